Background: an optimization exercise with open tools, aiming at small area and a short achievable clock period. Do not read the settings as production practice.
The RTL was checked by simulation tests, not by an equivalence proof against the original design.
The runs stand in the order in which they began. Some may have run side by side, so a run need not build on the results above it, and the first need not be the original design.
Not every run is shown, and edits may drop behaviour that the tests do not exercise.

===== run.sh =====
#!/bin/bash
# synth_recipe.tcl (not shown) runs the flow's synth.tcl, then flattens the netlist and writes it again
# the make line also repeats each setting of config.mk as NAME=value (left out here)
make -C /OpenROAD-flow-scripts/flow DESIGN_CONFIG=/design/flow/config.mk WORK_HOME=/design/flow/orfs CLKGATE_MAP_FILE= SYNTH_SCRIPT=/design/flow/synth_recipe.tcl finish

===== config.mk =====
export PLATFORM = sky130hd
export DESIGN_NAME = datapath_top
export DESIGN_NICKNAME = datapath_top
export VERILOG_FILES = /design/flow/design.v
export SDC_FILE = /design/flow/constraint.sdc
export NUM_CORES = 4
export LEC_CHECK = 0
export CAP_MARGIN = 20
export CORE_MARGIN = 2
export CORE_UTILIZATION = 40
export SLEW_MARGIN = 20

===== constraint.sdc =====
create_clock -name core_clock -period 7.5 [get_ports {clk}]
set_input_delay 1.5000 -clock core_clock [delete_from_list [all_inputs] [get_ports {clk}]]
set_output_delay 1.5000 -clock core_clock [all_outputs]
set_load 0.01 [all_outputs]

===== design.v =====
package mips_pkg;
	localparam int word_width = 32;
	localparam int reg_addr_width = 5;
	typedef logic [word_width-1:0] word_t;
	typedef logic [reg_addr_width-1:0] reg_addr_t;
	localparam logic [5:0] op_rtype = 6'b000000;
	localparam logic [5:0] op_lw    = 6'b100011;
	localparam logic [5:0] op_sw    = 6'b101011;
	localparam logic [5:0] op_beq   = 6'b000100;
	localparam logic [5:0] fn_add = 6'b100000;
	localparam logic [5:0] fn_sub = 6'b100010;
	localparam logic [5:0] fn_and = 6'b100100;
	localparam logic [5:0] fn_or  = 6'b100101;
	localparam logic [5:0] fn_slt = 6'b101010;
	typedef enum logic [1:0] {
		alu_op_add   = 2'b00,
		alu_op_sub   = 2'b01,
		alu_op_funct = 2'b10
	} alu_op_t;
	typedef enum logic [2:0] {
		alu_and = 3'b000,
		alu_or  = 3'b001,
		alu_add = 3'b010,
		alu_sub = 3'b110,
		alu_slt = 3'b111
	} alu_ctrl_t;
	typedef struct packed {
		logic    reg_write;
		logic    mem_to_reg;
		logic    branch;
		logic    mem_read;
		logic    mem_write;
		logic    reg_dest;
		logic    alu_src;
		alu_op_t alu_op;
	} ctrl_t;
endpackage
`timescale 1ns/1ps
module register_file (
	input  logic                clk,
	input  logic                reset_n,
	input  mips_pkg::reg_addr_t rs_addr,
	input  mips_pkg::reg_addr_t rt_addr,
	output mips_pkg::word_t     rs_data,
	output mips_pkg::word_t     rt_data,
	input  logic                wb_en,
	input  mips_pkg::reg_addr_t wb_addr,
	input  mips_pkg::word_t     wb_data
);
	mips_pkg::word_t regs [0:31];
	function automatic logic [31:0] read_port(input logic [4:0] addr);
		logic [31:0] value;
		if (addr == '0) begin
			value = '0;
		end else if (wb_en && (wb_addr == addr)) begin
			value = wb_data;
		end else begin
			value = regs[addr];
		end
		read_port = value;
	endfunction
	always_comb begin
		rs_data = read_port(rs_addr);
		rt_data = read_port(rt_addr);
	end
	always_ff @(posedge clk) begin
		if (!reset_n) begin
			for (int i = 0; i < 32; i++) begin
				regs[i] <= '0;
			end
		end else if (wb_en && (wb_addr != '0)) begin
			regs[wb_addr] <= wb_data;
		end
	end
endmodule
`timescale 1ns/1ps
module decode_stage (
	input  logic                clk,
	input  logic                reset_n,
	input  mips_pkg::word_t     instr,
	input  mips_pkg::word_t     pc_plus4,
	output mips_pkg::ctrl_t     dec_ctrl,
	output mips_pkg::word_t     dec_next_pc,
	output mips_pkg::word_t     dec_read_data_1,
	output mips_pkg::word_t     dec_read_data_2,
	output mips_pkg::word_t     dec_ext_offset,
	output mips_pkg::reg_addr_t dec_rt,
	output mips_pkg::reg_addr_t dec_rd,
	input  logic                wb_en,
	input  mips_pkg::reg_addr_t wb_addr,
	input  mips_pkg::word_t     wb_data
);
	mips_pkg::word_t if_id_instr;
	mips_pkg::word_t if_id_pc;
	logic [5:0] opcode;
	logic [5:0] funct;
	mips_pkg::reg_addr_t rs;
	mips_pkg::reg_addr_t rt;
	mips_pkg::reg_addr_t rd;
	mips_pkg::ctrl_t ctrl;
	mips_pkg::word_t rs_data;
	mips_pkg::word_t rt_data;
	always_ff @(posedge clk) begin
		if (!reset_n) begin
			if_id_instr <= '0;
			if_id_pc <= '0;
		end else begin
			if_id_instr <= instr;
			if_id_pc <= pc_plus4;
		end
	end
	assign opcode = if_id_instr[31:26];
	assign funct = if_id_instr[5:0];
	assign rs = if_id_instr[25:21];
	assign rt = if_id_instr[20:16];
	assign rd = if_id_instr[15:11];
	always_comb begin
		ctrl = '0;
		case (opcode)
			mips_pkg::op_rtype: begin
				if ((funct == mips_pkg::fn_add) || (funct == mips_pkg::fn_sub) ||
					(funct == mips_pkg::fn_and) || (funct == mips_pkg::fn_or) ||
					(funct == mips_pkg::fn_slt)) begin
					ctrl.reg_write = 1'b1;
					ctrl.reg_dest = 1'b1;
					ctrl.alu_op = mips_pkg::alu_op_funct;
				end
			end
			mips_pkg::op_lw: begin
				ctrl.reg_write = 1'b1;
				ctrl.mem_to_reg = 1'b1;
				ctrl.mem_read = 1'b1;
				ctrl.alu_src = 1'b1;
				ctrl.alu_op = mips_pkg::alu_op_add;
			end
			mips_pkg::op_sw: begin
				ctrl.mem_write = 1'b1;
				ctrl.alu_src = 1'b1;
				ctrl.alu_op = mips_pkg::alu_op_add;
			end
			mips_pkg::op_beq: begin
				ctrl.branch = 1'b1;
				ctrl.alu_op = mips_pkg::alu_op_sub;
			end
			default: begin
				ctrl = '0;
			end
		endcase
	end
	register_file u_register_file (
		.clk     (clk),
		.reset_n (reset_n),
		.rs_addr (rs),
		.rt_addr (rt),
		.rs_data (rs_data),
		.rt_data (rt_data),
		.wb_en   (wb_en),
		.wb_addr (wb_addr),
		.wb_data (wb_data)
	);
	assign dec_ctrl = ctrl;
	assign dec_next_pc = if_id_pc;
	assign dec_read_data_1 = rs_data;
	assign dec_read_data_2 = rt_data;
	assign dec_ext_offset = {{16{if_id_instr[15]}}, if_id_instr[15:0]};
	assign dec_rt = rt;
	assign dec_rd = rd;
endmodule
`timescale 1ns/1ps
module id_ex (
	input  logic  clk,
	input  logic  reset_n,
	input mips_pkg::ctrl_t     dec_ctrl,
	input mips_pkg::word_t     dec_next_pc,
	input mips_pkg::word_t     dec_read_data_1,
	input mips_pkg::word_t     dec_read_data_2,
	input mips_pkg::word_t     dec_ext_offset,
	input mips_pkg::reg_addr_t dec_rt,
	input mips_pkg::reg_addr_t dec_rd,
	output mips_pkg::ctrl_t     ex_ctrl,
	output mips_pkg::word_t     ex_next_pc,
	output mips_pkg::word_t     ex_read_data_1,
	output mips_pkg::word_t     ex_read_data_2,
	output mips_pkg::word_t     ex_ext_offset,
	output mips_pkg::reg_addr_t ex_rt,
	output mips_pkg::reg_addr_t ex_rd
);
	mips_pkg::ctrl_t ctrl_q;
	mips_pkg::word_t next_pc_q;
	mips_pkg::word_t read_data_1_q;
	mips_pkg::word_t read_data_2_q;
	mips_pkg::word_t ext_offset_q;
	mips_pkg::reg_addr_t rt_q;
	mips_pkg::reg_addr_t rd_q;
	always_ff @(posedge clk) begin
		if (!reset_n) begin
			ctrl_q <= '0;
			next_pc_q <= '0;
			read_data_1_q <= '0;
			read_data_2_q <= '0;
			ext_offset_q <= '0;
			rt_q <= '0;
			rd_q <= '0;
		end else begin
			ctrl_q <= dec_ctrl;
			next_pc_q <= dec_next_pc;
			read_data_1_q <= dec_read_data_1;
			read_data_2_q <= dec_read_data_2;
			ext_offset_q <= dec_ext_offset;
			rt_q <= dec_rt;
			rd_q <= dec_rd;
		end
	end
	assign ex_ctrl = ctrl_q;
	assign ex_next_pc = next_pc_q;
	assign ex_read_data_1 = read_data_1_q;
	assign ex_read_data_2 = read_data_2_q;
	assign ex_ext_offset = ext_offset_q;
	assign ex_rt = rt_q;
	assign ex_rd = rd_q;
endmodule
`timescale 1ns/1ps
module execute_stage (
	input mips_pkg::ctrl_t     ex_ctrl,
	input mips_pkg::word_t     ex_next_pc,
	input mips_pkg::word_t     ex_read_data_1,
	input mips_pkg::word_t     ex_read_data_2,
	input mips_pkg::word_t     ex_ext_offset,
	input mips_pkg::reg_addr_t ex_rt,
	input mips_pkg::reg_addr_t ex_rd,
	input  mips_pkg::word_t     load_data,
	output mips_pkg::word_t     alu_result,
	output mips_pkg::word_t     mem_addr,
	output mips_pkg::word_t     mem_wdata,
	output logic                mem_read,
	output logic                mem_write,
	output logic                branch_taken,
	output mips_pkg::word_t     branch_target,
	output logic                wb_en,
	output mips_pkg::reg_addr_t wb_addr,
	output mips_pkg::word_t     wb_data
);
	mips_pkg::alu_ctrl_t alu_ctrl;
	mips_pkg::word_t alu_a;
	mips_pkg::word_t alu_b;
	mips_pkg::word_t result;
	logic [5:0] funct;
	logic zero;
	assign funct = ex_ext_offset[5:0];
	always_comb begin
		case (ex_ctrl.alu_op)
			mips_pkg::alu_op_add: alu_ctrl = mips_pkg::alu_add;
			mips_pkg::alu_op_sub: alu_ctrl = mips_pkg::alu_sub;
			default: begin
				case (funct)
					mips_pkg::fn_add: alu_ctrl = mips_pkg::alu_add;
					mips_pkg::fn_sub: alu_ctrl = mips_pkg::alu_sub;
					mips_pkg::fn_or:  alu_ctrl = mips_pkg::alu_or;
					mips_pkg::fn_slt: alu_ctrl = mips_pkg::alu_slt;
					default:          alu_ctrl = mips_pkg::alu_and;
				endcase
			end
		endcase
	end
	assign alu_a = ex_read_data_1;
	assign alu_b = ex_ctrl.alu_src ? ex_ext_offset : ex_read_data_2;
	always_comb begin
		case (alu_ctrl)
			mips_pkg::alu_and: result = alu_a & alu_b;
			mips_pkg::alu_or:  result = alu_a | alu_b;
			mips_pkg::alu_add: result = alu_a + alu_b;
			mips_pkg::alu_sub: result = alu_a - alu_b;
			mips_pkg::alu_slt: begin
				result = '0;
				result[0] = $signed(alu_a) < $signed(alu_b);
			end
			default: result = '0;
		endcase
	end
	assign zero = (result == '0);
	assign alu_result = result;
	assign branch_taken = ex_ctrl.branch & zero;
	assign branch_target = ex_next_pc + {ex_ext_offset[29:0], 2'b00};
	assign mem_addr = result;
	assign mem_wdata = ex_read_data_2;
	assign mem_read = ex_ctrl.mem_read;
	assign mem_write = ex_ctrl.mem_write;
	assign wb_en = ex_ctrl.reg_write;
	assign wb_addr = ex_ctrl.reg_dest ? ex_rd : ex_rt;
	assign wb_data = ex_ctrl.mem_to_reg ? load_data : result;
endmodule
`timescale 1ns/1ps
module datapath_top (
	input  logic            clk,
	input  logic            reset_n,
	input  mips_pkg::word_t instr,
	input  mips_pkg::word_t pc_plus4,
	input  mips_pkg::word_t load_data,
	output mips_pkg::word_t alu_result,
	output mips_pkg::word_t mem_addr,
	output mips_pkg::word_t mem_wdata,
	output logic            mem_read,
	output logic            mem_write,
	output logic            branch_taken,
	output mips_pkg::word_t branch_target
);
	logic wb_en;
	mips_pkg::reg_addr_t wb_addr;
	mips_pkg::word_t wb_data;
	mips_pkg::ctrl_t dec_ctrl;
	mips_pkg::word_t dec_next_pc;
	mips_pkg::word_t dec_read_data_1;
	mips_pkg::word_t dec_read_data_2;
	mips_pkg::word_t dec_ext_offset;
	mips_pkg::reg_addr_t dec_rt;
	mips_pkg::reg_addr_t dec_rd;
	mips_pkg::ctrl_t ex_ctrl;
	mips_pkg::word_t ex_next_pc;
	mips_pkg::word_t ex_read_data_1;
	mips_pkg::word_t ex_read_data_2;
	mips_pkg::word_t ex_ext_offset;
	mips_pkg::reg_addr_t ex_rt;
	mips_pkg::reg_addr_t ex_rd;
	decode_stage u_decode_stage (
		.clk      (clk),
		.reset_n  (reset_n),
		.instr    (instr),
		.pc_plus4 (pc_plus4),
		.dec_ctrl (dec_ctrl),
		.dec_next_pc (dec_next_pc),
		.dec_read_data_1 (dec_read_data_1),
		.dec_read_data_2 (dec_read_data_2),
		.dec_ext_offset (dec_ext_offset),
		.dec_rt (dec_rt),
		.dec_rd (dec_rd),
		.wb_en    (wb_en),
		.wb_addr  (wb_addr),
		.wb_data  (wb_data)
	);
	id_ex u_id_ex (
		.clk     (clk),
		.reset_n (reset_n),
		.dec_ctrl (dec_ctrl),
		.dec_next_pc (dec_next_pc),
		.dec_read_data_1 (dec_read_data_1),
		.dec_read_data_2 (dec_read_data_2),
		.dec_ext_offset (dec_ext_offset),
		.dec_rt (dec_rt),
		.dec_rd (dec_rd),
		.ex_ctrl (ex_ctrl),
		.ex_next_pc (ex_next_pc),
		.ex_read_data_1 (ex_read_data_1),
		.ex_read_data_2 (ex_read_data_2),
		.ex_ext_offset (ex_ext_offset),
		.ex_rt (ex_rt),
		.ex_rd (ex_rd)
	);
	execute_stage u_execute_stage (
		.ex_ctrl (ex_ctrl),
		.ex_next_pc (ex_next_pc),
		.ex_read_data_1 (ex_read_data_1),
		.ex_read_data_2 (ex_read_data_2),
		.ex_ext_offset (ex_ext_offset),
		.ex_rt (ex_rt),
		.ex_rd (ex_rd),
		.load_data     (load_data),
		.alu_result    (alu_result),
		.mem_addr      (mem_addr),
		.mem_wdata     (mem_wdata),
		.mem_read      (mem_read),
		.mem_write     (mem_write),
		.branch_taken  (branch_taken),
		.branch_target (branch_target),
		.wb_en         (wb_en),
		.wb_addr       (wb_addr),
		.wb_data       (wb_data)
	);
endmodule

==> flow_results.xml, run 1 <==
<?xml version="1.0" encoding="UTF-8"?>
<metrics>
  <group name="setup_path">
    <metric name="crit_top_cell" unit="">sky130_fd_sc_hd__a211o_1</metric>
    <metric name="timing_worst_setup_path_type" unit="">reg -&gt; out</metric>
    <metric name="timing.critical_path.fanout_max" unit="">14</metric>
    <metric name="critical_path_arrival" unit="ns">5.73</metric>
    <metric name="worstSetupStartpointType" unit="">flip-flop</metric>
    <metric name="cp_cell_sequence" unit="">buf_6, mux2i_2, inv_1, ha_1, a211o_1, a2111oi_4, buf_4, o2111ai_1, a31oi_2, o21a_1, o211ai_1, a211o_1, or4_4, nor4_2, and4b_1, and4_1, clkdlybuf4s50_1</metric>
    <metric name="worst_path_largest_cell_delay" unit="ns">0.54</metric>
    <metric name="worst_ep_required" unit="ns">6.00</metric>
    <metric name="crit_path_end_kind" unit="">primary output</metric>
    <metric name="crit_path_top_delay_cell" unit="">sky130_fd_sc_hd__clkdlybuf4s50_1</metric>
  </group>
  <group name="routing">
    <metric name="drcViolationCount" unit="">0</metric>
    <metric name="routed-wl-met2" unit="um">112000</metric>
    <metric name="m1WireLength" unit="um">93500</metric>
    <metric name="drtIter0Drc" unit="">6026</metric>
    <metric name="drtAntennaViolNets" unit="">0</metric>
    <metric name="route.vias.total" unit="">50500</metric>
    <metric name="vias_per_cell" unit="">6.25</metric>
    <metric name="detail_route.wirelength" unit="um">240000</metric>
    <metric name="first_pass_drt_iterations" unit="">6</metric>
    <metric name="met3_wirelength" unit="um">25600</metric>
    <metric name="wl_per_cell" unit="um">29.7</metric>
    <metric name="dr.max_layer_used" unit="">met4</metric>
  </group>
  <group name="place">
    <metric name="finalWeightedCongestion" unit="">0.887</metric>
    <metric name="hpwl" unit="um">146000</metric>
    <metric name="placement.io_buffers" unit="">228</metric>
  </group>
  <group name="yosys">
    <metric name="synthTopCellsByArea" unit="">sky130_fd_sc_hd__edfxtp_1 (47%), sky130_fd_sc_hd__mux4_2 (9.0%), sky130_fd_sc_hd__nor2_1 (7.8%)</metric>
    <metric name="ys_async_sr_fraction" unit="%">0</metric>
    <metric name="synthFlopType" unit="">sky130_fd_sc_hd__edfxtp_1</metric>
    <metric name="ys_warn_count" unit="">4</metric>
    <metric name="syn-cell-area" unit="um^2">65900</metric>
    <metric name="synth.top_cell.area_share" unit="%">46.7</metric>
    <metric name="yosysUniqueCellTypes" unit="">107</metric>
    <metric name="syn_inst" unit="">5766</metric>
    <metric name="synthesized_area_per_cell" unit="um^2">11.4</metric>
    <metric name="netlist.top_cell.by_area" unit="">sky130_fd_sc_hd__edfxtp_1</metric>
    <metric name="synth_edf_count" unit="">1024</metric>
    <metric name="synth.yosys.seq_area_share" unit="%">52.4</metric>
    <metric name="synth_seq_cells" unit="">1212</metric>
  </group>
  <group name="clock_network">
    <metric name="root_buffer" unit="">sky130_fd_sc_hd__clkbuf_16</metric>
    <metric name="clkSlewWorstSetupHoldPaths" unit="ns">0.06</metric>
    <metric name="cts_hold_repair.buffers" unit="">0</metric>
    <metric name="cts_max_level" unit="">4</metric>
    <metric name="worst_skew_pair.late_latency" unit="ns">0.81</metric>
    <metric name="tritoncts" unit="">done</metric>
    <metric name="clkSinkCount" unit="">1212</metric>
    <metric name="tritoncts.num_buffers" unit="">136</metric>
    <metric name="cts_max_path_buffers" unit="">3</metric>
  </group>
  <group name="job">
    <metric name="timing.max_cap.violations" unit="">0</metric>
  </group>
  <group name="timing">
    <metric name="post-route-period-util" unit="%">96.4</metric>
    <metric name="setup_viol" unit="">0</metric>
    <metric name="skew" unit="ns">0.0422</metric>
    <metric name="max_fclk" unit="MHz">138</metric>
    <metric name="relSlewSlack" unit="%">21.0</metric>
    <metric name="tightest_slew" unit="ns">1.17</metric>
    <metric name="finalMaxSlewViolations" unit="">0</metric>
    <metric name="finalHoldViolCount" unit="">0</metric>
    <metric name="final.min_clock_period" unit="ns">7.23</metric>
  </group>
  <group name="final_layout">
    <metric name="post_route_cells_drive_above_1_share" unit="%">15.6</metric>
    <metric name="nFillCells" unit="">14600</metric>
    <metric name="nNetsFinal" unit="">6027</metric>
    <metric name="syn_to_final_growth" unit="%">14.2</metric>
    <metric name="fin_util" unit="%">46.1</metric>
  </group>
  <group name="die">
    <metric name="initial_core_util" unit="%">40.4</metric>
    <metric name="die_height" unit="um">410</metric>
    <metric name="rows" unit="">148</metric>
    <metric name="die_outline_area" unit="um^2">168000</metric>
    <metric name="core_area" unit="um^2">163000</metric>
    <metric name="dieWidth" unit="um">410</metric>
    <metric name="boundaryPins" unit="">229</metric>
  </group>
  <group name="global_routing">
    <metric name="grt_total_ovfl" unit="">0</metric>
    <metric name="antenna_found_initial" unit="">4</metric>
    <metric name="pin_count_of_the_biggest_net_entering_global_routing" unit="">112</metric>
    <metric name="grt_use_total" unit="%">27.9</metric>
    <metric name="grt_pass1_vias" unit="">49400</metric>
    <metric name="grt_first_pass_wirelength" unit="um">343000</metric>
  </group>
  <group name="outcome">
    <metric name="run_status" unit="">finished clean</metric>
  </group>
  <group name="hold_path">
    <metric name="path_class_of_the_lowest_slack_min_delay_path" unit="">reg -&gt; reg</metric>
  </group>
</metrics>
worst max-delay path: cells and delay by family, from the launching register on:
kind                       cells  cell delay, ns
adders and majority gates      1            0.24
buffers and inverters          4            1.02
muxes                          1            0.30
DFF                            1            0.39
AOI/OAI and AO/OA              7            1.97
and+or+nand+nor                4            1.01
routing by layer:
layer | global-route usage, % | vias to the layer above
met3 | 6.11 | 523
met1 | 36.7 | 25500
met2 | 45.1 | 3049
met4 | 10.6 | 0
li1 | - | 21400
met5 | 0 | -
flip-flops by register name, indices dropped and copies added, names as in the netlist:
signal,count
u_decode_stage.if_id_instr,32
u_decode_stage.if_id_pc,32
u_decode_stage.u_register_file.regs,1024
u_id_ex.ctrl_q,7
u_id_ex.ext_offset_q,12
u_id_ex.next_pc_q,32
u_id_ex.rd_q,4
u_id_ex.read_data_1_q,32
u_id_ex.read_data_2_q,32
u_id_ex.rt_q,5
synthesized netlist by cell type, types with 7 or more instances:
library cell,number
sky130_fd_sc_hd__a211o_1,11
sky130_fd_sc_hd__a211oi_1,14
sky130_fd_sc_hd__a21o_1,23
sky130_fd_sc_hd__a21oi_1,290
sky130_fd_sc_hd__a221oi_1,169
sky130_fd_sc_hd__a22oi_1,92
sky130_fd_sc_hd__a31oi_1,12
sky130_fd_sc_hd__and2_1,122
sky130_fd_sc_hd__and3_1,9
sky130_fd_sc_hd__buf_1,63
sky130_fd_sc_hd__buf_2,45
sky130_fd_sc_hd__buf_4,34
sky130_fd_sc_hd__clkbuf_1,389
sky130_fd_sc_hd__dfxtp_1,188
sky130_fd_sc_hd__edfxtp_1,1024
sky130_fd_sc_hd__ha_1,129
sky130_fd_sc_hd__inv_1,115
sky130_fd_sc_hd__mux2_2,130
sky130_fd_sc_hd__mux2i_1,434
sky130_fd_sc_hd__mux4_2,262
sky130_fd_sc_hd__nand2_1,114
sky130_fd_sc_hd__nand2b_1,15
sky130_fd_sc_hd__nand3_1,31
sky130_fd_sc_hd__nand4_1,12
sky130_fd_sc_hd__nor2_1,1377
sky130_fd_sc_hd__nor2b_1,24
sky130_fd_sc_hd__nor3_1,30
sky130_fd_sc_hd__nor4_1,16
sky130_fd_sc_hd__o211ai_1,62
sky130_fd_sc_hd__o21a_1,25
sky130_fd_sc_hd__o21ai_0,244
sky130_fd_sc_hd__o21bai_1,13
sky130_fd_sc_hd__o221a_2,8
sky130_fd_sc_hd__o221ai_1,8
sky130_fd_sc_hd__o22ai_1,20
sky130_fd_sc_hd__o31ai_1,7
sky130_fd_sc_hd__or2_2,13
sky130_fd_sc_hd__xnor2_1,31
sky130_fd_sc_hd__xor2_1,10
cells in the final DEF, fill, tap and decap left out, types with 130 or more instances in the layout:
cell / count
sky130_fd_sc_hd__nor2_1: 1375
sky130_fd_sc_hd__edfxtp_1: 1024
sky130_fd_sc_hd__mux2i_1: 403
sky130_fd_sc_hd__a21oi_1: 288
sky130_fd_sc_hd__mux4_2: 262
sky130_fd_sc_hd__o21ai_0: 243
sky130_fd_sc_hd__clkdlybuf4s50_1: 227
sky130_fd_sc_hd__dfxtp_1: 176
sky130_fd_sc_hd__a221oi_1: 169
sky130_fd_sc_hd__buf_4: 149
sky130_fd_sc_hd__clkbuf_16: 137
sky130_fd_sc_hd__mux2_2: 130
what timing repair did:
item	in CTS	in global routing
resized for setup	4	14
setup buffers	0	1
endpoints found under the setup margin	1	1
pin swaps	1	3
area by class of cell:
cell class,count,area (um^2),share of cell area [%]
diodes,1,2.50,0.00332
clock buffers,179,3680,4.88
clock inverters,68,658,0.874
inverters,117,439,0.583
multi-input cells,3937,29500,39.2
flip-flops and latches,1212,34600,45.9
well taps,2175,2720,3.61
repair buffers,393,3690,4.90
worst paths after layout:
kind | startpoint | end | slack, ns | cells after the start
worst max-delay path | u_id_ex.ctrl_q[2] | branch_taken | 0.27 | 17
worst min-delay path | u_decode_stage.if_id_instr[15] | u_id_ex.ext_offset_q[15] | 0.43 | 1
worst max register to register | u_id_ex.ctrl_q[2] | u_id_ex.read_data_2_q[31] | 2.31 | 14
worst min register to register | u_decode_stage.if_id_instr[15] | u_id_ex.ext_offset_q[15] | 0.43 | 1
stage by stage:
step	cells	worst slack [ns]	area, um^2	hold slack (ns)	TNS (ns)
floorplan	5797	1.28	66000	0.412	0
global placement	7827	0.644	70800	0.415	0
detailed placement	7831	0.598	70800	0.419	0
CTS	8078	0.00950	75200	0.422	0
global route	8081	-0.00161	75300	0.433	-0.00161
finish	8082	0.270	75300	0.431	0
kinds of logic (layout without fill, tap and decap cells):
logic type                 after synthesis  after routing  share of synthesized area [%]
xor gates and xnor gates                42             42                          0.570
adders and majority gates              132            132                           2.54
buffers and inverters                  648            757                           3.97
AOI/OAI and AO/OA                     1095           1095                           11.1
and+or+nand+nor                       1807           1807                           11.6
muxes                                  829            829                           17.8
other                                    1             33                        0.00569
DFF                                   1212           1212                           52.4
Power of run 1 is not shown: the default activity estimate is doubtful for this run.
==> inputs of run 2 (changes only) <==
==> design.v (replaced) <==
package mips_pkg;
	localparam int word_width = 32;
	localparam int reg_addr_width = 5;
	typedef logic [word_width-1:0] word_t;
	typedef logic [reg_addr_width-1:0] reg_addr_t;
	localparam logic [5:0] op_rtype = 6'b000000;
	localparam logic [5:0] op_lw    = 6'b100011;
	localparam logic [5:0] op_sw    = 6'b101011;
	localparam logic [5:0] op_beq   = 6'b000100;
	localparam logic [5:0] fn_add = 6'b100000;
	localparam logic [5:0] fn_sub = 6'b100010;
	localparam logic [5:0] fn_and = 6'b100100;
	localparam logic [5:0] fn_or  = 6'b100101;
	localparam logic [5:0] fn_slt = 6'b101010;
	typedef struct packed {
		logic alu_src;    
		logic alu_sub;    
		logic alu_and;
		logic alu_or;
		logic alu_slt;
		logic mem_read;
		logic mem_write;
		logic branch;
	} ctrl_t;
endpackage
`timescale 1ns/1ps
module register_file (
	input  logic                clk,
	input  logic                reset_n,
	input  mips_pkg::reg_addr_t rs_addr,
	input  mips_pkg::reg_addr_t rt_addr,
	output mips_pkg::word_t     rs_data,
	output mips_pkg::word_t     rt_data,
	input  mips_pkg::reg_addr_t wb_addr,    
	input  mips_pkg::word_t     wb_data
);
	logic [31:1][31:0] regs;
	mips_pkg::word_t wdata;
	assign wdata = reset_n ? wb_data : '0;
	always_ff @(posedge clk) begin
		for (int i = 1; i < 32; i++) begin
			if (!reset_n || (wb_addr == i[4:0])) begin
				regs[i] <= wdata;
			end
		end
	end
	always_comb begin
		rs_data = '0;
		rt_data = '0;
		for (int i = 1; i < 32; i++) begin
			rs_data = rs_data | ({32{rs_addr == i[4:0]}} & regs[i]);
			rt_data = rt_data | ({32{rt_addr == i[4:0]}} & regs[i]);
		end
	end
endmodule
`timescale 1ns/1ps
module decode_stage (
	input  logic                clk,
	input  logic                reset_n,
	input  mips_pkg::word_t     instr,
	input  mips_pkg::word_t     pc_plus4,
	output mips_pkg::ctrl_t     id_ctrl,
	output mips_pkg::reg_addr_t id_rs,
	output mips_pkg::reg_addr_t id_rt,
	output mips_pkg::reg_addr_t id_wb_addr,
	output logic [15:0]         id_imm,
	output mips_pkg::word_t     id_pc,
	output logic                id_byp_rs,
	output logic                id_byp_rt
);
	logic [5:0] opcode;
	logic [5:0] funct;
	logic fn_ok;
	logic is_r, is_lw, is_sw, is_beq;
	mips_pkg::ctrl_t ctrl;
	mips_pkg::reg_addr_t wb_addr;
	assign opcode = instr[31:26];
	assign funct = instr[5:0];
	assign fn_ok = (funct == mips_pkg::fn_add) || (funct == mips_pkg::fn_sub) ||
		(funct == mips_pkg::fn_and) || (funct == mips_pkg::fn_or) ||
		(funct == mips_pkg::fn_slt);
	assign is_r = (opcode == mips_pkg::op_rtype) && fn_ok;
	assign is_lw = (opcode == mips_pkg::op_lw);
	assign is_sw = (opcode == mips_pkg::op_sw);
	assign is_beq = (opcode == mips_pkg::op_beq);
	always_comb begin
		ctrl = '0;
		ctrl.alu_src = is_lw | is_sw;
		ctrl.alu_sub = is_beq | (is_r & ((funct == mips_pkg::fn_sub) || (funct == mips_pkg::fn_slt)));
		ctrl.alu_and = is_r & (funct == mips_pkg::fn_and);
		ctrl.alu_or = is_r & (funct == mips_pkg::fn_or);
		ctrl.alu_slt = is_r & (funct == mips_pkg::fn_slt);
		ctrl.mem_read = is_lw;
		ctrl.mem_write = is_sw;
		ctrl.branch = is_beq;
	end
	assign wb_addr = is_r ? instr[15:11] : (is_lw ? instr[20:16] : 5'd0);
	always_ff @(posedge clk) begin
		if (!reset_n) begin
			id_ctrl <= '0;
			id_rs <= '0;
			id_rt <= '0;
			id_wb_addr <= '0;
			id_imm <= '0;
			id_pc <= '0;
			id_byp_rs <= 1'b0;
			id_byp_rt <= 1'b0;
		end else begin
			id_ctrl <= ctrl;
			id_rs <= instr[25:21];
			id_rt <= instr[20:16];
			id_wb_addr <= wb_addr;
			id_imm <= instr[15:0];
			id_pc <= pc_plus4;
			id_byp_rs <= (id_wb_addr != 5'd0) && (id_wb_addr == instr[25:21]);
			id_byp_rt <= (id_wb_addr != 5'd0) && (id_wb_addr == instr[20:16]);
		end
	end
endmodule
`timescale 1ns/1ps
module id_ex (
	input  logic                clk,
	input  logic                reset_n,
	input  mips_pkg::word_t     result_d,
	input  mips_pkg::word_t     rt_val_d,
	input  mips_pkg::word_t     target_d,
	input  logic                mem_read_d,
	input  logic                mem_write_d,
	input  logic                taken_d,
	input  mips_pkg::reg_addr_t wb_addr_d,
	output mips_pkg::word_t     result_q,
	output mips_pkg::word_t     rt_val_q,
	output mips_pkg::word_t     target_q,
	output logic                mem_read_q,
	output logic                mem_write_q,
	output logic                taken_q,
	output mips_pkg::reg_addr_t wb_addr_q
);
	always_ff @(posedge clk) begin
		if (!reset_n) begin
			result_q <= '0;
			rt_val_q <= '0;
			target_q <= '0;
			mem_read_q <= 1'b0;
			mem_write_q <= 1'b0;
			taken_q <= 1'b0;
			wb_addr_q <= '0;
		end else begin
			result_q <= result_d;
			rt_val_q <= rt_val_d;
			target_q <= target_d;
			mem_read_q <= mem_read_d;
			mem_write_q <= mem_write_d;
			taken_q <= taken_d;
			wb_addr_q <= wb_addr_d;
		end
	end
endmodule
`timescale 1ns/1ps
module execute_stage (
	input  mips_pkg::ctrl_t ctrl,
	input  mips_pkg::word_t a,
	input  mips_pkg::word_t rt_val,
	input  logic [15:0]     imm,
	input  mips_pkg::word_t pc,
	output mips_pkg::word_t result,
	output logic            branch_taken,
	output mips_pkg::word_t branch_target
);
	mips_pkg::word_t ext;
	mips_pkg::word_t b;
	mips_pkg::word_t sum;
	logic slt;
	assign ext = {{16{imm[15]}}, imm};
	assign b = ctrl.alu_src ? ext : rt_val;
	assign sum = a + (b ^ {32{ctrl.alu_sub}}) + {31'd0, ctrl.alu_sub};
	assign slt = (a[31] ^ b[31]) ? a[31] : sum[31];
	always_comb begin
		if (ctrl.alu_and) result = a & b;
		else if (ctrl.alu_or) result = a | b;
		else if (ctrl.alu_slt) result = {31'd0, slt};
		else result = sum;
	end
	assign branch_taken = ctrl.branch & (a == rt_val);
	assign branch_target = pc + {ext[29:0], 2'b00};
endmodule
`timescale 1ns/1ps
module datapath_top (
	input  logic            clk,
	input  logic            reset_n,
	input  mips_pkg::word_t instr,
	input  mips_pkg::word_t pc_plus4,
	input  mips_pkg::word_t load_data,
	output mips_pkg::word_t alu_result,
	output mips_pkg::word_t mem_addr,
	output mips_pkg::word_t mem_wdata,
	output logic            mem_read,
	output logic            mem_write,
	output logic            branch_taken,
	output mips_pkg::word_t branch_target
);
	mips_pkg::ctrl_t id_ctrl;
	mips_pkg::reg_addr_t id_rs;
	mips_pkg::reg_addr_t id_rt;
	mips_pkg::reg_addr_t id_wb_addr;
	logic [15:0] id_imm;
	mips_pkg::word_t id_pc;
	logic id_byp_rs;
	logic id_byp_rt;
	mips_pkg::word_t rf_rs;
	mips_pkg::word_t rf_rt;
	mips_pkg::word_t wb_data;
	mips_pkg::word_t op_a;
	mips_pkg::word_t op_rt;
	mips_pkg::word_t result_d;
	mips_pkg::word_t target_d;
	logic taken_d;
	mips_pkg::word_t ex_result;
	mips_pkg::reg_addr_t ex_wb_addr;
	decode_stage u_decode_stage (
		.clk        (clk),
		.reset_n    (reset_n),
		.instr      (instr),
		.pc_plus4   (pc_plus4),
		.id_ctrl    (id_ctrl),
		.id_rs      (id_rs),
		.id_rt      (id_rt),
		.id_wb_addr (id_wb_addr),
		.id_imm     (id_imm),
		.id_pc      (id_pc),
		.id_byp_rs  (id_byp_rs),
		.id_byp_rt  (id_byp_rt)
	);
	register_file u_register_file (
		.clk     (clk),
		.reset_n (reset_n),
		.rs_addr (id_rs),
		.rt_addr (id_rt),
		.rs_data (rf_rs),
		.rt_data (rf_rt),
		.wb_addr (ex_wb_addr),
		.wb_data (wb_data)
	);
	assign wb_data = mem_read ? load_data : ex_result;
	assign op_a = id_byp_rs ? wb_data : rf_rs;
	assign op_rt = id_byp_rt ? wb_data : rf_rt;
	execute_stage u_execute_stage (
		.ctrl          (id_ctrl),
		.a             (op_a),
		.rt_val        (op_rt),
		.imm           (id_imm),
		.pc            (id_pc),
		.result        (result_d),
		.branch_taken  (taken_d),
		.branch_target (target_d)
	);
	id_ex u_id_ex (
		.clk         (clk),
		.reset_n     (reset_n),
		.result_d    (result_d),
		.rt_val_d    (op_rt),
		.target_d    (target_d),
		.mem_read_d  (id_ctrl.mem_read),
		.mem_write_d (id_ctrl.mem_write),
		.taken_d     (taken_d),
		.wb_addr_d   (id_wb_addr),
		.result_q    (ex_result),
		.rt_val_q    (mem_wdata),
		.target_q    (branch_target),
		.mem_read_q  (mem_read),
		.mem_write_q (mem_write),
		.taken_q     (branch_taken),
		.wb_addr_q   (ex_wb_addr)
	);
	assign alu_result = ex_result;
	assign mem_addr = ex_result;
endmodule
==> run 2 against run 1 <==
  * Still clean
  * First-iteration DRC count grew 82%
  * Sequential cell count shrank 43
  * Sequential share of layout area grew 8.0 points
  * Global-route usage grew 9.1 points
  * Utilization grew 1.7 points
  * Wire length grew 5.6%
  * Synthesized cell count shrank 31%
  * Critical path depth grew 7
  * Worst hold slack gained 0.0048 ns
  * Register-to-register slack lost 1.7 ns
  * Area after synthesis shrank 21%
  * Largest cell class unchanged
==> flow_results.xml, run 2 <==
<?xml version="1.0" encoding="UTF-8"?>
<metrics>
  <group name="clock_network">
    <metric name="clkSlewWorstSetupHoldPaths" unit="ns">0.07</metric>
    <metric name="cts_max_level" unit="">3</metric>
    <metric name="cts_setup_buffers" unit="">0</metric>
    <metric name="cts_hold_repair.buffers" unit="">0</metric>
    <metric name="tritoncts.num_buffers" unit="">118</metric>
    <metric name="clkSinkCount" unit="">1169</metric>
    <metric name="cts_max_path_buffers" unit="">3</metric>
    <metric name="cts_repair_resize_count" unit="">0</metric>
    <metric name="tritoncts" unit="">done</metric>
    <metric name="worst_skew_pair.late_latency" unit="ns">0.81</metric>
    <metric name="root_buffer" unit="">sky130_fd_sc_hd__clkbuf_16</metric>
  </group>
  <group name="place">
    <metric name="placement.io_buffers" unit="">228</metric>
    <metric name="hpwl" unit="um">150000</metric>
    <metric name="finalWeightedCongestion" unit="">1.00</metric>
  </group>
  <group name="timing">
    <metric name="tightest_slew" unit="ns">1.35</metric>
    <metric name="max_fclk" unit="MHz">145</metric>
    <metric name="fin_setup_tns" unit="ns">0</metric>
    <metric name="relSlewSlack" unit="%">9.59</metric>
    <metric name="setup_viol" unit="">0</metric>
    <metric name="post-route-period-util" unit="%">91.8</metric>
    <metric name="grt_setup_unrepaired" unit="">no</metric>
    <metric name="finalHoldWorstSlack" unit="ns">0.436</metric>
    <metric name="finalMaxSlewViolations" unit="">0</metric>
    <metric name="skew" unit="ns">0.0433</metric>
    <metric name="final.min_clock_period" unit="ns">6.89</metric>
    <metric name="finalHoldViolCount" unit="">0</metric>
  </group>
  <group name="global_routing">
    <metric name="grt_first_pass_wirelength" unit="um">338000</metric>
    <metric name="grt_use_total" unit="%">37.0</metric>
    <metric name="antenna_found_initial" unit="">3</metric>
    <metric name="grt_total_ovfl" unit="">0</metric>
    <metric name="grt_pass1_vias" unit="">41400</metric>
    <metric name="pin_count_of_the_biggest_net_entering_global_routing" unit="">69</metric>
  </group>
  <group name="die">
    <metric name="boundaryPins" unit="">229</metric>
    <metric name="die_height" unit="um">364</metric>
    <metric name="rows" unit="">132</metric>
    <metric name="dieWidth" unit="um">364</metric>
    <metric name="core_area" unit="um^2">129000</metric>
    <metric name="initial_core_util" unit="%">40.2</metric>
    <metric name="die_outline_area" unit="um^2">133000</metric>
  </group>
  <group name="final_layout">
    <metric name="post_route_cells_drive_above_1_share" unit="%">12.5</metric>
    <metric name="nNetsFinal" unit="">4407</metric>
    <metric name="syn_to_final_growth" unit="%">19.0</metric>
    <metric name="layout_commonest_cell" unit="">sky130_fd_sc_hd__edfxtp_1</metric>
    <metric name="most-common-layout-cells" unit="">sky130_fd_sc_hd__edfxtp_1 (992), sky130_fd_sc_hd__a22oi_1 (447), sky130_fd_sc_hd__a221oi_1 (247)</metric>
    <metric name="largest-register" unit="">u_register_file.regs</metric>
    <metric name="nFillCells" unit="">11400</metric>
    <metric name="largest_reg_flops" unit="">992</metric>
  </group>
  <group name="setup_path">
    <metric name="timing_worst_setup_path_type" unit="">reg -&gt; reg</metric>
    <metric name="crit_top_cell" unit="">sky130_fd_sc_hd__a21oi_1</metric>
    <metric name="worst_path_largest_cell_delay" unit="ns">0.88</metric>
    <metric name="worst_ep_required" unit="ns">8.20</metric>
    <metric name="r2r-start" unit="">u_decode_stage.id_rt[0]</metric>
    <metric name="timing.critical_path.to" unit="">u_id_ex.result_q[30]</metric>
    <metric name="critical_path_cell_count" unit="">24</metric>
    <metric name="crit_path_end_kind" unit="">flip-flop</metric>
    <metric name="timing.reg2reg.worst_path_depth" unit="">24</metric>
    <metric name="worstSetupStartpointType" unit="">flip-flop</metric>
    <metric name="cp_cell_sequence" unit="">or2_1, nor2_4, buf_4, a22o_1, a221oi_1, nand3_1, nor4_1, buf_4, a21oi_1, mux2i_1, xnor2_1, ha_1, nand2_1, a211oi_1, o21ai_0, a21oi_1, a21oi_1, a21oi_1, nand4_1, nand4_1, a31oi_1, a21oi_1, xnor2_1, a22o_1</metric>
    <metric name="timing.critical_path.fanout_max" unit="">13</metric>
    <metric name="startpoint" unit="">u_decode_stage.id_rt[0]</metric>
    <metric name="regToRegSetupSlack" unit="ns">0.61</metric>
    <metric name="critical_path_arrival" unit="ns">7.58</metric>
    <metric name="cp.buffers_inverters" unit="">2</metric>
    <metric name="crit_family" unit="">simple AND/OR/NAND/NOR gates</metric>
    <metric name="crit_path_top_delay_cell" unit="">sky130_fd_sc_hd__nor4_1</metric>
    <metric name="worst_flop_to_flop_path_endpoint" unit="">u_id_ex.result_q[30]</metric>
  </group>
  <group name="yosys">
    <metric name="syn_inst" unit="">3970</metric>
    <metric name="ys_warn_count" unit="">4</metric>
    <metric name="synth.yosys.seq_area_share" unit="%">64.1</metric>
    <metric name="syn-cell-area" unit="um^2">52000</metric>
    <metric name="synth_top_cells_by_count" unit="">sky130_fd_sc_hd__edfxtp_1 (992), sky130_fd_sc_hd__a22oi_1 (447), sky130_fd_sc_hd__a221oi_1 (247)</metric>
    <metric name="synth_edf_count" unit="">992</metric>
    <metric name="most_common_cell_in_the_netlist" unit="">sky130_fd_sc_hd__edfxtp_1</metric>
    <metric name="yosysUniqueCellTypes" unit="">88</metric>
    <metric name="synth.top_cell.area_share" unit="%">57.3</metric>
    <metric name="netlist.top_cell.by_area" unit="">sky130_fd_sc_hd__edfxtp_1</metric>
    <metric name="synthTopCellsByArea" unit="">sky130_fd_sc_hd__edfxtp_1 (57%), sky130_fd_sc_hd__dfxtp_1 (6.8%), sky130_fd_sc_hd__a22oi_1 (6.5%)</metric>
    <metric name="ys_async_sr_fraction" unit="%">0</metric>
    <metric name="synth_seq_cells" unit="">1169</metric>
    <metric name="synthFlopType" unit="">sky130_fd_sc_hd__edfxtp_1</metric>
    <metric name="synthesized_area_per_cell" unit="um^2">13.1</metric>
  </group>
  <group name="routing">
    <metric name="drtIter0Drc" unit="">11000</metric>
    <metric name="detail_route.wirelength" unit="um">254000</metric>
    <metric name="drtAntennaViolNets" unit="">0</metric>
    <metric name="first_pass_drt_iterations" unit="">13</metric>
    <metric name="wl_per_cell" unit="um">41.6</metric>
    <metric name="route.vias.total" unit="">44800</metric>
    <metric name="vias_per_cell" unit="">7.35</metric>
    <metric name="drcViolationCount" unit="">0</metric>
  </group>
  <group name="outcome">
    <metric name="run_status" unit="">finished clean</metric>
  </group>
  <group name="hold_path">
    <metric name="path_class_of_the_lowest_slack_min_delay_path" unit="">reg -&gt; reg</metric>
  </group>
  <group name="job">
    <metric name="timing.max_cap.violations" unit="">0</metric>
  </group>
</metrics>
run 2: cell count changes after synthesis, moves of 209 or more:
| cell | before | now |
|---|---|---|
| sky130_fd_sc_hd__a22o_1 | 2 | 243 |
| sky130_fd_sc_hd__a22oi_1 | 92 | 447 |
| sky130_fd_sc_hd__clkbuf_1 | 389 | 180 |
| sky130_fd_sc_hd__nor2_1 | 1377 | 188 |
| sky130_fd_sc_hd__mux4_2 | 262 | 0 |
| sky130_fd_sc_hd__mux2i_1 | 434 | 55 |
run 2: per-stage QoR:
step	cells	util, %	setup slack (ns)	instance area (um^2)
2_1_floorplan	3970	-	2.66	52000
3_3_place_gp	5867	44.8	0.977	57800
3_5_place_dp	5867	44.8	0.981	57800
4_1_cts	6089	47.9	0.970	61800
5_1_grt	6090	47.9	0.279	61800
6_report	6094	47.9	0.613	61800
run 2: cell families (layout without fill, tap and decap cells):
group / count (synthesis) / count (layout) / share of synthesized area (%)
fa+ha+maj: 63 / 63 / 1.55
compound gates: 1374 / 1374 / 19.7
other cells: 0 / 4 / 0
simple gates: 814 / 814 / 8.43
xor+xnor: 119 / 119 / 2.01
buf+inv: 374 / 752 / 3.04
flops: 1169 / 1169 / 64.1
mux: 57 / 57 / 1.10
run 2: how the worst min path moves through the flow:
stage / slack, ns / endpoint / from / depth (start not counted)
6_report: 0.44 / u_id_ex.mem_read_q / u_decode_stage.id_ctrl[2] / 1
5_1_grt: 0.46 / u_id_ex.target_q[0] / u_decode_stage.id_pc[0] / 1
4_1_cts: 0.44 / u_id_ex.mem_read_q / u_decode_stage.id_ctrl[2] / 1
3_5_place_dp: 0.42 / u_id_ex.mem_read_q / u_decode_stage.id_ctrl[2] / 1
3_3_place_gp: 0.42 / u_id_ex.mem_read_q / u_decode_stage.id_ctrl[2] / 1
2_1_floorplan: 0.41 / u_id_ex.mem_read_q / u_decode_stage.id_ctrl[2] / 1
run 2: worst reg2reg max path, cell delays in order (launching register included):
cell and delay, ns:
sky130_fd_sc_hd__dfxtp_1 0.53, sky130_fd_sc_hd__or2_1 0.73, sky130_fd_sc_hd__nor2_4 0.36, sky130_fd_sc_hd__buf_4 0.35, sky130_fd_sc_hd__a22o_1 0.22, sky130_fd_sc_hd__a221oi_1 0.23
sky130_fd_sc_hd__nand3_1 0.12, sky130_fd_sc_hd__nor4_1 0.88, sky130_fd_sc_hd__buf_4 0.24, sky130_fd_sc_hd__a21oi_1 0.09, sky130_fd_sc_hd__mux2i_1 0.32, sky130_fd_sc_hd__xnor2_1 0.11
sky130_fd_sc_hd__ha_1 0.43, sky130_fd_sc_hd__nand2_1 0.09, sky130_fd_sc_hd__a211oi_1 0.22, sky130_fd_sc_hd__o21ai_0 0.21, sky130_fd_sc_hd__a21oi_1 0.32, sky130_fd_sc_hd__a21oi_1 0.18
sky130_fd_sc_hd__a21oi_1 0.30, sky130_fd_sc_hd__nand4_1 0.17, sky130_fd_sc_hd__nand4_1 0.11, sky130_fd_sc_hd__a31oi_1 0.12, sky130_fd_sc_hd__a21oi_1 0.20, sky130_fd_sc_hd__xnor2_1 0.10
sky130_fd_sc_hd__a22o_1 0.18
run 2: final cells by class:
class                           instances  area, um^2  area share [%]
Tap cell                             1742        2180            3.52
Multi-Input combinational cell       2427       17900            28.9
Inverter                               73         275           0.445
Clock inverter                         82         902            1.46
Sequential cell                      1169       33300            53.9
Timing Repair Buffer                  457        4190            6.77
Antenna cell                            4        10.0          0.0162
Clock buffer                          140        3080            4.98
run 2: per-layer routing:
metal | vias to the layer above | global-route usage, % | wire length [um]
met1 | 21500 | 46.0 | 85900
met3 | 1534 | 16.9 | 44300
met4 | 9 | 24.1 | 23000
met5 | - | 1.05 | 197
li1 | 16700 | - | -
met2 | 5071 | 51.3 | 100000
Power of run 2 is not shown: the default activity estimate is doubtful for this run.
==> inputs of run 3 (changes only) <==
--- a/design.v
+++ b/design.v
@@ -28,6 +28,6 @@
 	input  logic                clk,
 	input  logic                reset_n,
-	input  mips_pkg::reg_addr_t rs_addr,
-	input  mips_pkg::reg_addr_t rt_addr,
+	input  logic [31:1]         rs_sel,
+	input  logic [31:1]         rt_sel,
 	output mips_pkg::word_t     rs_data,
 	output mips_pkg::word_t     rt_data,
@@ -49,6 +49,6 @@
 		rt_data = '0;
 		for (int i = 1; i < 32; i++) begin
-			rs_data = rs_data | ({32{rs_addr == i[4:0]}} & regs[i]);
-			rt_data = rt_data | ({32{rt_addr == i[4:0]}} & regs[i]);
+			rs_data = rs_data | ({32{rs_sel[i]}} & regs[i]);
+			rt_data = rt_data | ({32{rt_sel[i]}} & regs[i]);
 		end
 	end
@@ -61,11 +61,11 @@
 	input  mips_pkg::word_t     pc_plus4,
 	output mips_pkg::ctrl_t     id_ctrl,
-	output mips_pkg::reg_addr_t id_rs,
-	output mips_pkg::reg_addr_t id_rt,
+	output logic [31:1]         id_rs_sel,
+	output logic [31:1]         id_rt_sel,
+	output logic [1:0]          id_rs_byp,
+	output logic [1:0]          id_rt_byp,
 	output mips_pkg::reg_addr_t id_wb_addr,
 	output logic [15:0]         id_imm,
-	output mips_pkg::word_t     id_pc,
-	output logic                id_byp_rs,
-	output logic                id_byp_rt
+	output mips_pkg::word_t     id_pc
 );
 	logic [5:0] opcode;
@@ -75,6 +75,12 @@
 	mips_pkg::ctrl_t ctrl;
 	mips_pkg::reg_addr_t wb_addr;
+	mips_pkg::reg_addr_t rs;
+	mips_pkg::reg_addr_t rt;
+	logic byp_rs, byp_rt;
+	logic [31:1] rs_sel, rt_sel;
 	assign opcode = instr[31:26];
 	assign funct = instr[5:0];
+	assign rs = instr[25:21];
+	assign rt = instr[20:16];
 	assign fn_ok = (funct == mips_pkg::fn_add) || (funct == mips_pkg::fn_sub) ||
 		(funct == mips_pkg::fn_and) || (funct == mips_pkg::fn_or) ||
@@ -95,24 +101,32 @@
 		ctrl.branch = is_beq;
 	end
-	assign wb_addr = is_r ? instr[15:11] : (is_lw ? instr[20:16] : 5'd0);
+	assign wb_addr = is_r ? instr[15:11] : (is_lw ? rt : 5'd0);
+	assign byp_rs = (id_wb_addr != 5'd0) && (id_wb_addr == rs);
+	assign byp_rt = (id_wb_addr != 5'd0) && (id_wb_addr == rt);
+	always_comb begin
+		for (int i = 1; i < 32; i++) begin
+			rs_sel[i] = !byp_rs && (rs == i[4:0]);
+			rt_sel[i] = !byp_rt && (rt == i[4:0]);
+		end
+	end
 	always_ff @(posedge clk) begin
 		if (!reset_n) begin
 			id_ctrl <= '0;
-			id_rs <= '0;
-			id_rt <= '0;
+			id_rs_sel <= '0;
+			id_rt_sel <= '0;
+			id_rs_byp <= '0;
+			id_rt_byp <= '0;
 			id_wb_addr <= '0;
 			id_imm <= '0;
 			id_pc <= '0;
-			id_byp_rs <= 1'b0;
-			id_byp_rt <= 1'b0;
 		end else begin
 			id_ctrl <= ctrl;
-			id_rs <= instr[25:21];
-			id_rt <= instr[20:16];
+			id_rs_sel <= rs_sel;
+			id_rt_sel <= rt_sel;
+			id_rs_byp <= {byp_rs & id_ctrl.mem_read, byp_rs & !id_ctrl.mem_read};
+			id_rt_byp <= {byp_rt & id_ctrl.mem_read, byp_rt & !id_ctrl.mem_read};
 			id_wb_addr <= wb_addr;
 			id_imm <= instr[15:0];
 			id_pc <= pc_plus4;
-			id_byp_rs <= (id_wb_addr != 5'd0) && (id_wb_addr == instr[25:21]);
-			id_byp_rt <= (id_wb_addr != 5'd0) && (id_wb_addr == instr[20:16]);
 		end
 	end
@@ -138,19 +152,19 @@
 );
 	always_ff @(posedge clk) begin
+		result_q <= result_d;
+		taken_q <= taken_d;
+	end
+	always_ff @(posedge clk) begin
 		if (!reset_n) begin
-			result_q <= '0;
 			rt_val_q <= '0;
 			target_q <= '0;
 			mem_read_q <= 1'b0;
 			mem_write_q <= 1'b0;
-			taken_q <= 1'b0;
 			wb_addr_q <= '0;
 		end else begin
-			result_q <= result_d;
 			rt_val_q <= rt_val_d;
 			target_q <= target_d;
 			mem_read_q <= mem_read_d;
 			mem_write_q <= mem_write_d;
-			taken_q <= taken_d;
 			wb_addr_q <= wb_addr_d;
 		end
@@ -158,29 +172,175 @@
 endmodule
 `timescale 1ns/1ps
+module alu_bit_in (
+	input  logic rf_a,
+	input  logic rf_rt,
+	input  logic ex_res,
+	input  logic ld,
+	input  logic a_byp_ex,
+	input  logic a_byp_ld,
+	input  logic rt_byp_ex,
+	input  logic rt_byp_ld,
+	input  logic imm,
+	input  logic alu_src,
+	input  logic sub,
+	output logic a,
+	output logic rt,
+	output logic g,
+	output logic p,
+	output logic t
+);
+	logic bx;
+	assign a = rf_a | (a_byp_ex & ex_res) | (a_byp_ld & ld);
+	assign rt = rf_rt | (rt_byp_ex & ex_res) | (rt_byp_ld & ld);
+	assign bx = (alu_src ? imm : rt) ^ sub;
+	assign g = a & bx;
+	assign p = a ^ bx;
+	assign t = a | bx;
+endmodule
+module ks_aoi (
+	input  logic gi,
+	input  logic pi,
+	input  logic gj,
+	input  logic pj,
+	output logic gn,
+	output logic pn
+);
+	assign gn = ~(gi | (pi & gj));
+	assign pn = ~(pi & pj);
+endmodule
+module ks_oai (
+	input  logic gin,
+	input  logic pin,
+	input  logic gjn,
+	input  logic pjn,
+	output logic g,
+	output logic p
+);
+	assign g = ~(gin & (pin | gjn));
+	assign p = ~(pin | pjn);
+endmodule
+module ks_inv2 (
+	input  logic g,
+	input  logic p,
+	output logic gn,
+	output logic pn
+);
+	assign gn = ~g;
+	assign pn = ~p;
+endmodule
+module alu_bit_out (
+	input  logic p,
+	input  logic cn,
+	input  logic g,
+	input  logic t,
+	input  logic sel_sum,
+	input  logic sel_and,
+	input  logic sel_or,
+	output logic result
+);
+	assign result = (sel_sum & ~(p ^ cn)) | (sel_and & g) | (sel_or & t);
+endmodule
 module execute_stage (
+	input  logic            reset_n,
 	input  mips_pkg::ctrl_t ctrl,
-	input  mips_pkg::word_t a,
-	input  mips_pkg::word_t rt_val,
+	input  mips_pkg::word_t rf_a,
+	input  mips_pkg::word_t rf_rt,
+	input  mips_pkg::word_t ex_result,
+	input  mips_pkg::word_t load_data,
+	input  logic [1:0]      rs_byp,     
+	input  logic [1:0]      rt_byp,
 	input  logic [15:0]     imm,
 	input  mips_pkg::word_t pc,
 	output mips_pkg::word_t result,
+	output mips_pkg::word_t rt_val,
 	output logic            branch_taken,
 	output mips_pkg::word_t branch_target
 );
 	mips_pkg::word_t ext;
-	mips_pkg::word_t b;
-	mips_pkg::word_t sum;
+	mips_pkg::word_t a;
+	mips_pkg::word_t g;
+	mips_pkg::word_t p;
+	mips_pkg::word_t t;
+	mips_pkg::word_t cn;
+	logic sel_sum, sel_and, sel_or, sel_slt;
 	logic slt;
+	mips_pkg::word_t res;
 	assign ext = {{16{imm[15]}}, imm};
-	assign b = ctrl.alu_src ? ext : rt_val;
-	assign sum = a + (b ^ {32{ctrl.alu_sub}}) + {31'd0, ctrl.alu_sub};
-	assign slt = (a[31] ^ b[31]) ? a[31] : sum[31];
-	always_comb begin
-		if (ctrl.alu_and) result = a & b;
-		else if (ctrl.alu_or) result = a | b;
-		else if (ctrl.alu_slt) result = {31'd0, slt};
-		else result = sum;
+	for (genvar i = 0; i < 32; i++) begin : g_in
+		alu_bit_in u_in (
+			.rf_a      (rf_a[i]),
+			.rf_rt     (rf_rt[i]),
+			.ex_res    (ex_result[i]),
+			.ld        (load_data[i]),
+			.a_byp_ex  (rs_byp[0]),
+			.a_byp_ld  (rs_byp[1]),
+			.rt_byp_ex (rt_byp[0]),
+			.rt_byp_ld (rt_byp[1]),
+			.imm       (ext[i]),
+			.alu_src   (ctrl.alu_src),
+			.sub       (ctrl.alu_sub),
+			.a         (a[i]),
+			.rt        (rt_val[i]),
+			.g         (g[i]),
+			.p         (p[i]),
+			.t         (t[i])
+		);
 	end
-	assign branch_taken = ctrl.branch & (a == rt_val);
+	logic [31:0] lg [0:5];
+	logic [31:0] lp [0:5];
+	assign lg[0] = {g[30:0], ctrl.alu_sub};
+	assign lp[0] = {p[30:0], 1'b0};
+	for (genvar l = 0; l < 5; l++) begin : g_lvl
+		for (genvar k = 0; k < 32; k++) begin : g_pos
+			if (k >= (1 << l)) begin : g_comb
+				if ((l % 2) == 0) begin : g_aoi
+					ks_aoi u_c (
+						.gi (lg[l][k]),
+						.pi (lp[l][k]),
+						.gj (lg[l][k - (1 << l)]),
+						.pj (lp[l][k - (1 << l)]),
+						.gn (lg[l + 1][k]),
+						.pn (lp[l + 1][k])
+					);
+				end else begin : g_oai
+					ks_oai u_c (
+						.gin (lg[l][k]),
+						.pin (lp[l][k]),
+						.gjn (lg[l][k - (1 << l)]),
+						.pjn (lp[l][k - (1 << l)]),
+						.g   (lg[l + 1][k]),
+						.p   (lp[l + 1][k])
+					);
+				end
+			end else begin : g_pass
+				ks_inv2 u_c (
+					.g  (lg[l][k]),
+					.p  (lp[l][k]),
+					.gn (lg[l + 1][k]),
+					.pn (lp[l + 1][k])
+				);
+			end
+		end
+	end
+	assign cn = lg[5];
+	assign sel_sum = reset_n & ~ctrl.alu_and & ~ctrl.alu_or & ~ctrl.alu_slt;
+	assign sel_and = reset_n & ctrl.alu_and;
+	assign sel_or = reset_n & ctrl.alu_or;
+	assign sel_slt = reset_n & ctrl.alu_slt;
+	for (genvar i = 0; i < 32; i++) begin : g_out
+		alu_bit_out u_out (
+			.p       (p[i]),
+			.cn      (cn[i]),
+			.g       (g[i]),
+			.t       (t[i]),
+			.sel_sum (sel_sum),
+			.sel_and (sel_and),
+			.sel_or  (sel_or),
+			.result  (res[i])
+		);
+	end
+	assign slt = (a[31] ^ rt_val[31]) ? a[31] : ~(p[31] ^ cn[31]);
+	assign result = {res[31:1], res[0] | (sel_slt & slt)};
+	assign branch_taken = reset_n & ctrl.branch & (a == rt_val);
 	assign branch_target = pc + {ext[29:0], 2'b00};
 endmodule
@@ -201,15 +361,14 @@
 );
 	mips_pkg::ctrl_t id_ctrl;
-	mips_pkg::reg_addr_t id_rs;
-	mips_pkg::reg_addr_t id_rt;
+	logic [31:1] id_rs_sel;
+	logic [31:1] id_rt_sel;
+	logic [1:0] id_rs_byp;
+	logic [1:0] id_rt_byp;
 	mips_pkg::reg_addr_t id_wb_addr;
 	logic [15:0] id_imm;
 	mips_pkg::word_t id_pc;
-	logic id_byp_rs;
-	logic id_byp_rt;
+	mips_pkg::word_t wb_data;
 	mips_pkg::word_t rf_rs;
 	mips_pkg::word_t rf_rt;
-	mips_pkg::word_t wb_data;
-	mips_pkg::word_t op_a;
 	mips_pkg::word_t op_rt;
 	mips_pkg::word_t result_d;
@@ -224,28 +383,32 @@
 		.pc_plus4   (pc_plus4),
 		.id_ctrl    (id_ctrl),
-		.id_rs      (id_rs),
-		.id_rt      (id_rt),
+		.id_rs_sel  (id_rs_sel),
+		.id_rt_sel  (id_rt_sel),
+		.id_rs_byp  (id_rs_byp),
+		.id_rt_byp  (id_rt_byp),
 		.id_wb_addr (id_wb_addr),
 		.id_imm     (id_imm),
-		.id_pc      (id_pc),
-		.id_byp_rs  (id_byp_rs),
-		.id_byp_rt  (id_byp_rt)
+		.id_pc      (id_pc)
 	);
 	register_file u_register_file (
 		.clk     (clk),
 		.reset_n (reset_n),
-		.rs_addr (id_rs),
-		.rt_addr (id_rt),
-		.rs_data (rf_rs),
-		.rt_data (rf_rt),
+		.rs_sel    (id_rs_sel),
+		.rt_sel    (id_rt_sel),
+		.rs_data   (rf_rs),
+		.rt_data   (rf_rt),
 		.wb_addr (ex_wb_addr),
 		.wb_data (wb_data)
 	);
 	assign wb_data = mem_read ? load_data : ex_result;
-	assign op_a = id_byp_rs ? wb_data : rf_rs;
-	assign op_rt = id_byp_rt ? wb_data : rf_rt;
 	execute_stage u_execute_stage (
+		.reset_n       (reset_n),
 		.ctrl          (id_ctrl),
-		.a             (op_a),
+		.rf_a          (rf_rs),
+		.rf_rt         (rf_rt),
+		.ex_result     (ex_result),
+		.load_data     (load_data),
+		.rs_byp        (id_rs_byp),
+		.rt_byp        (id_rt_byp),
 		.rt_val        (op_rt),
 		.imm           (id_imm),
--- a/config.mk
+++ b/config.mk
@@ -9,3 +9,5 @@
 export CORE_MARGIN = 2
 export CORE_UTILIZATION = 40
+export SETUP_SLACK_MARGIN = 4.5
 export SLEW_MARGIN = 20
+export SYNTH_HIERARCHICAL = 1
==> run 3 against run 2 <==
  * First-iteration DRC count decreased by 36%
  * Sequential share of layout area shrank 2.0 points
  * Largest cell class unchanged
  * Still clean on timing, DRC and antenna
  * Synthesized cell count rose by 4.1%
  * Highest routed layer unchanged
  * Critical endpoint is now u_id_ex.result_q[0]
==> flow_results.xml, run 3 <==
<?xml version="1.0" encoding="UTF-8"?>
<metrics>
  <group name="die">
    <metric name="boundaryPins" unit="">229</metric>
    <metric name="core_area" unit="um^2">139000</metric>
    <metric name="initial_core_util" unit="%">40.1</metric>
    <metric name="rows" unit="">137</metric>
    <metric name="die_outline_area" unit="um^2">142000</metric>
    <metric name="die_height" unit="um">377</metric>
    <metric name="dieWidth" unit="um">377</metric>
  </group>
  <group name="clock_network">
    <metric name="clkSinkCount" unit="">1223</metric>
    <metric name="cts_max_level" unit="">3</metric>
    <metric name="cts_max_path_buffers" unit="">3</metric>
    <metric name="tritoncts.num_buffers" unit="">120</metric>
    <metric name="worst_skew_pair.late_latency" unit="ns">0.79</metric>
    <metric name="root_buffer" unit="">sky130_fd_sc_hd__clkbuf_16</metric>
    <metric name="cts_hold_repair.buffers" unit="">0</metric>
    <metric name="tritoncts" unit="">done</metric>
    <metric name="clkSlewWorstSetupHoldPaths" unit="ns">0.07</metric>
  </group>
  <group name="global_routing">
    <metric name="grt_total_ovfl" unit="">0</metric>
    <metric name="grt_use_total" unit="%">28.9</metric>
    <metric name="antenna_found_initial" unit="">25</metric>
    <metric name="grt_pass1_vias" unit="">39500</metric>
    <metric name="grt_first_pass_wirelength" unit="um">295000</metric>
    <metric name="pin_count_of_the_biggest_net_entering_global_routing" unit="">106</metric>
  </group>
  <group name="setup_path">
    <metric name="timing.critical_path.fanout_max" unit="">28</metric>
    <metric name="r2r-start" unit="">u_decode_stage.id_rt_sel[1]</metric>
    <metric name="cp.buffers_inverters" unit="">1</metric>
    <metric name="crit_path_end_kind" unit="">flip-flop</metric>
    <metric name="worst_ep_required" unit="ns">8.14</metric>
    <metric name="timing_worst_setup_path_type" unit="">reg -&gt; reg</metric>
    <metric name="worst_flop_to_flop_path_endpoint" unit="">u_id_ex.result_q[0]</metric>
    <metric name="crit_path_top_delay_cell" unit="">sky130_fd_sc_hd__or4_4</metric>
    <metric name="timing.reg2reg.worst_path_depth" unit="">16</metric>
    <metric name="crit_family" unit="">compound AO/OA/AOI/OAI gates</metric>
    <metric name="regToRegSetupSlack" unit="ns">3.11</metric>
    <metric name="critical_path_arrival" unit="ns">5.04</metric>
    <metric name="timing.critical_path.to" unit="">u_id_ex.result_q[0]</metric>
    <metric name="worstSetupStartpointType" unit="">flip-flop</metric>
    <metric name="startpoint" unit="">u_decode_stage.id_rt_sel[1]</metric>
    <metric name="cp_cell_sequence" unit="">buf_8, a22oi_2, nand4_1, or4_4, a221o_1, mux2i_4, xnor2_1, ha_1, a21oi_2, o21ai_2, a21oi_2, o21ai_2, a21oi_4, xnor2_2, maj3_2, a31o_2</metric>
    <metric name="worst_path_largest_cell_delay" unit="ns">0.66</metric>
    <metric name="critical_path_cell_count" unit="">16</metric>
  </group>
  <group name="place">
    <metric name="place_ws" unit="ns">2.58</metric>
    <metric name="placement.io_buffers" unit="">228</metric>
    <metric name="finalWeightedCongestion" unit="">0.937</metric>
    <metric name="hpwl" unit="um">134000</metric>
    <metric name="post-place-cells" unit="">6060</metric>
  </group>
  <group name="final_layout">
    <metric name="fin_util" unit="%">47.8</metric>
    <metric name="layout_commonest_cell" unit="">sky130_fd_sc_hd__edfxtp_1</metric>
    <metric name="largest_reg_flops" unit="">992</metric>
    <metric name="final-instance-count-excl-fill" unit="">6395</metric>
    <metric name="nNetsFinal" unit="">4587</metric>
    <metric name="post_route_cells_drive_above_1_share" unit="%">23.0</metric>
    <metric name="most-common-layout-cells" unit="">sky130_fd_sc_hd__edfxtp_1 (992), sky130_fd_sc_hd__a22oi_1 (798), sky130_fd_sc_hd__dfxtp_1 (185)</metric>
    <metric name="syn_to_final_growth" unit="%">19.1</metric>
    <metric name="largest-register" unit="">u_register_file.regs</metric>
  </group>
  <group name="timing">
    <metric name="post-route-period-util" unit="%">58.5</metric>
    <metric name="relSlewSlack" unit="%">31.7</metric>
    <metric name="final.setup.worst_slack" unit="ns">3.11</metric>
    <metric name="fin_setup_tns" unit="ns">0</metric>
    <metric name="finalHoldViolCount" unit="">0</metric>
    <metric name="finalMaxSlewViolations" unit="">0</metric>
    <metric name="max_fclk" unit="MHz">228</metric>
    <metric name="setup_viol" unit="">0</metric>
    <metric name="final.min_clock_period" unit="ns">4.39</metric>
    <metric name="tightest_slew" unit="ns">1.02</metric>
    <metric name="grt_setup_unrepaired" unit="">yes</metric>
    <metric name="skew" unit="ns">0.0779</metric>
  </group>
  <group name="routing">
    <metric name="vias_per_cell" unit="">6.50</metric>
    <metric name="route.vias.total" unit="">41500</metric>
    <metric name="drtIter0Drc" unit="">6978</metric>
    <metric name="detail_route.wirelength" unit="um">212000</metric>
    <metric name="drtAntennaViolNets" unit="">0</metric>
    <metric name="wl_per_cell" unit="um">33.2</metric>
    <metric name="drcViolationCount" unit="">0</metric>
    <metric name="first_pass_drt_iterations" unit="">9</metric>
  </group>
  <group name="yosys">
    <metric name="ys_warn_count" unit="">14</metric>
    <metric name="syn_inst" unit="">4132</metric>
    <metric name="syn-cell-area" unit="um^2">55800</metric>
    <metric name="synthesized_area_per_cell" unit="um^2">13.5</metric>
  </group>
  <group name="outcome">
    <metric name="run_status" unit="">finished clean</metric>
  </group>
  <group name="hold_path">
    <metric name="path_class_of_the_lowest_slack_min_delay_path" unit="">reg -&gt; reg</metric>
  </group>
  <group name="job">
    <metric name="timing.max_cap.violations" unit="">0</metric>
  </group>
</metrics>
==> run 3: cell count changes in the layout (fill, tap and decap cells not counted), moves of 64 or more <==
cell | previous run | this run
sky130_fd_sc_hd__a22o_1 | 243 | 64
sky130_fd_sc_hd__and2_2 | 0 | 96
sky130_fd_sc_hd__dlygate4sd2_1 | 0 | 113
sky130_fd_sc_hd__a221oi_1 | 247 | 6
sky130_fd_sc_hd__o21ai_0 | 70 | 6
sky130_fd_sc_hd__a21oi_1 | 217 | 25
sky130_fd_sc_hd__clkdlybuf4s50_1 | 227 | 101
sky130_fd_sc_hd__a22oi_1 | 447 | 798
==> run 3: per-layer routing <==
metal	up-vias	GRT usage, %	part of all wire, %
met5	-	0	0.025
met4	8	10.1	3.5
met3	492	7.68	13
met2	2992	44.8	45
met1	20800	39.0	39
li1	17300	-	-
==> run 3: repair_timing <==
item                                    in CTS  in global routing
endpoints found under the setup margin     704                237
pin swaps                                  117                 61
gates resized for setup                    420                 69
gates cloned                                 0                  1
setup buffers                               67                 21
==> run 3: worst min-delay path by stage <==
stage | start | endpoint | slack [ns] | depth (start not counted)
6_report | u_decode_stage.id_ctrl[1] | u_id_ex.mem_write_q | 0.45 | 1
5_1_grt | u_decode_stage.id_pc[0] | u_id_ex.target_q[0] | 0.46 | 1
4_1_cts | u_decode_stage.id_ctrl[1] | u_id_ex.mem_write_q | 0.45 | 1
3_5_place_dp | u_decode_stage.id_ctrl[1] | u_id_ex.mem_write_q | 0.43 | 1
3_3_place_gp | u_decode_stage.id_pc[0] | u_id_ex.target_q[0] | 0.43 | 1
2_1_floorplan | u_decode_stage.id_ctrl[1] | u_id_ex.mem_write_q | 0.43 | 1
==> run 3: per-stage QoR <==
step                area [um^2]  hold WS, ns
finish                    66400        0.447
global route              66400        0.456
CTS                       65900        0.447
detailed placement        60300        0.433
global placement          60300        0.430
floorplan                 56000        0.426
==> run 3: layout make-up <==
class	instances	area, um^2
clock inverters	65	754
fillers	12100	72600
flip-flops and latches	1223	34500
repair buffers	434	3930
multi-input cells	2476	20900
diodes	19	47.5
clock buffers	162	3370
well taps	1876	2350
inverters	140	526
Power of run 3 is not shown: the default activity estimate is doubtful for this run.
==> inputs of run 4 (changes only) <==
--- a/design.v
+++ b/design.v
@@ -25,4 +25,11 @@
 endpackage
 `timescale 1ns/1ps
+module rf_read8 (
+	input  logic [7:0] d,
+	input  logic [7:0] s,
+	output logic       y
+);
+	assign y = |(d & s);
+endmodule
 module register_file (
 	input  logic                clk,
@@ -30,6 +37,6 @@
 	input  logic [31:1]         rs_sel,
 	input  logic [31:1]         rt_sel,
-	output mips_pkg::word_t     rs_data,
-	output mips_pkg::word_t     rt_data,
+	output logic [31:0][3:0]    rs_part,
+	output logic [31:0][3:0]    rt_part,
 	input  mips_pkg::reg_addr_t wb_addr,    
 	input  mips_pkg::word_t     wb_data
@@ -45,10 +52,24 @@
 		end
 	end
-	always_comb begin
-		rs_data = '0;
-		rt_data = '0;
-		for (int i = 1; i < 32; i++) begin
-			rs_data = rs_data | ({32{rs_sel[i]}} & regs[i]);
-			rt_data = rt_data | ({32{rt_sel[i]}} & regs[i]);
+	logic [32:1] rs_sel_x, rt_sel_x;
+	assign rs_sel_x = {1'b0, rs_sel};
+	assign rt_sel_x = {1'b0, rt_sel};
+	for (genvar b = 0; b < 32; b++) begin : g_bit
+		logic [32:1] col;
+		for (genvar i = 1; i < 32; i++) begin : g_col
+			assign col[i] = regs[i][b];
+		end
+		assign col[32] = 1'b0;
+		for (genvar q = 0; q < 4; q++) begin : g_part
+			rf_read8 u_rs (
+				.d (col[8 * q + 8 : 8 * q + 1]),
+				.s (rs_sel_x[8 * q + 8 : 8 * q + 1]),
+				.y (rs_part[b][q])
+			);
+			rf_read8 u_rt (
+				.d (col[8 * q + 8 : 8 * q + 1]),
+				.s (rt_sel_x[8 * q + 8 : 8 * q + 1]),
+				.y (rt_part[b][q])
+			);
 		end
 	end
@@ -172,29 +193,75 @@
 endmodule
 `timescale 1ns/1ps
+module gate_nor2 (
+	input  logic a,
+	input  logic b,
+	output logic y
+);
+	assign y = ~(a | b);
+endmodule
+module gate_nand2 (
+	input  logic a,
+	input  logic b,
+	output logic y
+);
+	assign y = ~(a & b);
+endmodule
+module gate_nand3 (
+	input  logic a,
+	input  logic b,
+	input  logic c,
+	output logic y
+);
+	assign y = ~(a & b & c);
+endmodule
+module gate_xnor2 (
+	input  logic a,
+	input  logic b,
+	output logic y
+);
+	assign y = ~(a ^ b);
+endmodule
+module gate_aoi22 (
+	input  logic a1,
+	input  logic a2,
+	input  logic b1,
+	input  logic b2,
+	output logic y
+);
+	assign y = ~((a1 & a2) | (b1 & b2));
+endmodule
 module alu_bit_in (
-	input  logic rf_a,
-	input  logic rf_rt,
-	input  logic ex_res,
-	input  logic ld,
-	input  logic a_byp_ex,
-	input  logic a_byp_ld,
-	input  logic rt_byp_ex,
-	input  logic rt_byp_ld,
-	input  logic imm,
-	input  logic alu_src,
-	input  logic sub,
-	output logic a,
-	output logic rt,
-	output logic g,
-	output logic p,
-	output logic t
+	input  logic [3:0] rs_part,
+	input  logic [3:0] rt_part,
+	input  logic       ex_res,
+	input  logic       ld,
+	input  logic       a_byp_ex,
+	input  logic       a_byp_ld,
+	input  logic       rt_byp_ex,
+	input  logic       rt_byp_ld,
+	input  logic       imm,
+	input  logic       alu_src,
+	input  logic       sub,
+	output logic       ax,
+	output logic       rt,
+	output logic       gn,
+	output logic       pn,
+	output logic       ps
 );
-	logic bx;
-	assign a = rf_a | (a_byp_ex & ex_res) | (a_byp_ld & ld);
-	assign rt = rf_rt | (rt_byp_ex & ex_res) | (rt_byp_ld & ld);
-	assign bx = (alu_src ? imm : rt) ^ sub;
-	assign g = a & bx;
-	assign p = a ^ bx;
-	assign t = a | bx;
+	logic a, bb;
+	logic a01, a23, ab, r01, r23, rb;
+	gate_nor2 u_a01 (.a (rs_part[0]), .b (rs_part[1]), .y (a01));
+	gate_nor2 u_a23 (.a (rs_part[2]), .b (rs_part[3]), .y (a23));
+	gate_aoi22 u_ab (.a1 (a_byp_ex), .a2 (ex_res), .b1 (a_byp_ld), .b2 (ld), .y (ab));
+	gate_nand3 u_a (.a (a01), .b (a23), .c (ab), .y (a));
+	gate_nor2 u_r01 (.a (rt_part[0]), .b (rt_part[1]), .y (r01));
+	gate_nor2 u_r23 (.a (rt_part[2]), .b (rt_part[3]), .y (r23));
+	gate_aoi22 u_rb (.a1 (rt_byp_ex), .a2 (ex_res), .b1 (rt_byp_ld), .b2 (ld), .y (rb));
+	gate_nand3 u_r (.a (r01), .b (r23), .c (rb), .y (rt));
+	assign ax = a ^ sub;
+	assign bb = alu_src ? imm : rt;
+	gate_nand2 u_g (.a (ax), .b (bb), .y (gn));
+	gate_xnor2 u_p (.a (ax), .b (bb), .y (pn));
+	assign ps = ~pn ^ sub;
 endmodule
 module ks_aoi (
@@ -230,45 +297,59 @@
 endmodule
 module alu_bit_out (
-	input  logic p,
-	input  logic cn,
-	input  logic g,
-	input  logic t,
+	input  logic ps,
+	input  logic c,
+	input  logic gn,
+	input  logic pn,
+	input  logic sel_sum,
+	input  logic sel_and,
+	input  logic sel_or,
+	output logic result
+);
+	assign result = (sel_sum & (ps ^ c)) | (sel_and & ~gn) | (sel_or & ~(gn & pn));
+endmodule
+module alu_bit0_out (
+	input  logic ps,
+	input  logic gn,
+	input  logic pn,
+	input  logic pn31,
+	input  logic c31,
+	input  logic ax31,
 	input  logic sel_sum,
 	input  logic sel_and,
 	input  logic sel_or,
+	input  logic sel_slt,
 	output logic result
 );
-	assign result = (sel_sum & ~(p ^ cn)) | (sel_and & g) | (sel_or & t);
+	assign result = (sel_sum & ps) | (sel_and & ~gn) | (sel_or & ~(gn & pn)) |
+		(sel_slt & (pn31 ? ~ax31 : c31));
 endmodule
 module execute_stage (
-	input  logic            reset_n,
-	input  mips_pkg::ctrl_t ctrl,
-	input  mips_pkg::word_t rf_a,
-	input  mips_pkg::word_t rf_rt,
-	input  mips_pkg::word_t ex_result,
-	input  mips_pkg::word_t load_data,
-	input  logic [1:0]      rs_byp,     
-	input  logic [1:0]      rt_byp,
-	input  logic [15:0]     imm,
-	input  mips_pkg::word_t pc,
-	output mips_pkg::word_t result,
-	output mips_pkg::word_t rt_val,
-	output logic            branch_taken,
-	output mips_pkg::word_t branch_target
+	input  logic                 reset_n,
+	input  mips_pkg::ctrl_t      ctrl,
+	input  logic [31:0][3:0]     rs_part,
+	input  logic [31:0][3:0]     rt_part,
+	input  mips_pkg::word_t      ex_result,
+	input  mips_pkg::word_t      load_data,
+	input  logic [1:0]           rs_byp,     
+	input  logic [1:0]           rt_byp,
+	input  logic [15:0]          imm,
+	input  mips_pkg::word_t      pc,
+	output mips_pkg::word_t      result,
+	output mips_pkg::word_t      rt_val,
+	output logic                 branch_taken,
+	output mips_pkg::word_t      branch_target
 );
 	mips_pkg::word_t ext;
-	mips_pkg::word_t a;
-	mips_pkg::word_t g;
-	mips_pkg::word_t p;
-	mips_pkg::word_t t;
-	mips_pkg::word_t cn;
+	mips_pkg::word_t ax;
+	mips_pkg::word_t gn;
+	mips_pkg::word_t pn;
+	mips_pkg::word_t ps;
+	logic [31:1] c;
 	logic sel_sum, sel_and, sel_or, sel_slt;
-	logic slt;
-	mips_pkg::word_t res;
 	assign ext = {{16{imm[15]}}, imm};
 	for (genvar i = 0; i < 32; i++) begin : g_in
 		alu_bit_in u_in (
-			.rf_a      (rf_a[i]),
-			.rf_rt     (rf_rt[i]),
+			.rs_part   (rs_part[i]),
+			.rt_part   (rt_part[i]),
 			.ex_res    (ex_result[i]),
 			.ld        (load_data[i]),
@@ -280,19 +361,19 @@
 			.alu_src   (ctrl.alu_src),
 			.sub       (ctrl.alu_sub),
-			.a         (a[i]),
+			.ax        (ax[i]),
 			.rt        (rt_val[i]),
-			.g         (g[i]),
-			.p         (p[i]),
-			.t         (t[i])
+			.gn        (gn[i]),
+			.pn        (pn[i]),
+			.ps        (ps[i])
 		);
 	end
-	logic [31:0] lg [0:5];
-	logic [31:0] lp [0:5];
-	assign lg[0] = {g[30:0], ctrl.alu_sub};
-	assign lp[0] = {p[30:0], 1'b0};
+	logic [30:0] lg [0:5];
+	logic [30:0] lp [0:5];
+	assign lg[0] = gn[30:0];
+	assign lp[0] = pn[30:0];
 	for (genvar l = 0; l < 5; l++) begin : g_lvl
-		for (genvar k = 0; k < 32; k++) begin : g_pos
+		for (genvar k = 0; k < 31; k++) begin : g_pos
 			if (k >= (1 << l)) begin : g_comb
-				if ((l % 2) == 0) begin : g_aoi
+				if ((l % 2) == 1) begin : g_aoi
 					ks_aoi u_c (
 						.gi (lg[l][k]),
@@ -323,24 +404,35 @@
 		end
 	end
-	assign cn = lg[5];
+	assign c = lg[5];
 	assign sel_sum = reset_n & ~ctrl.alu_and & ~ctrl.alu_or & ~ctrl.alu_slt;
 	assign sel_and = reset_n & ctrl.alu_and;
 	assign sel_or = reset_n & ctrl.alu_or;
 	assign sel_slt = reset_n & ctrl.alu_slt;
-	for (genvar i = 0; i < 32; i++) begin : g_out
+	alu_bit0_out u_out0 (
+		.ps      (ps[0]),
+		.gn      (gn[0]),
+		.pn      (pn[0]),
+		.pn31    (pn[31]),
+		.c31     (c[31]),
+		.ax31    (ax[31]),
+		.sel_sum (sel_sum),
+		.sel_and (sel_and),
+		.sel_or  (sel_or),
+		.sel_slt (sel_slt),
+		.result  (result[0])
+	);
+	for (genvar i = 1; i < 32; i++) begin : g_out
 		alu_bit_out u_out (
-			.p       (p[i]),
-			.cn      (cn[i]),
-			.g       (g[i]),
-			.t       (t[i]),
+			.ps      (ps[i]),
+			.c       (c[i]),
+			.gn      (gn[i]),
+			.pn      (pn[i]),
 			.sel_sum (sel_sum),
 			.sel_and (sel_and),
 			.sel_or  (sel_or),
-			.result  (res[i])
+			.result  (result[i])
 		);
 	end
-	assign slt = (a[31] ^ rt_val[31]) ? a[31] : ~(p[31] ^ cn[31]);
-	assign result = {res[31:1], res[0] | (sel_slt & slt)};
-	assign branch_taken = reset_n & ctrl.branch & (a == rt_val);
+	assign branch_taken = reset_n & ctrl.branch & ~(|pn);
 	assign branch_target = pc + {ext[29:0], 2'b00};
 endmodule
@@ -369,6 +461,6 @@
 	mips_pkg::word_t id_pc;
 	mips_pkg::word_t wb_data;
-	mips_pkg::word_t rf_rs;
-	mips_pkg::word_t rf_rt;
+	logic [31:0][3:0] rs_part;
+	logic [31:0][3:0] rt_part;
 	mips_pkg::word_t op_rt;
 	mips_pkg::word_t result_d;
@@ -396,6 +488,6 @@
 		.rs_sel    (id_rs_sel),
 		.rt_sel    (id_rt_sel),
-		.rs_data   (rf_rs),
-		.rt_data   (rf_rt),
+		.rs_part   (rs_part),
+		.rt_part   (rt_part),
 		.wb_addr (ex_wb_addr),
 		.wb_data (wb_data)
@@ -405,6 +497,6 @@
 		.reset_n       (reset_n),
 		.ctrl          (id_ctrl),
-		.rf_a          (rf_rs),
-		.rf_rt         (rf_rt),
+		.rs_part       (rs_part),
+		.rt_part       (rt_part),
 		.ex_result     (ex_result),
 		.load_data     (load_data),
==> flow/run.sh (new file) <==
#!/bin/bash
# The standard flow, with plain buffers (not delay cells) on the ports and
# the resizer free to swap cell footprints. synthesis runs unchanged first.
set -euo pipefail
bash standard.sh synth > flow_synth.log 2>&1
bash standard.sh MATCH_CELL_FOOTPRINT=0 "BUFFER_PORTS_ARGS=-buffer_cell sky130_fd_sc_hd__buf_2" finish > flow_layout.log 2>&1
==> standard.sh (new file) <==
#!/bin/bash
# synth_recipe.tcl (not shown) runs the flow's synth.tcl, then flattens the netlist and writes it again
# the make line also repeats each setting of config.mk as NAME=value (left out here)
make -C /OpenROAD-flow-scripts/flow DESIGN_CONFIG=/design/flow/config.mk WORK_HOME=/design/flow/orfs CLKGATE_MAP_FILE= SYNTH_SCRIPT=/design/flow/synth_recipe.tcl "${@:-finish}"
removed: run.sh
==> run 4 against run 3 <==
  * Cell area rose by 0.25%
  * Clock skew is 0.036 ns lower
  * Still clean
  * Area after synthesis is 3.0% lower
  * Worst hold slack got worse by 0.0028 ns
  * Largest cell class unchanged
  * Maximum frequency rose by 29%
  * Die area fell by 3.0%
  * Non-clock buffer count is 15 lower
  * Global-route usage grew 0.81 points
==> flow_results.xml, run 4 <==
<?xml version="1.0" encoding="UTF-8"?>
<metrics>
  <group name="setup_path">
    <metric name="crit_top_cell" unit="">sky130_fd_sc_hd__nand4_1</metric>
    <metric name="worstSetupStartpointType" unit="">flip-flop</metric>
    <metric name="worst_path_largest_cell_delay" unit="ns">0.42</metric>
    <metric name="crit_family" unit="">simple AND/OR/NAND/NOR gates</metric>
    <metric name="crit_path_top_delay_cell" unit="">sky130_fd_sc_hd__nor4_4</metric>
    <metric name="timing.critical_path.fanout_max" unit="">32</metric>
    <metric name="crit_path_end_kind" unit="">flip-flop</metric>
    <metric name="cp.buffers_inverters" unit="">1</metric>
    <metric name="worst_ep_required" unit="ns">8.16</metric>
    <metric name="cp_cell_sequence" unit="">buf_8, a22oi_1, nand4_1, nor2_4, nand3_2, mux2_4, xnor2_4, nor4_4, nand4_1, nor2_2, nand4_1, nor4_4</metric>
    <metric name="timing_worst_setup_path_type" unit="">reg -&gt; reg</metric>
    <metric name="critical_path_arrival" unit="ns">4.07</metric>
  </group>
  <group name="routing">
    <metric name="first_pass_drt_iterations" unit="">8</metric>
    <metric name="route.vias.total" unit="">42200</metric>
    <metric name="drcViolationCount" unit="">0</metric>
    <metric name="drtIter0Drc" unit="">6240</metric>
    <metric name="detail_route.wirelength" unit="um">211000</metric>
    <metric name="drtAntennaViolNets" unit="">0</metric>
    <metric name="vias_per_cell" unit="">6.50</metric>
    <metric name="wl_per_cell" unit="um">32.5</metric>
  </group>
  <group name="die">
    <metric name="rows" unit="">134</metric>
    <metric name="boundaryPins" unit="">229</metric>
    <metric name="die_outline_area" unit="um^2">138000</metric>
    <metric name="die_height" unit="um">372</metric>
    <metric name="dieWidth" unit="um">372</metric>
    <metric name="core_area" unit="um^2">134000</metric>
    <metric name="initial_core_util" unit="%">40.4</metric>
  </group>
  <group name="yosys">
    <metric name="syn_inst" unit="">4016</metric>
    <metric name="syn-cell-area" unit="um^2">54100</metric>
    <metric name="synthesized_area_per_cell" unit="um^2">13.5</metric>
    <metric name="ys_warn_count" unit="">14</metric>
  </group>
  <group name="final_layout">
    <metric name="most-common-layout-cells" unit="">sky130_fd_sc_hd__edfxtp_1 (992), sky130_fd_sc_hd__a22oi_1 (950), sky130_fd_sc_hd__nand4_1 (270)</metric>
    <metric name="final-instance-count-excl-fill" unit="">6490</metric>
    <metric name="largest-register" unit="">u_register_file.regs</metric>
    <metric name="post_route_cells_drive_above_1_share" unit="%">29.1</metric>
    <metric name="layout_commonest_cell" unit="">sky130_fd_sc_hd__edfxtp_1</metric>
    <metric name="nNetsFinal" unit="">4745</metric>
    <metric name="largest_reg_flops" unit="">992</metric>
    <metric name="syn_to_final_growth" unit="%">23.2</metric>
  </group>
  <group name="global_routing">
    <metric name="grt_use_total" unit="%">29.7</metric>
    <metric name="grt_pass1_vias" unit="">40500</metric>
    <metric name="grt_total_ovfl" unit="">0</metric>
    <metric name="antenna_found_initial" unit="">14</metric>
    <metric name="grt_first_pass_wirelength" unit="um">290000</metric>
    <metric name="pin_count_of_the_biggest_net_entering_global_routing" unit="">107</metric>
  </group>
  <group name="clock_network">
    <metric name="cts_hold_repair.buffers" unit="">0</metric>
    <metric name="clkSinkCount" unit="">1223</metric>
    <metric name="tritoncts" unit="">done</metric>
    <metric name="clkSlewWorstSetupHoldPaths" unit="ns">0.06</metric>
    <metric name="worst_skew_pair.late_latency" unit="ns">0.79</metric>
    <metric name="root_buffer" unit="">sky130_fd_sc_hd__clkbuf_16</metric>
    <metric name="cts_max_path_buffers" unit="">3</metric>
    <metric name="tritoncts.num_buffers" unit="">130</metric>
    <metric name="cts_max_level" unit="">4</metric>
  </group>
  <group name="outcome">
    <metric name="run_status" unit="">finished clean</metric>
  </group>
  <group name="place">
    <metric name="place_ws" unit="ns">2.93</metric>
    <metric name="hpwl" unit="um">118000</metric>
    <metric name="post-place-cells" unit="">6180</metric>
    <metric name="finalWeightedCongestion" unit="">0.961</metric>
    <metric name="placement.io_buffers" unit="">228</metric>
  </group>
  <group name="timing">
    <metric name="grt_setup_unrepaired" unit="">yes</metric>
    <metric name="post-route-period-util" unit="%">45.5</metric>
    <metric name="final.min_clock_period" unit="ns">3.41</metric>
    <metric name="finalHoldViolCount" unit="">0</metric>
    <metric name="setup_viol" unit="">0</metric>
    <metric name="fin_setup_tns" unit="ns">0</metric>
    <metric name="max_fclk" unit="MHz">293</metric>
    <metric name="finalMaxSlewViolations" unit="">0</metric>
    <metric name="relSlewSlack" unit="%">34.8</metric>
    <metric name="final.setup.worst_slack" unit="ns">4.09</metric>
    <metric name="skew" unit="ns">0.0415</metric>
    <metric name="tightest_slew" unit="ns">0.963</metric>
  </group>
  <group name="job">
    <metric name="timing.max_cap.violations" unit="">0</metric>
  </group>
  <group name="hold_path">
    <metric name="path_class_of_the_lowest_slack_min_delay_path" unit="">reg -&gt; reg</metric>
  </group>
</metrics>
-- run 4: cell types whose count changed in the layout (fill, tap and decap cells not counted), sizes merged, moves of 65 or more --
cell,previous run,this run
inv,144,79
buf,205,409
dlygate4sd2,113,0
clkdlybuf4s50,101,0
a22oi,800,1088
nor2,99,266
nand4,146,270
nand3,145,79
conb,0,128
-- run 4: final cells by class --
class                           instances  area [um^2]
Inverter                               74          288
Tap cell                             1768         2210
Clock buffer                          174         3630
Multi-Input combinational cell       2769        22200
Sequential cell                      1223        34500
Timing Repair Buffer                  419         3300
Fill cell                           11500        67200
Clock inverter                         57          465
Antenna cell                            6         15.0
-- run 4: per-layer routing --
layer,track usage [%],wire length (um),vias to the layer above
met5,0,63,-
met1,37.8,78700,21100
met4,16.1,11500,8
met2,47.5,98200,2814
met3,6.15,22300,628
li1,-,-,17600
-- run 4: worst reg2reg max path: stages, from the launching register on --
cell and delay [ns]:
sky130_fd_sc_hd__dfxtp_1 0.31, sky130_fd_sc_hd__buf_8 0.19, sky130_fd_sc_hd__a22oi_1 0.33, sky130_fd_sc_hd__nand4_1 0.21
sky130_fd_sc_hd__nor2_4 0.26, sky130_fd_sc_hd__nand3_2 0.11, sky130_fd_sc_hd__mux2_4 0.32, sky130_fd_sc_hd__xnor2_4 0.21
sky130_fd_sc_hd__nor4_4 0.43, sky130_fd_sc_hd__nand4_1 0.18, sky130_fd_sc_hd__nor2_2 0.21, sky130_fd_sc_hd__nand4_1 0.25
sky130_fd_sc_hd__nor4_4 0.31
-- run 4: worst paths after layout --
path | startpoint | endpoint | slack (ns) | cells past startpoint
setup / recovery | u_decode_stage.id_rt_sel[13] | u_id_ex.taken_q | 4.09 | 12
hold / removal | u_decode_stage.id_pc[1] | u_id_ex.target_q[1] | 0.44 | 1
setup reg to reg | u_decode_stage.id_rt_sel[13] | u_id_ex.taken_q | 4.09 | 12
hold reg to reg | u_decode_stage.id_pc[1] | u_id_ex.target_q[1] | 0.44 | 1
-- run 4: per-stage QoR --
| stage | hold WS (ns) | instance area (um^2) | util (%) |
|---|---|---|---|
| after floorplan | 0.426 | 55200 | - |
| after global placement | 0.430 | 59200 | 44.2 |
| after detailed placement | 0.433 | 59200 | 44.3 |
| after global routing | 0.456 | 66600 | 49.8 |
| final | 0.444 | 66600 | 49.8 |
| after CTS | 0.443 | 65400 | 48.9 |
-- run 4: what timing repair did --
item                                   in CTS  in global routing
cloned                                      8                  3
endpoints found under the hold margin       0                  0
gates resized for setup                   421                204
pin swaps                                  85                140
setup endpoints to repair                 228                224
setup buffers                              34                 27
Power of run 4 is not shown: the default activity estimate is doubtful for this run.
==> inputs of run 5 (changes only) <==
==> flow/run.sh (replaced) <==
#!/bin/bash
# The standard flow, with plain buffers (not delay cells) on the ports, the
# resizer free to swap cell footprints, and a clock tree of smaller buffers
# without dummy loads. synthesis runs unchanged first.
set -euo pipefail
bash standard.sh synth > flow_synth.log 2>&1
bash standard.sh MATCH_CELL_FOOTPRINT=0 \
  "BUFFER_PORTS_ARGS=-buffer_cell sky130_fd_sc_hd__buf_2" \
  "CTS_ARGS=-sink_clustering_enable -repair_clock_nets -dont_use_dummy_load -buf_list sky130_fd_sc_hd__clkbuf_8" \
  finish > flow_layout.log 2>&1
==> run 5 against run 4 <==
  * Maximum frequency grew 2.1%
  * Critical path type unchanged
  * Highest routed layer unchanged
  * Cell area is 1.5% lower
  * Still clean
  * Count of clock-buffer cells in the layout increased by 20
  * Global-route usage hardly changed
  * Die area unchanged
  * Utilization is 0.73 points lower
  * Worst setup slack improved by 0.069 ns
  * Area after synthesis is the same
  * Synthesized cell count is the same
  * Via count rose by 0.31%
  * Cell count decreased by 0.39%
==> flow_results.xml, run 5 <==
<?xml version="1.0" encoding="UTF-8"?>
<metrics>
  <group name="timing">
    <metric name="finalMaxSlewViolations" unit="">0</metric>
    <metric name="setup_viol" unit="">0</metric>
    <metric name="post-route-period-util" unit="%">44.5</metric>
    <metric name="max_fclk" unit="MHz">299</metric>
    <metric name="fin_setup_tns" unit="ns">0</metric>
    <metric name="grt_setup_unrepaired" unit="">yes</metric>
    <metric name="final.min_clock_period" unit="ns">3.34</metric>
    <metric name="relSlewSlack" unit="%">32.2</metric>
    <metric name="finalHoldViolCount" unit="">0</metric>
    <metric name="tightest_slew" unit="ns">1.00</metric>
    <metric name="skew" unit="ns">0.0856</metric>
  </group>
  <group name="clock_network">
    <metric name="worst_skew_pair.late_latency" unit="ns">0.93</metric>
    <metric name="clkSlewWorstSetupHoldPaths" unit="ns">0.06</metric>
    <metric name="tritoncts.num_buffers" unit="">194</metric>
    <metric name="cts_max_path_buffers" unit="">3</metric>
    <metric name="tritoncts" unit="">done</metric>
    <metric name="clkSinkCount" unit="">1223</metric>
    <metric name="cts_max_level" unit="">4</metric>
    <metric name="cts_hold_repair.buffers" unit="">0</metric>
    <metric name="root_buffer" unit="">sky130_fd_sc_hd__clkbuf_8</metric>
  </group>
  <group name="routing">
    <metric name="drtIter0Drc" unit="">6067</metric>
    <metric name="detail_route.wirelength" unit="um">211000</metric>
    <metric name="wl_per_cell" unit="um">32.7</metric>
    <metric name="drtAntennaViolNets" unit="">0</metric>
    <metric name="vias_per_cell" unit="">6.54</metric>
    <metric name="drcViolationCount" unit="">0</metric>
    <metric name="first_pass_drt_iterations" unit="">6</metric>
    <metric name="route.vias.total" unit="">42300</metric>
  </group>
  <group name="die">
    <metric name="boundaryPins" unit="">229</metric>
    <metric name="core_area" unit="um^2">134000</metric>
    <metric name="die_height" unit="um">372</metric>
    <metric name="initial_core_util" unit="%">40.4</metric>
    <metric name="rows" unit="">134</metric>
    <metric name="dieWidth" unit="um">372</metric>
    <metric name="die_outline_area" unit="um^2">138000</metric>
  </group>
  <group name="setup_path">
    <metric name="regToRegSetupSlack" unit="ns">4.16</metric>
    <metric name="timing.critical_path.fanout_max" unit="">8</metric>
    <metric name="worst_flop_to_flop_path_endpoint" unit="">u_id_ex.result_q[0]</metric>
    <metric name="worst_ep_required" unit="ns">8.29</metric>
    <metric name="timing.reg2reg.worst_path_depth" unit="">15</metric>
    <metric name="r2r-start" unit="">u_decode_stage.id_rt_sel[9]</metric>
    <metric name="worstSetupStartpointType" unit="">flip-flop</metric>
    <metric name="timing_worst_setup_path_type" unit="">reg -&gt; reg</metric>
    <metric name="critical_path_arrival" unit="ns">4.13</metric>
    <metric name="crit_path_end_kind" unit="">flip-flop</metric>
  </group>
  <group name="outcome">
    <metric name="run_status" unit="">finished clean</metric>
  </group>
  <group name="place">
    <metric name="placement.io_buffers" unit="">228</metric>
    <metric name="finalWeightedCongestion" unit="">0.961</metric>
    <metric name="hpwl" unit="um">118000</metric>
  </group>
  <group name="final_layout">
    <metric name="post_route_cells_drive_above_1_share" unit="%">29.9</metric>
    <metric name="most-common-layout-cells" unit="">sky130_fd_sc_hd__edfxtp_1 (992), sky130_fd_sc_hd__a22oi_1 (963), sky130_fd_sc_hd__nand4_1 (270)</metric>
    <metric name="largest_reg_flops" unit="">992</metric>
    <metric name="nNetsFinal" unit="">4822</metric>
    <metric name="largest-register" unit="">u_register_file.regs</metric>
    <metric name="syn_to_final_growth" unit="%">21.4</metric>
    <metric name="layout_commonest_cell" unit="">sky130_fd_sc_hd__edfxtp_1</metric>
  </group>
  <group name="global_routing">
    <metric name="antenna_found_initial" unit="">15</metric>
    <metric name="grt_first_pass_wirelength" unit="um">291000</metric>
    <metric name="grt_use_total" unit="%">29.7</metric>
    <metric name="grt_total_ovfl" unit="">0</metric>
    <metric name="grt_pass1_vias" unit="">41100</metric>
    <metric name="pin_count_of_the_biggest_net_entering_global_routing" unit="">107</metric>
  </group>
  <group name="job">
    <metric name="timing.max_cap.violations" unit="">0</metric>
  </group>
  <group name="yosys">
    <metric name="ys_warn_count" unit="">14</metric>
    <metric name="syn_inst" unit="">4016</metric>
    <metric name="syn-cell-area" unit="um^2">54100</metric>
    <metric name="synthesized_area_per_cell" unit="um^2">13.5</metric>
  </group>
  <group name="hold_path">
    <metric name="hold-path-endpoint" unit="">u_id_ex.target_q[1]</metric>
    <metric name="worstHoldPathCells" unit="">1</metric>
    <metric name="hp-start" unit="">u_decode_stage.id_pc[1]</metric>
    <metric name="path_class_of_the_lowest_slack_min_delay_path" unit="">reg -&gt; reg</metric>
  </group>
</metrics>
[run 5: metrics by stage]
stage	setup slack [ns]	cells	cell area (um^2)	hold WS (ns)	util [%]
after floorplan	4.11	4143	55200	0.426	-
after CTS	4.31	6432	64400	0.448	48.1
final	4.16	6465	65600	0.444	49.0
after detailed placement	2.93	6180	59200	0.433	44.3
after global placement	2.88	6179	59200	0.430	44.2
after global routing	4.11	6464	65600	0.460	49.0
[run 5: layer usage]
metal / vias up / track usage, % / routed length (um)
met1: 21100 / 36.9 / 77700
met4: 10 / 16.4 / 12300
met5: - / 0 / 65
met2: 2842 / 47.4 / 97900
met3: 709 / 7.49 / 23600
li1: 17600 / - / -
[run 5: timing repair]
| item | CTS | global route |
|---|---|---|
| setup buffers | 53 | 23 |
| resized for setup | 518 | 193 |
| setup endpoints to repair | 229 | 60 |
| cloned | 5 | 5 |
| pin swaps | 74 | 88 |
[run 5: critical path: stages, from the launching register on]
cell	delay [ns]
sky130_fd_sc_hd__dfxtp_4	0.41
sky130_fd_sc_hd__buf_12	0.19
sky130_fd_sc_hd__a22oi_2	0.21
sky130_fd_sc_hd__nand4_1	0.33
sky130_fd_sc_hd__nor2_4	0.28
sky130_fd_sc_hd__nand3_2	0.11
sky130_fd_sc_hd__mux2_4	0.32
sky130_fd_sc_hd__xnor2_4	0.30
sky130_fd_sc_hd__o21ai_2	0.12
sky130_fd_sc_hd__a21oi_2	0.22
sky130_fd_sc_hd__o21ai_2	0.10
sky130_fd_sc_hd__a21oi_2	0.12
sky130_fd_sc_hd__o21ai_2	0.07
sky130_fd_sc_hd__nor2_1	0.09
sky130_fd_sc_hd__a21oi_1	0.07
sky130_fd_sc_hd__a221o_1	0.31
[run 5: how the worst max path moves through the flow]
stage                           startpoint              endpoint  slack, ns  depth (start not counted)
2_1_floorplan                 load_data[4]   u_id_ex.result_q[0]       4.11                         12
3_3_place_gp                 load_data[31]       u_id_ex.taken_q       2.88                         10
3_5_place_dp                 load_data[31]       u_id_ex.taken_q       2.93                         10
4_1_cts        u_decode_stage.id_rt_sel[3]       u_id_ex.taken_q       4.31                         12
5_1_grt        u_decode_stage.id_rs_sel[3]  u_id_ex.result_q[20]       4.11                         14
6_report       u_decode_stage.id_rt_sel[9]   u_id_ex.result_q[0]       4.16                         15
[run 5: layout make-up]
cell class | instances | area [um^2]
fillers | 11600 | 68200
flip-flops and latches | 1223 | 34600
multi-input cells | 2769 | 22200
inverters | 74 | 280
clock buffers | 194 | 2670
diodes | 5 | 12.5
well taps | 1768 | 2210
repair buffers | 432 | 3640
Power of run 5 is not shown: the default activity estimate is doubtful for this run.
==> inputs of run 6 (changes only) <==
--- a/design.v
+++ b/design.v
@@ -32,4 +32,11 @@
 	assign y = |(d & s);
 endmodule
+module rf_read7 (
+	input  logic [6:0] d,
+	input  logic [6:0] s,
+	output logic       y
+);
+	assign y = |(d & s);
+endmodule
 module register_file (
 	input  logic                clk,
@@ -52,25 +59,31 @@
 		end
 	end
-	logic [32:1] rs_sel_x, rt_sel_x;
-	assign rs_sel_x = {1'b0, rs_sel};
-	assign rt_sel_x = {1'b0, rt_sel};
 	for (genvar b = 0; b < 32; b++) begin : g_bit
-		logic [32:1] col;
+		logic [31:1] col;
 		for (genvar i = 1; i < 32; i++) begin : g_col
 			assign col[i] = regs[i][b];
 		end
-		assign col[32] = 1'b0;
-		for (genvar q = 0; q < 4; q++) begin : g_part
+		for (genvar q = 0; q < 3; q++) begin : g_part
 			rf_read8 u_rs (
 				.d (col[8 * q + 8 : 8 * q + 1]),
-				.s (rs_sel_x[8 * q + 8 : 8 * q + 1]),
+				.s (rs_sel[8 * q + 8 : 8 * q + 1]),
 				.y (rs_part[b][q])
 			);
 			rf_read8 u_rt (
 				.d (col[8 * q + 8 : 8 * q + 1]),
-				.s (rt_sel_x[8 * q + 8 : 8 * q + 1]),
+				.s (rt_sel[8 * q + 8 : 8 * q + 1]),
 				.y (rt_part[b][q])
 			);
 		end
+		rf_read7 u_rs7 (
+			.d (col[31:25]),
+			.s (rs_sel[31:25]),
+			.y (rs_part[b][3])
+		);
+		rf_read7 u_rt7 (
+			.d (col[31:25]),
+			.s (rt_sel[31:25]),
+			.y (rt_part[b][3])
+		);
 	end
 endmodule
@@ -81,8 +94,14 @@
 	input  mips_pkg::word_t     instr,
 	input  mips_pkg::word_t     pc_plus4,
+	output logic [31:1]         rs_sel,
+	output logic [31:1]         rt_sel,
+	input  logic [31:0][3:0]    rs_part,
+	input  logic [31:0][3:0]    rt_part,
+	input  mips_pkg::reg_addr_t ex_wb_addr,
+	input  mips_pkg::word_t     wb_data,
 	output mips_pkg::ctrl_t     id_ctrl,
-	output logic [31:1]         id_rs_sel,
-	output logic [31:1]         id_rt_sel,
-	output logic [1:0]          id_rs_byp,
+	output mips_pkg::word_t     id_rs_val,
+	output mips_pkg::word_t     id_rt_val,
+	output logic [1:0]          id_rs_byp,    
 	output logic [1:0]          id_rt_byp,
 	output mips_pkg::reg_addr_t id_wb_addr,
@@ -98,6 +117,6 @@
 	mips_pkg::reg_addr_t rs;
 	mips_pkg::reg_addr_t rt;
-	logic byp_rs, byp_rt;
-	logic [31:1] rs_sel, rt_sel;
+	logic byp1_rs, byp1_rt, byp2_rs, byp2_rt;
+	mips_pkg::word_t rs_val, rt_val;
 	assign opcode = instr[31:26];
 	assign funct = instr[5:0];
@@ -123,10 +142,16 @@
 	end
 	assign wb_addr = is_r ? instr[15:11] : (is_lw ? rt : 5'd0);
-	assign byp_rs = (id_wb_addr != 5'd0) && (id_wb_addr == rs);
-	assign byp_rt = (id_wb_addr != 5'd0) && (id_wb_addr == rt);
+	assign byp1_rs = (id_wb_addr != 5'd0) && (id_wb_addr == rs);
+	assign byp1_rt = (id_wb_addr != 5'd0) && (id_wb_addr == rt);
+	assign byp2_rs = !byp1_rs && (ex_wb_addr != 5'd0) && (ex_wb_addr == rs);
+	assign byp2_rt = !byp1_rt && (ex_wb_addr != 5'd0) && (ex_wb_addr == rt);
 	always_comb begin
 		for (int i = 1; i < 32; i++) begin
-			rs_sel[i] = !byp_rs && (rs == i[4:0]);
-			rt_sel[i] = !byp_rt && (rt == i[4:0]);
+			rs_sel[i] = !byp1_rs && !byp2_rs && (rs == i[4:0]);
+			rt_sel[i] = !byp1_rt && !byp2_rt && (rt == i[4:0]);
+		end
+		for (int b = 0; b < 32; b++) begin
+			rs_val[b] = (|rs_part[b]) | (byp2_rs & wb_data[b]);
+			rt_val[b] = (|rt_part[b]) | (byp2_rt & wb_data[b]);
 		end
 	end
@@ -134,6 +159,6 @@
 		if (!reset_n) begin
 			id_ctrl <= '0;
-			id_rs_sel <= '0;
-			id_rt_sel <= '0;
+			id_rs_val <= '0;
+			id_rt_val <= '0;
 			id_rs_byp <= '0;
 			id_rt_byp <= '0;
@@ -143,8 +168,8 @@
 		end else begin
 			id_ctrl <= ctrl;
-			id_rs_sel <= rs_sel;
-			id_rt_sel <= rt_sel;
-			id_rs_byp <= {byp_rs & id_ctrl.mem_read, byp_rs & !id_ctrl.mem_read};
-			id_rt_byp <= {byp_rt & id_ctrl.mem_read, byp_rt & !id_ctrl.mem_read};
+			id_rs_val <= rs_val;
+			id_rt_val <= rt_val;
+			id_rs_byp <= {byp1_rs & id_ctrl.mem_read, byp1_rs & !id_ctrl.mem_read};
+			id_rt_byp <= {byp1_rt & id_ctrl.mem_read, byp1_rt & !id_ctrl.mem_read};
 			id_wb_addr <= wb_addr;
 			id_imm <= instr[15:0];
@@ -193,11 +218,4 @@
 endmodule
 `timescale 1ns/1ps
-module gate_nor2 (
-	input  logic a,
-	input  logic b,
-	output logic y
-);
-	assign y = ~(a | b);
-endmodule
 module gate_nand2 (
 	input  logic a,
@@ -207,12 +225,4 @@
 	assign y = ~(a & b);
 endmodule
-module gate_nand3 (
-	input  logic a,
-	input  logic b,
-	input  logic c,
-	output logic y
-);
-	assign y = ~(a & b & c);
-endmodule
 module gate_xnor2 (
 	input  logic a,
@@ -222,22 +232,16 @@
 	assign y = ~(a ^ b);
 endmodule
-module gate_aoi22 (
-	input  logic a1,
-	input  logic a2,
-	input  logic b1,
-	input  logic b2,
-	output logic y
-);
-	assign y = ~((a1 & a2) | (b1 & b2));
-endmodule
 module alu_bit_in (
-	input  logic [3:0] rs_part,
-	input  logic [3:0] rt_part,
+	input  logic       rs_val,
+	input  logic       rt_val,
 	input  logic       ex_res,
 	input  logic       ld,
 	input  logic       a_byp_ex,
 	input  logic       a_byp_ld,
+	input  logic       a_byp_no,     
 	input  logic       rt_byp_ex,
 	input  logic       rt_byp_ld,
+	input  logic       b_byp_ex,     
+	input  logic       b_byp_ld,
 	input  logic       imm,
 	input  logic       alu_src,
@@ -249,16 +253,8 @@
 	output logic       ps
 );
-	logic a, bb;
-	logic a01, a23, ab, r01, r23, rb;
-	gate_nor2 u_a01 (.a (rs_part[0]), .b (rs_part[1]), .y (a01));
-	gate_nor2 u_a23 (.a (rs_part[2]), .b (rs_part[3]), .y (a23));
-	gate_aoi22 u_ab (.a1 (a_byp_ex), .a2 (ex_res), .b1 (a_byp_ld), .b2 (ld), .y (ab));
-	gate_nand3 u_a (.a (a01), .b (a23), .c (ab), .y (a));
-	gate_nor2 u_r01 (.a (rt_part[0]), .b (rt_part[1]), .y (r01));
-	gate_nor2 u_r23 (.a (rt_part[2]), .b (rt_part[3]), .y (r23));
-	gate_aoi22 u_rb (.a1 (rt_byp_ex), .a2 (ex_res), .b1 (rt_byp_ld), .b2 (ld), .y (rb));
-	gate_nand3 u_r (.a (r01), .b (r23), .c (rb), .y (rt));
-	assign ax = a ^ sub;
-	assign bb = alu_src ? imm : rt;
+	logic bb;
+	assign ax = (a_byp_no & (rs_val ^ sub)) | (a_byp_ex & (ex_res ^ sub)) | (a_byp_ld & (ld ^ sub));
+	assign rt = rt_val | (rt_byp_ex & ex_res) | (rt_byp_ld & ld);
+	assign bb = (alu_src ? imm : rt_val) | (b_byp_ex & ex_res) | (b_byp_ld & ld);
 	gate_nand2 u_g (.a (ax), .b (bb), .y (gn));
 	gate_xnor2 u_p (.a (ax), .b (bb), .y (pn));
@@ -327,6 +323,6 @@
 	input  logic                 reset_n,
 	input  mips_pkg::ctrl_t      ctrl,
-	input  logic [31:0][3:0]     rs_part,
-	input  logic [31:0][3:0]     rt_part,
+	input  mips_pkg::word_t      rs_val,
+	input  mips_pkg::word_t      rt_val_pre,
 	input  mips_pkg::word_t      ex_result,
 	input  mips_pkg::word_t      load_data,
@@ -347,15 +343,22 @@
 	logic [31:1] c;
 	logic sel_sum, sel_and, sel_or, sel_slt;
+	logic a_byp_no, b_byp_ex, b_byp_ld;
 	assign ext = {{16{imm[15]}}, imm};
+	assign a_byp_no = ~rs_byp[0] & ~rs_byp[1];
+	assign b_byp_ex = rt_byp[0] & ~ctrl.alu_src;
+	assign b_byp_ld = rt_byp[1] & ~ctrl.alu_src;
 	for (genvar i = 0; i < 32; i++) begin : g_in
 		alu_bit_in u_in (
-			.rs_part   (rs_part[i]),
-			.rt_part   (rt_part[i]),
+			.rs_val    (rs_val[i]),
+			.rt_val    (rt_val_pre[i]),
 			.ex_res    (ex_result[i]),
 			.ld        (load_data[i]),
 			.a_byp_ex  (rs_byp[0]),
 			.a_byp_ld  (rs_byp[1]),
+			.a_byp_no  (a_byp_no),
 			.rt_byp_ex (rt_byp[0]),
 			.rt_byp_ld (rt_byp[1]),
+			.b_byp_ex  (b_byp_ex),
+			.b_byp_ld  (b_byp_ld),
 			.imm       (ext[i]),
 			.alu_src   (ctrl.alu_src),
@@ -434,5 +437,5 @@
 		);
 	end
-	assign branch_taken = reset_n & ctrl.branch & ~(|pn);
+	assign branch_taken = reset_n & ctrl.branch & lp[5][30] & ~pn[31];
 	assign branch_target = pc + {ext[29:0], 2'b00};
 endmodule
@@ -453,6 +456,8 @@
 );
 	mips_pkg::ctrl_t id_ctrl;
-	logic [31:1] id_rs_sel;
-	logic [31:1] id_rt_sel;
+	logic [31:1] rs_sel;
+	logic [31:1] rt_sel;
+	mips_pkg::word_t id_rs_val;
+	mips_pkg::word_t id_rt_val;
 	logic [1:0] id_rs_byp;
 	logic [1:0] id_rt_byp;
@@ -474,7 +479,13 @@
 		.instr      (instr),
 		.pc_plus4   (pc_plus4),
+		.rs_sel     (rs_sel),
+		.rt_sel     (rt_sel),
+		.rs_part    (rs_part),
+		.rt_part    (rt_part),
+		.ex_wb_addr (ex_wb_addr),
+		.wb_data    (wb_data),
 		.id_ctrl    (id_ctrl),
-		.id_rs_sel  (id_rs_sel),
-		.id_rt_sel  (id_rt_sel),
+		.id_rs_val  (id_rs_val),
+		.id_rt_val  (id_rt_val),
 		.id_rs_byp  (id_rs_byp),
 		.id_rt_byp  (id_rt_byp),
@@ -486,6 +497,6 @@
 		.clk     (clk),
 		.reset_n (reset_n),
-		.rs_sel    (id_rs_sel),
-		.rt_sel    (id_rt_sel),
+		.rs_sel    (rs_sel),
+		.rt_sel    (rt_sel),
 		.rs_part   (rs_part),
 		.rt_part   (rt_part),
@@ -497,6 +508,6 @@
 		.reset_n       (reset_n),
 		.ctrl          (id_ctrl),
-		.rs_part       (rs_part),
-		.rt_part       (rt_part),
+		.rs_val        (id_rs_val),
+		.rt_val_pre    (id_rt_val),
 		.ex_result     (ex_result),
 		.load_data     (load_data),
==> run 6 against run 5 <==
  * Still clean
  * Die area is 1.7% higher
  * Utilization is 2.0 points higher
  * Area after synthesis is 1.8% higher
  * Count of clock-buffer cells in the layout is 7 higher
  * Worst hold slack worse by 0.0040 ns
  * Sequential share of layout area is 3.2 points lower
  * Sequential cell count is 2 higher
  * Critical endpoint is now u_decode_stage.id_rt_val[23]
==> flow_results.xml, run 6 <==
<?xml version="1.0" encoding="UTF-8"?>
<metrics>
  <group name="setup_path">
    <metric name="worst_ep_required" unit="ns">8.27</metric>
    <metric name="critical_path_arrival" unit="ns">4.43</metric>
    <metric name="worst_path_largest_cell_delay" unit="ns">0.55</metric>
    <metric name="timing_worst_setup_path_type" unit="">in -&gt; reg</metric>
    <metric name="crit_top_cell" unit="">sky130_fd_sc_hd__buf_12</metric>
    <metric name="worstSetupStartpointType" unit="">input port</metric>
    <metric name="timing.critical_path.fanout_max" unit="">6</metric>
    <metric name="cp_cell_sequence" unit="">buf_12, xnor2_4, nand2_2, o32ai_4, buf_4, buf_6, buf_12, nor3_4, buf_12, buf_6, buf_12, a22oi_2, nand4_1, nor4_2, o22ai_1</metric>
    <metric name="timing.reg2reg.worst_path_depth" unit="">14</metric>
    <metric name="crit_path_top_delay_cell" unit="">sky130_fd_sc_hd__nand4_1</metric>
    <metric name="crit_path_end_kind" unit="">flip-flop</metric>
  </group>
  <group name="yosys">
    <metric name="synthesized_area_per_cell" unit="um^2">13.2</metric>
    <metric name="ys_warn_count" unit="">14</metric>
    <metric name="syn-cell-area" unit="um^2">55000</metric>
    <metric name="syn_inst" unit="">4170</metric>
  </group>
  <group name="routing">
    <metric name="route.vias.total" unit="">45600</metric>
    <metric name="vias_per_cell" unit="">6.81</metric>
    <metric name="drcViolationCount" unit="">0</metric>
    <metric name="drtAntennaViolNets" unit="">0</metric>
    <metric name="wl_per_cell" unit="um">33.9</metric>
    <metric name="detail_route.wirelength" unit="um">227000</metric>
    <metric name="drtIter0Drc" unit="">7819</metric>
    <metric name="first_pass_drt_iterations" unit="">14</metric>
  </group>
  <group name="die">
    <metric name="initial_core_util" unit="%">40.2</metric>
    <metric name="core_area" unit="um^2">137000</metric>
    <metric name="boundaryPins" unit="">229</metric>
    <metric name="die_outline_area" unit="um^2">141000</metric>
    <metric name="rows" unit="">136</metric>
    <metric name="die_height" unit="um">375</metric>
    <metric name="dieWidth" unit="um">375</metric>
  </group>
  <group name="clock_network">
    <metric name="clkSinkCount" unit="">1225</metric>
    <metric name="root_buffer" unit="">sky130_fd_sc_hd__clkbuf_8</metric>
    <metric name="tritoncts" unit="">done</metric>
    <metric name="worst_skew_pair.late_latency" unit="ns">0.96</metric>
    <metric name="clkSlewWorstSetupHoldPaths" unit="ns">0.06</metric>
    <metric name="cts_hold_repair.buffers" unit="">0</metric>
    <metric name="cts_max_level" unit="">4</metric>
    <metric name="cts_max_path_buffers" unit="">3</metric>
    <metric name="tritoncts.num_buffers" unit="">201</metric>
  </group>
  <group name="timing">
    <metric name="final.min_clock_period" unit="ns">3.66</metric>
    <metric name="finalMaxSlewViolations" unit="">0</metric>
    <metric name="tightest_slew" unit="ns">1.13</metric>
    <metric name="grt_setup_unrepaired" unit="">yes</metric>
    <metric name="setup_viol" unit="">0</metric>
    <metric name="fin_setup_tns" unit="ns">0</metric>
    <metric name="skew" unit="ns">0.133</metric>
    <metric name="finalHoldViolCount" unit="">0</metric>
    <metric name="max_fclk" unit="MHz">273</metric>
    <metric name="post-route-period-util" unit="%">48.8</metric>
    <metric name="relSlewSlack" unit="%">24.5</metric>
    <metric name="finalHoldWorstSlack" unit="ns">0.440</metric>
  </group>
  <group name="global_routing">
    <metric name="antenna_found_initial" unit="">9</metric>
    <metric name="pin_count_of_the_biggest_net_entering_global_routing" unit="">86</metric>
    <metric name="grt_first_pass_wirelength" unit="um">306000</metric>
    <metric name="grt_pass1_vias" unit="">42600</metric>
    <metric name="grt_use_total" unit="%">30.1</metric>
    <metric name="grt_total_ovfl" unit="">0</metric>
  </group>
  <group name="final_layout">
    <metric name="multiInputGateArea" unit="um^2">23500</metric>
    <metric name="largest_reg_flops" unit="">992</metric>
    <metric name="fin_util" unit="%">51.1</metric>
    <metric name="nFillCells" unit="">11400</metric>
    <metric name="syn_to_final_growth" unit="%">27.2</metric>
    <metric name="largest-register" unit="">u_register_file.regs</metric>
    <metric name="post_route_cells_drive_above_1_share" unit="%">32.4</metric>
    <metric name="seq_area" unit="um^2">34600</metric>
    <metric name="most-common-layout-cells" unit="">sky130_fd_sc_hd__edfxtp_1 (992), sky130_fd_sc_hd__a22oi_1 (880), sky130_fd_sc_hd__buf_4 (222)</metric>
    <metric name="nNetsFinal" unit="">5030</metric>
    <metric name="layout_commonest_cell" unit="">sky130_fd_sc_hd__edfxtp_1</metric>
  </group>
  <group name="hold_path">
    <metric name="worstHoldPathCells" unit="">1</metric>
    <metric name="path_class_of_the_lowest_slack_min_delay_path" unit="">reg -&gt; reg</metric>
  </group>
  <group name="place">
    <metric name="hpwl" unit="um">132000</metric>
    <metric name="placement.io_buffers" unit="">228</metric>
    <metric name="finalWeightedCongestion" unit="">0.970</metric>
  </group>
  <group name="job">
    <metric name="timing.max_cap.violations" unit="">0</metric>
  </group>
  <group name="outcome">
    <metric name="run_status" unit="">finished clean</metric>
  </group>
</metrics>
## run 6: worst max-delay path: cells and delay by family
family	cells	cell delay (ns)
AOI/OAI and AO/OA	3	0.58
xor gates and xnor gates	1	0.15
and+or+nand+nor	4	1.21
buffers and inverters	7	0.97
## run 6: timing repair
item                       in CTS  in global routing
pin swaps                     171                195
gates cloned                   27                 19
gates resized for setup       536                253
setup endpoints to repair     164                114
setup buffers                 133                 79
## run 6: layer usage
| metal | vias to the layer above | routed length [um] | part of all wire (%) | global-route usage [%] |
|---|---|---|---|---|
| li1 | 18700 | - | - | - |
| met1 | 22700 | 83600 | 37 | 38.9 |
| met2 | 3531 | 100000 | 44 | 45.5 |
| met3 | 680 | 31800 | 14 | 11.3 |
| met4 | 10 | 11400 | 5.0 | 11.7 |
| met5 | - | 223 | 0.098 | 0.892 |
## run 6: final cells by class
type	count	area share, %
sequential	1225	49.5
inverter	108	0.683
tap	1794	3.21
timing repair buffer	624	9.05
antenna	12	0.0429
clock buffer	201	3.95
multi-input combinational	2742	33.6
## run 6: path summary, 6_finish.rpt
| check | startpoint | to | slack, ns |
|---|---|---|---|
| setup / recovery | instr[17] | u_decode_stage.id_rt_val[23] | 3.84 |
| hold / removal | u_decode_stage.id_pc[0] | u_id_ex.target_q[0] | 0.44 |
| setup reg to reg | u_decode_stage.id_wb_addr[0] | u_decode_stage.id_rt_val[23] | 3.90 |
| hold reg to reg | u_decode_stage.id_pc[0] | u_id_ex.target_q[0] | 0.44 |
## run 6: stage by stage
step | worst slack [ns] | cells | instance area (um^2)
2_1_floorplan | 3.79 | 4170 | 56400
3_3_place_gp | 2.09 | 6234 | 60500
3_5_place_dp | 2.01 | 6235 | 60500
4_1_cts | 4.19 | 6596 | 67500
5_1_grt | 3.97 | 6700 | 70000
6_report | 3.84 | 6706 | 70000
Power of run 6 is not shown: the default activity estimate is doubtful for this run.
==> inputs of run 7 (changes only) <==
--- a/design.v
+++ b/design.v
@@ -47,13 +47,23 @@
 	output logic [31:0][3:0]    rt_part,
 	input  mips_pkg::reg_addr_t wb_addr,    
-	input  mips_pkg::word_t     wb_data
+	input  mips_pkg::word_t     wb_data,
+	output logic [31:1]         valid
 );
 	logic [31:1][31:0] regs;
-	mips_pkg::word_t wdata;
-	assign wdata = reset_n ? wb_data : '0;
 	always_ff @(posedge clk) begin
 		for (int i = 1; i < 32; i++) begin
-			if (!reset_n || (wb_addr == i[4:0])) begin
-				regs[i] <= wdata;
+			if (wb_addr == i[4:0]) begin
+				regs[i] <= wb_data;
+			end
+		end
+	end
+	always_ff @(posedge clk) begin
+		if (!reset_n) begin
+			valid <= '0;
+		end else begin
+			for (int i = 1; i < 32; i++) begin
+				if (wb_addr == i[4:0]) begin
+					valid[i] <= 1'b1;
+				end
 			end
 		end
@@ -89,4 +99,13 @@
 endmodule
 `timescale 1ns/1ps
+module rd_merge (
+	input  logic [3:0] part,
+	input  logic       wb,
+	input  logic       use_rf,     
+	input  logic       use_wb,     
+	output logic       val
+);
+	assign val = (use_rf & (|part)) | (use_wb & wb);
+endmodule
 module decode_stage (
 	input  logic                clk,
@@ -98,4 +117,5 @@
 	input  logic [31:0][3:0]    rs_part,
 	input  logic [31:0][3:0]    rt_part,
+	input  logic [31:1]         rf_valid,
 	input  mips_pkg::reg_addr_t ex_wb_addr,
 	input  mips_pkg::word_t     wb_data,
@@ -107,5 +127,6 @@
 	output mips_pkg::reg_addr_t id_wb_addr,
 	output logic [15:0]         id_imm,
-	output mips_pkg::word_t     id_pc
+	output mips_pkg::word_t     id_pc,
+	output logic                id_rst    
 );
 	logic [5:0] opcode;
@@ -148,38 +169,59 @@
 	always_comb begin
 		for (int i = 1; i < 32; i++) begin
-			rs_sel[i] = !byp1_rs && !byp2_rs && (rs == i[4:0]);
-			rt_sel[i] = !byp1_rt && !byp2_rt && (rt == i[4:0]);
-		end
-		for (int b = 0; b < 32; b++) begin
-			rs_val[b] = (|rs_part[b]) | (byp2_rs & wb_data[b]);
-			rt_val[b] = (|rt_part[b]) | (byp2_rt & wb_data[b]);
+			rs_sel[i] = rf_valid[i] && (rs == i[4:0]);
+			rt_sel[i] = rf_valid[i] && (rt == i[4:0]);
 		end
 	end
+	for (genvar b = 0; b < 32; b++) begin : g_val
+		rd_merge u_rs (
+			.part   (rs_part[b]),
+			.wb     (wb_data[b]),
+			.use_rf (!byp1_rs && !byp2_rs),
+			.use_wb (byp2_rs),
+			.val    (rs_val[b])
+		);
+		rd_merge u_rt (
+			.part   (rt_part[b]),
+			.wb     (wb_data[b]),
+			.use_rf (!byp1_rt && !byp2_rt),
+			.use_wb (byp2_rt),
+			.val    (rt_val[b])
+		);
+	end
+	always_ff @(posedge clk) begin
+		id_rst <= !reset_n;
+		id_rs_val <= rs_val;
+		id_rt_val <= rt_val;
+		id_imm <= instr[15:0];
+		id_pc <= pc_plus4;
+	end
 	always_ff @(posedge clk) begin
 		if (!reset_n) begin
 			id_ctrl <= '0;
-			id_rs_val <= '0;
-			id_rt_val <= '0;
 			id_rs_byp <= '0;
 			id_rt_byp <= '0;
 			id_wb_addr <= '0;
-			id_imm <= '0;
-			id_pc <= '0;
 		end else begin
 			id_ctrl <= ctrl;
-			id_rs_val <= rs_val;
-			id_rt_val <= rt_val;
 			id_rs_byp <= {byp1_rs & id_ctrl.mem_read, byp1_rs & !id_ctrl.mem_read};
 			id_rt_byp <= {byp1_rt & id_ctrl.mem_read, byp1_rt & !id_ctrl.mem_read};
 			id_wb_addr <= wb_addr;
-			id_imm <= instr[15:0];
-			id_pc <= pc_plus4;
 		end
 	end
 endmodule
 `timescale 1ns/1ps
+module id_ex_out (
+	input  logic        clk,
+	input  logic [32:0] d,
+	output logic [32:0] q
+);
+	always_ff @(posedge clk) begin
+		q <= d;
+	end
+endmodule
 module id_ex (
 	input  logic                clk,
 	input  logic                reset_n,
+	input  logic                id_rst,    
 	input  mips_pkg::word_t     result_d,
 	input  mips_pkg::word_t     rt_val_d,
@@ -202,7 +244,13 @@
 	end
 	always_ff @(posedge clk) begin
+		if (!reset_n || id_rst) begin
+			target_q <= '0;
+		end else begin
+			target_q <= target_d;
+		end
+	end
+	always_ff @(posedge clk) begin
 		if (!reset_n) begin
 			rt_val_q <= '0;
-			target_q <= '0;
 			mem_read_q <= 1'b0;
 			mem_write_q <= 1'b0;
@@ -210,5 +258,4 @@
 		end else begin
 			rt_val_q <= rt_val_d;
-			target_q <= target_d;
 			mem_read_q <= mem_read_d;
 			mem_write_q <= mem_write_d;
@@ -240,4 +287,5 @@
 	input  logic       a_byp_ld,
 	input  logic       a_byp_no,     
+	input  logic       rt_ok,        
 	input  logic       rt_byp_ex,
 	input  logic       rt_byp_ld,
@@ -255,6 +303,6 @@
 	logic bb;
 	assign ax = (a_byp_no & (rs_val ^ sub)) | (a_byp_ex & (ex_res ^ sub)) | (a_byp_ld & (ld ^ sub));
-	assign rt = rt_val | (rt_byp_ex & ex_res) | (rt_byp_ld & ld);
-	assign bb = (alu_src ? imm : rt_val) | (b_byp_ex & ex_res) | (b_byp_ld & ld);
+	assign rt = (rt_ok & rt_val) | (rt_byp_ex & ex_res) | (rt_byp_ld & ld);
+	assign bb = (alu_src ? imm : (rt_ok & rt_val)) | (b_byp_ex & ex_res) | (b_byp_ld & ld);
 	gate_nand2 u_g (.a (ax), .b (bb), .y (gn));
 	gate_xnor2 u_p (.a (ax), .b (bb), .y (pn));
@@ -322,4 +370,5 @@
 module execute_stage (
 	input  logic                 reset_n,
+	input  logic                 id_rst,
 	input  mips_pkg::ctrl_t      ctrl,
 	input  mips_pkg::word_t      rs_val,
@@ -345,5 +394,5 @@
 	logic a_byp_no, b_byp_ex, b_byp_ld;
 	assign ext = {{16{imm[15]}}, imm};
-	assign a_byp_no = ~rs_byp[0] & ~rs_byp[1];
+	assign a_byp_no = ~rs_byp[0] & ~rs_byp[1] & ~id_rst;
 	assign b_byp_ex = rt_byp[0] & ~ctrl.alu_src;
 	assign b_byp_ld = rt_byp[1] & ~ctrl.alu_src;
@@ -357,4 +406,5 @@
 			.a_byp_ld  (rs_byp[1]),
 			.a_byp_no  (a_byp_no),
+			.rt_ok     (~id_rst),
 			.rt_byp_ex (rt_byp[0]),
 			.rt_byp_ld (rt_byp[1]),
@@ -465,4 +515,6 @@
 	logic [15:0] id_imm;
 	mips_pkg::word_t id_pc;
+	logic id_rst;
+	logic [31:1] rf_valid;
 	mips_pkg::word_t wb_data;
 	logic [31:0][3:0] rs_part;
@@ -473,4 +525,7 @@
 	logic taken_d;
 	mips_pkg::word_t ex_result;
+	logic ex_mem_read;
+	logic mem_read_d_rst;
+	mips_pkg::word_t result_out;
 	mips_pkg::reg_addr_t ex_wb_addr;
 	decode_stage u_decode_stage (
@@ -483,4 +538,5 @@
 		.rs_part    (rs_part),
 		.rt_part    (rt_part),
+		.rf_valid   (rf_valid),
 		.ex_wb_addr (ex_wb_addr),
 		.wb_data    (wb_data),
@@ -492,5 +548,6 @@
 		.id_wb_addr (id_wb_addr),
 		.id_imm     (id_imm),
-		.id_pc      (id_pc)
+		.id_pc      (id_pc),
+		.id_rst     (id_rst)
 	);
 	register_file u_register_file (
@@ -502,9 +559,11 @@
 		.rt_part   (rt_part),
 		.wb_addr (ex_wb_addr),
-		.wb_data (wb_data)
+		.wb_data (wb_data),
+		.valid   (rf_valid)
 	);
-	assign wb_data = mem_read ? load_data : ex_result;
+	assign wb_data = ex_mem_read ? load_data : ex_result;
 	execute_stage u_execute_stage (
 		.reset_n       (reset_n),
+		.id_rst        (id_rst),
 		.ctrl          (id_ctrl),
 		.rs_val        (id_rs_val),
@@ -524,4 +583,5 @@
 		.clk         (clk),
 		.reset_n     (reset_n),
+		.id_rst      (id_rst),
 		.result_d    (result_d),
 		.rt_val_d    (op_rt),
@@ -534,10 +594,16 @@
 		.rt_val_q    (mem_wdata),
 		.target_q    (branch_target),
-		.mem_read_q  (mem_read),
+		.mem_read_q  (ex_mem_read),
 		.mem_write_q (mem_write),
 		.taken_q     (branch_taken),
 		.wb_addr_q   (ex_wb_addr)
 	);
-	assign alu_result = ex_result;
-	assign mem_addr = ex_result;
+	assign mem_read_d_rst = reset_n & id_ctrl.mem_read;
+	id_ex_out u_id_ex_out (
+		.clk (clk),
+		.d   ({mem_read_d_rst, result_d}),
+		.q   ({mem_read, result_out})
+	);
+	assign alu_result = result_out;
+	assign mem_addr = result_out;
 endmodule
==> run 7 against run 6 <==
  * Maximum frequency grew 16%
  * Register-to-register slack better by 0.46 ns
  * Non-clock buffer count decreased by 263
  * Area after synthesis increased by 2.7%
  * Critical path depth down 7
  * Worst hold slack worse by 0.0045 ns
  * Sequential share of layout area increased by 3.9 points
  * Cell count up 0.70%
  * Global-route usage decreased by 3.2 points
  * Still clean on timing, DRC and antenna
  * Die area up 2.7%
  * Count of clock-buffer cells in the layout is 1 lower
==> flow_results.xml, run 7 <==
<?xml version="1.0" encoding="UTF-8"?>
<metrics>
  <group name="timing">
    <metric name="grt_setup_unrepaired" unit="">yes</metric>
    <metric name="fin_setup_tns" unit="ns">0</metric>
    <metric name="setup_viol" unit="">0</metric>
    <metric name="finalHoldViolCount" unit="">0</metric>
    <metric name="relSlewSlack" unit="%">26.1</metric>
    <metric name="final.min_clock_period" unit="ns">3.15</metric>
    <metric name="max_fclk" unit="MHz">317</metric>
    <metric name="post-route-period-util" unit="%">42.0</metric>
    <metric name="finalMaxSlewViolations" unit="">0</metric>
    <metric name="skew" unit="ns">0.123</metric>
    <metric name="tightest_slew" unit="ns">1.11</metric>
  </group>
  <group name="setup_path">
    <metric name="regToRegSetupSlack" unit="ns">4.36</metric>
    <metric name="critical_path_arrival" unit="ns">4.00</metric>
    <metric name="timing.critical_path.fanout_max" unit="">16</metric>
    <metric name="timing_worst_setup_path_type" unit="">in -&gt; reg</metric>
    <metric name="startpoint" unit="">instr[19]</metric>
    <metric name="r2r-start" unit="">u_decode_stage.id_rs_byp[0]</metric>
    <metric name="timing.critical_path.to" unit="">u_decode_stage.id_rt_val[29]</metric>
    <metric name="worst_flop_to_flop_path_endpoint" unit="">u_id_ex_out.q[0]</metric>
    <metric name="crit_path_end_kind" unit="">flip-flop</metric>
    <metric name="timing.reg2reg.worst_path_depth" unit="">15</metric>
    <metric name="worstSetupStartpointType" unit="">input port</metric>
    <metric name="worst_ep_required" unit="ns">8.35</metric>
  </group>
  <group name="final_layout">
    <metric name="final-instance-count-excl-fill" unit="">6753</metric>
    <metric name="top_regs" unit="">u_register_file.regs x992, u_id_ex_out.q x33</metric>
    <metric name="largest-register" unit="">u_register_file.regs</metric>
    <metric name="nNetsFinal" unit="">4993</metric>
    <metric name="post_route_cells_drive_above_1_share" unit="%">24.6</metric>
    <metric name="syn_to_final_growth" unit="%">18.7</metric>
    <metric name="fin_util" unit="%">48.0</metric>
    <metric name="layout.cell_area.non_filler" unit="um^2">67100</metric>
    <metric name="most-common-layout-cells" unit="">sky130_fd_sc_hd__edfxtp_1 (992), sky130_fd_sc_hd__a22oi_1 (927), sky130_fd_sc_hd__nand2_1 (299)</metric>
    <metric name="layout_commonest_cell" unit="">sky130_fd_sc_hd__edfxtp_1</metric>
    <metric name="largest_reg_flops" unit="">992</metric>
  </group>
  <group name="place">
    <metric name="placement.io_buffers" unit="">228</metric>
    <metric name="detailed_place.area" unit="um^2">60800</metric>
    <metric name="hpwl" unit="um">125000</metric>
    <metric name="finalWeightedCongestion" unit="">0.910</metric>
    <metric name="post-place-cells" unit="">6421</metric>
  </group>
  <group name="routing">
    <metric name="detail_route.wirelength" unit="um">223000</metric>
    <metric name="drcViolationCount" unit="">0</metric>
    <metric name="drtAntennaViolNets" unit="">0</metric>
    <metric name="first_pass_drt_iterations" unit="">10</metric>
    <metric name="wl_per_cell" unit="um">33.0</metric>
    <metric name="vias_per_cell" unit="">6.71</metric>
    <metric name="drtIter0Drc" unit="">7811</metric>
    <metric name="route.vias.total" unit="">45300</metric>
  </group>
  <group name="clock_network">
    <metric name="tritoncts.num_buffers" unit="">200</metric>
    <metric name="cts_max_level" unit="">4</metric>
    <metric name="root_buffer" unit="">sky130_fd_sc_hd__clkbuf_8</metric>
    <metric name="tritoncts" unit="">done</metric>
    <metric name="clkSlewWorstSetupHoldPaths" unit="ns">0.06</metric>
    <metric name="cts_max_path_buffers" unit="">3</metric>
    <metric name="clkSinkCount" unit="">1290</metric>
    <metric name="worst_skew_pair.late_latency" unit="ns">0.98</metric>
  </group>
  <group name="yosys">
    <metric name="synthesized_area_per_cell" unit="um^2">13.0</metric>
    <metric name="syn-cell-area" unit="um^2">56500</metric>
    <metric name="syn_inst" unit="">4335</metric>
    <metric name="ys_warn_count" unit="">15</metric>
  </group>
  <group name="die">
    <metric name="initial_core_util" unit="%">40.4</metric>
    <metric name="core_area" unit="um^2">140000</metric>
    <metric name="dieWidth" unit="um">380</metric>
    <metric name="die_height" unit="um">380</metric>
    <metric name="die_outline_area" unit="um^2">144000</metric>
    <metric name="rows" unit="">137</metric>
    <metric name="boundaryPins" unit="">229</metric>
  </group>
  <group name="hold_path">
    <metric name="path_class_of_the_lowest_slack_min_delay_path" unit="">reg -&gt; reg</metric>
  </group>
  <group name="outcome">
    <metric name="run_status" unit="">finished clean</metric>
  </group>
  <group name="global_routing">
    <metric name="antenna_found_initial" unit="">11</metric>
    <metric name="pin_count_of_the_biggest_net_entering_global_routing" unit="">66</metric>
    <metric name="grt_use_total" unit="%">26.9</metric>
    <metric name="grt_total_ovfl" unit="">0</metric>
    <metric name="grt_pass1_vias" unit="">42100</metric>
    <metric name="grt_first_pass_wirelength" unit="um">288000</metric>
  </group>
  <group name="job">
    <metric name="timing.max_cap.violations" unit="">0</metric>
  </group>
</metrics>
==> run 7: critical path: stages <==
cell                      delay, ns
sky130_fd_sc_hd__buf_2         0.18
sky130_fd_sc_hd__nor2_2        0.51
sky130_fd_sc_hd__and2_4        0.44
sky130_fd_sc_hd__and3_4        0.49
sky130_fd_sc_hd__a22oi_1       0.17
sky130_fd_sc_hd__nand4_1       0.34
sky130_fd_sc_hd__o41ai_4       0.17
sky130_fd_sc_hd__nand2_1       0.14
==> run 7: worst min-delay path by stage <==
stage | start | end | cells after the start
after floorplan | u_decode_stage.id_ctrl[1] | u_id_ex.mem_write_q | 1
after global placement | u_decode_stage.id_ctrl[1] | u_id_ex.mem_write_q | 1
after detailed placement | u_decode_stage.id_ctrl[1] | u_id_ex.mem_write_q | 1
after CTS | u_decode_stage.id_ctrl[1] | u_id_ex.mem_write_q | 1
after global routing | u_decode_stage.id_ctrl[1] | u_id_ex.mem_write_q | 1
final | u_decode_stage.id_ctrl[1] | u_id_ex.mem_write_q | 1
==> run 7: timing repair <==
| action | CTS | global route |
|---|---|---|
| setup buffers | 41 | 26 |
| pin swaps | 33 | 111 |
| resized for setup | 159 | 211 |
| hold buffers | 0 | 0 |
| setup endpoints to repair | 113 | 126 |
| cloned | 9 | 41 |
==> run 7: metal layers <==
metal	GRT usage, %	share of wire, %	wire, um
met5	0	0	0
met4	13.5	6.5	14500
met3	6.45	11	25200
met2	43.2	47	105000
met1	33.9	35	78800
==> run 7: final cells by class <==
class / instances / area (um^2)
fillers: 12300 / 72800
flip-flops and latches: 1290 / 35800
clock buffers: 200 / 2750
inverters: 140 / 526
diodes: 14 / 35.0
multi-input cells: 2872 / 23000
repair buffers: 361 / 2630
well taps: 1876 / 2350
==> run 7: per-stage QoR <==
stage / setup slack [ns] / hold WS, ns
floorplan: 3.95 / 0.412
global placement: 3.35 / 0.415
detailed placement: 3.31 / 0.422
CTS: 4.47 / 0.435
global route: 4.32 / 0.454
finish: 4.35 / 0.435
Power of run 7 is not shown: the default activity estimate is doubtful for this run.
==> inputs of run 8 (changes only) <==
--- a/design.v
+++ b/design.v
@@ -265,17 +265,41 @@
 endmodule
 `timescale 1ns/1ps
-module gate_nand2 (
+module gate_nor2 (
 	input  logic a,
 	input  logic b,
 	output logic y
 );
-	assign y = ~(a & b);
+	assign y = ~(a | b);
 endmodule
-module gate_xnor2 (
+module gate_xor2 (
 	input  logic a,
 	input  logic b,
 	output logic y
 );
-	assign y = ~(a ^ b);
+	assign y = a ^ b;
+endmodule
+module gate_inv (
+	input  logic a,
+	output logic y
+);
+	assign y = ~a;
+endmodule
+module gate_aoi221 (
+	input  logic a1,
+	input  logic a2,
+	input  logic b1,
+	input  logic b2,
+	input  logic c1,
+	output logic y
+);
+	assign y = ~((a1 & a2) | (b1 & b2) | c1);
+endmodule
+module gate_aoi21 (
+	input  logic a1,
+	input  logic a2,
+	input  logic b1,
+	output logic y
+);
+	assign y = ~((a1 & a2) | b1);
 endmodule
 module alu_bit_in (
@@ -295,17 +319,29 @@
 	input  logic       alu_src,
 	input  logic       sub,
-	output logic       ax,
+	output logic       ax_n,
 	output logic       rt,
-	output logic       gn,
-	output logic       pn,
+	output logic       g,
+	output logic       p,
 	output logic       ps
 );
-	logic bb;
-	assign ax = (a_byp_no & (rs_val ^ sub)) | (a_byp_ex & (ex_res ^ sub)) | (a_byp_ld & (ld ^ sub));
+	logic ld_n, ax_early, bb_early, bb_n;
+	gate_inv u_ldn (.a (ld), .y (ld_n));
+	assign ax_early = (a_byp_no & (rs_val ^ sub)) | (a_byp_ex & (ex_res ^ sub));
+	gate_aoi221 u_ax (
+		.a1 (a_byp_ld & ~sub), .a2 (ld),
+		.b1 (a_byp_ld & sub),  .b2 (ld_n),
+		.c1 (ax_early),
+		.y  (ax_n)
+	);
+	assign bb_early = (alu_src ? imm : (rt_ok & rt_val)) | (b_byp_ex & ex_res);
+	gate_aoi21 u_bb (
+		.a1 (b_byp_ld), .a2 (ld),
+		.b1 (bb_early),
+		.y  (bb_n)
+	);
 	assign rt = (rt_ok & rt_val) | (rt_byp_ex & ex_res) | (rt_byp_ld & ld);
-	assign bb = (alu_src ? imm : (rt_ok & rt_val)) | (b_byp_ex & ex_res) | (b_byp_ld & ld);
-	gate_nand2 u_g (.a (ax), .b (bb), .y (gn));
-	gate_xnor2 u_p (.a (ax), .b (bb), .y (pn));
-	assign ps = ~pn ^ sub;
+	gate_nor2 u_g (.a (ax_n), .b (bb_n), .y (g));
+	gate_xor2 u_p (.a (ax_n), .b (bb_n), .y (p));
+	assign ps = p ^ sub;
 endmodule
 module ks_aoi (
@@ -342,7 +378,7 @@
 module alu_bit_out (
 	input  logic ps,
-	input  logic c,
-	input  logic gn,
-	input  logic pn,
+	input  logic cn,
+	input  logic g,
+	input  logic p,
 	input  logic sel_sum,
 	input  logic sel_and,
@@ -350,13 +386,13 @@
 	output logic result
 );
-	assign result = (sel_sum & (ps ^ c)) | (sel_and & ~gn) | (sel_or & ~(gn & pn));
+	assign result = (sel_sum & ~(ps ^ cn)) | (sel_and & g) | (sel_or & (g | p));
 endmodule
 module alu_bit0_out (
 	input  logic ps,
-	input  logic gn,
-	input  logic pn,
-	input  logic pn31,
-	input  logic c31,
-	input  logic ax31,
+	input  logic g,
+	input  logic p,
+	input  logic p31,
+	input  logic cn31,
+	input  logic ax31_n,
 	input  logic sel_sum,
 	input  logic sel_and,
@@ -365,6 +401,6 @@
 	output logic result
 );
-	assign result = (sel_sum & ps) | (sel_and & ~gn) | (sel_or & ~(gn & pn)) |
-		(sel_slt & (pn31 ? ~ax31 : c31));
+	assign result = (sel_sum & ps) | (sel_and & g) | (sel_or & (g | p)) |
+		(sel_slt & (p31 ? ~cn31 : ax31_n));
 endmodule
 module execute_stage (
@@ -386,9 +422,9 @@
 );
 	mips_pkg::word_t ext;
-	mips_pkg::word_t ax;
-	mips_pkg::word_t gn;
-	mips_pkg::word_t pn;
+	mips_pkg::word_t ax_n;
+	mips_pkg::word_t g;
+	mips_pkg::word_t p;
 	mips_pkg::word_t ps;
-	logic [31:1] c;
+	logic [31:1] cn;
 	logic sel_sum, sel_and, sel_or, sel_slt;
 	logic a_byp_no, b_byp_ex, b_byp_ld;
@@ -414,8 +450,8 @@
 			.alu_src   (ctrl.alu_src),
 			.sub       (ctrl.alu_sub),
-			.ax        (ax[i]),
+			.ax_n      (ax_n[i]),
 			.rt        (rt_val[i]),
-			.gn        (gn[i]),
-			.pn        (pn[i]),
+			.g         (g[i]),
+			.p         (p[i]),
 			.ps        (ps[i])
 		);
@@ -423,10 +459,10 @@
 	logic [30:0] lg [0:5];
 	logic [30:0] lp [0:5];
-	assign lg[0] = gn[30:0];
-	assign lp[0] = pn[30:0];
+	assign lg[0] = g[30:0];
+	assign lp[0] = p[30:0];
 	for (genvar l = 0; l < 5; l++) begin : g_lvl
 		for (genvar k = 0; k < 31; k++) begin : g_pos
 			if (k >= (1 << l)) begin : g_comb
-				if ((l % 2) == 1) begin : g_aoi
+				if ((l % 2) == 0) begin : g_aoi
 					ks_aoi u_c (
 						.gi (lg[l][k]),
@@ -457,5 +493,5 @@
 		end
 	end
-	assign c = lg[5];
+	assign cn = lg[5];
 	assign sel_sum = reset_n & ~ctrl.alu_and & ~ctrl.alu_or & ~ctrl.alu_slt;
 	assign sel_and = reset_n & ctrl.alu_and;
@@ -464,9 +500,9 @@
 	alu_bit0_out u_out0 (
 		.ps      (ps[0]),
-		.gn      (gn[0]),
-		.pn      (pn[0]),
-		.pn31    (pn[31]),
-		.c31     (c[31]),
-		.ax31    (ax[31]),
+		.g       (g[0]),
+		.p       (p[0]),
+		.p31     (p[31]),
+		.cn31    (cn[31]),
+		.ax31_n  (ax_n[31]),
 		.sel_sum (sel_sum),
 		.sel_and (sel_and),
@@ -478,7 +514,7 @@
 		alu_bit_out u_out (
 			.ps      (ps[i]),
-			.c       (c[i]),
-			.gn      (gn[i]),
-			.pn      (pn[i]),
+			.cn      (cn[i]),
+			.g       (g[i]),
+			.p       (p[i]),
 			.sel_sum (sel_sum),
 			.sel_and (sel_and),
@@ -487,5 +523,5 @@
 		);
 	end
-	assign branch_taken = reset_n & ctrl.branch & lp[5][30] & ~pn[31];
+	assign branch_taken = reset_n & ctrl.branch & ~lp[5][30] & p[31];
 	assign branch_target = pc + {ext[29:0], 2'b00};
 endmodule
==> run 8 against run 7 <==
  * Still clean on timing, DRC and antenna
  * Die area up 0.64%
  * Wire length increased by 2.0%
  * Count of clock-buffer cells in the layout grew 3
  * Maximum frequency fell by 2.1%
  * Critical path type is now reg -> reg
==> flow_results.xml, run 8 <==
<?xml version="1.0" encoding="UTF-8"?>
<metrics>
  <group name="setup_path">
    <metric name="timing_worst_setup_path_type" unit="">reg -&gt; reg</metric>
    <metric name="worstSetupStartpointType" unit="">flip-flop</metric>
    <metric name="worst_ep_required" unit="ns">8.33</metric>
    <metric name="timing.critical_path.fanout_max" unit="">8</metric>
    <metric name="critical_path_arrival" unit="ns">4.05</metric>
    <metric name="crit_path_end_kind" unit="">flip-flop</metric>
  </group>
  <group name="timing">
    <metric name="skew" unit="ns">0.0746</metric>
    <metric name="final.min_clock_period" unit="ns">3.22</metric>
    <metric name="tightest_slew" unit="ns">1.20</metric>
    <metric name="finalHoldWorstSlack" unit="ns">0.433</metric>
    <metric name="setup_viol" unit="">0</metric>
    <metric name="grt_setup_unrepaired" unit="">yes</metric>
    <metric name="finalHoldViolCount" unit="">0</metric>
    <metric name="relSlewSlack" unit="%">20.1</metric>
    <metric name="finalMaxSlewViolations" unit="">0</metric>
    <metric name="max_fclk" unit="MHz">311</metric>
    <metric name="post-route-period-util" unit="%">42.9</metric>
    <metric name="fin_setup_tns" unit="ns">0</metric>
  </group>
  <group name="final_layout">
    <metric name="most-common-layout-cells" unit="">sky130_fd_sc_hd__edfxtp_1 (992), sky130_fd_sc_hd__a22oi_1 (960), sky130_fd_sc_hd__dfxtp_1 (284)</metric>
    <metric name="seq_area" unit="um^2">35800</metric>
    <metric name="nNetsFinal" unit="">5062</metric>
    <metric name="top_regs" unit="">u_register_file.regs x992, u_id_ex_out.q x33</metric>
    <metric name="multiInputGateArea" unit="um^2">23700</metric>
    <metric name="final-instance-count-excl-fill" unit="">6830</metric>
    <metric name="layout_commonest_cell" unit="">sky130_fd_sc_hd__edfxtp_1</metric>
    <metric name="post_route_cells_drive_above_1_share" unit="%">27.0</metric>
    <metric name="largest_reg_flops" unit="">992</metric>
    <metric name="largest-register" unit="">u_register_file.regs</metric>
    <metric name="syn_to_final_growth" unit="%">19.8</metric>
    <metric name="nFillCells" unit="">12200</metric>
    <metric name="fin_util" unit="%">48.2</metric>
  </group>
  <group name="routing">
    <metric name="drcViolationCount" unit="">0</metric>
    <metric name="route.vias.total" unit="">45800</metric>
    <metric name="drtAntennaViolNets" unit="">0</metric>
    <metric name="detail_route.wirelength" unit="um">228000</metric>
    <metric name="drtIter0Drc" unit="">7596</metric>
    <metric name="wl_per_cell" unit="um">33.3</metric>
    <metric name="vias_per_cell" unit="">6.70</metric>
    <metric name="first_pass_drt_iterations" unit="">10</metric>
  </group>
  <group name="yosys">
    <metric name="synthesized_area_per_cell" unit="um^2">13.1</metric>
    <metric name="syn-cell-area" unit="um^2">56900</metric>
    <metric name="syn_inst" unit="">4336</metric>
    <metric name="ys_warn_count" unit="">15</metric>
  </group>
  <group name="clock_network">
    <metric name="clkSlewWorstSetupHoldPaths" unit="ns">0.07</metric>
    <metric name="tritoncts" unit="">done</metric>
    <metric name="worst_skew_pair.late_latency" unit="ns">0.93</metric>
    <metric name="clkSinkCount" unit="">1290</metric>
    <metric name="cts_hold_repair.buffers" unit="">0</metric>
    <metric name="cts_max_path_buffers" unit="">3</metric>
    <metric name="root_buffer" unit="">sky130_fd_sc_hd__clkbuf_8</metric>
    <metric name="tritoncts.num_buffers" unit="">203</metric>
    <metric name="cts_max_level" unit="">4</metric>
  </group>
  <group name="hold_path">
    <metric name="path_class_of_the_lowest_slack_min_delay_path" unit="">reg -&gt; reg</metric>
  </group>
  <group name="die">
    <metric name="core_area" unit="um^2">141000</metric>
    <metric name="rows" unit="">138</metric>
    <metric name="die_height" unit="um">381</metric>
    <metric name="boundaryPins" unit="">229</metric>
    <metric name="dieWidth" unit="um">381</metric>
    <metric name="die_outline_area" unit="um^2">145000</metric>
    <metric name="initial_core_util" unit="%">40.2</metric>
  </group>
  <group name="place">
    <metric name="hpwl" unit="um">126000</metric>
    <metric name="placement.io_buffers" unit="">228</metric>
    <metric name="post-place-cells" unit="">6442</metric>
    <metric name="finalWeightedCongestion" unit="">0.914</metric>
  </group>
  <group name="outcome">
    <metric name="run_status" unit="">finished clean</metric>
  </group>
  <group name="global_routing">
    <metric name="grt_pass1_vias" unit="">42800</metric>
    <metric name="pin_count_of_the_biggest_net_entering_global_routing" unit="">76</metric>
    <metric name="grt_first_pass_wirelength" unit="um">296000</metric>
    <metric name="grt_total_ovfl" unit="">0</metric>
    <metric name="grt_use_total" unit="%">27.7</metric>
    <metric name="antenna_found_initial" unit="">9</metric>
  </group>
  <group name="job">
    <metric name="timing.max_cap.violations" unit="">0</metric>
  </group>
</metrics>
-- run 8: layout make-up --
cell class | count | share of cell area (%)
flip-flops and latches | 1290 | 52.5
multi-input cells | 2935 | 34.7
repair buffers | 427 | 4.70
clock buffers | 203 | 4.10
well taps | 1890 | 3.47
inverters | 77 | 0.424
diodes | 8 | 0.0294
-- run 8: timing repair --
action / CTS / global route
setup buffers: 105 / 24
pin swaps: 100 / 105
endpoints found under the setup margin: 116 / 115
endpoints found under the hold margin: 0 / 0
gates cloned: 15 / 33
resized for setup: 253 / 190
-- run 8: layer usage --
layer	global-route usage, %	wire (um)
met5	0	13
met1	35.8	81900
met3	6.53	26500
met4	12.7	13300
met2	44.1	106000
-- run 8: path summary, 6_finish.rpt --
check / to / startpoint / cells past startpoint / slack [ns]
max: u_id_ex.result_q[18] / u_decode_stage.id_rs_byp[1] / 17 / 4.28
min reg2reg: u_id_ex.mem_write_q / u_decode_stage.id_ctrl[1] / 1 / 0.43
max reg2reg: u_id_ex.result_q[18] / u_decode_stage.id_rs_byp[1] / 17 / 4.28
min: u_id_ex.mem_write_q / u_decode_stage.id_ctrl[1] / 1 / 0.43
-- run 8: worst max-delay path: stages (launching register included) --
cell and delay [ns]:
sky130_fd_sc_hd__dfxtp_4 0.35, sky130_fd_sc_hd__buf_12 0.12, sky130_fd_sc_hd__nor3_4 0.15, sky130_fd_sc_hd__buf_12 0.20, sky130_fd_sc_hd__clkbuf_16 0.22, sky130_fd_sc_hd__nand2b_1 0.07
sky130_fd_sc_hd__a31oi_1 0.21, sky130_fd_sc_hd__a221oi_2 0.05, sky130_fd_sc_hd__buf_4 0.16, sky130_fd_sc_hd__xor2_4 0.20, sky130_fd_sc_hd__buf_6 0.15, sky130_fd_sc_hd__a21oi_4 0.21
sky130_fd_sc_hd__o21ai_2 0.12, sky130_fd_sc_hd__a21oi_2 0.23, sky130_fd_sc_hd__o21ai_2 0.11, sky130_fd_sc_hd__a21oi_4 0.23, sky130_fd_sc_hd__xnor2_2 0.15, sky130_fd_sc_hd__o2bb2ai_2 0.17
-- run 8: stage by stage --
| step | setup WS [ns] | instance area [um^2] |
|---|---|---|
| after CTS | 4.29 | 66500 |
| final | 4.28 | 68100 |
| after global routing | 4.20 | 68100 |
| after global placement | 3.20 | 61200 |
| after floorplan | 3.84 | 57600 |
| after detailed placement | 3.18 | 61200 |
Power of run 8 is not shown: the default activity estimate is doubtful for this run.
==> inputs of run 9 (changes only) <==
--- a/design.v
+++ b/design.v
@@ -99,4 +99,22 @@
 endmodule
 `timescale 1ns/1ps
+module reg_predec (
+	input  logic [4:0] r,
+	output logic [3:0] lo,
+	output logic [7:0] hi
+);
+	always_comb begin
+		for (int j = 0; j < 4; j++) lo[j] = (r[1:0] == j[1:0]);
+		for (int k = 0; k < 8; k++) hi[k] = (r[4:2] == k[2:0]);
+	end
+endmodule
+module reg_sel (
+	input  logic lo,
+	input  logic hi,
+	input  logic valid,
+	output logic sel
+);
+	assign sel = lo & hi & valid;
+endmodule
 module rd_merge (
 	input  logic [3:0] part,
@@ -167,9 +185,11 @@
 	assign byp2_rs = !byp1_rs && (ex_wb_addr != 5'd0) && (ex_wb_addr == rs);
 	assign byp2_rt = !byp1_rt && (ex_wb_addr != 5'd0) && (ex_wb_addr == rt);
-	always_comb begin
-		for (int i = 1; i < 32; i++) begin
-			rs_sel[i] = rf_valid[i] && (rs == i[4:0]);
-			rt_sel[i] = rf_valid[i] && (rt == i[4:0]);
-		end
+	logic [3:0] rs_lo, rt_lo;
+	logic [7:0] rs_hi, rt_hi;
+	reg_predec u_rs_pre (.r (rs), .lo (rs_lo), .hi (rs_hi));
+	reg_predec u_rt_pre (.r (rt), .lo (rt_lo), .hi (rt_hi));
+	for (genvar i = 1; i < 32; i++) begin : g_sel
+		reg_sel u_rs (.lo (rs_lo[i % 4]), .hi (rs_hi[i / 4]), .valid (rf_valid[i]), .sel (rs_sel[i]));
+		reg_sel u_rt (.lo (rt_lo[i % 4]), .hi (rt_hi[i / 4]), .valid (rf_valid[i]), .sel (rt_sel[i]));
 	end
 	for (genvar b = 0; b < 32; b++) begin : g_val
==> run 9 against run 8 <==
  * Critical path depth fell by 1
  * Still clean on timing, DRC and antenna
  * Cell area is 2.8% lower
  * Critical path type unchanged
  * Wire length down 9.1%
  * Sequential share of layout area grew 1.5 points
  * Via count decreased by 3.4%
  * Critical endpoint is now u_id_ex_out.q[31]
  * Worst hold slack worse by 0.0024 ns
  * Count of clock-buffer cells in the layout decreased by 3
==> flow_results.xml, run 9 <==
<?xml version="1.0" encoding="UTF-8"?>
<metrics>
  <group name="timing">
    <metric name="relSlewSlack" unit="%">25.6</metric>
    <metric name="final.setup.worst_slack" unit="ns">4.22</metric>
    <metric name="grt_setup_unrepaired" unit="">yes</metric>
    <metric name="finalMaxSlewViolations" unit="">0</metric>
    <metric name="fin_setup_tns" unit="ns">0</metric>
    <metric name="tightest_slew" unit="ns">1.12</metric>
    <metric name="post-route-period-util" unit="%">43.7</metric>
    <metric name="skew" unit="ns">0.0855</metric>
    <metric name="setup_viol" unit="">0</metric>
    <metric name="max_fclk" unit="MHz">305</metric>
    <metric name="finalHoldViolCount" unit="">0</metric>
    <metric name="final.min_clock_period" unit="ns">3.28</metric>
  </group>
  <group name="final_layout">
    <metric name="layout_commonest_cell" unit="">sky130_fd_sc_hd__edfxtp_1</metric>
    <metric name="largest-register" unit="">u_register_file.regs</metric>
    <metric name="nNetsFinal" unit="">5000</metric>
    <metric name="nFillCells" unit="">12500</metric>
    <metric name="syn_to_final_growth" unit="%">17.0</metric>
    <metric name="most-common-layout-cells" unit="">sky130_fd_sc_hd__edfxtp_1 (992), sky130_fd_sc_hd__a22oi_1 (960), sky130_fd_sc_hd__dfxtp_1 (281)</metric>
    <metric name="post_route_cells_drive_above_1_share" unit="%">24.6</metric>
    <metric name="top_regs" unit="">u_register_file.regs x992, u_id_ex_out.q x33</metric>
    <metric name="largest_reg_flops" unit="">992</metric>
  </group>
  <group name="setup_path">
    <metric name="worstSetupStartpointType" unit="">flip-flop</metric>
    <metric name="critical_path_arrival" unit="ns">4.03</metric>
    <metric name="r2r-start" unit="">u_decode_stage.id_rs_byp[1]</metric>
    <metric name="worst_ep_required" unit="ns">8.25</metric>
    <metric name="crit_path_end_kind" unit="">flip-flop</metric>
    <metric name="timing.reg2reg.worst_path_depth" unit="">16</metric>
    <metric name="regToRegSetupSlack" unit="ns">4.22</metric>
    <metric name="timing.critical_path.fanout_max" unit="">8</metric>
    <metric name="worst_flop_to_flop_path_endpoint" unit="">u_id_ex_out.q[31]</metric>
    <metric name="timing_worst_setup_path_type" unit="">reg -&gt; reg</metric>
  </group>
  <group name="clock_network">
    <metric name="root_buffer" unit="">sky130_fd_sc_hd__clkbuf_8</metric>
    <metric name="worst_skew_pair.late_latency" unit="ns">0.93</metric>
    <metric name="tritoncts.num_buffers" unit="">200</metric>
    <metric name="cts_hold_repair.buffers" unit="">0</metric>
    <metric name="tritoncts" unit="">done</metric>
    <metric name="cts_max_path_buffers" unit="">3</metric>
    <metric name="clkSlewWorstSetupHoldPaths" unit="ns">0.05</metric>
    <metric name="clkSinkCount" unit="">1290</metric>
    <metric name="cts_max_level" unit="">4</metric>
  </group>
  <group name="die">
    <metric name="die_height" unit="um">380</metric>
    <metric name="rows" unit="">138</metric>
    <metric name="boundaryPins" unit="">229</metric>
    <metric name="initial_core_util" unit="%">40.1</metric>
    <metric name="dieWidth" unit="um">380</metric>
    <metric name="core_area" unit="um^2">141000</metric>
    <metric name="die_outline_area" unit="um^2">145000</metric>
  </group>
  <group name="place">
    <metric name="finalWeightedCongestion" unit="">0.971</metric>
    <metric name="placement.io_buffers" unit="">228</metric>
    <metric name="place_ws" unit="ns">3.14</metric>
    <metric name="hpwl" unit="um">127000</metric>
  </group>
  <group name="job">
    <metric name="timing.max_cap.violations" unit="">0</metric>
  </group>
  <group name="routing">
    <metric name="drcViolationCount" unit="">0</metric>
    <metric name="drtIter0Drc" unit="">6713</metric>
    <metric name="vias_per_cell" unit="">6.53</metric>
    <metric name="first_pass_drt_iterations" unit="">10</metric>
    <metric name="drtAntennaViolNets" unit="">0</metric>
    <metric name="route.vias.total" unit="">44200</metric>
    <metric name="detail_route.wirelength" unit="um">207000</metric>
    <metric name="wl_per_cell" unit="um">30.6</metric>
  </group>
  <group name="global_routing">
    <metric name="grt_use_total" unit="%">27.3</metric>
    <metric name="grt_first_pass_wirelength" unit="um">291000</metric>
    <metric name="grt_pass1_vias" unit="">42500</metric>
    <metric name="antenna_found_initial" unit="">8</metric>
    <metric name="pin_count_of_the_biggest_net_entering_global_routing" unit="">76</metric>
    <metric name="grt_total_ovfl" unit="">0</metric>
  </group>
  <group name="yosys">
    <metric name="ys_warn_count" unit="">16</metric>
    <metric name="syn-cell-area" unit="um^2">56600</metric>
    <metric name="syn_inst" unit="">4303</metric>
    <metric name="synthesized_area_per_cell" unit="um^2">13.2</metric>
  </group>
  <group name="hold_path">
    <metric name="hold-path-endpoint" unit="">u_id_ex.mem_write_q</metric>
    <metric name="path_class_of_the_lowest_slack_min_delay_path" unit="">reg -&gt; reg</metric>
    <metric name="worstHoldPathCells" unit="">1</metric>
    <metric name="hp-start" unit="">u_decode_stage.id_ctrl[1]</metric>
  </group>
  <group name="outcome">
    <metric name="run_status" unit="">finished clean</metric>
  </group>
</metrics>
==> run 9: metal layers <==
metal,wire length [um],vias up,global-route usage [%]
met5,200,-,0.694
met4,8520,10,12.4
met3,22200,539,6.42
met2,97200,2922,44.1
met1,78800,22000,34.9
li1,-,18700,-
==> run 9: through the flow <==
| step | instance area (um^2) | std cells | utilization, % | hold WS [ns] |
|---|---|---|---|---|
| floorplan | 57000 | 4303 | - | 0.412 |
| global placement | 61100 | 6466 | 43.3 | 0.416 |
| detailed placement | 61100 | 6466 | 43.3 | 0.419 |
| CTS | 65200 | 6738 | 46.2 | 0.431 |
| global route | 66300 | 6764 | 47.0 | 0.444 |
| finish | 66300 | 6766 | 47.0 | 0.430 |
==> run 9: area by class of cell <==
type | instances | area [um^2] | share of cell area [%]
Antenna cell | 6 | 15.0 | 0.0227
Clock buffer | 200 | 2750 | 4.15
Inverter | 74 | 283 | 0.427
Multi-Input combinational cell | 2867 | 22000 | 33.2
Sequential cell | 1290 | 35800 | 54.0
Tap cell | 1890 | 2360 | 3.57
Timing Repair Buffer | 439 | 3070 | 4.64
==> run 9: worst max-delay path: stages (launching register included) <==
cell and delay [ns]:
sky130_fd_sc_hd__dfxtp_4 0.35, sky130_fd_sc_hd__buf_12 0.13, sky130_fd_sc_hd__nor3_4 0.20, sky130_fd_sc_hd__buf_6 0.20, sky130_fd_sc_hd__clkbuf_16 0.19, sky130_fd_sc_hd__nand2b_1 0.06, sky130_fd_sc_hd__a31oi_1 0.24, sky130_fd_sc_hd__a221oi_2 0.09
sky130_fd_sc_hd__nor2_1 0.43, sky130_fd_sc_hd__a21oi_2 0.17, sky130_fd_sc_hd__o21ai_4 0.25, sky130_fd_sc_hd__a21oi_4 0.06, sky130_fd_sc_hd__o21ai_2 0.21, sky130_fd_sc_hd__a21oi_4 0.13, sky130_fd_sc_hd__buf_6 0.15, sky130_fd_sc_hd__xnor2_4 0.13
sky130_fd_sc_hd__o2bb2ai_4 0.15
==> run 9: worst max-delay path by stage <==
stage / from / endpoint / slack [ns] / cells after the start
global placement: u_decode_stage.id_ctrl[6] / u_id_ex_out.q[31] / 3.13 / 11
detailed placement: u_decode_stage.id_ctrl[6] / u_id_ex_out.q[31] / 3.14 / 11
global route: u_decode_stage.id_rs_byp[1] / u_id_ex_out.q[13] / 4.18 / 16
CTS: u_decode_stage.id_rs_byp[1] / u_id_ex_out.q[31] / 4.27 / 16
floorplan: u_decode_stage.id_rs_byp[0] / u_id_ex.result_q[0] / 3.84 / 12
finish: u_decode_stage.id_rs_byp[1] / u_id_ex_out.q[31] / 4.22 / 16
==> run 9: what timing repair did <==
action / in CTS / in global routing
endpoints found under the setup margin: 112 / 113
cloned: 6 / 2
pin swaps: 42 / 68
resized for setup: 123 / 151
setup buffers: 66 / 20
Power of run 9 is not shown: the default activity estimate is doubtful for this run.
==> inputs of run 10 (changes only) <==
--- a/design.v
+++ b/design.v
@@ -146,5 +146,7 @@
 	output logic [15:0]         id_imm,
 	output mips_pkg::word_t     id_pc,
-	output logic                id_rst    
+	output logic                id_valid,   
+	output logic                id_a_use,   
+	output logic [1:0]          id_b_byp    
 );
 	logic [5:0] opcode;
@@ -210,5 +212,6 @@
 	end
 	always_ff @(posedge clk) begin
-		id_rst <= !reset_n;
+		id_valid <= reset_n;
+		id_a_use <= reset_n && !byp1_rs;
 		id_rs_val <= rs_val;
 		id_rt_val <= rt_val;
@@ -221,4 +224,5 @@
 			id_rs_byp <= '0;
 			id_rt_byp <= '0;
+			id_b_byp <= '0;
 			id_wb_addr <= '0;
 		end else begin
@@ -226,4 +230,5 @@
 			id_rs_byp <= {byp1_rs & id_ctrl.mem_read, byp1_rs & !id_ctrl.mem_read};
 			id_rt_byp <= {byp1_rt & id_ctrl.mem_read, byp1_rt & !id_ctrl.mem_read};
+			id_b_byp <= {byp1_rt & id_ctrl.mem_read & !ctrl.alu_src, byp1_rt & !id_ctrl.mem_read & !ctrl.alu_src};
 			id_wb_addr <= wb_addr;
 		end
@@ -243,5 +248,5 @@
 	input  logic                clk,
 	input  logic                reset_n,
-	input  logic                id_rst,    
+	input  logic                id_valid,  
 	input  mips_pkg::word_t     result_d,
 	input  mips_pkg::word_t     rt_val_d,
@@ -264,5 +269,5 @@
 	end
 	always_ff @(posedge clk) begin
-		if (!reset_n || id_rst) begin
+		if (!reset_n || !id_valid) begin
 			target_q <= '0;
 		end else begin
@@ -426,5 +431,7 @@
 module execute_stage (
 	input  logic                 reset_n,
-	input  logic                 id_rst,
+	input  logic                 id_valid,
+	input  logic                 id_a_use,
+	input  logic [1:0]           id_b_byp,
 	input  mips_pkg::ctrl_t      ctrl,
 	input  mips_pkg::word_t      rs_val,
@@ -448,9 +455,5 @@
 	logic [31:1] cn;
 	logic sel_sum, sel_and, sel_or, sel_slt;
-	logic a_byp_no, b_byp_ex, b_byp_ld;
 	assign ext = {{16{imm[15]}}, imm};
-	assign a_byp_no = ~rs_byp[0] & ~rs_byp[1] & ~id_rst;
-	assign b_byp_ex = rt_byp[0] & ~ctrl.alu_src;
-	assign b_byp_ld = rt_byp[1] & ~ctrl.alu_src;
 	for (genvar i = 0; i < 32; i++) begin : g_in
 		alu_bit_in u_in (
@@ -461,10 +464,10 @@
 			.a_byp_ex  (rs_byp[0]),
 			.a_byp_ld  (rs_byp[1]),
-			.a_byp_no  (a_byp_no),
-			.rt_ok     (~id_rst),
+			.a_byp_no  (id_a_use),
+			.rt_ok     (id_valid),
 			.rt_byp_ex (rt_byp[0]),
 			.rt_byp_ld (rt_byp[1]),
-			.b_byp_ex  (b_byp_ex),
-			.b_byp_ld  (b_byp_ld),
+			.b_byp_ex  (id_b_byp[0]),
+			.b_byp_ld  (id_b_byp[1]),
 			.imm       (ext[i]),
 			.alu_src   (ctrl.alu_src),
@@ -571,5 +574,7 @@
 	logic [15:0] id_imm;
 	mips_pkg::word_t id_pc;
-	logic id_rst;
+	logic id_valid;
+	logic id_a_use;
+	logic [1:0] id_b_byp;
 	logic [31:1] rf_valid;
 	mips_pkg::word_t wb_data;
@@ -605,5 +610,7 @@
 		.id_imm     (id_imm),
 		.id_pc      (id_pc),
-		.id_rst     (id_rst)
+		.id_valid   (id_valid),
+		.id_a_use   (id_a_use),
+		.id_b_byp   (id_b_byp)
 	);
 	register_file u_register_file (
@@ -621,5 +628,7 @@
 	execute_stage u_execute_stage (
 		.reset_n       (reset_n),
-		.id_rst        (id_rst),
+		.id_valid      (id_valid),
+		.id_a_use      (id_a_use),
+		.id_b_byp      (id_b_byp),
 		.ctrl          (id_ctrl),
 		.rs_val        (id_rs_val),
@@ -639,5 +648,5 @@
 		.clk         (clk),
 		.reset_n     (reset_n),
-		.id_rst      (id_rst),
+		.id_valid    (id_valid),
 		.result_d    (result_d),
 		.rt_val_d    (op_rt),
==> run 10 against run 9 <==
  * Still clean on timing, DRC and antenna
  * Die area is 0.27% lower
  * Sequential share of layout area is 0.076 points lower
  * Non-clock buffer count is 11 lower
  * Worst hold slack better by 0.010 ns
  * Cell area is 0.29% higher
  * Critical path type unchanged
==> flow_results.xml, run 10 <==
<?xml version="1.0" encoding="UTF-8"?>
<metrics>
  <group name="outcome">
    <metric name="run_status" unit="">finished clean</metric>
  </group>
  <group name="place">
    <metric name="placement.io_buffers" unit="">228</metric>
    <metric name="detailed_place.area" unit="um^2">60900</metric>
    <metric name="finalWeightedCongestion" unit="">0.931</metric>
    <metric name="post-place-cells" unit="">6429</metric>
    <metric name="place_ws" unit="ns">3.30</metric>
    <metric name="hpwl" unit="um">125000</metric>
  </group>
  <group name="timing">
    <metric name="post-route-period-util" unit="%">42.3</metric>
    <metric name="finalMaxSlewViolations" unit="">0</metric>
    <metric name="finalHoldViolCount" unit="">0</metric>
    <metric name="relSlewSlack" unit="%">29.7</metric>
    <metric name="skew" unit="ns">0.0789</metric>
    <metric name="max_fclk" unit="MHz">316</metric>
    <metric name="fin_setup_tns" unit="ns">0</metric>
    <metric name="final.min_clock_period" unit="ns">3.17</metric>
    <metric name="grt_setup_unrepaired" unit="">yes</metric>
    <metric name="final.setup.worst_slack" unit="ns">4.33</metric>
    <metric name="tightest_slew" unit="ns">1.05</metric>
    <metric name="setup_viol" unit="">0</metric>
  </group>
  <group name="clock_network">
    <metric name="cts_max_level" unit="">4</metric>
    <metric name="cts_hold_repair.buffers" unit="">0</metric>
    <metric name="clkSinkCount" unit="">1293</metric>
    <metric name="root_buffer" unit="">sky130_fd_sc_hd__clkbuf_8</metric>
    <metric name="tritoncts" unit="">done</metric>
    <metric name="worst_skew_pair.late_latency" unit="ns">0.95</metric>
    <metric name="clkSlewWorstSetupHoldPaths" unit="ns">0.06</metric>
    <metric name="tritoncts.num_buffers" unit="">202</metric>
    <metric name="cts_max_path_buffers" unit="">3</metric>
  </group>
  <group name="global_routing">
    <metric name="grt_pass1_vias" unit="">41400</metric>
    <metric name="antenna_found_initial" unit="">8</metric>
    <metric name="grt_use_total" unit="%">26.7</metric>
    <metric name="pin_count_of_the_biggest_net_entering_global_routing" unit="">70</metric>
    <metric name="grt_first_pass_wirelength" unit="um">286000</metric>
    <metric name="grt_total_ovfl" unit="">0</metric>
  </group>
  <group name="hold_path">
    <metric name="path_class_of_the_lowest_slack_min_delay_path" unit="">reg -&gt; reg</metric>
  </group>
  <group name="yosys">
    <metric name="synthesized_area_per_cell" unit="um^2">13.2</metric>
    <metric name="syn_inst" unit="">4278</metric>
    <metric name="syn-cell-area" unit="um^2">56500</metric>
    <metric name="ys_warn_count" unit="">16</metric>
  </group>
  <group name="final_layout">
    <metric name="layout.cell_area.non_filler" unit="um^2">66400</metric>
    <metric name="nFillCells" unit="">12500</metric>
    <metric name="post_route_cells_drive_above_1_share" unit="%">24.4</metric>
    <metric name="largest_reg_flops" unit="">992</metric>
    <metric name="nNetsFinal" unit="">4975</metric>
    <metric name="largest-register" unit="">u_register_file.regs</metric>
    <metric name="syn_to_final_growth" unit="%">17.7</metric>
    <metric name="most-common-layout-cells" unit="">sky130_fd_sc_hd__edfxtp_1 (992), sky130_fd_sc_hd__a22oi_1 (958), sky130_fd_sc_hd__dfxtp_1 (283)</metric>
    <metric name="top_regs" unit="">u_register_file.regs x992, u_id_ex_out.q x33</metric>
    <metric name="final-instance-count-excl-fill" unit="">6727</metric>
    <metric name="layout_commonest_cell" unit="">sky130_fd_sc_hd__edfxtp_1</metric>
  </group>
  <group name="routing">
    <metric name="first_pass_drt_iterations" unit="">7</metric>
    <metric name="drcViolationCount" unit="">0</metric>
    <metric name="vias_per_cell" unit="">6.56</metric>
    <metric name="drtAntennaViolNets" unit="">0</metric>
    <metric name="detail_route.wirelength" unit="um">206000</metric>
    <metric name="route.vias.total" unit="">44100</metric>
    <metric name="wl_per_cell" unit="um">30.6</metric>
    <metric name="drtIter0Drc" unit="">6555</metric>
  </group>
  <group name="die">
    <metric name="die_outline_area" unit="um^2">144000</metric>
    <metric name="die_height" unit="um">380</metric>
    <metric name="rows" unit="">137</metric>
    <metric name="core_area" unit="um^2">140000</metric>
    <metric name="boundaryPins" unit="">229</metric>
    <metric name="dieWidth" unit="um">380</metric>
    <metric name="initial_core_util" unit="%">40.4</metric>
  </group>
  <group name="setup_path">
    <metric name="timing_worst_setup_path_type" unit="">reg -&gt; reg</metric>
    <metric name="worstSetupStartpointType" unit="">flip-flop</metric>
    <metric name="timing.critical_path.fanout_max" unit="">64</metric>
    <metric name="critical_path_arrival" unit="ns">3.93</metric>
    <metric name="worst_ep_required" unit="ns">8.26</metric>
    <metric name="crit_path_end_kind" unit="">flip-flop</metric>
  </group>
  <group name="job">
    <metric name="timing.max_cap.violations" unit="">0</metric>
  </group>
</metrics>
-- run 10: cell types whose count changed in the layout (fill, tap and decap cells not counted), sizes merged, moves of 4 or more --
cell   delta
and3     +35
and3b    -31
nand2    -13
buf      -11
o21ai     -6
a21oi     -5
nor2      -5
xor2      -5
a31oi     -4
nand3     +4
-- run 10: worst paths after layout --
check                         startpoint                  end  slack, ns  depth (start not counted)
max          u_decode_stage.id_rs_byp[0]  u_id_ex.result_q[0]       4.33                         12
min            u_decode_stage.id_ctrl[1]  u_id_ex.mem_write_q       0.44                          1
max reg2reg  u_decode_stage.id_rs_byp[0]  u_id_ex.result_q[0]       4.33                         12
min reg2reg    u_decode_stage.id_ctrl[1]  u_id_ex.mem_write_q       0.44                          1
-- run 10: area by class of cell --
| cell class | count | area (um^2) | share of cell area, % |
|---|---|---|---|
| multi-input cells | 2849 | 22100 | 33.3 |
| diodes | 6 | 15.0 | 0.0226 |
| flip-flops and latches | 1293 | 35800 | 54.0 |
| well taps | 1876 | 2350 | 3.53 |
| clock buffers | 202 | 2780 | 4.18 |
| repair buffers | 428 | 3050 | 4.60 |
| inverters | 73 | 287 | 0.431 |
-- run 10: worst max-delay path: stages (launching register included) --
cell	delay (ns)
sky130_fd_sc_hd__dfxtp_2	0.32
sky130_fd_sc_hd__buf_12	0.18
sky130_fd_sc_hd__a221oi_1	0.35
sky130_fd_sc_hd__a31oi_1	0.08
sky130_fd_sc_hd__a221oi_2	0.33
sky130_fd_sc_hd__xor2_2	0.24
sky130_fd_sc_hd__a21oi_2	0.28
sky130_fd_sc_hd__o21ai_2	0.12
sky130_fd_sc_hd__a21oi_2	0.17
sky130_fd_sc_hd__o21ai_2	0.09
sky130_fd_sc_hd__a21oi_4	0.27
sky130_fd_sc_hd__a21oi_2	0.11
sky130_fd_sc_hd__a221o_1	0.36
-- run 10: layer usage --
metal / part of all wire, % / GRT usage, % / vias to the layer above
li1: - / - / 18700
met1: 38 / 34.6 / 22000
met2: 47 / 42.9 / 2933
met3: 11 / 6.31 / 533
met4: 4.1 / 11.4 / 8
met5: 0.024 / 0 / -
-- run 10: what timing repair did --
| action | CTS | global route |
|---|---|---|
| pin swaps | 16 | 91 |
| gates cloned | 0 | 9 |
| endpoints found under the setup margin | 117 | 108 |
| setup buffers | 20 | 60 |
| gates resized for setup | 81 | 264 |
| hold endpoints to repair | 0 | 0 |
-- run 10: through the flow --
| stage | utilization (%) | hold WS (ns) |
|---|---|---|
| global placement | 43.6 | 0.426 |
| finish | 47.5 | 0.440 |
| detailed placement | 43.6 | 0.423 |
| floorplan | - | 0.412 |
| CTS | 46.0 | 0.438 |
| global route | 47.5 | 0.487 |
Power of run 10 is not shown: the default activity estimate is doubtful for this run.
==> inputs of run 11 (changes only) <==
--- a/config.mk
+++ b/config.mk
@@ -9,5 +9,5 @@
 export CORE_MARGIN = 2
 export CORE_UTILIZATION = 40
-export SETUP_SLACK_MARGIN = 4.5
+export SETUP_SLACK_MARGIN = 4.7
 export SLEW_MARGIN = 20
 export SYNTH_HIERARCHICAL = 1
==> run 11 against run 10 <==
  * First-iteration DRC count increased by 23%
  * Critical endpoint is now u_id_ex_out.q[0]
  * Die area unchanged
  * Via count rose by 5.1%
  * Synthesized cell count unchanged
  * Highest routed layer unchanged
  * Sequential cell count unchanged
  * Maximum frequency increased by 6.0%
  * Sequential share of layout area decreased by 1.9 points
==> flow_results.xml, run 11 <==
<?xml version="1.0" encoding="UTF-8"?>
<metrics>
  <group name="outcome">
    <metric name="run_status" unit="">finished clean</metric>
  </group>
  <group name="final_layout">
    <metric name="top_regs" unit="">u_register_file.regs x992, u_id_ex_out.q x33</metric>
    <metric name="layout.cell_area.non_filler" unit="um^2">69100</metric>
    <metric name="syn_to_final_growth" unit="%">22.3</metric>
    <metric name="layout_commonest_cell" unit="">sky130_fd_sc_hd__edfxtp_1</metric>
    <metric name="final-instance-count-excl-fill" unit="">6814</metric>
    <metric name="nFillCells" unit="">12000</metric>
    <metric name="nNetsFinal" unit="">5056</metric>
    <metric name="largest_reg_flops" unit="">992</metric>
    <metric name="largest-register" unit="">u_register_file.regs</metric>
    <metric name="most-common-layout-cells" unit="">sky130_fd_sc_hd__edfxtp_1 (992), sky130_fd_sc_hd__a22oi_1 (944), sky130_fd_sc_hd__nand2_1 (261)</metric>
    <metric name="post_route_cells_drive_above_1_share" unit="%">29.5</metric>
  </group>
  <group name="timing">
    <metric name="finalHoldWorstSlack" unit="ns">0.440</metric>
    <metric name="final.min_clock_period" unit="ns">2.99</metric>
    <metric name="finalHoldViolCount" unit="">0</metric>
    <metric name="finalMaxSlewViolations" unit="">0</metric>
    <metric name="grt_setup_unrepaired" unit="">yes</metric>
    <metric name="relSlewSlack" unit="%">31.5</metric>
    <metric name="skew" unit="ns">0.0995</metric>
    <metric name="fin_setup_tns" unit="ns">0</metric>
    <metric name="setup_viol" unit="">0</metric>
    <metric name="tightest_slew" unit="ns">1.03</metric>
    <metric name="post-route-period-util" unit="%">39.9</metric>
    <metric name="max_fclk" unit="MHz">334</metric>
  </group>
  <group name="hold_path">
    <metric name="path_class_of_the_lowest_slack_min_delay_path" unit="">reg -&gt; reg</metric>
    <metric name="worstHoldPathCells" unit="">1</metric>
    <metric name="hp-start" unit="">u_decode_stage.id_ctrl[1]</metric>
  </group>
  <group name="routing">
    <metric name="route.vias.total" unit="">46400</metric>
    <metric name="drtAntennaViolNets" unit="">0</metric>
    <metric name="wl_per_cell" unit="um">34.6</metric>
    <metric name="drcViolationCount" unit="">0</metric>
    <metric name="drtIter0Drc" unit="">8058</metric>
    <metric name="vias_per_cell" unit="">6.80</metric>
    <metric name="first_pass_drt_iterations" unit="">9</metric>
    <metric name="detail_route.wirelength" unit="um">236000</metric>
  </group>
  <group name="yosys">
    <metric name="synthesized_area_per_cell" unit="um^2">13.2</metric>
    <metric name="syn_inst" unit="">4278</metric>
    <metric name="syn-cell-area" unit="um^2">56500</metric>
    <metric name="ys_warn_count" unit="">16</metric>
  </group>
  <group name="die">
    <metric name="dieWidth" unit="um">380</metric>
    <metric name="boundaryPins" unit="">229</metric>
    <metric name="rows" unit="">137</metric>
    <metric name="core_area" unit="um^2">140000</metric>
    <metric name="die_outline_area" unit="um^2">144000</metric>
    <metric name="die_height" unit="um">380</metric>
    <metric name="initial_core_util" unit="%">40.4</metric>
  </group>
  <group name="setup_path">
    <metric name="crit_path_top_delay_cell" unit="">sky130_fd_sc_hd__dfxtp_4</metric>
    <metric name="cp.buffers_inverters" unit="">2</metric>
    <metric name="critical_path_cell_count" unit="">13</metric>
    <metric name="worst_path_largest_cell_delay" unit="ns">0.36</metric>
    <metric name="timing_worst_setup_path_type" unit="">reg -&gt; reg</metric>
    <metric name="critical_path_arrival" unit="ns">3.75</metric>
    <metric name="timing.reg2reg.worst_path_depth" unit="">13</metric>
    <metric name="timing.critical_path.fanout_max" unit="">8</metric>
    <metric name="startpoint" unit="">u_decode_stage.id_ctrl[6]</metric>
    <metric name="worst_ep_required" unit="ns">8.26</metric>
    <metric name="crit_top_cell" unit="">sky130_fd_sc_hd__a21oi_2</metric>
    <metric name="worstSetupStartpointType" unit="">flip-flop</metric>
    <metric name="crit_path_end_kind" unit="">flip-flop</metric>
    <metric name="crit_family" unit="">compound AO/OA/AOI/OAI gates</metric>
    <metric name="r2r-start" unit="">u_decode_stage.id_ctrl[6]</metric>
    <metric name="cp_cell_sequence" unit="">buf_12, clkbuf_16, a221oi_2, a31oi_1, a221oi_2, xor2_2, a21oi_2, o21ai_2, a21oi_2, o21ai_2, a21oi_4, a21oi_2, a221o_1</metric>
  </group>
  <group name="clock_network">
    <metric name="clkSlewWorstSetupHoldPaths" unit="ns">0.06</metric>
    <metric name="tritoncts" unit="">done</metric>
    <metric name="cts_max_level" unit="">4</metric>
    <metric name="cts_hold_repair.buffers" unit="">0</metric>
    <metric name="tritoncts.num_buffers" unit="">201</metric>
    <metric name="clkSinkCount" unit="">1293</metric>
    <metric name="worst_skew_pair.late_latency" unit="ns">0.96</metric>
    <metric name="root_buffer" unit="">sky130_fd_sc_hd__clkbuf_8</metric>
    <metric name="cts_max_path_buffers" unit="">3</metric>
  </group>
  <group name="global_routing">
    <metric name="grt_pass1_vias" unit="">43500</metric>
    <metric name="antenna_found_initial" unit="">17</metric>
    <metric name="grt_total_ovfl" unit="">0</metric>
    <metric name="pin_count_of_the_biggest_net_entering_global_routing" unit="">72</metric>
    <metric name="grt_use_total" unit="%">28.6</metric>
    <metric name="grt_first_pass_wirelength" unit="um">304000</metric>
  </group>
  <group name="place">
    <metric name="hpwl" unit="um">126000</metric>
    <metric name="detailed_place.area" unit="um^2">61000</metric>
    <metric name="placement.io_buffers" unit="">228</metric>
    <metric name="post-place-cells" unit="">6399</metric>
    <metric name="finalWeightedCongestion" unit="">0.909</metric>
  </group>
  <group name="job">
    <metric name="timing.max_cap.violations" unit="">0</metric>
  </group>
</metrics>
## run 11: path summary, 6_finish.rpt
kind,slack [ns],to
max,4.51,u_id_ex_out.q[0]
min,0.44,u_id_ex.mem_write_q
max reg2reg,4.51,u_id_ex_out.q[0]
min reg2reg,0.44,u_id_ex.mem_write_q
## run 11: layout make-up
cell class / count / area (um^2) / area share (%)
flip-flops and latches: 1293 / 36000 / 52.1
diodes: 12 / 30.0 / 0.0435
repair buffers: 481 / 4600 / 6.67
well taps: 1876 / 2350 / 3.40
multi-input cells: 2878 / 23100 / 33.4
clock buffers: 201 / 2770 / 4.01
inverters: 73 / 294 / 0.426
## run 11: repair_timing
action	in CTS	in global routing
setup endpoints to repair	269	278
gates cloned	9	41
pin swaps	97	116
gates resized for setup	382	317
hold endpoints to repair	0	0
setup buffers	84	68
## run 11: stage by stage
stage | setup slack (ns) | utilization [%]
floorplan | 4.34 | -
global placement | 3.16 | 43.6
detailed placement | 3.20 | 43.6
CTS | 4.52 | 47.5
global route | 4.46 | 49.4
finish | 4.51 | 49.4
## run 11: per-layer routing
metal  vias to the layer above  global-route usage (%)  share of wire (%)  routed length [um]
met5                         -                       0              0.016                  38
met2                      3721                    44.6                 45              107000
li1                      18900                       -                  -                   -
met4                         6                    13.2                6.4               15000
met3                       774                    8.98                 13               31400
met1                     22900                    36.4                 35               82300
Power of run 11 is not shown: the default activity estimate is doubtful for this run.
==> inputs of run 12 (changes only) <==
--- a/design.v
+++ b/design.v
@@ -139,14 +139,12 @@
 	input  mips_pkg::word_t     wb_data,
 	output mips_pkg::ctrl_t     id_ctrl,
-	output mips_pkg::word_t     id_rs_val,
-	output mips_pkg::word_t     id_rt_val,
-	output logic [1:0]          id_rs_byp,    
-	output logic [1:0]          id_rt_byp,
+	output mips_pkg::word_t     id_rs_term,
+	output mips_pkg::word_t     id_rt_v,
+	output mips_pkg::word_t     id_bb_base,
+	output logic [3:0]          id_a_byp,     
+	output logic [1:0]          id_rt_byp,    
+	output logic [1:0]          id_b_byp,
 	output mips_pkg::reg_addr_t id_wb_addr,
-	output logic [15:0]         id_imm,
-	output mips_pkg::word_t     id_pc,
-	output logic                id_valid,   
-	output logic                id_a_use,   
-	output logic [1:0]          id_b_byp    
+	output mips_pkg::word_t     id_target
 );
 	logic [5:0] opcode;
@@ -211,16 +209,20 @@
 		);
 	end
+	mips_pkg::word_t ext;
+	logic sub;
+	logic ld1;
+	assign ext = {{16{instr[15]}}, instr[15:0]};
+	assign sub = ctrl.alu_sub;
+	assign ld1 = id_ctrl.mem_read;
 	always_ff @(posedge clk) begin
-		id_valid <= reset_n;
-		id_a_use <= reset_n && !byp1_rs;
-		id_rs_val <= rs_val;
-		id_rt_val <= rt_val;
-		id_imm <= instr[15:0];
-		id_pc <= pc_plus4;
+		id_rs_term <= {32{reset_n & !byp1_rs}} & (rs_val ^ {32{sub}});
+		id_rt_v <= {32{reset_n}} & rt_val;
+		id_bb_base <= {32{reset_n}} & (ctrl.alu_src ? ext : rt_val);
+		id_target <= {32{reset_n}} & (pc_plus4 + {ext[29:0], 2'b00});
 	end
 	always_ff @(posedge clk) begin
 		if (!reset_n) begin
 			id_ctrl <= '0;
-			id_rs_byp <= '0;
+			id_a_byp <= '0;
 			id_rt_byp <= '0;
 			id_b_byp <= '0;
@@ -228,7 +230,8 @@
 		end else begin
 			id_ctrl <= ctrl;
-			id_rs_byp <= {byp1_rs & id_ctrl.mem_read, byp1_rs & !id_ctrl.mem_read};
-			id_rt_byp <= {byp1_rt & id_ctrl.mem_read, byp1_rt & !id_ctrl.mem_read};
-			id_b_byp <= {byp1_rt & id_ctrl.mem_read & !ctrl.alu_src, byp1_rt & !id_ctrl.mem_read & !ctrl.alu_src};
+			id_a_byp <= {byp1_rs & ld1 & sub, byp1_rs & ld1 & !sub,
+				byp1_rs & !ld1 & sub, byp1_rs & !ld1 & !sub};
+			id_rt_byp <= {byp1_rt & ld1, byp1_rt & !ld1};
+			id_b_byp <= {byp1_rt & ld1 & !ctrl.alu_src, byp1_rt & !ld1 & !ctrl.alu_src};
 			id_wb_addr <= wb_addr;
 		end
@@ -248,5 +251,4 @@
 	input  logic                clk,
 	input  logic                reset_n,
-	input  logic                id_valid,  
 	input  mips_pkg::word_t     result_d,
 	input  mips_pkg::word_t     rt_val_d,
@@ -269,13 +271,7 @@
 	end
 	always_ff @(posedge clk) begin
-		if (!reset_n || !id_valid) begin
-			target_q <= '0;
-		end else begin
-			target_q <= target_d;
-		end
-	end
-	always_ff @(posedge clk) begin
 		if (!reset_n) begin
 			rt_val_q <= '0;
+			target_q <= '0;
 			mem_read_q <= 1'b0;
 			mem_write_q <= 1'b0;
@@ -283,4 +279,5 @@
 		end else begin
 			rt_val_q <= rt_val_d;
+			target_q <= target_d;
 			mem_read_q <= mem_read_d;
 			mem_write_q <= mem_write_d;
@@ -290,23 +287,39 @@
 endmodule
 `timescale 1ns/1ps
-module gate_nor2 (
+module gate_inv (
 	input  logic a,
-	input  logic b,
 	output logic y
 );
-	assign y = ~(a | b);
+	assign y = ~a;
 endmodule
-module gate_xor2 (
+module gate_nand2 (
 	input  logic a,
 	input  logic b,
 	output logic y
 );
-	assign y = a ^ b;
+	assign y = ~(a & b);
 endmodule
-module gate_inv (
+module gate_andn (
 	input  logic a,
+	input  logic bn,
 	output logic y
 );
-	assign y = ~a;
+	assign y = a & ~bn;
+endmodule
+module gate_xnor2 (
+	input  logic a,
+	input  logic b,
+	output logic y
+);
+	assign y = ~(a ^ b);
+endmodule
+module gate_aoi22 (
+	input  logic a1,
+	input  logic a2,
+	input  logic b1,
+	input  logic b2,
+	output logic y
+);
+	assign y = ~((a1 & a2) | (b1 & b2));
 endmodule
 module gate_aoi221 (
@@ -320,5 +333,5 @@
 	assign y = ~((a1 & a2) | (b1 & b2) | c1);
 endmodule
-module gate_aoi21 (
+module gate_o21ai (
 	input  logic a1,
 	input  logic a2,
@@ -326,46 +339,37 @@
 	output logic y
 );
-	assign y = ~((a1 & a2) | b1);
+	assign y = ~((a1 | a2) & b1);
 endmodule
 module alu_bit_in (
-	input  logic       rs_val,
-	input  logic       rt_val,
-	input  logic       ex_res,
-	input  logic       ld,
-	input  logic       a_byp_ex,
-	input  logic       a_byp_ld,
-	input  logic       a_byp_no,     
-	input  logic       rt_ok,        
-	input  logic       rt_byp_ex,
-	input  logic       rt_byp_ld,
-	input  logic       b_byp_ex,     
-	input  logic       b_byp_ld,
-	input  logic       imm,
-	input  logic       alu_src,
-	input  logic       sub,
-	output logic       ax_n,
-	output logic       rt,
-	output logic       g,
-	output logic       p,
-	output logic       ps
-);
-	logic ld_n, ax_early, bb_early, bb_n;
-	gate_inv u_ldn (.a (ld), .y (ld_n));
-	assign ax_early = (a_byp_no & (rs_val ^ sub)) | (a_byp_ex & (ex_res ^ sub));
-	gate_aoi221 u_ax (
-		.a1 (a_byp_ld & ~sub), .a2 (ld),
-		.b1 (a_byp_ld & sub),  .b2 (ld_n),
-		.c1 (ax_early),
-		.y  (ax_n)
-	);
-	assign bb_early = (alu_src ? imm : (rt_ok & rt_val)) | (b_byp_ex & ex_res);
-	gate_aoi21 u_bb (
-		.a1 (b_byp_ld), .a2 (ld),
-		.b1 (bb_early),
-		.y  (bb_n)
-	);
-	assign rt = (rt_ok & rt_val) | (rt_byp_ex & ex_res) | (rt_byp_ld & ld);
-	gate_nor2 u_g (.a (ax_n), .b (bb_n), .y (g));
-	gate_xor2 u_p (.a (ax_n), .b (bb_n), .y (p));
+	input  logic rs_term,
+	input  logic rt_v,
+	input  logic bb_base,
+	input  logic ex_res,
+	input  logic ld,
+	input  logic ex_p,
+	input  logic ex_n,
+	input  logic ld_p,
+	input  logic ld_n,
+	input  logic rt_byp_ex,
+	input  logic rt_byp_ld,
+	input  logic b_byp_ex,
+	input  logic b_byp_ld,
+	input  logic sub,
+	output logic ax,
+	output logic rt,
+	output logic g,
+	output logic p,
+	output logic ps
+);
+	logic ex_inv, ld_inv, u, v, bb_n;
+	gate_inv u_exn (.a (ex_res), .y (ex_inv));
+	gate_inv u_ldn (.a (ld), .y (ld_inv));
+	gate_aoi221 u_u (.a1 (ex_p), .a2 (ex_res), .b1 (ex_n), .b2 (ex_inv), .c1 (rs_term), .y (u));
+	gate_aoi22 u_v (.a1 (ld_p), .a2 (ld), .b1 (ld_n), .b2 (ld_inv), .y (v));
+	gate_nand2 u_ax (.a (u), .b (v), .y (ax));
+	gate_aoi221 u_bb (.a1 (b_byp_ex), .a2 (ex_res), .b1 (b_byp_ld), .b2 (ld), .c1 (bb_base), .y (bb_n));
+	gate_andn u_g (.a (ax), .bn (bb_n), .y (g));
+	gate_xnor2 u_p (.a (ax), .b (bb_n), .y (p));
+	assign rt = rt_v | (rt_byp_ex & ex_res) | (rt_byp_ld & ld);
 	assign ps = p ^ sub;
 endmodule
@@ -413,41 +417,37 @@
 	assign result = (sel_sum & ~(ps ^ cn)) | (sel_and & g) | (sel_or & (g | p));
 endmodule
-module alu_bit0_out (
+module alu_bit0_early (
 	input  logic ps,
 	input  logic g,
 	input  logic p,
 	input  logic p31,
-	input  logic cn31,
-	input  logic ax31_n,
+	input  logic ax31,
 	input  logic sel_sum,
 	input  logic sel_and,
 	input  logic sel_or,
 	input  logic sel_slt,
-	output logic result
+	output logic early_n,
+	output logic k_n
 );
-	assign result = (sel_sum & ps) | (sel_and & g) | (sel_or & (g | p)) |
-		(sel_slt & (p31 ? ~cn31 : ax31_n));
+	assign early_n = ~((sel_sum & ps) | (sel_and & g) | (sel_or & (g | p)) |
+		(sel_slt & ~p31 & ~ax31));
+	assign k_n = ~(sel_slt & p31);
 endmodule
 module execute_stage (
 	input  logic                 reset_n,
-	input  logic                 id_valid,
-	input  logic                 id_a_use,
-	input  logic [1:0]           id_b_byp,
 	input  mips_pkg::ctrl_t      ctrl,
-	input  mips_pkg::word_t      rs_val,
-	input  mips_pkg::word_t      rt_val_pre,
+	input  mips_pkg::word_t      rs_term,
+	input  mips_pkg::word_t      rt_v,
+	input  mips_pkg::word_t      bb_base,
+	input  logic [3:0]           a_byp,      
+	input  logic [1:0]           rt_byp,     
+	input  logic [1:0]           b_byp,
 	input  mips_pkg::word_t      ex_result,
 	input  mips_pkg::word_t      load_data,
-	input  logic [1:0]           rs_byp,     
-	input  logic [1:0]           rt_byp,
-	input  logic [15:0]          imm,
-	input  mips_pkg::word_t      pc,
 	output mips_pkg::word_t      result,
 	output mips_pkg::word_t      rt_val,
-	output logic                 branch_taken,
-	output mips_pkg::word_t      branch_target
+	output logic                 branch_taken
 );
-	mips_pkg::word_t ext;
-	mips_pkg::word_t ax_n;
+	mips_pkg::word_t ax;
 	mips_pkg::word_t g;
 	mips_pkg::word_t p;
@@ -455,23 +455,22 @@
 	logic [31:1] cn;
 	logic sel_sum, sel_and, sel_or, sel_slt;
-	assign ext = {{16{imm[15]}}, imm};
+	logic early0_n, k0_n;
 	for (genvar i = 0; i < 32; i++) begin : g_in
 		alu_bit_in u_in (
-			.rs_val    (rs_val[i]),
-			.rt_val    (rt_val_pre[i]),
+			.rs_term   (rs_term[i]),
+			.rt_v      (rt_v[i]),
+			.bb_base   (bb_base[i]),
 			.ex_res    (ex_result[i]),
 			.ld        (load_data[i]),
-			.a_byp_ex  (rs_byp[0]),
-			.a_byp_ld  (rs_byp[1]),
-			.a_byp_no  (id_a_use),
-			.rt_ok     (id_valid),
+			.ex_p      (a_byp[0]),
+			.ex_n      (a_byp[1]),
+			.ld_p      (a_byp[2]),
+			.ld_n      (a_byp[3]),
 			.rt_byp_ex (rt_byp[0]),
 			.rt_byp_ld (rt_byp[1]),
-			.b_byp_ex  (id_b_byp[0]),
-			.b_byp_ld  (id_b_byp[1]),
-			.imm       (ext[i]),
-			.alu_src   (ctrl.alu_src),
+			.b_byp_ex  (b_byp[0]),
+			.b_byp_ld  (b_byp[1]),
 			.sub       (ctrl.alu_sub),
-			.ax_n      (ax_n[i]),
+			.ax        (ax[i]),
 			.rt        (rt_val[i]),
 			.g         (g[i]),
@@ -521,17 +520,18 @@
 	assign sel_or = reset_n & ctrl.alu_or;
 	assign sel_slt = reset_n & ctrl.alu_slt;
-	alu_bit0_out u_out0 (
+	alu_bit0_early u_out0 (
 		.ps      (ps[0]),
 		.g       (g[0]),
 		.p       (p[0]),
 		.p31     (p[31]),
-		.cn31    (cn[31]),
-		.ax31_n  (ax_n[31]),
+		.ax31    (ax[31]),
 		.sel_sum (sel_sum),
 		.sel_and (sel_and),
 		.sel_or  (sel_or),
 		.sel_slt (sel_slt),
-		.result  (result[0])
+		.early_n (early0_n),
+		.k_n     (k0_n)
 	);
+	gate_o21ai u_res0 (.a1 (k0_n), .a2 (cn[31]), .b1 (early0_n), .y (result[0]));
 	for (genvar i = 1; i < 32; i++) begin : g_out
 		alu_bit_out u_out (
@@ -547,5 +547,4 @@
 	end
 	assign branch_taken = reset_n & ctrl.branch & ~lp[5][30] & p[31];
-	assign branch_target = pc + {ext[29:0], 2'b00};
 endmodule
 `timescale 1ns/1ps
@@ -564,30 +563,27 @@
 	output mips_pkg::word_t branch_target
 );
-	mips_pkg::ctrl_t id_ctrl;
 	logic [31:1] rs_sel;
 	logic [31:1] rt_sel;
-	mips_pkg::word_t id_rs_val;
-	mips_pkg::word_t id_rt_val;
-	logic [1:0] id_rs_byp;
+	logic [31:0][3:0] rs_part;
+	logic [31:0][3:0] rt_part;
+	logic [31:1] rf_valid;
+	mips_pkg::ctrl_t id_ctrl;
+	mips_pkg::word_t id_rs_term;
+	mips_pkg::word_t id_rt_v;
+	mips_pkg::word_t id_bb_base;
+	logic [3:0] id_a_byp;
 	logic [1:0] id_rt_byp;
-	mips_pkg::reg_addr_t id_wb_addr;
-	logic [15:0] id_imm;
-	mips_pkg::word_t id_pc;
-	logic id_valid;
-	logic id_a_use;
 	logic [1:0] id_b_byp;
-	logic [31:1] rf_valid;
+	mips_pkg::reg_addr_t id_wb_addr;
+	mips_pkg::word_t id_target;
 	mips_pkg::word_t wb_data;
-	logic [31:0][3:0] rs_part;
-	logic [31:0][3:0] rt_part;
 	mips_pkg::word_t op_rt;
 	mips_pkg::word_t result_d;
-	mips_pkg::word_t target_d;
 	logic taken_d;
 	mips_pkg::word_t ex_result;
+	mips_pkg::reg_addr_t ex_wb_addr;
 	logic ex_mem_read;
 	logic mem_read_d_rst;
 	mips_pkg::word_t result_out;
-	mips_pkg::reg_addr_t ex_wb_addr;
 	decode_stage u_decode_stage (
 		.clk        (clk),
@@ -603,22 +599,20 @@
 		.wb_data    (wb_data),
 		.id_ctrl    (id_ctrl),
-		.id_rs_val  (id_rs_val),
-		.id_rt_val  (id_rt_val),
-		.id_rs_byp  (id_rs_byp),
+		.id_rs_term (id_rs_term),
+		.id_rt_v    (id_rt_v),
+		.id_bb_base (id_bb_base),
+		.id_a_byp   (id_a_byp),
 		.id_rt_byp  (id_rt_byp),
+		.id_b_byp   (id_b_byp),
 		.id_wb_addr (id_wb_addr),
-		.id_imm     (id_imm),
-		.id_pc      (id_pc),
-		.id_valid   (id_valid),
-		.id_a_use   (id_a_use),
-		.id_b_byp   (id_b_byp)
+		.id_target  (id_target)
 	);
 	register_file u_register_file (
 		.clk     (clk),
 		.reset_n (reset_n),
-		.rs_sel    (rs_sel),
-		.rt_sel    (rt_sel),
-		.rs_part   (rs_part),
-		.rt_part   (rt_part),
+		.rs_sel  (rs_sel),
+		.rt_sel  (rt_sel),
+		.rs_part (rs_part),
+		.rt_part (rt_part),
 		.wb_addr (ex_wb_addr),
 		.wb_data (wb_data),
@@ -627,29 +621,24 @@
 	assign wb_data = ex_mem_read ? load_data : ex_result;
 	execute_stage u_execute_stage (
-		.reset_n       (reset_n),
-		.id_valid      (id_valid),
-		.id_a_use      (id_a_use),
-		.id_b_byp      (id_b_byp),
-		.ctrl          (id_ctrl),
-		.rs_val        (id_rs_val),
-		.rt_val_pre    (id_rt_val),
-		.ex_result     (ex_result),
-		.load_data     (load_data),
-		.rs_byp        (id_rs_byp),
-		.rt_byp        (id_rt_byp),
-		.rt_val        (op_rt),
-		.imm           (id_imm),
-		.pc            (id_pc),
-		.result        (result_d),
-		.branch_taken  (taken_d),
-		.branch_target (target_d)
+		.reset_n      (reset_n),
+		.ctrl         (id_ctrl),
+		.rs_term      (id_rs_term),
+		.rt_v         (id_rt_v),
+		.bb_base      (id_bb_base),
+		.a_byp        (id_a_byp),
+		.rt_byp       (id_rt_byp),
+		.b_byp        (id_b_byp),
+		.ex_result    (ex_result),
+		.load_data    (load_data),
+		.result       (result_d),
+		.rt_val       (op_rt),
+		.branch_taken (taken_d)
 	);
 	id_ex u_id_ex (
 		.clk         (clk),
 		.reset_n     (reset_n),
-		.id_valid    (id_valid),
 		.result_d    (result_d),
 		.rt_val_d    (op_rt),
-		.target_d    (target_d),
+		.target_d    (id_target),
 		.mem_read_d  (id_ctrl.mem_read),
 		.mem_write_d (id_ctrl.mem_write),
--- a/config.mk
+++ b/config.mk
@@ -9,5 +9,5 @@
 export CORE_MARGIN = 2
 export CORE_UTILIZATION = 40
-export SETUP_SLACK_MARGIN = 4.7
+export SETUP_SLACK_MARGIN = 4.5
 export SLEW_MARGIN = 20
 export SYNTH_HIERARCHICAL = 1
==> run 12 against run 11 <==
  * Die area rose by 1.7%
  * Worst setup slack got worse by 0.064 ns
  * Via count fell by 5.2%
  * Worst hold slack got worse by 0.0028 ns
  * Highest routed layer unchanged
  * First-iteration DRC count fell by 15%
  * Maximum frequency fell by 2.1%
  * Sequential cell count rose by 15
  * Still clean
  * Critical endpoint is now u_decode_stage.id_bb_base[19]
  * Register-to-register slack improved by 0.12 ns
  * Area after synthesis rose by 1.7%
  * Count of clock-buffer cells in the layout rose by 3
  * Largest cell class unchanged
  * Cell count fell by 1.5%
==> flow_results.xml, run 12 <==
<?xml version="1.0" encoding="UTF-8"?>
<metrics>
  <group name="outcome">
    <metric name="run_status" unit="">finished clean</metric>
  </group>
  <group name="yosys">
    <metric name="syn-cell-area" unit="um^2">57400</metric>
    <metric name="ys_warn_count" unit="">16</metric>
    <metric name="synthesized_area_per_cell" unit="um^2">13.3</metric>
    <metric name="syn_inst" unit="">4311</metric>
  </group>
  <group name="final_layout">
    <metric name="syn_to_final_growth" unit="%">15.9</metric>
    <metric name="layout_commonest_cell" unit="">sky130_fd_sc_hd__edfxtp_1</metric>
    <metric name="nNetsFinal" unit="">4935</metric>
    <metric name="top_regs" unit="">u_register_file.regs x992, u_id_ex_out.q x33</metric>
    <metric name="nFillCells" unit="">12600</metric>
    <metric name="final-instance-count-excl-fill" unit="">6713</metric>
    <metric name="post_route_cells_drive_above_1_share" unit="%">25.3</metric>
    <metric name="most-common-layout-cells" unit="">sky130_fd_sc_hd__edfxtp_1 (992), sky130_fd_sc_hd__a22oi_1 (879), sky130_fd_sc_hd__dfxtp_1 (306)</metric>
    <metric name="largest_reg_flops" unit="">992</metric>
    <metric name="largest-register" unit="">u_register_file.regs</metric>
  </group>
  <group name="global_routing">
    <metric name="grt_total_ovfl" unit="">0</metric>
    <metric name="grt_first_pass_wirelength" unit="um">289000</metric>
    <metric name="grt_use_total" unit="%">26.9</metric>
    <metric name="pin_count_of_the_biggest_net_entering_global_routing" unit="">77</metric>
    <metric name="antenna_found_initial" unit="">11</metric>
    <metric name="grt_pass1_vias" unit="">41200</metric>
  </group>
  <group name="timing">
    <metric name="final.min_clock_period" unit="ns">3.06</metric>
    <metric name="tightest_slew" unit="ns">1.07</metric>
    <metric name="finalHoldWorstSlack" unit="ns">0.437</metric>
    <metric name="finalMaxSlewViolations" unit="">0</metric>
    <metric name="grt_setup_unrepaired" unit="">yes</metric>
    <metric name="max_fclk" unit="MHz">327</metric>
    <metric name="fin_setup_tns" unit="ns">0</metric>
    <metric name="relSlewSlack" unit="%">28.6</metric>
    <metric name="setup_viol" unit="">0</metric>
    <metric name="finalHoldViolCount" unit="">0</metric>
    <metric name="final.setup.worst_slack" unit="ns">4.44</metric>
    <metric name="post-route-period-util" unit="%">40.7</metric>
    <metric name="skew" unit="ns">0.132</metric>
  </group>
  <group name="die">
    <metric name="die_height" unit="um">383</metric>
    <metric name="dieWidth" unit="um">383</metric>
    <metric name="boundaryPins" unit="">229</metric>
    <metric name="core_area" unit="um^2">143000</metric>
    <metric name="die_outline_area" unit="um^2">147000</metric>
    <metric name="initial_core_util" unit="%">40.1</metric>
    <metric name="rows" unit="">139</metric>
  </group>
  <group name="routing">
    <metric name="vias_per_cell" unit="">6.54</metric>
    <metric name="first_pass_drt_iterations" unit="">13</metric>
    <metric name="route.vias.total" unit="">43900</metric>
    <metric name="drtIter0Drc" unit="">6871</metric>
    <metric name="detail_route.wirelength" unit="um">207000</metric>
    <metric name="wl_per_cell" unit="um">30.9</metric>
    <metric name="drtAntennaViolNets" unit="">0</metric>
    <metric name="drcViolationCount" unit="">0</metric>
  </group>
  <group name="place">
    <metric name="placement.io_buffers" unit="">228</metric>
    <metric name="hpwl" unit="um">130000</metric>
    <metric name="finalWeightedCongestion" unit="">0.944</metric>
    <metric name="post-place-cells" unit="">6470</metric>
    <metric name="place_ws" unit="ns">2.64</metric>
  </group>
  <group name="clock_network">
    <metric name="clkSlewWorstSetupHoldPaths" unit="ns">0.07</metric>
    <metric name="tritoncts" unit="">done</metric>
    <metric name="root_buffer" unit="">sky130_fd_sc_hd__clkbuf_8</metric>
    <metric name="cts_max_level" unit="">4</metric>
    <metric name="worst_skew_pair.late_latency" unit="ns">0.98</metric>
    <metric name="cts_max_path_buffers" unit="">3</metric>
    <metric name="tritoncts.num_buffers" unit="">204</metric>
    <metric name="clkSinkCount" unit="">1308</metric>
  </group>
  <group name="setup_path">
    <metric name="worstSetupStartpointType" unit="">input port</metric>
    <metric name="crit_path_end_kind" unit="">flip-flop</metric>
    <metric name="timing_worst_setup_path_type" unit="">in -&gt; reg</metric>
    <metric name="critical_path_arrival" unit="ns">3.89</metric>
    <metric name="timing.critical_path.fanout_max" unit="">8</metric>
    <metric name="worst_ep_required" unit="ns">8.34</metric>
  </group>
  <group name="job">
    <metric name="timing.max_cap.violations" unit="">0</metric>
  </group>
  <group name="hold_path">
    <metric name="path_class_of_the_lowest_slack_min_delay_path" unit="">reg -&gt; reg</metric>
  </group>
</metrics>
-- run 12: metal layers --
layer	track usage (%)	vias up	routed length, um
met4	9.86	6	6460
met2	41.1	2971	93500
li1	-	18500	-
met3	6.54	424	24200
met5	0	-	46
met1	37.1	22000	83200
-- run 12: layout make-up --
cell class / count / area (um^2) / area share [%]
Multi-Input combinational cell: 2821 / 22200 / 33.4
Inverter: 103 / 387 / 0.581
Sequential cell: 1308 / 36100 / 54.3
Tap cell: 1903 / 2380 / 3.58
Clock buffer: 204 / 2810 / 4.22
Antenna cell: 5 / 12.5 / 0.0188
Timing Repair Buffer: 369 / 2650 / 3.98
-- run 12: worst paths after layout --
check | end | start | slack, ns | cells past startpoint
worst min-delay path | u_id_ex.target_q[18] | u_decode_stage.id_target[18] | 0.44 | 1
worst max register to register | u_id_ex_out.q[13] | u_decode_stage.id_a_byp[0] | 4.63 | 11
worst min register to register | u_id_ex.target_q[18] | u_decode_stage.id_target[18] | 0.44 | 1
worst max-delay path | u_decode_stage.id_bb_base[19] | instr[19] | 4.44 | 11
-- run 12: worst max-delay path, cell delays in order --
cell,delay (ns)
sky130_fd_sc_hd__buf_12,0.10
sky130_fd_sc_hd__and3b_2,0.25
sky130_fd_sc_hd__and3_4,0.25
sky130_fd_sc_hd__buf_12,0.15
sky130_fd_sc_hd__clkbuf_16,0.17
sky130_fd_sc_hd__a222oi_1,0.38
sky130_fd_sc_hd__nand3_1,0.30
sky130_fd_sc_hd__o41ai_2,0.43
sky130_fd_sc_hd__nand2_1,0.15
sky130_fd_sc_hd__a21oi_1,0.15
sky130_fd_sc_hd__nor2_1,0.05
-- run 12: stage by stage --
step	cell area [um^2]	utilization [%]
floorplan	58200	-
global placement	62200	43.5
detailed placement	62200	43.5
CTS	65400	45.7
global route	66600	46.5
finish	66600	46.5
-- run 12: what timing repair did --
item / CTS / global route
gates cloned: 3 / 9
resized for setup: 46 / 166
pin swaps: 9 / 67
setup endpoints to repair: 114 / 114
setup buffers: 4 / 18
hold buffers: 0 / 0
Power of run 12 is not shown: the default activity estimate is doubtful for this run.
==> inputs of run 13 (changes only) <==
--- a/config.mk
+++ b/config.mk
@@ -9,5 +9,5 @@
 export CORE_MARGIN = 2
 export CORE_UTILIZATION = 40
-export SETUP_SLACK_MARGIN = 4.5
+export SETUP_SLACK_MARGIN = 5.0
 export SLEW_MARGIN = 20
 export SYNTH_HIERARCHICAL = 1
==> run 13 against run 12 <==
  * Still clean
  * Non-clock buffer count is 259 higher
  * Maximum frequency down 2.6%
  * Via count is 7.7% higher
  * Die area unchanged
  * Utilization is 5.2 points higher
  * Worst hold slack worse by 0.00052 ns
  * Critical endpoint is now u_decode_stage.id_rs_term[2]
  * Largest cell class unchanged
==> flow_results.xml, run 13 <==
<?xml version="1.0" encoding="UTF-8"?>
<metrics>
  <group name="timing">
    <metric name="final.min_clock_period" unit="ns">3.14</metric>
    <metric name="setup_viol" unit="">0</metric>
    <metric name="tightest_slew" unit="ns">0.937</metric>
    <metric name="finalMaxSlewViolations" unit="">0</metric>
    <metric name="max_fclk" unit="MHz">319</metric>
    <metric name="post-route-period-util" unit="%">41.8</metric>
    <metric name="finalHoldViolCount" unit="">0</metric>
    <metric name="grt_setup_unrepaired" unit="">yes</metric>
    <metric name="relSlewSlack" unit="%">37.6</metric>
    <metric name="skew" unit="ns">0.100</metric>
    <metric name="fin_setup_tns" unit="ns">0</metric>
  </group>
  <group name="routing">
    <metric name="route.vias.total" unit="">47300</metric>
    <metric name="detail_route.wirelength" unit="um">246000</metric>
    <metric name="drtAntennaViolNets" unit="">0</metric>
    <metric name="drtIter0Drc" unit="">8404</metric>
    <metric name="wl_per_cell" unit="um">35.2</metric>
    <metric name="first_pass_drt_iterations" unit="">13</metric>
    <metric name="vias_per_cell" unit="">6.78</metric>
    <metric name="drcViolationCount" unit="">0</metric>
  </group>
  <group name="setup_path">
    <metric name="crit_path_end_kind" unit="">flip-flop</metric>
    <metric name="worstSetupStartpointType" unit="">input port</metric>
    <metric name="worst_flop_to_flop_path_endpoint" unit="">u_id_ex_out.q[27]</metric>
    <metric name="timing.reg2reg.worst_path_depth" unit="">12</metric>
    <metric name="regToRegSetupSlack" unit="ns">4.78</metric>
    <metric name="timing_worst_setup_path_type" unit="">in -&gt; reg</metric>
    <metric name="critical_path_arrival" unit="ns">3.91</metric>
    <metric name="timing.critical_path.fanout_max" unit="">6</metric>
    <metric name="worst_ep_required" unit="ns">8.28</metric>
    <metric name="r2r-start" unit="">u_decode_stage.id_a_byp[0]</metric>
  </group>
  <group name="die">
    <metric name="initial_core_util" unit="%">40.1</metric>
    <metric name="boundaryPins" unit="">229</metric>
    <metric name="dieWidth" unit="um">383</metric>
    <metric name="die_height" unit="um">383</metric>
    <metric name="die_outline_area" unit="um^2">147000</metric>
    <metric name="rows" unit="">139</metric>
    <metric name="core_area" unit="um^2">143000</metric>
  </group>
  <group name="hold_path">
    <metric name="hold-path-endpoint" unit="">u_id_ex.target_q[28]</metric>
    <metric name="hp-start" unit="">u_decode_stage.id_target[28]</metric>
    <metric name="worstHoldPathCells" unit="">1</metric>
    <metric name="path_class_of_the_lowest_slack_min_delay_path" unit="">reg -&gt; reg</metric>
  </group>
  <group name="final_layout">
    <metric name="syn_to_final_growth" unit="%">29.0</metric>
    <metric name="largest-register" unit="">u_register_file.regs</metric>
    <metric name="nNetsFinal" unit="">5193</metric>
    <metric name="top_regs" unit="">u_register_file.regs x992, u_id_ex_out.q x33</metric>
    <metric name="most-common-layout-cells" unit="">sky130_fd_sc_hd__edfxtp_1 (992), sky130_fd_sc_hd__a22oi_1 (759), sky130_fd_sc_hd__nand2_1 (234)</metric>
    <metric name="largest_reg_flops" unit="">992</metric>
    <metric name="layout_commonest_cell" unit="">sky130_fd_sc_hd__edfxtp_1</metric>
    <metric name="post_route_cells_drive_above_1_share" unit="%">37.3</metric>
  </group>
  <group name="clock_network">
    <metric name="tritoncts" unit="">done</metric>
    <metric name="clkSinkCount" unit="">1308</metric>
    <metric name="worst_skew_pair.late_latency" unit="ns">0.92</metric>
    <metric name="cts_hold_repair.buffers" unit="">0</metric>
    <metric name="clkSlewWorstSetupHoldPaths" unit="ns">0.06</metric>
    <metric name="cts_max_level" unit="">4</metric>
    <metric name="tritoncts.num_buffers" unit="">205</metric>
    <metric name="root_buffer" unit="">sky130_fd_sc_hd__clkbuf_8</metric>
    <metric name="cts_max_path_buffers" unit="">3</metric>
  </group>
  <group name="job">
    <metric name="timing.max_cap.violations" unit="">0</metric>
  </group>
  <group name="global_routing">
    <metric name="grt_total_ovfl" unit="">0</metric>
    <metric name="pin_count_of_the_biggest_net_entering_global_routing" unit="">65</metric>
    <metric name="grt_use_total" unit="%">31.5</metric>
    <metric name="grt_first_pass_wirelength" unit="um">331000</metric>
    <metric name="grt_pass1_vias" unit="">44800</metric>
    <metric name="antenna_found_initial" unit="">10</metric>
  </group>
  <group name="place">
    <metric name="placement.io_buffers" unit="">228</metric>
    <metric name="finalWeightedCongestion" unit="">0.987</metric>
    <metric name="hpwl" unit="um">134000</metric>
  </group>
  <group name="yosys">
    <metric name="syn_inst" unit="">4311</metric>
    <metric name="ys_warn_count" unit="">16</metric>
    <metric name="syn-cell-area" unit="um^2">57400</metric>
    <metric name="synthesized_area_per_cell" unit="um^2">13.3</metric>
  </group>
  <group name="outcome">
    <metric name="run_status" unit="">finished clean</metric>
  </group>
</metrics>
==> run 13: area by class of cell <==
type | count | area [um^2]
antenna | 9 | 22.5
clock buffer | 205 | 2820
fill | 11800 | 69100
inverter | 103 | 417
multi-input combinational | 2819 | 25200
sequential | 1308 | 36200
tap | 1903 | 2380
timing repair buffer | 628 | 7040
==> run 13: what timing repair did <==
action,CTS,global route
gates resized for setup,833,370
cloned,41,14
endpoints found under the setup margin,336,548
hold endpoints to repair,0,0
setup buffers,127,107
pin swaps,223,310
==> run 13: worst max path at each step <==
stage | startpoint | to | slack, ns | cells after the start
after floorplan | instr[22] | u_decode_stage.id_rs_term[10] | 3.59 | 8
after global placement | instr[19] | u_decode_stage.id_bb_base[31] | 2.94 | 12
after detailed placement | instr[20] | u_decode_stage.id_bb_base[31] | 2.93 | 12
after CTS | u_id_ex_out.q[2] | alu_result[2] | 4.53 | 1
after global routing | instr[20] | u_decode_stage.id_bb_base[23] | 4.41 | 11
final | instr[25] | u_decode_stage.id_rs_term[2] | 4.36 | 11
==> run 13: stage by stage <==
stage / hold slack, ns / setup slack (ns) / util, % / cells / cell area (um^2)
finish: 0.436 / 4.36 / 51.8 / 6975 / 74100
global route: 0.445 / 4.41 / 51.7 / 6971 / 74100
CTS: 0.439 / 4.53 / 49.6 / 6845 / 71000
detailed placement: 0.431 / 2.93 / 43.5 / 6472 / 62300
global placement: 0.429 / 2.94 / 43.5 / 6472 / 62300
floorplan: 0.426 / 3.59 / - / 4311 / 58300
==> run 13: critical path: stages <==
cell and delay [ns]:
sky130_fd_sc_hd__buf_12 0.11, sky130_fd_sc_hd__and3b_2 0.26, sky130_fd_sc_hd__and3_4 0.20, sky130_fd_sc_hd__buf_12 0.15, sky130_fd_sc_hd__clkbuf_16 0.17, sky130_fd_sc_hd__a22oi_1 0.24
sky130_fd_sc_hd__nand4_1 0.50, sky130_fd_sc_hd__o41ai_2 0.44, sky130_fd_sc_hd__nand2_1 0.11, sky130_fd_sc_hd__xnor2_1 0.16, sky130_fd_sc_hd__nor2_1 0.06
==> run 13: per-layer routing <==
| layer | routed length (um) | track usage (%) |
|---|---|---|
| met4 | 17000 | 18.5 |
| met5 | 27 | 0 |
| met1 | 86900 | 39.3 |
| met2 | 108000 | 47.5 |
| met3 | 33800 | 10.6 |
Power of run 13 is not shown: the default activity estimate is doubtful for this run.
==> inputs of run 14 (changes only) <==
--- a/design.v
+++ b/design.v
@@ -117,12 +117,33 @@
 	assign sel = lo & hi & valid;
 endmodule
-module rd_merge (
+module rs_fetch_bit (
 	input  logic [3:0] part,
 	input  logic       wb,
-	input  logic       use_rf,     
-	input  logic       use_wb,     
-	output logic       val
+	input  logic       kp,      
+	input  logic       kn,      
+	input  logic       kwp,     
+	input  logic       kwn,     
+	output logic       term
 );
-	assign val = (use_rf & (|part)) | (use_wb & wb);
+	logic rf;
+	assign rf = |part;
+	assign term = (kp & rf) | (kn & ~rf) | (kwp & wb) | (kwn & ~wb);
+endmodule
+module rt_fetch_bit (
+	input  logic [3:0] part,
+	input  logic       wb,
+	input  logic       ext,
+	input  logic       kr_rf,   
+	input  logic       kr_wb,   
+	input  logic       kb_rf,   
+	input  logic       kb_wb,   
+	input  logic       kb_imm,  
+	output logic       rt_v,
+	output logic       bb_base
+);
+	logic rf;
+	assign rf = |part;
+	assign rt_v = (kr_rf & rf) | (kr_wb & wb);
+	assign bb_base = (kb_rf & rf) | (kb_wb & wb) | (kb_imm & ext);
 endmodule
 module decode_stage (
@@ -157,5 +178,4 @@
 	mips_pkg::reg_addr_t rt;
 	logic byp1_rs, byp1_rt, byp2_rs, byp2_rt;
-	mips_pkg::word_t rs_val, rt_val;
 	assign opcode = instr[31:26];
 	assign funct = instr[5:0];
@@ -193,30 +213,41 @@
 		reg_sel u_rt (.lo (rt_lo[i % 4]), .hi (rt_hi[i / 4]), .valid (rf_valid[i]), .sel (rt_sel[i]));
 	end
-	for (genvar b = 0; b < 32; b++) begin : g_val
-		rd_merge u_rs (
-			.part   (rs_part[b]),
-			.wb     (wb_data[b]),
-			.use_rf (!byp1_rs && !byp2_rs),
-			.use_wb (byp2_rs),
-			.val    (rs_val[b])
-		);
-		rd_merge u_rt (
-			.part   (rt_part[b]),
-			.wb     (wb_data[b]),
-			.use_rf (!byp1_rt && !byp2_rt),
-			.use_wb (byp2_rt),
-			.val    (rt_val[b])
-		);
-	end
 	mips_pkg::word_t ext;
 	logic sub;
 	logic ld1;
+	logic rs_rf, rt_rf;
+	mips_pkg::word_t rs_term, rt_v, bb_base;
 	assign ext = {{16{instr[15]}}, instr[15:0]};
 	assign sub = ctrl.alu_sub;
 	assign ld1 = id_ctrl.mem_read;
+	assign rs_rf = reset_n && !byp1_rs && !byp2_rs;
+	assign rt_rf = reset_n && !byp1_rt && !byp2_rt;
+	for (genvar b = 0; b < 32; b++) begin : g_val
+		rs_fetch_bit u_rs (
+			.part (rs_part[b]),
+			.wb   (wb_data[b]),
+			.kp   (rs_rf & !sub),
+			.kn   (rs_rf & sub),
+			.kwp  (reset_n & byp2_rs & !sub),
+			.kwn  (reset_n & byp2_rs & sub),
+			.term (rs_term[b])
+		);
+		rt_fetch_bit u_rt (
+			.part    (rt_part[b]),
+			.wb      (wb_data[b]),
+			.ext     (ext[b]),
+			.kr_rf   (rt_rf),
+			.kr_wb   (reset_n & byp2_rt),
+			.kb_rf   (rt_rf & !ctrl.alu_src),
+			.kb_wb   (reset_n & byp2_rt & !ctrl.alu_src),
+			.kb_imm  (reset_n & ctrl.alu_src),
+			.rt_v    (rt_v[b]),
+			.bb_base (bb_base[b])
+		);
+	end
 	always_ff @(posedge clk) begin
-		id_rs_term <= {32{reset_n & !byp1_rs}} & (rs_val ^ {32{sub}});
-		id_rt_v <= {32{reset_n}} & rt_val;
-		id_bb_base <= {32{reset_n}} & (ctrl.alu_src ? ext : rt_val);
+		id_rs_term <= rs_term;
+		id_rt_v <= rt_v;
+		id_bb_base <= bb_base;
 		id_target <= {32{reset_n}} & (pc_plus4 + {ext[29:0], 2'b00});
 	end
--- a/config.mk
+++ b/config.mk
@@ -9,5 +9,5 @@
 export CORE_MARGIN = 2
 export CORE_UTILIZATION = 40
-export SETUP_SLACK_MARGIN = 5.0
+export SETUP_SLACK_MARGIN = 4.7
 export SLEW_MARGIN = 20
 export SYNTH_HIERARCHICAL = 1
==> run 14 against run 13 <==
  * Highest routed layer unchanged
  * Via count is 0.57% lower
  * Register-to-register slack lost 0.02 ns
  * Count of clock-buffer cells in the layout unchanged
  * Sequential cell count is the same
  * Clock skew decreased by 0.016 ns
  * Cell count fell by 2.4%
  * Area after synthesis rose by 0.49%
  * Maximum frequency rose by 3.4%
  * Wire length about the same
  * Largest cell class unchanged
  * Die area up 0.48%
  * Critical endpoint is now u_decode_stage.id_rt_v[31]
==> flow_results.xml, run 14 <==
<?xml version="1.0" encoding="UTF-8"?>
<metrics>
  <group name="outcome">
    <metric name="run_status" unit="">finished clean</metric>
  </group>
  <group name="global_routing">
    <metric name="grt_first_pass_wirelength" unit="um">314000</metric>
    <metric name="grt_use_total" unit="%">29.6</metric>
    <metric name="grt_total_ovfl" unit="">0</metric>
    <metric name="antenna_found_initial" unit="">14</metric>
    <metric name="grt_pass1_vias" unit="">42300</metric>
    <metric name="pin_count_of_the_biggest_net_entering_global_routing" unit="">65</metric>
  </group>
  <group name="setup_path">
    <metric name="timing_worst_setup_path_type" unit="">in -&gt; reg</metric>
    <metric name="crit_path_end_kind" unit="">flip-flop</metric>
    <metric name="worstSetupStartpointType" unit="">input port</metric>
    <metric name="cp_cell_sequence" unit="">buf_12, nor2b_4, buf_12, buf_12, and3_4, buf_4, a22oi_2, nand4_1, or4_4, a22o_1</metric>
    <metric name="worst_path_largest_cell_delay" unit="ns">0.65</metric>
    <metric name="critical_path_arrival" unit="ns">3.83</metric>
    <metric name="timing.critical_path.fanout_max" unit="">8</metric>
    <metric name="crit_top_cell" unit="">sky130_fd_sc_hd__buf_12</metric>
    <metric name="worst_ep_required" unit="ns">8.30</metric>
    <metric name="crit_path_top_delay_cell" unit="">sky130_fd_sc_hd__or4_4</metric>
    <metric name="regToRegSetupSlack" unit="ns">4.76</metric>
  </group>
  <group name="final_layout">
    <metric name="seq_area" unit="um^2">36200</metric>
    <metric name="multiInputGateArea" unit="um^2">24300</metric>
    <metric name="post_route_cells_drive_above_1_share" unit="%">32.1</metric>
    <metric name="nNetsFinal" unit="">5022</metric>
    <metric name="nFillCells" unit="">12400</metric>
    <metric name="largest_reg_flops" unit="">992</metric>
    <metric name="layout_commonest_cell" unit="">sky130_fd_sc_hd__edfxtp_1</metric>
    <metric name="most-common-layout-cells" unit="">sky130_fd_sc_hd__edfxtp_1 (992), sky130_fd_sc_hd__a22oi_1 (830), sky130_fd_sc_hd__dfxtp_1 (249)</metric>
    <metric name="top_regs" unit="">u_register_file.regs x992, u_id_ex_out.q x33</metric>
    <metric name="layout.cell_area.non_filler" unit="um^2">70300</metric>
    <metric name="syn_to_final_growth" unit="%">21.8</metric>
    <metric name="largest-register" unit="">u_register_file.regs</metric>
  </group>
  <group name="place">
    <metric name="hpwl" unit="um">129000</metric>
    <metric name="detailed_place.area" unit="um^2">62500</metric>
    <metric name="finalWeightedCongestion" unit="">0.916</metric>
    <metric name="placement.io_buffers" unit="">228</metric>
  </group>
  <group name="die">
    <metric name="die_outline_area" unit="um^2">147000</metric>
    <metric name="core_area" unit="um^2">143000</metric>
    <metric name="dieWidth" unit="um">384</metric>
    <metric name="initial_core_util" unit="%">40.2</metric>
    <metric name="die_height" unit="um">384</metric>
    <metric name="boundaryPins" unit="">229</metric>
    <metric name="rows" unit="">139</metric>
  </group>
  <group name="routing">
    <metric name="first_pass_drt_iterations" unit="">9</metric>
    <metric name="drcViolationCount" unit="">0</metric>
    <metric name="route.vias.total" unit="">47100</metric>
    <metric name="detail_route.wirelength" unit="um">246000</metric>
    <metric name="vias_per_cell" unit="">6.91</metric>
    <metric name="drtIter0Drc" unit="">8242</metric>
    <metric name="drtAntennaViolNets" unit="">0</metric>
    <metric name="wl_per_cell" unit="um">36.1</metric>
  </group>
  <group name="timing">
    <metric name="setup_viol" unit="">0</metric>
    <metric name="grt_setup_unrepaired" unit="">yes</metric>
    <metric name="tightest_slew" unit="ns">1.12</metric>
    <metric name="finalMaxSlewViolations" unit="">0</metric>
    <metric name="final.min_clock_period" unit="ns">3.03</metric>
    <metric name="post-route-period-util" unit="%">40.4</metric>
    <metric name="skew" unit="ns">0.0842</metric>
    <metric name="relSlewSlack" unit="%">25.6</metric>
    <metric name="finalHoldViolCount" unit="">0</metric>
    <metric name="max_fclk" unit="MHz">330</metric>
    <metric name="fin_setup_tns" unit="ns">0</metric>
  </group>
  <group name="clock_network">
    <metric name="cts_max_level" unit="">4</metric>
    <metric name="cts_hold_repair.buffers" unit="">0</metric>
    <metric name="clkSlewWorstSetupHoldPaths" unit="ns">0.06</metric>
    <metric name="tritoncts.num_buffers" unit="">205</metric>
    <metric name="worst_skew_pair.late_latency" unit="ns">0.96</metric>
    <metric name="root_buffer" unit="">sky130_fd_sc_hd__clkbuf_8</metric>
    <metric name="cts_max_path_buffers" unit="">3</metric>
    <metric name="tritoncts" unit="">done</metric>
    <metric name="clkSinkCount" unit="">1308</metric>
  </group>
  <group name="job">
    <metric name="timing.max_cap.violations" unit="">0</metric>
  </group>
  <group name="hold_path">
    <metric name="path_class_of_the_lowest_slack_min_delay_path" unit="">reg -&gt; reg</metric>
  </group>
  <group name="yosys">
    <metric name="syn_inst" unit="">4225</metric>
    <metric name="synthesized_area_per_cell" unit="um^2">13.7</metric>
    <metric name="ys_warn_count" unit="">16</metric>
    <metric name="syn-cell-area" unit="um^2">57700</metric>
  </group>
</metrics>
==> run 14: cell types whose count changed in the layout (fill, tap and decap cells not counted), sizes merged, moves of 34 or more <==
cell    previous run  this run
nand2            310       151
buf              579       425
and3              74       154
a22o               5        69
or4                6        67
clkbuf           254       214
inv              102       141
nor2             200       165
a21o               8        42
==> run 14: final timing paths <==
kind | start | end | depth (start not counted)
setup reg to reg | u_decode_stage.id_a_byp[0] | u_id_ex_out.q[22] | 11
hold reg to reg | u_decode_stage.id_target[9] | u_id_ex.target_q[9] | 1
setup / recovery | instr[16] | u_decode_stage.id_rt_v[31] | 10
hold / removal | u_decode_stage.id_target[9] | u_id_ex.target_q[9] | 1
==> run 14: area by class of cell <==
type / count / area share, %
timing repair buffer: 434 / 5.69
multi-input combinational: 2804 / 34.6
tap: 1903 / 3.39
antenna: 12 / 0.0427
sequential: 1308 / 51.5
clock buffer: 205 / 4.01
inverter: 141 / 0.756
==> run 14: timing repair <==
| action | in CTS | in global routing |
|---|---|---|
| gates cloned | 56 | 46 |
| pin swaps | 79 | 179 |
| gates resized for setup | 298 | 262 |
| endpoints found under the setup margin | 293 | 292 |
| setup buffers | 56 | 89 |
==> run 14: worst max-delay path: cells and delay by family <==
kind,cells,cell delay [ns]
compound gates,2,0.36
simple gates,4,1.41
buf+inv,4,0.53
==> run 14: stage by stage <==
stage	std cells	setup WS, ns	hold WS (ns)	utilization, %
floorplan	4225	3.83	0.426	-
global placement	6342	3.16	0.428	43.6
detailed placement	6342	3.13	0.431	43.6
CTS	6659	4.54	0.440	47.1
global route	6800	4.49	0.453	49.0
finish	6807	4.47	0.440	49.0
==> run 14: layer usage <==
layer  up-vias  global-route usage [%]  share of wire, %
met5         -                   0.162            0.0086
met4         4                    17.0               8.5
met1     23100                    37.1                35
li1      19100                       -                 -
met2      3876                    46.5                45
met3       972                    7.68                12
Power of run 14 is not shown: the default activity estimate is doubtful for this run.
==> inputs of run 15 (changes only) <==
==> design.v: back to that of run 12 <==
==> run 15 against run 14 <==
  * Critical endpoint is now u_decode_stage.id_bb_base[21]
  * Cell count shrank 0.29%
  * Via count shrank 4.9%
  * Critical path type unchanged
  * Worst hold slack lost 0.013 ns
  * Critical path depth grew 2
  * Utilization shrank 0.38 points
  * Die area shrank 0.48%
  * Wire length shrank 11%
==> flow_results.xml, run 15 <==
<?xml version="1.0" encoding="UTF-8"?>
<metrics>
  <group name="job">
    <metric name="timing.max_cap.violations" unit="">0</metric>
  </group>
  <group name="timing">
    <metric name="grt_setup_unrepaired" unit="">yes</metric>
    <metric name="finalMaxSlewViolations" unit="">0</metric>
    <metric name="tightest_slew" unit="ns">1.26</metric>
    <metric name="max_fclk" unit="MHz">319</metric>
    <metric name="post-route-period-util" unit="%">41.8</metric>
    <metric name="finalHoldViolCount" unit="">0</metric>
    <metric name="setup_viol" unit="">0</metric>
    <metric name="skew" unit="ns">0.115</metric>
    <metric name="fin_setup_tns" unit="ns">0</metric>
    <metric name="final.min_clock_period" unit="ns">3.13</metric>
    <metric name="relSlewSlack" unit="%">15.7</metric>
    <metric name="finalHoldWorstSlack" unit="ns">0.427</metric>
  </group>
  <group name="place">
    <metric name="hpwl" unit="um">130000</metric>
    <metric name="placement.io_buffers" unit="">228</metric>
    <metric name="finalWeightedCongestion" unit="">0.923</metric>
  </group>
  <group name="outcome">
    <metric name="run_status" unit="">finished clean</metric>
  </group>
  <group name="clock_network">
    <metric name="clkSlewWorstSetupHoldPaths" unit="ns">0.06</metric>
    <metric name="cts_max_level" unit="">4</metric>
    <metric name="cts_max_path_buffers" unit="">3</metric>
    <metric name="tritoncts.num_buffers" unit="">209</metric>
    <metric name="worst_skew_pair.late_latency" unit="ns">0.98</metric>
    <metric name="clkSinkCount" unit="">1308</metric>
    <metric name="tritoncts" unit="">done</metric>
    <metric name="root_buffer" unit="">sky130_fd_sc_hd__clkbuf_8</metric>
    <metric name="cts_hold_repair.buffers" unit="">0</metric>
  </group>
  <group name="die">
    <metric name="dieWidth" unit="um">383</metric>
    <metric name="rows" unit="">139</metric>
    <metric name="initial_core_util" unit="%">40.1</metric>
    <metric name="core_area" unit="um^2">143000</metric>
    <metric name="boundaryPins" unit="">229</metric>
    <metric name="die_height" unit="um">383</metric>
    <metric name="die_outline_area" unit="um^2">147000</metric>
  </group>
  <group name="final_layout">
    <metric name="most-common-layout-cells" unit="">sky130_fd_sc_hd__edfxtp_1 (992), sky130_fd_sc_hd__a22oi_1 (843), sky130_fd_sc_hd__nand2_1 (267)</metric>
    <metric name="nNetsFinal" unit="">5008</metric>
    <metric name="layout_commonest_cell" unit="">sky130_fd_sc_hd__edfxtp_1</metric>
    <metric name="top_regs" unit="">u_register_file.regs x992, u_id_ex_out.q x33</metric>
    <metric name="largest-register" unit="">u_register_file.regs</metric>
    <metric name="seq_area" unit="um^2">36200</metric>
    <metric name="nFillCells" unit="">12400</metric>
    <metric name="post_route_cells_drive_above_1_share" unit="%">30.0</metric>
    <metric name="syn_to_final_growth" unit="%">21.2</metric>
    <metric name="fin_util" unit="%">48.6</metric>
    <metric name="multiInputGateArea" unit="um^2">23200</metric>
    <metric name="largest_reg_flops" unit="">992</metric>
  </group>
  <group name="routing">
    <metric name="wl_per_cell" unit="um">32.3</metric>
    <metric name="drcViolationCount" unit="">0</metric>
    <metric name="drtAntennaViolNets" unit="">0</metric>
    <metric name="drtIter0Drc" unit="">7901</metric>
    <metric name="vias_per_cell" unit="">6.59</metric>
    <metric name="detail_route.wirelength" unit="um">219000</metric>
    <metric name="route.vias.total" unit="">44800</metric>
    <metric name="first_pass_drt_iterations" unit="">12</metric>
  </group>
  <group name="global_routing">
    <metric name="grt_first_pass_wirelength" unit="um">296000</metric>
    <metric name="pin_count_of_the_biggest_net_entering_global_routing" unit="">77</metric>
    <metric name="antenna_found_initial" unit="">8</metric>
    <metric name="grt_use_total" unit="%">27.7</metric>
    <metric name="grt_total_ovfl" unit="">0</metric>
    <metric name="grt_pass1_vias" unit="">42000</metric>
  </group>
  <group name="setup_path">
    <metric name="crit_path_end_kind" unit="">flip-flop</metric>
    <metric name="timing.critical_path.fanout_max" unit="">7</metric>
    <metric name="worstSetupStartpointType" unit="">input port</metric>
    <metric name="timing_worst_setup_path_type" unit="">in -&gt; reg</metric>
    <metric name="worst_ep_required" unit="ns">8.27</metric>
    <metric name="critical_path_arrival" unit="ns">3.90</metric>
  </group>
  <group name="yosys">
    <metric name="syn-cell-area" unit="um^2">57400</metric>
    <metric name="synthesized_area_per_cell" unit="um^2">13.3</metric>
    <metric name="syn_inst" unit="">4311</metric>
    <metric name="ys_warn_count" unit="">16</metric>
  </group>
  <group name="hold_path">
    <metric name="path_class_of_the_lowest_slack_min_delay_path" unit="">reg -&gt; reg</metric>
  </group>
</metrics>
run 15: cell count changes in the layout (fill, tap and decap cells not counted), moves of 38 or more:
cell | before | now
sky130_fd_sc_hd__nand2_1 | 107 | 267
sky130_fd_sc_hd__and3_4 | 129 | 17
sky130_fd_sc_hd__a22o_1 | 69 | 5
sky130_fd_sc_hd__o41ai_2 | 2 | 58
sky130_fd_sc_hd__and3_1 | 4 | 55
sky130_fd_sc_hd__nor2_1 | 95 | 133
run 15: cell type report:
class                      instances  share of cell area [%]
clock buffer                     209                    4.13
timing repair buffer             437                    6.48
inverter                         103                   0.556
sequential                      1308                    52.1
antenna                            6                  0.0216
tap                             1903                    3.42
multi-input combinational       2821                    33.3
run 15: worst max-delay path, cell delays in order:
cell and delay (ns):
sky130_fd_sc_hd__buf_12 0.11, sky130_fd_sc_hd__and3b_2 0.27, sky130_fd_sc_hd__and3_4 0.23, sky130_fd_sc_hd__buf_12 0.15
sky130_fd_sc_hd__buf_12 0.15, sky130_fd_sc_hd__buf_12 0.13, sky130_fd_sc_hd__a22oi_2 0.15, sky130_fd_sc_hd__nand4_1 0.45
sky130_fd_sc_hd__o41ai_2 0.41, sky130_fd_sc_hd__nand2_1 0.12, sky130_fd_sc_hd__a21oi_1 0.13, sky130_fd_sc_hd__nor2_1 0.05
run 15: final timing paths:
path,slack [ns],from,endpoint,cells past startpoint
worst max register to register,4.70,u_id_ex.wb_addr_q[4],u_decode_stage.id_bb_base[26],11
worst min register to register,0.43,u_decode_stage.id_target[7],u_id_ex.target_q[7],1
worst max-delay path,4.37,instr[18],u_decode_stage.id_bb_base[21],12
worst min-delay path,0.43,u_decode_stage.id_target[7],u_id_ex.target_q[7],1
run 15: metrics by stage:
step           std cells  worst slack (ns)  instance area [um^2]
2_1_floorplan       4311              3.59                 58300
3_3_place_gp        6468              2.92                 62300
3_5_place_dp        6469              2.72                 62300
4_1_cts             6703              4.51                 66800
5_1_grt             6786              4.42                 69600
6_report            6787              4.37                 69600
run 15: per-layer routing:
metal | share of wire, % | vias up | global-route usage, % | wire length (um)
li1 | - | 18700 | - | -
met1 | 38 | 22300 | 36.5 | 82700
met2 | 46 | 3177 | 43.1 | 101000
met3 | 12 | 519 | 7.73 | 26500
met4 | 4.0 | 4 | 11.2 | 8740
met5 | 0.012 | - | 0 | 26
run 15: timing repair:
action | 4_1_cts | 5_1_grt
pin swaps | 63 | 153
setup buffers | 16 | 56
resized for setup | 302 | 326
endpoints found under the setup margin | 286 | 296
cloned | 9 | 22
Power of run 15 is not shown: the default activity estimate is doubtful for this run.
==> inputs of run 16 (changes only) <==
--- a/design.v
+++ b/design.v
@@ -117,12 +117,52 @@
 	assign sel = lo & hi & valid;
 endmodule
-module rd_merge (
+module rd_or4 (
 	input  logic [3:0] part,
+	output logic       y
+);
+	logic n01, n23;
+	rd_nor2 u_n01 (.a (part[0]), .b (part[1]), .y (n01));
+	rd_nor2 u_n23 (.a (part[2]), .b (part[3]), .y (n23));
+	rd_nand2 u_y (.a (n01), .b (n23), .y (y));
+endmodule
+module rd_nor2 (
+	input  logic a,
+	input  logic b,
+	output logic y
+);
+	assign y = ~(a | b);
+endmodule
+module rd_nand2 (
+	input  logic a,
+	input  logic b,
+	output logic y
+);
+	assign y = ~(a & b);
+endmodule
+module rs_fetch_bit (
+	input  logic       rf,      
+	input  logic       wb,
+	input  logic       kp,      
+	input  logic       kn,      
+	input  logic       kwp,     
+	input  logic       kwn,     
+	output logic       term
+);
+	assign term = (kp & rf) | (kn & ~rf) | (kwp & wb) | (kwn & ~wb);
+endmodule
+module rt_fetch_bit (
+	input  logic       rf,      
 	input  logic       wb,
-	input  logic       use_rf,     
-	input  logic       use_wb,     
-	output logic       val
+	input  logic       ext,
+	input  logic       kr_rf,   
+	input  logic       kr_wb,   
+	input  logic       kb_rf,   
+	input  logic       kb_wb,   
+	input  logic       kb_imm,  
+	output logic       rt_v,
+	output logic       bb_base
 );
-	assign val = (use_rf & (|part)) | (use_wb & wb);
+	assign rt_v = (kr_rf & rf) | (kr_wb & wb);
+	assign bb_base = (kb_rf & rf) | (kb_wb & wb) | (kb_imm & ext);
 endmodule
 module decode_stage (
@@ -157,5 +197,4 @@
 	mips_pkg::reg_addr_t rt;
 	logic byp1_rs, byp1_rt, byp2_rs, byp2_rt;
-	mips_pkg::word_t rs_val, rt_val;
 	assign opcode = instr[31:26];
 	assign funct = instr[5:0];
@@ -193,30 +232,44 @@
 		reg_sel u_rt (.lo (rt_lo[i % 4]), .hi (rt_hi[i / 4]), .valid (rf_valid[i]), .sel (rt_sel[i]));
 	end
-	for (genvar b = 0; b < 32; b++) begin : g_val
-		rd_merge u_rs (
-			.part   (rs_part[b]),
-			.wb     (wb_data[b]),
-			.use_rf (!byp1_rs && !byp2_rs),
-			.use_wb (byp2_rs),
-			.val    (rs_val[b])
-		);
-		rd_merge u_rt (
-			.part   (rt_part[b]),
-			.wb     (wb_data[b]),
-			.use_rf (!byp1_rt && !byp2_rt),
-			.use_wb (byp2_rt),
-			.val    (rt_val[b])
-		);
-	end
 	mips_pkg::word_t ext;
 	logic sub;
 	logic ld1;
+	logic rs_rf, rt_rf;
+	mips_pkg::word_t rs_term, rt_v, bb_base;
 	assign ext = {{16{instr[15]}}, instr[15:0]};
 	assign sub = ctrl.alu_sub;
 	assign ld1 = id_ctrl.mem_read;
+	assign rs_rf = reset_n && !byp1_rs && !byp2_rs;
+	assign rt_rf = reset_n && !byp1_rt && !byp2_rt;
+	for (genvar b = 0; b < 32; b++) begin : g_val
+		logic rs_or, rt_or;
+		rd_or4 u_rs_or (.part (rs_part[b]), .y (rs_or));
+		rd_or4 u_rt_or (.part (rt_part[b]), .y (rt_or));
+		rs_fetch_bit u_rs (
+			.rf   (rs_or),
+			.wb   (wb_data[b]),
+			.kp   (rs_rf & !sub),
+			.kn   (rs_rf & sub),
+			.kwp  (reset_n & byp2_rs & !sub),
+			.kwn  (reset_n & byp2_rs & sub),
+			.term (rs_term[b])
+		);
+		rt_fetch_bit u_rt (
+			.rf      (rt_or),
+			.wb      (wb_data[b]),
+			.ext     (ext[b]),
+			.kr_rf   (rt_rf),
+			.kr_wb   (reset_n & byp2_rt),
+			.kb_rf   (rt_rf & !ctrl.alu_src),
+			.kb_wb   (reset_n & byp2_rt & !ctrl.alu_src),
+			.kb_imm  (reset_n & ctrl.alu_src),
+			.rt_v    (rt_v[b]),
+			.bb_base (bb_base[b])
+		);
+	end
 	always_ff @(posedge clk) begin
-		id_rs_term <= {32{reset_n & !byp1_rs}} & (rs_val ^ {32{sub}});
-		id_rt_v <= {32{reset_n}} & rt_val;
-		id_bb_base <= {32{reset_n}} & (ctrl.alu_src ? ext : rt_val);
+		id_rs_term <= rs_term;
+		id_rt_v <= rt_v;
+		id_bb_base <= bb_base;
 		id_target <= {32{reset_n}} & (pc_plus4 + {ext[29:0], 2'b00});
 	end
==> run 16 against run 15 <==
  * Still clean
  * Critical path depth down 11
  * Critical endpoint is now alu_result[19]
  * Worst hold slack better by 0.012 ns
  * Register-to-register slack better by 0.05 ns
  * Critical path type is now reg -> out
  * Sequential share of layout area down 0.28 points
==> flow_results.xml, run 16 <==
<?xml version="1.0" encoding="UTF-8"?>
<metrics>
  <group name="outcome">
    <metric name="run_status" unit="">finished clean</metric>
  </group>
  <group name="setup_path">
    <metric name="worst_path_largest_cell_delay" unit="ns">0.36</metric>
    <metric name="timing.critical_path.fanout_max" unit="">2</metric>
    <metric name="worst_ep_required" unit="ns">6.00</metric>
    <metric name="cp.buffers_inverters" unit="">1</metric>
    <metric name="worstSetupStartpointType" unit="">flip-flop</metric>
    <metric name="crit_path_end_kind" unit="">primary output</metric>
    <metric name="crit_family" unit="">flip-flops</metric>
    <metric name="cp_cell_sequence" unit="">buf_6</metric>
    <metric name="crit_path_top_delay_cell" unit="">sky130_fd_sc_hd__dfxtp_4</metric>
    <metric name="timing_worst_setup_path_type" unit="">reg -&gt; out</metric>
    <metric name="critical_path_arrival" unit="ns">1.41</metric>
  </group>
  <group name="yosys">
    <metric name="ys_warn_count" unit="">16</metric>
    <metric name="syn_inst" unit="">4331</metric>
    <metric name="syn-cell-area" unit="um^2">57700</metric>
    <metric name="synthesized_area_per_cell" unit="um^2">13.3</metric>
  </group>
  <group name="clock_network">
    <metric name="cts_max_level" unit="">4</metric>
    <metric name="tritoncts" unit="">done</metric>
    <metric name="root_buffer" unit="">sky130_fd_sc_hd__clkbuf_8</metric>
    <metric name="cts_hold_repair.buffers" unit="">0</metric>
    <metric name="cts_max_path_buffers" unit="">3</metric>
    <metric name="clkSlewWorstSetupHoldPaths" unit="ns">0.06</metric>
    <metric name="tritoncts.num_buffers" unit="">209</metric>
    <metric name="clkSinkCount" unit="">1308</metric>
    <metric name="worst_skew_pair.late_latency" unit="ns">0.94</metric>
  </group>
  <group name="final_layout">
    <metric name="largest_reg_flops" unit="">992</metric>
    <metric name="top_regs" unit="">u_register_file.regs x992, u_id_ex_out.q x33</metric>
    <metric name="nNetsFinal" unit="">5063</metric>
    <metric name="post_route_cells_drive_above_1_share" unit="%">31.3</metric>
    <metric name="syn_to_final_growth" unit="%">21.3</metric>
    <metric name="layout_commonest_cell" unit="">sky130_fd_sc_hd__edfxtp_1</metric>
    <metric name="most-common-layout-cells" unit="">sky130_fd_sc_hd__edfxtp_1 (992), sky130_fd_sc_hd__a22oi_1 (842), sky130_fd_sc_hd__dfxtp_1 (243)</metric>
    <metric name="largest-register" unit="">u_register_file.regs</metric>
  </group>
  <group name="place">
    <metric name="hpwl" unit="um">123000</metric>
    <metric name="finalWeightedCongestion" unit="">0.925</metric>
    <metric name="placement.io_buffers" unit="">228</metric>
  </group>
  <group name="die">
    <metric name="dieWidth" unit="um">384</metric>
    <metric name="core_area" unit="um^2">143000</metric>
    <metric name="die_outline_area" unit="um^2">147000</metric>
    <metric name="boundaryPins" unit="">229</metric>
    <metric name="initial_core_util" unit="%">40.2</metric>
    <metric name="rows" unit="">139</metric>
    <metric name="die_height" unit="um">384</metric>
  </group>
  <group name="routing">
    <metric name="route.vias.total" unit="">45800</metric>
    <metric name="drtAntennaViolNets" unit="">0</metric>
    <metric name="vias_per_cell" unit="">6.69</metric>
    <metric name="first_pass_drt_iterations" unit="">7</metric>
    <metric name="detail_route.wirelength" unit="um">232000</metric>
    <metric name="drtIter0Drc" unit="">7257</metric>
    <metric name="wl_per_cell" unit="um">33.9</metric>
    <metric name="drcViolationCount" unit="">0</metric>
  </group>
  <group name="job">
    <metric name="timing.max_cap.violations" unit="">0</metric>
  </group>
  <group name="timing">
    <metric name="finalMaxSlewViolations" unit="">0</metric>
    <metric name="final.min_clock_period" unit="ns">2.91</metric>
    <metric name="finalHoldWorstSlack" unit="ns">0.439</metric>
    <metric name="fin_setup_tns" unit="ns">0</metric>
    <metric name="skew" unit="ns">0.0847</metric>
    <metric name="post-route-period-util" unit="%">38.8</metric>
    <metric name="tightest_slew" unit="ns">1.13</metric>
    <metric name="finalHoldViolCount" unit="">0</metric>
    <metric name="setup_viol" unit="">0</metric>
    <metric name="grt_setup_unrepaired" unit="">yes</metric>
    <metric name="max_fclk" unit="MHz">343</metric>
    <metric name="relSlewSlack" unit="%">23.8</metric>
  </group>
  <group name="global_routing">
    <metric name="grt_use_total" unit="%">28.2</metric>
    <metric name="grt_total_ovfl" unit="">0</metric>
    <metric name="pin_count_of_the_biggest_net_entering_global_routing" unit="">84</metric>
    <metric name="grt_pass1_vias" unit="">42800</metric>
    <metric name="grt_first_pass_wirelength" unit="um">302000</metric>
    <metric name="antenna_found_initial" unit="">9</metric>
  </group>
  <group name="hold_path">
    <metric name="path_class_of_the_lowest_slack_min_delay_path" unit="">reg -&gt; reg</metric>
  </group>
</metrics>
-- run 16: worst paths after layout --
check | start | to | slack [ns] | cells past startpoint
max reg2reg | u_decode_stage.id_a_byp[0] | u_id_ex_out.q[10] | 4.75 | 11
min reg2reg | u_decode_stage.id_target[15] | u_id_ex.target_q[15] | 0.44 | 1
min | u_decode_stage.id_target[15] | u_id_ex.target_q[15] | 0.44 | 1
max | u_id_ex_out.q[19] | alu_result[19] | 4.59 | 1
-- run 16: final cells by class --
type	instances	area, um^2
fill	12400	73500
sequential	1308	36200
multi-input combinational	2858	23900
timing repair buffer	415	4050
clock buffer	209	2880
tap	1903	2380
inverter	142	537
antenna	8	20.0
timing repair inverter	1	5.00
-- run 16: metal layers --
layer | global-route usage, % | vias to the layer above | wire length [um]
met5 | 0 | - | 67
met4 | 13.3 | 6 | 14000
met3 | 6.90 | 677 | 26900
met2 | 45.3 | 3346 | 108000
met1 | 35.7 | 22800 | 82700
li1 | - | 19000 | -
-- run 16: per-stage QoR --
step	std cells	area [um^2]	util (%)	setup WS [ns]
floorplan	4331	58600	-	3.94
global placement	6476	62400	43.5	2.88
detailed placement	6476	62400	43.5	2.80
CTS	6729	67200	46.8	4.51
global route	6839	70000	48.8	4.54
finish	6844	70000	48.8	4.59
-- run 16: what timing repair did --
action,4_1_cts,5_1_grt
gates cloned,16,37
resized for setup,356,364
hold endpoints to repair,0,0
setup endpoints to repair,290,259
setup buffers,28,70
pin swaps,21,184
Power of run 16 is not shown: the default activity estimate is doubtful for this run.
==> inputs of run 17 (changes only) <==
==> design.v: back to that of run 10 <==
==> flow/run.sh (replaced) <==
#!/bin/bash
# The standard flow, with plain buffers (not delay cells) on the ports, the
# resizer free to swap cell footprints, and a clock tree of smaller buffers
# under a large root buffer, without dummy loads. synthesis runs unchanged
# first.
set -euo pipefail
bash standard.sh synth > flow_synth.log 2>&1
bash standard.sh MATCH_CELL_FOOTPRINT=0 \
  "BUFFER_PORTS_ARGS=-buffer_cell sky130_fd_sc_hd__buf_2" \
  "CTS_ARGS=-sink_clustering_enable -repair_clock_nets -dont_use_dummy_load -root_buf sky130_fd_sc_hd__clkbuf_16 -buf_list sky130_fd_sc_hd__clkbuf_8" \
  finish > flow_layout.log 2>&1
==> run 17 against run 16 <==
  * Still clean
  * Critical path depth increased by 7
  * Non-clock buffer count increased by 169
  * Cell count increased by 1.2%
  * Area after synthesis decreased by 2.2%
  * Global-route usage increased by 2.8 points
  * Sequential share of layout area decreased by 0.49 points
  * Worst hold slack improved by 0.0025 ns
==> flow_results.xml, run 17 <==
<?xml version="1.0" encoding="UTF-8"?>
<metrics>
  <group name="die">
    <metric name="core_area" unit="um^2">140000</metric>
    <metric name="boundaryPins" unit="">229</metric>
    <metric name="initial_core_util" unit="%">40.4</metric>
    <metric name="die_outline_area" unit="um^2">144000</metric>
    <metric name="rows" unit="">137</metric>
    <metric name="dieWidth" unit="um">380</metric>
    <metric name="die_height" unit="um">380</metric>
  </group>
  <group name="timing">
    <metric name="finalHoldViolCount" unit="">0</metric>
    <metric name="final.setup.worst_slack" unit="ns">4.41</metric>
    <metric name="relSlewSlack" unit="%">32.9</metric>
    <metric name="fin_setup_tns" unit="ns">0</metric>
    <metric name="finalMaxSlewViolations" unit="">0</metric>
    <metric name="setup_viol" unit="">0</metric>
    <metric name="final.min_clock_period" unit="ns">3.09</metric>
    <metric name="grt_setup_unrepaired" unit="">yes</metric>
    <metric name="tightest_slew" unit="ns">1.01</metric>
    <metric name="post-route-period-util" unit="%">41.3</metric>
    <metric name="max_fclk" unit="MHz">323</metric>
    <metric name="skew" unit="ns">0.104</metric>
  </group>
  <group name="clock_network">
    <metric name="cts_max_level" unit="">4</metric>
    <metric name="clkSinkCount" unit="">1293</metric>
    <metric name="cts_hold_repair.buffers" unit="">0</metric>
    <metric name="cts_max_path_buffers" unit="">3</metric>
    <metric name="clkSlewWorstSetupHoldPaths" unit="ns">0.06</metric>
    <metric name="tritoncts" unit="">done</metric>
    <metric name="tritoncts.num_buffers" unit="">201</metric>
    <metric name="worst_skew_pair.late_latency" unit="ns">0.81</metric>
    <metric name="root_buffer" unit="">sky130_fd_sc_hd__clkbuf_16</metric>
  </group>
  <group name="final_layout">
    <metric name="top_regs" unit="">u_register_file.regs x992, u_id_ex_out.q x33</metric>
    <metric name="layout.cell_area.non_filler" unit="um^2">69900</metric>
    <metric name="post_route_cells_drive_above_1_share" unit="%">30.8</metric>
    <metric name="seq_area" unit="um^2">35900</metric>
    <metric name="most-common-layout-cells" unit="">sky130_fd_sc_hd__edfxtp_1 (992), sky130_fd_sc_hd__a22oi_1 (920), sky130_fd_sc_hd__dfxtp_1 (280)</metric>
    <metric name="nNetsFinal" unit="">5171</metric>
    <metric name="syn_to_final_growth" unit="%">23.9</metric>
    <metric name="largest-register" unit="">u_register_file.regs</metric>
    <metric name="largest_reg_flops" unit="">992</metric>
    <metric name="nFillCells" unit="">12000</metric>
    <metric name="multiInputGateArea" unit="um^2">23500</metric>
    <metric name="layout_commonest_cell" unit="">sky130_fd_sc_hd__edfxtp_1</metric>
    <metric name="final-instance-count-excl-fill" unit="">6925</metric>
  </group>
  <group name="place">
    <metric name="detailed_place.area" unit="um^2">61000</metric>
    <metric name="finalWeightedCongestion" unit="">0.909</metric>
    <metric name="hpwl" unit="um">126000</metric>
    <metric name="place_ws" unit="ns">3.20</metric>
    <metric name="placement.io_buffers" unit="">228</metric>
    <metric name="post-place-cells" unit="">6399</metric>
  </group>
  <group name="setup_path">
    <metric name="timing_worst_setup_path_type" unit="">in -&gt; reg</metric>
    <metric name="timing.critical_path.fanout_max" unit="">15</metric>
    <metric name="crit_path_end_kind" unit="">flip-flop</metric>
    <metric name="worst_ep_required" unit="ns">8.08</metric>
    <metric name="critical_path_arrival" unit="ns">3.68</metric>
    <metric name="worstSetupStartpointType" unit="">input port</metric>
  </group>
  <group name="global_routing">
    <metric name="gr-max-usage-layer" unit="">met2</metric>
    <metric name="grt_use_total" unit="%">30.9</metric>
    <metric name="grt_first_pass_wirelength" unit="um">324000</metric>
    <metric name="antenna_found_initial" unit="">7</metric>
    <metric name="grt_total_ovfl" unit="">0</metric>
    <metric name="gr-usage-met2" unit="%">47.2</metric>
    <metric name="globalRouteMet3Util" unit="%">9.74</metric>
    <metric name="grt_pass1_vias" unit="">44300</metric>
    <metric name="grt_util_met1" unit="%">37.8</metric>
    <metric name="pin_count_of_the_biggest_net_entering_global_routing" unit="">72</metric>
  </group>
  <group name="routing">
    <metric name="drtAntennaViolNets" unit="">0</metric>
    <metric name="drcViolationCount" unit="">0</metric>
    <metric name="drtIter0Drc" unit="">8785</metric>
    <metric name="first_pass_drt_iterations" unit="">10</metric>
    <metric name="detail_route.wirelength" unit="um">246000</metric>
    <metric name="route.vias.total" unit="">47600</metric>
    <metric name="wl_per_cell" unit="um">35.5</metric>
    <metric name="vias_per_cell" unit="">6.87</metric>
  </group>
  <group name="hold_path">
    <metric name="path_class_of_the_lowest_slack_min_delay_path" unit="">reg -&gt; reg</metric>
  </group>
  <group name="yosys">
    <metric name="syn_inst" unit="">4278</metric>
    <metric name="ys_warn_count" unit="">16</metric>
    <metric name="syn-cell-area" unit="um^2">56500</metric>
    <metric name="synthesized_area_per_cell" unit="um^2">13.2</metric>
  </group>
  <group name="outcome">
    <metric name="run_status" unit="">finished clean</metric>
  </group>
  <group name="job">
    <metric name="timing.max_cap.violations" unit="">0</metric>
  </group>
</metrics>
==> run 17: worst max-delay path, stage by stage <==
cell,delay (ns)
sky130_fd_sc_hd__buf_12,0.12
sky130_fd_sc_hd__and3b_2,0.32
sky130_fd_sc_hd__and3_4,0.21
sky130_fd_sc_hd__buf_12,0.17
sky130_fd_sc_hd__a22oi_1,0.22
sky130_fd_sc_hd__nand4_1,0.47
sky130_fd_sc_hd__o41ai_2,0.53
sky130_fd_sc_hd__nand2_1,0.11
==> run 17: final timing paths <==
| check | from | to | slack [ns] | cells past startpoint |
|---|---|---|---|---|
| setup / recovery | instr[25] | u_decode_stage.id_rs_val[10] | 4.41 | 8 |
| hold / removal | u_decode_stage.id_ctrl[1] | u_id_ex.mem_write_q | 0.44 | 1 |
| setup reg to reg | u_decode_stage.id_ctrl[6] | u_id_ex_out.q[0] | 4.53 | 13 |
| hold reg to reg | u_decode_stage.id_ctrl[1] | u_id_ex.mem_write_q | 0.44 | 1 |
==> run 17: layout make-up <==
class / count / area share, %
inverters: 73 / 0.417
diodes: 8 / 0.0286
well taps: 1876 / 3.36
repair buffers: 584 / 7.36
clock buffers: 201 / 3.97
flip-flops and latches: 1293 / 51.3
multi-input cells: 2890 / 33.6
==> run 17: timing repair <==
item | in CTS | in global routing
endpoints found under the setup margin | 171 | 150
resized for setup | 407 | 251
setup buffers | 123 | 128
gates cloned | 43 | 23
pin swaps | 157 | 163
==> run 17: through the flow <==
step	hold WS, ns	utilization (%)
after detailed placement	0.431	43.6
after floorplan	0.412	-
after global placement	0.430	43.6
final	0.441	50.0
after global routing	0.457	50.0
after CTS	0.444	48.0
==> run 17: routing by layer <==
metal / part of all wire [%] / wire [um] / up-vias
met3: 13 / 32900 / 947
met4: 8.1 / 20000 / 4
met1: 34 / 83200 / 23300
met5: 0.061 / 150 / -
li1: - / - / 19200
met2: 45 / 110000 / 4092
Power of run 17 is not shown: the default activity estimate is doubtful for this run.
==> inputs of run 18 (changes only) <==
==> design.v: back to that of run 16 <==
==> flow/run.sh (replaced) <==
#!/bin/bash
# The standard flow, with plain buffers (not delay cells) on the ports, the
# resizer free to swap cell footprints, and a clock tree of smaller buffers
# without dummy loads. synthesis runs unchanged first.
set -euo pipefail
bash standard.sh synth > flow_synth.log 2>&1
bash standard.sh MATCH_CELL_FOOTPRINT=0 \
  "BUFFER_PORTS_ARGS=-buffer_cell sky130_fd_sc_hd__buf_2" \
  "CTS_ARGS=-sink_clustering_enable -repair_clock_nets -dont_use_dummy_load -buf_list sky130_fd_sc_hd__clkbuf_8" \
  finish > flow_layout.log 2>&1
--- a/config.mk
+++ b/config.mk
@@ -12,2 +12,3 @@
 export SLEW_MARGIN = 20
 export SYNTH_HIERARCHICAL = 1
+export TNS_END_PERCENT = 10
==> run 18 against run 17 <==
  * Largest cell class unchanged
  * Critical path depth increased by 2
  * Global-route usage decreased by 4.9 points
  * Still clean on timing, DRC and antenna
  * Cell area decreased by 3.5%
  * Sequential share of layout area increased by 2.3 points
==> flow_results.xml, run 18 <==
<?xml version="1.0" encoding="UTF-8"?>
<metrics>
  <group name="routing">
    <metric name="wl_per_cell" unit="um">29.7</metric>
    <metric name="route.vias.total" unit="">44000</metric>
    <metric name="vias_per_cell" unit="">6.48</metric>
    <metric name="drcViolationCount" unit="">0</metric>
    <metric name="first_pass_drt_iterations" unit="">10</metric>
    <metric name="drtAntennaViolNets" unit="">0</metric>
    <metric name="drtIter0Drc" unit="">6044</metric>
    <metric name="detail_route.wirelength" unit="um">202000</metric>
  </group>
  <group name="setup_path">
    <metric name="timing.reg2reg.worst_path_depth" unit="">10</metric>
    <metric name="worst_ep_required" unit="ns">8.29</metric>
    <metric name="critical_path_arrival" unit="ns">3.74</metric>
    <metric name="worstSetupStartpointType" unit="">input port</metric>
    <metric name="crit_family" unit="">simple AND/OR/NAND/NOR gates</metric>
    <metric name="critical_path_cell_count" unit="">10</metric>
    <metric name="crit_path_end_kind" unit="">flip-flop</metric>
    <metric name="cp.buffers_inverters" unit="">2</metric>
    <metric name="timing.critical_path.to" unit="">u_decode_stage.id_rs_term[21]</metric>
    <metric name="timing_worst_setup_path_type" unit="">in -&gt; reg</metric>
    <metric name="r2r-start" unit="">u_decode_stage.id_b_byp[0]</metric>
    <metric name="startpoint" unit="">instr[22]</metric>
    <metric name="timing.critical_path.fanout_max" unit="">32</metric>
    <metric name="regToRegSetupSlack" unit="ns">4.67</metric>
    <metric name="cp_cell_sequence" unit="">buf_2, and2_1, and3_1, buf_4, a22oi_1, nand3_1, nor2_1, nand2_1, mux2i_1, nand2_1</metric>
    <metric name="worst_path_largest_cell_delay" unit="ns">0.46</metric>
    <metric name="crit_path_top_delay_cell" unit="">sky130_fd_sc_hd__buf_4</metric>
    <metric name="crit_top_cell" unit="">sky130_fd_sc_hd__nand2_1</metric>
    <metric name="worst_flop_to_flop_path_endpoint" unit="">u_id_ex.result_q[21]</metric>
  </group>
  <group name="final_layout">
    <metric name="top_regs" unit="">u_register_file.regs x992, u_id_ex_out.q x33</metric>
    <metric name="nFillCells" unit="">12600</metric>
    <metric name="seq_area" unit="um^2">36100</metric>
    <metric name="nNetsFinal" unit="">5006</metric>
    <metric name="multiInputGateArea" unit="um^2">22600</metric>
    <metric name="layout_commonest_cell" unit="">sky130_fd_sc_hd__edfxtp_1</metric>
    <metric name="post_route_cells_drive_above_1_share" unit="%">25.8</metric>
    <metric name="largest_reg_flops" unit="">992</metric>
    <metric name="most-common-layout-cells" unit="">sky130_fd_sc_hd__edfxtp_1 (992), sky130_fd_sc_hd__a22oi_1 (864), sky130_fd_sc_hd__dfxtp_1 (295)</metric>
    <metric name="syn_to_final_growth" unit="%">17.0</metric>
    <metric name="largest-register" unit="">u_register_file.regs</metric>
  </group>
  <group name="clock_network">
    <metric name="root_buffer" unit="">sky130_fd_sc_hd__clkbuf_8</metric>
    <metric name="worst_skew_pair.late_latency" unit="ns">0.94</metric>
    <metric name="clkSlewWorstSetupHoldPaths" unit="ns">0.06</metric>
    <metric name="cts_hold_repair.buffers" unit="">0</metric>
    <metric name="tritoncts" unit="">done</metric>
    <metric name="clkSinkCount" unit="">1308</metric>
    <metric name="cts_max_level" unit="">4</metric>
    <metric name="tritoncts.num_buffers" unit="">209</metric>
    <metric name="cts_max_path_buffers" unit="">3</metric>
  </group>
  <group name="global_routing">
    <metric name="grt_total_ovfl" unit="">0</metric>
    <metric name="grt_first_pass_wirelength" unit="um">284000</metric>
    <metric name="grt_pass1_vias" unit="">41900</metric>
    <metric name="pin_count_of_the_biggest_net_entering_global_routing" unit="">81</metric>
    <metric name="grt_use_total" unit="%">26.1</metric>
    <metric name="antenna_found_initial" unit="">12</metric>
  </group>
  <group name="die">
    <metric name="die_outline_area" unit="um^2">147000</metric>
    <metric name="die_height" unit="um">384</metric>
    <metric name="core_area" unit="um^2">143000</metric>
    <metric name="rows" unit="">139</metric>
    <metric name="boundaryPins" unit="">229</metric>
    <metric name="initial_core_util" unit="%">40.2</metric>
    <metric name="dieWidth" unit="um">384</metric>
  </group>
  <group name="place">
    <metric name="finalWeightedCongestion" unit="">0.926</metric>
    <metric name="hpwl" unit="um">123000</metric>
    <metric name="placement.io_buffers" unit="">228</metric>
  </group>
  <group name="outcome">
    <metric name="run_status" unit="">finished clean</metric>
  </group>
  <group name="timing">
    <metric name="finalHoldWorstSlack" unit="ns">0.429</metric>
    <metric name="fin_setup_tns" unit="ns">0</metric>
    <metric name="post-route-period-util" unit="%">39.3</metric>
    <metric name="tightest_slew" unit="ns">1.18</metric>
    <metric name="skew" unit="ns">0.0912</metric>
    <metric name="max_fclk" unit="MHz">339</metric>
    <metric name="final.min_clock_period" unit="ns">2.95</metric>
    <metric name="finalHoldViolCount" unit="">0</metric>
    <metric name="setup_viol" unit="">0</metric>
    <metric name="grt_setup_unrepaired" unit="">yes</metric>
    <metric name="relSlewSlack" unit="%">21.2</metric>
    <metric name="finalMaxSlewViolations" unit="">0</metric>
  </group>
  <group name="yosys">
    <metric name="synthesized_area_per_cell" unit="um^2">13.3</metric>
    <metric name="syn_inst" unit="">4331</metric>
    <metric name="ys_warn_count" unit="">16</metric>
    <metric name="syn-cell-area" unit="um^2">57700</metric>
  </group>
  <group name="job">
    <metric name="timing.max_cap.violations" unit="">0</metric>
  </group>
  <group name="hold_path">
    <metric name="path_class_of_the_lowest_slack_min_delay_path" unit="">reg -&gt; reg</metric>
  </group>
</metrics>
run 18: worst min path at each step:
| stage | end | depth (start not counted) | from |
|---|---|---|---|
| after global placement | u_id_ex.target_q[0] | 1 | u_decode_stage.id_target[0] |
| after detailed placement | u_id_ex.target_q[20] | 1 | u_decode_stage.id_target[20] |
| after CTS | u_id_ex.target_q[29] | 1 | u_decode_stage.id_target[29] |
| final | u_id_ex.target_q[29] | 1 | u_decode_stage.id_target[29] |
| after floorplan | u_id_ex.mem_write_q | 1 | u_decode_stage.id_ctrl[1] |
| after global routing | u_id_ex.target_q[30] | 1 | u_decode_stage.id_target[30] |
run 18: timing repair:
action                     in CTS  in global routing
setup buffers                   7                 41
setup endpoints to repair     301                366
cloned                          3                  7
gates resized for setup        89                342
pin swaps                       3                 95
run 18: final cells by class:
| cell class | count | share of cell area, % |
|---|---|---|
| antenna | 11 | 0.0408 |
| clock buffer | 209 | 4.26 |
| inverter | 142 | 0.795 |
| multi-input combinational | 2817 | 33.4 |
| sequential | 1308 | 53.5 |
| tap | 1903 | 3.53 |
| timing repair buffer | 399 | 4.39 |
| timing repair inverter | 1 | 0.00741 |
run 18: per-layer routing:
metal	share of wire, %	vias up	routed length [um]	GRT usage [%]
met5	0.0040	-	8	0
met4	3.4	2	6920	10.5
met3	11	510	21500	5.88
met2	46	2915	93400	41.3
met1	40	21800	79800	34.7
li1	-	18800	-	-
run 18: per-stage QoR:
stage | instance area [um^2] | setup WS, ns | utilization, % | cells
5_1_grt | 67500 | 4.53 | 47.0 | 6788
6_report | 67500 | 4.55 | 47.1 | 6790
2_1_floorplan | 57800 | 3.93 | - | 4331
3_5_place_dp | 61900 | 2.98 | 43.2 | 6512
4_1_cts | 65400 | 4.51 | 45.6 | 6731
3_3_place_gp | 61900 | 3.05 | 43.2 | 6512
Power of run 18 is not shown: the default activity estimate is doubtful for this run.
==> inputs of run 19 (changes only) <==
==> design.v: back to that of run 10 <==
==> run 19 against run 18 <==
  * Maximum frequency down 6.0%
  * Sequential share of layout area up 0.60 points
  * Global-route usage up 0.95 points
  * Critical path type unchanged
==> flow_results.xml, run 19 <==
<?xml version="1.0" encoding="UTF-8"?>
<metrics>
  <group name="final_layout">
    <metric name="seq_area" unit="um^2">35800</metric>
    <metric name="final-instance-count-excl-fill" unit="">6735</metric>
    <metric name="most-common-layout-cells" unit="">sky130_fd_sc_hd__edfxtp_1 (992), sky130_fd_sc_hd__a22oi_1 (953), sky130_fd_sc_hd__dfxtp_1 (288)</metric>
    <metric name="layout_commonest_cell" unit="">sky130_fd_sc_hd__edfxtp_1</metric>
    <metric name="top_regs" unit="">u_register_file.regs x992, u_id_ex_out.q x33</metric>
    <metric name="post_route_cells_drive_above_1_share" unit="%">24.0</metric>
    <metric name="multiInputGateArea" unit="um^2">21700</metric>
    <metric name="layout.cell_area.non_filler" unit="um^2">66200</metric>
    <metric name="nNetsFinal" unit="">4986</metric>
    <metric name="largest-register" unit="">u_register_file.regs</metric>
    <metric name="nFillCells" unit="">12400</metric>
    <metric name="fin_util" unit="%">47.3</metric>
    <metric name="syn_to_final_growth" unit="%">17.2</metric>
    <metric name="largest_reg_flops" unit="">992</metric>
  </group>
  <group name="outcome">
    <metric name="run_status" unit="">finished clean</metric>
  </group>
  <group name="clock_network">
    <metric name="worst_skew_pair.late_latency" unit="ns">0.94</metric>
    <metric name="cts_max_level" unit="">4</metric>
    <metric name="tritoncts.num_buffers" unit="">202</metric>
    <metric name="root_buffer" unit="">sky130_fd_sc_hd__clkbuf_8</metric>
    <metric name="clkSinkCount" unit="">1293</metric>
    <metric name="cts_max_path_buffers" unit="">3</metric>
    <metric name="tritoncts" unit="">done</metric>
    <metric name="cts_hold_repair.buffers" unit="">0</metric>
    <metric name="clkSlewWorstSetupHoldPaths" unit="ns">0.05</metric>
  </group>
  <group name="die">
    <metric name="initial_core_util" unit="%">40.4</metric>
    <metric name="die_outline_area" unit="um^2">144000</metric>
    <metric name="core_area" unit="um^2">140000</metric>
    <metric name="die_height" unit="um">380</metric>
    <metric name="boundaryPins" unit="">229</metric>
    <metric name="rows" unit="">137</metric>
    <metric name="dieWidth" unit="um">380</metric>
  </group>
  <group name="routing">
    <metric name="wl_per_cell" unit="um">30.5</metric>
    <metric name="vias_per_cell" unit="">6.55</metric>
    <metric name="route.vias.total" unit="">44100</metric>
    <metric name="drtIter0Drc" unit="">6869</metric>
    <metric name="detail_route.wirelength" unit="um">205000</metric>
    <metric name="first_pass_drt_iterations" unit="">7</metric>
    <metric name="drtAntennaViolNets" unit="">0</metric>
    <metric name="drcViolationCount" unit="">0</metric>
  </group>
  <group name="timing">
    <metric name="max_fclk" unit="MHz">319</metric>
    <metric name="setup_viol" unit="">0</metric>
    <metric name="finalMaxSlewViolations" unit="">0</metric>
    <metric name="skew" unit="ns">0.0695</metric>
    <metric name="tightest_slew" unit="ns">0.986</metric>
    <metric name="final.min_clock_period" unit="ns">3.14</metric>
    <metric name="finalHoldViolCount" unit="">0</metric>
    <metric name="relSlewSlack" unit="%">34.3</metric>
    <metric name="fin_setup_tns" unit="ns">0</metric>
    <metric name="grt_setup_unrepaired" unit="">yes</metric>
    <metric name="post-route-period-util" unit="%">41.8</metric>
  </group>
  <group name="global_routing">
    <metric name="grt_pass1_vias" unit="">42100</metric>
    <metric name="grt_use_total" unit="%">27.0</metric>
    <metric name="pin_count_of_the_biggest_net_entering_global_routing" unit="">67</metric>
    <metric name="grt_total_ovfl" unit="">0</metric>
    <metric name="antenna_found_initial" unit="">6</metric>
    <metric name="grt_first_pass_wirelength" unit="um">290000</metric>
  </group>
  <group name="setup_path">
    <metric name="startpoint" unit="">instr[25]</metric>
    <metric name="timing.reg2reg.worst_path_depth" unit="">13</metric>
    <metric name="worst_ep_required" unit="ns">8.26</metric>
    <metric name="worst_path_largest_cell_delay" unit="ns">0.92</metric>
    <metric name="r2r-start" unit="">u_decode_stage.id_a_use</metric>
    <metric name="critical_path_arrival" unit="ns">3.90</metric>
    <metric name="timing.critical_path.fanout_max" unit="">32</metric>
    <metric name="timing_worst_setup_path_type" unit="">in -&gt; reg</metric>
    <metric name="cp_cell_sequence" unit="">buf_2, and3b_2, and3_1, buf_6, a22oi_1, nand4_1, o41ai_1, nand2_1</metric>
    <metric name="worstSetupStartpointType" unit="">input port</metric>
    <metric name="crit_path_end_kind" unit="">flip-flop</metric>
    <metric name="crit_path_top_delay_cell" unit="">sky130_fd_sc_hd__o41ai_1</metric>
  </group>
  <group name="place">
    <metric name="detailed_place.area" unit="um^2">61000</metric>
    <metric name="post-place-cells" unit="">6438</metric>
    <metric name="hpwl" unit="um">127000</metric>
    <metric name="placement.io_buffers" unit="">228</metric>
    <metric name="finalWeightedCongestion" unit="">0.917</metric>
  </group>
  <group name="hold_path">
    <metric name="path_class_of_the_lowest_slack_min_delay_path" unit="">reg -&gt; reg</metric>
    <metric name="hp-start" unit="">u_decode_stage.id_ctrl[1]</metric>
    <metric name="worstHoldPathCells" unit="">1</metric>
  </group>
  <group name="yosys">
    <metric name="syn_inst" unit="">4278</metric>
    <metric name="synthesized_area_per_cell" unit="um^2">13.2</metric>
    <metric name="syn-cell-area" unit="um^2">56500</metric>
    <metric name="ys_warn_count" unit="">16</metric>
  </group>
  <group name="job">
    <metric name="timing.max_cap.violations" unit="">0</metric>
  </group>
</metrics>
-- run 19: changes by cell type in the layout (fill, tap and decap cells not counted), moves of 62 or more --
cell / delta
sky130_fd_sc_hd__mux2i_1: -72
sky130_fd_sc_hd__inv_1: -78
sky130_fd_sc_hd__nor2_1: -84
sky130_fd_sc_hd__and2_1: +68
sky130_fd_sc_hd__a22oi_1: +89
sky130_fd_sc_hd__nand2_1: +62
sky130_fd_sc_hd__and2_2: -70
-- run 19: critical path: cells and delay by family --
family                 cells  cell delay, ns
buffers and inverters      2            0.44
AOI/OAI and AO/OA          2            1.15
and+or+nand+nor            4            0.75
-- run 19: area by class of cell --
cell class                      instances  area share [%]
Antenna cell                            3          0.0113
Clock buffer                          202            4.20
Inverter                               73           0.429
Multi-Input combinational cell       2849            32.8
Sequential cell                      1293            54.1
Tap cell                             1876            3.55
Timing Repair Buffer                  439            4.87
-- run 19: stage by stage --
step                hold slack [ns]  worst slack (ns)
finish                        0.441              4.36
global route                  0.470              4.32
CTS                           0.437              4.45
detailed placement            0.425              3.28
global placement              0.419              3.34
floorplan                     0.412              4.34
-- run 19: layer usage --
layer / up-vias / share of wire [%] / global-route usage (%)
li1: 18700 / - / -
met1: 21900 / 38 / 34.8
met2: 3025 / 47 / 44.0
met3: 491 / 11 / 6.51
met4: 6 / 3.7 / 10.5
met5: - / 0.019 / 0
-- run 19: timing repair --
item,4_1_cts,5_1_grt
setup buffers,59,23
cloned,7,3
pin swaps,61,53
resized for setup,173,151
setup endpoints to repair,270,273
-- run 19: path summary, 6_finish.rpt --
check	slack, ns	to
max reg2reg	4.40	u_id_ex_out.q[28]
min reg2reg	0.44	u_id_ex.mem_write_q
max	4.36	u_decode_stage.id_rs_val[6]
min	0.44	u_id_ex.mem_write_q
Power of run 19 is not shown: the default activity estimate is doubtful for this run.
==> inputs of run 20 (changes only) <==
==> design.v: back to that of run 16 <==
--- a/config.mk
+++ b/config.mk
@@ -9,5 +9,5 @@
 export CORE_MARGIN = 2
 export CORE_UTILIZATION = 40
-export SETUP_SLACK_MARGIN = 4.7
+export SETUP_SLACK_MARGIN = 4.85
 export SLEW_MARGIN = 20
 export SYNTH_HIERARCHICAL = 1
==> run 20 against run 19 <==
  * Count of clock-buffer cells in the layout grew 7
  * First-iteration DRC count grew 3.4%
  * Maximum frequency grew 6.7%
  * Critical path depth grew 4
  * Die area grew 2.2%
  * Worst hold slack lost 0.011 ns
  * Critical path type unchanged
==> flow_results.xml, run 20 <==
<?xml version="1.0" encoding="UTF-8"?>
<metrics>
  <group name="final_layout">
    <metric name="largest_reg_flops" unit="">992</metric>
    <metric name="post_route_cells_drive_above_1_share" unit="%">27.2</metric>
    <metric name="nNetsFinal" unit="">5025</metric>
    <metric name="syn_to_final_growth" unit="%">18.2</metric>
    <metric name="top_regs" unit="">u_register_file.regs x992, u_id_ex_out.q x33</metric>
    <metric name="most-common-layout-cells" unit="">sky130_fd_sc_hd__edfxtp_1 (992), sky130_fd_sc_hd__a22oi_1 (874), sky130_fd_sc_hd__dfxtp_1 (299)</metric>
    <metric name="layout_commonest_cell" unit="">sky130_fd_sc_hd__edfxtp_1</metric>
    <metric name="largest-register" unit="">u_register_file.regs</metric>
  </group>
  <group name="global_routing">
    <metric name="grt_first_pass_wirelength" unit="um">306000</metric>
    <metric name="grt_use_total" unit="%">28.5</metric>
    <metric name="antenna_found_initial" unit="">7</metric>
    <metric name="grt_total_ovfl" unit="">0</metric>
    <metric name="pin_count_of_the_biggest_net_entering_global_routing" unit="">65</metric>
    <metric name="grt_pass1_vias" unit="">43300</metric>
  </group>
  <group name="clock_network">
    <metric name="cts_hold_repair.buffers" unit="">0</metric>
    <metric name="worst_skew_pair.late_latency" unit="ns">0.94</metric>
    <metric name="cts_max_path_buffers" unit="">3</metric>
    <metric name="tritoncts.num_buffers" unit="">209</metric>
    <metric name="tritoncts" unit="">done</metric>
    <metric name="cts_max_level" unit="">4</metric>
    <metric name="clkSlewWorstSetupHoldPaths" unit="ns">0.06</metric>
    <metric name="root_buffer" unit="">sky130_fd_sc_hd__clkbuf_8</metric>
    <metric name="clkSinkCount" unit="">1308</metric>
  </group>
  <group name="routing">
    <metric name="detail_route.wirelength" unit="um">220000</metric>
    <metric name="drtAntennaViolNets" unit="">0</metric>
    <metric name="first_pass_drt_iterations" unit="">10</metric>
    <metric name="vias_per_cell" unit="">6.65</metric>
    <metric name="drcViolationCount" unit="">0</metric>
    <metric name="drtIter0Drc" unit="">7104</metric>
    <metric name="route.vias.total" unit="">45200</metric>
    <metric name="wl_per_cell" unit="um">32.3</metric>
  </group>
  <group name="timing">
    <metric name="finalMaxSlewViolations" unit="">0</metric>
    <metric name="max_fclk" unit="MHz">340</metric>
    <metric name="grt_setup_unrepaired" unit="">yes</metric>
    <metric name="setup_viol" unit="">0</metric>
    <metric name="final.min_clock_period" unit="ns">2.94</metric>
    <metric name="fin_setup_tns" unit="ns">0</metric>
    <metric name="relSlewSlack" unit="%">36.7</metric>
    <metric name="final.setup.worst_slack" unit="ns">4.56</metric>
    <metric name="finalHoldViolCount" unit="">0</metric>
    <metric name="skew" unit="ns">0.0714</metric>
    <metric name="post-route-period-util" unit="%">39.2</metric>
    <metric name="finalHoldWorstSlack" unit="ns">0.430</metric>
    <metric name="tightest_slew" unit="ns">0.950</metric>
  </group>
  <group name="setup_path">
    <metric name="crit_path_top_delay_cell" unit="">sky130_fd_sc_hd__a222oi_1</metric>
    <metric name="worst_ep_required" unit="ns">8.26</metric>
    <metric name="timing.critical_path.fanout_max" unit="">8</metric>
    <metric name="worstSetupStartpointType" unit="">input port</metric>
    <metric name="worst_path_largest_cell_delay" unit="ns">0.36</metric>
    <metric name="regToRegSetupSlack" unit="ns">4.68</metric>
    <metric name="cp.buffers_inverters" unit="">5</metric>
    <metric name="critical_path_arrival" unit="ns">3.70</metric>
    <metric name="timing_worst_setup_path_type" unit="">in -&gt; reg</metric>
    <metric name="cp_cell_sequence" unit="">clkbuf_16, nor3b_4, buf_12, buf_8, and3_4, buf_6, a22oi_2, nand4_1, nor2_4, nand2_2, a222oi_1, inv_1</metric>
    <metric name="crit_family" unit="">simple AND/OR/NAND/NOR gates</metric>
    <metric name="crit_path_end_kind" unit="">flip-flop</metric>
  </group>
  <group name="outcome">
    <metric name="run_status" unit="">finished clean</metric>
  </group>
  <group name="place">
    <metric name="placement.io_buffers" unit="">228</metric>
    <metric name="finalWeightedCongestion" unit="">0.957</metric>
    <metric name="place_ws" unit="ns">3.11</metric>
    <metric name="hpwl" unit="um">122000</metric>
  </group>
  <group name="yosys">
    <metric name="syn_inst" unit="">4331</metric>
    <metric name="syn-cell-area" unit="um^2">57700</metric>
    <metric name="synthesized_area_per_cell" unit="um^2">13.3</metric>
    <metric name="ys_warn_count" unit="">16</metric>
  </group>
  <group name="die">
    <metric name="initial_core_util" unit="%">40.2</metric>
    <metric name="core_area" unit="um^2">143000</metric>
    <metric name="dieWidth" unit="um">384</metric>
    <metric name="boundaryPins" unit="">229</metric>
    <metric name="die_height" unit="um">384</metric>
    <metric name="die_outline_area" unit="um^2">147000</metric>
    <metric name="rows" unit="">139</metric>
  </group>
  <group name="hold_path">
    <metric name="path_class_of_the_lowest_slack_min_delay_path" unit="">reg -&gt; reg</metric>
  </group>
  <group name="job">
    <metric name="timing.max_cap.violations" unit="">0</metric>
  </group>
</metrics>
## run 20: final cells by class
class                      count  area (um^2)
fill                       12500        75200
sequential                  1308        36100
multi-input combinational   2843        23000
timing repair buffer         392         3340
clock buffer                 209         2880
tap                         1903         2380
inverter                     142          537
antenna                        4         10.0
timing repair inverter         1         5.00
## run 20: worst paths after layout
path | startpoint | to | depth (start not counted)
hold / removal | u_decode_stage.id_target[2] | u_id_ex.target_q[2] | 1
hold reg to reg | u_decode_stage.id_target[2] | u_id_ex.target_q[2] | 1
setup reg to reg | u_decode_stage.id_wb_addr[2] | u_decode_stage.id_bb_base[4] | 9
setup / recovery | instr[18] | u_decode_stage.id_bb_base[9] | 12
## run 20: per-layer routing
metal	track usage (%)	vias up	share of wire (%)	wire, um
met5	0	-	0.0059	13
met3	7.14	686	12	25400
met2	45.4	3225	46	101000
met4	14.9	2	5.8	12800
met1	35.8	22500	37	80800
li1	-	18800	-	-
## run 20: what timing repair did
action	CTS	global route
setup buffers	45	11
cloned	33	9
setup endpoints to repair	364	370
resized for setup	314	283
pin swaps	75	75
## run 20: per-stage QoR
| stage | instance area [um^2] | instances | utilization (%) |
|---|---|---|---|
| floorplan | 57800 | 4331 | - |
| global placement | 61800 | 6491 | 43.1 |
| detailed placement | 61800 | 6491 | 43.1 |
| CTS | 67000 | 6778 | 46.7 |
| global route | 68300 | 6801 | 47.6 |
| finish | 68300 | 6802 | 47.6 |
Power of run 20 is not shown: the default activity estimate is doubtful for this run.
==> inputs of run 21 (changes only) <==
--- a/config.mk
+++ b/config.mk
@@ -9,6 +9,6 @@
 export CORE_MARGIN = 2
 export CORE_UTILIZATION = 40
-export SETUP_SLACK_MARGIN = 4.85
+export SETUP_SLACK_MARGIN = 4.7
 export SLEW_MARGIN = 20
 export SYNTH_HIERARCHICAL = 1
-export TNS_END_PERCENT = 10
+export TNS_END_PERCENT = 3
==> run 21 against run 20 <==
  * Maximum frequency decreased by 0.19%
  * Sequential cell count is the same
  * Worst hold slack worse by 0.00088 ns
  * Synthesized cell count unchanged
  * Count of clock-buffer cells in the layout unchanged
  * First-iteration DRC count shrank 14%
  * Global-route usage shrank 2.4 points
  * Area after synthesis stayed put
  * Utilization is 0.88 points lower
  * Highest routed layer unchanged
  * Still clean on timing, DRC and antenna
  * Sequential share of layout area up 1.0 points
  * Clock skew fell by 0.014 ns
  * Die area is the same
==> flow_results.xml, run 21 <==
<?xml version="1.0" encoding="UTF-8"?>
<metrics>
  <group name="timing">
    <metric name="final.min_clock_period" unit="ns">2.95</metric>
    <metric name="finalMaxSlewViolations" unit="">0</metric>
    <metric name="tightest_slew" unit="ns">1.13</metric>
    <metric name="relSlewSlack" unit="%">24.4</metric>
    <metric name="max_fclk" unit="MHz">339</metric>
    <metric name="post-route-period-util" unit="%">39.3</metric>
    <metric name="fin_setup_tns" unit="ns">0</metric>
    <metric name="finalHoldViolCount" unit="">0</metric>
    <metric name="grt_setup_unrepaired" unit="">yes</metric>
    <metric name="setup_viol" unit="">0</metric>
    <metric name="skew" unit="ns">0.0576</metric>
  </group>
  <group name="global_routing">
    <metric name="grt_first_pass_wirelength" unit="um">283000</metric>
    <metric name="grt_pass1_vias" unit="">41500</metric>
    <metric name="pin_count_of_the_biggest_net_entering_global_routing" unit="">80</metric>
    <metric name="grt_total_ovfl" unit="">0</metric>
    <metric name="grt_use_total" unit="%">26.0</metric>
    <metric name="antenna_found_initial" unit="">9</metric>
  </group>
  <group name="routing">
    <metric name="detail_route.wirelength" unit="um">202000</metric>
    <metric name="route.vias.total" unit="">43700</metric>
    <metric name="wl_per_cell" unit="um">29.8</metric>
    <metric name="drcViolationCount" unit="">0</metric>
    <metric name="drtIter0Drc" unit="">6074</metric>
    <metric name="first_pass_drt_iterations" unit="">10</metric>
    <metric name="vias_per_cell" unit="">6.46</metric>
    <metric name="drtAntennaViolNets" unit="">0</metric>
  </group>
  <group name="yosys">
    <metric name="syn_inst" unit="">4331</metric>
    <metric name="syn-cell-area" unit="um^2">57700</metric>
    <metric name="synthesized_area_per_cell" unit="um^2">13.3</metric>
    <metric name="ys_warn_count" unit="">16</metric>
  </group>
  <group name="clock_network">
    <metric name="clkSlewWorstSetupHoldPaths" unit="ns">0.06</metric>
    <metric name="tritoncts" unit="">done</metric>
    <metric name="tritoncts.num_buffers" unit="">209</metric>
    <metric name="clkSinkCount" unit="">1308</metric>
    <metric name="worst_skew_pair.late_latency" unit="ns">0.93</metric>
    <metric name="cts_max_level" unit="">4</metric>
    <metric name="cts_max_path_buffers" unit="">3</metric>
    <metric name="cts_hold_repair.buffers" unit="">0</metric>
    <metric name="root_buffer" unit="">sky130_fd_sc_hd__clkbuf_8</metric>
  </group>
  <group name="hold_path">
    <metric name="path_class_of_the_lowest_slack_min_delay_path" unit="">reg -&gt; reg</metric>
    <metric name="worstHoldPathCells" unit="">1</metric>
  </group>
  <group name="place">
    <metric name="finalWeightedCongestion" unit="">0.931</metric>
    <metric name="hpwl" unit="um">121000</metric>
    <metric name="placement.io_buffers" unit="">228</metric>
  </group>
  <group name="die">
    <metric name="die_height" unit="um">384</metric>
    <metric name="initial_core_util" unit="%">40.2</metric>
    <metric name="dieWidth" unit="um">384</metric>
    <metric name="core_area" unit="um^2">143000</metric>
    <metric name="rows" unit="">139</metric>
    <metric name="boundaryPins" unit="">229</metric>
    <metric name="die_outline_area" unit="um^2">147000</metric>
  </group>
  <group name="setup_path">
    <metric name="timing.critical_path.fanout_max" unit="">32</metric>
    <metric name="critical_path_arrival" unit="ns">3.71</metric>
    <metric name="worstSetupStartpointType" unit="">input port</metric>
    <metric name="timing.reg2reg.worst_path_depth" unit="">11</metric>
    <metric name="startpoint" unit="">instr[17]</metric>
    <metric name="timing.critical_path.to" unit="">u_decode_stage.id_bb_base[1]</metric>
    <metric name="regToRegSetupSlack" unit="ns">4.67</metric>
    <metric name="timing_worst_setup_path_type" unit="">in -&gt; reg</metric>
    <metric name="worst_flop_to_flop_path_endpoint" unit="">u_id_ex_out.q[9]</metric>
    <metric name="r2r-start" unit="">u_decode_stage.id_a_byp[0]</metric>
    <metric name="crit_path_end_kind" unit="">flip-flop</metric>
    <metric name="worst_ep_required" unit="ns">8.27</metric>
  </group>
  <group name="job">
    <metric name="timing.max_cap.violations" unit="">0</metric>
  </group>
  <group name="final_layout">
    <metric name="top_regs" unit="">u_register_file.regs x992, u_id_ex_out.q x33</metric>
    <metric name="nNetsFinal" unit="">4993</metric>
    <metric name="largest-register" unit="">u_register_file.regs</metric>
    <metric name="layout_commonest_cell" unit="">sky130_fd_sc_hd__edfxtp_1</metric>
    <metric name="syn_to_final_growth" unit="%">16.1</metric>
    <metric name="most-common-layout-cells" unit="">sky130_fd_sc_hd__edfxtp_1 (992), sky130_fd_sc_hd__a22oi_1 (888), sky130_fd_sc_hd__dfxtp_1 (293)</metric>
    <metric name="fin_util" unit="%">46.7</metric>
    <metric name="largest_reg_flops" unit="">992</metric>
    <metric name="post_route_cells_drive_above_1_share" unit="%">24.6</metric>
  </group>
  <group name="outcome">
    <metric name="run_status" unit="">finished clean</metric>
  </group>
</metrics>
-- run 21: through the flow --
step / hold WS [ns] / instance area, um^2 / worst slack, ns / std cells
2_1_floorplan: 0.426 / 57800 / 3.93 / 4331
6_report: 0.429 / 67000 / 4.55 / 6771
4_1_cts: 0.430 / 65300 / 4.50 / 6725
5_1_grt: 0.448 / 67000 / 4.53 / 6771
3_3_place_gp: 0.430 / 61900 / 3.15 / 6510
3_5_place_dp: 0.432 / 61900 / 3.08 / 6510
-- run 21: worst min path at each step --
stage | from | end | slack (ns)
2_1_floorplan | u_decode_stage.id_ctrl[1] | u_id_ex.mem_write_q | 0.43
3_3_place_gp | u_decode_stage.id_target[0] | u_id_ex.target_q[0] | 0.43
3_5_place_dp | u_decode_stage.id_target[3] | u_id_ex.target_q[3] | 0.43
4_1_cts | u_decode_stage.id_target[4] | u_id_ex.target_q[4] | 0.43
5_1_grt | u_decode_stage.id_target[4] | u_id_ex.target_q[4] | 0.45
6_report | u_decode_stage.id_target[4] | u_id_ex.target_q[4] | 0.43
-- run 21: critical path: stages --
cell and delay, ns:
sky130_fd_sc_hd__clkbuf_4 0.17, sky130_fd_sc_hd__nor2b_4 0.18, sky130_fd_sc_hd__and3_1 0.19, sky130_fd_sc_hd__buf_6 0.21, sky130_fd_sc_hd__a22oi_1 0.21, sky130_fd_sc_hd__nand4_1 0.19, sky130_fd_sc_hd__nor2_2 0.25, sky130_fd_sc_hd__nand2_1 0.25
sky130_fd_sc_hd__a222oi_1 0.41, sky130_fd_sc_hd__inv_1 0.07
-- run 21: metal layers --
metal	GRT usage, %	wire length [um]	vias up	part of all wire (%)
met5	0	13	-	0.0064
met4	10.3	7320	2	3.6
met3	4.77	19200	488	9.5
met2	42.4	95100	2609	47
met1	34.3	80100	21900	40
li1	-	-	18700	-
-- run 21: cell type report --
type	count	area, um^2
multi-input combinational	2817	22200
fill	12700	76500
inverter	142	537
antenna	5	12.5
timing repair inverter	1	5.00
timing repair buffer	386	2820
clock buffer	209	2880
sequential	1308	36200
tap	1903	2380
-- run 21: repair_timing --
| item | 4_1_cts | 5_1_grt |
|---|---|---|
| setup buffers | 3 | 38 |
| gates resized for setup | 95 | 269 |
| endpoints found under the setup margin | 306 | 332 |
| pin swaps | 6 | 63 |
| cloned | 3 | 3 |
Power of run 21 is not shown: the default activity estimate is doubtful for this run.

separate check: timing with driven ports:
No port has a modelled driver above. Below, the same layouts with a new extraction and two added sets of constraints.
Step 1, drivers: a clkbuf_16 drives clk and a buf_2 each remaining input, both assumed.
Step 2 also shifts input and output timing later by t, the mid clock arrival at the registers, as if the neighbouring blocks saw the same clock.
Three values: no drivers, after step 1, after step 2; two values: the first two.
run | t (ns) | slack for setup (ns) | hold slack, ns
run 1 | 0.872 | 0.270 / 0.185 / 1.057 | 0.431 / 0.431 / 0.431
run 2 | 0.869 | 0.613 / 0.613 / 0.613 | 0.436 / 0.436 / 0.436
run 3 | 0.830 | 3.109 / 3.109 / 2.705 | 0.447 / 0.447 / 0.447
run 4 | 0.848 | 4.090 / 4.090 / 3.546 | 0.444 / 0.444 / 0.444
run 5 | 0.968 | 4.159 / 4.159 / 3.585 | 0.444 / 0.444 / 0.444
run 6 | 0.971 | 3.842 / 3.827 / 2.856 | 0.440 / 0.440 / 0.440
run 7 | 0.982 | 4.350 / 4.360 / 3.413 | 0.435 / 0.435 / 0.435
run 8 | 0.968 | 4.283 / 4.283 / 3.433 | 0.433 / 0.433 / 0.433
run 9 | 0.960 | 4.223 / 4.223 / 3.515 | 0.430 / 0.430 / 0.430
run 10 | 0.982 | 4.331 / 4.331 / 3.526 | 0.440 / 0.440 / 0.440
run 11 | 0.986 | 4.509 / 4.509 / 3.607 | 0.440 / 0.440 / 0.440
run 12 | 0.986 | 4.445 / 4.452 / 3.466 | 0.437 / 0.437 / 0.437
run 13 | 0.972 | 4.364 / 4.344 / 3.372 | 0.436 / 0.436 / 0.436
run 14 | 1.009 | 4.467 / 4.394 / 3.385 | 0.440 / 0.440 / 0.440
run 15 | 0.994 | 4.366 / 4.357 / 3.363 | 0.427 / 0.427 / 0.427
run 16 | 0.980 | 4.589 / 4.513 / 3.646 | 0.439 / 0.439 / 0.439
run 17 | 0.829 | 4.406 / 4.429 / 3.600 | 0.441 / 0.441 / 0.441
run 18 | 0.973 | 4.552 / 4.513 / 3.625 | 0.429 / 0.429 / 0.429
run 19 | 0.976 | 4.362 / 4.399 / 3.437 | 0.441 / 0.441 / 0.441
run 20 | 0.973 | 4.560 / 4.490 / 3.585 | 0.430 / 0.430 / 0.430
run 21 | 0.965 | 4.554 / 4.522 / 3.623 | 0.429 / 0.429 / 0.429
After both steps every run listed still meets setup and hold. The setup slack of run 14, which loses most, moves by -0.073 ns with the drivers and by -1.082 ns with both steps.
